Background: an optimization exercise with open tools, aiming at small area, a short achievable clock period and few clock cycles per item. Do not read the settings as production practice. RTL that was checked went through simulation tests only; none was proved equivalent to the original. The runs stand in the order in which they began. Some may have run side by side, so a run need not build on the results above it, and the first need not be the original design. Not every run is shown, and edits may drop behaviour that the tests do not exercise. For runs 5 to 8, 10, 12, 13 and 16, only the layout was checked, not whether the RTL still works. Power and IR drop assume default switching activity.

## flow/design.v

```verilog
package lwd_pkg;
    localparam int MODULES = 3;
    localparam int IDX_W   = (MODULES > 1) ? $clog2(MODULES) : 1;
    localparam int MOD_W   = 2;
    localparam int TIME_W  = 32;
    localparam int TMO_REGS = 3;
    localparam int MASK_W  = 3;
    localparam logic [MOD_W-1:0] NO_MODULE = 2'd3;
    localparam logic CMD_KICK  = 1'b0;
    localparam logic CMD_CHECK = 1'b1;
    localparam logic [1:0] REG_TMO0     = 2'd0;
    localparam logic [1:0] REG_TMO1     = 2'd1;
    localparam logic [1:0] REG_TMO2     = 2'd2;
    localparam logic [1:0] REG_COOLDOWN = 2'd3;
    localparam logic [TIME_W-1:0] TMO0_RST     = 32'd6000;
    localparam logic [TIME_W-1:0] TMO1_RST     = 32'd6000;
    localparam logic [TIME_W-1:0] TMO2_RST     = 32'd10000;
    localparam logic [TIME_W-1:0] COOLDOWN_RST = 32'd900000;
    typedef enum logic [3:0] {
        ST_IDLE = 4'b0001,
        ST_RD   = 4'b0010,
        ST_EV   = 4'b0100,
        ST_FIN  = 4'b1000
    } lwd_state_t;
    typedef struct packed {
        logic              kick_we;
        logic              start_we;
        logic              rearm;
        logic [IDX_W-1:0]  addr;
        logic [TIME_W-1:0] data;
    } lwd_wr_t;
endpackage
import lwd_pkg::*;
module lwd_store
(
    input  logic              clk,
    input  logic              rst_n,
    input  logic [IDX_W-1:0]  rd_addr,
    input  lwd_pkg::lwd_wr_t  wr,
    output logic [TIME_W-1:0] kick_time,
    output logic [TIME_W-1:0] degrade_start
);
    logic [TIME_W-1:0] kick_mem  [0:MODULES-1];
    logic [TIME_W-1:0] start_mem [0:MODULES-1];
    logic [TIME_W-1:0]  kick_rd_reg;
    logic [TIME_W-1:0]  start_rd_reg;
    logic               kvalid_rd_reg;
    logic               svalid_rd_reg;
    logic [MODULES-1:0] kvalid_reg;
    logic [MODULES-1:0] svalid_reg;
    logic [TIME_W-1:0]  base_reg;
    always_ff @(posedge clk)
    begin
        if (wr.kick_we)
        begin
            kick_mem[wr.addr] <= wr.data;
        end
        if (wr.start_we)
        begin
            start_mem[wr.addr] <= wr.data;
        end
        kick_rd_reg  <= kick_mem[rd_addr];
        start_rd_reg <= start_mem[rd_addr];
    end
    always_ff @(posedge clk or negedge rst_n)
    begin
        if (!rst_n)
        begin
            kvalid_reg    <= '0;
            svalid_reg    <= '0;
            kvalid_rd_reg <= 1'b0;
            svalid_rd_reg <= 1'b0;
            base_reg      <= '0;
        end
        else
        begin
            kvalid_rd_reg <= kvalid_reg[rd_addr];
            svalid_rd_reg <= svalid_reg[rd_addr];
            if (wr.rearm)
            begin
                kvalid_reg <= '0;
                svalid_reg <= '0;
                base_reg   <= wr.data;
            end
            else
            begin
                if (wr.kick_we)
                begin
                    kvalid_reg[wr.addr] <= 1'b1;
                end
                if (wr.start_we)
                begin
                    svalid_reg[wr.addr] <= 1'b1;
                end
            end
        end
    end
    assign kick_time     = kvalid_rd_reg ? kick_rd_reg : base_reg;
    assign degrade_start = svalid_rd_reg ? start_rd_reg : base_reg;
endmodule
import lwd_pkg::*;
module multi_module_liveness_watchdog_core
(
    input  logic              clk,
    input  logic              rst_n,
    input  logic              item_valid,
    output logic              item_stall,
    input  logic              command,
    input  logic [MOD_W-1:0]  module_req,
    input  logic [TIME_W-1:0] now_ms,
    output logic              result_valid,
    input  logic              result_stall,
    output logic              reboot,
    output logic [MOD_W-1:0]  reboot_module,
    output logic [MASK_W-1:0] error_mask,
    output logic [MOD_W-1:0]  remembered_failure,
    input  logic              cfg_valid,
    output logic              cfg_ready,
    input  logic [1:0]        cfg_index,
    input  logic [TIME_W-1:0] cfg_data
);
    lwd_pkg::lwd_state_t state_reg, state_next;
    logic [IDX_W-1:0]   idx_reg, idx_next;
    logic [TIME_W-1:0]  now_reg, now_next;
    logic               rb_reg, rb_next;
    logic [MOD_W-1:0]   rbmod_reg, rbmod_next;
    logic [MODULES-1:0] degraded_reg, degraded_next;
    logic [MOD_W-1:0]   failed_reg, failed_next;
    logic [TIME_W-1:0]  timeout_reg [0:TMO_REGS-1];
    logic [TIME_W-1:0]  cooldown_reg;
    logic               ovalid_reg, ovalid_next;
    logic               orb_reg, orb_next;
    logic [MOD_W-1:0]   ormod_reg, ormod_next;
    logic [MASK_W-1:0]  omask_reg, omask_next;
    logic [MOD_W-1:0]   ofail_reg, ofail_next;
    lwd_pkg::lwd_wr_t   wr;
    logic [TIME_W-1:0]  st_kick;
    logic [TIME_W-1:0]  st_start;
    logic               accept;
    logic               late;
    logic               cool;
    logic               is_failed;
    logic [TIME_W-1:0]  start_eff;
    lwd_store u_store (
        .clk           (clk),
        .rst_n         (rst_n),
        .rd_addr       (idx_reg),
        .wr            (wr),
        .kick_time     (st_kick),
        .degrade_start (st_start)
    );
    assign item_stall = (state_reg != ST_IDLE);
    assign accept     = item_valid && !item_stall;
    assign cfg_ready  = 1'b1;
    assign late      = (now_reg - st_kick) > timeout_reg[idx_reg];
    assign is_failed = (failed_reg == MOD_W'(idx_reg));
    assign start_eff = degraded_reg[idx_reg] ? st_start : now_reg;
    assign cool      = (now_reg - start_eff) > cooldown_reg;
    always_comb
    begin
        state_next    = state_reg;
        idx_next      = idx_reg;
        now_next      = now_reg;
        rb_next       = rb_reg;
        rbmod_next    = rbmod_reg;
        degraded_next = degraded_reg;
        failed_next   = failed_reg;
        ovalid_next   = ovalid_reg && result_stall;
        orb_next      = orb_reg;
        ormod_next    = ormod_reg;
        omask_next    = omask_reg;
        ofail_next    = ofail_reg;
        wr            = '0;
        case (state_reg)
            ST_IDLE:
            begin
                if (accept)
                begin
                    now_next   = now_ms;
                    idx_next   = '0;
                    rb_next    = 1'b0;
                    rbmod_next = '0;
                    if (command == CMD_CHECK)
                    begin
                        state_next = ST_RD;
                    end
                    else
                    begin
                        wr.kick_we = (module_req < MOD_W'(MODULES));
                        wr.addr    = module_req[IDX_W-1:0];
                        wr.data    = now_ms;
                        state_next = ST_FIN;
                    end
                end
            end
            ST_RD:
            begin
                state_next = ST_EV;
            end
            ST_EV:
            begin
                wr.addr = idx_reg;
                wr.data = now_reg;
                if (!late)
                begin
                    degraded_next[idx_reg] = 1'b0;
                    if (is_failed)
                    begin
                        failed_next = NO_MODULE;
                    end
                end
                else if (is_failed && !cool)
                begin
                    if (!degraded_reg[idx_reg])
                    begin
                        degraded_next[idx_reg] = 1'b1;
                        wr.start_we            = 1'b1;
                    end
                end
                if (late && (!is_failed || cool))
                begin
                    rb_next       = 1'b1;
                    rbmod_next    = MOD_W'(idx_reg);
                    failed_next   = MOD_W'(idx_reg);
                    degraded_next = '0;
                    wr.rearm      = 1'b1;
                    state_next    = ST_FIN;
                end
                else if (idx_reg == IDX_W'(MODULES - 1))
                begin
                    state_next = ST_FIN;
                end
                else
                begin
                    idx_next   = idx_reg + 1'b1;
                    state_next = ST_RD;
                end
            end
            ST_FIN:
            begin
                if (!ovalid_reg || !result_stall)
                begin
                    ovalid_next = 1'b1;
                    orb_next    = rb_reg;
                    ormod_next  = rbmod_reg;
                    omask_next  = MASK_W'(degraded_reg);
                    ofail_next  = failed_reg;
                    state_next  = ST_IDLE;
                end
            end
            default:
            begin
                state_next = ST_IDLE;
            end
        endcase
    end
    always_ff @(posedge clk or negedge rst_n)
    begin
        if (!rst_n)
        begin
            state_reg      <= ST_IDLE;
            degraded_reg   <= '0;
            failed_reg     <= NO_MODULE;
            ovalid_reg     <= 1'b0;
            timeout_reg[0] <= TMO0_RST;
            timeout_reg[1] <= TMO1_RST;
            timeout_reg[2] <= TMO2_RST;
            cooldown_reg   <= COOLDOWN_RST;
        end
        else
        begin
            state_reg    <= state_next;
            degraded_reg <= degraded_next;
            failed_reg   <= failed_next;
            ovalid_reg   <= ovalid_next;
            if (cfg_valid && cfg_ready)
            begin
                case (cfg_index)
                    REG_TMO0:     timeout_reg[0] <= cfg_data;
                    REG_TMO1:     timeout_reg[1] <= cfg_data;
                    REG_TMO2:     timeout_reg[2] <= cfg_data;
                    REG_COOLDOWN: cooldown_reg   <= cfg_data;
                    default:      cooldown_reg   <= cooldown_reg;
                endcase
            end
        end
    end
    always_ff @(posedge clk)
    begin
        idx_reg   <= idx_next;
        now_reg   <= now_next;
        rb_reg    <= rb_next;
        rbmod_reg <= rbmod_next;
        orb_reg   <= orb_next;
        ormod_reg <= ormod_next;
        omask_reg <= omask_next;
        ofail_reg <= ofail_next;
    end
    assign result_valid       = ovalid_reg;
    assign reboot             = orb_reg;
    assign reboot_module      = ormod_reg;
    assign error_mask         = omask_reg;
    assign remembered_failure = ofail_reg;
endmodule
```

## flow/run.sh

```bash
#!/bin/bash
# synth_recipe.tcl (not shown) runs the flow's synth.tcl, then flattens the netlist and writes it again
# the make line also repeats each setting of config.mk as NAME=value (left out here)
make -C /OpenROAD-flow-scripts/flow DESIGN_CONFIG=/design/flow/config.mk WORK_HOME=/design/flow/orfs CLKGATE_MAP_FILE= SYNTH_SCRIPT=/design/flow/synth_recipe.tcl finish
```

## flow/config.mk

```make
export PLATFORM = sky130hd
export DESIGN_NAME = multi_module_liveness_watchdog_core
export DESIGN_NICKNAME = multi_module_liveness_watchdog_core
export VERILOG_FILES = /design/flow/design.v
export SDC_FILE = /design/flow/constraint.sdc
export NUM_CORES = 4
export LEC_CHECK = 0
export CAP_MARGIN = 20
export CORE_MARGIN = 2
export CORE_UTILIZATION = 40
export SLEW_MARGIN = 20
```

## flow/constraint.sdc

```tcl
create_clock -name core_clock -period 7.0 [get_ports {clk}]
set_input_delay 1.4000 -clock core_clock [delete_from_list [all_inputs] [get_ports {clk}]]
set_output_delay 1.4000 -clock core_clock [all_outputs]
set_load 0.01 [all_outputs]
```

==> reports/summary.log, run 1 <==
[synth] compound-cell area share of the yosys netlist 12.10%
[outcome] result of the run no timing/DRC/antenna violations
[route] DRC viols 0
[power] share of power burned in the clock network 22.0%
[power] pwr/cell area 464.1 nW/µm²
[synth] EDFF count, synth 237
[synth] primary flip-flop cell chosen by synthesis mapping sky130_fd_sc_hd__edfxtp_1
[cells_and_area] fraction of final layout cells sized beyond drive strength 1 16.94%
[power] leakage power summed over all cells 10.64 nW
[synth] Adder-Cell Fraction of Synth Area 7.202%
[critical_path] startpoint class of the critical path flip-flop
[hold_path] Hold WC Path Type flip-flop to flip-flop
[synth] top cells by count, synth 237 x sky130_fd_sc_hd__edfxtp_1, 166 x sky130_fd_sc_hd__o21ai_0, 162 x sky130_fd_sc_hd__nand2_1
[clock_tree] latest clock arrival within the worst-skew pair 0.60 ns
[critical_path] CP Buf/Inv Count 4
[clock_tree] number of sinks on the clock net 479
[timing] Relative slew margins 24.45%
[critical_path] Setup crit end kind flip-flop
[global_route] number of global-route vias before repair 14886
[critical_path] arrival time of data at the critical path endpoint 6.66 ns
[clock_tree] CTS H-Tree Depth 2
[synth] Cell variety after synth 70
[power] part of the total power dissipated in sequential elements 30.6%
[power] proportion of total power due to net switching 39.24%
[route] vias after detailed routing 14906
[timing] maximum clock frequency 156.4 MHz
[timing] number of setup violations in the final report 0
[place] HPWL after detailed placement 40870 µm
[global_route] largest net degree at the start of global routing 123
[timing] min cycle time layout 6.392 ns
[synth] count leader, synth sky130_fd_sc_hd__edfxtp_1
[cells_and_area] final cell count without fillers 2745
[synth] share of cell area taken by muxes after synthesis 13.70%
[cells_and_area] count of filler cells inserted in the layout 5055
[route] count of TritonRoute iterations in the first routing pass 5
[cells_and_area] number of nets in the finished design 2152
[timing] endpoints failing hold 0
[power] total power draw 12.32 mW
[critical_path] required time at the endpoint of the critical path 7.27 ns
[place] # placed instances 2649
[critical_path] maximum net fanout on the critical path 42
[synth] async set or reset register ratio after synthesis 37.16%
[place] port buffer count 83
[clock_tree] cell chosen for the clock root sky130_fd_sc_hd__clkbuf_16
[synth] largest family of logic cells by synthesized area multiplexers
[route] detailed-route vias per instance 5.430
[synth] Post-Synthesis Mean Instance Area 12.37 µm²
[clock_tree] Num CTS Buffers 50
[synth] post-synthesis cell area 22970 µm²
[synth] post-synth top area share 30.99%
[cells_and_area] final core utilization 46.89%
[floorplanning] Die W 243.6 µm
[floorplanning] die area 59350 µm²
[synth] cell type with the largest total area after synthesis sky130_fd_sc_hd__edfxtp_1
[power] peak supply drop 0.2243 mV
[global_route] Total GRT Usage 19.61%
[global_route] GRT overflow 0
[floorplanning] chip height 243.6 µm
[synth] xor and xnor fraction of the mapped netlist area 2.174%
[clock_tree] setup repair bufs after CTS 0
[timing] RSZ-0062 raised after global routing false
[timing] Worst Tran Pin Value 1.121 ns
[route] number of DRC markers after the initial detailed-route iteration 1034
[cells_and_area] area delta synth->final 15.56%
[synth] flip-flop and latch count after synthesis 479
[critical_path] cell family contributing the most delay on the critical path compound AO/OA/AOI/OAI gates
[cells_and_area] diode count 0
[timing] count of final max-slew check failures 0
[job] number of maximum-capacitance violations 0
[synth] number of warning messages in the yosys log 3
[critical_path] cell mode on critical path sky130_fd_sc_hd__a21oi_1
[route] average detailed-routed wire length per instance 21.43 µm
[power] power share of the combinational group 47.4%
[clock_tree] clock-pin slew reported for the worst setup and hold paths after clock tree synthesis 0.07 ns
[synth] synth top area cells sky130_fd_sc_hd__edfxtp_1 31%, sky130_fd_sc_hd__dfrtp_1 16%, sky130_fd_sc_hd__mux2_2 7.8%, sky130_fd_sc_hd__ha_1 7.0%, sky130_fd_sc_hd__mux2i_1 5.7%
[timing] Worst Clk Skew 0.02009 ns
[floorplanning] number of top-level design ports 85
[synth] synthesized-area fraction occupied by and/or/nand/nor cells 6.357%
[floorplanning] placeable core area 56600 µm²
[route] overall routed net length 58830 µm
[timing] post-route fraction of the period consumed by the critical path 91.31%
[route] antenna-violating nets left 0
[critical_path] maximum cell stage delay along the critical path 0.49 ns
[synth] Post-Syn Instances 1857
[place] weighted congestion reported at the end of routability-driven placement 0.9145
[synth] Post-Synthesis Net Count 2062
[floorplanning] initial cell density of the core 40.58%
[floorplanning] floorplan row count 87
[power] Internal Pwr Total 7.485 mW
[critical_path] slowest stage cell on the critical path sky130_fd_sc_hd__edfxtp_1
[clock_tree] clock tree from TritonCTS built
[clock_tree] Clock Tree Buf Depth 3
[power] power dissipated by switching net loads 4.835 mW
[timing] Fin Hold WS 0.4443 ns
[global_route] antenna violations before repair 0
[synth] sequential area share after synthesis 56.14%
[critical_path] Setup CP Type flip-flop to flip-flop
[global_route] global-route wire length before repair 89840 µm
==> metal layers <==
layer / up-vias / routed length (µm) / global-route usage [%]
met4: 0 / 1573 / 5.775
li1: 7054 / - / -
met2: 352 / 25990 / 30.02
met5: - / 0 / 0
met1: 7414 / 28290 / 28.47
met3: 86 / 2977 / 3.437
==> cell usage in the layout, fill, tap and decap left out, types with 12 or more instances in the layout <==
cell type / instances
sky130_fd_sc_hd__o21a_1: 17
sky130_fd_sc_hd__nand2_1: 162
sky130_fd_sc_hd__nor3_1: 16
sky130_fd_sc_hd__ha_1: 127
sky130_fd_sc_hd__buf_4: 30
sky130_fd_sc_hd__nand4_1: 19
sky130_fd_sc_hd__nand3_1: 16
sky130_fd_sc_hd__dfxtp_1: 64
sky130_fd_sc_hd__o21ai_0: 165
sky130_fd_sc_hd__a21oi_1: 68
sky130_fd_sc_hd__dfrtp_1: 143
sky130_fd_sc_hd__clkdlybuf4s50_1: 82
sky130_fd_sc_hd__mux2_2: 159
sky130_fd_sc_hd__dfstp_2: 33
sky130_fd_sc_hd__a22oi_1: 33
sky130_fd_sc_hd__clkbuf_16: 51
sky130_fd_sc_hd__inv_1: 57
sky130_fd_sc_hd__nor2_1: 54
sky130_fd_sc_hd__a21o_1: 47
sky130_fd_sc_hd__xor2_1: 13
sky130_fd_sc_hd__xnor2_1: 44
sky130_fd_sc_hd__mux2i_1: 131
sky130_fd_sc_hd__a22o_1: 32
sky130_fd_sc_hd__edfxtp_1: 237
sky130_fd_sc_hd__o21bai_1: 14
sky130_fd_sc_hd__clkbuf_1: 12
==> area by class of cell <==
| class | count | area [µm²] | area share (%) |
|---|---|---|---|
| inverter | 57 | 214.0 | 0.8061 |
| multi-input combinational | 1243 | 9647 | 36.34 |
| timing repair buffer | 116 | 1122 | 4.228 |
| sequential | 479 | 12900 | 48.59 |
| clock inverter | 22 | 272.8 | 1.028 |
| tap | 756 | 945.9 | 3.564 |
| clock buffer | 72 | 1445 | 5.445 |
==> path summary, 6_finish.rpt <==
path	start	to	slack, ns	cells after the start
worst max-delay path	idx_reg[0]	u_store.start_mem[0][24]	0.61	25
max in group asynchronous	rst_n	timeout_reg[2][27]	4.74	3
worst min-delay path	u_store.start_mem[2][16]	u_store.start_rd_reg[16]	0.44	2
worst max register to register	idx_reg[0]	u_store.start_mem[0][24]	0.61	25
min in group asynchronous	rst_n	u_store.base_reg[4]	0.73	1
worst min register to register	u_store.start_mem[2][16]	u_store.start_rd_reg[16]	0.44	2
==> worst min-delay path, delay by kind of cell (launching register included) <==
family	cells	cell delay [ns]
flip-flops	1	0.32
AND/OR/NAND/NOR	1	0.05
AO/OA/AOI/OAI	1	0.05
==> timing repair <==
action	4_1_cts	5_1_grt
endpoints found under the setup margin	0	136
resized for setup	0	5
hold buffers	0	0
==> power by group through the flow <==
stage	clock (mW)	combinational (mW)	sequential (mW)
after floorplan	0	4.11	3.66
after global placement	0	5.61	3.81
after detailed placement	0	5.73	3.82
after CTS	2.78	5.76	3.77
after global routing	2.90	6.50	3.82
final	2.71	5.84	3.77
==> logic make-up after synthesis <==
logic type | Yosys count
buffers and inverters | 136
multiplexers | 293
AND/OR/NAND/NOR | 322
adder cells (fa/ha/maj) | 131
other | 1
AO/OA/AOI/OAI | 438
flip-flops | 479
XOR/XNOR | 57
==> per-stage QoR <==
stage                     setup WS [ns]  cell area, µm²  TNS [ns]
after global placement           0.5843           24770         0
after CTS                        0.3116           26490         0
after global routing             0.1042           26540         0
after floorplan                 -0.2010           22990    -13.05
final                            0.6080           26540         0
after detailed placement         0.3330           24770         0
Testbench counts, summed over its fixed seeds: cycles 45,298, items 12,000.
==> run 2, diff against run 1 <==
==> flow/design.v (replaced) <==
package lwd_pkg;
    localparam int TIME_W = 32;
    localparam logic [TIME_W-1:0] TMO0_RST     = 32'd6000;
    localparam logic [TIME_W-1:0] TMO1_RST     = 32'd6000;
    localparam logic [TIME_W-1:0] TMO2_RST     = 32'd10000;
    localparam logic [TIME_W-1:0] COOLDOWN_RST = 32'd900000;
endpackage
module lwd_late
(
    input  logic [31:0] now,
    input  logic [31:0] t,
    input  logic [31:0] lim,
    output logic        late
);
    logic [31:0] s;
    logic [31:0] c;
    logic [33:0] y;
    logic        wrap;
    assign s    = lim ^ t ^ ~now;
    assign c    = (lim & t) | (lim & ~now) | (t & ~now);
    assign y    = {2'b00, s} + {1'b0, c, 1'b0} + 34'd1;
    assign wrap = now < t;
    assign late = wrap ? !y[33] : (y[33:32] == 2'b00);
endmodule
import lwd_pkg::*;
module multi_module_liveness_watchdog_core
(
    input  logic        clk,
    input  logic        rst_n,
    input  logic        item_valid,
    output logic        item_stall,
    input  logic        command,
    input  logic [1:0]  module_req,
    input  logic [31:0] now_ms,
    output logic        result_valid,
    input  logic        result_stall,
    output logic        reboot,
    output logic [1:0]  reboot_module,
    output logic [2:0]  error_mask,
    output logic [1:0]  remembered_failure,
    input  logic        cfg_valid,
    output logic        cfg_ready,
    input  logic [1:0]  cfg_index,
    input  logic [31:0] cfg_data
);
    logic [31:0] tmo0_reg, tmo1_reg, tmo2_reg, cdn_reg;
    logic [31:0] kick0_reg, kick1_reg, kick2_reg;
    logic [31:0] start_reg;
    logic        deg_reg;         
    logic [1:0]  fail_reg;
    logic        iv_reg;
    logic        icmd_reg;
    logic [1:0]  imr_reg;
    logic [31:0] inow_reg;
    logic        ov_reg, sv_reg;
    logic [7:0]  ores_reg, sres_reg;
    logic        stall_reg;
    logic        accept;
    logic        hold;
    logic        commit;
    logic        late0, late1, late2, cool;
    logic        rb;
    logic [1:0]  rbmod;
    logic        deg_n;
    logic [1:0]  fail_n;
    logic [2:0]  mask_n;
    logic [7:0]  res_n;
    logic        we0, we1, we2;
    logic        iv_n, ov_n, sv_n;
    assign cfg_ready  = 1'b1;
    assign item_stall = stall_reg;
    assign accept     = item_valid && !stall_reg;
    lwd_late u_l0 (.now(inow_reg), .t(kick0_reg), .lim(tmo0_reg), .late(late0));
    lwd_late u_l1 (.now(inow_reg), .t(kick1_reg), .lim(tmo1_reg), .late(late1));
    lwd_late u_l2 (.now(inow_reg), .t(kick2_reg), .lim(tmo2_reg), .late(late2));
    lwd_late u_lc (.now(inow_reg), .t(start_reg), .lim(cdn_reg),  .late(cool));
    always_comb
    begin
        logic [1:0] f;
        logic       d;
        logic       lt;
        f     = fail_reg;
        d     = deg_reg;
        rb    = 1'b0;
        rbmod = 2'd0;
        for (int i = 0; i < 3; i++)
        begin
            lt = (i == 0) ? late0 : (i == 1) ? late1 : late2;
            if (!rb)
            begin
                if (!lt)
                begin
                    if (f == 2'(i))
                    begin
                        f = 2'd3;
                        d = 1'b0;
                    end
                end
                else if (f == 2'(i))
                begin
                    if (d && cool)
                    begin
                        rb    = 1'b1;
                        rbmod = 2'(i);
                        f     = 2'(i);
                        d     = 1'b0;
                    end
                    d = !rb;
                end
                else
                begin
                    rb    = 1'b1;
                    rbmod = 2'(i);
                    f     = 2'(i);
                    d     = 1'b0;
                end
            end
        end
        if (!icmd_reg)
        begin
            f     = fail_reg;
            d     = deg_reg;
            rb    = 1'b0;
            rbmod = 2'd0;
        end
        fail_n = f;
        deg_n  = d;
        mask_n = d ? ((f == 2'd0) ? 3'b001 : (f == 2'd1) ? 3'b010 : 3'b100) : 3'b000;
        res_n  = {rb, rbmod, mask_n, f};
    end
    assign hold   = iv_reg && ov_reg && sv_reg && result_stall;
    assign commit = iv_reg && !hold;
    assign iv_n = accept || hold;
    assign ov_n = (!ov_reg || !result_stall) ? (sv_reg || commit) : 1'b1;
    assign sv_n = (!ov_reg || !result_stall) ? (sv_reg && commit) : (sv_reg || commit);
    assign we0 = commit && (rb || (!icmd_reg && imr_reg == 2'd0));
    assign we1 = commit && (rb || (!icmd_reg && imr_reg == 2'd1));
    assign we2 = commit && (rb || (!icmd_reg && imr_reg == 2'd2));
    always_ff @(posedge clk or negedge rst_n)
    begin
        if (!rst_n)
        begin
            tmo0_reg  <= TMO0_RST;
            tmo1_reg  <= TMO1_RST;
            tmo2_reg  <= TMO2_RST;
            cdn_reg   <= COOLDOWN_RST;
            kick0_reg <= '0;
            kick1_reg <= '0;
            kick2_reg <= '0;
            deg_reg   <= 1'b0;
            fail_reg  <= 2'd3;
            iv_reg    <= 1'b0;
            ov_reg    <= 1'b0;
            sv_reg    <= 1'b0;
            stall_reg <= 1'b0;
        end
        else
        begin
            if (cfg_valid)
            begin
                case (cfg_index)
                    2'd0: tmo0_reg <= cfg_data;
                    2'd1: tmo1_reg <= cfg_data;
                    2'd2: tmo2_reg <= cfg_data;
                    default: cdn_reg <= cfg_data;
                endcase
            end
            if (we0) kick0_reg <= inow_reg;
            if (we1) kick1_reg <= inow_reg;
            if (we2) kick2_reg <= inow_reg;
            if (commit)
            begin
                deg_reg  <= deg_n;
                fail_reg <= fail_n;
            end
            iv_reg    <= iv_n;
            ov_reg    <= ov_n;
            sv_reg    <= sv_n;
            stall_reg <= iv_n && ov_n && sv_n;
        end
    end
    always_ff @(posedge clk)
    begin
        if (!deg_reg)
        begin
            start_reg <= inow_reg;
        end
        if (!stall_reg)
        begin
            icmd_reg <= command;
            imr_reg  <= module_req;
            inow_reg <= now_ms;
        end
        if (!ov_reg || !result_stall)
        begin
            ores_reg <= sv_reg ? sres_reg : res_n;
        end
        if (!sv_reg || !result_stall)
        begin
            sres_reg <= res_n;
        end
    end
    assign result_valid       = ov_reg;
    assign {reboot, reboot_module, error_mask, remembered_failure} = ores_reg;
endmodule
==> run 2 against run 1 <==
  * Clock-buffer cell count shrank 24
  * Die area down 7.2%
  * Clock skew increased by 0.0057 ns
  * Critical path depth fell by 11
  * Non-clock buffer count decreased by 21
  * Global-route usage rose by 0.14 points
  * Maximum frequency increased by 9.6%
  * Worst hold slack improved by 0.045 ns
  * Sequential cell count shrank 165
  * Critical path type unchanged
  * Critical endpoint is now kick2_reg[30]
==> reports/summary.log, run 2 <==
[outcome] result of the run no timing/DRC/antenna violations
[route] overall routed net length 53240 µm
[timing] min cycle time layout 5.830 ns
[timing] endpoints failing hold 0
[cells_and_area] number of nets in the finished design 2524
[place] Placement Setup Slack 1.217 ns
[global_route] GRT overflow 0
[synth] cell type with the largest total area after synthesis sky130_fd_sc_hd__dfrtp_1
[critical_path] worst reg2reg setup slack 1.17 ns
[synth] top cells by count, synth 518 x sky130_fd_sc_hd__inv_1, 248 x sky130_fd_sc_hd__ha_1, 199 x sky130_fd_sc_hd__dfrtp_1
[timing] Relative slew margins 24.77%
[route] antenna-violating nets left 0
[clock_tree] clock tree from TritonCTS built
[clock_tree] latest clock arrival within the worst-skew pair 0.56 ns
[floorplanning] Die W 234.7 µm
[place] weighted congestion reported at the end of routability-driven placement 0.8822
[global_route] met3 Use GR 2.690%
[global_route] global-route wire length before repair 84770 µm
[timing] summed negative setup slack over all endpoints 0 ns
[job] number of maximum-capacitance violations 0
[synth] number of warning messages in the yosys log 1
[route] count of TritonRoute iterations in the first routing pass 5
[place] port buffer count 83
[cells_and_area] highest-count cells in the layout ignoring fill and taps 517 x sky130_fd_sc_hd__inv_1, 248 x sky130_fd_sc_hd__ha_1, 199 x sky130_fd_sc_hd__dfrtp_1
[synth] primary flip-flop cell chosen by synthesis mapping sky130_fd_sc_hd__dfrtp_1
[timing] maximum clock frequency 171.5 MHz
[synth] Post-Synthesis Net Count 2417
[timing] number of setup violations in the final report 0
[floorplanning] die area 55080 µm²
[floorplanning] placeable core area 52550 µm²
[cells_and_area] area delta synth->final 13.96%
[clock_tree] CTS H-Tree Depth 2
[global_route] Total GRT Usage 19.75%
[synth] Post-Synthesis Mean Instance Area 10.82 µm²
[synth] Cell variety after synth 69
[timing] count of final max-slew check failures 0
[synth] count leader, synth sky130_fd_sc_hd__inv_1
[global_route] met1 track demand over resource 25.34%
[route] average detailed-routed wire length per instance 19.08 µm
[power] leakage power summed over all cells 11.93 nW
[clock_tree] Num CTS Buffers 38
[clock_tree] setup repair bufs after CTS 0
[clock_tree] Clock Tree Buf Depth 3
[power] peak supply drop 0.1906 mV
[power] pwr/cell area 461.3 nW/µm²
[synth] async set or reset register ratio after synthesis 73.57%
[critical_path] Setup CP Type flip-flop to flip-flop
[route] DRC viols 0
[route] vias after detailed routing 14078
[cells_and_area] fraction of final layout cells sized beyond drive strength 1 12.13%
[timing] Worst Clk Skew 0.02577 ns
[floorplanning] number of top-level design ports 85
[synth] post-synthesis cell area 21290 µm²
[clock_tree] number of gates resized after CTS 0
[global_route] global routing's busiest layer met2
[timing] RSZ-0062 raised after global routing false
[clock_tree] cell chosen for the clock root sky130_fd_sc_hd__clkbuf_16
[synth] EDFF count, synth 83
[timing] post-route fraction of the period consumed by the critical path 83.28%
[global_route] largest net degree at the start of global routing 123
[cells_and_area] diode count 0
[critical_path] Setup crit end kind flip-flop
[clock_tree] number of buffers inserted for hold repair after clock tree synthesis 0
[place] HPWL after detailed placement 39900 µm
[clock_tree] clock-pin slew reported for the worst setup and hold paths after clock tree synthesis 0.07 ns
[critical_path] arrival time of data at the critical path endpoint 6.26 ns
[synth] Post-Syn Instances 1967
[floorplanning] initial cell density of the core 40.51%
[timing] Worst Tran Pin Value 1.100 ns
[route] detailed-route vias per instance 5.044
[synth] post-synth top area share 23.39%
[floorplanning] chip height 234.7 µm
[floorplanning] floorplan row count 84
[critical_path] required time at the endpoint of the critical path 7.43 ns
[timing] crit path setup slack, layout 1.170 ns
[synth] synth top area cells sky130_fd_sc_hd__dfrtp_1 23%, sky130_fd_sc_hd__ha_1 15%, sky130_fd_sc_hd__fa_1 12%, sky130_fd_sc_hd__edfxtp_1 12%, sky130_fd_sc_hd__inv_1 9.1%
[global_route] met2 global-route usage 35.04%
[critical_path] startpoint class of the critical path flip-flop
[global_route] antenna violations before repair 0
[route] number of DRC markers after the initial detailed-route iteration 697
[synth] sequential area share after synthesis 39.05%
[hold_path] Hold WC Path Type flip-flop to flip-flop
[clock_tree] number of sinks on the clock net 314
[synth] flip-flop and latch count after synthesis 314
[cells_and_area] most common cell after layout, fill and taps aside sky130_fd_sc_hd__inv_1
[global_route] number of global-route vias before repair 15025
[critical_path] maximum net fanout on the critical path 19
==> run 2: cell types whose count changed after synthesis, sizes merged, moves of 55 or more <==
| cell | change |
|---|---|
| inv | +461 |
| fa | +126 |
| nand2 | -55 |
| edfxtp | -154 |
| ha | +119 |
| mux2i | -131 |
| o21ai | -92 |
| dfxtp | -64 |
==> run 2: final timing paths <==
kind | depth (start not counted) | startpoint | end
max in group asynchronous | 2 | rst_n | cdn_reg[10]
min | 1 | kick0_reg[1] | kick0_reg[1]
max reg2reg | 14 | inow_reg[31] | kick2_reg[30]
max | 14 | inow_reg[31] | kick2_reg[30]
min in group asynchronous | 1 | rst_n | tmo0_reg[29]
min reg2reg | 1 | kick0_reg[1] | kick0_reg[1]
==> run 2: power breakdown <==
part,switching [mW],total (mW),internal (mW)
registers,0.454,3.06,2.60
clock network,0.831,2.09,1.26
logic,3.54,6.04,2.50
==> run 2: routing by layer <==
layer	vias up	wire, µm
met5	-	0
met4	0	1166
met3	71	1571
met2	197	26830
met1	7093	23670
li1	6717	-
==> run 2: cells by family after synthesis <==
family	share of synthesized area (%)
adder cells (fa/ha/maj)	26.66
other	0.01761
buffers and inverters	9.909
AO/OA/AOI/OAI	7.952
flip-flops	39.05
AND/OR/NAND/NOR	6.048
multiplexers	10.37
==> run 2: worst max-delay path, cell delays in order, from the launching register on <==
cell	delay, ns
sky130_fd_sc_hd__edfxtp_1	0.65
sky130_fd_sc_hd__fa_1	0.59
sky130_fd_sc_hd__inv_1	0.09
sky130_fd_sc_hd__ha_1	0.34
sky130_fd_sc_hd__nand4_1	0.15
sky130_fd_sc_hd__nor2_1	0.41
sky130_fd_sc_hd__nand2_1	0.32
sky130_fd_sc_hd__nor4_1	0.73
sky130_fd_sc_hd__nor4_1	0.10
sky130_fd_sc_hd__o21ai_0	0.42
sky130_fd_sc_hd__inv_1	0.14
sky130_fd_sc_hd__a221o_2	0.44
sky130_fd_sc_hd__nand4_2	0.44
sky130_fd_sc_hd__buf_4	0.47
sky130_fd_sc_hd__mux2_1	0.36
==> run 2: through the flow <==
| step | power [mW] | hold WS [ns] | instance area (µm²) | utilization, % | std cells |
|---|---|---|---|---|---|
| after floorplan | 7.209 | 0.4642 | 21290 | - | 1967 |
| final | 11.19 | 0.4893 | 24260 | 46.17 | 2791 |
| after CTS | 11.31 | 0.4934 | 24260 | 46.17 | 2791 |
| after detailed placement | 9.130 | 0.4809 | 22950 | 43.68 | 2722 |
| after global routing | 12.33 | 0.5042 | 24260 | 46.17 | 2791 |
| after global placement | 8.960 | 0.4731 | 22940 | 43.65 | 2721 |
==> run 2: cell type report <==
type	count	area, µm²
sequential	314	8313
fill	4956	28290
inverter	518	1944
timing repair buffer	95	945.9
clock buffer	48	1060
tap	688	860.8
multi-input combinational	1107	10890
clock inverter	21	249.0
Testbench counts for the RTL of run 2, summed over its fixed seeds: cycles 12,016, items 12,000.
==> run 3, diff against run 2 <==
--- a/flow/config.mk
+++ b/flow/config.mk
@@ -5,7 +5,10 @@
 export SDC_FILE = /design/flow/constraint.sdc
 export NUM_CORES = 4
 export LEC_CHECK = 0
+export ABC_CLOCK_PERIOD_IN_PS = 3000
 export CAP_MARGIN = 20
 export CORE_MARGIN = 2
 export CORE_UTILIZATION = 40
+export SETUP_SLACK_MARGIN = 3.5
 export SLEW_MARGIN = 20
+export TNS_END_PERCENT = 100
==> run 3 against run 2 <==
  * Still clean on timing, DRC and antenna
  * Maximum frequency increased by 22%
  * Clock skew is essentially flat
  * Critical path depth is 2 higher
  * Sequential share of layout area is 2.3 points lower
  * Utilization increased by 3.2 points
  * Sequential cell count unchanged
  * Worst setup slack gained 1.1 ns
  * Synthesized area unchanged
  * Synthesized cell count stayed put
  * Critical endpoint is now kick2_reg[3]
==> reports/summary.log, run 3 <==
[synth] sequential area share after synthesis 39.05%
[timing] RSZ-0062 raised after global routing true
[synth] Post-Syn Instances 1967
[place] HPWL after detailed placement 39210 µm
[power] power share of the combinational group 58.9%
[critical_path] CP Buf/Inv Count 5
[critical_path] maximum cell stage delay along the critical path 0.51 ns
[timing] count of final max-slew check failures 0
[synth] primary flip-flop cell chosen by synthesis mapping sky130_fd_sc_hd__dfrtp_1
[global_route] Total GRT Usage 20.75%
[clock_tree] Clock Tree Buf Depth 3
[synth] post-synthesis cell area 21290 µm²
[cells_and_area] diode count 0
[cells_and_area] number of nets in the finished design 2626
[synth] largest family of logic cells by synthesized area adder cells
[timing] number of setup violations in the final report 0
[cells_and_area] combined area of the multi-input logic cells 11500 µm²
[hold_path] Hold WC Path Type flip-flop to flip-flop
[cells_and_area] area delta synth->final 21.97%
[synth] Adder-Cell Fraction of Synth Area 26.66%
[route] DRC viols 0
[critical_path] Setup CP Type flip-flop to flip-flop
[place] port buffer count 83
[cells_and_area] count of filler cells inserted in the layout 4717
[global_route] number of global-route vias before repair 15492
[synth] Cell variety after synth 69
[critical_path] arrival time of data at the critical path endpoint 5.22 ns
[critical_path] maximum net fanout on the critical path 6
[floorplanning] number of top-level design ports 85
[job] number of maximum-capacitance violations 0
[synth] cell type with the largest total area after synthesis sky130_fd_sc_hd__dfrtp_1
[global_route] global-route wire length before repair 88770 µm
[cells_and_area] final core utilization 49.41%
[route] number of DRC markers after the initial detailed-route iteration 827
[floorplanning] chip height 234.7 µm
[power] Internal Pwr Total 7.253 mW
[synth] post-synth top area share 23.39%
[timing] summed negative setup slack over all endpoints 0 ns
[cells_and_area] FF+latch area 8313 µm²
[synth] share of cell area taken by muxes after synthesis 10.37%
[clock_tree] clock-pin slew reported for the worst setup and hold paths after clock tree synthesis 0.06 ns
[timing] post-route fraction of the period consumed by the critical path 68.16%
[route] antenna-violating nets left 0
[critical_path] cell family contributing the most delay on the critical path simple AND/OR/NAND/NOR gates
[floorplanning] floorplan row count 84
[synth] flip-flop and latch count after synthesis 314
[clock_tree] CTS H-Tree Depth 2
[timing] Worst Clk Skew 0.02567 ns
[clock_tree] latest clock arrival within the worst-skew pair 0.58 ns
[power] leakage power summed over all cells 12.89 nW
[timing] Worst Tran Pin Value 0.9856 ns
[route] count of TritonRoute iterations in the first routing pass 5
[floorplanning] die area 55080 µm²
[synth] Post-Synthesis Mean Instance Area 10.82 µm²
[cells_and_area] highest-count cells in the layout ignoring fill and taps 513 x sky130_fd_sc_hd__inv_1, 243 x sky130_fd_sc_hd__ha_1, 199 x sky130_fd_sc_hd__dfrtp_1
[clock_tree] Num CTS Buffers 40
[synth] synthesized-area fraction occupied by and/or/nand/nor cells 6.048%
[timing] Relative slew margins 33.60%
[synth] count leader, synth sky130_fd_sc_hd__inv_1
[global_route] antenna violations before repair 1
[critical_path] Setup crit end kind flip-flop
[synth] xor and xnor fraction of the mapped netlist area 0%
[power] proportion of total power due to net switching 42.62%
[power] peak supply drop 0.2571 mV
[clock_tree] cell chosen for the clock root sky130_fd_sc_hd__clkbuf_16
[synth] number of warning messages in the yosys log 1
[critical_path] slowest stage cell on the critical path sky130_fd_sc_hd__fa_1
[synth] EDFF count, synth 83
[timing] maximum clock frequency 209.6 MHz
[place] weighted congestion reported at the end of routability-driven placement 0.9058
[synth] async set or reset register ratio after synthesis 73.57%
[critical_path] required time at the endpoint of the critical path 7.45 ns
[global_route] GRT overflow 0
[critical_path] critical path cell sequence buf_4, fa_1, inv_1, ha_1, nand4_1, nor2_1, nand2_1, nor4_1, nor4_1, o21ai_2, inv_1, a221o_2, buf_12, nand4_4, clkbuf_16, mux2_4
[critical_path] startpoint class of the critical path flip-flop
[power] pwr/cell area 486.8 nW/µm²
[timing] endpoints failing hold 0
[critical_path] Worst R2R Path Depth 16
[synth] synth top area cells sky130_fd_sc_hd__dfrtp_1 23%, sky130_fd_sc_hd__ha_1 15%, sky130_fd_sc_hd__fa_1 12%, sky130_fd_sc_hd__edfxtp_1 12%, sky130_fd_sc_hd__inv_1 9.1%
[outcome] result of the run no timing/DRC/antenna violations
[cells_and_area] fraction of final layout cells sized beyond drive strength 1 20.43%
[route] average detailed-routed wire length per instance 19.73 µm
[power] share of power burned in the clock network 17.6%
[synth] compound-cell area share of the yosys netlist 7.952%
[hold_path] Min-Delay Path Depth 1
[timing] min cycle time layout 4.772 ns
[cells_and_area] most common cell after layout, fill and taps aside sky130_fd_sc_hd__inv_1
[floorplanning] Die W 234.7 µm
[critical_path] Levels on crit path 16
[global_route] largest net degree at the start of global routing 125
[power] power dissipated by switching net loads 5.388 mW
[synth] Post-Synthesis Net Count 2417
[route] detailed-route vias per instance 5.052
[clock_tree] number of sinks on the clock net 314
[floorplanning] placeable core area 52550 µm²
[clock_tree] clock tree from TritonCTS built
[power] part of the total power dissipated in sequential elements 23.5%
[synth] top cells by count, synth 518 x sky130_fd_sc_hd__inv_1, 248 x sky130_fd_sc_hd__ha_1, 199 x sky130_fd_sc_hd__dfrtp_1
[power] total power draw 12.64 mW
[floorplanning] initial cell density of the core 40.51%
[clock_tree] number of buffers inserted for hold repair after clock tree synthesis 0
[route] vias after detailed routing 14630
[route] overall routed net length 57130 µm
## run 3: cell count changes in the layout (fill, tap and decap cells not counted), moves of 9 or more
cell                      previous run  this run
sky130_fd_sc_hd__mux2_1             61        16
sky130_fd_sc_hd__buf_4              10        79
sky130_fd_sc_hd__mux2_4              0        50
sky130_fd_sc_hd__buf_6               0        15
sky130_fd_sc_hd__buf_12              1        14
sky130_fd_sc_hd__o21ai_0            74        65
## run 3: worst paths after layout
path	slack, ns	end	start
worst max-delay path	2.23	kick2_reg[3]	inow_reg[31]
worst min-delay path	0.49	kick0_reg[24]	kick0_reg[24]
worst max register to register	2.23	kick2_reg[3]	inow_reg[31]
worst min register to register	0.49	kick0_reg[24]	kick0_reg[24]
max in group asynchronous	4.84	tmo1_reg[18]	rst_n
min in group asynchronous	0.87	stall_reg	rst_n
## run 3: power by group through the flow
stage,registers (mW),clock network [mW],logic (mW)
after floorplan,2.95,0,4.43
after global placement,3.08,0,6.05
after detailed placement,3.10,0,6.24
after CTS,3.00,2.28,6.96
after global routing,3.05,2.35,8.36
final,2.97,2.23,7.45
## run 3: through the flow
stage | worst slack [ns] | instance area [µm²] | instances | hold WS [ns]
finish | 2.228 | 25970 | 2896 | 0.4889
global route | 2.141 | 25970 | 2896 | 0.4990
CTS | 2.187 | 25350 | 2851 | 0.4936
detailed placement | 1.277 | 23060 | 2719 | 0.4810
global placement | 1.347 | 23060 | 2719 | 0.4732
floorplan | 2.922 | 21460 | 1967 | 0.4642
## run 3: metal layers
layer / vias up / wire length (µm) / share of wire [%] / global-route usage [%]
li1: 6937 / - / - / -
met1: 7371 / 25860 / 45 / 27.73
met2: 235 / 27950 / 49 / 35.29
met3: 85 / 1935 / 3.4 / 2.925
met4: 2 / 1381 / 2.4 / 5.658
met5: - / 9 / 0.016 / 0
## run 3: area by class of cell
cell class / count / area share (%)
repair buffers: 193 / 7.435
flip-flops and latches: 314 / 32.01
clock inverters: 9 / 0.5975
well taps: 688 / 3.315
clock buffers: 65 / 4.847
inverters: 518 / 7.488
multi-input cells: 1109 / 44.30
## run 3: repair_timing
action                                 4_1_cts  5_1_grt
cloned                                       3        1
pin swaps                                   13       28
endpoints found under the hold margin        0        0
gates resized for setup                     70       49
setup endpoints to repair                  115      115
setup buffers                               55       44
## run 3: worst reg2reg max path, stage by stage (launching register included)
cell and delay [ns]:
sky130_fd_sc_hd__edfxtp_1 0.48, sky130_fd_sc_hd__buf_4 0.21, sky130_fd_sc_hd__fa_1 0.51, sky130_fd_sc_hd__inv_1 0.05, sky130_fd_sc_hd__ha_1 0.36, sky130_fd_sc_hd__nand4_1 0.22
sky130_fd_sc_hd__nor2_1 0.22, sky130_fd_sc_hd__nand2_1 0.13, sky130_fd_sc_hd__nor4_1 0.45, sky130_fd_sc_hd__nor4_1 0.14, sky130_fd_sc_hd__o21ai_2 0.34, sky130_fd_sc_hd__inv_1 0.15
sky130_fd_sc_hd__a221o_2 0.51, sky130_fd_sc_hd__buf_12 0.19, sky130_fd_sc_hd__nand4_4 0.16, sky130_fd_sc_hd__clkbuf_16 0.22, sky130_fd_sc_hd__mux2_4 0.30
## run 3: cells by family (layout without fill, tap and decap cells)
| group | after synthesis | after routing |
|---|---|---|
| AOI/OAI and AO/OA | 269 | 269 |
| adders and majority gates | 377 | 377 |
| buffers and inverters | 546 | 785 |
| DFF | 314 | 314 |
| muxes | 196 | 196 |
| other | 1 | 1 |
| and+or+nand+nor | 264 | 266 |
==> run 4, diff against run 3 <==
--- a/flow/config.mk
+++ b/flow/config.mk
@@ -5,10 +5,9 @@
 export SDC_FILE = /design/flow/constraint.sdc
 export NUM_CORES = 4
 export LEC_CHECK = 0
-export ABC_CLOCK_PERIOD_IN_PS = 3000
 export CAP_MARGIN = 20
 export CORE_MARGIN = 2
 export CORE_UTILIZATION = 40
-export SETUP_SLACK_MARGIN = 3.5
+export SETUP_SLACK_MARGIN = 2.5
 export SLEW_MARGIN = 20
 export TNS_END_PERCENT = 100
==> run 4 against run 3 <==
  * Still clean
  * Sequential cell count is the same
  * Synthesized cell count did not move
  * Global-route usage about the same
  * Cell count decreased by 0.59%
  * Via count down 0.13%
  * Worst hold slack improved by 0.0010 ns
  * Cell area decreased by 1.7%
  * Maximum frequency shrank 0.46%
  * Worst setup slack got worse by 0.022 ns
  * Clock power shrank 6%
  * Die area unchanged
  * Critical endpoint is now kick0_reg[29]
  * Largest power group unchanged
  * Highest routed layer is now met4
==> reports/summary.log, run 4 <==
[critical_path] Setup crit end kind flip-flop
[place] port buffer count 83
[power] part of the total power dissipated in sequential elements 24.4%
[floorplanning] placeable core area 52550 µm²
[synth] number of warning messages in the yosys log 1
[critical_path] required time at the endpoint of the critical path 7.43 ns
[route] antenna-violating nets left 0
[timing] summed negative setup slack over all endpoints 0 ns
[synth] share of cell area taken by muxes after synthesis 10.37%
[synth] count leader, synth sky130_fd_sc_hd__inv_1
[critical_path] FF-to-FF End kick0_reg[29]
[critical_path] Crit. Startpoint tmo0_reg[6]
[clock_tree] clock tree from TritonCTS built
[global_route] antenna violations before repair 0
[power] peak supply drop 0.1930 mV
[global_route] Total GRT Usage 20.77%
[cells_and_area] number of nets in the finished design 2612
[timing] RSZ-0062 raised after global routing true
[timing] number of setup violations in the final report 0
[synth] flip-flop and latch count after synthesis 314
[synth] cell type with the largest total area after synthesis sky130_fd_sc_hd__dfrtp_1
[timing] min cycle time layout 4.794 ns
[critical_path] CP Buf/Inv Count 4
[power] power share of the combinational group 58.2%
[critical_path] maximum cell stage delay along the critical path 0.52 ns
[global_route] global-route wire length before repair 88600 µm
[place] weighted congestion reported at the end of routability-driven placement 0.8822
[cells_and_area] final core utilization 48.56%
[floorplanning] initial cell density of the core 40.51%
[critical_path] worst setup path endpoint kick0_reg[29]
[clock_tree] cell chosen for the clock root sky130_fd_sc_hd__clkbuf_16
[route] number of DRC markers after the initial detailed-route iteration 806
[route] count of TritonRoute iterations in the first routing pass 6
[route] vias after detailed routing 14611
[timing] Worst Tran Pin Value 0.9285 ns
[synth] post-synthesis cell area 21290 µm²
[synth] sequential area share after synthesis 39.05%
[timing] Relative slew margins 38.10%
[synth] synthesized-area fraction occupied by and/or/nand/nor cells 6.048%
[critical_path] startpoint class of the critical path flip-flop
[cells_and_area] area delta synth->final 19.88%
[cells_and_area] fraction of final layout cells sized beyond drive strength 1 19.31%
[place] HPWL after detailed placement 39900 µm
[critical_path] maximum net fanout on the critical path 8
[clock_tree] number of sinks on the clock net 314
[job] number of maximum-capacitance violations 0
[power] power dissipated by switching net loads 5.182 mW
[critical_path] Levels on crit path 17
[synth] largest family of logic cells by synthesized area adder cells
[power] Internal Pwr Total 6.911 mW
[floorplanning] chip height 234.7 µm
[synth] Post-Synthesis Net Count 2417
[clock_tree] clock-pin slew reported for the worst setup and hold paths after clock tree synthesis 0.06 ns
[route] average detailed-routed wire length per instance 19.79 µm
[timing] post-route fraction of the period consumed by the critical path 68.48%
[synth] primary flip-flop cell chosen by synthesis mapping sky130_fd_sc_hd__dfrtp_1
[critical_path] cell mode on critical path sky130_fd_sc_hd__inv_2
[clock_tree] Num CTS Buffers 38
[power] share of power burned in the clock network 17.4%
[critical_path] critical path cell sequence inv_2, fa_1, inv_2, ha_4, a211o_1, a21oi_2, nand3_2, a32o_2, a2111o_1, a41oi_2, or2_4, nand4b_1, a221o_2, buf_6, o2111ai_4, clkbuf_16, mux2_4
[critical_path] reg-to-reg critical path startpoint tmo0_reg[6]
[cells_and_area] diode count 0
[synth] async set or reset register ratio after synthesis 73.57%
[synth] compound-cell area share of the yosys netlist 7.952%
[power] pwr/cell area 473.9 nW/µm²
[route] overall routed net length 56980 µm
[critical_path] cell family contributing the most delay on the critical path compound AO/OA/AOI/OAI gates
[clock_tree] Clock Tree Buf Depth 3
[cells_and_area] highest-count cells in the layout ignoring fill and taps 514 x sky130_fd_sc_hd__inv_1, 245 x sky130_fd_sc_hd__ha_1, 199 x sky130_fd_sc_hd__dfrtp_1
[synth] EDFF count, synth 83
[route] detailed-route vias per instance 5.075
[floorplanning] number of top-level design ports 85
[timing] count of final max-slew check failures 0
[global_route] GRT overflow 0
[critical_path] Setup CP Type flip-flop to flip-flop
[power] leakage power summed over all cells 12.74 nW
[critical_path] slowest stage cell on the critical path sky130_fd_sc_hd__dfstp_2
[clock_tree] CTS H-Tree Depth 2
[timing] maximum clock frequency 208.6 MHz
[floorplanning] floorplan row count 84
[synth] synth top area cells sky130_fd_sc_hd__dfrtp_1 23%, sky130_fd_sc_hd__ha_1 15%, sky130_fd_sc_hd__fa_1 12%, sky130_fd_sc_hd__edfxtp_1 12%, sky130_fd_sc_hd__inv_1 9.1%
[synth] Post-Syn Instances 1967
[synth] Post-Synthesis Mean Instance Area 10.82 µm²
[timing] endpoints failing hold 0
[critical_path] Worst R2R Path Depth 17
[global_route] largest net degree at the start of global routing 123
[synth] xor and xnor fraction of the mapped netlist area 0%
[clock_tree] latest clock arrival within the worst-skew pair 0.57 ns
[critical_path] arrival time of data at the critical path endpoint 5.23 ns
[power] proportion of total power due to net switching 42.85%
[hold_path] Hold WC Path Type flip-flop to flip-flop
[synth] post-synth top area share 23.39%
[timing] Worst Clk Skew 0.02776 ns
[floorplanning] Die W 234.7 µm
[floorplanning] die area 55080 µm²
[route] DRC viols 0
[critical_path] worst reg2reg setup slack 2.21 ns
[outcome] result of the run no timing/DRC/antenna violations
[synth] Adder-Cell Fraction of Synth Area 26.66%
[synth] Cell variety after synth 69
[cells_and_area] most common cell after layout, fill and taps aside sky130_fd_sc_hd__inv_1
[global_route] number of global-route vias before repair 15396
[synth] top cells by count, synth 518 x sky130_fd_sc_hd__inv_1, 248 x sky130_fd_sc_hd__ha_1, 199 x sky130_fd_sc_hd__dfrtp_1
==> run 4: changes by cell type in the layout (fill, tap and decap cells not counted), sizes merged <==
cell	delta
buf	-12
bufinv	+1
clkbuf	-15
clkinv	+10
inv	+1
nand2	-1
nand4	-1
==> run 4: worst reg2reg max path, cell delays in order, from the launching register on <==
cell                        delay, ns
sky130_fd_sc_hd__dfstp_2         0.52
sky130_fd_sc_hd__inv_2           0.05
sky130_fd_sc_hd__fa_1            0.52
sky130_fd_sc_hd__inv_2           0.05
sky130_fd_sc_hd__ha_4            0.21
sky130_fd_sc_hd__a211o_1         0.30
sky130_fd_sc_hd__a21oi_2         0.19
sky130_fd_sc_hd__nand3_2         0.12
sky130_fd_sc_hd__a32o_2          0.33
sky130_fd_sc_hd__a2111o_1        0.38
sky130_fd_sc_hd__a41oi_2         0.23
sky130_fd_sc_hd__or2_4           0.18
sky130_fd_sc_hd__nand4b_1        0.16
sky130_fd_sc_hd__a221o_2         0.49
sky130_fd_sc_hd__buf_6           0.14
sky130_fd_sc_hd__o2111ai_4       0.18
sky130_fd_sc_hd__clkbuf_16       0.29
sky130_fd_sc_hd__mux2_4          0.32
==> run 4: layout make-up <==
class | instances | area, µm²
Multi-Input combinational cell | 1107 | 11290
Sequential cell | 314 | 8313
Fill cell | 4821 | 27030
Tap cell | 688 | 860.8
Inverter | 518 | 1944
Timing Repair Buffer | 183 | 1805
Clock inverter | 21 | 249.0
Clock buffer | 48 | 1060
==> run 4: what timing repair did <==
action                                 in CTS  in global routing
gates cloned                                5                  2
resized for setup                          76                 38
hold buffers                                0                  0
endpoints found under the hold margin       0                  0
pin swaps                                   8                 17
setup buffers                              57                 24
setup endpoints to repair                 114                104
==> run 4: worst min-delay path by stage <==
stage                  startpoint            end  depth (start not counted)
floorplan           kick0_reg[10]  kick0_reg[10]                          1
global placement     kick2_reg[8]   kick2_reg[8]                          1
detailed placement  kick2_reg[21]  kick2_reg[21]                          1
CTS                  kick2_reg[9]   kick2_reg[9]                          1
global route        kick0_reg[30]  kick0_reg[30]                          1
finish              kick2_reg[28]  kick2_reg[28]                          1
==> run 4: kinds of logic after synthesis <==
family / Yosys count
fa+ha+maj: 377
other cells: 1
simple gates: 264
flops: 314
compound gates: 269
mux: 196
buf+inv: 546
==> run 4: routing by layer <==
metal  global-route usage [%]  routed length [µm]
met1                    26.53               24890
met2                    37.06               28570
met3                    2.773                2076
met4                    5.198                1450
met5                        0                   0
==> run 4: metrics by stage <==
stage	instances	cell area, µm²	setup WS [ns]	hold slack, ns	total power, mW
3_3_place_gp	2721	22940	1.317	0.4731	8.960
2_1_floorplan	1967	21290	2.807	0.4642	7.209
6_report	2879	25520	2.206	0.4900	12.09
3_5_place_dp	2722	22950	1.217	0.4809	9.130
4_1_cts	2853	25150	2.292	0.4948	11.87
5_1_grt	2879	25520	2.103	0.5042	13.21
==> run 4: power by group through the flow <==
stage               logic, mW  clock network (mW)  registers [mW]
floorplan                4.27                   0            2.94
global placement         5.90                   0            3.06
detailed placement       6.04                   0            3.09
CTS                      6.75                2.15            2.97
global route             7.97                2.22            3.02
finish                   7.04                2.10            2.95
==> run 5, diff against run 4 <==
--- a/flow/design.v
+++ b/flow/design.v
@@ -12,15 +12,34 @@
     input  logic [31:0] lim,
     output logic        late
 );
+    function automatic logic [1:0] gp_tree(input logic [31:0] g, input logic [31:0] p);
+        logic [31:0] gg;
+        logic [31:0] pp;
+        gg = g;
+        pp = p;
+        for (int w = 16; w >= 1; w = w / 2)
+        begin
+            for (int i = 0; i < w; i++)
+            begin
+                gg[i] = gg[2*i+1] | (pp[2*i+1] & gg[2*i]);
+                pp[i] = pp[2*i+1] & pp[2*i];
+            end
+        end
+        gp_tree = {gg[0], pp[0]};
+    endfunction
+    logic [31:0] nn;
     logic [31:0] s;
     logic [31:0] c;
-    logic [33:0] y;
-    logic        wrap;
-    assign s    = lim ^ t ^ ~now;
-    assign c    = (lim & t) | (lim & ~now) | (t & ~now);
-    assign y    = {2'b00, s} + {1'b0, c, 1'b0} + 34'd1;
-    assign wrap = now < t;
-    assign late = wrap ? !y[33] : (y[33:32] == 2'b00);
+    logic [31:0] b;
+    logic [1:0]  k;
+    logic [1:0]  w;
+    assign nn = ~now;
+    assign s  = lim ^ t ^ nn;
+    assign c  = (lim & t) | (lim & nn) | (t & nn);
+    assign b  = {c[30:0], 1'b1};
+    assign k  = gp_tree(s & b, s | b);       
+    assign w  = gp_tree(t & nn, t | nn);     
+    assign late = w[1] ? !(c[31] & k[1]) : !(c[31] | k[1]);
 endmodule
 import lwd_pkg::*;
 module multi_module_liveness_watchdog_core
@@ -74,59 +93,39 @@
     lwd_late u_l1 (.now(inow_reg), .t(kick1_reg), .lim(tmo1_reg), .late(late1));
     lwd_late u_l2 (.now(inow_reg), .t(kick2_reg), .lim(tmo2_reg), .late(late2));
     lwd_late u_lc (.now(inow_reg), .t(start_reg), .lim(cdn_reg),  .late(cool));
+    logic [2:0] late;
+    logic [2:0] rbv;
+    logic       dc;
+    logic       late_f;
+    logic       fvalid;
+    assign late   = {late2, late1, late0};
+    assign dc     = deg_reg && cool;
+    assign rbv[0] = late[0] && (fail_reg != 2'd0 || dc);
+    assign rbv[1] = late[1] && (fail_reg != 2'd1 || dc);
+    assign rbv[2] = late[2] && (fail_reg != 2'd2 || dc);
+    assign fvalid = (fail_reg != 2'd3);
+    assign late_f = late[fail_reg];
     always_comb
     begin
-        logic [1:0] f;
-        logic       d;
-        logic       lt;
-        f     = fail_reg;
-        d     = deg_reg;
-        rb    = 1'b0;
-        rbmod = 2'd0;
-        for (int i = 0; i < 3; i++)
-        begin
-            lt = (i == 0) ? late0 : (i == 1) ? late1 : late2;
-            if (!rb)
-            begin
-                if (!lt)
-                begin
-                    if (f == 2'(i))
-                    begin
-                        f = 2'd3;
-                        d = 1'b0;
-                    end
-                end
-                else if (f == 2'(i))
-                begin
-                    if (d && cool)
-                    begin
-                        rb    = 1'b1;
-                        rbmod = 2'(i);
-                        f     = 2'(i);
-                        d     = 1'b0;
-                    end
-                    d = !rb;
-                end
-                else
-                begin
-                    rb    = 1'b1;
-                    rbmod = 2'(i);
-                    f     = 2'(i);
-                    d     = 1'b0;
-                end
-            end
-        end
+        rb    = icmd_reg && (rbv != 3'b000);
+        rbmod = !icmd_reg ? 2'd0 : rbv[0] ? 2'd0 : rbv[1] ? 2'd1 : rbv[2] ? 2'd2 : 2'd0;
         if (!icmd_reg)
         begin
-            f     = fail_reg;
-            d     = deg_reg;
-            rb    = 1'b0;
-            rbmod = 2'd0;
-        end
-        fail_n = f;
-        deg_n  = d;
-        mask_n = d ? ((f == 2'd0) ? 3'b001 : (f == 2'd1) ? 3'b010 : 3'b100) : 3'b000;
-        res_n  = {rb, rbmod, mask_n, f};
+            fail_n = fail_reg;
+            deg_n  = deg_reg;
+        end
+        else if (rbv != 3'b000)
+        begin
+            fail_n = rbmod;
+            deg_n  = 1'b0;
+        end
+        else
+        begin
+            fail_n = (fvalid && !late_f) ? 2'd3 : fail_reg;
+            deg_n  = fvalid && late_f;
+        end
+        mask_n = deg_n ? ((fail_n == 2'd0) ? 3'b001 : (fail_n == 2'd1) ? 3'b010 : 3'b100) : 3'b000;
+        res_n  = {rb, rbmod, mask_n, fail_n};
     end
     assign hold   = iv_reg && ov_reg && sv_reg && result_stall;
     assign commit = iv_reg && !hold;
--- a/flow/config.mk
+++ b/flow/config.mk
@@ -8,6 +8,6 @@
 export CAP_MARGIN = 20
 export CORE_MARGIN = 2
 export CORE_UTILIZATION = 40
-export SETUP_SLACK_MARGIN = 2.5
+export SETUP_SLACK_MARGIN = 4.5
 export SLEW_MARGIN = 20
 export TNS_END_PERCENT = 100
==> run 5 against run 4 <==
  * Sequential share of layout area rose by 2.8 points
  * Register-to-register slack better by 0.51 ns
  * Clock power decreased by 5%
  * Cell area fell by 8.0%
  * Clock skew is 0.0025 ns lower
  * Non-clock buffer count up 69
  * Global-route usage is 3.3 points higher
  * Worst setup slack gained 0.51 ns
  * Synthesized area is 13% lower
  * Critical path depth decreased by 4
  * Via count is 5.5% lower
  * Sequential power up 6%
  * Highest routed layer unchanged
==> reports/summary.log, run 5 <==
[outcome] result of the run no timing/DRC/antenna violations
[route] vias after detailed routing 13808
[clock_tree] clock tree from TritonCTS built
[route] antenna-violating nets left 0
[power] share of power burned in the clock network 17.7%
[synth] Post-Synthesis Net Count 1784
[cells_and_area] area delta synth->final 26.71%
[hold_path] Hold WC Path Type flip-flop to flip-flop
[clock_tree] cell chosen for the clock root sky130_fd_sc_hd__clkbuf_16
[synth] Cell variety after synth 79
[synth] Post-Synthesis Mean Instance Area 11.72 µm²
[critical_path] required time at the endpoint of the critical path 7.29 ns
[power] power dissipated by switching net loads 4.639 mW
[global_route] Total GRT Usage 24.05%
[global_route] global-route wire length before repair 86030 µm
[place] Placement Setup Slack 1.486 ns
[power] Internal Pwr Total 6.636 mW
[synth] count leader, synth sky130_fd_sc_hd__inv_1
[critical_path] Setup CP Type flip-flop to flip-flop
[synth] primary flip-flop cell chosen by synthesis mapping sky130_fd_sc_hd__dfrtp_1
[cells_and_area] count of filler cells inserted in the layout 3936
[power] proportion of total power due to net switching 41.14%
[route] detailed-route vias per instance 5.593
[synth] cell type with the largest total area after synthesis sky130_fd_sc_hd__dfrtp_1
[clock_tree] number of sinks on the clock net 314
[synth] async set or reset register ratio after synthesis 73.57%
[critical_path] maximum net fanout on the critical path 4
[synth] number of warning messages in the yosys log 2
[timing] count of final max-slew check failures 0
[critical_path] cell mode on critical path sky130_fd_sc_hd__buf_4
[route] number of DRC markers after the initial detailed-route iteration 1169
[cells_and_area] number of nets in the finished design 2045
[cells_and_area] diode count 0
[timing] Worst Clk Skew 0.02529 ns
[synth] sequential area share after synthesis 44.84%
[timing] number of setup violations in the final report 0
[power] power share of the combinational group 54.5%
[floorplanning] die area 48080 µm²
[synth] EDFF count, synth 83
[synth] Post-Syn Instances 1582
[place] port buffer count 83
[synth] flip-flop and latch count after synthesis 314
[route] average detailed-routed wire length per instance 23.38 µm
[power] pwr/cell area 480.0 nW/µm²
[critical_path] critical path cell sequence buf_4, fa_1, a222oi_1, nand4_1, buf_4, a211oi_2, nor2_1, o2111a_1, maj3_2, or4_4, a41oi_4, inv_2, mux2_4
[cells_and_area] most common cell after layout, fill and taps aside sky130_fd_sc_hd__inv_1
[timing] post-route fraction of the period consumed by the critical path 61.17%
[power] peak supply drop 0.2108 mV
[place] HPWL after detailed placement 37660 µm
[clock_tree] Num CTS Buffers 37
[global_route] number of global-route vias before repair 14191
[route] overall routed net length 57720 µm
[critical_path] slowest stage cell on the critical path sky130_fd_sc_hd__a222oi_1
[timing] summed negative setup slack over all endpoints 0 ns
[clock_tree] number of buffers inserted for hold repair after clock tree synthesis 0
[synth] synth top area cells sky130_fd_sc_hd__dfrtp_1 27%, sky130_fd_sc_hd__fa_1 14%, sky130_fd_sc_hd__edfxtp_1 13%, sky130_fd_sc_hd__mux2_2 7.1%, sky130_fd_sc_hd__dfstp_2 4.5%
[timing] RSZ-0062 raised after global routing true
[floorplanning] chip height 219.3 µm
[job] number of maximum-capacitance violations 0
[clock_tree] Clock Tree Buf Depth 3
[route] DRC viols 0
[clock_tree] latest clock arrival within the worst-skew pair 0.56 ns
[timing] crit path setup slack, layout 2.718 ns
[clock_tree] clock-pin slew reported for the worst setup and hold paths after clock tree synthesis 0.06 ns
[floorplanning] number of top-level design ports 85
[global_route] largest net degree at the start of global routing 172
[floorplanning] Die W 219.3 µm
[floorplanning] placeable core area 45580 µm²
[critical_path] Setup crit end kind flip-flop
[power] part of the total power dissipated in sequential elements 27.8%
[cells_and_area] highest-count cells in the layout ignoring fill and taps 209 x sky130_fd_sc_hd__inv_1, 199 x sky130_fd_sc_hd__dfrtp_1, 124 x sky130_fd_sc_hd__fa_1
[critical_path] maximum cell stage delay along the critical path 0.73 ns
[power] leakage power summed over all cells 9.903 nW
[global_route] GRT overflow 0
[timing] Worst Tran Pin Value 0.7939 ns
[floorplanning] floorplan row count 78
[cells_and_area] fraction of final layout cells sized beyond drive strength 1 27.77%
[critical_path] arrival time of data at the critical path endpoint 4.57 ns
[route] count of TritonRoute iterations in the first routing pass 6
[timing] maximum clock frequency 233.6 MHz
[synth] post-synthesis cell area 18540 µm²
[timing] endpoints failing hold 0
[cells_and_area] final core utilization 51.54%
[synth] post-synth top area share 26.86%
[synth] top cells by count, synth 223 x sky130_fd_sc_hd__inv_1, 199 x sky130_fd_sc_hd__dfrtp_1, 128 x sky130_fd_sc_hd__fa_1
[place] weighted congestion reported at the end of routability-driven placement 0.8896
[floorplanning] initial cell density of the core 40.67%
[critical_path] startpoint class of the critical path flip-flop
[global_route] antenna violations before repair 0
[timing] min cycle time layout 4.282 ns
[clock_tree] CTS H-Tree Depth 2
[timing] Relative slew margins 47.08%
==> run 5: cell count changes after synthesis, sizes merged, moves of 16 or more <==
cell    change
mux2       -52
ha        -248
maj3       +47
a21o       -16
nor2b      +36
nand2      -31
nand2b     +37
mux2i      +70
inv       -277
a222oi     +17
a21oi      -46
o22ai      +45
a22oi      +22
nand4      -29
==> run 5: cell families after synthesis <==
group	synth area share (%)
AO/OA/AOI/OAI	12.37
adder cells (fa/ha/maj)	16.46
buffers and inverters	5.744
flip-flops	44.84
multiplexers	12.55
other	0.02023
AND/OR/NAND/NOR	8.018
==> run 5: area by class of cell <==
| class | instances | area, µm² | area share (%) |
|---|---|---|---|
| Inverter | 244 | 963.4 | 4.102 |
| Multi-Input combinational cell | 994 | 9632 | 41.01 |
| Clock buffer | 49 | 1021 | 4.347 |
| Timing Repair Buffer | 252 | 2610 | 11.11 |
| Sequential cell | 314 | 8313 | 35.39 |
| Clock inverter | 16 | 198.9 | 0.8470 |
| Tap cell | 600 | 750.7 | 3.196 |
==> run 5: path summary, 6_finish.rpt <==
path                               from           end  slack (ns)  cells past startpoint
max in group asynchronous         rst_n        ov_reg        4.81                      3
max                        inow_reg[23]   ores_reg[0]        2.72                     13
min in group asynchronous         rst_n  tmo1_reg[11]        0.77                      1
max reg2reg                inow_reg[23]   ores_reg[0]        2.72                     13
min reg2reg                tmo2_reg[21]  tmo2_reg[21]        0.50                      1
min                        tmo2_reg[21]  tmo2_reg[21]        0.50                      1
==> run 5: repair_timing <==
| action | 4_1_cts | 5_1_grt |
|---|---|---|
| endpoints found under the setup margin | 224 | 183 |
| gates cloned | 7 | 4 |
| setup buffers | 97 | 50 |
| pin swaps | 34 | 25 |
| endpoints found under the hold margin | 0 | 0 |
| gates resized for setup | 139 | 61 |
==> run 5: layer usage <==
metal	up-vias	part of all wire [%]	track usage, %
met5	-	0	0
met3	114	6.2	3.812
met2	454	47	38.89
met4	0	4.2	10.43
met1	7096	43	32.09
li1	6144	-	-
==> run 5: power by group through the flow <==
stage | sequential (mW) | combinational (mW) | clock [mW]
after floorplan | 3.00 | 3.47 | 0
after global placement | 3.19 | 4.65 | 0
after detailed placement | 3.21 | 4.75 | 0
after CTS | 3.12 | 5.65 | 2.04
after global routing | 3.21 | 6.62 | 2.11
final | 3.13 | 6.14 | 2.00
==> run 5: worst max-delay path: cells and delay by family (launching register included) <==
family / cells / cell delay [ns]
DFF: 1 / 0.46
AOI/OAI and AO/OA: 4 / 1.19
and+or+nand+nor: 3 / 0.83
adders and majority gates: 2 / 0.80
muxes: 1 / 0.25
buffers and inverters: 3 / 0.48
==> run 5: metrics by stage <==
stage               hold slack [ns]  power [mW]  cell area, µm²  cells
floorplan                    0.4206       6.474           18730   1582
global placement             0.4876       7.846           20230   2245
detailed placement           0.4930       7.955           20230   2245
CTS                          0.5050       10.81           22740   2414
global route                 0.5085       11.95           23490   2469
finish                       0.5022       11.28           23490   2469
==> run 6, diff against run 5 <==
--- a/flow/config.mk
+++ b/flow/config.mk
@@ -8,6 +8,6 @@
 export CAP_MARGIN = 20
 export CORE_MARGIN = 2
 export CORE_UTILIZATION = 40
-export SETUP_SLACK_MARGIN = 4.5
+export SETUP_SLACK_MARGIN = 3.5
 export SLEW_MARGIN = 20
 export TNS_END_PERCENT = 100
==> run 6 against run 5 <==
  * Highest routed layer unchanged
  * Cell area rose by 0.21%
  * Still clean
  * Clock skew up 0.0042 ns
  * Combinational power grew 3%
  * Cell count rose by 0.20%
  * Critical path type unchanged
==> reports/summary.log, run 6 <==
[timing] Worst Clk Skew 0.02953 ns
[cells_and_area] final cell count without fillers 2474
[route] DRC viols 0
[cells_and_area] area delta synth->final 26.98%
[route] vias after detailed routing 13717
[synth] sequential area share after synthesis 44.84%
[cells_and_area] diode count 0
[timing] min cycle time layout 4.208 ns
[critical_path] FF-to-FF End ores_reg[0]
[cells_and_area] count of filler cells inserted in the layout 3925
[timing] maximum clock frequency 237.6 MHz
[critical_path] Worst R2R Path Depth 11
[floorplanning] Die W 219.3 µm
[timing] RSZ-0062 raised after global routing true
[critical_path] critical path cell sequence fa_1, a222oi_1, nand4_1, nor4_2, a211oi_2, o2111a_1, maj3_2, or4_4, a41oi_4, inv_2, mux2_4
[floorplanning] initial cell density of the core 40.67%
[floorplanning] floorplan row count 78
[power] pwr/cell area 484.7 nW/µm²
[synth] cell type with the largest total area after synthesis sky130_fd_sc_hd__dfrtp_1
[synth] EDFF count, synth 83
[place] # placed instances 2245
[timing] Worst Tran Pin Value 0.8958 ns
[synth] Post-Synthesis Net Count 1784
[timing] endpoints failing hold 0
[power] total power draw 11.41 mW
[cells_and_area] final core utilization 51.65%
[outcome] result of the run no timing/DRC/antenna violations
[timing] number of setup violations in the final report 0
[synth] async set or reset register ratio after synthesis 73.57%
[clock_tree] clock-pin slew reported for the worst setup and hold paths after clock tree synthesis 0.06 ns
[synth] number of warning messages in the yosys log 2
[cells_and_area] most common cell after layout, fill and taps aside sky130_fd_sc_hd__inv_1
[place] port buffer count 83
[global_route] antenna violations before repair 0
[route] average detailed-routed wire length per instance 23.05 µm
[timing] Fin Hold WS 0.5038 ns
[power] peak supply drop 0.2429 mV
[synth] Cell variety after synth 79
[synth] primary flip-flop cell chosen by synthesis mapping sky130_fd_sc_hd__dfrtp_1
[synth] Post-Syn Instances 1582
[clock_tree] latest clock arrival within the worst-skew pair 0.57 ns
[place] placed instance area 20220 µm²
[route] detailed-route vias per instance 5.544
[global_route] global-route wire length before repair 87800 µm
[critical_path] Setup CP Type flip-flop to flip-flop
[synth] top cells by count, synth 223 x sky130_fd_sc_hd__inv_1, 199 x sky130_fd_sc_hd__dfrtp_1, 128 x sky130_fd_sc_hd__fa_1
[critical_path] required time at the endpoint of the critical path 7.30 ns
[clock_tree] clock tree from TritonCTS built
[floorplanning] placeable core area 45580 µm²
[job] number of maximum-capacitance violations 0
[synth] Post-Synthesis Mean Instance Area 11.72 µm²
[synth] post-synthesis cell area 18540 µm²
[global_route] Total GRT Usage 24.41%
[timing] count of final max-slew check failures 0
[synth] flip-flop and latch count after synthesis 314
[power] leakage power summed over all cells 9.890 nW
[floorplanning] chip height 219.3 µm
[hold_path] Hold WC Path Type flip-flop to flip-flop
[global_route] GRT overflow 0
[critical_path] Setup crit end kind flip-flop
[floorplanning] number of top-level design ports 85
[clock_tree] cell chosen for the clock root sky130_fd_sc_hd__clkbuf_16
[critical_path] worst reg2reg setup slack 2.79 ns
[cells_and_area] highest-count cells in the layout ignoring fill and taps 211 x sky130_fd_sc_hd__inv_1, 198 x sky130_fd_sc_hd__dfrtp_1, 124 x sky130_fd_sc_hd__fa_1
[timing] crit path setup slack, layout 2.792 ns
[hold_path] Min-Delay Path Depth 1
[clock_tree] CTS H-Tree Depth 2
[timing] summed negative setup slack over all endpoints 0 ns
[clock_tree] number of sinks on the clock net 314
[global_route] largest net degree at the start of global routing 141
[place] HPWL after detailed placement 37950 µm
[route] overall routed net length 57030 µm
[critical_path] arrival time of data at the critical path endpoint 4.51 ns
[critical_path] reg-to-reg critical path startpoint inow_reg[21]
[hold_path] endpoint of the worst hold-timing path tmo1_reg[27]
[critical_path] maximum net fanout on the critical path 4
[cells_and_area] fraction of final layout cells sized beyond drive strength 1 28.07%
[route] number of DRC markers after the initial detailed-route iteration 1283
[cells_and_area] number of nets in the finished design 2047
[hold_path] HP Start tmo1_reg[27]
[synth] count leader, synth sky130_fd_sc_hd__inv_1
[timing] Relative slew margins 40.28%
[route] count of TritonRoute iterations in the first routing pass 6
[synth] post-synth top area share 26.86%
[timing] post-route fraction of the period consumed by the critical path 60.12%
[synth] synth top area cells sky130_fd_sc_hd__dfrtp_1 27%, sky130_fd_sc_hd__fa_1 14%, sky130_fd_sc_hd__edfxtp_1 13%, sky130_fd_sc_hd__mux2_2 7.1%, sky130_fd_sc_hd__dfstp_2 4.5%
[floorplanning] die area 48080 µm²
[clock_tree] Clock Tree Buf Depth 3
[critical_path] maximum cell stage delay along the critical path 0.56 ns
[global_route] number of global-route vias before repair 14513
[place] Placement Setup Slack 1.524 ns
[place] weighted congestion reported at the end of routability-driven placement 0.8781
[critical_path] slowest stage cell on the critical path sky130_fd_sc_hd__fa_1
[cells_and_area] area of all placed cells without fillers 23540 µm²
[route] antenna-violating nets left 0
[clock_tree] Num CTS Buffers 37
[critical_path] startpoint class of the critical path flip-flop
[run 6: cell count changes in the layout (fill, tap and decap cells not counted), sizes merged]
cell,change
clkbuf,+4
clkinv,-4
buf,-6
bufinv,-4
clkdlybuf4s50,+10
clkinvlp,+1
inv,+4
[run 6: logic make-up (layout without fill, tap and decap cells)]
| group | count (synthesis) | after routing | synth area share [%] |
|---|---|---|---|
| compound gates | 315 | 315 | 12.37 |
| flops | 314 | 314 | 44.84 |
| simple gates | 288 | 288 | 8.018 |
| buf+inv | 274 | 566 | 5.744 |
| mux | 214 | 214 | 12.55 |
| fa+ha+maj | 176 | 176 | 16.46 |
| other cells | 1 | 1 | 0.02023 |
[run 6: final cells by class]
class,count,area [µm²],area share (%)
clock buffer,55,1106,4.699
clock inverter,13,101.3,0.4306
inverter,244,962.2,4.088
multi-input combinational,994,9694,41.18
sequential,314,8314,35.32
tap,600,750.7,3.189
timing repair buffer,254,2610,11.09
[run 6: repair_timing]
action                     in CTS  in global routing
setup buffers                 132                 19
resized for setup             147                 15
gates cloned                    9                  1
hold buffers                    0                  0
pin swaps                      58                 32
setup endpoints to repair     115                115
[run 6: worst max path at each step]
stage	start	endpoint
after global routing	inow_reg[22]	kick1_reg[8]
after floorplan	inow_reg[31]	ores_reg[0]
after CTS	tmo1_reg[12]	kick1_reg[31]
after global placement	inow_reg[4]	kick2_reg[20]
final	inow_reg[21]	ores_reg[0]
after detailed placement	inow_reg[4]	kick2_reg[12]
[run 6: critical path: cells and delay by family, from the launching register on]
kind | cells | cell delay [ns]
fa+ha+maj | 2 | 0.92
compound gates | 4 | 1.14
flops | 1 | 0.50
mux | 1 | 0.25
buf+inv | 1 | 0.06
simple gates | 3 | 1.06
[run 6: layer usage]
metal / share of wire (%) / up-vias / track usage, % / wire (µm)
met1: 43 / 7018 / 32.95 / 24390
met3: 4.9 / 107 / 2.938 / 2817
met4: 3.4 / 0 / 8.671 / 1928
met2: 49 / 439 / 40.62 / 27890
li1: - / 6153 / - / -
met5: 0 / - / 0 / 0
[run 6: power breakdown]
group / total (mW) / leakage, nW / switching [mW] / internal, mW
Clock: 1.94 / 0.594 / 0.809 / 1.13
Sequential: 3.13 / 3.54 / 0.568 / 2.57
Combinational: 6.33 / 5.76 / 3.35 / 2.98
Total: 11.4 / 9.89 / 4.73 / 6.68
==> run 7, diff against run 6 <==
--- a/flow/design.v
+++ b/flow/design.v
@@ -71,21 +71,36 @@
     logic        icmd_reg;
     logic [1:0]  imr_reg;
     logic [31:0] inow_reg;
+    logic        v2_reg;
+    logic        pk_reg;
+    logic        cmd2_reg;
+    logic [1:0]  mr2_reg;
+    logic [31:0] now2_reg;
+    logic [2:0]  late2_reg;
+    logic        cool2_reg;
     logic        ov_reg, sv_reg;
     logic [7:0]  ores_reg, sres_reg;
     logic        stall_reg;
     logic        accept;
     logic        hold;
     logic        commit;
+    logic        repl;
+    logic        adv;
+    logic        cap_keep;
     logic        late0, late1, late2, cool;
+    logic [2:0]  rbv;
+    logic        dc;
+    logic        late_f;
+    logic        fvalid;
     logic        rb;
     logic [1:0]  rbmod;
     logic        deg_n;
     logic [1:0]  fail_n;
+    logic        deg_eff;
     logic [2:0]  mask_n;
     logic [7:0]  res_n;
-    logic        we0, we1, we2;
-    logic        iv_n, ov_n, sv_n;
+    logic        kw0, kw1, kw2, rbw;
+    logic        iv_n, v2_n, pk_n, ov_n, sv_n;
     assign cfg_ready  = 1'b1;
     assign item_stall = stall_reg;
     assign accept     = item_valid && !stall_reg;
@@ -93,23 +108,17 @@
     lwd_late u_l1 (.now(inow_reg), .t(kick1_reg), .lim(tmo1_reg), .late(late1));
     lwd_late u_l2 (.now(inow_reg), .t(kick2_reg), .lim(tmo2_reg), .late(late2));
     lwd_late u_lc (.now(inow_reg), .t(start_reg), .lim(cdn_reg),  .late(cool));
-    logic [2:0] late;
-    logic [2:0] rbv;
-    logic       dc;
-    logic       late_f;
-    logic       fvalid;
-    assign late   = {late2, late1, late0};
-    assign dc     = deg_reg && cool;
-    assign rbv[0] = late[0] && (fail_reg != 2'd0 || dc);
-    assign rbv[1] = late[1] && (fail_reg != 2'd1 || dc);
-    assign rbv[2] = late[2] && (fail_reg != 2'd2 || dc);
+    assign dc     = deg_reg && cool2_reg;
+    assign rbv[0] = late2_reg[0] && (fail_reg != 2'd0 || dc);
+    assign rbv[1] = late2_reg[1] && (fail_reg != 2'd1 || dc);
+    assign rbv[2] = late2_reg[2] && (fail_reg != 2'd2 || dc);
     assign fvalid = (fail_reg != 2'd3);
-    assign late_f = late[fail_reg];
+    assign late_f = late2_reg[fail_reg];
     always_comb
     begin
-        rb    = icmd_reg && (rbv != 3'b000);
-        rbmod = !icmd_reg ? 2'd0 : rbv[0] ? 2'd0 : rbv[1] ? 2'd1 : rbv[2] ? 2'd2 : 2'd0;
-        if (!icmd_reg)
+        rb    = cmd2_reg && (rbv != 3'b000);
+        rbmod = !cmd2_reg ? 2'd0 : rbv[0] ? 2'd0 : rbv[1] ? 2'd1 : rbv[2] ? 2'd2 : 2'd0;
+        if (!cmd2_reg)
         begin
             fail_n = fail_reg;
             deg_n  = deg_reg;
@@ -127,14 +136,21 @@
         mask_n = deg_n ? ((fail_n == 2'd0) ? 3'b001 : (fail_n == 2'd1) ? 3'b010 : 3'b100) : 3'b000;
         res_n  = {rb, rbmod, mask_n, fail_n};
     end
-    assign hold   = iv_reg && ov_reg && sv_reg && result_stall;
-    assign commit = iv_reg && !hold;
-    assign iv_n = accept || hold;
+    assign hold     = v2_reg && ov_reg && sv_reg && result_stall;
+    assign commit   = v2_reg && !hold;
+    assign repl     = commit && rb && iv_reg && icmd_reg;
+    assign adv      = iv_reg && !hold && !repl;
+    assign cap_keep = iv_reg && !adv;
+    assign deg_eff  = commit ? deg_n : deg_reg;
+    assign iv_n = pk_reg || cap_keep || (accept && !repl);
+    assign v2_n = adv || (v2_reg && hold);
+    assign pk_n = repl && accept;
     assign ov_n = (!ov_reg || !result_stall) ? (sv_reg || commit) : 1'b1;
     assign sv_n = (!ov_reg || !result_stall) ? (sv_reg && commit) : (sv_reg || commit);
-    assign we0 = commit && (rb || (!icmd_reg && imr_reg == 2'd0));
-    assign we1 = commit && (rb || (!icmd_reg && imr_reg == 2'd1));
-    assign we2 = commit && (rb || (!icmd_reg && imr_reg == 2'd2));
+    assign rbw = commit && rb;
+    assign kw0 = iv_reg && !hold && !icmd_reg && imr_reg == 2'd0;
+    assign kw1 = iv_reg && !hold && !icmd_reg && imr_reg == 2'd1;
+    assign kw2 = iv_reg && !hold && !icmd_reg && imr_reg == 2'd2;
     always_ff @(posedge clk or negedge rst_n)
     begin
         if (!rst_n)
@@ -149,6 +165,8 @@
             deg_reg   <= 1'b0;
             fail_reg  <= 2'd3;
             iv_reg    <= 1'b0;
+            v2_reg    <= 1'b0;
+            pk_reg    <= 1'b0;
             ov_reg    <= 1'b0;
             sv_reg    <= 1'b0;
             stall_reg <= 1'b0;
@@ -164,31 +182,65 @@
                     default: cdn_reg <= cfg_data;
                 endcase
             end
-            if (we0) kick0_reg <= inow_reg;
-            if (we1) kick1_reg <= inow_reg;
-            if (we2) kick2_reg <= inow_reg;
+            if (kw0)
+                kick0_reg <= inow_reg;
+            else if (rbw)
+                kick0_reg <= now2_reg;
+            if (kw1)
+                kick1_reg <= inow_reg;
+            else if (rbw)
+                kick1_reg <= now2_reg;
+            if (kw2)
+                kick2_reg <= inow_reg;
+            else if (rbw)
+                kick2_reg <= now2_reg;
             if (commit)
             begin
                 deg_reg  <= deg_n;
                 fail_reg <= fail_n;
             end
             iv_reg    <= iv_n;
+            v2_reg    <= v2_n;
+            pk_reg    <= pk_n;
             ov_reg    <= ov_n;
             sv_reg    <= sv_n;
-            stall_reg <= iv_n && ov_n && sv_n;
+            stall_reg <= pk_n || (iv_n && v2_n && ov_n && sv_n);
         end
     end
     always_ff @(posedge clk)
     begin
-        if (!deg_reg)
+        if (adv && !deg_eff)
         begin
             start_reg <= inow_reg;
         end
-        if (!stall_reg)
-        begin
-            icmd_reg <= command;
-            imr_reg  <= module_req;
-            inow_reg <= now_ms;
+        if (!cap_keep)
+        begin
+            if (pk_reg)
+            begin
+                icmd_reg <= cmd2_reg;
+                imr_reg  <= mr2_reg;
+                inow_reg <= now2_reg;
+            end
+            else
+            begin
+                icmd_reg <= command;
+                imr_reg  <= module_req;
+                inow_reg <= now_ms;
+            end
+        end
+        if (repl)
+        begin
+            cmd2_reg <= command;
+            mr2_reg  <= module_req;
+            now2_reg <= now_ms;
+        end
+        else if (!hold)
+        begin
+            cmd2_reg  <= icmd_reg;
+            mr2_reg   <= imr_reg;
+            now2_reg  <= inow_reg;
+            late2_reg <= {late2, late1, late0};
+            cool2_reg <= cool;
         end
         if (!ov_reg || !result_stall)
         begin
--- a/flow/config.mk
+++ b/flow/config.mk
@@ -8,6 +8,6 @@
 export CAP_MARGIN = 20
 export CORE_MARGIN = 2
 export CORE_UTILIZATION = 40
-export SETUP_SLACK_MARGIN = 3.5
+export SETUP_SLACK_MARGIN = 4.5
 export SLEW_MARGIN = 20
 export TNS_END_PERCENT = 100
==> run 7 against run 6 <==
  * Wire length rose by 29%
  * Utilization up 1.5 points
  * Combinational power is 5.2% higher
  * Sequential cell count rose by 41
  * Total power grew 13%
  * Critical path depth is the same
  * Sequential power up 24%
  * Highest routed layer unchanged
==> reports/summary.log, run 7 <==
[outcome] result of the run no timing/DRC/antenna violations
[route] vias after detailed routing 16737
[power] leakage power summed over all cells 10.81 nW
[route] detailed-route vias per instance 6.064
[power] power dissipated by switching net loads 5.455 mW
[critical_path] Setup crit end kind flip-flop
[critical_path] arrival time of data at the critical path endpoint 3.62 ns
[route] overall routed net length 73600 µm
[timing] min cycle time layout 3.294 ns
[cells_and_area] fraction of final layout cells sized beyond drive strength 1 35.14%
[critical_path] Setup CP Type flip-flop to flip-flop
[floorplanning] placeable core area 51090 µm²
[synth] post-synthesis cell area 20590 µm²
[synth] Post-Synthesis Net Count 2009
[global_route] number of global-route vias before repair 16112
[critical_path] maximum net fanout on the critical path 12
[timing] crit path setup slack, layout 3.706 ns
[power] power share of the combinational group 51.7%
[floorplanning] Die W 230.9 µm
[clock_tree] Clock Tree Buf Depth 3
[synth] cell type with the largest total area after synthesis sky130_fd_sc_hd__dfrtp_1
[power] share of power burned in the clock network 18.2%
[place] HPWL after detailed placement 43700 µm
[synth] xor and xnor fraction of the mapped netlist area 0%
[floorplanning] chip height 230.9 µm
[synth] synth top area cells sky130_fd_sc_hd__dfrtp_1 24%, sky130_fd_sc_hd__edfxtp_1 18%, sky130_fd_sc_hd__fa_1 12%, sky130_fd_sc_hd__mux2_2 8.8%, sky130_fd_sc_hd__dfstp_2 4.1%
[synth] largest family of logic cells by synthesized area compound AO/OA/AOI/OAI gates
[critical_path] cell mode on critical path sky130_fd_sc_hd__o2111ai_1
[timing] number of setup violations in the final report 0
[cells_and_area] most common cell after layout, fill and taps aside sky130_fd_sc_hd__dfrtp_1
[critical_path] cell family contributing the most delay on the critical path adder cells
[global_route] met2 global-route usage 39.60%
[synth] EDFF count, synth 122
[route] count of TritonRoute iterations in the first routing pass 6
[cells_and_area] count of filler cells inserted in the layout 4332
[synth] number of warning messages in the yosys log 2
[timing] maximum clock frequency 303.6 MHz
[clock_tree] number of sinks on the clock net 355
[clock_tree] CTS H-Tree Depth 2
[synth] primary flip-flop cell chosen by synthesis mapping sky130_fd_sc_hd__dfrtp_1
[timing] Fin Hold WS 0.5044 ns
[critical_path] startpoint class of the critical path flip-flop
[power] part of the total power dissipated in sequential elements 30.1%
[global_route] Total GRT Usage 25.34%
[synth] post-synth top area share 24.43%
[global_route] met1 track demand over resource 34.37%
[clock_tree] cell chosen for the clock root sky130_fd_sc_hd__clkbuf_16
[timing] Worst Tran Pin Value 1.051 ns
[clock_tree] clock tree from TritonCTS built
[synth] sequential area share after synthesis 46.30%
[route] number of DRC markers after the initial detailed-route iteration 1961
[critical_path] slowest stage cell on the critical path sky130_fd_sc_hd__fa_1
[timing] endpoints failing hold 0
[global_route] global-route wire length before repair 101100 µm
[critical_path] required time at the endpoint of the critical path 7.33 ns
[floorplanning] die area 53310 µm²
[synth] flip-flop and latch count after synthesis 355
[clock_tree] clock-pin slew reported for the worst setup and hold paths after clock tree synthesis 0.07 ns
[synth] Cell variety after synth 72
[cells_and_area] area delta synth->final 31.82%
[hold_path] Hold WC Path Type flip-flop to flip-flop
[timing] Worst Clk Skew 0.02662 ns
[synth] top cells by count, synth 201 x sky130_fd_sc_hd__dfrtp_1, 160 x sky130_fd_sc_hd__mux2_2, 159 x sky130_fd_sc_hd__a21oi_1
[global_route] antenna violations before repair 0
[synth] Post-Synthesis Mean Instance Area 11.40 µm²
[power] pwr/cell area 474.5 nW/µm²
[power] peak supply drop 0.2096 mV
[clock_tree] number of buffers inserted for hold repair after clock tree synthesis 0
[synth] count leader, synth sky130_fd_sc_hd__dfrtp_1
[global_route] global routing's busiest layer met2
[synth] share of cell area taken by muxes after synthesis 8.847%
[floorplanning] floorplan row count 83
[global_route] GRT overflow 0
[synth] Adder-Cell Fraction of Synth Area 15.76%
[critical_path] CP Buf/Inv Count 1
[route] average detailed-routed wire length per instance 26.67 µm
[timing] summed negative setup slack over all endpoints 0 ns
[timing] count of final max-slew check failures 0
[clock_tree] latest clock arrival within the worst-skew pair 0.59 ns
[cells_and_area] highest-count cells in the layout ignoring fill and taps 199 x sky130_fd_sc_hd__dfrtp_1, 160 x sky130_fd_sc_hd__mux2_2, 146 x sky130_fd_sc_hd__a21oi_1
[timing] RSZ-0062 raised after global routing true
[timing] post-route fraction of the period consumed by the critical path 47.05%
[cells_and_area] diode count 0
[place] weighted congestion reported at the end of routability-driven placement 0.8936
[place] port buffer count 83
[cells_and_area] number of nets in the finished design 2249
[floorplanning] initial cell density of the core 40.30%
[synth] Post-Syn Instances 1807
[critical_path] maximum cell stage delay along the critical path 0.53 ns
[critical_path] critical path cell sequence clkinv_4, fa_1, nand2_1, maj3_1, nand2_2, o2111ai_1, o21ai_2, o2111ai_1, nand3_1, a21oi_1, maj3_2
[power] proportion of total power due to net switching 42.36%
[clock_tree] Num CTS Buffers 41
[timing] Relative slew margins 29.94%
[place] Placement Setup Slack 2.230 ns
[floorplanning] number of top-level design ports 85
[power] Internal Pwr Total 7.424 mW
[global_route] largest net degree at the start of global routing 83
[synth] async set or reset register ratio after synthesis 65.63%
[synth] compound-cell area share of the yosys netlist 16.83%
[route] antenna-violating nets left 0
[job] number of maximum-capacitance violations 0
[power] total power draw 12.88 mW
[global_route] met3 Use GR 4.422%
[synth] synthesized-area fraction occupied by and/or/nand/nor cells 7.760%
[route] DRC viols 0
run 7: cell types whose count changed in the layout (fill, tap and decap cells not counted), sizes merged, moves of 16 or more:
cell    previous run  this run
inv              238       143
mux2             144       160
and2               5        36
mux2i             70         2
edfxtp            83       122
a211oi            10       102
maj3              48        66
nand2             76        97
o21ai             63        81
a21oi             42       159
run 7: cell type report:
type | instances | area, µm² | share of cell area, %
Multi-Input combinational cell | 1215 | 11330 | 41.76
Sequential cell | 355 | 9537 | 35.14
Timing Repair Buffer | 271 | 3276 | 12.07
Clock buffer | 52 | 1161 | 4.278
Tap cell | 680 | 850.8 | 3.135
Inverter | 163 | 704.4 | 2.595
Clock inverter | 24 | 280.3 | 1.033
run 7: what timing repair did:
| item | 4_1_cts | 5_1_grt |
|---|---|---|
| gates cloned | 19 | 22 |
| setup endpoints to repair | 365 | 308 |
| pin swaps | 43 | 102 |
| setup buffers | 103 | 29 |
| gates resized for setup | 227 | 236 |
run 7: worst reg2reg max path, delay by kind of cell (launching register included):
family / cells / cell delay [ns]
AOI/OAI and AO/OA: 4 / 0.73
and+or+nand+nor: 3 / 0.44
buffers and inverters: 1 / 0.16
DFF: 1 / 0.44
adders and majority gates: 3 / 1.26
run 7: final timing paths:
check	startpoint	end	slack [ns]	cells past startpoint
max	inow_reg[6]	late2_reg[1]	3.71	11
min	tmo2_reg[29]	tmo2_reg[29]	0.50	1
max reg2reg	inow_reg[6]	late2_reg[1]	3.71	11
min reg2reg	tmo2_reg[29]	tmo2_reg[29]	0.50	1
max in group asynchronous	rst_n	tmo2_reg[17]	5.03	2
min in group asynchronous	rst_n	ov_reg	0.84	1
run 7: per-stage QoR:
step | cell area, µm² | utilization (%) | instances
2_1_floorplan | 20770 | - | 1807
3_5_place_dp | 22250 | 43.55 | 2511
4_1_cts | 25530 | 49.96 | 2709
6_report | 27140 | 53.12 | 2760
3_3_place_gp | 22220 | 43.50 | 2510
5_1_grt | 27140 | 53.12 | 2760
run 7: cell families after synthesis:
group | after synthesis
mux | 162
flops | 355
other cells | 1
compound gates | 533
buf+inv | 242
simple gates | 320
fa+ha+maj | 194
run 7: layer usage:
metal | wire length, µm | vias to the layer above | share of wire [%]
li1 | - | 7093 | -
met1 | 29370 | 8580 | 40
met5 | 0 | - | 0
met4 | 3794 | 0 | 5.2
met3 | 6586 | 190 | 8.9
met2 | 33850 | 874 | 46
run 7: power groups by stage:
| stage | logic (mW) | registers [mW] | clock network [mW] |
|---|---|---|---|
| 2_1_floorplan | 3.55 | 3.56 | 0 |
| 3_3_place_gp | 4.82 | 3.82 | 0 |
| 3_5_place_dp | 4.94 | 3.84 | 0 |
| 4_1_cts | 5.89 | 3.80 | 2.36 |
| 5_1_grt | 7.14 | 3.96 | 2.45 |
| 6_report | 6.66 | 3.87 | 2.34 |
==> run 8, diff against run 7 <==
==> flow/design.v: back to that of run 5 <==
--- a/flow/config.mk
+++ b/flow/config.mk
@@ -8,6 +8,7 @@
 export CAP_MARGIN = 20
 export CORE_MARGIN = 2
 export CORE_UTILIZATION = 40
-export SETUP_SLACK_MARGIN = 4.5
+export CTS_BUF_LIST = sky130_fd_sc_hd__clkbuf_4 sky130_fd_sc_hd__clkbuf_8
+export SETUP_SLACK_MARGIN = 3.5
 export SLEW_MARGIN = 20
 export TNS_END_PERCENT = 100
==> run 8 against run 7 <==
  * Die area down 9.8%
  * Sequential power fell by 19%
  * Largest cell class unchanged
  * Cell area fell by 13%
  * Worst setup slack lost 0.99 ns
  * Critical endpoint is now kick2_reg[16]
  * Global-route usage is 0.97 points lower
==> reports/summary.log, run 8 <==
[critical_path] CP Buf/Inv Count 8
[job] number of maximum-capacitance violations 0
[power] peak supply drop 0.2079 mV
[clock_tree] CTS H-Tree Depth 2
[critical_path] cell mode on critical path sky130_fd_sc_hd__buf_6
[clock_tree] clock-pin slew reported for the worst setup and hold paths after clock tree synthesis 0.07 ns
[floorplanning] placeable core area 45580 µm²
[floorplanning] floorplan row count 78
[power] pwr/cell area 482.2 nW/µm²
[synth] Post-Synthesis Net Count 1784
[power] leakage power summed over all cells 9.975 nW
[synth] number of warning messages in the yosys log 2
[global_route] met1 track demand over resource 32.59%
[synth] cell type with the largest total area after synthesis sky130_fd_sc_hd__dfrtp_1
[synth] post-synthesis cell area 18540 µm²
[synth] count leader, synth sky130_fd_sc_hd__inv_1
[cells_and_area] area delta synth->final 27.61%
[critical_path] Setup CP Type flip-flop to flip-flop
[critical_path] reg-to-reg critical path startpoint inow_reg[27]
[cells_and_area] FF+latch area 8313 µm²
[timing] Relative slew margins 40.04%
[timing] count of final max-slew check failures 0
[synth] Cell variety after synth 79
[clock_tree] Num CTS Buffers 55
[route] average detailed-routed wire length per instance 22.89 µm
[power] proportion of total power due to net switching 42.12%
[critical_path] Crit. Startpoint inow_reg[27]
[route] DRC viols 0
[critical_path] startpoint class of the critical path flip-flop
[timing] endpoints failing hold 0
[global_route] largest net degree at the start of global routing 141
[clock_tree] Clock Tree Buf Depth 3
[timing] min cycle time layout 4.283 ns
[cells_and_area] highest-count cells in the layout ignoring fill and taps 209 x sky130_fd_sc_hd__inv_1, 199 x sky130_fd_sc_hd__dfrtp_1, 124 x sky130_fd_sc_hd__fa_1
[cells_and_area] count of filler cells inserted in the layout 3952
[floorplanning] initial cell density of the core 40.67%
[power] power dissipated by switching net loads 4.804 mW
[clock_tree] latest clock arrival within the worst-skew pair 0.66 ns
[place] placed instance area 20220 µm²
[timing] Worst Clk Skew 0.02634 ns
[power] total power draw 11.41 mW
[cells_and_area] number of nets in the finished design 2067
[global_route] number of global-route vias before repair 14693
[cells_and_area] final cell count without fillers 2511
[timing] post-route fraction of the period consumed by the critical path 61.19%
[timing] number of setup violations in the final report 0
[critical_path] worst reg2reg setup slack 2.72 ns
[clock_tree] cell chosen for the clock root sky130_fd_sc_hd__clkbuf_8
[global_route] antenna violations before repair 0
[synth] Post-Syn Instances 1582
[critical_path] maximum cell stage delay along the critical path 0.58 ns
[critical_path] arrival time of data at the critical path endpoint 4.85 ns
[route] vias after detailed routing 13911
[timing] RSZ-0062 raised after global routing true
[route] number of DRC markers after the initial detailed-route iteration 1245
[place] # placed instances 2245
[power] Internal Pwr Total 6.603 mW
[critical_path] maximum net fanout on the critical path 5
[route] overall routed net length 57480 µm
[cells_and_area] diode count 0
[global_route] GRT overflow 0
[synth] sequential area share after synthesis 44.84%
[synth] EDFF count, synth 83
[synth] Post-Synthesis Mean Instance Area 11.72 µm²
[cells_and_area] fraction of final layout cells sized beyond drive strength 1 30.82%
[cells_and_area] area of all placed cells without fillers 23660 µm²
[place] HPWL after detailed placement 37950 µm
[cells_and_area] combined area of the multi-input logic cells 9771 µm²
[place] port buffer count 83
[critical_path] required time at the endpoint of the critical path 7.56 ns
[synth] top cells by count, synth 223 x sky130_fd_sc_hd__inv_1, 199 x sky130_fd_sc_hd__dfrtp_1, 128 x sky130_fd_sc_hd__fa_1
[global_route] Total GRT Usage 24.37%
[timing] summed negative setup slack over all endpoints 0 ns
[critical_path] cell family contributing the most delay on the critical path adder cells
[clock_tree] number of sinks on the clock net 314
[critical_path] slowest stage cell on the critical path sky130_fd_sc_hd__fa_1
[synth] synth top area cells sky130_fd_sc_hd__dfrtp_1 27%, sky130_fd_sc_hd__fa_1 14%, sky130_fd_sc_hd__edfxtp_1 13%, sky130_fd_sc_hd__mux2_2 7.1%, sky130_fd_sc_hd__dfstp_2 4.5%
[floorplanning] die area 48080 µm²
[route] detailed-route vias per instance 5.540
[floorplanning] number of top-level design ports 85
[power] power share of the combinational group 56.6%
[global_route] global-route wire length before repair 87940 µm
[global_route] met2 global-route usage 40.40%
[place] weighted congestion reported at the end of routability-driven placement 0.8781
[synth] post-synth top area share 26.86%
[power] share of power burned in the clock network 15.9%
[critical_path] Setup crit end kind flip-flop
[synth] flip-flop and latch count after synthesis 314
[clock_tree] clock tree from TritonCTS built
[outcome] result of the run no timing/DRC/antenna violations
[floorplanning] Die W 219.3 µm
[hold_path] Hold WC Path Type flip-flop to flip-flop
[global_route] global routing's busiest layer met2
[timing] Worst Tran Pin Value 0.8994 ns
[hold_path] HP Start tmo1_reg[27]
[route] antenna-violating nets left 0
[power] part of the total power dissipated in sequential elements 27.5%
[route] count of TritonRoute iterations in the first routing pass 6
[global_route] met3 Use GR 3.645%
[synth] primary flip-flop cell chosen by synthesis mapping sky130_fd_sc_hd__dfrtp_1
[timing] maximum clock frequency 233.5 MHz
[floorplanning] chip height 219.3 µm
[cells_and_area] most common cell after layout, fill and taps aside sky130_fd_sc_hd__inv_1
[synth] async set or reset register ratio after synthesis 73.57%
[critical_path] critical path cell sequence buf_6, fa_1, a222oi_1, buf_4, buf_6, a21bo_1, maj3_2, o21ai_2, o2111ai_2, maj3_2, a21oi_4, nor3_4, buf_6, a221oi_4, buf_12, buf_12, buf_16, buf_6, mux2i_1
-- run 8: changes by cell type in the layout (fill, tap and decap cells not counted), moves of 15 or more --
cell / before / now
sky130_fd_sc_hd__a211oi_2: 82 / 4
sky130_fd_sc_hd__a21oi_1: 146 / 35
sky130_fd_sc_hd__a222oi_1: 2 / 17
sky130_fd_sc_hd__and2_1: 24 / 4
sky130_fd_sc_hd__clkbuf_16: 63 / 1
sky130_fd_sc_hd__clkbuf_4: 0 / 24
sky130_fd_sc_hd__clkbuf_8: 3 / 68
sky130_fd_sc_hd__edfxtp_1: 122 / 83
sky130_fd_sc_hd__inv_1: 133 / 209
sky130_fd_sc_hd__mux2_2: 160 / 115
sky130_fd_sc_hd__mux2_4: 0 / 29
sky130_fd_sc_hd__mux2i_1: 2 / 69
sky130_fd_sc_hd__o21ai_2: 32 / 6
-- run 8: what timing repair did --
action / in CTS / in global routing
hold buffers: 0 / 0
resized for setup: 161 / 43
setup endpoints to repair: 115 / 115
cloned: 9 / 1
pin swaps: 40 / 20
setup buffers: 124 / 29
-- run 8: stage by stage --
step	utilization [%]	hold WS (ns)	setup WS (ns)
after CTS	50.98	0.5096	2.899
final	51.90	0.5044	2.717
after global placement	44.36	0.4911	1.564
after detailed placement	44.36	0.4945	1.524
after floorplan	-	0.4206	3.127
after global routing	51.90	0.5177	2.597
-- run 8: logic make-up (layout without fill, tap and decap cells) --
kind of cell               Yosys count  in the layout  synth area share (%)
muxes                              214            214                 12.55
other                                1              1               0.02023
buffers and inverters              274            603                 5.744
and+or+nand+nor                    288            288                 8.018
adders and majority gates          176            176                 16.46
AOI/OAI and AO/OA                  315            315                 12.37
DFF                                314            314                 44.84
-- run 8: cell type report --
| type | count | share of cell area, % |
|---|---|---|
| Inverter | 244 | 4.110 |
| Sequential cell | 314 | 35.14 |
| Tap cell | 600 | 3.174 |
| Clock buffer | 92 | 4.718 |
| Timing Repair Buffer | 256 | 11.32 |
| Clock inverter | 11 | 0.2274 |
| Multi-Input combinational cell | 994 | 41.30 |
-- run 8: worst paths after layout --
path,cells after the start,endpoint
min in group asynchronous,1,kick0_reg[10]
max in group asynchronous,2,tmo2_reg[28]
hold reg to reg,1,tmo1_reg[27]
setup / recovery,19,kick2_reg[16]
setup reg to reg,19,kick2_reg[16]
hold / removal,1,tmo1_reg[27]
-- run 8: power by group through the flow --
stage | sequential (mW) | clock, mW | combinational [mW]
final | 3.14 | 1.81 | 6.46
after global routing | 3.22 | 1.93 | 6.94
after CTS | 3.13 | 1.85 | 6.03
after detailed placement | 3.21 | 0 | 4.76
after global placement | 3.20 | 0 | 4.69
after floorplan | 3.01 | 0 | 3.46
-- run 8: layer usage --
| layer | up-vias | wire length, µm |
|---|---|---|
| met1 | 7095 | 24280 |
| met4 | 0 | 1995 |
| met3 | 126 | 3179 |
| met2 | 493 | 28020 |
| li1 | 6197 | - |
| met5 | - | 0 |
==> run 9, diff against run 8 <==
--- a/flow/design.v
+++ b/flow/design.v
@@ -71,21 +71,38 @@
     logic        icmd_reg;
     logic [1:0]  imr_reg;
     logic [31:0] inow_reg;
-    logic        ov_reg, sv_reg;
-    logic [7:0]  ores_reg, sres_reg;
+    logic        v2_reg;
+    logic        pk_reg;
+    logic        cmd2_reg;
+    logic [1:0]  mr2_reg;
+    logic [31:0] now2_reg;
+    logic [2:0]  late2_reg;
+    logic        cool2_reg;
+    logic [3:0]  qv_reg;
+    logic [7:0]  q0_reg, q1_reg, q2_reg, q3_reg;
     logic        stall_reg;
     logic        accept;
-    logic        hold;
     logic        commit;
+    logic        repl;
+    logic        adv;
+    logic        cap_keep;
     logic        late0, late1, late2, cool;
+    logic [2:0]  rbv;
+    logic        dc;
+    logic        late_f;
+    logic        fvalid;
     logic        rb;
     logic [1:0]  rbmod;
     logic        deg_n;
     logic [1:0]  fail_n;
+    logic        deg_eff;
     logic [2:0]  mask_n;
     logic [7:0]  res_n;
-    logic        we0, we1, we2;
-    logic        iv_n, ov_n, sv_n;
+    logic        kw0, kw1, kw2, rbw;
+    logic        iv_n, v2_n, pk_n;
+    logic        shift;
+    logic [3:0]  qv_n;
+    logic [2:0]  cnt_n;
     assign cfg_ready  = 1'b1;
     assign item_stall = stall_reg;
     assign accept     = item_valid && !stall_reg;
@@ -93,23 +110,17 @@
     lwd_late u_l1 (.now(inow_reg), .t(kick1_reg), .lim(tmo1_reg), .late(late1));
     lwd_late u_l2 (.now(inow_reg), .t(kick2_reg), .lim(tmo2_reg), .late(late2));
     lwd_late u_lc (.now(inow_reg), .t(start_reg), .lim(cdn_reg),  .late(cool));
-    logic [2:0] late;
-    logic [2:0] rbv;
-    logic       dc;
-    logic       late_f;
-    logic       fvalid;
-    assign late   = {late2, late1, late0};
-    assign dc     = deg_reg && cool;
-    assign rbv[0] = late[0] && (fail_reg != 2'd0 || dc);
-    assign rbv[1] = late[1] && (fail_reg != 2'd1 || dc);
-    assign rbv[2] = late[2] && (fail_reg != 2'd2 || dc);
+    assign dc     = deg_reg && cool2_reg;
+    assign rbv[0] = late2_reg[0] && (fail_reg != 2'd0 || dc);
+    assign rbv[1] = late2_reg[1] && (fail_reg != 2'd1 || dc);
+    assign rbv[2] = late2_reg[2] && (fail_reg != 2'd2 || dc);
     assign fvalid = (fail_reg != 2'd3);
-    assign late_f = late[fail_reg];
+    assign late_f = late2_reg[fail_reg];
     always_comb
     begin
-        rb    = icmd_reg && (rbv != 3'b000);
-        rbmod = !icmd_reg ? 2'd0 : rbv[0] ? 2'd0 : rbv[1] ? 2'd1 : rbv[2] ? 2'd2 : 2'd0;
-        if (!icmd_reg)
+        rb    = cmd2_reg && (rbv != 3'b000);
+        rbmod = !cmd2_reg ? 2'd0 : rbv[0] ? 2'd0 : rbv[1] ? 2'd1 : rbv[2] ? 2'd2 : 2'd0;
+        if (!cmd2_reg)
         begin
             fail_n = fail_reg;
             deg_n  = deg_reg;
@@ -127,14 +138,22 @@
         mask_n = deg_n ? ((fail_n == 2'd0) ? 3'b001 : (fail_n == 2'd1) ? 3'b010 : 3'b100) : 3'b000;
         res_n  = {rb, rbmod, mask_n, fail_n};
     end
-    assign hold   = iv_reg && ov_reg && sv_reg && result_stall;
-    assign commit = iv_reg && !hold;
-    assign iv_n = accept || hold;
-    assign ov_n = (!ov_reg || !result_stall) ? (sv_reg || commit) : 1'b1;
-    assign sv_n = (!ov_reg || !result_stall) ? (sv_reg && commit) : (sv_reg || commit);
-    assign we0 = commit && (rb || (!icmd_reg && imr_reg == 2'd0));
-    assign we1 = commit && (rb || (!icmd_reg && imr_reg == 2'd1));
-    assign we2 = commit && (rb || (!icmd_reg && imr_reg == 2'd2));
+    assign commit   = v2_reg;
+    assign repl     = commit && rb && iv_reg && icmd_reg;
+    assign adv      = iv_reg && !repl;
+    assign cap_keep = iv_reg && !adv;
+    assign deg_eff  = commit ? deg_n : deg_reg;
+    assign iv_n = pk_reg || cap_keep || (accept && !repl);
+    assign v2_n = adv;
+    assign pk_n = repl && accept;
+    assign shift = qv_reg[0] && !result_stall;
+    assign qv_n  = shift ? ({1'b0, qv_reg[3:1]} | ({4{commit}} & qv_reg & ~{1'b0, qv_reg[3:1]}))
+                         : (qv_reg | ({4{commit}} & ~qv_reg & {qv_reg[2:0], 1'b1}));
+    assign cnt_n = 3'(iv_n) + 3'(v2_n) + 3'(pk_n) + 3'(qv_n[0]) + 3'(qv_n[1]) + 3'(qv_n[2]) + 3'(qv_n[3]);
+    assign rbw = commit && rb;
+    assign kw0 = iv_reg && !icmd_reg && imr_reg == 2'd0;
+    assign kw1 = iv_reg && !icmd_reg && imr_reg == 2'd1;
+    assign kw2 = iv_reg && !icmd_reg && imr_reg == 2'd2;
     always_ff @(posedge clk or negedge rst_n)
     begin
         if (!rst_n)
@@ -149,8 +168,9 @@
             deg_reg   <= 1'b0;
             fail_reg  <= 2'd3;
             iv_reg    <= 1'b0;
-            ov_reg    <= 1'b0;
-            sv_reg    <= 1'b0;
+            v2_reg    <= 1'b0;
+            pk_reg    <= 1'b0;
+            qv_reg    <= 4'b0000;
             stall_reg <= 1'b0;
         end
         else
@@ -164,41 +184,80 @@
                     default: cdn_reg <= cfg_data;
                 endcase
             end
-            if (we0) kick0_reg <= inow_reg;
-            if (we1) kick1_reg <= inow_reg;
-            if (we2) kick2_reg <= inow_reg;
+            if (kw0)
+                kick0_reg <= inow_reg;
+            else if (rbw)
+                kick0_reg <= now2_reg;
+            if (kw1)
+                kick1_reg <= inow_reg;
+            else if (rbw)
+                kick1_reg <= now2_reg;
+            if (kw2)
+                kick2_reg <= inow_reg;
+            else if (rbw)
+                kick2_reg <= now2_reg;
             if (commit)
             begin
                 deg_reg  <= deg_n;
                 fail_reg <= fail_n;
             end
             iv_reg    <= iv_n;
-            ov_reg    <= ov_n;
-            sv_reg    <= sv_n;
-            stall_reg <= iv_n && ov_n && sv_n;
+            v2_reg    <= v2_n;
+            pk_reg    <= pk_n;
+            qv_reg    <= qv_n;
+            stall_reg <= pk_n || (cnt_n >= 3'd4);
         end
     end
     always_ff @(posedge clk)
     begin
-        if (!deg_reg)
+        if (adv && !deg_eff)
         begin
             start_reg <= inow_reg;
         end
-        if (!stall_reg)
-        begin
-            icmd_reg <= command;
-            imr_reg  <= module_req;
-            inow_reg <= now_ms;
-        end
-        if (!ov_reg || !result_stall)
-        begin
-            ores_reg <= sv_reg ? sres_reg : res_n;
-        end
-        if (!sv_reg || !result_stall)
-        begin
-            sres_reg <= res_n;
+        if (!cap_keep)
+        begin
+            if (pk_reg)
+            begin
+                icmd_reg <= cmd2_reg;
+                imr_reg  <= mr2_reg;
+                inow_reg <= now2_reg;
+            end
+            else
+            begin
+                icmd_reg <= command;
+                imr_reg  <= module_req;
+                inow_reg <= now_ms;
+            end
+        end
+        if (repl)
+        begin
+            cmd2_reg <= command;
+            mr2_reg  <= module_req;
+            now2_reg <= now_ms;
+        end
+        else
+        begin
+            cmd2_reg  <= icmd_reg;
+            mr2_reg   <= imr_reg;
+            now2_reg  <= inow_reg;
+            late2_reg <= {late2, late1, late0};
+            cool2_reg <= cool;
+        end
+        if (shift)
+        begin
+            q0_reg <= qv_reg[1] ? q1_reg : res_n;
+            q1_reg <= qv_reg[2] ? q2_reg : res_n;
+            q2_reg <= qv_reg[3] ? q3_reg : res_n;
+            q3_reg <= res_n;
+        end
+        else
+        begin
+            if (!qv_reg[0]) q0_reg <= res_n;
+            if (!qv_reg[1]) q1_reg <= res_n;
+            if (!qv_reg[2]) q2_reg <= res_n;
+            if (!qv_reg[3]) q3_reg <= res_n;
         end
     end
-    assign result_valid       = ov_reg;
-    assign {reboot, reboot_module, error_mask, remembered_failure} = ores_reg;
+    assign result_valid       = qv_reg[0];
+    assign {reboot, reboot_module, error_mask, remembered_failure} = q0_reg;
 endmodule
--- a/flow/config.mk
+++ b/flow/config.mk
@@ -8,7 +8,6 @@
 export CAP_MARGIN = 20
 export CORE_MARGIN = 2
 export CORE_UTILIZATION = 40
-export CTS_BUF_LIST = sky130_fd_sc_hd__clkbuf_4 sky130_fd_sc_hd__clkbuf_8
-export SETUP_SLACK_MARGIN = 3.5
+export SETUP_SLACK_MARGIN = 4.5
 export SLEW_MARGIN = 20
 export TNS_END_PERCENT = 100
==> run 9 against run 8 <==
  * Utilization is 3.6 points lower
  * Non-clock buffer count decreased by 86
  * Die area increased by 16%
  * Sequential cell count increased by 59
  * Sequential share of layout area is 1.9 points higher
  * First-iteration DRC count is 5.0% higher
  * Synthesized area up 16%
  * Clock power increased by 34%
  * Critical path depth shrank 5
  * Largest cell class unchanged
==> reports/summary.log, run 9 <==
[outcome] result of the run no timing/DRC/antenna violations
[cells_and_area] highest-count cells in the layout ignoring fill and taps 279 x sky130_fd_sc_hd__inv_1, 202 x sky130_fd_sc_hd__dfrtp_1, 166 x sky130_fd_sc_hd__nand2_1
[route] detailed-route vias per instance 5.689
[critical_path] maximum cell stage delay along the critical path 0.57 ns
[timing] post-route fraction of the period consumed by the critical path 49.11%
[synth] async set or reset register ratio after synthesis 63.00%
[critical_path] critical path cell sequence a21oi_2, o21a_1, nor2_1, o211a_2, and2_4, and3_4, buf_12, clkinv_8, nand2_8, fa_1, inv_2, fa_2, ha_1, a211o_1
[timing] summed negative setup slack over all endpoints 0 ns
[critical_path] slowest stage cell on the critical path sky130_fd_sc_hd__fa_1
[timing] Worst Tran Pin Value 0.9640 ns
[critical_path] Setup crit end kind flip-flop
[critical_path] maximum net fanout on the critical path 3
[timing] min cycle time layout 3.438 ns
[power] leakage power summed over all cells 10.63 nW
[timing] Worst Clk Skew 0.02533 ns
[synth] synth top area cells sky130_fd_sc_hd__dfrtp_1 24%, sky130_fd_sc_hd__fa_1 12%, sky130_fd_sc_hd__edfxtp_1 11%, sky130_fd_sc_hd__mux2_2 7.5%, sky130_fd_sc_hd__dfxtp_1 5.5%
[route] count of TritonRoute iterations in the first routing pass 7
[clock_tree] Clock Tree Buf Depth 3
[route] number of DRC markers after the initial detailed-route iteration 1307
[route] average detailed-routed wire length per instance 22.57 µm
[floorplanning] number of top-level design ports 85
[cells_and_area] fraction of final layout cells sized beyond drive strength 1 19.73%
[route] DRC viols 0
[floorplanning] Die W 235.8 µm
[synth] number of warning messages in the yosys log 2
[place] Placement Setup Slack 2.828 ns
[cells_and_area] final core utilization 48.35%
[timing] endpoints failing hold 0
[global_route] largest net degree at the start of global routing 116
[power] power dissipated by switching net loads 4.301 mW
[cells_and_area] area of all placed cells without fillers 25560 µm²
[clock_tree] cell chosen for the clock root sky130_fd_sc_hd__clkbuf_16
[synth] Post-Syn Instances 2059
[synth] Post-Synthesis Net Count 2265
[hold_path] Hold WC Path Type flip-flop to flip-flop
[cells_and_area] final cell count without fillers 2913
[synth] post-synthesis cell area 21490 µm²
[floorplanning] placeable core area 52870 µm²
[cells_and_area] most common cell after layout, fill and taps aside sky130_fd_sc_hd__inv_1
[critical_path] arrival time of data at the critical path endpoint 3.89 ns
[synth] post-synth top area share 23.64%
[power] proportion of total power due to net switching 39.95%
[place] port buffer count 83
[timing] number of setup violations in the final report 0
[clock_tree] number of buffers inserted for hold repair after clock tree synthesis 0
[synth] primary flip-flop cell chosen by synthesis mapping sky130_fd_sc_hd__dfrtp_1
[timing] count of final max-slew check failures 0
[place] # placed instances 2759
[place] HPWL after detailed placement 44410 µm
[place] placed instance area 23130 µm²
[route] antenna-violating nets left 0
[timing] Relative slew margins 35.73%
[job] number of maximum-capacitance violations 0
[timing] crit path setup slack, layout 3.562 ns
[timing] RSZ-0062 raised after global routing true
[critical_path] cell family contributing the most delay on the critical path adder cells
[cells_and_area] diode count 0
[floorplanning] floorplan row count 84
[cells_and_area] number of nets in the finished design 2395
[route] highest metal layer with signal wires met4
[synth] cell type with the largest total area after synthesis sky130_fd_sc_hd__dfrtp_1
[global_route] number of global-route vias before repair 16424
[power] part of the total power dissipated in sequential elements 33.3%
[route] overall routed net length 65750 µm
[critical_path] Setup CP Type flip-flop to flip-flop
[power] share of power burned in the clock network 22.5%
[clock_tree] clock tree from TritonCTS built
[synth] EDFF count, synth 79
[clock_tree] latest clock arrival within the worst-skew pair 0.58 ns
[route] routed wire length on met2 30910 µm
[floorplanning] die area 55590 µm²
[synth] count leader, synth sky130_fd_sc_hd__inv_1
[power] power share of the combinational group 44.1%
[clock_tree] Num CTS Buffers 44
[place] weighted congestion reported at the end of routability-driven placement 0.8842
[clock_tree] clock-pin slew reported for the worst setup and hold paths after clock tree synthesis 0.06 ns
[timing] maximum clock frequency 290.9 MHz
[global_route] antenna violations before repair 0
[route] met3 layer wire length in the routed design 4305 µm
[critical_path] CP Buf/Inv Count 3
[cells_and_area] area delta synth->final 18.95%
[power] peak supply drop 0.2168 mV
[power] total power draw 10.77 mW
[route] vias after detailed routing 16572
[clock_tree] number of sinks on the clock net 373
[synth] sequential area share after synthesis 44.09%
[synth] Post-Synthesis Mean Instance Area 10.44 µm²
[global_route] global-route wire length before repair 99430 µm
[power] pwr/cell area 421.3 nW/µm²
[floorplanning] initial cell density of the core 40.64%
[synth] top cells by count, synth 284 x sky130_fd_sc_hd__inv_1, 203 x sky130_fd_sc_hd__dfrtp_1, 168 x sky130_fd_sc_hd__nand2_1
[power] Internal Pwr Total 6.465 mW
[floorplanning] chip height 235.8 µm
[critical_path] required time at the endpoint of the critical path 7.46 ns
[global_route] Total GRT Usage 23.28%
[clock_tree] CTS H-Tree Depth 2
[route] length of routed wiring on met1 29170 µm
[global_route] GRT overflow 0
[timing] Fin Hold WS 0.4495 ns
[critical_path] startpoint class of the critical path flip-flop
[synth] Cell variety after synth 70
[synth] flip-flop and latch count after synthesis 373
[cells_and_area] count of filler cells inserted in the layout 4769
[run 9: cell types whose count changed after synthesis, moves of 30 or more]
cell	change
sky130_fd_sc_hd__a211oi_1	+84
sky130_fd_sc_hd__a21oi_1	+108
sky130_fd_sc_hd__and3_1	+30
sky130_fd_sc_hd__clkbuf_1	+59
sky130_fd_sc_hd__dfxtp_1	+59
sky130_fd_sc_hd__inv_1	+61
sky130_fd_sc_hd__mux2i_1	-65
sky130_fd_sc_hd__nand2_1	+92
sky130_fd_sc_hd__o21ai_0	+72
[run 9: kinds of logic (layout without fill, tap and decap cells)]
| logic type | count (synthesis) | after routing | share of synthesized area (%) |
|---|---|---|---|
| buffers and inverters | 383 | 548 | 6.726 |
| and+or+nand+nor | 381 | 382 | 8.385 |
| DFF | 373 | 373 | 44.09 |
| muxes | 148 | 148 | 7.727 |
| adders and majority gates | 209 | 209 | 15.94 |
| AOI/OAI and AO/OA | 564 | 564 | 17.11 |
| other | 1 | 1 | 0.01745 |
[run 9: per-layer routing]
layer | global-route usage [%] | vias to the layer above
met5 | 0 | -
met4 | 6.331 | 0
met3 | 4.307 | 89
met2 | 37.94 | 573
met1 | 31.89 | 8411
li1 | - | 7499
[run 9: tightest hold or removal path, cell delays in order (launching register included)]
cell and delay, ns:
sky130_fd_sc_hd__dfxtp_1 0.31, sky130_fd_sc_hd__nand2_1 0.05, sky130_fd_sc_hd__nand2_1 0.04
[run 9: cell type report]
type	instances	area (µm²)	share of cell area, %
clock buffer	64	1354	5.297
clock inverter	18	181.4	0.7098
inverter	295	1140	4.460
multi-input combinational	1304	10900	42.65
sequential	373	9475	37.07
tap	688	860.8	3.368
timing repair buffer	170	1639	6.413
timing repair inverter	1	7.507	0.02937
[run 9: worst paths after layout]
check,startpoint,end,slack (ns),cells after the start
setup / recovery,cool2_reg,stall_reg,3.56,14
hold / removal,q3_reg[7],q3_reg[7],0.45,2
setup reg to reg,cool2_reg,stall_reg,3.56,14
hold reg to reg,q3_reg[7],q3_reg[7],0.45,2
max in group asynchronous,rst_n,kick2_reg[0],4.88,2
min in group asynchronous,rst_n,kick2_reg[4],0.93,1
[run 9: power groups by stage]
stage	sequential [mW]	clock (mW)	combinational, mW
finish	3.59	2.43	4.75
global placement	3.60	0	4.21
detailed placement	3.62	0	4.31
CTS	3.57	2.46	4.59
floorplan	3.37	0	3.13
global route	3.67	2.55	5.23
[run 9: what timing repair did]
item	in CTS	in global routing
endpoints found under the setup margin	331	307
resized for setup	82	24
gates cloned	3	2
pin swaps	33	19
setup buffers	44	23
Testbench counts for the RTL of run 9, summed over its fixed seeds: cycles 12,035, items 12,000.
==> run 10, diff against run 9 <==
--- a/flow/design.v
+++ b/flow/design.v
@@ -5,19 +5,19 @@
     localparam logic [TIME_W-1:0] TMO2_RST     = 32'd10000;
     localparam logic [TIME_W-1:0] COOLDOWN_RST = 32'd900000;
 endpackage
-module lwd_late
+module lwd_late_a
 (
-    input  logic [31:0] now,
+    input  logic [31:0] now_n,    
     input  logic [31:0] t,
     input  logic [31:0] lim,
-    output logic        late
+    output logic [6:0]  part      
 );
-    function automatic logic [1:0] gp_tree(input logic [31:0] g, input logic [31:0] p);
-        logic [31:0] gg;
-        logic [31:0] pp;
+    function automatic logic [1:0] gp16(input logic [15:0] g, input logic [15:0] p);
+        logic [15:0] gg;
+        logic [15:0] pp;
         gg = g;
         pp = p;
-        for (int w = 16; w >= 1; w = w / 2)
+        for (int w = 8; w >= 1; w = w / 2)
         begin
             for (int i = 0; i < w; i++)
             begin
@@ -25,21 +25,36 @@
                 pp[i] = pp[2*i+1] & pp[2*i];
             end
         end
-        gp_tree = {gg[0], pp[0]};
+        gp16 = {gg[0], pp[0]};
     endfunction
-    logic [31:0] nn;
     logic [31:0] s;
     logic [31:0] c;
     logic [31:0] b;
-    logic [1:0]  k;
-    logic [1:0]  w;
-    assign nn = ~now;
-    assign s  = lim ^ t ^ nn;
-    assign c  = (lim & t) | (lim & nn) | (t & nn);
+    logic [31:0] kg, kp, wg, wp;
+    logic [1:0]  k0, k1, w0, w1;
+    assign s  = lim ^ t ^ now_n;
+    assign c  = (lim & t) | (lim & now_n) | (t & now_n);
     assign b  = {c[30:0], 1'b1};
-    assign k  = gp_tree(s & b, s | b);       
-    assign w  = gp_tree(t & nn, t | nn);     
-    assign late = w[1] ? !(c[31] & k[1]) : !(c[31] | k[1]);
+    assign kg = s & b;                    
+    assign kp = s | b;
+    assign wg = t & now_n;                
+    assign wp = t | now_n;
+    assign k0 = gp16(kg[15:0], kp[15:0]);
+    assign k1 = gp16(kg[31:16], kp[31:16]);
+    assign w0 = gp16(wg[15:0], wp[15:0]);
+    assign w1 = gp16(wg[31:16], wp[31:16]);
+    assign part = {c[31], k1, k0[1], w1, w0[1]};
+endmodule
+module lwd_late_b
+(
+    input  logic [6:0] part,
+    output logic       late
+);
+    logic k;
+    logic wrap;
+    assign k    = part[5] | (part[4] & part[3]);
+    assign wrap = part[2] | (part[1] & part[0]);
+    assign late = wrap ? !(part[6] & k) : !(part[6] | k);
 endmodule
 import lwd_pkg::*;
 module multi_module_liveness_watchdog_core
@@ -70,14 +85,13 @@
     logic        iv_reg;
     logic        icmd_reg;
     logic [1:0]  imr_reg;
-    logic [31:0] inow_reg;
+    logic [31:0] inown_reg;       
     logic        v2_reg;
     logic        pk_reg;
     logic        cmd2_reg;
     logic [1:0]  mr2_reg;
-    logic [31:0] now2_reg;
-    logic [2:0]  late2_reg;
-    logic        cool2_reg;
+    logic [31:0] now2n_reg;       
+    logic [6:0]  p0_reg, p1_reg, p2_reg, pc_reg;
     logic [3:0]  qv_reg;
     logic [7:0]  q0_reg, q1_reg, q2_reg, q3_reg;
     logic        stall_reg;
@@ -86,7 +100,9 @@
     logic        repl;
     logic        adv;
     logic        cap_keep;
-    logic        late0, late1, late2, cool;
+    logic [6:0]  p0, p1, p2, pc;
+    logic [2:0]  late2_reg;
+    logic        cool2_reg;
     logic [2:0]  rbv;
     logic        dc;
     logic        late_f;
@@ -106,10 +122,14 @@
     assign cfg_ready  = 1'b1;
     assign item_stall = stall_reg;
     assign accept     = item_valid && !stall_reg;
-    lwd_late u_l0 (.now(inow_reg), .t(kick0_reg), .lim(tmo0_reg), .late(late0));
-    lwd_late u_l1 (.now(inow_reg), .t(kick1_reg), .lim(tmo1_reg), .late(late1));
-    lwd_late u_l2 (.now(inow_reg), .t(kick2_reg), .lim(tmo2_reg), .late(late2));
-    lwd_late u_lc (.now(inow_reg), .t(start_reg), .lim(cdn_reg),  .late(cool));
+    lwd_late_a u_a0 (.now_n(inown_reg), .t(kick0_reg), .lim(tmo0_reg), .part(p0));
+    lwd_late_a u_a1 (.now_n(inown_reg), .t(kick1_reg), .lim(tmo1_reg), .part(p1));
+    lwd_late_a u_a2 (.now_n(inown_reg), .t(kick2_reg), .lim(tmo2_reg), .part(p2));
+    lwd_late_a u_ac (.now_n(inown_reg), .t(start_reg), .lim(cdn_reg),  .part(pc));
+    lwd_late_b u_b0 (.part(p0_reg), .late(late2_reg[0]));
+    lwd_late_b u_b1 (.part(p1_reg), .late(late2_reg[1]));
+    lwd_late_b u_b2 (.part(p2_reg), .late(late2_reg[2]));
+    lwd_late_b u_bc (.part(pc_reg), .late(cool2_reg));
     assign dc     = deg_reg && cool2_reg;
     assign rbv[0] = late2_reg[0] && (fail_reg != 2'd0 || dc);
     assign rbv[1] = late2_reg[1] && (fail_reg != 2'd1 || dc);
@@ -185,17 +205,17 @@
                 endcase
             end
             if (kw0)
-                kick0_reg <= inow_reg;
+                kick0_reg <= ~inown_reg;
             else if (rbw)
-                kick0_reg <= now2_reg;
+                kick0_reg <= ~now2n_reg;
             if (kw1)
-                kick1_reg <= inow_reg;
+                kick1_reg <= ~inown_reg;
             else if (rbw)
-                kick1_reg <= now2_reg;
+                kick1_reg <= ~now2n_reg;
             if (kw2)
-                kick2_reg <= inow_reg;
+                kick2_reg <= ~inown_reg;
             else if (rbw)
-                kick2_reg <= now2_reg;
+                kick2_reg <= ~now2n_reg;
             if (commit)
             begin
                 deg_reg  <= deg_n;
@@ -212,7 +232,7 @@
     begin
         if (adv && !deg_eff)
         begin
-            start_reg <= inow_reg;
+            start_reg <= ~inown_reg;
         end
         if (!cap_keep)
         begin
@@ -220,28 +240,30 @@
             begin
                 icmd_reg <= cmd2_reg;
                 imr_reg  <= mr2_reg;
-                inow_reg <= now2_reg;
+                inown_reg <= now2n_reg;
             end
             else
             begin
                 icmd_reg <= command;
                 imr_reg  <= module_req;
-                inow_reg <= now_ms;
+                inown_reg <= ~now_ms;
             end
         end
         if (repl)
         begin
             cmd2_reg <= command;
             mr2_reg  <= module_req;
-            now2_reg <= now_ms;
+            now2n_reg <= ~now_ms;
         end
         else
         begin
             cmd2_reg  <= icmd_reg;
             mr2_reg   <= imr_reg;
-            now2_reg  <= inow_reg;
-            late2_reg <= {late2, late1, late0};
-            cool2_reg <= cool;
+            now2n_reg <= inown_reg;
+            p0_reg    <= p0;
+            p1_reg    <= p1;
+            p2_reg    <= p2;
+            pc_reg    <= pc;
         end
         if (shift)
         begin
==> run 10 against run 9 <==
  * Worst setup slack worse by 0.34 ns
  * Via count up 9.6%
  * Die area up 4.1%
  * Total power up 19%
  * Largest power group unchanged
  * Sequential cell count up 24
  * Global-route usage up 2.4 points
  * Cell count up 9.7%
  * Sequential power up 14%
  * Highest routed layer is now met5
  * Register-to-register slack worse by 0.34 ns
  * Critical endpoint is now p0_reg[3]
  * Largest cell class unchanged
==> reports/summary.log, run 10 <==
[timing] summed negative setup slack over all endpoints 0 ns
[cells_and_area] highest-count cells in the layout ignoring fill and taps 243 x sky130_fd_sc_hd__inv_1, 200 x sky130_fd_sc_hd__dfrtp_1, 147 x sky130_fd_sc_hd__nor2_1
[synth] Post-Synthesis Mean Instance Area 10.38 µm²
[synth] synth top area cells sky130_fd_sc_hd__dfrtp_1 23%, sky130_fd_sc_hd__edfxtp_1 14%, sky130_fd_sc_hd__fa_1 12%, sky130_fd_sc_hd__mux2_2 6.2%, sky130_fd_sc_hd__dfxtp_1 5.3%
[timing] Fin Hold WS 0.4511 ns
[cells_and_area] area delta synth->final 33.23%
[clock_tree] cell chosen for the clock root sky130_fd_sc_hd__clkbuf_16
[route] DRC viols 0
[place] port buffer count 83
[floorplanning] number of top-level design ports 85
[critical_path] required time at the endpoint of the critical path 7.32 ns
[synth] flip-flop and latch count after synthesis 397
[floorplanning] chip height 240.5 µm
[synth] post-synthesis cell area 22380 µm²
[synth] post-synth top area share 22.70%
[synth] async set or reset register ratio after synthesis 59.19%
[power] part of the total power dissipated in sequential elements 32.0%
[route] vias after detailed routing 18155
[power] Internal Pwr Total 7.507 mW
[place] HPWL after detailed placement 44660 µm
[power] leakage power summed over all cells 12.31 nW
[place] # placed instances 2896
[clock_tree] Num CTS Buffers 46
[power] power dissipated by switching net loads 5.290 mW
[critical_path] arrival time of data at the critical path endpoint 4.10 ns
[global_route] number of global-route vias before repair 18228
[timing] maximum clock frequency 264.8 MHz
[route] number of DRC markers after the initial detailed-route iteration 1513
[critical_path] startpoint class of the critical path flip-flop
[cells_and_area] diode count 0
[cells_and_area] most common cell after layout, fill and taps aside sky130_fd_sc_hd__inv_1
[hold_path] HP Start q3_reg[3]
[power] proportion of total power due to net switching 41.33%
[timing] min cycle time layout 3.777 ns
[place] placed instance area 24010 µm²
[cells_and_area] count of filler cells inserted in the layout 4709
[clock_tree] latest clock arrival within the worst-skew pair 0.60 ns
[timing] RSZ-0062 raised after global routing true
[route] overall routed net length 74800 µm
[clock_tree] clock tree from TritonCTS built
[timing] endpoints failing hold 0
[timing] Relative slew margins 34.91%
[critical_path] Setup CP Type flip-flop to flip-flop
[critical_path] Setup crit end kind flip-flop
[critical_path] reg-to-reg critical path startpoint inown_reg[1]
[synth] EDFF count, synth 103
[outcome] result of the run no timing/DRC/antenna violations
[hold_path] Hold WC Path Type flip-flop to flip-flop
[timing] Worst Tran Pin Value 0.9763 ns
[floorplanning] die area 57850 µm²
[synth] Post-Syn Instances 2156
[global_route] global-route wire length before repair 110400 µm
[power] share of power burned in the clock network 18.3%
[timing] post-route fraction of the period consumed by the critical path 53.96%
[cells_and_area] area of all placed cells without fillers 29810 µm²
[power] pwr/cell area 429.3 nW/µm²
[power] power share of the combinational group 49.7%
[synth] count leader, synth sky130_fd_sc_hd__inv_1
[synth] number of warning messages in the yosys log 2
[clock_tree] clock-pin slew reported for the worst setup and hold paths after clock tree synthesis 0.06 ns
[synth] sequential area share after synthesis 45.56%
[route] detailed-route vias per instance 5.682
[power] peak supply drop 0.2547 mV
[synth] Post-Synthesis Net Count 2362
[floorplanning] placeable core area 55200 µm²
[timing] Worst Clk Skew 0.03631 ns
[global_route] Total GRT Usage 25.71%
[critical_path] Crit. Startpoint inown_reg[1]
[synth] cell type with the largest total area after synthesis sky130_fd_sc_hd__dfrtp_1
[cells_and_area] fraction of final layout cells sized beyond drive strength 1 34.33%
[floorplanning] floorplan row count 86
[floorplanning] Die W 240.5 µm
[synth] Cell variety after synth 66
[clock_tree] Clock Tree Buf Depth 3
[place] weighted congestion reported at the end of routability-driven placement 0.8597
[clock_tree] number of sinks on the clock net 397
[timing] number of setup violations in the final report 0
[route] antenna-violating nets left 0
[floorplanning] initial cell density of the core 40.53%
[global_route] largest net degree at the start of global routing 111
[synth] top cells by count, synth 251 x sky130_fd_sc_hd__inv_1, 219 x sky130_fd_sc_hd__a21oi_1, 203 x sky130_fd_sc_hd__dfrtp_1
[synth] primary flip-flop cell chosen by synthesis mapping sky130_fd_sc_hd__dfrtp_1
[critical_path] maximum net fanout on the critical path 3
[clock_tree] CTS H-Tree Depth 2
[job] number of maximum-capacitance violations 0
[route] count of TritonRoute iterations in the first routing pass 6
[cells_and_area] number of nets in the finished design 2617
[cells_and_area] final cell count without fillers 3195
[route] average detailed-routed wire length per instance 23.41 µm
[timing] count of final max-slew check failures 0
[global_route] antenna violations before repair 4
[global_route] GRT overflow 0
==> run 10: cell count changes in the layout (fill, tap and decap cells not counted), moves of 36 or more <==
cell	change
sky130_fd_sc_hd__a211oi_1	-85
sky130_fd_sc_hd__a21oi_2	+93
sky130_fd_sc_hd__buf_4	+46
sky130_fd_sc_hd__buf_6	+43
sky130_fd_sc_hd__inv_1	-36
sky130_fd_sc_hd__mux2i_1	+44
sky130_fd_sc_hd__nand2_1	-96
sky130_fd_sc_hd__nor2_1	+86
sky130_fd_sc_hd__o21ai_0	-71
sky130_fd_sc_hd__o21ai_1	+55
==> run 10: logic make-up after synthesis <==
family,Yosys count,share of synthesized area (%)
AO/OA/AOI/OAI,616,16.84
adder cells (fa/ha/maj),201,14.91
buffers and inverters,359,6.095
flip-flops,397,45.56
multiplexers,173,8.427
other,1,0.01676
AND/OR/NAND/NOR,409,8.153
==> run 10: power groups by stage <==
stage / clock [mW] / combinational, mW / sequential [mW]
finish: 2.34 / 6.35 / 4.10
global route: 2.47 / 6.86 / 4.20
CTS: 2.37 / 5.84 / 4.06
detailed placement: 0 / 4.51 / 4.04
global placement: 0 / 4.40 / 4.01
floorplan: 0 / 3.34 / 3.73
==> run 10: final cells by class <==
class	count	area, µm²	area share (%)
clock buffers	76	1344	4.508
repair inverters	3	43.79	0.1469
inverters	254	984.7	3.303
clock inverters	8	77.57	0.2602
well taps	748	935.9	3.140
repair buffers	302	3517	11.80
multi-input cells	1407	12710	42.63
flip-flops and latches	397	10200	34.21
==> run 10: metal layers <==
layer,wire (µm),GRT usage (%),part of all wire (%),vias up
met5,44,0,0.059,-
met4,2245,7.755,3.0,6
met3,5656,5.718,7.6,149
met2,35790,41.87,48,648
met1,31060,34.29,42,9236
li1,-,-,-,8116
==> run 10: worst max-delay path: stages (launching register included) <==
cell and delay [ns]:
sky130_fd_sc_hd__edfxtp_1 0.44, sky130_fd_sc_hd__buf_6 0.16, sky130_fd_sc_hd__fa_1 0.44, sky130_fd_sc_hd__maj3_2 0.31
sky130_fd_sc_hd__maj3_2 0.30, sky130_fd_sc_hd__maj3_2 0.32, sky130_fd_sc_hd__maj3_2 0.30, sky130_fd_sc_hd__maj3_2 0.30
sky130_fd_sc_hd__maj3_2 0.33, sky130_fd_sc_hd__a22o_1 0.28, sky130_fd_sc_hd__a221oi_2 0.26, sky130_fd_sc_hd__nor2_2 0.08
==> run 10: timing repair <==
| action | in CTS | in global routing |
|---|---|---|
| resized for setup | 497 | 168 |
| pin swaps | 159 | 133 |
| setup endpoints to repair | 377 | 510 |
| gates cloned | 31 | 4 |
| hold buffers | 0 | 0 |
| setup buffers | 132 | 48 |
==> run 10: worst paths after layout <==
kind | end | slack (ns) | cells after the start
worst max-delay path | p0_reg[3] | 3.22 | 11
min in group asynchronous | tmo0_reg[16] | 0.93 | 1
worst min register to register | q3_reg[3] | 0.45 | 2
max in group asynchronous | tmo1_reg[2] | 4.88 | 2
worst min-delay path | q3_reg[3] | 0.45 | 2
worst max register to register | p0_reg[3] | 3.22 | 11
==> run 10: through the flow <==
step	util [%]	worst slack [ns]	power [mW]
global route	54.00	3.084	13.53
global placement	43.49	2.526	8.411
floorplan	-	3.499	7.065
detailed placement	43.49	2.452	8.548
finish	54.00	3.223	12.80
CTS	52.10	3.215	12.28
==> run 11, diff against run 10 <==
==> flow/design.v: back to that of run 9 <==
--- a/flow/config.mk
+++ b/flow/config.mk
@@ -8,6 +8,8 @@
 export CAP_MARGIN = 20
 export CORE_MARGIN = 2
 export CORE_UTILIZATION = 40
+export CTS_CLUSTER_DIAMETER = 60
+export CTS_CLUSTER_SIZE = 30
 export SETUP_SLACK_MARGIN = 4.5
 export SLEW_MARGIN = 20
 export TNS_END_PERCENT = 100
==> run 11 against run 10 <==
  * Sequential share of layout area up 3.4 points
  * Cell count decreased by 9.5%
  * Total power is 19% lower
  * Critical path type unchanged
  * Worst setup slack better by 0.33 ns
  * Combinational power shrank 25%
  * Highest routed layer unchanged
  * Largest power group unchanged
  * Die area fell by 3.9%
  * Global-route usage down 2.7 points
  * Synthesized cell count is 4.5% lower
==> reports/summary.log, run 11 <==
[timing] min cycle time layout 3.444 ns
[synth] Post-Synthesis Mean Instance Area 10.44 µm²
[synth] cell type with the largest total area after synthesis sky130_fd_sc_hd__dfrtp_1
[route] number of DRC markers after the initial detailed-route iteration 1399
[critical_path] arrival time of data at the critical path endpoint 3.76 ns
[synth] async set or reset register ratio after synthesis 63.00%
[floorplanning] Die W 235.8 µm
[place] weighted congestion reported at the end of routability-driven placement 0.8842
[cells_and_area] final cell count without fillers 2893
[power] proportion of total power due to net switching 42.10%
[hold_path] Min-Delay Path Depth 2
[critical_path] required time at the endpoint of the critical path 7.31 ns
[cells_and_area] diode count 0
[place] # placed instances 2759
[global_route] number of global-route vias before repair 16175
[timing] maximum clock frequency 290.4 MHz
[timing] number of setup violations in the final report 0
[power] part of the total power dissipated in sequential elements 34.6%
[timing] Worst Tran Pin Value 0.9956 ns
[synth] post-synthesis cell area 21490 µm²
[synth] EDFF count, synth 79
[timing] RSZ-0062 raised after global routing true
[timing] Relative slew margins 33.62%
[floorplanning] placeable core area 52870 µm²
[synth] flip-flop and latch count after synthesis 373
[global_route] GRT overflow 0
[hold_path] Hold WC Path Type flip-flop to flip-flop
[power] total power draw 10.35 mW
[synth] sequential area share after synthesis 44.09%
[floorplanning] chip height 235.8 µm
[timing] count of final max-slew check failures 0
[clock_tree] clock tree from TritonCTS built
[power] peak supply drop 0.2140 mV
[cells_and_area] most common cell after layout, fill and taps aside sky130_fd_sc_hd__inv_1
[power] pwr/cell area 411.2 nW/µm²
[route] vias after detailed routing 16656
[power] power dissipated by switching net loads 4.359 mW
[clock_tree] latest clock arrival within the worst-skew pair 0.58 ns
[critical_path] maximum net fanout on the critical path 6
[synth] count leader, synth sky130_fd_sc_hd__inv_1
[global_route] Total GRT Usage 22.97%
[synth] primary flip-flop cell chosen by synthesis mapping sky130_fd_sc_hd__dfrtp_1
[job] number of maximum-capacitance violations 0
[outcome] result of the run no timing/DRC/antenna violations
[timing] Worst Clk Skew 0.01868 ns
[floorplanning] die area 55590 µm²
[synth] synth top area cells sky130_fd_sc_hd__dfrtp_1 24%, sky130_fd_sc_hd__fa_1 12%, sky130_fd_sc_hd__edfxtp_1 11%, sky130_fd_sc_hd__mux2_2 7.5%, sky130_fd_sc_hd__dfxtp_1 5.5%
[critical_path] startpoint class of the critical path flip-flop
[floorplanning] floorplan row count 84
[place] HPWL after detailed placement 44410 µm
[cells_and_area] fraction of final layout cells sized beyond drive strength 1 19.27%
[clock_tree] clock-pin slew reported for the worst setup and hold paths after clock tree synthesis 0.09 ns
[timing] post-route fraction of the period consumed by the critical path 49.20%
[place] port buffer count 83
[timing] crit path setup slack, layout 3.556 ns
[global_route] largest net degree at the start of global routing 116
[synth] Post-Synthesis Net Count 2265
[clock_tree] Clock Tree Buf Depth 3
[route] detailed-route vias per instance 5.757
[critical_path] Setup CP Type flip-flop to flip-flop
[route] overall routed net length 66120 µm
[power] leakage power summed over all cells 10.45 nW
[power] Internal Pwr Total 5.995 mW
[route] DRC viols 0
[route] count of TritonRoute iterations in the first routing pass 8
[timing] endpoints failing hold 0
[critical_path] Worst R2R Path Depth 11
[synth] top cells by count, synth 284 x sky130_fd_sc_hd__inv_1, 203 x sky130_fd_sc_hd__dfrtp_1, 168 x sky130_fd_sc_hd__nand2_1
[place] Placement Setup Slack 2.828 ns
[synth] Cell variety after synth 70
[floorplanning] initial cell density of the core 40.64%
[global_route] global-route wire length before repair 97900 µm
[clock_tree] Num CTS Buffers 34
[clock_tree] cell chosen for the clock root sky130_fd_sc_hd__clkbuf_16
[synth] post-synth top area share 23.64%
[cells_and_area] area delta synth->final 17.18%
[critical_path] Setup crit end kind flip-flop
[route] average detailed-routed wire length per instance 22.86 µm
[synth] Post-Syn Instances 2059
[synth] number of warning messages in the yosys log 2
[cells_and_area] highest-count cells in the layout ignoring fill and taps 279 x sky130_fd_sc_hd__inv_1, 202 x sky130_fd_sc_hd__dfrtp_1, 165 x sky130_fd_sc_hd__nand2_1
[clock_tree] number of sinks on the clock net 373
[global_route] antenna violations before repair 1
[timing] summed negative setup slack over all endpoints 0 ns
[power] power share of the combinational group 45.8%
[cells_and_area] number of nets in the finished design 2385
[cells_and_area] final core utilization 47.63%
[power] share of power burned in the clock network 19.6%
[floorplanning] number of top-level design ports 85
[clock_tree] CTS H-Tree Depth 2
[route] antenna-violating nets left 0
run 11: changes by cell type after synthesis, moves of 20 or more:
cell                       before  now
sky130_fd_sc_hd__a21oi_1      219  147
sky130_fd_sc_hd__mux2i_1       50    5
sky130_fd_sc_hd__a31oi_1       31    8
sky130_fd_sc_hd__o22ai_1       57   29
sky130_fd_sc_hd__a211oi_1       9   94
sky130_fd_sc_hd__edfxtp_1     103   79
sky130_fd_sc_hd__nor2_1       185   64
sky130_fd_sc_hd__inv_1        251  284
sky130_fd_sc_hd__nand2_1      108  168
sky130_fd_sc_hd__mux2_2       123  143
sky130_fd_sc_hd__and3_1         7   35
sky130_fd_sc_hd__clkbuf_1      92   72
run 11: final timing paths:
check                            startpoint            to  slack, ns
max in group asynchronous             rst_n  tmo2_reg[29]       4.87
worst min-delay path              q3_reg[7]     q3_reg[7]       0.45
worst max-delay path            inow_reg[0]  late2_reg[2]       3.56
worst max register to register  inow_reg[0]  late2_reg[2]       3.56
worst min register to register    q3_reg[7]     q3_reg[7]       0.45
min in group asynchronous             rst_n  kick2_reg[4]       0.92
run 11: cells by family (layout without fill, tap and decap cells):
| logic type | after synthesis | in the layout | synth area share (%) |
|---|---|---|---|
| buffers and inverters | 383 | 526 | 6.726 |
| muxes | 148 | 148 | 7.727 |
| and+or+nand+nor | 381 | 384 | 8.385 |
| adders and majority gates | 209 | 209 | 15.94 |
| AOI/OAI and AO/OA | 564 | 564 | 17.11 |
| DFF | 373 | 373 | 44.09 |
| other | 1 | 1 | 0.01745 |
run 11: power by group through the flow:
stage	clock [mW]	combinational, mW	sequential (mW)
after detailed placement	0	4.31	3.62
after floorplan	0	3.13	3.37
after CTS	2.06	4.54	3.57
final	2.03	4.74	3.58
after global routing	2.13	5.22	3.67
after global placement	0	4.21	3.60
run 11: stage by stage:
step / hold WS [ns] / cell area [µm²]
after floorplan: 0.4164 / 21590
final: 0.4539 / 25180
after global placement: 0.4306 / 23100
after global routing: 0.4816 / 25180
after detailed placement: 0.4438 / 23130
after CTS: 0.4546 / 24740
run 11: worst max-delay path, cell delays in order (launching register included):
cell and delay [ns]:
sky130_fd_sc_hd__edfxtp_1 0.53, sky130_fd_sc_hd__buf_4 0.19, sky130_fd_sc_hd__fa_1 0.43, sky130_fd_sc_hd__maj3_2 0.31, sky130_fd_sc_hd__maj3_2 0.30, sky130_fd_sc_hd__maj3_2 0.35
sky130_fd_sc_hd__a21oi_2 0.16, sky130_fd_sc_hd__o21ai_2 0.10, sky130_fd_sc_hd__a21oi_2 0.16, sky130_fd_sc_hd__maj3_2 0.26, sky130_fd_sc_hd__a21oi_2 0.07, sky130_fd_sc_hd__maj3_2 0.31
run 11: cell type report:
cell class / instances / area, µm²
clock buffer: 39 / 933.4
clock inverter: 23 / 252.7
fill: 4802 / 27690
inverter: 295 / 1135
multi-input combinational: 1306 / 10920
sequential: 373 / 9475
tap: 688 / 860.8
timing repair buffer: 168 / 1597
timing repair inverter: 1 / 7.507
run 11: timing repair:
item                                    4_1_cts  5_1_grt
endpoints found under the setup margin      338      328
pin swaps                                    18       13
gates resized for setup                      76       36
hold buffers                                  0        0
setup buffers                                30       36
gates cloned                                  3        3
run 11: routing by layer:
metal | vias up | track usage (%) | wire, µm
met3 | 122 | 5.009 | 4921
li1 | 7472 | - | -
met2 | 614 | 36.96 | 30290
met4 | 2 | 6.312 | 1960
met5 | - | 0 | 13
met1 | 8446 | 31.35 | 28940
Testbench counts for the RTL of run 11, summed over its fixed seeds: cycles 12,035, items 12,000.
==> run 12, diff against run 11 <==
--- a/flow/design.v
+++ b/flow/design.v
@@ -102,7 +102,7 @@
     logic        iv_n, v2_n, pk_n;
     logic        shift;
     logic [3:0]  qv_n;
-    logic [2:0]  cnt_n;
+    logic        full_n;
     assign cfg_ready  = 1'b1;
     assign item_stall = stall_reg;
     assign accept     = item_valid && !stall_reg;
@@ -149,7 +149,8 @@
     assign shift = qv_reg[0] && !result_stall;
     assign qv_n  = shift ? ({1'b0, qv_reg[3:1]} | ({4{commit}} & qv_reg & ~{1'b0, qv_reg[3:1]}))
                          : (qv_reg | ({4{commit}} & ~qv_reg & {qv_reg[2:0], 1'b1}));
-    assign cnt_n = 3'(iv_n) + 3'(v2_n) + 3'(pk_n) + 3'(qv_n[0]) + 3'(qv_n[1]) + 3'(qv_n[2]) + 3'(qv_n[3]);
+    assign full_n = qv_n[3] || (qv_n[2] && (iv_reg || pk_reg || accept))
+                  || (qv_n[1] && iv_reg && (pk_reg || accept));
     assign rbw = commit && rb;
     assign kw0 = iv_reg && !icmd_reg && imr_reg == 2'd0;
     assign kw1 = iv_reg && !icmd_reg && imr_reg == 2'd1;
@@ -205,7 +206,7 @@
             v2_reg    <= v2_n;
             pk_reg    <= pk_n;
             qv_reg    <= qv_n;
-            stall_reg <= pk_n || (cnt_n >= 3'd4);
+            stall_reg <= pk_n || full_n;
         end
     end
     always_ff @(posedge clk)
--- a/flow/config.mk
+++ b/flow/config.mk
@@ -5,6 +5,7 @@
 export SDC_FILE = /design/flow/constraint.sdc
 export NUM_CORES = 4
 export LEC_CHECK = 0
+export ABC_AREA = 1
 export CAP_MARGIN = 20
 export CORE_MARGIN = 2
 export CORE_UTILIZATION = 40
==> run 12 against run 11 <==
  * First-iteration DRC count up 0.79%
  * Largest power group unchanged
  * Critical path type unchanged
  * Worst setup slack better by 0.88 ns
  * Non-clock buffer count up 37
  * Clock-buffer cell count is 2 higher
  * Total power is 3.9% lower
  * Sequential cell count is the same
  * Highest routed layer is now met4
  * Cell area grew 3.1%
==> reports/summary.log, run 12 <==
[critical_path] startpoint class of the critical path flip-flop
[route] number of DRC markers after the initial detailed-route iteration 1410
[synth] cell type with the largest total area after synthesis sky130_fd_sc_hd__dfrtp_1
[global_route] largest net degree at the start of global routing 175
[critical_path] worst reg2reg setup slack 4.44 ns
[power] Internal Pwr Total 5.697 mW
[synth] synth top area cells sky130_fd_sc_hd__dfrtp_1 23%, sky130_fd_sc_hd__nand2_1 14%, sky130_fd_sc_hd__fa_1 12%, sky130_fd_sc_hd__edfxtp_1 11%, sky130_fd_sc_hd__o21ai_0 8.9%
[floorplanning] floorplan row count 85
[synth] async set or reset register ratio after synthesis 63.00%
[synth] Post-Synthesis Mean Instance Area 7.958 µm²
[hold_path] Hold WC Path Type flip-flop to flip-flop
[cells_and_area] number of nets in the finished design 3102
[global_route] GRT overflow 0
[power] leakage power summed over all cells 11.85 nW
[hold_path] Min-Delay Path Depth 2
[synth] primary flip-flop cell chosen by synthesis mapping sky130_fd_sc_hd__dfrtp_1
[cells_and_area] most common cell after layout, fill and taps aside sky130_fd_sc_hd__nand2_1
[power] power dissipated by switching net loads 4.255 mW
[cells_and_area] combined area of the multi-input logic cells 11120 µm²
[timing] Relative slew margins 50.35%
[cells_and_area] highest-count cells in the layout ignoring fill and taps 832 x sky130_fd_sc_hd__nand2_1, 379 x sky130_fd_sc_hd__o21ai_0, 256 x sky130_fd_sc_hd__inv_1
[critical_path] required time at the endpoint of the critical path 7.33 ns
[global_route] Total GRT Usage 22.88%
[synth] Post-Synthesis Net Count 2962
[place] weighted congestion reported at the end of routability-driven placement 0.8763
[timing] post-route fraction of the period consumed by the critical path 36.63%
[floorplanning] die area 56800 µm²
[route] overall routed net length 64580 µm
[route] antenna-violating nets left 0
[floorplanning] Die W 238.3 µm
[timing] count of final max-slew check failures 0
[global_route] antenna violations before repair 0
[clock_tree] number of sinks on the clock net 373
[place] HPWL after detailed placement 43110 µm
[power] share of power burned in the clock network 22.3%
[critical_path] maximum net fanout on the critical path 4
[timing] Worst Tran Pin Value 0.7447 ns
[place] port buffer count 83
[synth] count leader, synth sky130_fd_sc_hd__nand2_1
[timing] min cycle time layout 2.564 ns
[timing] RSZ-0062 raised after global routing true
[cells_and_area] diode count 0
[timing] summed negative setup slack over all endpoints 0 ns
[route] average detailed-routed wire length per instance 17.82 µm
[clock_tree] clock-pin slew reported for the worst setup and hold paths after clock tree synthesis 0.08 ns
[floorplanning] placeable core area 54030 µm²
[global_route] number of global-route vias before repair 18410
[critical_path] Worst R2R Path Depth 13
[floorplanning] initial cell density of the core 40.65%
[critical_path] Setup CP Type flip-flop to flip-flop
[job] number of maximum-capacitance violations 0
[clock_tree] latest clock arrival within the worst-skew pair 0.58 ns
[timing] Worst Clk Skew 0.02570 ns
[clock_tree] cell chosen for the clock root sky130_fd_sc_hd__clkbuf_16
[route] DRC viols 0
[timing] maximum clock frequency 390.0 MHz
[critical_path] Setup crit end kind flip-flop
[power] part of the total power dissipated in sequential elements 34.4%
[route] vias after detailed routing 18889
[place] placed instance area 23330 µm²
[timing] endpoints failing hold 0
[cells_and_area] area of all placed cells without fillers 25950 µm²
[cells_and_area] final core utilization 48.04%
[hold_path] endpoint of the worst hold-timing path tmo1_reg[15]
[outcome] result of the run no timing/DRC/antenna violations
[cells_and_area] fraction of final layout cells sized beyond drive strength 1 12.09%
[clock_tree] clock tree from TritonCTS built
[power] total power draw 9.951 mW
[critical_path] arrival time of data at the critical path endpoint 2.89 ns
[synth] sequential area share after synthesis 43.14%
[clock_tree] Num CTS Buffers 38
[global_route] global-route wire length before repair 100900 µm
[synth] post-synth top area share 23.13%
[critical_path] FF-to-FF End late2_reg[2]
[hold_path] HP Start tmo1_reg[15]
[route] count of TritonRoute iterations in the first routing pass 6
[power] peak supply drop 0.2048 mV
[synth] number of warning messages in the yosys log 2
[synth] EDFF count, synth 79
[cells_and_area] FF+latch area 9475 µm²
[synth] Cell variety after synth 45
[synth] top cells by count, synth 838 x sky130_fd_sc_hd__nand2_1, 390 x sky130_fd_sc_hd__o21ai_0, 275 x sky130_fd_sc_hd__inv_1
[route] detailed-route vias per instance 5.211
[clock_tree] CTS H-Tree Depth 2
[floorplanning] chip height 238.3 µm
[power] power share of the combinational group 43.4%
[critical_path] reg-to-reg critical path startpoint inow_reg[23]
[power] pwr/cell area 383.4 nW/µm²
[synth] Post-Syn Instances 2760
[timing] number of setup violations in the final report 0
[cells_and_area] area delta synth->final 18.17%
[clock_tree] Clock Tree Buf Depth 3
[critical_path] Crit. Startpoint inow_reg[23]
[synth] flip-flop and latch count after synthesis 373
[floorplanning] number of top-level design ports 85
[power] proportion of total power due to net switching 42.75%
[cells_and_area] count of filler cells inserted in the layout 5266
[synth] post-synthesis cell area 21960 µm²
run 12: changes by cell type after synthesis, moves of 25 or more:
cell	change
sky130_fd_sc_hd__nand3_1	+86
sky130_fd_sc_hd__nor2_1	+166
sky130_fd_sc_hd__nand2_1	+670
sky130_fd_sc_hd__and3_1	-32
sky130_fd_sc_hd__or2_2	+25
sky130_fd_sc_hd__mux2_2	-143
sky130_fd_sc_hd__nor2b_1	-27
sky130_fd_sc_hd__nand2b_1	-41
sky130_fd_sc_hd__a211oi_1	-94
sky130_fd_sc_hd__o21ai_1	+55
sky130_fd_sc_hd__o21ai_0	+265
sky130_fd_sc_hd__maj3_1	-55
sky130_fd_sc_hd__buf_2	+33
sky130_fd_sc_hd__a21oi_1	-64
run 12: logic make-up (layout without fill, tap and decap cells):
group,count (synthesis),after routing,share of synthesized area (%)
compound gates,618,618,14.90
simple gates,1244,1245,23.02
buf+inv,396,564,7.258
fa+ha+maj,128,128,11.67
other cells,1,1,0.01707
flops,373,373,43.14
run 12: cell type report:
cell class              instances  area share, %
inverters                     290          4.633
clock buffers                  41          3.910
flip-flops and latches        373          36.51
multi-input cells            1992          42.86
well taps                     696          3.355
clock inverters                28          1.263
repair buffers                205          7.472
run 12: repair_timing:
item                       in CTS  in global routing
gates cloned                    2                  2
gates resized for setup       105                 47
setup endpoints to repair     112                193
setup buffers                  66                 38
hold buffers                    0                  0
pin swaps                      16                 30
run 12: layer usage:
layer  part of all wire, %  GRT usage (%)  wire [µm]  up-vias
li1                      -              -          -     9191
met1                    44          30.96      28430     9044
met2                    48          38.32      30810      531
met3                   5.1          2.429       3262      123
met4                   3.2          7.936       2082        0
met5                     0              0          0        -
run 12: stage by stage:
stage	cells	setup WS (ns)	hold slack [ns]
after floorplan	2760	4.428	0.4206
after global placement	3447	3.247	0.4291
after detailed placement	3447	3.255	0.4399
after CTS	3584	4.411	0.4895
after global routing	3625	4.322	0.5130
final	3625	4.436	0.4827
run 12: worst max-delay path by stage:
| stage | endpoint | slack [ns] | cells past startpoint |
|---|---|---|---|
| 2_1_floorplan | start_reg[0] | 4.43 | 11 |
| 3_3_place_gp | stall_reg | 3.25 | 9 |
| 3_5_place_dp | stall_reg | 3.25 | 9 |
| 4_1_cts | reboot | 4.41 | 1 |
| 5_1_grt | late2_reg[0] | 4.32 | 14 |
| 6_report | late2_reg[2] | 4.44 | 13 |
run 12: worst max-delay path: stages (launching register included):
cell and delay, ns:
sky130_fd_sc_hd__edfxtp_1 0.43, sky130_fd_sc_hd__inv_4 0.08, sky130_fd_sc_hd__fa_1 0.54, sky130_fd_sc_hd__nor2_1 0.06, sky130_fd_sc_hd__nor2_1 0.13, sky130_fd_sc_hd__o21ai_2 0.09
sky130_fd_sc_hd__nor2_2 0.20, sky130_fd_sc_hd__nand4_1 0.27, sky130_fd_sc_hd__nor2_1 0.17, sky130_fd_sc_hd__nand2_1 0.07, sky130_fd_sc_hd__nand2_1 0.07, sky130_fd_sc_hd__nand2_1 0.05
sky130_fd_sc_hd__nand2_1 0.07, sky130_fd_sc_hd__nand2_2 0.08
run 12: power by group through the flow:
stage                     Clock (mW)  Combinational [mW]  Sequential (mW)
after global routing            2.35                4.91             3.51
after CTS                       2.27                4.09             3.43
after detailed placement           0                3.92             3.48
after floorplan                    0                2.85             3.32
final                           2.22                4.31             3.42
after global placement             0                3.80             3.46
==> run 13, diff against run 12 <==
--- a/flow/config.mk
+++ b/flow/config.mk
@@ -8,9 +8,10 @@
 export ABC_AREA = 1
 export CAP_MARGIN = 20
 export CORE_MARGIN = 2
-export CORE_UTILIZATION = 40
+export CORE_UTILIZATION = 65
 export CTS_CLUSTER_DIAMETER = 60
 export CTS_CLUSTER_SIZE = 30
+export PLACE_DENSITY = 0.75
 export SETUP_SLACK_MARGIN = 4.5
 export SLEW_MARGIN = 20
 export TNS_END_PERCENT = 100
==> run 13 against run 12 <==
  * Synthesized cell count did not move
  * Cell count fell by 7.3%
  * Sequential share of layout area rose by 0.99 points
  * Clock power fell by 9%
==> reports/summary.log, run 13 <==
[cells_and_area] fraction of final layout cells sized beyond drive strength 1 11.36%
[floorplanning] placeable core area 33360 µm²
[critical_path] critical path cell sequence clkinvlp_4, fa_1, o21ai_1, nor2_2, nand4_1, nor2_1, nand2_1, nand2_1, nand2_1, nand2_1, nand2_1
[critical_path] Setup crit end kind flip-flop
[route] met3 layer wire length in the routed design 5262 µm
[outcome] result of the run no timing/DRC/antenna violations
[place] # placed instances 3198
[synth] Post-Synthesis Mean Instance Area 7.958 µm²
[global_route] Total GRT Usage 35.48%
[critical_path] slowest stage cell on the critical path sky130_fd_sc_hd__fa_1
[power] pwr/cell area 384.8 nW/µm²
[timing] Worst Tran Pin Value 1.004 ns
[cells_and_area] count of filler cells inserted in the layout 2544
[clock_tree] clock-pin slew reported for the worst setup and hold paths after clock tree synthesis 0.08 ns
[route] antenna-violating nets left 0
[critical_path] arrival time of data at the critical path endpoint 2.89 ns
[timing] maximum clock frequency 383.6 MHz
[timing] RSZ-0062 raised after global routing true
[critical_path] maximum cell stage delay along the critical path 0.57 ns
[synth] number of warning messages in the yosys log 2
[synth] post-synth top area share 23.13%
[synth] post-synthesis cell area 21960 µm²
[clock_tree] number of buffers inserted for hold repair after clock tree synthesis 0
[synth] count leader, synth sky130_fd_sc_hd__nand2_1
[timing] Relative slew margins 32.67%
[clock_tree] cell chosen for the clock root sky130_fd_sc_hd__clkbuf_16
[global_route] number of global-route vias before repair 18868
[job] number of maximum-capacitance violations 0
[critical_path] startpoint class of the critical path flip-flop
[global_route] antenna violations before repair 2
[critical_path] maximum net fanout on the critical path 10
[floorplanning] number of top-level design ports 85
[synth] Post-Syn Instances 2760
[cells_and_area] FF+latch area 9474 µm²
[global_route] GRT overflow 0
[route] count of TritonRoute iterations in the first routing pass 8
[cells_and_area] number of nets in the finished design 3089
[cells_and_area] area delta synth->final 15.03%
[floorplanning] die area 35280 µm²
[clock_tree] latest clock arrival within the worst-skew pair 0.55 ns
[timing] crit path setup slack, layout 4.393 ns
[power] total power draw 9.721 mW
[timing] post-route fraction of the period consumed by the critical path 37.24%
[place] weighted congestion reported at the end of routability-driven placement 0.8978
[power] leakage power summed over all cells 11.67 nW
[global_route] largest net degree at the start of global routing 141
[route] overall routed net length 61570 µm
[route] number of DRC markers after the initial detailed-route iteration 1782
[place] port buffer count 83
[floorplanning] Die W 187.8 µm
[place] placed instance area 23010 µm²
[hold_path] Hold WC Path Type flip-flop to flip-flop
[clock_tree] Num CTS Buffers 37
[synth] async set or reset register ratio after synthesis 63.00%
[floorplanning] floorplan row count 67
[cells_and_area] final cell count without fillers 3362
[synth] flip-flop and latch count after synthesis 373
[route] detailed-route vias per instance 5.830
[timing] summed negative setup slack over all endpoints 0 ns
[critical_path] required time at the endpoint of the critical path 7.29 ns
[synth] sequential area share after synthesis 43.14%
[route] average detailed-routed wire length per instance 18.31 µm
[synth] Cell variety after synth 45
[clock_tree] number of sinks on the clock net 373
[cells_and_area] highest-count cells in the layout ignoring fill and taps 830 x sky130_fd_sc_hd__nand2_1, 380 x sky130_fd_sc_hd__o21ai_0, 258 x sky130_fd_sc_hd__inv_1
[place] Placement Setup Slack 3.043 ns
[power] peak supply drop 0.2454 mV
[synth] synth top area cells sky130_fd_sc_hd__dfrtp_1 23%, sky130_fd_sc_hd__nand2_1 14%, sky130_fd_sc_hd__fa_1 12%, sky130_fd_sc_hd__edfxtp_1 11%, sky130_fd_sc_hd__o21ai_0 8.9%
[timing] min cycle time layout 2.607 ns
[synth] Post-Synthesis Net Count 2962
[timing] Worst Clk Skew 0.02019 ns
[clock_tree] clock tree from TritonCTS built
[clock_tree] Clock Tree Buf Depth 3
[cells_and_area] combined area of the multi-input logic cells 11110 µm²
[timing] endpoints failing hold 0
[synth] cell type with the largest total area after synthesis sky130_fd_sc_hd__dfrtp_1
[route] routed wire length on met2 29130 µm
[synth] EDFF count, synth 79
[critical_path] Setup CP Type flip-flop to flip-flop
[floorplanning] initial cell density of the core 65.83%
[critical_path] cell mode on critical path sky130_fd_sc_hd__nand2_1
[route] length of routed wiring on met1 24340 µm
[timing] count of final max-slew check failures 0
[clock_tree] CTS H-Tree Depth 2
[route] DRC viols 0
[cells_and_area] most common cell after layout, fill and taps aside sky130_fd_sc_hd__nand2_1
[place] HPWL after detailed placement 40240 µm
[synth] top cells by count, synth 838 x sky130_fd_sc_hd__nand2_1, 390 x sky130_fd_sc_hd__o21ai_0, 275 x sky130_fd_sc_hd__inv_1
[floorplanning] chip height 187.8 µm
[global_route] global-route wire length before repair 98070 µm
[route] vias after detailed routing 19600
[route] highest metal layer with signal wires met4
[cells_and_area] area of all placed cells without fillers 25260 µm²
[synth] primary flip-flop cell chosen by synthesis mapping sky130_fd_sc_hd__dfrtp_1
[timing] number of setup violations in the final report 0
run 13: changes by cell type in the layout (fill, tap and decap cells not counted), sizes merged:
cell / delta
buf: -11
clkbuf: +3
bufbuf: -1
clkinv: -3
bufinv: +1
clkinvlp: +1
inv: -6
diode: +1
run 13: logic make-up (layout without fill, tap and decap cells):
family | after synthesis | after routing | share of synthesized area [%]
flip-flops | 373 | 373 | 43.14
buffers and inverters | 396 | 548 | 7.258
adder cells (fa/ha/maj) | 128 | 128 | 11.67
AND/OR/NAND/NOR | 1244 | 1245 | 23.02
other | 1 | 2 | 0.01707
AO/OA/AOI/OAI | 618 | 618 | 14.90
run 13: final cells by class:
cell class,count,area share [%]
diodes,1,0.009905
clock buffers,45,3.947
clock inverters,20,0.8073
inverters,290,4.740
multi-input cells,1992,43.96
flip-flops and latches,373,37.50
well taps,448,2.219
repair buffers,192,6.800
repair inverters,1,0.01981
run 13: worst paths after layout:
kind,from,to,slack (ns),cells after the start
worst max-delay path,inow_reg[22],late2_reg[1],4.39,11
worst min-delay path,tmo0_reg[15],tmo0_reg[15],0.49,2
worst min register to register,tmo0_reg[15],tmo0_reg[15],0.49,2
worst max register to register,inow_reg[22],late2_reg[1],4.39,11
min in group asynchronous,rst_n,cdn_reg[10],0.89,1
max in group asynchronous,rst_n,kick1_reg[17],4.87,2
run 13: where the power goes:
part / leakage, nW / total, mW / internal (mW) / switching, mW
clock: 0.583 / 2.03 / 1.11 / 0.918
combinational: 6.96 / 4.28 / 1.60 / 2.69
sequential: 4.13 / 3.41 / 2.88 / 0.525
total: 11.7 / 9.72 / 5.59 / 4.13
run 13: metrics by stage:
stage | hold slack [ns] | utilization (%)
2_1_floorplan | 0.4206 | -
3_3_place_gp | 0.4269 | 68.98
3_5_place_dp | 0.4340 | 68.98
4_1_cts | 0.4913 | 74.49
5_1_grt | 0.5241 | 75.71
6_report | 0.4867 | 75.72
run 13: per-layer routing:
| layer | vias up | GRT usage [%] |
|---|---|---|
| li1 | 9165 | - |
| met1 | 9379 | 47.58 |
| met2 | 879 | 57.76 |
| met3 | 177 | 5.297 |
| met4 | 0 | 16.14 |
| met5 | - | 0 |
run 13: worst max-delay path, delay by kind of cell (launching register included):
| family | cells | cell delay (ns) |
|---|---|---|
| and+or+nand+nor | 8 | 1.04 |
| adders and majority gates | 1 | 0.57 |
| DFF | 1 | 0.39 |
| buffers and inverters | 1 | 0.22 |
| AOI/OAI and AO/OA | 1 | 0.10 |
run 13: timing repair:
action	CTS	global route
pin swaps	16	25
setup endpoints to repair	92	172
setup buffers	64	31
hold endpoints to repair	0	0
cloned	1	2
gates resized for setup	95	46
==> run 14, diff against run 13 <==
--- a/flow/design.v
+++ b/flow/design.v
@@ -5,19 +5,19 @@
     localparam logic [TIME_W-1:0] TMO2_RST     = 32'd10000;
     localparam logic [TIME_W-1:0] COOLDOWN_RST = 32'd900000;
 endpackage
-module lwd_late
+module lwd_late_a
 (
-    input  logic [31:0] now,
+    input  logic [31:0] now_n,    
     input  logic [31:0] t,
     input  logic [31:0] lim,
-    output logic        late
+    output logic [6:0]  part      
 );
-    function automatic logic [1:0] gp_tree(input logic [31:0] g, input logic [31:0] p);
-        logic [31:0] gg;
-        logic [31:0] pp;
+    function automatic logic [1:0] gp16(input logic [15:0] g, input logic [15:0] p);
+        logic [15:0] gg;
+        logic [15:0] pp;
         gg = g;
         pp = p;
-        for (int w = 16; w >= 1; w = w / 2)
+        for (int w = 8; w >= 1; w = w / 2)
         begin
             for (int i = 0; i < w; i++)
             begin
@@ -25,21 +25,36 @@
                 pp[i] = pp[2*i+1] & pp[2*i];
             end
         end
-        gp_tree = {gg[0], pp[0]};
+        gp16 = {gg[0], pp[0]};
     endfunction
-    logic [31:0] nn;
     logic [31:0] s;
     logic [31:0] c;
     logic [31:0] b;
-    logic [1:0]  k;
-    logic [1:0]  w;
-    assign nn = ~now;
-    assign s  = lim ^ t ^ nn;
-    assign c  = (lim & t) | (lim & nn) | (t & nn);
+    logic [31:0] kg, kp, wg, wp;
+    logic [1:0]  k0, k1, w0, w1;
+    assign s  = lim ^ t ^ now_n;
+    assign c  = (lim & t) | (lim & now_n) | (t & now_n);
     assign b  = {c[30:0], 1'b1};
-    assign k  = gp_tree(s & b, s | b);       
-    assign w  = gp_tree(t & nn, t | nn);     
-    assign late = w[1] ? !(c[31] & k[1]) : !(c[31] | k[1]);
+    assign kg = s & b;                    
+    assign kp = s | b;
+    assign wg = t & now_n;                
+    assign wp = t | now_n;
+    assign k0 = gp16(kg[15:0], kp[15:0]);
+    assign k1 = gp16(kg[31:16], kp[31:16]);
+    assign w0 = gp16(wg[15:0], wp[15:0]);
+    assign w1 = gp16(wg[31:16], wp[31:16]);
+    assign part = {c[31], k1, k0[1], w1, w0[1]};
+endmodule
+module lwd_late_b
+(
+    input  logic [6:0] part,
+    output logic       late
+);
+    logic k;
+    logic wrap;
+    assign k    = part[5] | (part[4] & part[3]);
+    assign wrap = part[2] | (part[1] & part[0]);
+    assign late = wrap ? !(part[6] & k) : !(part[6] | k);
 endmodule
 import lwd_pkg::*;
 module multi_module_liveness_watchdog_core
@@ -70,23 +85,25 @@
     logic        iv_reg;
     logic        icmd_reg;
     logic [1:0]  imr_reg;
-    logic [31:0] inow_reg;
+    logic [31:0] inown_reg;       
     logic        v2_reg;
     logic        pk_reg;
     logic        cmd2_reg;
     logic [1:0]  mr2_reg;
-    logic [31:0] now2_reg;
-    logic [2:0]  late2_reg;
-    logic        cool2_reg;
+    logic [31:0] now2n_reg;       
+    logic [6:0]  p0_reg, p1_reg, p2_reg, pc_reg;
     logic [3:0]  qv_reg;
-    logic [7:0]  q0_reg, q1_reg, q2_reg, q3_reg;
+    logic [7:0]  q0_reg;
+    logic [3:0]  q1_reg, q2_reg, q3_reg;
     logic        stall_reg;
     logic        accept;
     logic        commit;
     logic        repl;
     logic        adv;
     logic        cap_keep;
-    logic        late0, late1, late2, cool;
+    logic [6:0]  p0, p1, p2, pc;
+    logic [2:0]  late2_reg;
+    logic        cool2_reg;
     logic [2:0]  rbv;
     logic        dc;
     logic        late_f;
@@ -98,6 +115,8 @@
     logic        deg_eff;
     logic [2:0]  mask_n;
     logic [7:0]  res_n;
+    logic [3:0]  resc_n;
+    logic [7:0]  q1_dec;
     logic        kw0, kw1, kw2, rbw;
     logic        iv_n, v2_n, pk_n;
     logic        shift;
@@ -106,10 +125,14 @@
     assign cfg_ready  = 1'b1;
     assign item_stall = stall_reg;
     assign accept     = item_valid && !stall_reg;
-    lwd_late u_l0 (.now(inow_reg), .t(kick0_reg), .lim(tmo0_reg), .late(late0));
-    lwd_late u_l1 (.now(inow_reg), .t(kick1_reg), .lim(tmo1_reg), .late(late1));
-    lwd_late u_l2 (.now(inow_reg), .t(kick2_reg), .lim(tmo2_reg), .late(late2));
-    lwd_late u_lc (.now(inow_reg), .t(start_reg), .lim(cdn_reg),  .late(cool));
+    lwd_late_a u_a0 (.now_n(inown_reg), .t(kick0_reg), .lim(tmo0_reg), .part(p0));
+    lwd_late_a u_a1 (.now_n(inown_reg), .t(kick1_reg), .lim(tmo1_reg), .part(p1));
+    lwd_late_a u_a2 (.now_n(inown_reg), .t(kick2_reg), .lim(tmo2_reg), .part(p2));
+    lwd_late_a u_ac (.now_n(inown_reg), .t(start_reg), .lim(cdn_reg),  .part(pc));
+    lwd_late_b u_b0 (.part(p0_reg), .late(late2_reg[0]));
+    lwd_late_b u_b1 (.part(p1_reg), .late(late2_reg[1]));
+    lwd_late_b u_b2 (.part(p2_reg), .late(late2_reg[2]));
+    lwd_late_b u_bc (.part(pc_reg), .late(cool2_reg));
     assign dc     = deg_reg && cool2_reg;
     assign rbv[0] = late2_reg[0] && (fail_reg != 2'd0 || dc);
     assign rbv[1] = late2_reg[1] && (fail_reg != 2'd1 || dc);
@@ -137,7 +160,11 @@
         end
         mask_n = deg_n ? ((fail_n == 2'd0) ? 3'b001 : (fail_n == 2'd1) ? 3'b010 : 3'b100) : 3'b000;
         res_n  = {rb, rbmod, mask_n, fail_n};
+        resc_n = {rb, deg_n, fail_n};
     end
+    assign q1_dec = {q1_reg[3], q1_reg[3] ? q1_reg[1:0] : 2'd0,
+                     !q1_reg[2] ? 3'b000 : (q1_reg[1:0] == 2'd0) ? 3'b001 : (q1_reg[1:0] == 2'd1) ? 3'b010 : 3'b100,
+                     q1_reg[1:0]};
     assign commit   = v2_reg;
     assign repl     = commit && rb && iv_reg && icmd_reg;
     assign adv      = iv_reg && !repl;
@@ -186,17 +213,17 @@
                 endcase
             end
             if (kw0)
-                kick0_reg <= inow_reg;
+                kick0_reg <= ~inown_reg;
             else if (rbw)
-                kick0_reg <= now2_reg;
+                kick0_reg <= ~now2n_reg;
             if (kw1)
-                kick1_reg <= inow_reg;
+                kick1_reg <= ~inown_reg;
             else if (rbw)
-                kick1_reg <= now2_reg;
+                kick1_reg <= ~now2n_reg;
             if (kw2)
-                kick2_reg <= inow_reg;
+                kick2_reg <= ~inown_reg;
             else if (rbw)
-                kick2_reg <= now2_reg;
+                kick2_reg <= ~now2n_reg;
             if (commit)
             begin
                 deg_reg  <= deg_n;
@@ -213,7 +240,7 @@
     begin
         if (adv && !deg_eff)
         begin
-            start_reg <= inow_reg;
+            start_reg <= ~inown_reg;
         end
         if (!cap_keep)
         begin
@@ -221,42 +248,44 @@
             begin
                 icmd_reg <= cmd2_reg;
                 imr_reg  <= mr2_reg;
-                inow_reg <= now2_reg;
+                inown_reg <= now2n_reg;
             end
             else
             begin
                 icmd_reg <= command;
                 imr_reg  <= module_req;
-                inow_reg <= now_ms;
+                inown_reg <= ~now_ms;
             end
         end
         if (repl)
         begin
             cmd2_reg <= command;
             mr2_reg  <= module_req;
-            now2_reg <= now_ms;
+            now2n_reg <= ~now_ms;
         end
         else
         begin
             cmd2_reg  <= icmd_reg;
             mr2_reg   <= imr_reg;
-            now2_reg  <= inow_reg;
-            late2_reg <= {late2, late1, late0};
-            cool2_reg <= cool;
+            now2n_reg <= inown_reg;
+            p0_reg    <= p0;
+            p1_reg    <= p1;
+            p2_reg    <= p2;
+            pc_reg    <= pc;
         end
         if (shift)
         begin
-            q0_reg <= qv_reg[1] ? q1_reg : res_n;
-            q1_reg <= qv_reg[2] ? q2_reg : res_n;
-            q2_reg <= qv_reg[3] ? q3_reg : res_n;
-            q3_reg <= res_n;
+            q0_reg <= qv_reg[1] ? q1_dec : res_n;
+            q1_reg <= qv_reg[2] ? q2_reg : resc_n;
+            q2_reg <= qv_reg[3] ? q3_reg : resc_n;
+            q3_reg <= resc_n;
         end
         else
         begin
             if (!qv_reg[0]) q0_reg <= res_n;
-            if (!qv_reg[1]) q1_reg <= res_n;
-            if (!qv_reg[2]) q2_reg <= res_n;
-            if (!qv_reg[3]) q3_reg <= res_n;
+            if (!qv_reg[1]) q1_reg <= resc_n;
+            if (!qv_reg[2]) q2_reg <= resc_n;
+            if (!qv_reg[3]) q3_reg <= resc_n;
         end
     end
     assign result_valid       = qv_reg[0];
--- a/flow/config.mk
+++ b/flow/config.mk
@@ -8,10 +8,9 @@
 export ABC_AREA = 1
 export CAP_MARGIN = 20
 export CORE_MARGIN = 2
-export CORE_UTILIZATION = 65
+export CORE_UTILIZATION = 40
 export CTS_CLUSTER_DIAMETER = 60
 export CTS_CLUSTER_SIZE = 30
-export PLACE_DENSITY = 0.75
 export SETUP_SLACK_MARGIN = 4.5
 export SLEW_MARGIN = 20
 export TNS_END_PERCENT = 100
==> run 14 against run 13 <==
  * Utilization is 29 points lower
  * Die area rose by 63%
  * Synthesized cell count down 3.2%
  * Sequential cell count grew 12
  * Combinational power down 4%
  * Worst setup slack gained 0.13 ns
  * Clock power is 2% lower
  * Critical endpoint is now item_stall
==> reports/summary.log, run 14 <==
[outcome] result of the run no timing/DRC/antenna violations
[timing] summed negative setup slack over all endpoints 0 ns
[synth] post-synthesis cell area 22310 µm²
[cells_and_area] fraction of final layout cells sized beyond drive strength 1 8.763%
[timing] endpoints failing hold 0
[critical_path] worst reg2reg setup slack 4.52 ns
[synth] async set or reset register ratio after synthesis 61.04%
[cells_and_area] most common cell after layout, fill and taps aside sky130_fd_sc_hd__nand2_1
[timing] Worst Clk Skew 0.02901 ns
[clock_tree] Num CTS Buffers 36
[cells_and_area] FF+latch area 9996 µm²
[route] average detailed-routed wire length per instance 17.51 µm
[place] HPWL after detailed placement 43520 µm
[cells_and_area] highest-count cells in the layout ignoring fill and taps 665 x sky130_fd_sc_hd__nand2_1, 406 x sky130_fd_sc_hd__inv_1, 382 x sky130_fd_sc_hd__o21ai_0
[power] proportion of total power due to net switching 41.80%
[timing] count of final max-slew check failures 0
[job] number of maximum-capacitance violations 0
[global_route] global-route wire length before repair 98490 µm
[floorplanning] number of top-level design ports 85
[timing] Worst Tran Pin Value 0.8890 ns
[clock_tree] clock-pin slew reported for the worst setup and hold paths after clock tree synthesis 0.08 ns
[critical_path] Setup CP Type flip-flop to output pin
[power] power share of the combinational group 42.7%
[route] overall routed net length 62060 µm
[synth] number of warning messages in the yosys log 2
[synth] flip-flop and latch count after synthesis 385
[synth] primary flip-flop cell chosen by synthesis mapping sky130_fd_sc_hd__dfrtp_1
[synth] Post-Syn Instances 2672
[clock_tree] Clock Tree Buf Depth 3
[critical_path] maximum cell stage delay along the critical path 0.38 ns
[clock_tree] number of buffers inserted for hold repair after clock tree synthesis 0
[synth] sequential area share after synthesis 44.81%
[global_route] number of global-route vias before repair 17996
[cells_and_area] count of filler cells inserted in the layout 5418
[critical_path] CP Buf/Inv Count 1
[synth] post-synth top area share 22.77%
[route] detailed-route vias per instance 5.200
[power] Internal Pwr Total 5.581 mW
[synth] EDFF count, synth 107
[timing] RSZ-0062 raised after global routing true
[critical_path] cell family contributing the most delay on the critical path flip-flops
[route] number of DRC markers after the initial detailed-route iteration 1372
[clock_tree] cell chosen for the clock root sky130_fd_sc_hd__clkbuf_16
[power] share of power burned in the clock network 20.6%
[timing] post-route fraction of the period consumed by the critical path 35.45%
[critical_path] maximum net fanout on the critical path 2
[power] pwr/cell area 375.3 nW/µm²
[clock_tree] CTS H-Tree Depth 2
[global_route] antenna violations before repair 1
[floorplanning] placeable core area 55090 µm²
[cells_and_area] area delta synth->final 14.56%
[cells_and_area] diode count 0
[floorplanning] Die W 240.2 µm
[timing] maximum clock frequency 402.9 MHz
[synth] cell type with the largest total area after synthesis sky130_fd_sc_hd__dfrtp_1
[place] weighted congestion reported at the end of routability-driven placement 0.8740
[synth] Post-Synthesis Net Count 2874
[synth] count leader, synth sky130_fd_sc_hd__nand2_1
[floorplanning] die area 57670 µm²
[critical_path] arrival time of data at the critical path endpoint 1.08 ns
[critical_path] critical path cell sequence buf_2
[global_route] GRT overflow 0
[clock_tree] latest clock arrival within the worst-skew pair 0.57 ns
[synth] Cell variety after synth 54
[floorplanning] initial cell density of the core 40.49%
[timing] min cycle time layout 2.482 ns
[cells_and_area] combined area of the multi-input logic cells 10360 µm²
[critical_path] slowest stage cell on the critical path sky130_fd_sc_hd__dfrtp_1
[clock_tree] clock tree from TritonCTS built
[route] vias after detailed routing 18430
[synth] Post-Synthesis Mean Instance Area 8.348 µm²
[hold_path] Hold WC Path Type flip-flop to flip-flop
[cells_and_area] number of nets in the finished design 2972
[critical_path] required time at the endpoint of the critical path 5.60 ns
[power] part of the total power dissipated in sequential elements 36.7%
[power] leakage power summed over all cells 11.67 nW
[global_route] largest net degree at the start of global routing 76
[clock_tree] number of sinks on the clock net 385
[timing] Relative slew margins 40.73%
[route] antenna-violating nets left 0
[power] peak supply drop 0.1777 mV
[synth] synth top area cells sky130_fd_sc_hd__dfrtp_1 23%, sky130_fd_sc_hd__edfxtp_1 14%, sky130_fd_sc_hd__fa_1 11%, sky130_fd_sc_hd__nand2_1 11%, sky130_fd_sc_hd__o21ai_0 8.7%
[timing] Fin Hold WS 0.4862 ns
[synth] top cells by count, synth 670 x sky130_fd_sc_hd__nand2_1, 411 x sky130_fd_sc_hd__inv_1, 388 x sky130_fd_sc_hd__o21ai_0
[timing] number of setup violations in the final report 0
[critical_path] startpoint class of the critical path flip-flop
[critical_path] Setup crit end kind output pin
[power] power dissipated by switching net loads 4.009 mW
[floorplanning] floorplan row count 86
[route] count of TritonRoute iterations in the first routing pass 7
[place] port buffer count 83
[route] DRC viols 0
[global_route] Total GRT Usage 22.00%
[floorplanning] chip height 240.2 µm
==> run 14: power by group through the flow <==
stage,Sequential (mW),Combinational [mW],Clock (mW)
2_1_floorplan,3.45,2.84,0
3_3_place_gp,3.56,3.78,0
3_5_place_dp,3.59,3.91,0
4_1_cts,3.53,4.01,2.03
5_1_grt,3.61,4.68,2.13
6_report,3.51,4.10,1.98
==> run 14: stage by stage <==
stage	worst slack, ns	instance area, µm²	std cells	utilization, %	power, mW
finish	4.518	25550	3544	46.38	9.589
global route	4.385	25550	3544	46.38	10.41
CTS	4.478	25240	3515	45.81	9.564
detailed placement	3.225	23790	3421	43.19	7.499
global placement	3.204	23750	3419	43.10	7.346
floorplan	4.566	22310	2672	-	6.292
==> run 14: worst min-delay path, delay by kind of cell, from the launching register on <==
| kind | cells | cell delay, ns |
|---|---|---|
| AOI/OAI and AO/OA | 1 | 0.06 |
| and+or+nand+nor | 1 | 0.05 |
| DFF | 1 | 0.34 |
==> run 14: area by class of cell <==
type	count	area share (%)
clock buffers	44	3.765
repair buffers	160	5.866
multi-input cells	1765	40.54
clock inverters	20	0.7100
inverters	422	6.336
well taps	748	3.663
flip-flops and latches	385	39.12
==> run 14: final timing paths <==
path	start	depth (start not counted)	end
max in group asynchronous	rst_n	2	kick0_reg[17]
min	tmo2_reg[12]	2	tmo2_reg[12]
min reg2reg	tmo2_reg[12]	2	tmo2_reg[12]
max	stall_reg	1	item_stall
min in group asynchronous	rst_n	1	pk_reg
max reg2reg	inown_reg[30]	7	p1_reg[5]
==> run 14: cells by family (layout without fill, tap and decap cells) <==
kind of cell	Yosys count	after routing	share of synthesized area, %
other	1	1	0.01681
buffers and inverters	522	646	9.334
flip-flops	385	385	44.81
adder cells (fa/ha/maj)	130	130	11.58
AO/OA/AOI/OAI	654	654	15.92
AND/OR/NAND/NOR	980	980	18.35
==> run 14: layer usage <==
layer  track usage, %  routed length [µm]  vias to the layer above
met1            29.89               27830                     8947
met5                0                  16                        -
met4            7.171                1845                        2
li1                 -                   -                     8910
met3            3.479                3328                       97
met2            36.02               29040                      474
==> run 14: what timing repair did <==
item	CTS	global route
pin swaps	2	11
setup endpoints to repair	218	248
resized for setup	66	30
setup buffers	30	29
Testbench counts for the RTL of run 14, summed over its fixed seeds: cycles 12,035, items 12,000.
==> run 15, diff against run 14 <==
==> flow/flow/run.sh (new file) <==
#!/bin/bash
# The standard layout (standard.sh), with clock tree synthesis options
# of our own: no dummy loads for balancing.
export CTS_ARGS="-sink_clustering_enable -repair_clock_nets -sink_clustering_size 30 -sink_clustering_max_diameter 60 -dont_use_dummy_load"
bash standard.sh > standard.log 2>&1
==> flow/standard.sh (new file) <==
#!/bin/bash
# synth_recipe.tcl (not shown) runs the flow's synth.tcl, then flattens the netlist and writes it again
# the make line also repeats each setting of config.mk as NAME=value (left out here)
make -C /OpenROAD-flow-scripts/flow DESIGN_CONFIG=/design/flow/config.mk WORK_HOME=/design/flow/orfs CLKGATE_MAP_FILE= SYNTH_SCRIPT=/design/flow/synth_recipe.tcl "${@:-finish}"
removed: flow/run.sh
==> run 15 against run 14 <==
  * Still clean
  * Synthesized cell count stayed put
  * First-iteration DRC count down 1.5%
  * Synthesized area is the same
  * Non-clock buffer count fell by 2
  * Total power is 2.6% lower
  * Critical path type unchanged
  * Highest routed layer is now met4
==> reports/summary.log, run 15 <==
[route] number of DRC markers after the initial detailed-route iteration 1352
[floorplanning] placeable core area 55090 µm²
[synth] EDFF count, synth 107
[synth] count leader, synth sky130_fd_sc_hd__nand2_1
[critical_path] Setup CP Type flip-flop to output pin
[cells_and_area] area delta synth->final 13.50%
[timing] summed negative setup slack over all endpoints 0 ns
[global_route] largest net degree at the start of global routing 76
[route] met3 layer wire length in the routed design 3514 µm
[critical_path] Setup crit end kind output pin
[clock_tree] CTS H-Tree Depth 2
[global_route] GRT overflow 0
[critical_path] maximum net fanout on the critical path 2
[timing] maximum clock frequency 404.1 MHz
[floorplanning] die area 57670 µm²
[floorplanning] initial cell density of the core 40.49%
[synth] synth top area cells sky130_fd_sc_hd__dfrtp_1 23%, sky130_fd_sc_hd__edfxtp_1 14%, sky130_fd_sc_hd__fa_1 11%, sky130_fd_sc_hd__nand2_1 11%, sky130_fd_sc_hd__o21ai_0 8.7%
[hold_path] Hold WC Path Type flip-flop to flip-flop
[synth] post-synthesis cell area 22310 µm²
[clock_tree] latest clock arrival within the worst-skew pair 0.57 ns
[synth] post-synth top area share 22.77%
[route] routed wire length on met2 29080 µm
[timing] Worst Clk Skew 0.04785 ns
[place] HPWL after detailed placement 43520 µm
[timing] min cycle time layout 2.475 ns
[power] pwr/cell area 369.1 nW/µm²
[power] peak supply drop 0.1763 mV
[route] length of routed wiring on met1 27550 µm
[critical_path] CP Buf/Inv Count 1
[synth] cell type with the largest total area after synthesis sky130_fd_sc_hd__dfrtp_1
[clock_tree] cell chosen for the clock root sky130_fd_sc_hd__clkbuf_16
[floorplanning] floorplan row count 86
[outcome] result of the run no timing/DRC/antenna violations
[timing] number of setup violations in the final report 0
[critical_path] cell family contributing the most delay on the critical path flip-flops
[critical_path] slowest stage cell on the critical path sky130_fd_sc_hd__dfrtp_1
[power] leakage power summed over all cells 11.56 nW
[timing] post-route fraction of the period consumed by the critical path 35.35%
[place] weighted congestion reported at the end of routability-driven placement 0.8740
[synth] flip-flop and latch count after synthesis 385
[cells_and_area] number of nets in the finished design 2970
[synth] Cell variety after synth 54
[clock_tree] Clock Tree Buf Depth 3
[timing] count of final max-slew check failures 0
[timing] RSZ-0062 raised after global routing true
[route] overall routed net length 61730 µm
[cells_and_area] highest-count cells in the layout ignoring fill and taps 665 x sky130_fd_sc_hd__nand2_1, 406 x sky130_fd_sc_hd__inv_1, 381 x sky130_fd_sc_hd__o21ai_0
[cells_and_area] most common cell after layout, fill and taps aside sky130_fd_sc_hd__nand2_1
[job] number of maximum-capacitance violations 0
[floorplanning] number of top-level design ports 85
[global_route] number of global-route vias before repair 17859
[cells_and_area] count of filler cells inserted in the layout 5432
[critical_path] maximum cell stage delay along the critical path 0.38 ns
[synth] Post-Synthesis Mean Instance Area 8.348 µm²
[timing] endpoints failing hold 0
[route] vias after detailed routing 18253
[route] count of TritonRoute iterations in the first routing pass 6
[route] DRC viols 0
[global_route] Total GRT Usage 21.92%
[synth] Post-Synthesis Net Count 2874
[clock_tree] clock tree from TritonCTS built
[timing] Worst Tran Pin Value 0.9215 ns
[route] antenna-violating nets left 0
[critical_path] required time at the endpoint of the critical path 5.60 ns
[synth] number of warning messages in the yosys log 2
[route] detailed-route vias per instance 5.194
[floorplanning] chip height 240.2 µm
[clock_tree] number of sinks on the clock net 385
[clock_tree] clock-pin slew reported for the worst setup and hold paths after clock tree synthesis 0.07 ns
[power] total power draw 9.344 mW
[synth] primary flip-flop cell chosen by synthesis mapping sky130_fd_sc_hd__dfrtp_1
[synth] top cells by count, synth 670 x sky130_fd_sc_hd__nand2_1, 411 x sky130_fd_sc_hd__inv_1, 388 x sky130_fd_sc_hd__o21ai_0
[critical_path] arrival time of data at the critical path endpoint 1.07 ns
[route] average detailed-routed wire length per instance 17.57 µm
[synth] Post-Syn Instances 2672
[synth] async set or reset register ratio after synthesis 61.04%
[global_route] antenna violations before repair 0
[cells_and_area] diode count 0
[critical_path] startpoint class of the critical path flip-flop
[cells_and_area] fraction of final layout cells sized beyond drive strength 1 8.134%
[floorplanning] Die W 240.2 µm
[route] highest metal layer with signal wires met4
[synth] sequential area share after synthesis 44.81%
[timing] Fin Hold WS 0.4842 ns
[place] port buffer count 83
[timing] Relative slew margins 38.56%
[global_route] global-route wire length before repair 98320 µm
[clock_tree] Num CTS Buffers 36
[critical_path] critical path cell sequence buf_2
-- run 15: cell count changes in the layout (fill, tap and decap cells not counted), sizes merged --
cell and change:
buf -2, clkbuf -8, clkinv -7, clkinvlp -3
inv -10
-- run 15: layout make-up --
class                      count  area [µm²]  area share, %
inverter                     422        1618          6.390
timing repair buffer         158        1493          5.896
tap                          748       935.9          3.697
multi-input combinational   1765       10370          40.98
clock buffer                  36       900.9          3.558
sequential                   385        9996          39.48
-- run 15: repair_timing --
action,CTS,global route
hold buffers,0,0
pin swaps,2,12
gates resized for setup,66,35
setup buffers,26,31
setup endpoints to repair,209,249
-- run 15: logic make-up (layout without fill, tap and decap cells) --
logic type / count (synthesis) / after routing / synth area share [%]
AOI/OAI and AO/OA: 654 / 654 / 15.92
adders and majority gates: 130 / 130 / 11.58
buffers and inverters: 522 / 616 / 9.334
DFF: 385 / 385 / 44.81
other: 1 / 1 / 0.01681
and+or+nand+nor: 980 / 980 / 18.35
-- run 15: per-layer routing --
layer,track usage [%],up-vias
met5,0,-
li1,-,8873
met3,2.974,82
met1,30.13,8792
met2,36.37,506
met4,6.004,0
-- run 15: final timing paths --
check                               from            end  slack, ns  cells past startpoint
min in group asynchronous          rst_n         iv_reg       0.82                      1
hold reg to reg             tmo2_reg[12]   tmo2_reg[12]       0.48                      2
setup / recovery               stall_reg     item_stall       4.53                      1
max in group asynchronous          rst_n  kick0_reg[26]       4.89                      2
setup reg to reg           inown_reg[28]      p2_reg[4]       4.55                      6
hold / removal              tmo2_reg[12]   tmo2_reg[12]       0.48                      2
-- run 15: power by group --
part / internal, mW / switching (mW)
combinational: 1.53 / 2.56
sequential: 3.04 / 0.481
clock: 0.906 / 0.829
total: 5.47 / 3.87
-- run 15: through the flow --
stage	instances	area, µm²	setup WS [ns]	util, %
2_1_floorplan	2672	22310	4.566	-
4_1_cts	3483	24950	4.483	45.29
3_5_place_dp	3421	23790	3.225	43.19
3_3_place_gp	3419	23750	3.204	43.10
6_report	3514	25320	4.525	45.95
5_1_grt	3514	25320	4.417	45.95
==> run 16, diff against run 15 <==
--- a/flow/design.v
+++ b/flow/design.v
@@ -87,9 +87,8 @@
     logic [1:0]  imr_reg;
     logic [31:0] inown_reg;       
     logic        v2_reg;
-    logic        pk_reg;
+    logic        rf_reg;          
     logic        cmd2_reg;
-    logic [1:0]  mr2_reg;
     logic [31:0] now2n_reg;       
     logic [6:0]  p0_reg, p1_reg, p2_reg, pc_reg;
     logic [3:0]  qv_reg;
@@ -100,7 +99,7 @@
     logic        commit;
     logic        repl;
     logic        adv;
-    logic        cap_keep;
+    logic [31:0] now1n;           
     logic [6:0]  p0, p1, p2, pc;
     logic [2:0]  late2_reg;
     logic        cool2_reg;
@@ -118,17 +117,19 @@
     logic [3:0]  resc_n;
     logic [7:0]  q1_dec;
     logic        kw0, kw1, kw2, rbw;
-    logic        iv_n, v2_n, pk_n;
+    logic        iv_n, v2_n;
+    logic        fa, fb;
     logic        shift;
     logic [3:0]  qv_n;
     logic        full_n;
     assign cfg_ready  = 1'b1;
     assign item_stall = stall_reg;
     assign accept     = item_valid && !stall_reg;
-    lwd_late_a u_a0 (.now_n(inown_reg), .t(kick0_reg), .lim(tmo0_reg), .part(p0));
-    lwd_late_a u_a1 (.now_n(inown_reg), .t(kick1_reg), .lim(tmo1_reg), .part(p1));
-    lwd_late_a u_a2 (.now_n(inown_reg), .t(kick2_reg), .lim(tmo2_reg), .part(p2));
-    lwd_late_a u_ac (.now_n(inown_reg), .t(start_reg), .lim(cdn_reg),  .part(pc));
+    assign now1n = rf_reg ? now2n_reg : inown_reg;
+    lwd_late_a u_a0 (.now_n(now1n), .t(kick0_reg), .lim(tmo0_reg), .part(p0));
+    lwd_late_a u_a1 (.now_n(now1n), .t(kick1_reg), .lim(tmo1_reg), .part(p1));
+    lwd_late_a u_a2 (.now_n(now1n), .t(kick2_reg), .lim(tmo2_reg), .part(p2));
+    lwd_late_a u_ac (.now_n(now1n), .t(start_reg), .lim(cdn_reg),  .part(pc));
     lwd_late_b u_b0 (.part(p0_reg), .late(late2_reg[0]));
     lwd_late_b u_b1 (.part(p1_reg), .late(late2_reg[1]));
     lwd_late_b u_b2 (.part(p2_reg), .late(late2_reg[2]));
@@ -165,23 +166,22 @@
     assign q1_dec = {q1_reg[3], q1_reg[3] ? q1_reg[1:0] : 2'd0,
                      !q1_reg[2] ? 3'b000 : (q1_reg[1:0] == 2'd0) ? 3'b001 : (q1_reg[1:0] == 2'd1) ? 3'b010 : 3'b100,
                      q1_reg[1:0]};
-    assign commit   = v2_reg;
+    assign commit   = v2_reg && !rf_reg;
     assign repl     = commit && rb && iv_reg && icmd_reg;
-    assign adv      = iv_reg && !repl;
-    assign cap_keep = iv_reg && !adv;
+    assign adv      = iv_reg && !rf_reg;
     assign deg_eff  = commit ? deg_n : deg_reg;
-    assign iv_n = pk_reg || cap_keep || (accept && !repl);
-    assign v2_n = adv;
-    assign pk_n = repl && accept;
+    assign iv_n = (rf_reg && iv_reg) || accept;
+    assign v2_n = rf_reg ? v2_reg : iv_reg;
     assign shift = qv_reg[0] && !result_stall;
     assign qv_n  = shift ? ({1'b0, qv_reg[3:1]} | ({4{commit}} & qv_reg & ~{1'b0, qv_reg[3:1]}))
                          : (qv_reg | ({4{commit}} & ~qv_reg & {qv_reg[2:0], 1'b1}));
-    assign full_n = qv_n[3] || (qv_n[2] && (iv_reg || pk_reg || accept))
-                  || (qv_n[1] && iv_reg && (pk_reg || accept));
+    assign fa     = rf_reg || iv_reg;
+    assign fb     = rf_reg ? (iv_reg || accept) : accept;
+    assign full_n = qv_n[3] || (qv_n[2] && (fa || fb)) || (qv_n[1] && fa && fb);
     assign rbw = commit && rb;
-    assign kw0 = iv_reg && !icmd_reg && imr_reg == 2'd0;
-    assign kw1 = iv_reg && !icmd_reg && imr_reg == 2'd1;
-    assign kw2 = iv_reg && !icmd_reg && imr_reg == 2'd2;
+    assign kw0 = adv && !icmd_reg && imr_reg == 2'd0;
+    assign kw1 = adv && !icmd_reg && imr_reg == 2'd1;
+    assign kw2 = adv && !icmd_reg && imr_reg == 2'd2;
     always_ff @(posedge clk or negedge rst_n)
     begin
         if (!rst_n)
@@ -197,7 +197,7 @@
             fail_reg  <= 2'd3;
             iv_reg    <= 1'b0;
             v2_reg    <= 1'b0;
-            pk_reg    <= 1'b0;
+            rf_reg    <= 1'b0;
             qv_reg    <= 4'b0000;
             stall_reg <= 1'b0;
         end
@@ -231,9 +231,9 @@
             end
             iv_reg    <= iv_n;
             v2_reg    <= v2_n;
-            pk_reg    <= pk_n;
+            rf_reg    <= repl;
             qv_reg    <= qv_n;
-            stall_reg <= pk_n || full_n;
+            stall_reg <= (repl && accept) || full_n;
         end
     end
     always_ff @(posedge clk)
@@ -242,37 +242,21 @@
         begin
             start_reg <= ~inown_reg;
         end
-        if (!cap_keep)
-        begin
-            if (pk_reg)
-            begin
-                icmd_reg <= cmd2_reg;
-                imr_reg  <= mr2_reg;
-                inown_reg <= now2n_reg;
-            end
-            else
-            begin
-                icmd_reg <= command;
-                imr_reg  <= module_req;
-                inown_reg <= ~now_ms;
-            end
-        end
-        if (repl)
-        begin
-            cmd2_reg <= command;
-            mr2_reg  <= module_req;
-            now2n_reg <= ~now_ms;
-        end
-        else
+        if (!stall_reg)
+        begin
+            icmd_reg  <= command;
+            imr_reg   <= module_req;
+            inown_reg <= ~now_ms;
+        end
+        if (!rf_reg)
         begin
             cmd2_reg  <= icmd_reg;
-            mr2_reg   <= imr_reg;
             now2n_reg <= inown_reg;
-            p0_reg    <= p0;
-            p1_reg    <= p1;
-            p2_reg    <= p2;
-            pc_reg    <= pc;
-        end
+        end
+        p0_reg <= p0;
+        p1_reg <= p1;
+        p2_reg <= p2;
+        pc_reg <= pc;
         if (shift)
         begin
             q0_reg <= qv_reg[1] ? q1_dec : res_n;
==> flow/run.sh (new file) <==
#!/bin/bash
# synth_recipe.tcl (not shown) runs the flow's synth.tcl, then flattens the netlist and writes it again
# the make line also repeats each setting of config.mk as NAME=value (left out here)
make -C /OpenROAD-flow-scripts/flow DESIGN_CONFIG=/design/flow/config.mk WORK_HOME=/design/flow/orfs CLKGATE_MAP_FILE= SYNTH_SCRIPT=/design/flow/synth_recipe.tcl finish
removed: flow/flow/run.sh
removed: flow/standard.sh
==> run 16 against run 15 <==
  * Still clean
  * Cell area increased by 4.6%
  * Global-route usage increased by 1.3 points
  * Largest cell class unchanged
  * Wire length up 10%
  * Sequential share of layout area decreased by 2.9 points
  * Register-to-register slack lost 0.25 ns
  * Clock-buffer cell count up 2
  * Sequential power up 5%
==> reports/summary.log, run 16 <==
[timing] Worst Tran Pin Value 0.9674 ns
[critical_path] arrival time of data at the critical path endpoint 3.18 ns
[clock_tree] clock tree from TritonCTS built
[clock_tree] clock-pin slew reported for the worst setup and hold paths after clock tree synthesis 0.07 ns
[synth] post-synthesis cell area 21910 µm²
[timing] post-route fraction of the period consumed by the critical path 38.60%
[synth] Post-Syn Instances 2652
[critical_path] reg-to-reg critical path startpoint rf_reg
[synth] top cells by count, synth 680 x sky130_fd_sc_hd__nand2_1, 436 x sky130_fd_sc_hd__inv_1, 378 x sky130_fd_sc_hd__o21ai_0
[synth] share of cell area taken by muxes after synthesis 0%
[global_route] antenna violations before repair 0
[hold_path] endpoint of the worst hold-timing path cdn_reg[26]
[critical_path] Worst R2R Path Depth 13
[synth] primary flip-flop cell chosen by synthesis mapping sky130_fd_sc_hd__dfrtp_1
[timing] RSZ-0062 raised after global routing true
[cells_and_area] number of nets in the finished design 3022
[cells_and_area] area of all placed cells without fillers 26470 µm²
[critical_path] maximum net fanout on the critical path 5
[critical_path] Setup crit end kind flip-flop
[synth] count leader, synth sky130_fd_sc_hd__nand2_1
[floorplanning] number of top-level design ports 85
[global_route] largest net degree at the start of global routing 119
[timing] maximum clock frequency 370.1 MHz
[synth] compound-cell area share of the yosys netlist 15.30%
[clock_tree] cell chosen for the clock root sky130_fd_sc_hd__clkbuf_16
[cells_and_area] most common cell after layout, fill and taps aside sky130_fd_sc_hd__nand2_1
[job] number of maximum-capacitance violations 0
[power] Internal Pwr Total 6.469 mW
[floorplanning] initial cell density of the core 40.55%
[clock_tree] Num CTS Buffers 37
[synth] synth top area cells sky130_fd_sc_hd__dfrtp_1 23%, sky130_fd_sc_hd__fa_1 12%, sky130_fd_sc_hd__nand2_1 12%, sky130_fd_sc_hd__edfxtp_1 11%, sky130_fd_sc_hd__o21ai_0 8.6%
[power] power dissipated by switching net loads 5.529 mW
[timing] Relative slew margins 35.51%
[clock_tree] latest clock arrival within the worst-skew pair 0.59 ns
[route] DRC viols 0
[critical_path] startpoint class of the critical path flip-flop
[hold_path] Min-Delay Path Depth 2
[timing] min cycle time layout 2.702 ns
[power] total power draw 12.00 mW
[route] detailed-route vias per instance 5.273
[power] proportion of total power due to net switching 46.08%
[critical_path] required time at the endpoint of the critical path 7.48 ns
[cells_and_area] diode count 0
[hold_path] HP Start cdn_reg[26]
[place] placed instance area 23390 µm²
[critical_path] maximum cell stage delay along the critical path 0.47 ns
[floorplanning] chip height 238.0 µm
[route] antenna-violating nets left 0
[cells_and_area] final core utilization 49.00%
[timing] count of final max-slew check failures 0
[synth] Cell variety after synth 53
[floorplanning] Die W 238.0 µm
[synth] synthesized-area fraction occupied by and/or/nand/nor cells 19.36%
[route] overall routed net length 67880 µm
[timing] endpoints failing hold 0
[power] leakage power summed over all cells 12.34 nW
[place] port buffer count 83
[critical_path] Setup CP Type flip-flop to flip-flop
[place] HPWL after detailed placement 43380 µm
[cells_and_area] combined area of the multi-input logic cells 10890 µm²
[power] part of the total power dissipated in sequential elements 30.6%
[floorplanning] die area 56650 µm²
[synth] xor and xnor fraction of the mapped netlist area 0%
[synth] largest family of logic cells by synthesized area simple AND/OR/NAND/NOR gates
[cells_and_area] count of filler cells inserted in the layout 5180
[timing] number of setup violations in the final report 0
[clock_tree] Clock Tree Buf Depth 3
[critical_path] FF-to-FF End pc_reg[3]
[cells_and_area] FF+latch area 9688 µm²
[synth] Adder-Cell Fraction of Synth Area 11.70%
[synth] post-synth top area share 23.19%
[outcome] result of the run no timing/DRC/antenna violations
[critical_path] Crit. Startpoint rf_reg
[route] count of TritonRoute iterations in the first routing pass 5
[clock_tree] CTS H-Tree Depth 2
[power] pwr/cell area 453.2 nW/µm²
[power] peak supply drop 0.2029 mV
[critical_path] CP Buf/Inv Count 4
[route] number of DRC markers after the initial detailed-route iteration 1712
[timing] Worst Clk Skew 0.03270 ns
[floorplanning] floorplan row count 85
[global_route] GRT overflow 0
[cells_and_area] highest-count cells in the layout ignoring fill and taps 661 x sky130_fd_sc_hd__nand2_1, 414 x sky130_fd_sc_hd__inv_1, 359 x sky130_fd_sc_hd__o21ai_0
[synth] Post-Synthesis Mean Instance Area 8.260 µm²
[floorplanning] placeable core area 54030 µm²
[place] weighted congestion reported at the end of routability-driven placement 0.8817
[critical_path] slowest stage cell on the critical path sky130_fd_sc_hd__dfrtp_2
[synth] cell type with the largest total area after synthesis sky130_fd_sc_hd__dfrtp_1
[timing] summed negative setup slack over all endpoints 0 ns
[synth] async set or reset register ratio after synthesis 61.36%
[synth] number of warning messages in the yosys log 2
[critical_path] critical path cell sequence buf_12, buf_16, o21ai_4, buf_6, buf_6, fa_1, or2_4, o21ai_2, o211ai_1, nand4_1, nand4_1, nand3_1, nand2_1
[global_route] Total GRT Usage 23.24%
[power] share of power burned in the clock network 17.5%
[synth] sequential area share after synthesis 44.21%
[synth] flip-flop and latch count after synthesis 383
[global_route] global-route wire length before repair 102300 µm
[timing] Fin Hold WS 0.4859 ns
[power] power share of the combinational group 51.8%
[global_route] number of global-route vias before repair 18207
[critical_path] cell family contributing the most delay on the critical path simple AND/OR/NAND/NOR gates
[synth] Post-Synthesis Net Count 2854
[synth] EDFF count, synth 80
[route] vias after detailed routing 18678
[hold_path] Hold WC Path Type flip-flop to flip-flop
[cells_and_area] fraction of final layout cells sized beyond drive strength 1 14.62%
[clock_tree] number of sinks on the clock net 383
[critical_path] worst reg2reg setup slack 4.30 ns
[cells_and_area] area delta synth->final 20.84%
[route] average detailed-routed wire length per instance 19.16 µm
run 16: changes by cell type in the layout (fill, tap and decap cells not counted), moves of 12 or more:
cell                       delta
sky130_fd_sc_hd__buf_4       +22
sky130_fd_sc_hd__a221oi_1    -12
sky130_fd_sc_hd__o21ai_1     -43
sky130_fd_sc_hd__edfxtp_1    -27
sky130_fd_sc_hd__a21oi_1     -34
sky130_fd_sc_hd__nand3_1     +21
sky130_fd_sc_hd__nand2_2     +15
sky130_fd_sc_hd__o21ai_4     +23
sky130_fd_sc_hd__dfxtp_1     +24
sky130_fd_sc_hd__inv_2       +19
sky130_fd_sc_hd__o21ai_0     -22
run 16: per-stage QoR:
step / cells / setup WS, ns
after CTS: 3484 / 4.341
final: 3542 / 4.298
after global routing: 3542 / 4.231
after floorplan: 2652 / 4.515
after global placement: 3366 / 3.224
after detailed placement: 3366 / 3.227
run 16: cells by family after synthesis:
logic type / after synthesis
compound gates: 599
fa+ha+maj: 128
buf+inv: 523
flops: 383
other cells: 1
simple gates: 1018
run 16: worst max-delay path by stage:
stage,slack (ns),cells after the start,endpoint
after floorplan,4.52,4,q0_reg[2]
after global placement,3.22,9,stall_reg
after detailed placement,3.23,9,stall_reg
after CTS,4.34,12,p0_reg[3]
after global routing,4.23,13,pc_reg[3]
final,4.30,13,pc_reg[3]
run 16: power by group through the flow:
| stage | clock network, mW | registers [mW] | logic (mW) |
|---|---|---|---|
| global placement | 0 | 3.69 | 5.13 |
| floorplan | 0 | 3.52 | 3.76 |
| detailed placement | 0 | 3.71 | 5.24 |
| global route | 2.22 | 3.78 | 6.96 |
| finish | 2.10 | 3.68 | 6.22 |
| CTS | 2.14 | 3.67 | 5.66 |
run 16: repair_timing:
item	4_1_cts	5_1_grt
pin swaps	30	69
gates resized for setup	162	102
setup buffers	48	49
hold buffers	0	0
endpoints found under the setup margin	204	171
gates cloned	5	9
endpoints found under the hold margin	0	0
run 16: worst min-delay path: cells and delay by family (launching register included):
kind            cells  cell delay, ns
flops               1            0.35
simple gates        1            0.05
compound gates      1            0.06
run 16: layout make-up:
class                           instances  area share, %
Multi-Input combinational cell       1753          41.14
Clock inverter                         27          1.087
Inverter                              443          6.390
Clock buffer                           38          3.512
Tap cell                              696          3.290
Sequential cell                       383          36.60
Timing Repair Buffer                  202          7.983
run 16: routing by layer:
layer | share of wire [%] | vias up | wire [µm] | global-route usage [%]
li1 | - | 8903 | - | -
met1 | 43 | 9077 | 29200 | 31.90
met2 | 48 | 570 | 32490 | 38.46
met3 | 6.0 | 128 | 4081 | 3.019
met4 | 3.1 | 0 | 2108 | 7.159
met5 | 0 | - | 0 | 0
==> run 17, diff against run 16 <==
==> flow/design.v: back to that of run 14 <==
--- a/flow/config.mk
+++ b/flow/config.mk
@@ -11,6 +11,6 @@
 export CORE_UTILIZATION = 40
 export CTS_CLUSTER_DIAMETER = 60
 export CTS_CLUSTER_SIZE = 30
-export SETUP_SLACK_MARGIN = 4.5
+export SETUP_SLACK_MARGIN = 4.8
 export SLEW_MARGIN = 20
 export TNS_END_PERCENT = 100
==> run 17 against run 16 <==
  * Clock power grew 11%
  * Wire length is 4.1% higher
  * Register-to-register slack improved by 0.25 ns
  * Via count increased by 3.1%
  * Still clean on timing, DRC and antenna
  * Largest power group unchanged
  * Cell area increased by 1.7%
  * Worst setup slack better by 0.18 ns
  * Critical path type is now flip-flop to output pin
==> reports/summary.log, run 17 <==
[outcome] result of the run no timing/DRC/antenna violations
[power] pwr/cell area 390.4 nW/µm²
[critical_path] reg-to-reg critical path startpoint inown_reg[16]
[synth] synthesized-area fraction occupied by and/or/nand/nor cells 18.35%
[synth] xor and xnor fraction of the mapped netlist area 0%
[timing] summed negative setup slack over all endpoints 0 ns
[global_route] antenna violations before repair 1
[critical_path] Crit. Startpoint q0_reg[0]
[job] number of maximum-capacitance violations 0
[clock_tree] latest clock arrival within the worst-skew pair 0.59 ns
[critical_path] CP Buf/Inv Count 1
[clock_tree] number of sinks on the clock net 385
[global_route] global-route wire length before repair 102800 µm
[timing] Worst Tran Pin Value 0.8164 ns
[synth] flip-flop and latch count after synthesis 385
[timing] Worst Clk Skew 0.03460 ns
[route] overall routed net length 70680 µm
[synth] sequential area share after synthesis 44.81%
[global_route] largest net degree at the start of global routing 76
[route] antenna-violating nets left 0
[cells_and_area] most common cell after layout, fill and taps aside sky130_fd_sc_hd__nand2_1
[synth] post-synth top area share 22.77%
[cells_and_area] fraction of final layout cells sized beyond drive strength 1 13.68%
[cells_and_area] number of nets in the finished design 3035
[synth] async set or reset register ratio after synthesis 61.04%
[synth] largest family of logic cells by synthesized area simple AND/OR/NAND/NOR gates
[hold_path] Hold WC Path Type flip-flop to flip-flop
[critical_path] FF-to-FF End p1_reg[5]
[timing] Relative slew margins 45.57%
[place] weighted congestion reported at the end of routability-driven placement 0.8656
[critical_path] maximum net fanout on the critical path 1
[synth] number of warning messages in the yosys log 2
[place] placed instance area 23750 µm²
[route] count of TritonRoute iterations in the first routing pass 6
[critical_path] cell family contributing the most delay on the critical path flip-flops
[clock_tree] Clock Tree Buf Depth 3
[critical_path] slowest stage cell on the critical path sky130_fd_sc_hd__edfxtp_1
[timing] endpoints failing hold 0
[route] DRC viols 0
[route] detailed-route vias per instance 5.331
[route] vias after detailed routing 19262
[timing] RSZ-0062 raised after global routing true
[critical_path] Setup crit end kind output pin
[clock_tree] clock-pin slew reported for the worst setup and hold paths after clock tree synthesis 0.09 ns
[synth] post-synthesis cell area 22310 µm²
[synth] share of cell area taken by muxes after synthesis 0%
[synth] Post-Synthesis Net Count 2874
[synth] Adder-Cell Fraction of Synth Area 11.58%
[global_route] Total GRT Usage 23.10%
[synth] synth top area cells sky130_fd_sc_hd__dfrtp_1 23%, sky130_fd_sc_hd__edfxtp_1 14%, sky130_fd_sc_hd__fa_1 11%, sky130_fd_sc_hd__nand2_1 11%, sky130_fd_sc_hd__o21ai_0 8.7%
[cells_and_area] FF+latch area 9996 µm²
[global_route] number of global-route vias before repair 18185
[floorplanning] number of top-level design ports 85
[critical_path] arrival time of data at the critical path endpoint 1.12 ns
[synth] top cells by count, synth 670 x sky130_fd_sc_hd__nand2_1, 411 x sky130_fd_sc_hd__inv_1, 388 x sky130_fd_sc_hd__o21ai_0
[clock_tree] cell chosen for the clock root sky130_fd_sc_hd__clkbuf_16
[timing] count of final max-slew check failures 0
[timing] maximum clock frequency 396.8 MHz
[synth] Post-Syn Instances 2672
[cells_and_area] diode count 0
[timing] post-route fraction of the period consumed by the critical path 36.00%
[critical_path] critical path cell sequence buf_2
[route] average detailed-routed wire length per instance 19.56 µm
[synth] Post-Synthesis Mean Instance Area 8.348 µm²
[critical_path] Worst R2R Path Depth 9
[critical_path] Setup CP Type flip-flop to output pin
[timing] min cycle time layout 2.520 ns
[synth] compound-cell area share of the yosys netlist 15.92%
[cells_and_area] combined area of the multi-input logic cells 10860 µm²
[critical_path] required time at the endpoint of the critical path 5.60 ns
[synth] EDFF count, synth 107
[floorplanning] initial cell density of the core 40.49%
[synth] Cell variety after synth 54
[route] number of DRC markers after the initial detailed-route iteration 1635
[cells_and_area] count of filler cells inserted in the layout 5316
[floorplanning] Die W 240.2 µm
[place] port buffer count 83
[critical_path] maximum cell stage delay along the critical path 0.38 ns
[timing] number of setup violations in the final report 0
[power] peak supply drop 0.2116 mV
[floorplanning] chip height 240.2 µm
[floorplanning] floorplan row count 86
[clock_tree] clock tree from TritonCTS built
[floorplanning] die area 57670 µm²
[cells_and_area] highest-count cells in the layout ignoring fill and taps 651 x sky130_fd_sc_hd__nand2_1, 400 x sky130_fd_sc_hd__inv_1, 371 x sky130_fd_sc_hd__o21ai_0
[critical_path] startpoint class of the critical path flip-flop
[global_route] GRT overflow 0
[clock_tree] Num CTS Buffers 40
[synth] count leader, synth sky130_fd_sc_hd__nand2_1
[critical_path] worst setup path endpoint remembered_failure[0]
[clock_tree] number of buffers inserted for hold repair after clock tree synthesis 0
[synth] cell type with the largest total area after synthesis sky130_fd_sc_hd__dfrtp_1
[power] leakage power summed over all cells 12.29 nW
[clock_tree] CTS H-Tree Depth 2
[synth] primary flip-flop cell chosen by synthesis mapping sky130_fd_sc_hd__dfrtp_1
[cells_and_area] area of all placed cells without fillers 26920 µm²
[place] HPWL after detailed placement 44110 µm
[cells_and_area] area delta synth->final 20.70%
[critical_path] Levels on crit path 1
[floorplanning] placeable core area 55090 µm²
[critical_path] worst reg2reg setup slack 4.55 ns
## run 17: changes by cell type in the layout (fill, tap and decap cells not counted), moves of 12 or more
cell / previous run / this run
sky130_fd_sc_hd__o21ai_1: 27 / 72
sky130_fd_sc_hd__nand3_1: 147 / 117
sky130_fd_sc_hd__edfxtp_1: 80 / 107
sky130_fd_sc_hd__dfxtp_1: 67 / 43
sky130_fd_sc_hd__o21ai_4: 23 / 1
sky130_fd_sc_hd__a21oi_1: 49 / 70
sky130_fd_sc_hd__inv_1: 414 / 400
sky130_fd_sc_hd__inv_2: 21 / 7
sky130_fd_sc_hd__buf_4: 80 / 93
sky130_fd_sc_hd__a221oi_1: 1 / 13
sky130_fd_sc_hd__o21ai_0: 359 / 371
## run 17: per-layer routing
metal	global-route usage (%)	wire length (µm)	vias up	share of wire (%)
li1	-	-	9069	-
met1	31.93	30880	9443	44
met2	38.37	32890	637	47
met3	2.629	4781	113	6.8
met4	6.663	2137	0	3.0
met5	0	0	-	0
## run 17: final cells by class
cell class / instances / area share, %
clock inverters: 30 / 1.311
flip-flops and latches: 385 / 37.13
multi-input cells: 1773 / 40.35
clock buffers: 44 / 3.964
well taps: 748 / 3.476
repair buffers: 211 / 7.719
inverters: 422 / 6.055
## run 17: logic make-up after synthesis
kind of cell,Yosys count
other,1
flip-flops,385
buffers and inverters,522
AO/OA/AOI/OAI,654
AND/OR/NAND/NOR,980
adder cells (fa/ha/maj),130
## run 17: metrics by stage
step | hold slack [ns] | cells | total power [mW] | setup WS [ns] | util, %
6_report | 0.4899 | 3613 | 10.51 | 4.480 | 48.87
5_1_grt | 0.5087 | 3613 | 11.28 | 4.439 | 48.87
4_1_cts | 0.4916 | 3574 | 10.15 | 4.452 | 47.40
3_5_place_dp | 0.4740 | 3417 | 7.532 | 3.555 | 43.11
3_3_place_gp | 0.4683 | 3417 | 7.392 | 3.715 | 43.11
2_1_floorplan | 0.4530 | 2672 | 6.299 | 4.807 | -
## run 17: power breakdown
group	leakage (nW)	switching [mW]	internal, mW
Combinational	7.25	2.91	1.73
Sequential	4.34	0.505	3.03
Clock	0.701	1.07	1.27
## run 17: what timing repair did
item	4_1_cts	5_1_grt
setup buffers	80	27
cloned	3	12
pin swaps	15	56
resized for setup	136	94
endpoints found under the setup margin	390	420
hold endpoints to repair	0	0
## run 17: worst min-delay path by stage
stage	startpoint	to	slack, ns	cells after the start
finish	cdn_reg[24]	cdn_reg[24]	0.49	2
global route	tmo2_reg[24]	tmo2_reg[24]	0.51	2
CTS	tmo1_reg[15]	tmo1_reg[15]	0.49	2
detailed placement	tmo1_reg[18]	tmo1_reg[18]	0.47	2
global placement	tmo1_reg[18]	tmo1_reg[18]	0.47	2
floorplan	cdn_reg[10]	cdn_reg[10]	0.45	2
Testbench counts for the RTL of run 17, summed over its fixed seeds: cycles 12,035, items 12,000.
==> run 18, diff against run 17 <==
==> flow/flow/run.sh (new file) <==
#!/bin/bash
# The standard layout (standard.sh), with clock tree synthesis options
# of our own: no dummy loads for balancing, larger sink clusters.
export CTS_ARGS="-sink_clustering_enable -repair_clock_nets -sink_clustering_size 40 -sink_clustering_max_diameter 80 -dont_use_dummy_load"
bash standard.sh > standard.log 2>&1
==> flow/standard.sh (new file) <==
#!/bin/bash
# synth_recipe.tcl (not shown) runs the flow's synth.tcl, then flattens the netlist and writes it again
# the make line also repeats each setting of config.mk as NAME=value (left out here)
make -C /OpenROAD-flow-scripts/flow DESIGN_CONFIG=/design/flow/config.mk WORK_HOME=/design/flow/orfs CLKGATE_MAP_FILE= SYNTH_SCRIPT=/design/flow/synth_recipe.tcl "${@:-finish}"
--- a/flow/config.mk
+++ b/flow/config.mk
@@ -11,6 +11,6 @@
 export CORE_UTILIZATION = 40
 export CTS_CLUSTER_DIAMETER = 60
 export CTS_CLUSTER_SIZE = 30
-export SETUP_SLACK_MARGIN = 4.8
+export SETUP_SLACK_MARGIN = 4.5
 export SLEW_MARGIN = 20
 export TNS_END_PERCENT = 100
removed: flow/run.sh
==> run 18 against run 17 <==
  * Still clean on timing, DRC and antenna
  * Worst hold slack worse by 0.0085 ns
  * Register-to-register slack worse by 0.02 ns
  * Via count down 5.4%
  * Synthesized area unchanged
  * Clock skew up 0.016 ns
  * Clock-buffer cell count down 17
  * Wire length down 13%
  * Global-route usage down 1.4 points
  * Critical endpoint is now reboot_module[1]
==> reports/summary.log, run 18 <==
[route] detailed-route vias per instance 5.201
[floorplanning] placeable core area 55090 µm²
[cells_and_area] number of nets in the finished design 2960
[synth] primary flip-flop cell chosen by synthesis mapping sky130_fd_sc_hd__dfrtp_1
[global_route] Total GRT Usage 21.70%
[synth] Post-Syn Instances 2672
[critical_path] worst reg2reg setup slack 4.53 ns
[synth] count leader, synth sky130_fd_sc_hd__nand2_1
[route] vias after detailed routing 18225
[clock_tree] cell chosen for the clock root sky130_fd_sc_hd__clkbuf_16
[timing] endpoints failing hold 0
[timing] Fin Hold WS 0.4815 ns
[clock_tree] clock-pin slew reported for the worst setup and hold paths after clock tree synthesis 0.10 ns
[hold_path] HP Start tmo1_reg[15]
[hold_path] endpoint of the worst hold-timing path tmo1_reg[15]
[synth] sequential area share after synthesis 44.81%
[critical_path] FF-to-FF End p1_reg[5]
[cells_and_area] diode count 0
[cells_and_area] area delta synth->final 12.51%
[route] DRC viols 0
[timing] crit path setup slack, layout 4.476 ns
[critical_path] arrival time of data at the critical path endpoint 1.12 ns
[hold_path] Min-Delay Path Depth 2
[critical_path] startpoint class of the critical path flip-flop
[synth] Cell variety after synth 54
[global_route] global-route wire length before repair 98030 µm
[critical_path] CP Buf/Inv Count 1
[route] number of DRC markers after the initial detailed-route iteration 1360
[timing] summed negative setup slack over all endpoints 0 ns
[global_route] number of global-route vias before repair 17882
[critical_path] Setup CP Type flip-flop to output pin
[cells_and_area] highest-count cells in the layout ignoring fill and taps 666 x sky130_fd_sc_hd__nand2_1, 406 x sky130_fd_sc_hd__inv_1, 381 x sky130_fd_sc_hd__o21ai_0
[route] overall routed net length 61620 µm
[critical_path] cell family contributing the most delay on the critical path flip-flops
[global_route] largest net degree at the start of global routing 76
[critical_path] reg-to-reg critical path startpoint inown_reg[31]
[synth] flip-flop and latch count after synthesis 385
[power] leakage power summed over all cells 11.43 nW
[timing] post-route fraction of the period consumed by the critical path 36.06%
[job] number of maximum-capacitance violations 0
[power] pwr/cell area 360.9 nW/µm²
[critical_path] required time at the endpoint of the critical path 5.60 ns
[hold_path] Hold WC Path Type flip-flop to flip-flop
[clock_tree] clock tree from TritonCTS built
[cells_and_area] most common cell after layout, fill and taps aside sky130_fd_sc_hd__nand2_1
[synth] synth top area cells sky130_fd_sc_hd__dfrtp_1 23%, sky130_fd_sc_hd__edfxtp_1 14%, sky130_fd_sc_hd__fa_1 11%, sky130_fd_sc_hd__nand2_1 11%, sky130_fd_sc_hd__o21ai_0 8.7%
[timing] maximum clock frequency 396.2 MHz
[cells_and_area] FF+latch area 9996 µm²
[route] average detailed-routed wire length per instance 17.59 µm
[floorplanning] die area 57670 µm²
[synth] post-synth top area share 22.77%
[clock_tree] CTS H-Tree Depth 1
[synth] cell type with the largest total area after synthesis sky130_fd_sc_hd__dfrtp_1
[cells_and_area] combined area of the multi-input logic cells 10380 µm²
[place] port buffer count 83
[cells_and_area] count of filler cells inserted in the layout 5454
[route] antenna-violating nets left 0
[floorplanning] Die W 240.2 µm
[global_route] GRT overflow 0
[global_route] antenna violations before repair 2
[place] weighted congestion reported at the end of routability-driven placement 0.8740
[synth] number of warning messages in the yosys log 2
[timing] count of final max-slew check failures 0
[critical_path] critical path cell sequence buf_2
[synth] EDFF count, synth 107
[critical_path] maximum cell stage delay along the critical path 0.38 ns
[floorplanning] initial cell density of the core 40.49%
[cells_and_area] fraction of final layout cells sized beyond drive strength 1 7.620%
[route] count of TritonRoute iterations in the first routing pass 7
[critical_path] slowest stage cell on the critical path sky130_fd_sc_hd__edfxtp_1
[floorplanning] chip height 240.2 µm
[synth] Post-Synthesis Net Count 2874
[critical_path] Worst R2R Path Depth 7
[cells_and_area] final cell count without fillers 3504
[critical_path] Setup crit end kind output pin
[synth] Post-Synthesis Mean Instance Area 8.348 µm²
[synth] async set or reset register ratio after synthesis 61.04%
[timing] RSZ-0062 raised after global routing true
[place] # placed instances 3421
[timing] min cycle time layout 2.524 ns
[clock_tree] number of buffers inserted for hold repair after clock tree synthesis 0
[clock_tree] Num CTS Buffers 27
[clock_tree] number of sinks on the clock net 385
[timing] Relative slew margins 39.44%
[clock_tree] latest clock arrival within the worst-skew pair 0.60 ns
[synth] post-synthesis cell area 22310 µm²
[floorplanning] number of top-level design ports 85
[clock_tree] Clock Tree Buf Depth 3
[place] HPWL after detailed placement 43520 µm
[place] Placement Setup Slack 3.225 ns
[critical_path] maximum net fanout on the critical path 1
[floorplanning] floorplan row count 86
[timing] Worst Clk Skew 0.05099 ns
[timing] number of setup violations in the final report 0
[outcome] result of the run no timing/DRC/antenna violations
[power] peak supply drop 0.1814 mV
[timing] Worst Tran Pin Value 0.9083 ns
[synth] top cells by count, synth 670 x sky130_fd_sc_hd__nand2_1, 411 x sky130_fd_sc_hd__inv_1, 388 x sky130_fd_sc_hd__o21ai_0
run 18: cell counts after synthesis:
Identical to the previous run, type by type.
run 18: worst max-delay path by stage:
| stage | from | endpoint | slack, ns | depth (start not counted) |
|---|---|---|---|---|
| floorplan | result_stall | q1_reg[0] | 4.57 | 4 |
| global placement | result_stall | stall_reg | 3.20 | 7 |
| detailed placement | result_stall | stall_reg | 3.23 | 7 |
| CTS | q0_reg[6] | reboot_module[1] | 4.44 | 1 |
| global route | qv_reg[0] | result_valid | 4.42 | 1 |
| finish | q0_reg[6] | reboot_module[1] | 4.48 | 1 |
run 18: final cells by class:
cell class / instances / share of cell area [%]
sequential: 385 / 39.83
timing repair buffer: 157 / 5.958
multi-input combinational: 1765 / 41.36
inverter: 422 / 6.436
tap: 748 / 3.729
clock buffer: 27 / 2.692
run 18: stage by stage:
| step | util, % | power, mW | area [µm²] |
|---|---|---|---|
| 2_1_floorplan | - | 6.292 | 22310 |
| 3_3_place_gp | 43.10 | 7.346 | 23750 |
| 3_5_place_dp | 43.19 | 7.499 | 23790 |
| 4_1_cts | 44.98 | 9.018 | 24780 |
| 5_1_grt | 45.55 | 9.847 | 25100 |
| 6_report | 45.55 | 9.057 | 25100 |
run 18: tightest hold or removal path: stages, from the launching register on:
cell and delay, ns:
sky130_fd_sc_hd__dfrtp_1 0.34, sky130_fd_sc_hd__nand2_1 0.05, sky130_fd_sc_hd__o21ai_0 0.06
run 18: cell families after synthesis:
group / after synthesis / synth area share [%]
and+or+nand+nor: 980 / 18.35
AOI/OAI and AO/OA: 654 / 15.92
buffers and inverters: 522 / 9.334
DFF: 385 / 44.81
adders and majority gates: 130 / 11.58
other: 1 / 0.01681
run 18: where the power goes:
group | leakage (nW) | internal [mW] | total, mW | switching, mW
clock | 0.333 | 0.679 | 1.44 | 0.764
combinational | 6.76 | 1.53 | 4.10 | 2.57
sequential | 4.34 | 3.03 | 3.51 | 0.480
total | 11.4 | 5.24 | 9.06 | 3.82
run 18: timing repair:
action / CTS / global route
endpoints found under the setup margin: 219 / 242
hold endpoints to repair: 0 / 0
pin swaps: 2 / 7
resized for setup: 68 / 29
setup buffers: 31 / 25
run 18: routing by layer:
layer	GRT usage, %	up-vias	wire length [µm]	part of all wire, %
met5	0	-	13	0.021
met4	5.891	2	1621	2.6
met3	2.296	85	3345	5.4
met2	36.28	486	29130	47
met1	30.04	8801	27500	45
li1	-	8851	-	-
==> run 19, diff against run 18 <==
--- a/flow/design.v
+++ b/flow/design.v
@@ -268,11 +268,11 @@
             cmd2_reg  <= icmd_reg;
             mr2_reg   <= imr_reg;
             now2n_reg <= inown_reg;
-            p0_reg    <= p0;
-            p1_reg    <= p1;
-            p2_reg    <= p2;
-            pc_reg    <= pc;
-        end
+        end
+        p0_reg <= p0;
+        p1_reg <= p1;
+        p2_reg <= p2;
+        pc_reg <= pc;
         if (shift)
         begin
             q0_reg <= qv_reg[1] ? q1_dec : res_n;
==> flow/run.sh (new file) <==
#!/bin/bash
# synth_recipe.tcl (not shown) runs the flow's synth.tcl, then flattens the netlist and writes it again
# the make line also repeats each setting of config.mk as NAME=value (left out here)
make -C /OpenROAD-flow-scripts/flow DESIGN_CONFIG=/design/flow/config.mk WORK_HOME=/design/flow/orfs CLKGATE_MAP_FILE= SYNTH_SCRIPT=/design/flow/synth_recipe.tcl finish
removed: flow/flow/run.sh
removed: flow/standard.sh
==> run 19 against run 18 <==
  * Cell count fell by 2.0%
  * Wire length is essentially flat
  * Worst setup slack improved by 0.020 ns
  * Synthesized cell count is 2.2% lower
  * Sequential share of layout area fell by 1.3 points
  * Combinational power fell by 4%
  * Clock-buffer cell count grew 13
  * Critical path type unchanged
  * Largest power group unchanged
==> reports/summary.log, run 19 <==
[outcome] result of the run no timing/DRC/antenna violations
[global_route] GRT overflow 0
[synth] async set or reset register ratio after synthesis 61.04%
[synth] post-synth top area share 23.30%
[clock_tree] Num CTS Buffers 37
[power] leakage power summed over all cells 11.51 nW
[floorplanning] die area 56390 µm²
[job] number of maximum-capacitance violations 0
[global_route] largest net degree at the start of global routing 127
[critical_path] required time at the endpoint of the critical path 5.60 ns
[power] share of power burned in the clock network 23.3%
[timing] crit path setup slack, layout 4.496 ns
[floorplanning] placeable core area 53810 µm²
[floorplanning] floorplan row count 85
[synth] cell type with the largest total area after synthesis sky130_fd_sc_hd__dfrtp_1
[power] part of the total power dissipated in sequential elements 35.9%
[power] power share of the combinational group 40.8%
[clock_tree] CTS H-Tree Depth 2
[synth] EDFF count, synth 79
[cells_and_area] number of nets in the finished design 2912
[critical_path] CP Buf/Inv Count 1
[floorplanning] number of top-level design ports 85
[cells_and_area] fraction of final layout cells sized beyond drive strength 1 8.799%
[cells_and_area] final core utilization 46.87%
[synth] number of warning messages in the yosys log 2
[critical_path] arrival time of data at the critical path endpoint 1.10 ns
[route] detailed-route vias per instance 5.246
[timing] count of final max-slew check failures 0
[synth] post-synthesis cell area 21800 µm²
[synth] sequential area share after synthesis 44.56%
[critical_path] maximum net fanout on the critical path 2
[route] antenna-violating nets left 0
[clock_tree] clock tree from TritonCTS built
[synth] top cells by count, synth 651 x sky130_fd_sc_hd__nand2_1, 387 x sky130_fd_sc_hd__o21ai_0, 377 x sky130_fd_sc_hd__inv_1
[global_route] antenna violations before repair 2
[synth] Post-Syn Instances 2613
[critical_path] critical path cell sequence buf_2
[place] port buffer count 83
[critical_path] cell family contributing the most delay on the critical path flip-flops
[critical_path] startpoint class of the critical path flip-flop
[timing] endpoints failing hold 0
[floorplanning] Die W 237.5 µm
[timing] summed negative setup slack over all endpoints 0 ns
[synth] Cell variety after synth 49
[place] HPWL after detailed placement 42050 µm
[power] Internal Pwr Total 5.601 mW
[timing] Relative slew margins 33.80%
[cells_and_area] area delta synth->final 15.69%
[cells_and_area] diode count 0
[timing] min cycle time layout 2.504 ns
[timing] post-route fraction of the period consumed by the critical path 35.77%
[clock_tree] cell chosen for the clock root sky130_fd_sc_hd__clkbuf_16
[route] vias after detailed routing 18019
[route] count of TritonRoute iterations in the first routing pass 5
[timing] number of setup violations in the final report 0
[clock_tree] Clock Tree Buf Depth 3
[floorplanning] initial cell density of the core 40.51%
[global_route] global-route wire length before repair 97580 µm
[power] peak supply drop 0.1864 mV
[route] average detailed-routed wire length per instance 17.93 µm
[synth] flip-flop and latch count after synthesis 385
[clock_tree] clock-pin slew reported for the worst setup and hold paths after clock tree synthesis 0.08 ns
[route] overall routed net length 61580 µm
[critical_path] Setup crit end kind output pin
[synth] count leader, synth sky130_fd_sc_hd__nand2_1
[place] weighted congestion reported at the end of routability-driven placement 0.8913
[timing] RSZ-0062 raised after global routing true
[global_route] number of global-route vias before repair 17685
[cells_and_area] most common cell after layout, fill and taps aside sky130_fd_sc_hd__nand2_1
[critical_path] maximum cell stage delay along the critical path 0.39 ns
[timing] Worst Clk Skew 0.02614 ns
[route] number of DRC markers after the initial detailed-route iteration 1371
[hold_path] Hold WC Path Type flip-flop to flip-flop
[route] DRC viols 0
[critical_path] Setup CP Type flip-flop to output pin
[place] placed instance area 23190 µm²
[floorplanning] chip height 237.5 µm
[clock_tree] number of sinks on the clock net 385
[global_route] Total GRT Usage 22.05%
[synth] Post-Synthesis Net Count 2815
[synth] primary flip-flop cell chosen by synthesis mapping sky130_fd_sc_hd__dfrtp_1
[power] pwr/cell area 381.1 nW/µm²
[cells_and_area] highest-count cells in the layout ignoring fill and taps 650 x sky130_fd_sc_hd__nand2_1, 386 x sky130_fd_sc_hd__o21ai_0, 372 x sky130_fd_sc_hd__inv_1
[clock_tree] latest clock arrival within the worst-skew pair 0.59 ns
[place] Placement Setup Slack 3.190 ns
[synth] synth top area cells sky130_fd_sc_hd__dfrtp_1 23%, sky130_fd_sc_hd__fa_1 12%, sky130_fd_sc_hd__nand2_1 11%, sky130_fd_sc_hd__edfxtp_1 11%, sky130_fd_sc_hd__o21ai_0 8.9%
[timing] Worst Tran Pin Value 0.9930 ns
[critical_path] slowest stage cell on the critical path sky130_fd_sc_hd__dfrtp_1
[timing] maximum clock frequency 399.4 MHz
[cells_and_area] area of all placed cells without fillers 25220 µm²
[power] proportion of total power due to net switching 41.73%
[clock_tree] number of buffers inserted for hold repair after clock tree synthesis 0
[synth] Post-Synthesis Mean Instance Area 8.344 µm²
[power] power dissipated by switching net loads 4.011 mW
[timing] Fin Hold WS 0.4847 ns
run 19: cell count changes in the layout (fill, tap and decap cells not counted), sizes merged, moves of 5 or more:
cell,previous run,this run
a21oi,83,72
o211ai,15,21
dfxtp,43,71
inv,408,387
nand3,138,131
clkbuf,27,43
nor2,94,89
nand2,674,657
nand3b,3,10
edfxtp,107,79
o21ai,453,445
clkinv,8,16
run 19: tightest hold or removal path: stages (launching register included):
cell                      delay, ns
sky130_fd_sc_hd__dfrtp_1       0.34
sky130_fd_sc_hd__nand2_1       0.05
sky130_fd_sc_hd__o21ai_0       0.06
run 19: cells by family after synthesis:
| group | share of synthesized area, % |
|---|---|
| buffers and inverters | 8.895 |
| other | 0.01720 |
| flip-flops | 44.56 |
| adder cells (fa/ha/maj) | 11.94 |
| AO/OA/AOI/OAI | 16.36 |
| AND/OR/NAND/NOR | 18.24 |
run 19: what timing repair did:
item                       in CTS  in global routing
setup buffers                  38                 26
cloned                          1                  2
pin swaps                       2                  3
setup endpoints to repair     171                224
gates resized for setup        57                 26
run 19: area by class of cell:
class | instances | area [µm²]
inverter | 384 | 1468
clock inverter | 28 | 381.6
multi-input combinational | 1741 | 10310
sequential | 385 | 9716
clock buffer | 40 | 979.7
timing repair buffer | 161 | 1501
tap | 696 | 870.8
fill | 5273 | 28590
run 19: per-stage QoR:
step                power (mW)  std cells
global placement         7.116       3299
floorplan                6.071       2613
detailed placement       7.262       3300
CTS                      9.603       3407
global route             10.39       3435
finish                   9.612       3435
run 19: worst paths after layout:
path | cells past startpoint | slack [ns] | to | start
hold reg to reg | 2 | 0.48 | tmo0_reg[18] | tmo0_reg[18]
max in group asynchronous | 2 | 4.89 | kick0_reg[13] | rst_n
setup / recovery | 1 | 4.50 | item_stall | stall_reg
hold / removal | 2 | 0.48 | tmo0_reg[18] | tmo0_reg[18]
min in group asynchronous | 1 | 0.86 | tmo0_reg[25] | rst_n
setup reg to reg | 7 | 4.52 | p2_reg[5] | kick2_reg[31]
run 19: per-layer routing:
layer / part of all wire, % / global-route usage, % / routed length [µm]
met1: 45 / 29.75 / 27510
met2: 48 / 37.55 / 29610
met3: 5.1 / 3.043 / 3129
met4: 2.1 / 5.508 / 1299
met5: 0.052 / 0 / 32
run 19: power groups by stage:
stage                     logic [mW]  clock network, mW  registers [mW]
after floorplan                 2.70                  0            3.37
after global placement          3.62                  0            3.49
after detailed placement        3.74                  0            3.52
after CTS                       3.84               2.30            3.46
after global routing            4.47               2.38            3.54
final                           3.92               2.24            3.45
Testbench counts for the RTL of run 19, summed over its fixed seeds: cycles 12,035, items 12,000.
==> run 20, diff against run 19 <==
==> flow/flow/run.sh (new file) <==
#!/bin/bash
# The standard layout (standard.sh), with clock tree synthesis options
# of our own: no dummy loads for balancing, larger sink clusters.
export CTS_ARGS="-sink_clustering_enable -repair_clock_nets -sink_clustering_size 40 -sink_clustering_max_diameter 80 -dont_use_dummy_load"
bash standard.sh > standard.log 2>&1
==> flow/standard.sh (new file) <==
#!/bin/bash
# synth_recipe.tcl (not shown) runs the flow's synth.tcl, then flattens the netlist and writes it again
# the make line also repeats each setting of config.mk as NAME=value (left out here)
make -C /OpenROAD-flow-scripts/flow DESIGN_CONFIG=/design/flow/config.mk WORK_HOME=/design/flow/orfs CLKGATE_MAP_FILE= SYNTH_SCRIPT=/design/flow/synth_recipe.tcl "${@:-finish}"
removed: flow/run.sh
==> run 20 against run 19 <==
  * Synthesized cell count is the same
  * Combinational power is essentially flat
  * Cell count shrank 1.3%
  * Global-route usage shrank 0.34 points
  * Worst hold slack is essentially flat
  * Synthesized area is the same
  * First-iteration DRC count shrank 2.8%
  * Worst setup slack lost 0.030 ns
  * Total power shrank 8.1%
  * Non-clock buffer count shrank 4
  * Die area is the same
  * Largest cell class unchanged
  * Largest power group unchanged
  * Highest routed layer unchanged
==> reports/summary.log, run 20 <==
[floorplanning] chip height 237.5 µm
[route] average detailed-routed wire length per instance 18.01 µm
[timing] RSZ-0062 raised after global routing true
[timing] post-route fraction of the period consumed by the critical path 36.20%
[timing] Fin Hold WS 0.4843 ns
[critical_path] maximum net fanout on the critical path 1
[cells_and_area] most common cell after layout, fill and taps aside sky130_fd_sc_hd__nand2_1
[synth] Cell variety after synth 49
[place] HPWL after detailed placement 42050 µm
[critical_path] Setup crit end kind output pin
[power] pwr/cell area 360.6 nW/µm²
[timing] endpoints failing hold 0
[clock_tree] cell chosen for the clock root sky130_fd_sc_hd__clkbuf_16
[critical_path] critical path cell sequence buf_2
[critical_path] arrival time of data at the critical path endpoint 1.13 ns
[floorplanning] die area 56390 µm²
[clock_tree] clock tree from TritonCTS built
[route] vias after detailed routing 17805
[route] DRC viols 0
[job] number of maximum-capacitance violations 0
[place] weighted congestion reported at the end of routability-driven placement 0.8913
[route] number of DRC markers after the initial detailed-route iteration 1332
[critical_path] Worst R2R Path Depth 7
[synth] sequential area share after synthesis 44.56%
[global_route] number of global-route vias before repair 17551
[timing] Worst Clk Skew 0.03621 ns
[route] antenna-violating nets left 0
[timing] number of setup violations in the final report 0
[synth] primary flip-flop cell chosen by synthesis mapping sky130_fd_sc_hd__dfrtp_1
[cells_and_area] area delta synth->final 12.35%
[hold_path] Min-Delay Path Depth 2
[synth] async set or reset register ratio after synthesis 61.04%
[cells_and_area] diode count 0
[timing] Worst Tran Pin Value 0.9980 ns
[outcome] result of the run no timing/DRC/antenna violations
[synth] synth top area cells sky130_fd_sc_hd__dfrtp_1 23%, sky130_fd_sc_hd__fa_1 12%, sky130_fd_sc_hd__nand2_1 11%, sky130_fd_sc_hd__edfxtp_1 11%, sky130_fd_sc_hd__o21ai_0 8.9%
[synth] Post-Synthesis Net Count 2815
[floorplanning] number of top-level design ports 85
[synth] post-synthesis cell area 21800 µm²
[clock_tree] CTS H-Tree Depth 1
[cells_and_area] FF+latch area 9716 µm²
[clock_tree] clock-pin slew reported for the worst setup and hold paths after clock tree synthesis 0.09 ns
[global_route] GRT overflow 0
[synth] count leader, synth sky130_fd_sc_hd__nand2_1
[power] leakage power summed over all cells 11.16 nW
[timing] min cycle time layout 2.534 ns
[cells_and_area] combined area of the multi-input logic cells 10280 µm²
[critical_path] maximum cell stage delay along the critical path 0.39 ns
[synth] EDFF count, synth 79
[cells_and_area] highest-count cells in the layout ignoring fill and taps 650 x sky130_fd_sc_hd__nand2_1, 385 x sky130_fd_sc_hd__o21ai_0, 372 x sky130_fd_sc_hd__inv_1
[route] overall routed net length 61070 µm
[hold_path] Hold WC Path Type flip-flop to flip-flop
[synth] cell type with the largest total area after synthesis sky130_fd_sc_hd__dfrtp_1
[timing] summed negative setup slack over all endpoints 0 ns
[global_route] global-route wire length before repair 96790 µm
[synth] number of warning messages in the yosys log 2
[cells_and_area] fraction of final layout cells sized beyond drive strength 1 7.347%
[global_route] largest net degree at the start of global routing 127
[route] count of TritonRoute iterations in the first routing pass 5
[floorplanning] floorplan row count 85
[timing] Relative slew margins 33.47%
[critical_path] Levels on crit path 1
[critical_path] slowest stage cell on the critical path sky130_fd_sc_hd__edfxtp_1
[clock_tree] Clock Tree Buf Depth 3
[critical_path] cell family contributing the most delay on the critical path flip-flops
[clock_tree] latest clock arrival within the worst-skew pair 0.59 ns
[synth] Post-Synthesis Mean Instance Area 8.344 µm²
[critical_path] Setup CP Type flip-flop to output pin
[place] port buffer count 83
[global_route] Total GRT Usage 21.71%
[floorplanning] Die W 237.5 µm
[timing] count of final max-slew check failures 0
[critical_path] startpoint class of the critical path flip-flop
[clock_tree] Num CTS Buffers 28
[critical_path] required time at the endpoint of the critical path 5.60 ns
[synth] Post-Syn Instances 2613
[clock_tree] number of sinks on the clock net 385
[route] detailed-route vias per instance 5.251
[floorplanning] placeable core area 53810 µm²
[critical_path] worst reg2reg setup slack 4.51 ns
[cells_and_area] number of nets in the finished design 2899
[cells_and_area] count of filler cells inserted in the layout 5327
[timing] maximum clock frequency 394.7 MHz
[synth] post-synth top area share 23.30%
[critical_path] CP Buf/Inv Count 1
[global_route] antenna violations before repair 1
[floorplanning] initial cell density of the core 40.51%
[synth] top cells by count, synth 651 x sky130_fd_sc_hd__nand2_1, 387 x sky130_fd_sc_hd__o21ai_0, 377 x sky130_fd_sc_hd__inv_1
[synth] flip-flop and latch count after synthesis 385
[power] peak supply drop 0.1840 mV
## run 20: cell types whose count changed in the layout (fill, tap and decap cells not counted), sizes merged
cell	change
inv	-14
clkbuf	-12
clkinv	-10
buf	-4
bufinv	-2
clkinvlp	-1
nand2	-1
## run 20: cell families (layout without fill, tap and decap cells)
group / count (synthesis) / in the layout / synth area share [%]
and+or+nand+nor: 954 / 956 / 18.24
adders and majority gates: 132 / 132 / 11.94
DFF: 385 / 385 / 44.56
buffers and inverters: 490 / 570 / 8.895
other: 1 / 1 / 0.01720
AOI/OAI and AO/OA: 651 / 651 / 16.36
## run 20: final timing paths
| kind | from | endpoint |
|---|---|---|
| setup reg to reg | inown_reg[28] | p2_reg[5] |
| setup / recovery | q0_reg[1] | remembered_failure[1] |
| hold / removal | tmo0_reg[18] | tmo0_reg[18] |
| min in group asynchronous | rst_n | tmo0_reg[25] |
| max in group asynchronous | rst_n | kick1_reg[10] |
| hold reg to reg | tmo0_reg[18] | tmo0_reg[18] |
## run 20: layout make-up
class                   count  area share (%)
repair buffers            157           5.946
inverters                 384           5.992
well taps                 696           3.555
repair inverters            1         0.02043
clock buffers              28           2.861
flip-flops and latches    385           39.66
multi-input cells        1740           41.96
## run 20: routing by layer
layer  global-route usage, %  routed length (µm)
met1                   29.74               27620
met2                   37.26               29020
met3                   1.870                2786
met4                   5.470                1617
met5                       0                  13
## run 20: per-stage QoR
step	area (µm²)	utilization, %	worst slack, ns	total power [mW]	instances
2_1_floorplan	21810	-	4.624	6.071	2613
3_3_place_gp	23170	43.05	3.142	7.116	3299
3_5_place_dp	23190	43.10	3.190	7.262	3300
4_1_cts	24230	45.03	4.421	8.833	3369
5_1_grt	24490	45.52	4.372	9.578	3391
6_report	24490	45.52	4.466	8.832	3391
## run 20: where the power goes
group	internal [mW]	switching, mW
combinational	1.46	2.44
clock	0.703	0.781
sequential	2.96	0.485
total	5.12	3.71
## run 20: what timing repair did
action                                  in CTS  in global routing
resized for setup                           57                 20
endpoints found under the setup margin     172                221
setup buffers                               40                 20
pin swaps                                    2                  1
gates cloned                                 1                  2
hold buffers                                 0                  0
==> run 21, diff against run 20 <==
==> flow/flow/run.sh (replaced) <==
#!/bin/bash
# The standard layout (standard.sh), with clock tree synthesis options
# of our own (no dummy loads for balancing, larger sink clusters) and the
# smallest buffer on each port; repair resizes port buffers where timing needs.
export CTS_ARGS="-sink_clustering_enable -repair_clock_nets -sink_clustering_size 40 -sink_clustering_max_diameter 80 -dont_use_dummy_load"
export BUFFER_PORTS_ARGS="-buffer_cell sky130_fd_sc_hd__buf_1"
bash standard.sh > standard.log 2>&1
--- a/flow/config.mk
+++ b/flow/config.mk
@@ -8,9 +8,10 @@
 export ABC_AREA = 1
 export CAP_MARGIN = 20
 export CORE_MARGIN = 2
-export CORE_UTILIZATION = 40
+export CORE_UTILIZATION = 60
 export CTS_CLUSTER_DIAMETER = 60
 export CTS_CLUSTER_SIZE = 30
+export PLACE_DENSITY = 0.7
 export SETUP_SLACK_MARGIN = 4.5
 export SLEW_MARGIN = 20
 export TNS_END_PERCENT = 100
==> run 21 against run 20 <==
  * Sequential cell count is the same
  * Cell area shrank 3.0%
  * Worst hold slack gained 0.0056 ns
  * Sequential power is essentially flat
  * Worst setup slack gained 0.0071 ns
  * Clock skew grew 0.0078 ns
  * Total power shrank 0.67%
  * Die area shrank 33%
  * Synthesized area is the same
  * Critical path type is now flip-flop to flip-flop
  * Largest cell class unchanged
==> reports/summary.log, run 21 <==
[global_route] GRT overflow 0
[synth] post-synth top area share 23.30%
[floorplanning] chip height 194.6 µm
[route] average detailed-routed wire length per instance 18.77 µm
[cells_and_area] highest-count cells in the layout ignoring fill and taps 648 x sky130_fd_sc_hd__nand2_1, 384 x sky130_fd_sc_hd__o21ai_0, 372 x sky130_fd_sc_hd__inv_1
[floorplanning] floorplan row count 69
[floorplanning] placeable core area 35660 µm²
[clock_tree] Clock Tree Buf Depth 3
[global_route] largest net degree at the start of global routing 131
[timing] number of setup violations in the final report 0
[floorplanning] initial cell density of the core 61.15%
[synth] Cell variety after synth 49
[cells_and_area] final cell count without fillers 3163
[synth] async set or reset register ratio after synthesis 61.04%
[timing] crit path setup slack, layout 4.473 ns
[route] number of DRC markers after the initial detailed-route iteration 1588
[place] # placed instances 3065
[synth] number of warning messages in the yosys log 2
[place] Placement Setup Slack 3.415 ns
[cells_and_area] fraction of final layout cells sized beyond drive strength 1 7.624%
[floorplanning] die area 37880 µm²
[place] weighted congestion reported at the end of routability-driven placement 0.9090
[synth] post-synthesis cell area 21800 µm²
[critical_path] Setup crit end kind flip-flop
[cells_and_area] number of nets in the finished design 2906
[critical_path] arrival time of data at the critical path endpoint 2.91 ns
[global_route] global-route wire length before repair 93290 µm
[place] HPWL after detailed placement 40670 µm
[power] total power draw 8.774 mW
[floorplanning] number of top-level design ports 85
[clock_tree] clock-pin slew reported for the worst setup and hold paths after clock tree synthesis 0.10 ns
[synth] top cells by count, synth 651 x sky130_fd_sc_hd__nand2_1, 387 x sky130_fd_sc_hd__o21ai_0, 377 x sky130_fd_sc_hd__inv_1
[route] detailed-route vias per instance 5.748
[global_route] antenna violations before repair 0
[clock_tree] Num CTS Buffers 24
[timing] min cycle time layout 2.527 ns
[timing] post-route fraction of the period consumed by the critical path 36.09%
[critical_path] Setup CP Type flip-flop to flip-flop
[place] placed instance area 22360 µm²
[synth] EDFF count, synth 79
[timing] endpoints failing hold 0
[timing] Worst Tran Pin Value 0.8901 ns
[critical_path] startpoint class of the critical path flip-flop
[cells_and_area] diode count 0
[clock_tree] number of sinks on the clock net 385
[clock_tree] latest clock arrival within the worst-skew pair 0.57 ns
[timing] count of final max-slew check failures 0
[global_route] number of global-route vias before repair 17190
[cells_and_area] final core utilization 66.62%
[timing] Fin Hold WS 0.4899 ns
[cells_and_area] area delta synth->final 8.953%
[route] vias after detailed routing 18182
[route] count of TritonRoute iterations in the first routing pass 7
[place] port buffer count 83
[synth] Post-Synthesis Net Count 2815
[route] overall routed net length 59370 µm
[synth] Post-Syn Instances 2613
[timing] Relative slew margins 40.66%
[timing] Worst Clk Skew 0.04399 ns
[cells_and_area] area of all placed cells without fillers 23750 µm²
[synth] primary flip-flop cell chosen by synthesis mapping sky130_fd_sc_hd__dfrtp_1
[clock_tree] cell chosen for the clock root sky130_fd_sc_hd__clkbuf_16
[power] leakage power summed over all cells 10.97 nW
[route] DRC viols 0
[clock_tree] clock tree from TritonCTS built
[clock_tree] CTS H-Tree Depth 1
[global_route] Total GRT Usage 31.59%
[hold_path] Hold WC Path Type flip-flop to flip-flop
[outcome] result of the run no timing/DRC/antenna violations
[power] pwr/cell area 369.3 nW/µm²
[timing] RSZ-0062 raised after global routing true
[synth] cell type with the largest total area after synthesis sky130_fd_sc_hd__dfrtp_1
[floorplanning] Die W 194.6 µm
[synth] count leader, synth sky130_fd_sc_hd__nand2_1
[synth] flip-flop and latch count after synthesis 385
[critical_path] worst reg2reg setup slack 4.47 ns
[critical_path] required time at the endpoint of the critical path 7.38 ns
[route] antenna-violating nets left 0
[power] peak supply drop 0.2489 mV
[cells_and_area] most common cell after layout, fill and taps aside sky130_fd_sc_hd__nand2_1
[synth] sequential area share after synthesis 44.56%
[synth] synth top area cells sky130_fd_sc_hd__dfrtp_1 23%, sky130_fd_sc_hd__fa_1 12%, sky130_fd_sc_hd__nand2_1 11%, sky130_fd_sc_hd__edfxtp_1 11%, sky130_fd_sc_hd__o21ai_0 8.9%
[timing] maximum clock frequency 395.8 MHz
[clock_tree] number of buffers inserted for hold repair after clock tree synthesis 0
[timing] summed negative setup slack over all endpoints 0 ns
[job] number of maximum-capacitance violations 0
[critical_path] maximum net fanout on the critical path 8
[synth] Post-Synthesis Mean Instance Area 8.344 µm²
[run 21: path summary, 6_finish.rpt]
kind                                    start             to  cells past startpoint
worst min register to register   tmo0_reg[15]   tmo0_reg[15]                      2
min in group asynchronous               rst_n  kick1_reg[10]                      1
worst max register to register  inown_reg[22]      p2_reg[5]                     10
worst max-delay path            inown_reg[22]      p2_reg[5]                     10
worst min-delay path             tmo0_reg[15]   tmo0_reg[15]                      2
max in group asynchronous               rst_n         pk_reg                      2
[run 21: timing repair]
item / CTS / global route
setup buffers: 21 / 50
resized for setup: 15 / 35
endpoints found under the setup margin: 147 / 156
cloned: 2 / 1
pin swaps: 2 / 6
[run 21: kinds of logic after synthesis]
family	after synthesis	synth area share, %
buffers and inverters	490	8.895
AND/OR/NAND/NOR	954	18.24
AO/OA/AOI/OAI	651	16.36
adder cells (fa/ha/maj)	132	11.94
other	1	0.01720
flip-flops	385	44.56
[run 21: worst max-delay path, stage by stage (launching register included)]
cell and delay [ns]:
sky130_fd_sc_hd__edfxtp_1 0.59, sky130_fd_sc_hd__clkinvlp_4 0.27, sky130_fd_sc_hd__fa_1 0.53, sky130_fd_sc_hd__inv_1 0.05, sky130_fd_sc_hd__o21ai_0 0.13, sky130_fd_sc_hd__inv_1 0.07, sky130_fd_sc_hd__nand3_1 0.10, sky130_fd_sc_hd__o211a_1 0.14
sky130_fd_sc_hd__o21ai_0 0.15, sky130_fd_sc_hd__nand2_1 0.11, sky130_fd_sc_hd__nand4_1 0.19
[run 21: routing by layer]
metal	part of all wire, %	global-route usage [%]	vias to the layer above
li1	-	-	8705
met1	43	45.13	8734
met3	7.0	3.939	90
met5	0	0	-
met2	47	51.29	653
met4	3.2	8.917	0
[run 21: cell type report]
cell class                 instances  area (µm²)
fill                            3054       11900
multi-input combinational       1741       10300
sequential                       385        9716
inverter                         384        1466
timing repair buffer             168        1096
clock buffer                      24       600.6
tap                              461       576.8
[run 21: power breakdown]
group	switching (mW)	leakage, nW	internal (mW)
clock network	0.737	0.296	0.608
logic	2.51	6.42	1.45
registers	0.507	4.26	2.96
total	3.76	11.0	5.01
==> run 22, diff against run 21 <==
--- a/flow/config.mk
+++ b/flow/config.mk
@@ -8,10 +8,9 @@
 export ABC_AREA = 1
 export CAP_MARGIN = 20
 export CORE_MARGIN = 2
-export CORE_UTILIZATION = 60
+export CORE_UTILIZATION = 40
 export CTS_CLUSTER_DIAMETER = 60
 export CTS_CLUSTER_SIZE = 30
-export PLACE_DENSITY = 0.7
 export SETUP_SLACK_MARGIN = 4.5
 export SLEW_MARGIN = 20
 export TNS_END_PERCENT = 100
==> run 22 against run 21 <==
  * Cell count grew 7.3%
  * Largest cell class unchanged
  * Highest routed layer is now met5
  * Synthesized area unchanged
  * Clock skew rose by 0.017 ns
  * Combinational power fell by 1%
  * Sequential power about the same
==> reports/summary.log, run 22 <==
[critical_path] cell family contributing the most delay on the critical path flip-flops
[timing] maximum clock frequency 397.9 MHz
[route] average detailed-routed wire length per instance 18.16 µm
[route] DRC viols 0
[floorplanning] initial cell density of the core 40.51%
[critical_path] CP Buf/Inv Count 1
[route] count of TritonRoute iterations in the first routing pass 6
[cells_and_area] area of all placed cells without fillers 24070 µm²
[clock_tree] Num CTS Buffers 27
[synth] Cell variety after synth 49
[job] number of maximum-capacitance violations 0
[clock_tree] number of sinks on the clock net 385
[timing] Relative slew margins 37.02%
[synth] synth top area cells sky130_fd_sc_hd__dfrtp_1 23%, sky130_fd_sc_hd__fa_1 12%, sky130_fd_sc_hd__nand2_1 11%, sky130_fd_sc_hd__edfxtp_1 11%, sky130_fd_sc_hd__o21ai_0 8.9%
[cells_and_area] combined area of the multi-input logic cells 10300 µm²
[synth] top cells by count, synth 651 x sky130_fd_sc_hd__nand2_1, 387 x sky130_fd_sc_hd__o21ai_0, 377 x sky130_fd_sc_hd__inv_1
[critical_path] arrival time of data at the critical path endpoint 1.11 ns
[place] weighted congestion reported at the end of routability-driven placement 0.8942
[timing] number of setup violations in the final report 0
[power] power share of the combinational group 44.4%
[floorplanning] number of top-level design ports 85
[synth] Post-Synthesis Mean Instance Area 8.344 µm²
[synth] Post-Synthesis Net Count 2815
[cells_and_area] count of filler cells inserted in the layout 5377
[critical_path] startpoint class of the critical path flip-flop
[timing] endpoints failing hold 0
[route] antenna-violating nets left 0
[place] placed instance area 22660 µm²
[synth] count leader, synth sky130_fd_sc_hd__nand2_1
[clock_tree] cell chosen for the clock root sky130_fd_sc_hd__clkbuf_16
[route] number of DRC markers after the initial detailed-route iteration 1359
[synth] number of warning messages in the yosys log 2
[critical_path] required time at the endpoint of the critical path 5.60 ns
[place] port buffer count 83
[timing] summed negative setup slack over all endpoints 0 ns
[outcome] result of the run no timing/DRC/antenna violations
[cells_and_area] number of nets in the finished design 2902
[power] peak supply drop 0.1951 mV
[clock_tree] CTS H-Tree Depth 1
[global_route] Total GRT Usage 22.13%
[critical_path] slowest stage cell on the critical path sky130_fd_sc_hd__edfxtp_1
[critical_path] Setup CP Type flip-flop to output pin
[timing] Worst Clk Skew 0.06081 ns
[clock_tree] clock tree from TritonCTS built
[clock_tree] Clock Tree Buf Depth 3
[route] detailed-route vias per instance 5.291
[timing] count of final max-slew check failures 0
[global_route] GRT overflow 0
[global_route] antenna violations before repair 2
[global_route] global-route wire length before repair 98260 µm
[power] part of the total power dissipated in sequential elements 39.1%
[clock_tree] latest clock arrival within the worst-skew pair 0.60 ns
[cells_and_area] FF+latch area 9716 µm²
[power] pwr/cell area 365.9 nW/µm²
[critical_path] maximum net fanout on the critical path 1
[global_route] largest net degree at the start of global routing 136
[clock_tree] number of buffers inserted for hold repair after clock tree synthesis 0
[synth] Post-Syn Instances 2613
[clock_tree] clock-pin slew reported for the worst setup and hold paths after clock tree synthesis 0.09 ns
[floorplanning] chip height 237.5 µm
[critical_path] maximum cell stage delay along the critical path 0.39 ns
[timing] post-route fraction of the period consumed by the critical path 35.90%
[timing] Worst Tran Pin Value 0.9447 ns
[synth] sequential area share after synthesis 44.56%
[power] power dissipated by switching net loads 3.727 mW
[cells_and_area] diode count 0
[route] overall routed net length 61650 µm
[cells_and_area] area delta synth->final 10.40%
[cells_and_area] most common cell after layout, fill and taps aside sky130_fd_sc_hd__nand2_1
[power] Internal Pwr Total 5.080 mW
[power] leakage power summed over all cells 10.98 nW
[hold_path] Hold WC Path Type flip-flop to flip-flop
[floorplanning] placeable core area 53810 µm²
[synth] cell type with the largest total area after synthesis sky130_fd_sc_hd__dfrtp_1
[power] share of power burned in the clock network 16.5%
[floorplanning] die area 56390 µm²
[synth] flip-flop and latch count after synthesis 385
[cells_and_area] highest-count cells in the layout ignoring fill and taps 649 x sky130_fd_sc_hd__nand2_1, 384 x sky130_fd_sc_hd__o21ai_0, 373 x sky130_fd_sc_hd__inv_1
[critical_path] critical path cell sequence clkbuf_2
[synth] post-synthesis cell area 21800 µm²
[route] vias after detailed routing 17956
[synth] EDFF count, synth 79
[synth] async set or reset register ratio after synthesis 61.04%
[timing] RSZ-0062 raised after global routing true
[timing] min cycle time layout 2.513 ns
[floorplanning] floorplan row count 85
[critical_path] Setup crit end kind output pin
[synth] post-synth top area share 23.30%
[place] HPWL after detailed placement 42710 µm
[cells_and_area] fraction of final layout cells sized beyond drive strength 1 7.228%
[floorplanning] Die W 237.5 µm
[power] proportion of total power due to net switching 42.31%
[global_route] number of global-route vias before repair 17728
[synth] primary flip-flop cell chosen by synthesis mapping sky130_fd_sc_hd__dfrtp_1
run 22: final cells by class:
cell class	count	area share [%]
inverter	384	6.072
sequential	385	40.36
timing repair buffer	160	4.361
tap	696	3.618
multi-input combinational	1742	42.78
clock buffer	27	2.807
run 22: timing repair:
item / CTS / global route
setup endpoints to repair: 149 / 146
pin swaps: 3 / 1
resized for setup: 22 / 21
setup buffers: 21 / 41
cloned: 3 / 1
run 22: power by group through the flow:
stage          clock [mW]  sequential (mW)  combinational, mW
2_1_floorplan           0             3.37               2.70
3_3_place_gp            0             3.50               3.57
3_5_place_dp            0             3.52               3.67
4_1_cts              1.50             3.47               3.81
5_1_grt              1.57             3.54               4.47
6_report             1.46             3.44               3.91
run 22: cells by family (layout without fill, tap and decap cells):
group | Yosys count | in the layout | share of synthesized area [%]
and+or+nand+nor | 954 | 958 | 18.24
buffers and inverters | 490 | 571 | 8.895
other | 1 | 1 | 0.01720
DFF | 385 | 385 | 44.56
adders and majority gates | 132 | 132 | 11.94
AOI/OAI and AO/OA | 651 | 651 | 16.36
run 22: metrics by stage:
step	hold WS [ns]	worst slack, ns	std cells	power [mW]	util (%)
finish	0.4842	4.487	3394	8.807	44.73
global route	0.5107	4.426	3394	9.582	44.73
CTS	0.4909	4.428	3352	8.779	43.94
detailed placement	0.4747	3.480	3301	7.186	42.11
global placement	0.4657	3.581	3301	7.069	42.11
floorplan	0.4530	4.624	2613	6.071	-
run 22: worst paths after layout:
| check | slack, ns | end | from | cells past startpoint |
|---|---|---|---|---|
| setup reg to reg | 4.59 | p2_reg[5] | inown_reg[16] | 9 |
| setup / recovery | 4.49 | reboot_module[1] | q0_reg[6] | 1 |
| max in group asynchronous | 4.79 | kick2_reg[1] | rst_n | 3 |
| hold reg to reg | 0.48 | tmo1_reg[18] | tmo1_reg[18] | 2 |
| hold / removal | 0.48 | tmo1_reg[18] | tmo1_reg[18] | 2 |
| min in group asynchronous | 0.85 | tmo0_reg[25] | rst_n | 2 |
run 22: routing by layer:
| metal | global-route usage [%] | wire length, µm | vias to the layer above |
|---|---|---|---|
| met4 | 6.099 | 1707 | 2 |
| li1 | - | - | 8679 |
| met3 | 2.706 | 3132 | 89 |
| met1 | 30.20 | 27540 | 8695 |
| met2 | 37.28 | 29260 | 491 |
| met5 | 0 | 13 | - |
==> run 23, diff against run 22 <==
==> flow/flow/run.sh (replaced) <==
#!/bin/bash
# The standard layout (standard.sh), with clock tree synthesis options
# of our own (no dummy loads for balancing, larger sink clusters) and the
# smallest buffer on each port; repair resizes port buffers where timing needs.
export CTS_ARGS="-sink_clustering_enable -repair_clock_nets -sink_clustering_size 40 -sink_clustering_max_diameter 80 -dont_use_dummy_load -num_static_layers 0 -distance_between_buffers 400 -branching_point_buffers_distance 400"
export BUFFER_PORTS_ARGS="-buffer_cell sky130_fd_sc_hd__buf_1"
bash standard.sh > standard.log 2>&1
==> run 23 against run 22 <==
  * Global-route usage stayed put
  * Utilization did not move
  * Register-to-register slack hardly changed
  * Synthesized cell count is the same
  * Die area unchanged
  * Cell count unchanged
  * Total power stayed put
  * Wire length unchanged
  * Via count is the same
  * Sequential cell count did not move
  * First-iteration DRC count stayed put
  * Largest cell class unchanged
==> reports/summary.log, run 23 <==
[synth] async set or reset register ratio after synthesis 61.04%
[synth] post-synth top area share 23.30%
[critical_path] maximum cell stage delay along the critical path 0.39 ns
[cells_and_area] diode count 0
[critical_path] CP Buf/Inv Count 1
[cells_and_area] fraction of final layout cells sized beyond drive strength 1 7.228%
[synth] synth top area cells sky130_fd_sc_hd__dfrtp_1 23%, sky130_fd_sc_hd__fa_1 12%, sky130_fd_sc_hd__nand2_1 11%, sky130_fd_sc_hd__edfxtp_1 11%, sky130_fd_sc_hd__o21ai_0 8.9%
[timing] post-route fraction of the period consumed by the critical path 35.90%
[cells_and_area] most common cell after layout, fill and taps aside sky130_fd_sc_hd__nand2_1
[critical_path] Levels on crit path 1
[critical_path] startpoint class of the critical path flip-flop
[clock_tree] number of buffers inserted for hold repair after clock tree synthesis 0
[synth] flip-flop and latch count after synthesis 385
[synth] primary flip-flop cell chosen by synthesis mapping sky130_fd_sc_hd__dfrtp_1
[route] vias after detailed routing 17956
[cells_and_area] number of nets in the finished design 2902
[floorplanning] number of top-level design ports 85
[place] Placement Setup Slack 3.480 ns
[floorplanning] initial cell density of the core 40.51%
[clock_tree] latest clock arrival within the worst-skew pair 0.60 ns
[cells_and_area] FF+latch area 9716 µm²
[synth] Post-Synthesis Mean Instance Area 8.344 µm²
[route] antenna-violating nets left 0
[clock_tree] Num CTS Buffers 27
[global_route] antenna violations before repair 2
[critical_path] Setup crit end kind output pin
[floorplanning] chip height 237.5 µm
[clock_tree] Clock Tree Buf Depth 3
[place] port buffer count 83
[route] number of DRC markers after the initial detailed-route iteration 1359
[synth] EDFF count, synth 79
[route] detailed-route vias per instance 5.291
[job] number of maximum-capacitance violations 0
[hold_path] HP Start tmo1_reg[18]
[cells_and_area] count of filler cells inserted in the layout 5377
[route] average detailed-routed wire length per instance 18.16 µm
[floorplanning] die area 56390 µm²
[clock_tree] clock tree from TritonCTS built
[critical_path] required time at the endpoint of the critical path 5.60 ns
[global_route] largest net degree at the start of global routing 136
[critical_path] Crit. Startpoint q0_reg[6]
[route] count of TritonRoute iterations in the first routing pass 6
[timing] summed negative setup slack over all endpoints 0 ns
[synth] count leader, synth sky130_fd_sc_hd__nand2_1
[critical_path] arrival time of data at the critical path endpoint 1.11 ns
[critical_path] critical path cell sequence clkbuf_2
[clock_tree] CTS H-Tree Depth 1
[synth] Cell variety after synth 49
[power] leakage power summed over all cells 10.98 nW
[floorplanning] floorplan row count 85
[hold_path] Min-Delay Path Depth 2
[synth] Post-Synthesis Net Count 2815
[outcome] result of the run no timing/DRC/antenna violations
[cells_and_area] highest-count cells in the layout ignoring fill and taps 649 x sky130_fd_sc_hd__nand2_1, 384 x sky130_fd_sc_hd__o21ai_0, 373 x sky130_fd_sc_hd__inv_1
[timing] Worst Tran Pin Value 0.9447 ns
[synth] Post-Syn Instances 2613
[timing] maximum clock frequency 397.9 MHz
[timing] number of setup violations in the final report 0
[critical_path] reg-to-reg critical path startpoint inown_reg[16]
[timing] endpoints failing hold 0
[clock_tree] clock-pin slew reported for the worst setup and hold paths after clock tree synthesis 0.09 ns
[hold_path] Hold WC Path Type flip-flop to flip-flop
[critical_path] Worst R2R Path Depth 9
[timing] min cycle time layout 2.513 ns
[synth] sequential area share after synthesis 44.56%
[global_route] global-route wire length before repair 98260 µm
[route] DRC viols 0
[timing] RSZ-0062 raised after global routing true
[critical_path] slowest stage cell on the critical path sky130_fd_sc_hd__edfxtp_1
[global_route] GRT overflow 0
[synth] top cells by count, synth 651 x sky130_fd_sc_hd__nand2_1, 387 x sky130_fd_sc_hd__o21ai_0, 377 x sky130_fd_sc_hd__inv_1
[critical_path] cell family contributing the most delay on the critical path flip-flops
[floorplanning] placeable core area 53810 µm²
[clock_tree] cell chosen for the clock root sky130_fd_sc_hd__clkbuf_16
[cells_and_area] combined area of the multi-input logic cells 10300 µm²
[synth] post-synthesis cell area 21800 µm²
[global_route] Total GRT Usage 22.13%
[global_route] number of global-route vias before repair 17728
[cells_and_area] area delta synth->final 10.40%
[power] peak supply drop 0.1951 mV
[critical_path] Setup CP Type flip-flop to output pin
[floorplanning] Die W 237.5 µm
[synth] cell type with the largest total area after synthesis sky130_fd_sc_hd__dfrtp_1
[timing] count of final max-slew check failures 0
[clock_tree] number of sinks on the clock net 385
[critical_path] maximum net fanout on the critical path 1
[place] HPWL after detailed placement 42710 µm
[synth] number of warning messages in the yosys log 2
[place] weighted congestion reported at the end of routability-driven placement 0.8942
[route] overall routed net length 61650 µm
[timing] Relative slew margins 37.02%
[timing] Worst Clk Skew 0.06081 ns
[power] pwr/cell area 365.9 nW/µm²
[timing] crit path setup slack, layout 4.487 ns
[run 23: cell counts after synthesis]
Identical to the previous run, type by type.
[run 23: cell families after synthesis]
| family | after synthesis | share of synthesized area, % |
|---|---|---|
| adder cells (fa/ha/maj) | 132 | 11.94 |
| buffers and inverters | 490 | 8.895 |
| AND/OR/NAND/NOR | 954 | 18.24 |
| other | 1 | 0.01720 |
| flip-flops | 385 | 44.56 |
| AO/OA/AOI/OAI | 651 | 16.36 |
[run 23: per-layer routing]
metal | global-route usage, % | share of wire [%] | vias to the layer above
li1 | - | - | 8679
met1 | 30.20 | 45 | 8695
met2 | 37.28 | 47 | 491
met3 | 2.706 | 5.1 | 89
met4 | 6.099 | 2.8 | 2
met5 | 0 | 0.021 | -
[run 23: repair_timing]
| item | CTS | global route |
|---|---|---|
| pin swaps | 3 | 1 |
| endpoints found under the setup margin | 149 | 146 |
| gates cloned | 3 | 1 |
| setup buffers | 21 | 41 |
| gates resized for setup | 22 | 21 |
[run 23: stage by stage]
step                instance area, µm²  hold WS [ns]  util, %  power, mW  instances
finish                           24070        0.4842    44.73      8.807       3394
global route                     24070        0.5107    44.73      9.582       3394
CTS                              23650        0.4909    43.94      8.779       3352
detailed placement               22660        0.4747    42.11      7.186       3301
global placement                 22660        0.4657    42.11      7.069       3301
floorplan                        21810        0.4530        -      6.071       2613
[run 23: cell type report]
type / count / area share (%)
well taps: 696 / 3.618
flip-flops and latches: 385 / 40.36
repair buffers: 160 / 4.361
clock buffers: 27 / 2.807
multi-input cells: 1742 / 42.78
inverters: 384 / 6.072
[run 23: final timing paths]
check | endpoint | slack, ns
min reg2reg | tmo1_reg[18] | 0.48
max | reboot_module[1] | 4.49
max in group asynchronous | kick2_reg[1] | 4.79
min in group asynchronous | tmo0_reg[25] | 0.85
min | tmo1_reg[18] | 0.48
max reg2reg | p2_reg[5] | 4.59
[run 23: report_power, final]
part / internal (mW) / switching (mW) / total, mW / leakage [nW]
clock network: 0.679 / 0.776 / 1.46 / 0.333
registers: 2.96 / 0.483 / 3.44 / 4.26
logic: 1.44 / 2.47 / 3.91 / 6.39
total: 5.08 / 3.73 / 8.81 / 11.0
==> run 24, diff against run 23 <==
==> flow/flow/run.sh (replaced) <==
#!/bin/bash
# The standard layout (standard.sh), with clock tree synthesis options
# of our own (no dummy loads for balancing, larger sink clusters) and the
# smallest buffer on each port; repair resizes port buffers where timing needs.
export CTS_ARGS="-sink_clustering_enable -repair_clock_nets -sink_clustering_size 35 -sink_clustering_max_diameter 70 -dont_use_dummy_load"
export BUFFER_PORTS_ARGS="-buffer_cell sky130_fd_sc_hd__buf_1"
bash standard.sh > standard.log 2>&1
==> run 24 against run 23 <==
  * Clock power up 5%
  * Synthesized cell count unchanged
  * Sequential share of layout area is 0.055 points lower
  * Total power is 0.53% higher
  * Wire length fell by 0.44%
==> reports/summary.log, run 24 <==
[critical_path] FF-to-FF End p0_reg[5]
[critical_path] Setup crit end kind output pin
[timing] crit path setup slack, layout 4.471 ns
[synth] post-synth top area share 23.30%
[power] pwr/cell area 367.3 nW/µm²
[cells_and_area] final core utilization 44.79%
[critical_path] worst reg2reg setup slack 4.58 ns
[route] met3 layer wire length in the routed design 3157 µm
[critical_path] arrival time of data at the critical path endpoint 1.13 ns
[synth] async set or reset register ratio after synthesis 61.04%
[outcome] result of the run no timing/DRC/antenna violations
[timing] Worst Clk Skew 0.04085 ns
[critical_path] critical path cell sequence clkbuf_2
[synth] EDFF count, synth 79
[place] port buffer count 83
[timing] endpoints failing hold 0
[floorplanning] floorplan row count 85
[synth] synth top area cells sky130_fd_sc_hd__dfrtp_1 23%, sky130_fd_sc_hd__fa_1 12%, sky130_fd_sc_hd__nand2_1 11%, sky130_fd_sc_hd__edfxtp_1 11%, sky130_fd_sc_hd__o21ai_0 8.9%
[global_route] global-route wire length before repair 98140 µm
[synth] Post-Syn Instances 2613
[critical_path] required time at the endpoint of the critical path 5.60 ns
[global_route] number of global-route vias before repair 17835
[clock_tree] cell chosen for the clock root sky130_fd_sc_hd__clkbuf_16
[clock_tree] number of sinks on the clock net 385
[hold_path] HP Start tmo2_reg[16]
[synth] Post-Synthesis Mean Instance Area 8.344 µm²
[critical_path] Setup CP Type flip-flop to output pin
[synth] primary flip-flop cell chosen by synthesis mapping sky130_fd_sc_hd__dfrtp_1
[route] overall routed net length 61380 µm
[route] average detailed-routed wire length per instance 18.07 µm
[clock_tree] latest clock arrival within the worst-skew pair 0.61 ns
[timing] RSZ-0062 raised after global routing true
[floorplanning] number of top-level design ports 85
[floorplanning] initial cell density of the core 40.51%
[synth] Cell variety after synth 49
[timing] min cycle time layout 2.529 ns
[critical_path] Worst R2R Path Depth 11
[global_route] largest net degree at the start of global routing 136
[critical_path] slowest stage cell on the critical path sky130_fd_sc_hd__dfrtp_1
[timing] number of setup violations in the final report 0
[job] number of maximum-capacitance violations 0
[timing] maximum clock frequency 395.4 MHz
[clock_tree] number of buffers inserted for hold repair after clock tree synthesis 0
[route] vias after detailed routing 17949
[timing] Worst Tran Pin Value 0.9512 ns
[timing] count of final max-slew check failures 0
[route] highest metal layer with signal wires met5
[cells_and_area] diode count 0
[clock_tree] Num CTS Buffers 30
[synth] post-synthesis cell area 21800 µm²
[timing] summed negative setup slack over all endpoints 0 ns
[synth] cell type with the largest total area after synthesis sky130_fd_sc_hd__dfrtp_1
[synth] Post-Synthesis Net Count 2815
[floorplanning] die area 56390 µm²
[place] Placement Setup Slack 3.480 ns
[floorplanning] chip height 237.5 µm
[cells_and_area] highest-count cells in the layout ignoring fill and taps 648 x sky130_fd_sc_hd__nand2_1, 384 x sky130_fd_sc_hd__o21ai_0, 374 x sky130_fd_sc_hd__inv_1
[floorplanning] Die W 237.5 µm
[critical_path] CP Buf/Inv Count 1
[synth] sequential area share after synthesis 44.56%
[timing] Relative slew margins 36.59%
[cells_and_area] number of nets in the finished design 2904
[route] number of DRC markers after the initial detailed-route iteration 1234
[critical_path] reg-to-reg critical path startpoint inown_reg[22]
[hold_path] endpoint of the worst hold-timing path tmo2_reg[16]
[hold_path] Min-Delay Path Depth 2
[power] leakage power summed over all cells 11.01 nW
[clock_tree] clock-pin slew reported for the worst setup and hold paths after clock tree synthesis 0.08 ns
[cells_and_area] fraction of final layout cells sized beyond drive strength 1 7.519%
[synth] count leader, synth sky130_fd_sc_hd__nand2_1
[route] detailed-route vias per instance 5.285
[power] peak supply drop 0.2118 mV
[cells_and_area] area delta synth->final 10.55%
[critical_path] maximum net fanout on the critical path 2
[critical_path] maximum cell stage delay along the critical path 0.40 ns
[place] HPWL after detailed placement 42710 µm
[critical_path] cell family contributing the most delay on the critical path flip-flops
[place] weighted congestion reported at the end of routability-driven placement 0.8942
[global_route] antenna violations before repair 2
[floorplanning] placeable core area 53810 µm²
[synth] top cells by count, synth 651 x sky130_fd_sc_hd__nand2_1, 387 x sky130_fd_sc_hd__o21ai_0, 377 x sky130_fd_sc_hd__inv_1
[synth] flip-flop and latch count after synthesis 385
[cells_and_area] most common cell after layout, fill and taps aside sky130_fd_sc_hd__nand2_1
[timing] post-route fraction of the period consumed by the critical path 36.13%
[route] count of TritonRoute iterations in the first routing pass 5
[clock_tree] CTS H-Tree Depth 1
[route] length of routed wiring on met1 27340 µm
[global_route] Total GRT Usage 22.07%
[hold_path] Hold WC Path Type flip-flop to flip-flop
[synth] number of warning messages in the yosys log 2
[clock_tree] clock tree from TritonCTS built
[critical_path] startpoint class of the critical path flip-flop
[global_route] GRT overflow 0
[clock_tree] Clock Tree Buf Depth 3
[route] antenna-violating nets left 0
[route] routed wire length on met2 29160 µm
[route] DRC viols 0
==> run 24: per-stage QoR <==
step	std cells	power, mW	cell area [µm²]	hold slack [ns]
6_report	3396	8.854	24100	0.4882
5_1_grt	3396	9.631	24100	0.5132
4_1_cts	3354	8.824	23680	0.4916
3_5_place_dp	3301	7.186	22660	0.4747
3_3_place_gp	3301	7.069	22660	0.4657
2_1_floorplan	2613	6.071	21810	0.4530
==> run 24: how the worst max path moves through the flow <==
stage / start / endpoint / depth (start not counted)
after floorplan: result_stall / q1_reg[0] / 4
after global placement: fail_reg[0] / start_reg[19] / 10
after detailed placement: fail_reg[0] / start_reg[17] / 10
after CTS: q0_reg[6] / reboot_module[1] / 1
after global routing: q0_reg[6] / reboot_module[1] / 1
final: stall_reg / item_stall / 1
==> run 24: what timing repair did <==
item | CTS | global route
cloned | 3 | 1
pin swaps | 4 | 3
setup buffers | 20 | 41
setup endpoints to repair | 153 | 149
resized for setup | 23 | 26
==> run 24: cell families after synthesis <==
group                      share of synthesized area, %
other                                           0.01720
adders and majority gates                         11.94
and+or+nand+nor                                   18.24
buffers and inverters                             8.895
DFF                                               44.56
AOI/OAI and AO/OA                                 16.36
==> run 24: layer usage <==
metal / GRT usage [%] / up-vias
met3: 2.845 / 101
li1: - / 8688
met2: 37.11 / 483
met1: 30.01 / 8675
met4: 6.270 / 2
met5: 0 / -
==> run 24: layout make-up <==
type / count / area (µm²)
Fill cell: 5387 / 29710
Multi-Input combinational cell: 1742 / 10310
Sequential cell: 385 / 9716
Inverter: 384 / 1458
Timing Repair Buffer: 159 / 996.0
Tap cell: 696 / 870.8
Clock buffer: 30 / 750.7
==> run 24: power breakdown <==
group / internal [mW] / switching, mW / leakage [nW]
registers: 2.96 / 0.479 / 4.26
logic: 1.41 / 2.46 / 6.38
clock network: 0.750 / 0.789 / 0.370
==> run 25, diff against run 24 <==
--- a/flow/config.mk
+++ b/flow/config.mk
@@ -13,4 +13,6 @@
 export CTS_CLUSTER_SIZE = 30
 export SETUP_SLACK_MARGIN = 4.5
 export SLEW_MARGIN = 20
+export SYNTH_HIERARCHICAL = 1
+export SYNTH_MINIMUM_KEEP_SIZE = 0
 export TNS_END_PERCENT = 100
==> run 25 against run 24 <==
  * Clock-buffer cell count rose by 1
  * Worst hold slack got worse by 0.0057 ns
  * Clock skew is 0.013 ns higher
  * Worst setup slack worse by 0.039 ns
  * Combinational power increased by about 10%
  * Die area rose by 7.4%
  * Global-route usage fell by 1.3 points
  * Cell count is 15% higher
  * Total power rose by 6.4%
  * Sequential share of layout area shrank 1.8 points
  * Sequential power is 4% higher
  * First-iteration DRC count is 3.6% higher
  * Critical path type unchanged
  * Largest power group unchanged
==> reports/summary.log, run 25 <==
[global_route] met2 global-route usage 34.72%
[floorplanning] number of top-level design ports 85
[place] Placement Setup Slack 3.424 ns
[clock_tree] latest clock arrival within the worst-skew pair 0.63 ns
[place] weighted congestion reported at the end of routability-driven placement 0.8443
[route] overall routed net length 62380 µm
[place] HPWL after detailed placement 42230 µm
[floorplanning] Die W 246.2 µm
[place] port buffer count 83
[floorplanning] chip height 246.2 µm
[route] count of TritonRoute iterations in the first routing pass 6
[timing] RSZ-0062 raised after global routing true
[clock_tree] clock tree from TritonCTS built
[synth] sequential area share after synthesis 41.42%
[critical_path] Setup crit end kind output pin
[synth] flip-flop and latch count after synthesis 385
[route] antenna-violating nets left 0
[timing] endpoints failing hold 0
[clock_tree] number of buffers inserted for hold repair after clock tree synthesis 0
[timing] summed negative setup slack over all endpoints 0 ns
[critical_path] Setup CP Type flip-flop to output pin
[timing] maximum clock frequency 389.4 MHz
[outcome] result of the run no timing/DRC/antenna violations
[synth] primary flip-flop cell chosen by synthesis mapping sky130_fd_sc_hd__dfrtp_1
[synth] Cell variety after synth 43
[timing] post-route fraction of the period consumed by the critical path 36.69%
[cells_and_area] diode count 0
[global_route] Total GRT Usage 20.75%
[power] total power draw 9.419 mW
[global_route] number of global-route vias before repair 17460
[hold_path] HP Start tmo2_reg[11]
[route] vias after detailed routing 18655
[hold_path] Min-Delay Path Depth 2
[cells_and_area] most common cell after layout, fill and taps aside sky130_fd_sc_hd__nand2_1
[critical_path] Levels on crit path 1
[global_route] global routing's busiest layer met2
[job] number of maximum-capacitance violations 0
[critical_path] slowest stage cell on the critical path sky130_fd_sc_hd__edfxtp_1
[synth] post-synthesis cell area 23450 µm²
[critical_path] reg-to-reg critical path startpoint icmd_reg
[cells_and_area] highest-count cells in the layout ignoring fill and taps 936 x sky130_fd_sc_hd__nand2_1, 519 x sky130_fd_sc_hd__inv_1, 358 x sky130_fd_sc_hd__o21ai_0
[synth] number of warning messages in the yosys log 8
[timing] number of setup violations in the final report 0
[clock_tree] Clock Tree Buf Depth 3
[clock_tree] CTS H-Tree Depth 1
[power] leakage power summed over all cells 12.68 nW
[hold_path] endpoint of the worst hold-timing path tmo2_reg[11]
[global_route] met1 track demand over resource 29.25%
[synth] top cells by count, synth 938 x sky130_fd_sc_hd__nand2_1, 519 x sky130_fd_sc_hd__inv_1, 359 x sky130_fd_sc_hd__o21ai_0
[power] pwr/cell area 373.2 nW/µm²
[power] peak supply drop 0.2180 mV
[cells_and_area] fraction of final layout cells sized beyond drive strength 1 5.911%
[synth] post-synth top area share 21.66%
[synth] async set or reset register ratio after synthesis 61.04%
[floorplanning] placeable core area 57810 µm²
[floorplanning] initial cell density of the core 40.58%
[critical_path] arrival time of data at the critical path endpoint 1.17 ns
[cells_and_area] area delta synth->final 7.602%
[timing] Worst Clk Skew 0.05357 ns
[critical_path] CP Buf/Inv Count 1
[critical_path] maximum net fanout on the critical path 1
[clock_tree] clock-pin slew reported for the worst setup and hold paths after clock tree synthesis 0.09 ns
[clock_tree] Num CTS Buffers 31
[synth] cell type with the largest total area after synthesis sky130_fd_sc_hd__dfrtp_1
[critical_path] startpoint class of the critical path flip-flop
[route] DRC viols 0
[cells_and_area] count of filler cells inserted in the layout 5939
[synth] Post-Syn Instances 3077
[timing] Relative slew margins 34.17%
[floorplanning] die area 60590 µm²
[global_route] antenna violations before repair 0
[global_route] GRT overflow 0
[floorplanning] floorplan row count 88
[hold_path] Hold WC Path Type flip-flop to flip-flop
[cells_and_area] combined area of the multi-input logic cells 11280 µm²
[cells_and_area] number of nets in the finished design 3334
[critical_path] maximum cell stage delay along the critical path 0.40 ns
[timing] count of final max-slew check failures 0
[synth] Post-Synthesis Mean Instance Area 7.623 µm²
[critical_path] critical path cell sequence clkbuf_2
[global_route] largest net degree at the start of global routing 142
[route] average detailed-routed wire length per instance 16.02 µm
[route] detailed-route vias per instance 4.789
[synth] synth top area cells sky130_fd_sc_hd__dfrtp_1 22%, sky130_fd_sc_hd__nand2_1 15%, sky130_fd_sc_hd__fa_1 11%, sky130_fd_sc_hd__edfxtp_1 10%, sky130_fd_sc_hd__inv_1 8.3%
[global_route] global-route wire length before repair 98000 µm
[synth] Post-Synthesis Net Count 3279
[synth] EDFF count, synth 79
[route] number of DRC markers after the initial detailed-route iteration 1278
[clock_tree] cell chosen for the clock root sky130_fd_sc_hd__clkbuf_16
[critical_path] FF-to-FF End kick1_reg[29]
[clock_tree] number of sinks on the clock net 385
[timing] min cycle time layout 2.568 ns
[critical_path] worst reg2reg setup slack 4.48 ns
[critical_path] cell family contributing the most delay on the critical path flip-flops
[synth] count leader, synth sky130_fd_sc_hd__nand2_1
[critical_path] Worst R2R Path Depth 4
[global_route] met3 Use GR 2.037%
[timing] Worst Tran Pin Value 0.9874 ns
[critical_path] required time at the endpoint of the critical path 5.60 ns
[timing] crit path setup slack, layout 4.432 ns
[cells_and_area] FF+latch area 9716 µm²
## run 25: cell families (layout without fill, tap and decap cells)
kind of cell	count (synthesis)	after routing	synth area share, %
and+or+nand+nor	1378	1381	24.01
buffers and inverters	614	664	10.88
AOI/OAI and AO/OA	571	571	12.75
DFF	385	385	41.42
adders and majority gates	128	128	10.93
other	1	1	0.01599
## run 25: what timing repair did
action	4_1_cts	5_1_grt
setup buffers	0	11
gates cloned	2	1
resized for setup	7	15
pin swaps	2	2
endpoints found under the setup margin	142	144
## run 25: Yosys stat by module (local to each module, per instance)
module / times used / cell area [µm²] / cells inside
lwd_late_b: 4 / 40.04 / 9
multi_module_liveness_watchdog_core: 1 / 15180 / 1561
lwd_late_a: 4 / 2028 / 370
## run 25: power breakdown
group	total, mW	switching (mW)	leakage, nW	internal, mW
clock network	1.58	0.807	0.382	0.773
registers	3.57	0.602	4.09	2.97
logic	4.27	2.71	8.21	1.56
## run 25: worst max-delay path by stage
stage                 start            end  slack, ns
2_1_floorplan  result_stall      q1_reg[0]       4.63
3_3_place_gp   result_stall      q0_reg[2]       3.51
3_5_place_dp   result_stall      q0_reg[4]       3.42
4_1_cts            icmd_reg  kick1_reg[19]       4.38
5_1_grt            icmd_reg   kick0_reg[4]       4.25
6_report          q0_reg[7]         reboot       4.43
## run 25: per-layer routing
layer / share of wire (%) / routed length (µm) / vias up
met5: 0 / 0 / -
met4: 2.1 / 1305 / 0
met1: 47 / 29350 / 8653
li1: - / - / 9575
met2: 47 / 29290 / 353
met3: 3.9 / 2439 / 74
## run 25: cell type report
| class | instances | area share, % |
|---|---|---|
| multi-input combinational | 2081 | 44.70 |
| sequential | 385 | 38.50 |
| inverter | 531 | 7.927 |
| tap | 765 | 3.793 |
| clock buffer | 31 | 3.074 |
| timing repair buffer | 102 | 2.013 |
## run 25: through the flow
stage | cell area, µm² | std cells | utilization [%] | hold slack [ns]
after floorplan | 23460 | 3077 | - | 0.4530
after global placement | 24270 | 3850 | 41.99 | 0.4659
after detailed placement | 24270 | 3850 | 41.99 | 0.4723
after CTS | 25100 | 3883 | 43.42 | 0.4862
after global routing | 25240 | 3895 | 43.66 | 0.5058
final | 25240 | 3895 | 43.66 | 0.4826
==> run 26, diff against run 25 <==
==> flow/flow/run.sh (replaced) <==
#!/bin/bash
# The standard layout (standard.sh), with clock tree synthesis options
# of our own (no dummy loads for balancing, larger sink clusters) and the
# smallest buffer on each port; repair resizes port buffers where timing needs.
export CTS_ARGS="-sink_clustering_enable -repair_clock_nets -sink_clustering_size 30 -sink_clustering_max_diameter 110 -dont_use_dummy_load"
export BUFFER_PORTS_ARGS="-buffer_cell sky130_fd_sc_hd__buf_1"
bash standard.sh > standard.log 2>&1
--- a/flow/config.mk
+++ b/flow/config.mk
@@ -13,6 +13,4 @@
 export CTS_CLUSTER_SIZE = 30
 export SETUP_SLACK_MARGIN = 4.5
 export SLEW_MARGIN = 20
-export SYNTH_HIERARCHICAL = 1
-export SYNTH_MINIMUM_KEEP_SIZE = 0
 export TNS_END_PERCENT = 100
==> run 26 against run 25 <==
  * Synthesized cell count decreased by 15%
  * Via count down 3.7%
  * Critical path depth stayed put
  * Critical path type unchanged
  * Clock power fell by 26%
  * Clock-buffer cell count decreased by 14
  * Wire length decreased by 0.96%
  * Global-route usage up 1.3 points
  * Critical endpoint is now item_stall
  * First-iteration DRC count is 7.4% higher
  * Maximum frequency is 3.4% higher
  * Still clean on timing, DRC and antenna
==> reports/summary.log, run 26 <==
[synth] cell type with the largest total area after synthesis sky130_fd_sc_hd__dfrtp_1
[critical_path] critical path cell sequence clkbuf_2
[critical_path] Setup CP Type flip-flop to output pin
[clock_tree] clock tree from TritonCTS built
[floorplanning] placeable core area 53810 µm²
[route] number of DRC markers after the initial detailed-route iteration 1372
[floorplanning] die area 56390 µm²
[critical_path] worst reg2reg setup slack 4.59 ns
[job] number of maximum-capacitance violations 0
[global_route] largest net degree at the start of global routing 136
[timing] post-route fraction of the period consumed by the critical path 35.49%
[clock_tree] number of buffers inserted for hold repair after clock tree synthesis 0
[floorplanning] floorplan row count 85
[timing] Relative slew margins 35.83%
[place] HPWL after detailed placement 42710 µm
[synth] Post-Synthesis Net Count 2815
[power] share of power burned in the clock network 13.8%
[critical_path] maximum net fanout on the critical path 2
[synth] Cell variety after synth 49
[clock_tree] CTS H-Tree Depth 1
[critical_path] cell family contributing the most delay on the critical path flip-flops
[global_route] global-route wire length before repair 98350 µm
[power] power share of the combinational group 45.8%
[route] overall routed net length 61790 µm
[outcome] result of the run no timing/DRC/antenna violations
[route] antenna-violating nets left 0
[synth] Post-Syn Instances 2613
[synth] post-synth top area share 23.30%
[clock_tree] cell chosen for the clock root sky130_fd_sc_hd__clkbuf_16
[timing] RSZ-0062 raised after global routing true
[power] proportion of total power due to net switching 43.21%
[cells_and_area] fraction of final layout cells sized beyond drive strength 1 6.925%
[critical_path] Levels on crit path 1
[cells_and_area] highest-count cells in the layout ignoring fill and taps 648 x sky130_fd_sc_hd__nand2_1, 383 x sky130_fd_sc_hd__o21ai_0, 373 x sky130_fd_sc_hd__inv_1
[cells_and_area] count of filler cells inserted in the layout 5400
[synth] flip-flop and latch count after synthesis 385
[synth] number of warning messages in the yosys log 2
[floorplanning] number of top-level design ports 85
[power] part of the total power dissipated in sequential elements 40.5%
[critical_path] arrival time of data at the critical path endpoint 1.08 ns
[cells_and_area] most common cell after layout, fill and taps aside sky130_fd_sc_hd__nand2_1
[critical_path] reg-to-reg critical path startpoint inown_reg[16]
[power] pwr/cell area 356.7 nW/µm²
[power] leakage power summed over all cells 10.85 nW
[global_route] number of global-route vias before repair 17719
[route] count of TritonRoute iterations in the first routing pass 6
[clock_tree] latest clock arrival within the worst-skew pair 0.55 ns
[synth] sequential area share after synthesis 44.56%
[critical_path] required time at the endpoint of the critical path 5.60 ns
[cells_and_area] area delta synth->final 9.268%
[timing] Worst Clk Skew 0.03768 ns
[global_route] GRT overflow 0
[floorplanning] chip height 237.5 µm
[critical_path] slowest stage cell on the critical path sky130_fd_sc_hd__dfrtp_1
[cells_and_area] number of nets in the finished design 2890
[critical_path] startpoint class of the critical path flip-flop
[power] Internal Pwr Total 4.826 mW
[timing] min cycle time layout 2.484 ns
[critical_path] Worst R2R Path Depth 9
[route] vias after detailed routing 17971
[power] power dissipated by switching net loads 3.672 mW
[synth] count leader, synth sky130_fd_sc_hd__nand2_1
[hold_path] Hold WC Path Type flip-flop to flip-flop
[floorplanning] Die W 237.5 µm
[power] peak supply drop 0.1841 mV
[route] detailed-route vias per instance 5.314
[cells_and_area] final core utilization 44.27%
[clock_tree] Num CTS Buffers 17
[synth] async set or reset register ratio after synthesis 61.04%
[synth] primary flip-flop cell chosen by synthesis mapping sky130_fd_sc_hd__dfrtp_1
[route] average detailed-routed wire length per instance 18.27 µm
[clock_tree] clock-pin slew reported for the worst setup and hold paths after clock tree synthesis 0.11 ns
[timing] count of final max-slew check failures 0
[route] DRC viols 0
[critical_path] FF-to-FF End p1_reg[5]
[global_route] Total GRT Usage 22.03%
[place] weighted congestion reported at the end of routability-driven placement 0.8942
[critical_path] worst setup path endpoint item_stall
[clock_tree] number of sinks on the clock net 385
[floorplanning] initial cell density of the core 40.51%
[synth] post-synthesis cell area 21800 µm²
[timing] Fin Hold WS 0.4937 ns
[synth] Post-Synthesis Mean Instance Area 8.344 µm²
[clock_tree] Clock Tree Buf Depth 3
[place] port buffer count 83
[critical_path] maximum cell stage delay along the critical path 0.41 ns
[synth] top cells by count, synth 651 x sky130_fd_sc_hd__nand2_1, 387 x sky130_fd_sc_hd__o21ai_0, 377 x sky130_fd_sc_hd__inv_1
[timing] maximum clock frequency 402.5 MHz
[critical_path] CP Buf/Inv Count 1
[timing] Worst Tran Pin Value 0.9625 ns
[timing] summed negative setup slack over all endpoints 0 ns
[cells_and_area] diode count 0
[critical_path] Crit. Startpoint stall_reg
[timing] endpoints failing hold 0
[critical_path] Setup crit end kind output pin
[synth] synth top area cells sky130_fd_sc_hd__dfrtp_1 23%, sky130_fd_sc_hd__fa_1 12%, sky130_fd_sc_hd__nand2_1 11%, sky130_fd_sc_hd__edfxtp_1 11%, sky130_fd_sc_hd__o21ai_0 8.9%
[global_route] antenna violations before repair 0
[timing] number of setup violations in the final report 0
[synth] EDFF count, synth 79
run 26: final cells by class:
| type | count | area [µm²] | area share (%) |
|---|---|---|---|
| Clock buffer | 17 | 425.4 | 1.786 |
| Inverter | 384 | 1465 | 6.150 |
| Multi-Input combinational cell | 1742 | 10310 | 43.26 |
| Sequential cell | 385 | 9716 | 40.78 |
| Tap cell | 696 | 870.8 | 3.655 |
| Timing Repair Buffer | 158 | 1040 | 4.365 |
run 26: kinds of logic after synthesis:
family | count (synthesis) | synth area share (%)
fa+ha+maj | 132 | 11.94
compound gates | 651 | 16.36
buf+inv | 490 | 8.895
simple gates | 954 | 18.24
flops | 385 | 44.56
other cells | 1 | 0.01720
run 26: power groups by stage:
stage          Sequential (mW)  Clock [mW]  Combinational, mW
3_3_place_gp              3.50           0               3.57
6_report                  3.44        1.17               3.89
3_5_place_dp              3.52           0               3.67
4_1_cts                   3.46        1.20               3.78
2_1_floorplan             3.37           0               2.70
5_1_grt                   3.53        1.28               4.46
run 26: worst register-to-register path: stages (launching register included):
cell and delay, ns:
sky130_fd_sc_hd__edfxtp_1 0.53, sky130_fd_sc_hd__inv_1 0.36, sky130_fd_sc_hd__fa_1 0.51, sky130_fd_sc_hd__nor2_1 0.10, sky130_fd_sc_hd__a21oi_1 0.05, sky130_fd_sc_hd__nor3_1 0.17, sky130_fd_sc_hd__a21oi_1 0.09, sky130_fd_sc_hd__o211ai_1 0.32
sky130_fd_sc_hd__nand2_1 0.11, sky130_fd_sc_hd__nand4_1 0.13
run 26: layer usage:
| layer | GRT usage, % | vias up | routed length [µm] |
|---|---|---|---|
| met5 | 0 | - | 0 |
| met4 | 4.650 | 0 | 1267 |
| met3 | 2.102 | 69 | 3128 |
| met2 | 37.51 | 471 | 29690 |
| met1 | 30.66 | 8786 | 27710 |
| li1 | - | 8645 | - |
run 26: repair_timing:
action	in CTS	in global routing
pin swaps	4	2
gates resized for setup	21	26
setup buffers	21	38
setup endpoints to repair	150	137
cloned	3	2
run 26: worst min-delay path by stage:
stage                     slack, ns          from      endpoint  depth (start not counted)
final                          0.49  tmo2_reg[16]  tmo2_reg[16]                          2
after global routing           0.52   cdn_reg[18]   cdn_reg[18]                          2
after CTS                      0.50  tmo2_reg[18]  tmo2_reg[18]                          2
after detailed placement       0.47  tmo2_reg[18]  tmo2_reg[18]                          2
after global placement         0.47  tmo0_reg[15]  tmo0_reg[15]                          2
after floorplan                0.45   cdn_reg[10]   cdn_reg[10]                          2
run 26: stage by stage:
step / total power [mW] / instance area [µm²] / instances / setup WS, ns
after floorplan: 6.071 / 21810 / 2613 / 4.624
after global placement: 7.069 / 22660 / 3301 / 3.581
after detailed placement: 7.186 / 22660 / 3301 / 3.480
after CTS: 8.452 / 23370 / 3342 / 4.468
after global routing: 9.267 / 23820 / 3382 / 4.463
final: 8.499 / 23820 / 3382 / 4.516
==> run 27, diff against run 26 <==
==> flow/flow/run.sh (replaced) <==
#!/bin/bash
# The standard layout (standard.sh), with clock tree synthesis options
# of our own (no dummy loads for balancing, larger sink clusters) and the
# smallest buffer on each port; repair resizes port buffers where timing needs.
export CTS_ARGS="-sink_clustering_enable -repair_clock_nets -sink_clustering_size 25 -sink_clustering_max_diameter 110 -dont_use_dummy_load"
export BUFFER_PORTS_ARGS="-buffer_cell sky130_fd_sc_hd__buf_1"
bash standard.sh > standard.log 2>&1
==> run 27 against run 26 <==
  * First-iteration DRC count fell by 8.1%
  * Clock power rose by 4%
  * Cell area barely moved
  * Combinational power barely moved
  * Die area did not move
  * Via count fell by 0.64%
  * Maximum frequency fell by 0.76%
  * Synthesized cell count did not move
  * Sequential cell count did not move
  * Sequential power barely moved
  * Utilization barely moved
  * Critical path depth rose by 10
  * Largest cell class unchanged
==> reports/summary.log, run 27 <==
[synth] sequential area share after synthesis 44.56%
[clock_tree] latest clock arrival within the worst-skew pair 0.57 ns
[global_route] global-route wire length before repair 97750 µm
[power] share of power burned in the clock network 14.3%
[route] vias after detailed routing 17856
[place] port buffer count 83
[timing] RSZ-0062 raised after global routing true
[floorplanning] die area 56390 µm²
[synth] EDFF count, synth 79
[clock_tree] clock-pin slew reported for the worst setup and hold paths after clock tree synthesis 0.10 ns
[power] Internal Pwr Total 4.870 mW
[critical_path] arrival time of data at the critical path endpoint 2.78 ns
[timing] Relative slew margins 37.29%
[synth] post-synth top area share 23.30%
[power] leakage power summed over all cells 10.86 nW
[timing] Worst Clk Skew 0.04571 ns
[critical_path] critical path cell sequence inv_1, nor2_1, nand2_1, nand2_2, nand3_4, nand3_4, nor2_4, nand2_8, nand2_2, nor2_4, buf_4
[route] length of routed wiring on met1 27450 µm
[cells_and_area] count of filler cells inserted in the layout 5412
[critical_path] worst setup path endpoint start_reg[1]
[clock_tree] cell chosen for the clock root sky130_fd_sc_hd__clkbuf_16
[floorplanning] chip height 237.5 µm
[critical_path] worst reg2reg setup slack 4.50 ns
[critical_path] FF-to-FF End start_reg[1]
[cells_and_area] combined area of the multi-input logic cells 10280 µm²
[timing] endpoints failing hold 0
[timing] maximum clock frequency 399.5 MHz
[route] antenna-violating nets left 0
[power] peak supply drop 0.1833 mV
[critical_path] startpoint class of the critical path flip-flop
[timing] summed negative setup slack over all endpoints 0 ns
[synth] top cells by count, synth 651 x sky130_fd_sc_hd__nand2_1, 387 x sky130_fd_sc_hd__o21ai_0, 377 x sky130_fd_sc_hd__inv_1
[cells_and_area] diode count 0
[critical_path] Setup CP Type flip-flop to flip-flop
[global_route] GRT overflow 0
[route] DRC viols 0
[clock_tree] Num CTS Buffers 19
[clock_tree] Clock Tree Buf Depth 3
[job] number of maximum-capacitance violations 0
[critical_path] cell family contributing the most delay on the critical path simple AND/OR/NAND/NOR gates
[synth] Cell variety after synth 49
[power] pwr/cell area 358.1 nW/µm²
[power] power share of the combinational group 45.3%
[clock_tree] CTS H-Tree Depth 1
[clock_tree] number of buffers inserted for hold repair after clock tree synthesis 0
[cells_and_area] number of nets in the finished design 2890
[floorplanning] initial cell density of the core 40.51%
[synth] synth top area cells sky130_fd_sc_hd__dfrtp_1 23%, sky130_fd_sc_hd__fa_1 12%, sky130_fd_sc_hd__nand2_1 11%, sky130_fd_sc_hd__edfxtp_1 11%, sky130_fd_sc_hd__o21ai_0 8.9%
[timing] post-route fraction of the period consumed by the critical path 35.76%
[place] HPWL after detailed placement 42710 µm
[power] part of the total power dissipated in sequential elements 40.3%
[cells_and_area] highest-count cells in the layout ignoring fill and taps 649 x sky130_fd_sc_hd__nand2_1, 384 x sky130_fd_sc_hd__o21ai_0, 373 x sky130_fd_sc_hd__inv_1
[route] met3 layer wire length in the routed design 3071 µm
[synth] post-synthesis cell area 21800 µm²
[synth] primary flip-flop cell chosen by synthesis mapping sky130_fd_sc_hd__dfrtp_1
[place] placed instance area 22660 µm²
[cells_and_area] most common cell after layout, fill and taps aside sky130_fd_sc_hd__nand2_1
[floorplanning] placeable core area 53810 µm²
[route] overall routed net length 61290 µm
[route] routed wire length on met2 28890 µm
[route] highest metal layer with signal wires met5
[critical_path] Worst R2R Path Depth 11
[cells_and_area] area of all placed cells without fillers 23810 µm²
[critical_path] Crit. Startpoint fail_reg[0]
[clock_tree] number of sinks on the clock net 385
[outcome] result of the run no timing/DRC/antenna violations
[global_route] number of global-route vias before repair 17738
[critical_path] Setup crit end kind flip-flop
[synth] number of warning messages in the yosys log 2
[synth] flip-flop and latch count after synthesis 385
[timing] min cycle time layout 2.503 ns
[synth] cell type with the largest total area after synthesis sky130_fd_sc_hd__dfrtp_1
[route] count of TritonRoute iterations in the first routing pass 5
[power] total power draw 8.527 mW
[cells_and_area] fraction of final layout cells sized beyond drive strength 1 6.962%
[synth] Post-Synthesis Mean Instance Area 8.344 µm²
[floorplanning] floorplan row count 85
[route] detailed-route vias per instance 5.280
[synth] Post-Synthesis Net Count 2815
[cells_and_area] area delta synth->final 9.222%
[timing] number of setup violations in the final report 0
[cells_and_area] FF+latch area 9716 µm²
[route] number of DRC markers after the initial detailed-route iteration 1261
[critical_path] reg-to-reg critical path startpoint fail_reg[0]
[critical_path] CP Buf/Inv Count 2
[synth] Post-Syn Instances 2613
[global_route] antenna violations before repair 2
[route] average detailed-routed wire length per instance 18.12 µm
[place] weighted congestion reported at the end of routability-driven placement 0.8942
[synth] count leader, synth sky130_fd_sc_hd__nand2_1
[critical_path] required time at the endpoint of the critical path 7.28 ns
[critical_path] maximum cell stage delay along the critical path 0.56 ns
[floorplanning] number of top-level design ports 85
[cells_and_area] final core utilization 44.25%
[power] power dissipated by switching net loads 3.657 mW
[critical_path] slowest stage cell on the critical path sky130_fd_sc_hd__dfstp_2
[global_route] Total GRT Usage 21.97%
[power] proportion of total power due to net switching 42.88%
[synth] async set or reset register ratio after synthesis 61.04%
[timing] Worst Tran Pin Value 0.9407 ns
[global_route] largest net degree at the start of global routing 136
[critical_path] Levels on crit path 11
[critical_path] maximum net fanout on the critical path 27
[hold_path] Hold WC Path Type flip-flop to flip-flop
[floorplanning] Die W 237.5 µm
[clock_tree] clock tree from TritonCTS built
[timing] count of final max-slew check failures 0
## run 27: cell counts after synthesis
Identical to the previous run, type by type.
## run 27: cells by family (layout without fill, tap and decap cells)
logic type      count (synthesis)  in the layout  share of synthesized area, %
simple gates                  954            957                         18.24
compound gates                651            651                         16.36
buf+inv                       490            560                         8.895
flops                         385            385                         44.56
fa+ha+maj                     132            132                         11.94
other cells                     1              1                       0.01720
## run 27: how the worst min path moves through the flow
stage / startpoint / to / cells after the start
final: tmo2_reg[18] / tmo2_reg[18] / 2
after global routing: cdn_reg[18] / cdn_reg[18] / 2
after CTS: tmo2_reg[18] / tmo2_reg[18] / 2
after detailed placement: tmo2_reg[18] / tmo2_reg[18] / 2
after global placement: tmo0_reg[15] / tmo0_reg[15] / 2
after floorplan: cdn_reg[10] / cdn_reg[10] / 2
## run 27: final cells by class
type                       instances  area share, %
tap                              696          3.657
inverter                         384          6.137
timing repair buffer             157          4.251
sequential                       385          40.80
clock buffer                      19          1.997
multi-input combinational       1741          43.16
## run 27: power groups by stage
stage | combinational, mW | clock [mW] | sequential [mW]
2_1_floorplan | 2.70 | 0 | 3.37
3_3_place_gp | 3.57 | 0 | 3.50
3_5_place_dp | 3.67 | 0 | 3.52
4_1_cts | 3.79 | 1.26 | 3.46
5_1_grt | 4.45 | 1.33 | 3.53
6_report | 3.87 | 1.22 | 3.44
## run 27: through the flow
step | setup WS, ns | hold WS (ns) | std cells
after floorplan | 4.624 | 0.4530 | 2613
after global placement | 3.581 | 0.4657 | 3301
after detailed placement | 3.480 | 0.4747 | 3301
after CTS | 4.454 | 0.4946 | 3345
after global routing | 4.346 | 0.5160 | 3382
final | 4.497 | 0.4912 | 3382
## run 27: repair_timing
item	in CTS	in global routing
setup endpoints to repair	155	149
setup buffers	22	36
resized for setup	22	23
cloned	3	1
pin swaps	3	2
## run 27: metal layers
| metal | up-vias | global-route usage [%] |
|---|---|---|
| met2 | 461 | 36.81 |
| met5 | - | 0 |
| li1 | 8656 | - |
| met1 | 8641 | 30.04 |
| met3 | 96 | 2.799 |
| met4 | 2 | 6.175 |
## run 27: worst register-to-register path, stage by stage, from the launching register on
cell and delay (ns):
sky130_fd_sc_hd__dfstp_2 0.56, sky130_fd_sc_hd__inv_1 0.09, sky130_fd_sc_hd__nor2_1 0.14, sky130_fd_sc_hd__nand2_1 0.09, sky130_fd_sc_hd__nand2_2 0.13, sky130_fd_sc_hd__nand3_4 0.13, sky130_fd_sc_hd__nand3_4 0.20, sky130_fd_sc_hd__nor2_4 0.09
sky130_fd_sc_hd__nand2_8 0.24, sky130_fd_sc_hd__nand2_2 0.19, sky130_fd_sc_hd__nor2_4 0.18, sky130_fd_sc_hd__buf_4 0.17
==> run 28, diff against run 27 <==
==> flow/flow/run.sh (replaced) <==
#!/bin/bash
# The standard layout (standard.sh), with clock tree synthesis options
# of our own (no dummy loads for balancing, larger sink clusters) and the
# smallest buffer on each port; repair resizes port buffers where timing needs.
export CTS_ARGS="-sink_clustering_enable -repair_clock_nets -sink_clustering_size 30 -sink_clustering_max_diameter 90 -dont_use_dummy_load"
export BUFFER_PORTS_ARGS="-buffer_cell sky130_fd_sc_hd__buf_1"
bash standard.sh > standard.log 2>&1
==> run 28 against run 27 <==
  * Sequential share of layout area fell by 0.32 points
  * Worst setup slack got worse by 0.011 ns
  * Worst hold slack got worse by 0.0034 ns
  * Cell area rose by 0.80%
  * Largest power group unchanged
  * Synthesized area did not move
  * Total power rose by 1.5%
  * Sequential cell count did not move
  * Clock skew rose by 0.0082 ns
  * Clock-buffer cell count rose by 3
==> reports/summary.log, run 28 <==
[outcome] result of the run no timing/DRC/antenna violations
[critical_path] FF-to-FF End p1_reg[3]
[floorplanning] Die W 237.5 µm
[route] number of DRC markers after the initial detailed-route iteration 1236
[synth] Post-Syn Instances 2613
[cells_and_area] count of filler cells inserted in the layout 5383
[critical_path] Crit. Startpoint stall_reg
[synth] async set or reset register ratio after synthesis 61.04%
[cells_and_area] diode count 0
[clock_tree] CTS H-Tree Depth 1
[clock_tree] latest clock arrival within the worst-skew pair 0.58 ns
[timing] post-route fraction of the period consumed by the critical path 35.92%
[timing] maximum clock frequency 397.8 MHz
[power] part of the total power dissipated in sequential elements 39.7%
[critical_path] CP Buf/Inv Count 1
[synth] primary flip-flop cell chosen by synthesis mapping sky130_fd_sc_hd__dfrtp_1
[synth] post-synthesis cell area 21800 µm²
[cells_and_area] final cell count without fillers 3395
[critical_path] cell family contributing the most delay on the critical path flip-flops
[synth] Post-Synthesis Net Count 2815
[critical_path] reg-to-reg critical path startpoint inown_reg[0]
[place] HPWL after detailed placement 42710 µm
[synth] cell type with the largest total area after synthesis sky130_fd_sc_hd__dfrtp_1
[critical_path] maximum cell stage delay along the critical path 0.41 ns
[route] detailed-route vias per instance 5.297
[floorplanning] floorplan row count 85
[clock_tree] clock-pin slew reported for the worst setup and hold paths after clock tree synthesis 0.10 ns
[timing] Worst Clk Skew 0.05389 ns
[hold_path] Hold WC Path Type flip-flop to flip-flop
[synth] top cells by count, synth 651 x sky130_fd_sc_hd__nand2_1, 387 x sky130_fd_sc_hd__o21ai_0, 377 x sky130_fd_sc_hd__inv_1
[clock_tree] clock tree from TritonCTS built
[route] vias after detailed routing 17984
[timing] RSZ-0062 raised after global routing true
[critical_path] maximum net fanout on the critical path 2
[timing] number of setup violations in the final report 0
[global_route] antenna violations before repair 2
[critical_path] worst setup path endpoint item_stall
[timing] Relative slew margins 37.21%
[power] Internal Pwr Total 4.963 mW
[place] # placed instances 3301
[power] power dissipated by switching net loads 3.696 mW
[route] average detailed-routed wire length per instance 18.05 µm
[synth] sequential area share after synthesis 44.56%
[route] DRC viols 0
[synth] Cell variety after synth 49
[cells_and_area] area delta synth->final 10.09%
[global_route] global-route wire length before repair 97800 µm
[floorplanning] number of top-level design ports 85
[global_route] Total GRT Usage 21.97%
[route] antenna-violating nets left 0
[clock_tree] number of sinks on the clock net 385
[critical_path] required time at the endpoint of the critical path 5.60 ns
[power] leakage power summed over all cells 10.96 nW
[route] overall routed net length 61270 µm
[synth] number of warning messages in the yosys log 2
[clock_tree] Num CTS Buffers 22
[synth] flip-flop and latch count after synthesis 385
[floorplanning] initial cell density of the core 40.51%
[power] share of power burned in the clock network 15.2%
[floorplanning] chip height 237.5 µm
[floorplanning] placeable core area 53810 µm²
[cells_and_area] fraction of final layout cells sized beyond drive strength 1 7.521%
[timing] endpoints failing hold 0
[critical_path] Setup CP Type flip-flop to output pin
[cells_and_area] number of nets in the finished design 2903
[synth] Post-Synthesis Mean Instance Area 8.344 µm²
[floorplanning] die area 56390 µm²
[synth] synth top area cells sky130_fd_sc_hd__dfrtp_1 23%, sky130_fd_sc_hd__fa_1 12%, sky130_fd_sc_hd__nand2_1 11%, sky130_fd_sc_hd__edfxtp_1 11%, sky130_fd_sc_hd__o21ai_0 8.9%
[critical_path] startpoint class of the critical path flip-flop
[critical_path] slowest stage cell on the critical path sky130_fd_sc_hd__dfrtp_1
[synth] post-synth top area share 23.30%
[clock_tree] cell chosen for the clock root sky130_fd_sc_hd__clkbuf_16
[power] peak supply drop 0.1640 mV
[global_route] number of global-route vias before repair 17795
[route] count of TritonRoute iterations in the first routing pass 6
[job] number of maximum-capacitance violations 0
[critical_path] arrival time of data at the critical path endpoint 1.11 ns
[place] weighted congestion reported at the end of routability-driven placement 0.8942
[power] power share of the combinational group 45.1%
[timing] summed negative setup slack over all endpoints 0 ns
[cells_and_area] highest-count cells in the layout ignoring fill and taps 649 x sky130_fd_sc_hd__nand2_1, 384 x sky130_fd_sc_hd__o21ai_0, 373 x sky130_fd_sc_hd__inv_1
[critical_path] Setup crit end kind output pin
[critical_path] critical path cell sequence clkbuf_2
[clock_tree] Clock Tree Buf Depth 3
[synth] count leader, synth sky130_fd_sc_hd__nand2_1
[timing] count of final max-slew check failures 0
[place] port buffer count 83
[power] proportion of total power due to net switching 42.69%
[global_route] largest net degree at the start of global routing 136
[timing] Worst Tran Pin Value 0.9419 ns
[critical_path] Worst R2R Path Depth 10
[timing] min cycle time layout 2.514 ns
[global_route] GRT overflow 0
[cells_and_area] most common cell after layout, fill and taps aside sky130_fd_sc_hd__nand2_1
[power] pwr/cell area 360.7 nW/µm²
[critical_path] Levels on crit path 1
[synth] EDFF count, synth 79
[critical_path] worst reg2reg setup slack 4.59 ns
==> run 28: how the worst min path moves through the flow <==
stage            startpoint            to  cells past startpoint
2_1_floorplan   cdn_reg[10]   cdn_reg[10]                      2
3_3_place_gp   tmo0_reg[15]  tmo0_reg[15]                      2
3_5_place_dp   tmo2_reg[18]  tmo2_reg[18]                      2
4_1_cts        tmo1_reg[18]  tmo1_reg[18]                      2
5_1_grt         cdn_reg[18]   cdn_reg[18]                      2
6_report       tmo1_reg[18]  tmo1_reg[18]                      2
==> run 28: metal layers <==
metal	wire length, µm	share of wire, %	vias up	global-route usage [%]
met5	13	0.021	-	0
met4	1875	3.1	2	6.289
met3	3179	5.2	101	2.845
met2	28960	47	519	37.12
met1	27250	44	8675	29.70
li1	-	-	8687	-
==> run 28: cell type report <==
cell class | count | area (µm²) | share of cell area [%]
Multi-Input combinational cell | 1742 | 10310 | 42.97
Sequential cell | 385 | 9716 | 40.48
Inverter | 384 | 1461 | 6.088
Timing Repair Buffer | 166 | 1090 | 4.540
Tap cell | 696 | 870.8 | 3.628
Clock buffer | 22 | 550.5 | 2.294
==> run 28: logic make-up after synthesis <==
logic type / Yosys count / share of synthesized area, %
flops: 385 / 44.56
compound gates: 651 / 16.36
other cells: 1 / 0.01720
simple gates: 954 / 18.24
buf+inv: 490 / 8.895
fa+ha+maj: 132 / 11.94
==> run 28: through the flow <==
step                      instance area (µm²)  utilization (%)  setup slack [ns]  hold slack [ns]  power [mW]
after detailed placement                22660            42.11             3.480           0.4747       7.186
after global placement                  22660            42.11             3.581           0.4657       7.069
after floorplan                         21810                -             4.624           0.4530       6.071
after global routing                    24000            44.60             4.439           0.5128       9.428
final                                   24000            44.60             4.486           0.4878       8.659
after CTS                               23510            43.68             4.441           0.4944       8.607
==> run 28: worst reg2reg max path, stage by stage, from the launching register on <==
cell                       delay [ns]
sky130_fd_sc_hd__edfxtp_1        0.47
sky130_fd_sc_hd__buf_6           0.17
sky130_fd_sc_hd__buf_4           0.13
sky130_fd_sc_hd__fa_1            0.43
sky130_fd_sc_hd__maj3_1          0.34
sky130_fd_sc_hd__o211ai_1        0.10
sky130_fd_sc_hd__nand3_1         0.13
sky130_fd_sc_hd__nand2_1         0.10
sky130_fd_sc_hd__nand4_1         0.13
sky130_fd_sc_hd__nand3_1         0.12
sky130_fd_sc_hd__nand3_1         0.15
==> run 28: timing repair <==
action / CTS / global route
setup endpoints to repair: 155 / 151
setup buffers: 21 / 47
gates resized for setup: 21 / 32
pin swaps: 3 / 5
hold buffers: 0 / 0
cloned: 3 / 1
==> run 28: power groups by stage <==
stage                     Clock, mW  Combinational (mW)  Sequential, mW
after global routing           1.42                4.48            3.53
after detailed placement          0                3.67            3.52
after global placement            0                3.57            3.50
after CTS                      1.35                3.79            3.46
after floorplan                   0                2.70            3.37
final                          1.31                3.90            3.44
==> run 29, diff against run 28 <==
--- a/flow/config.mk
+++ b/flow/config.mk
@@ -11,6 +11,6 @@
 export CORE_UTILIZATION = 40
 export CTS_CLUSTER_DIAMETER = 60
 export CTS_CLUSTER_SIZE = 30
-export SETUP_SLACK_MARGIN = 4.5
+export SETUP_SLACK_MARGIN = 4.6
 export SLEW_MARGIN = 20
 export TNS_END_PERCENT = 100
==> run 29 against run 28 <==
  * Highest routed layer unchanged
  * Worst hold slack hardly changed
  * Non-clock buffer count is 12 higher
  * Sequential power hardly changed
  * Via count is 1.1% higher
  * Combinational power is 1% higher
  * Die area stayed put
  * Largest power group unchanged
  * Sequential cell count stayed put
  * Global-route usage is 0.19 points higher
  * Maximum frequency hardly changed
  * Wire length is 1.3% higher
  * Critical path type unchanged
  * Clock-buffer cell count stayed put
==> reports/summary.log, run 29 <==
[clock_tree] CTS H-Tree Depth 1
[floorplanning] placeable core area 53810 µm²
[global_route] largest net degree at the start of global routing 136
[cells_and_area] number of nets in the finished design 2916
[timing] min cycle time layout 2.516 ns
[clock_tree] number of sinks on the clock net 385
[synth] top cells by count, synth 651 x sky130_fd_sc_hd__nand2_1, 387 x sky130_fd_sc_hd__o21ai_0, 377 x sky130_fd_sc_hd__inv_1
[critical_path] worst reg2reg setup slack 4.58 ns
[power] leakage power summed over all cells 11.02 nW
[clock_tree] clock tree from TritonCTS built
[route] count of TritonRoute iterations in the first routing pass 5
[synth] Post-Syn Instances 2613
[global_route] GRT overflow 0
[critical_path] Setup crit end kind output pin
[place] port buffer count 83
[power] peak supply drop 0.1630 mV
[route] DRC viols 0
[critical_path] Crit. Startpoint stall_reg
[critical_path] maximum cell stage delay along the critical path 0.41 ns
[synth] number of warning messages in the yosys log 2
[place] weighted congestion reported at the end of routability-driven placement 0.8942
[cells_and_area] most common cell after layout, fill and taps aside sky130_fd_sc_hd__nand2_1
[global_route] Total GRT Usage 22.17%
[power] power dissipated by switching net loads 3.716 mW
[critical_path] required time at the endpoint of the critical path 5.60 ns
[cells_and_area] area delta synth->final 10.67%
[outcome] result of the run no timing/DRC/antenna violations
[route] average detailed-routed wire length per instance 18.21 µm
[job] number of maximum-capacitance violations 0
[synth] async set or reset register ratio after synthesis 61.04%
[floorplanning] floorplan row count 85
[synth] cell type with the largest total area after synthesis sky130_fd_sc_hd__dfrtp_1
[clock_tree] Num CTS Buffers 22
[synth] count leader, synth sky130_fd_sc_hd__nand2_1
[timing] number of setup violations in the final report 0
[power] Internal Pwr Total 4.984 mW
[floorplanning] number of top-level design ports 85
[critical_path] CP Buf/Inv Count 1
[power] part of the total power dissipated in sequential elements 39.5%
[critical_path] Levels on crit path 1
[timing] RSZ-0062 raised after global routing true
[timing] post-route fraction of the period consumed by the critical path 35.94%
[hold_path] Hold WC Path Type flip-flop to flip-flop
[floorplanning] die area 56390 µm²
[timing] Worst Tran Pin Value 0.9415 ns
[timing] count of final max-slew check failures 0
[timing] maximum clock frequency 397.5 MHz
[cells_and_area] diode count 0
[global_route] global-route wire length before repair 98550 µm
[critical_path] arrival time of data at the critical path endpoint 1.12 ns
[synth] Post-Synthesis Mean Instance Area 8.344 µm²
[clock_tree] Clock Tree Buf Depth 3
[floorplanning] chip height 237.5 µm
[route] detailed-route vias per instance 5.335
[timing] endpoints failing hold 0
[critical_path] worst setup path endpoint item_stall
[global_route] number of global-route vias before repair 17919
[hold_path] Min-Delay Path Depth 2
[route] antenna-violating nets left 0
[floorplanning] Die W 237.5 µm
[power] share of power burned in the clock network 15.1%
[synth] Cell variety after synth 49
[critical_path] cell family contributing the most delay on the critical path flip-flops
[route] overall routed net length 62070 µm
[clock_tree] latest clock arrival within the worst-skew pair 0.58 ns
[synth] Post-Synthesis Net Count 2815
[route] number of DRC markers after the initial detailed-route iteration 1340
[clock_tree] number of buffers inserted for hold repair after clock tree synthesis 0
[synth] EDFF count, synth 79
[critical_path] Worst R2R Path Depth 9
[global_route] antenna violations before repair 2
[critical_path] FF-to-FF End p2_reg[3]
[synth] sequential area share after synthesis 44.56%
[cells_and_area] highest-count cells in the layout ignoring fill and taps 648 x sky130_fd_sc_hd__nand2_1, 385 x sky130_fd_sc_hd__o21ai_0, 372 x sky130_fd_sc_hd__inv_1
[power] proportion of total power due to net switching 42.71%
[timing] Relative slew margins 37.23%
[clock_tree] cell chosen for the clock root sky130_fd_sc_hd__clkbuf_16
[synth] post-synthesis cell area 21800 µm²
[timing] Worst Clk Skew 0.04942 ns
[synth] primary flip-flop cell chosen by synthesis mapping sky130_fd_sc_hd__dfrtp_1
[floorplanning] initial cell density of the core 40.51%
[synth] post-synth top area share 23.30%
[critical_path] maximum net fanout on the critical path 2
[timing] Fin Hold WS 0.4878 ns
[timing] summed negative setup slack over all endpoints 0 ns
[route] vias after detailed routing 18181
[place] HPWL after detailed placement 42710 µm
[critical_path] startpoint class of the critical path flip-flop
[synth] flip-flop and latch count after synthesis 385
[critical_path] critical path cell sequence clkbuf_2
[critical_path] Setup CP Type flip-flop to output pin
[power] power share of the combinational group 45.4%
[synth] synth top area cells sky130_fd_sc_hd__dfrtp_1 23%, sky130_fd_sc_hd__fa_1 12%, sky130_fd_sc_hd__nand2_1 11%, sky130_fd_sc_hd__edfxtp_1 11%, sky130_fd_sc_hd__o21ai_0 8.9%
[power] pwr/cell area 360.6 nW/µm²
[critical_path] reg-to-reg critical path startpoint inown_reg[1]
[cells_and_area] fraction of final layout cells sized beyond drive strength 1 8.260%
[clock_tree] clock-pin slew reported for the worst setup and hold paths after clock tree synthesis 0.10 ns
[critical_path] slowest stage cell on the critical path sky130_fd_sc_hd__dfrtp_1
==> run 29: through the flow <==
| step | util, % | instances | instance area, µm² | total power [mW] | setup WS (ns) |
|---|---|---|---|---|---|
| 2_1_floorplan | - | 2613 | 21810 | 6.071 | 4.624 |
| 6_report | 44.84 | 3408 | 24130 | 8.699 | 4.484 |
| 3_5_place_dp | 42.11 | 3301 | 22660 | 7.186 | 3.480 |
| 4_1_cts | 44.05 | 3367 | 23700 | 8.637 | 4.441 |
| 3_3_place_gp | 42.11 | 3301 | 22660 | 7.069 | 3.581 |
| 5_1_grt | 44.84 | 3408 | 24130 | 9.466 | 4.439 |
==> run 29: timing repair <==
| action | 4_1_cts | 5_1_grt |
|---|---|---|
| gates cloned | 3 | 2 |
| setup endpoints to repair | 200 | 156 |
| resized for setup | 32 | 32 |
| pin swaps | 3 | 4 |
| setup buffers | 41 | 39 |
==> run 29: final cells by class <==
| class | instances | area (µm²) |
|---|---|---|
| tap | 696 | 870.8 |
| fill | 5367 | 29690 |
| inverter | 384 | 1471 |
| multi-input combinational | 1742 | 10350 |
| timing repair buffer | 178 | 1166 |
| clock buffer | 22 | 550.5 |
| sequential | 385 | 9716 |
| timing repair inverter | 1 | 5.005 |
==> run 29: how the worst min path moves through the flow <==
stage / slack (ns) / to / start
finish: 0.49 / tmo1_reg[18] / tmo1_reg[18]
global route: 0.51 / cdn_reg[18] / cdn_reg[18]
CTS: 0.49 / tmo1_reg[18] / tmo1_reg[18]
detailed placement: 0.47 / tmo2_reg[18] / tmo2_reg[18]
global placement: 0.47 / tmo0_reg[15] / tmo0_reg[15]
floorplan: 0.45 / cdn_reg[10] / cdn_reg[10]
==> run 29: kinds of logic after synthesis <==
| logic type | Yosys count | synth area share (%) |
|---|---|---|
| buf+inv | 490 | 8.895 |
| other cells | 1 | 0.01720 |
| flops | 385 | 44.56 |
| fa+ha+maj | 132 | 11.94 |
| compound gates | 651 | 16.36 |
| simple gates | 954 | 18.24 |
==> run 29: power groups by stage <==
stage | combinational (mW) | clock [mW] | sequential [mW]
finish | 3.95 | 1.31 | 3.44
global route | 4.52 | 1.42 | 3.53
CTS | 3.84 | 1.35 | 3.45
detailed placement | 3.67 | 0 | 3.52
global placement | 3.57 | 0 | 3.50
floorplan | 2.70 | 0 | 3.37
==> run 29: per-layer routing <==
layer  vias to the layer above  routed length [µm]  track usage [%]  share of wire, %
li1                       8706                   -                -                 -
met1                      8827               27430            30.09                44
met2                       545               29380            37.31                47
met3                       101                3435            2.834               5.5
met4                         2                1805            6.385               2.9
met5                         -                  13                0             0.021
==> run 30, diff against run 29 <==
--- a/flow/config.mk
+++ b/flow/config.mk
@@ -11,6 +11,6 @@
 export CORE_UTILIZATION = 40
 export CTS_CLUSTER_DIAMETER = 60
 export CTS_CLUSTER_SIZE = 30
-export SETUP_SLACK_MARGIN = 4.6
+export SETUP_SLACK_MARGIN = 4.55
 export SLEW_MARGIN = 20
 export TNS_END_PERCENT = 100
==> run 30 against run 29 <==
  * Clock power about the same
  * Total power down 0.38%
  * Clock skew about the same
  * Critical path type unchanged
==> reports/summary.log, run 30 <==
[cells_and_area] most common cell after layout, fill and taps aside sky130_fd_sc_hd__nand2_1
[power] pwr/cell area 360.9 nW/µm²
[global_route] met3 Use GR 2.834%
[floorplanning] Die W 237.5 µm
[power] Internal Pwr Total 4.964 mW
[critical_path] cell family contributing the most delay on the critical path flip-flops
[global_route] global routing's busiest layer met2
[global_route] Total GRT Usage 22.09%
[critical_path] CP Buf/Inv Count 1
[power] part of the total power dissipated in sequential elements 39.7%
[timing] post-route fraction of the period consumed by the critical path 35.90%
[synth] primary flip-flop cell chosen by synthesis mapping sky130_fd_sc_hd__dfrtp_1
[synth] synth top area cells sky130_fd_sc_hd__dfrtp_1 23%, sky130_fd_sc_hd__fa_1 12%, sky130_fd_sc_hd__nand2_1 11%, sky130_fd_sc_hd__edfxtp_1 11%, sky130_fd_sc_hd__o21ai_0 8.9%
[power] power dissipated by switching net loads 3.702 mW
[synth] EDFF count, synth 79
[power] leakage power summed over all cells 10.97 nW
[synth] Post-Synthesis Net Count 2815
[global_route] antenna violations before repair 2
[timing] count of final max-slew check failures 0
[timing] summed negative setup slack over all endpoints 0 ns
[clock_tree] Num CTS Buffers 22
[clock_tree] Clock Tree Buf Depth 3
[floorplanning] number of top-level design ports 85
[critical_path] slowest stage cell on the critical path sky130_fd_sc_hd__dfrtp_1
[cells_and_area] combined area of the multi-input logic cells 10330 µm²
[timing] Worst Clk Skew 0.04917 ns
[synth] post-synth top area share 23.30%
[route] average detailed-routed wire length per instance 18.12 µm
[power] power share of the combinational group 45.2%
[cells_and_area] area delta synth->final 10.13%
[critical_path] startpoint class of the critical path flip-flop
[global_route] number of global-route vias before repair 17855
[timing] maximum clock frequency 397.9 MHz
[critical_path] maximum net fanout on the critical path 2
[timing] number of setup violations in the final report 0
[critical_path] required time at the endpoint of the critical path 5.60 ns
[cells_and_area] final core utilization 44.62%
[cells_and_area] count of filler cells inserted in the layout 5388
[hold_path] Hold WC Path Type flip-flop to flip-flop
[outcome] result of the run no timing/DRC/antenna violations
[critical_path] worst reg2reg setup slack 4.62 ns
[power] total power draw 8.666 mW
[synth] Cell variety after synth 49
[clock_tree] CTS H-Tree Depth 1
[timing] Worst Tran Pin Value 0.9182 ns
[synth] async set or reset register ratio after synthesis 61.04%
[synth] synthesized-area fraction occupied by and/or/nand/nor cells 18.24%
[critical_path] maximum cell stage delay along the critical path 0.41 ns
[route] overall routed net length 61580 µm
[floorplanning] initial cell density of the core 40.51%
[synth] compound-cell area share of the yosys netlist 16.36%
[timing] crit path setup slack, layout 4.487 ns
[synth] xor and xnor fraction of the mapped netlist area 0%
[power] share of power burned in the clock network 15.1%
[synth] top cells by count, synth 651 x sky130_fd_sc_hd__nand2_1, 387 x sky130_fd_sc_hd__o21ai_0, 377 x sky130_fd_sc_hd__inv_1
[synth] Adder-Cell Fraction of Synth Area 11.94%
[clock_tree] clock-pin slew reported for the worst setup and hold paths after clock tree synthesis 0.10 ns
[synth] sequential area share after synthesis 44.56%
[route] DRC viols 0
[synth] post-synthesis cell area 21800 µm²
[critical_path] Crit. Startpoint stall_reg
[synth] share of cell area taken by muxes after synthesis 0%
[cells_and_area] highest-count cells in the layout ignoring fill and taps 649 x sky130_fd_sc_hd__nand2_1, 386 x sky130_fd_sc_hd__o21ai_0, 374 x sky130_fd_sc_hd__inv_1
[place] Placement Setup Slack 3.480 ns
[clock_tree] latest clock arrival within the worst-skew pair 0.58 ns
[critical_path] critical path cell sequence clkbuf_2
[cells_and_area] final cell count without fillers 3398
[place] # placed instances 3301
[synth] count leader, synth sky130_fd_sc_hd__nand2_1
[job] number of maximum-capacitance violations 0
[cells_and_area] fraction of final layout cells sized beyond drive strength 1 7.738%
[floorplanning] floorplan row count 85
[clock_tree] number of buffers inserted for hold repair after clock tree synthesis 0
[timing] endpoints failing hold 0
[hold_path] HP Start tmo1_reg[18]
[cells_and_area] number of nets in the finished design 2905
[route] detailed-route vias per instance 5.299
[timing] min cycle time layout 2.513 ns
[global_route] met1 track demand over resource 29.95%
[global_route] GRT overflow 0
[synth] number of warning messages in the yosys log 2
[route] antenna-violating nets left 0
[clock_tree] clock tree from TritonCTS built
[floorplanning] chip height 237.5 µm
[global_route] largest net degree at the start of global routing 136
[global_route] global-route wire length before repair 98230 µm
[critical_path] arrival time of data at the critical path endpoint 1.11 ns
[global_route] met2 global-route usage 37.26%
[critical_path] Setup crit end kind output pin
[timing] RSZ-0062 raised after global routing true
[place] port buffer count 83
[clock_tree] cell chosen for the clock root sky130_fd_sc_hd__clkbuf_16
[power] proportion of total power due to net switching 42.72%
[place] HPWL after detailed placement 42710 µm
[synth] Post-Synthesis Mean Instance Area 8.344 µm²
[critical_path] reg-to-reg critical path startpoint inown_reg[0]
[route] number of DRC markers after the initial detailed-route iteration 1452
[synth] cell type with the largest total area after synthesis sky130_fd_sc_hd__dfrtp_1
[route] count of TritonRoute iterations in the first routing pass 5
[place] weighted congestion reported at the end of routability-driven placement 0.8942
[synth] largest family of logic cells by synthesized area simple AND/OR/NAND/NOR gates
[floorplanning] placeable core area 53810 µm²
[clock_tree] number of sinks on the clock net 385
[cells_and_area] FF+latch area 9716 µm²
[route] vias after detailed routing 18005
[critical_path] Setup CP Type flip-flop to output pin
[synth] flip-flop and latch count after synthesis 385
[floorplanning] die area 56390 µm²
[timing] Relative slew margins 38.78%
[synth] Post-Syn Instances 2613
[power] peak supply drop 0.1625 mV
-- run 30: path summary, 6_finish.rpt --
| check | end | cells past startpoint |
|---|---|---|
| max reg2reg | pc_reg[3] | 11 |
| min reg2reg | tmo1_reg[18] | 2 |
| max in group asynchronous | tmo1_reg[4] | 3 |
| min in group asynchronous | tmo0_reg[26] | 2 |
| min | tmo1_reg[18] | 2 |
| max | item_stall | 1 |
-- run 30: routing by layer --
| metal | share of wire [%] | wire, µm | vias up |
|---|---|---|---|
| li1 | - | - | 8687 |
| met1 | 44 | 27360 | 8710 |
| met2 | 47 | 29160 | 502 |
| met5 | 0.021 | 13 | - |
| met4 | 2.9 | 1784 | 2 |
| met3 | 5.3 | 3263 | 104 |
-- run 30: layout make-up --
class                   count  area share (%)
diodes                      1         0.01042
clock buffers              22           2.293
inverters                 384           6.086
multi-input cells        1742           43.03
flip-flops and latches    385           40.46
well taps                 696           3.627
repair buffers            168           4.497
-- run 30: logic make-up after synthesis --
| kind of cell | after synthesis |
|---|---|
| adders and majority gates | 132 |
| other | 1 |
| DFF | 385 |
| and+or+nand+nor | 954 |
| AOI/OAI and AO/OA | 651 |
| buffers and inverters | 490 |
-- run 30: timing repair --
item,4_1_cts,5_1_grt
cloned,3,1
endpoints found under the setup margin,172,140
gates resized for setup,24,30
setup buffers,30,40
pin swaps,3,8
-- run 30: metrics by stage --
step                area [µm²]  hold slack, ns
finish                   24010          0.4876
global route             24010          0.5128
CTS                      23590          0.4944
detailed placement       22660          0.4747
global placement         22660          0.4657
floorplan                21810          0.4530
-- run 30: power by group through the flow --
| stage | Sequential [mW] | Combinational (mW) | Clock, mW |
|---|---|---|---|
| after global routing | 3.53 | 4.49 | 1.42 |
| final | 3.44 | 3.92 | 1.31 |
| after CTS | 3.46 | 3.81 | 1.35 |
| after global placement | 3.50 | 3.57 | 0 |
| after floorplan | 3.37 | 2.70 | 0 |
| after detailed placement | 3.52 | 3.67 | 0 |

-- separate check: timing with driven ports --
How much do the figures lean on ideal ports? The routed layouts below were timed once more, with nothing changed but the port constraints.
Step 1, drivers: a clkbuf_16 drives clk and a buf_2 each remaining input, both assumed.
Step 2 adds t to the input delays and takes it off the output delays; t is the mean of the earliest and latest rising clock arrival at the registers after step 1. Input paths then give back, and output paths get back, about the clock's delay inside the block.
Three values: no drivers, after step 1, after step 2; two values: the first two.
run | t (ns) | slack for setup (ns) | worst hold slack (ns) | worst setup path after step 2 | clock arrival spread, ns
run 1 | 0.649 | 0.608 / 0.608 / 0.608 | 0.444 / 0.444 / 0.444 | register to register | 0.021 / 0.021
run 2 | 0.612 | 1.170 / 1.170 / 1.170 | 0.489 / 0.489 / 0.489 | register to register | 0.026 / 0.026
run 3 | 0.624 | 2.228 / 2.228 / 2.228 | 0.489 / 0.489 / 0.489 | register to register | 0.026 / 0.026
run 4 | 0.610 | 2.206 / 2.206 / 2.206 | 0.490 / 0.490 / 0.490 | register to register | 0.028 / 0.028
run 5 | 0.603 | 2.718 / 2.718 / 2.718 | 0.502 / 0.502 / 0.502 | register to register | 0.026 / 0.025
run 6 | 0.613 | 2.792 / 2.792 / 2.792 | 0.504 / 0.504 / 0.504 | register to register | 0.029 / 0.029
run 7 | 0.634 | 3.706 / 3.706 / 3.674 | 0.504 / 0.504 / 0.504 | input to register | 0.029 / 0.030
run 8 | 0.701 | 2.717 / 2.717 / 2.717 | 0.504 / 0.504 / 0.504 | register to register | 0.026 / 0.026
run 9 | 0.627 | 3.562 / 3.562 / 3.015 | 0.449 / 0.449 / 0.449 | input to register | 0.026 / 0.025
run 10 | 0.643 | 3.223 / 3.223 / 2.947 | 0.451 / 0.451 / 0.451 | input to register | 0.042 / 0.042
run 11 | 0.621 | 3.556 / 3.556 / 3.156 | 0.454 / 0.454 / 0.454 | input to register | 0.025 / 0.025
run 12 | 0.627 | 4.436 / 4.401 / 3.998 | 0.483 / 0.483 / 0.483 | input to register | 0.026 / 0.025
run 13 | 0.595 | 4.393 / 4.393 / 4.049 | 0.487 / 0.487 / 0.487 | input to register | 0.026 / 0.025
run 14 | 0.617 | 4.518 / 4.459 / 4.079 | 0.486 / 0.486 / 0.486 | input to register | 0.032 / 0.032
run 15 | 0.602 | 4.525 / 4.467 / 4.095 | 0.484 / 0.484 / 0.484 | input to register | 0.048 / 0.048
run 16 | 0.635 | 4.298 / 4.298 / 3.972 | 0.486 / 0.486 / 0.486 | input to register | 0.033 / 0.033
run 17 | 0.629 | 4.480 / 4.422 / 4.286 | 0.490 / 0.490 / 0.490 | input to register | 0.036 / 0.036
run 18 | 0.621 | 4.476 / 4.422 / 3.992 | 0.481 / 0.481 / 0.481 | input to register | 0.059 / 0.059
run 19 | 0.631 | 4.496 / 4.437 / 4.062 | 0.485 / 0.485 / 0.485 | input to register | 0.030 / 0.030
run 20 | 0.637 | 4.466 / 4.407 / 4.017 | 0.484 / 0.484 / 0.484 | input to register | 0.038 / 0.038
run 21 | 0.612 | 4.473 / 4.441 / 4.016 | 0.490 / 0.490 / 0.490 | input to register | 0.050 / 0.050
run 22 | 0.629 | 4.487 / 4.428 / 4.057 | 0.484 / 0.484 / 0.484 | input to register | 0.061 / 0.061
run 23 | 0.629 | 4.487 / 4.428 / 4.057 | 0.484 / 0.484 / 0.484 | input to register | 0.061 / 0.061
run 24 | 0.651 | 4.471 / 4.414 / 4.038 | 0.488 / 0.488 / 0.488 | input to register | 0.041 / 0.041
run 25 | 0.659 | 4.432 / 4.375 / 4.107 | 0.483 / 0.483 / 0.483 | input to register | 0.054 / 0.055
run 26 | 0.595 | 4.516 / 4.457 / 4.064 | 0.494 / 0.494 / 0.494 | input to register | 0.048 / 0.048
run 27 | 0.603 | 4.497 / 4.440 / 4.097 | 0.491 / 0.491 / 0.491 | input to register | 0.047 / 0.047
run 28 | 0.614 | 4.486 / 4.430 / 4.046 | 0.488 / 0.488 / 0.488 | input to register | 0.056 / 0.056
run 29 | 0.612 | 4.484 / 4.428 / 4.246 | 0.488 / 0.488 / 0.488 | input to register | 0.051 / 0.052
run 30 | 0.611 | 4.487 / 4.431 / 4.034 | 0.488 / 0.488 / 0.488 | input to register | 0.051 / 0.051
After both steps setup and hold are still met in every run listed. For run 9, which loses most, drivers alone change the setup slack by 0.000 ns; drivers and shift together by -0.547 ns.
